From an optimization exercise on the open Yosys and OpenROAD flow, aimed at small area; shortcuts taken in it are not production practice. RTL that was checked went through simulation tests only; none was proved equivalent to the original. Order is by start time. A run may have started before the one above it ended, and the first run may already hold edits. Some runs may be left out. An edit can pass the tests and still lose a function that they never use. Function not checked in runs 15 to 21 and 24: the RTL went through the layout flow alone.

File: run.sh
#!/bin/bash
# synth_recipe.tcl (not shown) runs the flow's synth.tcl, then flattens the netlist and writes it again
# the make line also repeats each setting of config.mk as NAME=value (left out here)
make -C /OpenROAD-flow-scripts/flow DESIGN_CONFIG=/design/flow/config.mk WORK_HOME=/design/flow/orfs CLKGATE_MAP_FILE= SYNTH_SCRIPT=/design/flow/synth_recipe.tcl finish
File: config.mk
export PLATFORM = sky130hd
export DESIGN_NAME = clefia_ks_gfn12
export DESIGN_NICKNAME = clefia_ks_gfn12
export VERILOG_FILES = /design/flow/design.v
export SDC_FILE = /design/flow/constraint.sdc
export NUM_CORES = 4
export LEC_CHECK = 0
export CAP_MARGIN = 20
export CORE_MARGIN = 2
export CORE_UTILIZATION = 40
export SLEW_MARGIN = 20
File: constraint.sdc
create_clock -name core_clock -period 8.0 [get_ports {clk}]
set_input_delay 1.6000 -clock core_clock [delete_from_list [all_inputs] [get_ports {clk}]]
set_output_delay 1.6000 -clock core_clock [all_outputs]
set_load 0.01 [all_outputs]
File: design.v
module clefia_gfn4_round
(
    input  logic [127:0] t_i,
    input  logic [31:0]  rk0_i,
    input  logic [31:0]  rk1_i,
    output logic [127:0] t_c_o
);
    localparam logic [63:0] SS0 = 64'he6ca872fb14059d3;
    localparam logic [63:0] SS1 = 64'h640d2ba39cef8751;
    localparam logic [63:0] SS2 = 64'hb85ea64cf72310d9;
    localparam logic [63:0] SS3 = 64'ha26d345e0789bfc1;
    function automatic logic [3:0] gf4_x2(input logic [3:0] a);
        gf4_x2 = {a[2:0], 1'b0} ^ (a[3] ? 4'h3 : 4'h0);
    endfunction
    function automatic logic [7:0] sbox0(input logic [7:0] x);
        logic [3:0] t0, t1, u0, u1;
        logic [3:0] i0, i1, i2, i3;
        i0 = ~x[7:4];
        i1 = ~x[3:0];
        t0 = SS0[4*i0 +: 4];
        t1 = SS1[4*i1 +: 4];
        u0 = t0 ^ gf4_x2(t1);
        u1 = gf4_x2(t0) ^ t1;
        i2 = ~u0;
        i3 = ~u1;
        sbox0 = {SS2[4*i2 +: 4], SS3[4*i3 +: 4]};
    endfunction
    function automatic logic [7:0] gf8_x2(input logic [7:0] a);
        gf8_x2 = {a[6:0], 1'b0} ^ (a[7] ? 8'h1d : 8'h00);
    endfunction
    function automatic logic [7:0] gf8_x4(input logic [7:0] a);
        gf8_x4 = gf8_x2(gf8_x2(a));
    endfunction
    function automatic logic [7:0] gf8_x8(input logic [7:0] a);
        gf8_x8 = gf8_x2(gf8_x4(a));
    endfunction
    logic [31:0] t0, t1, t2, t3;
    logic [31:0] x0, x2;
    logic [15:0] s1_0, s1_1;
    assign {t0, t1, t2, t3} = t_i;
    assign x0 = rk0_i ^ t0;
    assign x2 = rk1_i ^ t2;
    clefia_s1 u_s1_00 (.x(x0[23:16]), .y(s1_0[15:8]));
    clefia_s1 u_s1_01 (.x(x0[7:0]),   .y(s1_0[7:0]));
    clefia_s1 u_s1_10 (.x(x2[31:24]), .y(s1_1[15:8]));
    clefia_s1 u_s1_11 (.x(x2[15:8]),  .y(s1_1[7:0]));
    function automatic logic [31:0] f0(input logic [31:0] rk, input logic [31:0] x);
        logic [31:0] t;
        logic [7:0] y0, y1, y2, y3;
        t  = rk ^ x;
        y0 = sbox0(t[31:24]);
        y1 = s1_0[15:8];
        y2 = sbox0(t[15:8]);
        y3 = s1_0[7:0];
        f0 = {y0 ^ gf8_x2(y1) ^ gf8_x4(y2) ^ gf8_x4(y3) ^ gf8_x2(y3),
              gf8_x2(y0) ^ y1 ^ gf8_x4(y2) ^ gf8_x2(y2) ^ gf8_x4(y3),
              gf8_x4(y0) ^ gf8_x4(y1) ^ gf8_x2(y1) ^ y2 ^ gf8_x2(y3),
              gf8_x4(y0) ^ gf8_x2(y0) ^ gf8_x4(y1) ^ gf8_x2(y2) ^ y3};
    endfunction
    function automatic logic [31:0] f1(input logic [31:0] rk, input logic [31:0] x);
        logic [31:0] t;
        logic [7:0] y0, y1, y2, y3;
        t  = rk ^ x;
        y0 = s1_1[15:8];
        y1 = sbox0(t[23:16]);
        y2 = s1_1[7:0];
        y3 = sbox0(t[7:0]);
        f1 = {y0 ^ gf8_x8(y1) ^ gf8_x2(y2) ^ gf8_x8(y3) ^ gf8_x2(y3),
              gf8_x8(y0) ^ y1 ^ gf8_x8(y2) ^ gf8_x2(y2) ^ gf8_x2(y3),
              gf8_x2(y0) ^ gf8_x8(y1) ^ gf8_x2(y1) ^ y2 ^ gf8_x8(y3),
              gf8_x8(y0) ^ gf8_x2(y0) ^ gf8_x2(y1) ^ gf8_x8(y2) ^ y3};
    endfunction
    assign t_c_o = {t1 ^ f0(rk0_i, t0), t2, t3 ^ f1(rk1_i, t2), t0};
endmodule
module clefia_s1 (input logic [7:0] x, output logic [7:0] y);
    logic n0, n1, n2, n3, n4, n5, n6, n7, n8, n9, n10, n11, n12, n13, n14, n15, n16, n17, n18, n19, n20, n21, n22, n23, n24, n25, n26, n27, n28, n29, n30, n31, n32, n33, n34, n35, n36, n37, n38, n39, n40, n41, n42, n43, n44, n45, n46, n47, n48, n49, n50, n51, n52, n53, n54, n55, n56, n57, n58, n59, n60, n61, n62, n63, n64, n65, n66, n67, n68, n69, n70, n71, n72, n73, n74, n75, n76, n77, n78, n79, n80, n81, n82, n83, n84, n85, n86, n87, n88, n89, n90, n91, n92, n93, n94, n95, n96, n97, n98, n99, n100, n101, n102, n103, n104, n105, n106, n107, n108, n109, n110, n111, n112, n113, n114, n115, n116, n117, n118, n119, n120, n121, n122, n123, n124, n125, n126, n127, n128, n129, n130, n131, n132, n133, n134, n135, n136, n137, n138, n139, n140, n141, n142, n143, n144, n145, n146, n147, n148, n149, n150, n151, n152, n153, n154, n155, n156, n157, n158, n159, n160, n161, n162;
    assign n0 = x[4] ^ x[6];
    assign n1 = n0 ^ x[7];
    assign n2 = x[0] ^ x[2];
    assign n3 = x[0] ^ x[2];
    assign n4 = n3 ^ x[6];
    assign n5 = ~n4;
    assign n6 = ~x[4];
    assign n7 = x[2] ^ x[3];
    assign n8 = ~n7;
    assign n9 = x[1] ^ x[2];
    assign n10 = n9 ^ x[3];
    assign n11 = n10 ^ x[0];
    assign n12 = n8 ^ n10;
    assign n13 = n12 ^ x[0];
    assign n14 = n6 ^ x[0];
    assign n15 = n1 ^ n2;
    assign n16 = n15 ^ x[5];
    assign n17 = n2 ^ n5;
    assign n18 = n5 ^ x[5];
    assign n19 = x[0] & x[5];
    assign n20 = n10 & n5;
    assign n21 = x[0] ^ n10;
    assign n22 = x[5] ^ n5;
    assign n23 = n21 & n22;
    assign n24 = n23 ^ n20;
    assign n25 = n20 ^ n19;
    assign n26 = n8 & n2;
    assign n27 = n6 & n1;
    assign n28 = n8 ^ n6;
    assign n29 = n2 ^ n1;
    assign n30 = n28 & n29;
    assign n31 = n30 ^ n27;
    assign n32 = n27 ^ n26;
    assign n33 = x[0] ^ n8;
    assign n34 = n10 ^ n6;
    assign n35 = x[5] ^ n2;
    assign n36 = n5 ^ n1;
    assign n37 = n33 & n35;
    assign n38 = n34 & n36;
    assign n39 = n33 ^ n34;
    assign n40 = n35 ^ n36;
    assign n41 = n39 & n40;
    assign n42 = n41 ^ n38;
    assign n43 = n38 ^ n37;
    assign n44 = n24 ^ n25;
    assign n45 = n42 ^ n31;
    assign n46 = n43 ^ n32;
    assign n47 = n31 ^ n44;
    assign n48 = n32 ^ n24;
    assign n49 = n14 ^ x[5];
    assign n50 = n49 ^ n45;
    assign n51 = n13 ^ n18;
    assign n52 = n51 ^ n46;
    assign n53 = n11 ^ n17;
    assign n54 = n53 ^ n47;
    assign n55 = n10 ^ n16;
    assign n56 = n55 ^ n48;
    assign n57 = n56 ^ n54;
    assign n58 = n50 & n54;
    assign n59 = n52 & n56;
    assign n60 = n50 ^ n52;
    assign n61 = n54 ^ n56;
    assign n62 = n60 & n61;
    assign n63 = n62 ^ n59;
    assign n64 = n59 ^ n58;
    assign n65 = n52 ^ n54;
    assign n66 = n65 ^ n63;
    assign n67 = n50 ^ n57;
    assign n68 = n67 ^ n64;
    assign n69 = n66 ^ n68;
    assign n70 = n50 & n66;
    assign n71 = n52 & n69;
    assign n72 = n50 ^ n52;
    assign n73 = n66 ^ n69;
    assign n74 = n72 & n73;
    assign n75 = n74 ^ n71;
    assign n76 = n71 ^ n70;
    assign n77 = n50 ^ n54;
    assign n78 = n52 ^ n56;
    assign n79 = n77 & n66;
    assign n80 = n78 & n69;
    assign n81 = n77 ^ n78;
    assign n82 = n66 ^ n69;
    assign n83 = n81 & n82;
    assign n84 = n83 ^ n80;
    assign n85 = n80 ^ n79;
    assign n86 = x[0] & n75;
    assign n87 = n10 & n76;
    assign n88 = x[0] ^ n10;
    assign n89 = n75 ^ n76;
    assign n90 = n88 & n89;
    assign n91 = n90 ^ n87;
    assign n92 = n87 ^ n86;
    assign n93 = n8 & n84;
    assign n94 = n6 & n85;
    assign n95 = n8 ^ n6;
    assign n96 = n84 ^ n85;
    assign n97 = n95 & n96;
    assign n98 = n97 ^ n94;
    assign n99 = n94 ^ n93;
    assign n100 = x[0] ^ n8;
    assign n101 = n10 ^ n6;
    assign n102 = n75 ^ n84;
    assign n103 = n76 ^ n85;
    assign n104 = n100 & n102;
    assign n105 = n101 & n103;
    assign n106 = n100 ^ n101;
    assign n107 = n102 ^ n103;
    assign n108 = n106 & n107;
    assign n109 = n108 ^ n105;
    assign n110 = n105 ^ n104;
    assign n111 = n91 ^ n92;
    assign n112 = n109 ^ n98;
    assign n113 = n110 ^ n99;
    assign n114 = n98 ^ n111;
    assign n115 = n99 ^ n91;
    assign n116 = x[0] ^ x[5];
    assign n117 = n10 ^ n5;
    assign n118 = n8 ^ n2;
    assign n119 = n6 ^ n1;
    assign n120 = n116 & n75;
    assign n121 = n117 & n76;
    assign n122 = n116 ^ n117;
    assign n123 = n75 ^ n76;
    assign n124 = n122 & n123;
    assign n125 = n124 ^ n121;
    assign n126 = n121 ^ n120;
    assign n127 = n118 & n84;
    assign n128 = n119 & n85;
    assign n129 = n118 ^ n119;
    assign n130 = n84 ^ n85;
    assign n131 = n129 & n130;
    assign n132 = n131 ^ n128;
    assign n133 = n128 ^ n127;
    assign n134 = n116 ^ n118;
    assign n135 = n117 ^ n119;
    assign n136 = n75 ^ n84;
    assign n137 = n76 ^ n85;
    assign n138 = n134 & n136;
    assign n139 = n135 & n137;
    assign n140 = n134 ^ n135;
    assign n141 = n136 ^ n137;
    assign n142 = n140 & n141;
    assign n143 = n142 ^ n139;
    assign n144 = n139 ^ n138;
    assign n145 = n125 ^ n126;
    assign n146 = n143 ^ n132;
    assign n147 = n144 ^ n133;
    assign n148 = n132 ^ n145;
    assign n149 = n133 ^ n125;
    assign n150 = n114 ^ n112;
    assign n151 = ~n150;
    assign n152 = n115 ^ n113;
    assign n153 = n148 ^ n147;
    assign n154 = n153 ^ n146;
    assign n155 = n148 ^ n114;
    assign n156 = n155 ^ n113;
    assign n157 = ~n156;
    assign n158 = n146 ^ n115;
    assign n159 = n158 ^ n114;
    assign n160 = n159 ^ n113;
    assign n161 = ~n160;
    assign n162 = ~n149;
    assign y[0] = n151;
    assign y[1] = n152;
    assign y[2] = n154;
    assign y[3] = n157;
    assign y[4] = n112;
    assign y[5] = n161;
    assign y[6] = n162;
    assign y[7] = n148;
endmodule
module clefia_ks_gfn12
(
    input  logic               clk,
    input  logic               rst,
    input  logic               start,
    input  logic [127:0]       key,
    output logic [3:0]         Round,
    input  logic [63:0]        CON,
    output logic               busy,
    output logic               done,
    output logic [127:0]       L
);
    logic [127:0] t_q;
    logic [127:0] t_rnd;
    logic [3:0]   round_q;
    logic [127:0] l_q;
    logic         done_q;
    logic         run_c, last_c;
    assign run_c  = |round_q;
    assign last_c = round_q[3] & round_q[2];
    clefia_gfn4_round u_round (
        .t_i    (t_q),
        .rk0_i  (CON[63:32]),
        .rk1_i  (CON[31:0]),
        .t_c_o  (t_rnd)
    );
    always_ff @(posedge clk) begin
        t_q <= run_c ? t_rnd : key;
    end
    always_ff @(posedge clk) begin
        if (rst) begin
            round_q <= 4'd0;
            done_q  <= 1'b0;
            l_q     <= '0;
        end else begin
            done_q <= last_c;
            if (last_c)
                round_q <= 4'd0;
            else if (run_c)
                round_q <= round_q + 4'd1;
            else if (start && !done_q)
                round_q <= 4'd1;
            if (last_c)
                l_q <= {t_rnd[31:0], t_rnd[127:32]};
        end
    end
    assign Round = round_q;
    assign busy  = run_c;
    assign done  = done_q;
    assign L     = l_q;
endmodule
==> results of run 1 <==
worst paths after layout:
check,from,end,slack (ns),cells after the start
setup reg to reg,t_q[59]$_DFF_P_,t_q[37]$_DFF_P_,1.16,24
setup / recovery,CON[26],t_q[37]$_DFF_P_,0.36,24
hold reg to reg,l_q[87]$_SDFFE_PP0P_,l_q[87]$_SDFFE_PP0P_,0.45,2
hold / removal,l_q[87]$_SDFFE_PP0P_,l_q[87]$_SDFFE_PP0P_,0.45,2
cell usage after synthesis (all sizes together), types with 5 or more instances:
master / n
xnor3: 39
xor2: 165
o31ai: 8
a22o: 82
mux2i: 49
mux2: 19
buf: 14
ha: 89
a221o: 6
dfxtp: 261
a211oi: 16
a21o: 6
inv: 95
mux4: 19
nand2: 390
a2bb2oi: 5
nor2: 134
nor2b: 17
o221ai: 8
o211ai: 20
clkbuf: 82
a31oi: 11
o21ai: 153
xnor2: 483
xor3: 7
nor3b: 8
a21oi: 96
and2: 12
a22oi: 15
nor3: 28
a221oi: 11
or2: 5
o21a: 9
nand2b: 17
or3: 5
nand3: 27
nand4: 7
o22ai: 16
critical path, delay by kind of cell:
kind	cells	cell delay (ns)
buffers and inverters	3	0.75
and+or+nand+nor	4	1.00
AOI/OAI and AO/OA	5	1.09
xor gates and xnor gates	11	3.42
adders and majority gates	1	0.21
registers in the layout, indices dropped and copies added (netlist names):
name / cells
l_q: 128
round_q: 4
t_q: 128
done_q: 1
cell type report:
cell class / instances / share of cell area, %
Tap cell: 696 / 3.082
Sequential cell: 261 / 18.49
Inverter: 99 / 1.333
Clock inverter: 14 / 0.6643
Antenna cell: 4 / 0.03543
Multi-Input combinational cell: 2037 / 55.95
Timing Repair Buffer: 541 / 17.33
Clock buffer: 43 / 3.118
routing by layer:
metal	up-vias	GRT usage (%)
met3	109	2.856
met2	602	46.11
met5	-	0
met4	0	8.805
met1	9446	35.96
li1	9440	-
through the flow:
stage                     instance area, µm²  setup WS [ns]  utilization [%]  hold WS [ns]  instances
after floorplan                        21720        0.04270                -        0.4469       2493
after global placement                 27130        -0.2035            50.51        0.4390       3634
after CTS                              28200         0.3175            52.50        0.4576       3691
after detailed placement               27130        -0.2524            50.51        0.4458       3634
after global routing                   28250        0.02017            52.60        0.4732       3695
final                                  28250         0.3624            52.60        0.4532       3695
repair_timing:
item,4_1_cts,5_1_grt
setup buffers,0,0
endpoints found under the setup margin,0,15
hold endpoints to repair,0,0
gates resized for setup,0,6
logic make-up after synthesis:
family	count (synthesis)	synth area share (%)
buffers and inverters	195	3.461
AOI/OAI and AO/OA	503	15.68
adders and majority gates	90	5.172
DFF	261	24.05
xor gates and xnor gates	694	33.30
and+or+nand+nor	663	12.94
muxes	87	5.396
==> metrics.md, run 1 <==
| Metric | Value |
|---|---|
| Outcome | no timing/DRC/antenna violations |
| Row count | 85 |
| Clock slew at reported path FFs | 0.06 ns |
| Area Overhead vs Synth | 30.05% |
| Crit path cell chain | clkdlybuf4s50_1, xor2_1, xnor3_1, nor2_1, o32ai_1, a222oi_1, nand2_1, xor2_1, inv_1, ha_1, xnor3_1, xnor2_2, xnor3_2, buf_4, or2_1, a32o_1, or4_1, o311ai_0, xor2_1, xnor3_1, xnor2_1, xnor2_1, xnor2_1, o21ai_0 |
| Max Cap Viol | 0 |
| Most frequent cells in the layout | xnor2_1 (437), nand2_1 (390), clkdlybuf4s50_1 (328) |
| Ratio of cells with drive above 1 in the final layout | 13.69% |
| Yosys warns | 2 |
| Die height | 237.1 µm |
| Final Critical Period | 7.638 ns |
| Crit-path max FO | 7 |
| First-pass GRT wire length | 117,000 µm |
| Commonest non-fill, non-tap cell in the layout | xnor2_1 |
| Hold_buf cts | 0 |
| Drt initial violations | 1,300 |
| Number of antenna-violating nets in the routed design | 0 |
| Slew margin rel. | 33.90% |
| Worst Path Arrival | 8.06 ns |
| Ports | 329 |
| CTS tree | done |
| Root buffer cell | clkbuf_16 |
| Area of the die | 56,190 µm² |
| Hold/Removal Path Class | reg2reg |
| Initial Utilization | 40.45% |
| Core area | 53,710 µm² |
| Post-synth EDFFs | 0 |
| Cts bufs inserted | 31 |
| GRT Total Usage | 27.10% |
| Avg Synthesized Cell Area | 8.714 µm² |
| Share of Yosys cell area claimed by the top area cell type | 24.05% |
| Crit end category | register |
| Least-Margin Pin Slew | 0.9916 ns |
| Skew-Pair Late Insertion Delay | 0.60 ns |
| Syn_nets | 2,777 |
| Pins over their slew limit | 0 |
| Met1 WL | 34,470 µm |
| Gpl congestion | 0.9216 |
| FILL cells | 4,961 |
| Unique masters post-synth | 97 |
| Routed length on met3 | 4150 µm |
| Final-report hold violation count | 0 |
| Die X | 237.1 µm |
| Gr ovfl total | 0 |
| Clk buf depth | 3 |
| CP max stage delay | 0.56 ns |
| Pin count of the biggest net entering global routing | 77 |
| Vias per Instance | 5.304 |
| Seq cells post-synth | 261 |
| Final setup fails | 0 |
| WL met2 | 37,230 µm |
| Vias in the first global route | 19,530 |
| Startpoint types | input port |
| DRC | 0 |
| Fmax | 130.9 MHz |
| Unrepaired setup endpoints after global routing | no |
| Final worst-path cycle share | 95.47% |
| Reg area | 5225 µm² |
| Antenna violations before repair | 5 |
| Footprint of the multi-input gates | 15,810 µm² |
| Setup TNS | 0 ns |
| Synth Flop Type | dfxtp_1 |
| Drt wl/cell | 21.23 µm |
| Post-Synthesis Cells | 2,493 |
| Ys async rst share | 0% |
| Clk_skew | 0.01897 ns |
| Crit-path slowest cell | xnor3_1 |
| Top cell type by total area after synthesis | dfxtp_1 |
| Synth area leaders | dfxtp_1 (24%), xnor2_1 (18%), nand2_1 (6.7%), xor2_1 (6.2%), ha_1 (5.1%) |
| Top routing layer used | met4 |
| H-tree levels | 1 |
| Vias | 19,600 |
| Routed Wire Length | 78,440 µm |
| Nets@finish | 3,255 |
| Port-buffer cells | 328 |
| Syn Std Cell Area | 21,720 µm² |
| 1st-pass router iterations | 8 |
| Critical Path RT | 8.42 ns |
| Clk sink count | 261 |
| Post-detail-place hpwl | 62,320 µm |
| Register area share after synthesis | 24.05% |
| Critical path class | in2reg |
Power of run 1 is left out: the tool's default activity adds up to more than one toggle a clock period on the data nets, which glitch-free logic cannot reach.
==> run 2: changes to the inputs <==
==> flow/run.sh (new file) <==
#!/bin/bash
# Layout flow: the standard synthesis, then an area-oriented remap of the
# combinational logic (every flip-flop instance kept as synthesised), then
# the standard layout with minimum-size port buffers.
set -euo pipefail
W=$(pwd)
F=$W/flow
LIB=$FLOW_HOME/platforms/$FLOW_PLATFORM/lib/sky130_fd_sc_hd__tt_025C_1v80.lib
R=$W/orfs/results/$FLOW_PLATFORM/clefia_ks_gfn12/base

bash standard.sh synth > $W/synth_standard.log 2>&1

# Functional models of the combinational cells (flip-flops stay black boxes).
yosys -q -l $W/models.log -p "read_liberty -ignore_miss_func $LIB; write_verilog -noattr $W/all_models.v" > /dev/null 2>&1
python3 $F/comb_models.py $W/all_models.v $W/comb_models.v > $W/comb_models.log 2>&1

cp $R/1_2_yosys.v $W/netlist_standard.v
LIB=$LIB MODELS=$W/comb_models.v IN=$W/netlist_standard.v OUT=$W/netlist_remapped.v \
  ABC_SCRIPT=$F/area.abc TOP=$FLOW_TOP \
  yosys -l $W/remap.log -c $F/remap.tcl > /dev/null 2>&1
sleep 1
cp $W/netlist_remapped.v $R/1_2_yosys.v

bash standard.sh "BUFFER_PORTS_ARGS=-buffer_cell sky130_fd_sc_hd__buf_1" finish > $W/layout.log 2>&1
==> flow/area.abc (new file) <==
strash; dc2; dch -f; amap; topo
==> flow/comb_models.py (new file) <==
# Keep only the combinational cell modules of a Yosys dump of the liberty file.
import re, sys
t = open(sys.argv[1]).read()
keep = []
for body, name in re.findall(r'(module\s+(\S+)\s*\(.*?endmodule)', t, re.S):
    if re.search(r'always|\$dff|\$_DFF|\$dlatch|\breg\b', body):
        continue
    keep.append(body)
open(sys.argv[2], 'w').write("\n".join(keep) + "\n")
print(len(keep), "combinational cell models")
==> flow/remap.tcl (new file) <==
# Remap the combinational logic of the standard netlist for area. Flip-flops are
# black boxes here, so every register keeps its instance name and cell type.
yosys read_liberty -lib $::env(LIB)
yosys read_verilog -overwrite $::env(MODELS)
yosys read_verilog $::env(IN)
yosys hierarchy -top $::env(TOP)
yosys flatten
yosys rename -hide w:*.*
yosys techmap
yosys opt -fast -purge
yosys abc -liberty $::env(LIB) -script $::env(ABC_SCRIPT) -dont_use sky130_fd_sc_hd__probe* -dont_use sky130_fd_sc_hd__lpflow*
yosys opt_clean -purge
yosys hilomap -singleton -hicell sky130_fd_sc_hd__conb_1 HI -locell sky130_fd_sc_hd__conb_1 LO
yosys insbuf -buf sky130_fd_sc_hd__buf_1 A X
yosys opt_clean -purge
yosys stat -liberty $::env(LIB)
yosys write_verilog -noattr -noexpr -nohex -nodec $::env(OUT)
==> standard.sh (new file) <==
#!/bin/bash
# synth_recipe.tcl (not shown) runs the flow's synth.tcl, then flattens the netlist and writes it again
# the make line also repeats each setting of config.mk as NAME=value (left out here)
make -C /OpenROAD-flow-scripts/flow DESIGN_CONFIG=/design/flow/config.mk WORK_HOME=/design/flow/orfs CLKGATE_MAP_FILE= SYNTH_SCRIPT=/design/flow/synth_recipe.tcl "${@:-finish}"
removed: run.sh
==> run 2 against run 1 <==
Compared with the run above:
- first-iteration DRC count up 21%
- sequential share of layout area grew 3.7 points
- still clean
- maximum frequency grew 2.8%
- via count rose by 15%
- setup slack improved by 0.21 ns
- clock skew rose by 0.0095 ns
==> metrics.md, run 2 <==
| Metric | Value |
|---|---|
| Syn_nets | 3,046 |
| Hold/Removal Path Class | reg2reg |
| Critical path class | in2reg |
| Post-detail-place hpwl | 57,870 µm |
| Ports | 329 |
| Pin count of the biggest net entering global routing | 94 |
| Final-report hold violation count | 0 |
| Drt initial violations | 1,570 |
| Ratio of cells with drive above 1 in the final layout | 12.89% |
| Initial Utilization | 40.72% |
| Slew margin rel. | 29.97% |
| Fmax | 134.6 MHz |
| Area Overhead vs Synth | 33.14% |
| Avg Synthesized Cell Area | 6.194 µm² |
| First-pass GRT wire length | 110,400 µm |
| Dpl cells | 4,069 |
| Worst Setup SP | CON[28] |
| Routed Wire Length | 73,010 µm |
| Number of antenna-violating nets in the routed design | 0 |
| Clk_skew | 0.02845 ns |
| Bufs and invs on worst path | 10 |
| Vias | 22,590 |
| Cts bufs inserted | 31 |
| GRT Total Usage | 29.99% |
| Regs by FF count | l_q: 128 flops, t_q: 128 flops, round_q: 4 flops |
| Die height | 214.1 µm |
| CP max stage delay | 0.29 ns |
| Die X | 214.1 µm |
| Root buffer cell | clkbuf_16 |
| Reg-to-reg startpoint | t_q[115]$_DFF_P_ |
| Gr ovfl total | 0 |
| Final Critical Period | 7.429 ns |
| CP top delay family | compound AO/OA/AOI/OAI gates |
| CP most frequent cell | nor2_1 |
| Syn Std Cell Area | 17,660 µm² |
| Worst Path Arrival | 7.84 ns |
| 1st-pass router iterations | 5 |
| Fin cells | 4,135 |
| Vias in the first global route | 20,470 |
| Antenna violations before repair | 6 |
| Skew-Pair Late Insertion Delay | 0.60 ns |
| Crit-path slowest cell | o21ai_0 |
| Pins over their slew limit | 0 |
| Max Cap Viol | 0 |
| Crit-path max FO | 6 |
| Critical Path RT | 8.41 ns |
| DRC | 0 |
| CTS tree | done |
| Row count | 76 |
| HP Start | l_q[58]$_SDFFE_PP0P_ |
| Startpoint types | input port |
| Clk sink count | 261 |
| Most frequent cells in the layout | nor2_1 (615), a21oi_1 (372), clkinv_1 (349) |
| Drt wl/cell | 17.66 µm |
| Least-Margin Pin Slew | 1.050 ns |
| Final worst-path cycle share | 92.87% |
| Outcome | no timing/DRC/antenna violations |
| Hold_buf cts | 0 |
| Clock slew at reported path FFs | 0.06 ns |
| Core area | 43,360 µm² |
| Nets@finish | 3,716 |
| H-tree levels | 1 |
| Post-Synthesis Cells | 2,851 |
| Yosys warns | 2 |
| Hold_ws | 0.4522 ns |
| Commonest non-fill, non-tap cell in the layout | nor2_1 |
| Final setup fails | 0 |
| Vias per Instance | 5.463 |
| Clk buf depth | 3 |
| Gpl congestion | 0.9457 |
| Port-buffer cells | 328 |
| Area of the die | 45,840 µm² |
| Crit end category | register |
[run 2: final timing paths]
check	end	slack, ns	cells past startpoint
worst max-delay path	l_q[16]$_SDFFE_PP0P_	0.57	39
worst min-delay path	l_q[58]$_SDFFE_PP0P_	0.45	2
worst min register to register	l_q[58]$_SDFFE_PP0P_	0.45	2
worst max register to register	l_q[78]$_SDFFE_PP0P_	1.27	41
[run 2: what timing repair did]
| action | CTS | global route |
|---|---|---|
| endpoints found under the setup margin | 0 | 92 |
| setup buffers | 0 | 4 |
| gates resized for setup | 0 | 79 |
| endpoints found under the hold margin | 0 | 0 |
[run 2: per-layer routing]
layer	up-vias	track usage (%)	wire, µm
met3	135	2.894	3782
met4	0	10.35	2472
met2	718	53.61	35420
met1	10230	37.57	31330
met5	-	0	0
li1	11510	-	-
[run 2: through the flow]
step           utilization (%)  TNS, ns  setup WS (ns)  area [µm²]
2_1_floorplan                -        0        0.01013       17810
3_3_place_gp             50.95  -0.5328       -0.08953       22090
3_5_place_dp             50.95   -2.096        -0.1605       22090
4_1_cts                  53.42        0         0.3928       23160
5_1_grt                  54.20  -0.2751        -0.1169       23500
6_report                 54.22        0         0.5707       23510
[run 2: worst reg2reg max path, delay by kind of cell (launching register included)]
kind	cells	cell delay [ns]
flops	1	0.47
xor+xnor	2	0.50
compound gates	17	2.91
buf+inv	11	1.63
simple gates	11	1.06
[run 2: area by class of cell]
cell class / count / area, µm²
Sequential cell: 261 / 5225
Multi-Input combinational cell: 2227 / 11550
Clock buffer: 38 / 852.1
Timing Repair Buffer: 637 / 3551
Fill cell: 4463 / 19850
Antenna cell: 5 / 12.51
Clock inverter: 19 / 219.0
Inverter: 363 / 1371
Tap cell: 585 / 732.0
Power of run 2 is left out for the same reason.
==> run 3: changes to the inputs <==
==> design.v (replaced) <==
module clefia_gfn4_round
(
    input  logic [127:0] t_i,
    input  logic [31:0]  rk0_i,
    input  logic [31:0]  rk1_i,
    output logic [127:0] t_c_o
);
    localparam logic [63:0] SS0 = 64'he6ca872fb14059d3;
    localparam logic [63:0] SS1 = 64'h640d2ba39cef8751;
    localparam logic [63:0] SS2 = 64'hb85ea64cf72310d9;
    localparam logic [63:0] SS3 = 64'ha26d345e0789bfc1;
    function automatic logic [3:0] gf4_x2(input logic [3:0] a);
        gf4_x2 = {a[2:0], 1'b0} ^ (a[3] ? 4'h3 : 4'h0);
    endfunction
    function automatic logic [7:0] sbox0(input logic [7:0] x);
        logic [3:0] t0, t1, u0, u1;
        logic [3:0] i0, i1, i2, i3;
        i0 = ~x[7:4];
        i1 = ~x[3:0];
        t0 = SS0[4*i0 +: 4];
        t1 = SS1[4*i1 +: 4];
        u0 = t0 ^ gf4_x2(t1);
        u1 = gf4_x2(t0) ^ t1;
        i2 = ~u0;
        i3 = ~u1;
        sbox0 = {SS2[4*i2 +: 4], SS3[4*i3 +: 4]};
    endfunction
    logic [31:0] t0, t1, t2, t3;
    logic [31:0] x0, x2;       
    logic [31:0] y0, y2;       
    logic [31:0] f0, f2;       
    assign {t0, t1, t2, t3} = t_i;
    assign x0 = rk0_i ^ t0;
    assign x2 = rk1_i ^ t2;
    assign y0[31:24] = sbox0(x0[31:24]);
    clefia_s1 u_s1_01 (.x(x0[23:16]), .y(y0[23:16]));
    assign y0[15:8] = sbox0(x0[15:8]);
    clefia_s1 u_s1_03 (.x(x0[7:0]), .y(y0[7:0]));
    clefia_m0 u_m0 (.y(y0), .f(f0));
    clefia_s1 u_s1_10 (.x(x2[31:24]), .y(y2[31:24]));
    assign y2[23:16] = sbox0(x2[23:16]);
    clefia_s1 u_s1_12 (.x(x2[15:8]), .y(y2[15:8]));
    assign y2[7:0] = sbox0(x2[7:0]);
    clefia_m1 u_m1 (.y(y2), .f(f2));
    assign t_c_o = {t1 ^ f0, t2, t3 ^ f2, t0};
endmodule
module clefia_s1 (input logic [7:0] x, output logic [7:0] y);
    logic T1, T2, T3, T4, T6, T8, T9, T10, T13, T14, T15, T16, T17, T19, T20, T22, T23, T24, T25, T26, T27, U7;
    logic a0, a1, a2, a3, a4, a5, a6, a7, a8, a9, a10, a11, a12, a13, a14, a15, a16, a17, a18, a19, a20, a21, a22, a23;
    logic M1, M2, M3, M4, M5, M6, M7, M8, M9, M10, M11, M12, M13, M14, M15, M16, M17, M18, M19, M20, M21, M22, M23, M24, M25, M26, M27, M28, M29, M30, M31, M32, M33, M34, M35, M36, M37, M38, M39, M40, M41, M42, M43, M44, M45, M46, M47, M48, M49, M50, M51, M52, M53, M54, M55, M56, M57, M58, M59, M60, M61, M62, M63;
    logic b0, b1, b2, b3, b4, b5, b6, b7, b8, b9, b10, b11, b12, b13, b14, b15, b16, b17, b18, b19, b20, b21, b22, b23, b24, b25, b26, b27;
    assign a0 = x[2] ^ x[3];
    assign a1 = x[1] ^ x[4];
    assign a2 = x[6] ^ x[7];
    assign a3 = x[1] ^ a0;
    assign a4 = x[0] ^ x[4];
    assign a5 = x[3] ^ a1;
    assign a6 = x[3] ^ x[7];
    assign a7 = x[0] ^ a0;
    assign a8 = x[5] ^ x[7];
    assign a9 = x[5] ^ a2;
    assign a10 = x[5] ^ x[6];
    assign a11 = a0 ^ a1;
    assign a12 = x[0] ^ x[1];
    assign a13 = a2 ^ a5;
    assign a14 = x[7] ^ a0;
    assign a15 = a1 ^ a8;
    assign a16 = a0 ^ a10;
    assign a17 = x[0] ^ a1;
    assign a18 = x[0] ^ a3;
    assign a19 = a4 ^ a6;
    assign a20 = a7 ^ a10;
    assign a21 = a3 ^ a9;
    assign a22 = x[5] ^ a5;
    assign a23 = a2 ^ a11;
    assign T1 = a1;
    assign T2 = ~a4;
    assign T3 = a3;
    assign T4 = ~a12;
    assign T6 = a13;
    assign T8 = x[2];
    assign T9 = ~a14;
    assign T10 = ~a6;
    assign T13 = ~a7;
    assign T14 = a8;
    assign T15 = a15;
    assign T16 = ~a9;
    assign T17 = a16;
    assign T19 = a17;
    assign T20 = x[0];
    assign T22 = a18;
    assign T23 = ~a11;
    assign T24 = a19;
    assign T25 = a20;
    assign T26 = ~a21;
    assign T27 = ~a22;
    assign U7 = a23;
    assign M1 = T13 & T6;
    assign M2 = T23 & T8;
    assign M3 = T14 ^ M1;
    assign M4 = T19 & U7;
    assign M5 = M4 ^ M1;
    assign M6 = T3 & T16;
    assign M7 = T22 & T9;
    assign M8 = T26 ^ M6;
    assign M9 = T20 & T17;
    assign M10 = M9 ^ M6;
    assign M11 = T1 & T15;
    assign M12 = T4 & T27;
    assign M13 = M12 ^ M11;
    assign M14 = T2 & T10;
    assign M15 = M14 ^ M11;
    assign M16 = M3 ^ M2;
    assign M17 = M5 ^ T24;
    assign M18 = M8 ^ M7;
    assign M19 = M10 ^ M15;
    assign M20 = M16 ^ M13;
    assign M21 = M17 ^ M15;
    assign M22 = M18 ^ M13;
    assign M23 = M19 ^ T25;
    assign M24 = M22 ^ M23;
    assign M25 = M22 & M20;
    assign M26 = M21 ^ M25;
    assign M27 = M20 ^ M21;
    assign M28 = M23 ^ M25;
    assign M29 = M28 & M27;
    assign M30 = M26 & M24;
    assign M31 = M20 & M23;
    assign M32 = M27 & M31;
    assign M33 = M27 ^ M25;
    assign M34 = M21 & M22;
    assign M35 = M24 & M34;
    assign M36 = M24 ^ M25;
    assign M37 = M21 ^ M29;
    assign M38 = M32 ^ M33;
    assign M39 = M23 ^ M30;
    assign M40 = M35 ^ M36;
    assign M41 = M38 ^ M40;
    assign M42 = M37 ^ M39;
    assign M43 = M37 ^ M38;
    assign M44 = M39 ^ M40;
    assign M45 = M42 ^ M41;
    assign M46 = M44 & T6;
    assign M47 = M40 & T8;
    assign M48 = M39 & U7;
    assign M49 = M43 & T16;
    assign M50 = M38 & T9;
    assign M51 = M37 & T17;
    assign M52 = M42 & T15;
    assign M53 = M45 & T27;
    assign M54 = M41 & T10;
    assign M55 = M44 & T13;
    assign M56 = M40 & T23;
    assign M57 = M39 & T19;
    assign M58 = M43 & T3;
    assign M59 = M38 & T22;
    assign M60 = M37 & T20;
    assign M61 = M42 & T1;
    assign M62 = M45 & T4;
    assign M63 = M41 & T2;
    assign b0 = M59 ^ M62;
    assign b1 = M60 ^ M63;
    assign b2 = M53 ^ b1;
    assign b3 = M58 ^ b0;
    assign b4 = M49 ^ M50;
    assign b5 = b2 ^ b4;
    assign b6 = M61 ^ b3;
    assign b7 = M48 ^ M54;
    assign b8 = M55 ^ M56;
    assign b9 = M59 ^ M61;
    assign b10 = b5 ^ b8;
    assign b11 = b9 ^ b10;
    assign b12 = b0 ^ b1;
    assign b13 = M46 ^ b7;
    assign b14 = b11 ^ b13;
    assign b15 = M52 ^ b11;
    assign b16 = M55 ^ M57;
    assign b17 = M63 ^ b3;
    assign b18 = b16 ^ b17;
    assign b19 = M47 ^ b0;
    assign b20 = b2 ^ b7;
    assign b21 = b19 ^ b20;
    assign b22 = M49 ^ M51;
    assign b23 = M52 ^ M54;
    assign b24 = b6 ^ b22;
    assign b25 = b23 ^ b24;
    assign b26 = M52 ^ b0;
    assign b27 = b5 ^ b26;
    assign y[0] = ~b12;
    assign y[1] = b6;
    assign y[2] = b14;
    assign y[3] = ~b15;
    assign y[4] = b18;
    assign y[5] = ~b21;
    assign y[6] = ~b25;
    assign y[7] = b27;
endmodule
module clefia_m0 (input logic [31:0] y, output logic [31:0] f);
    logic m0, m1, m2, m3, m4, m5, m6, m7, m8, m9, m10, m11, m12, m13, m14, m15, m16, m17, m18, m19, m20, m21, m22, m23, m24, m25, m26, m27, m28, m29, m30, m31, m32, m33, m34, m35, m36, m37, m38, m39, m40, m41, m42, m43, m44, m45, m46, m47, m48, m49, m50, m51, m52, m53, m54, m55, m56, m57, m58, m59, m60, m61, m62, m63, m64, m65, m66, m67, m68, m69, m70, m71, m72, m73, m74, m75, m76, m77, m78, m79, m80, m81, m82, m83, m84, m85, m86, m87, m88, m89, m90, m91, m92, m93, m94, m95, m96, m97, m98, m99, m100, m101, m102, m103, m104, m105, m106, m107, m108, m109, m110, m111, m112, m113, m114, m115, m116, m117, m118, m119;
    assign m0 = y[6] ^ y[14];
    assign m1 = y[22] ^ y[30];
    assign m2 = y[19] ^ y[31];
    assign m3 = y[7] ^ m1;
    assign m4 = y[1] ^ y[23];
    assign m5 = y[7] ^ m0;
    assign m6 = y[7] ^ y[15];
    assign m7 = y[15] ^ m0;
    assign m8 = y[15] ^ m1;
    assign m9 = y[0] ^ y[31];
    assign m10 = y[2] ^ y[31];
    assign m11 = y[23] ^ y[27];
    assign m12 = y[5] ^ y[21];
    assign m13 = y[11] ^ y[20];
    assign m14 = y[26] ^ m5;
    assign m15 = y[20] ^ y[28];
    assign m16 = y[4] ^ m11;
    assign m17 = y[6] ^ y[22];
    assign m18 = y[13] ^ y[29];
    assign m19 = y[17] ^ m4;
    assign m20 = y[16] ^ y[25];
    assign m21 = y[9] ^ y[18];
    assign m22 = y[3] ^ y[10];
    assign m23 = y[11] ^ y[18];
    assign m24 = y[2] ^ m7;
    assign m25 = y[26] ^ m8;
    assign m26 = y[23] ^ m22;
    assign m27 = y[4] ^ y[12];
    assign m28 = y[5] ^ y[13];
    assign m29 = y[12] ^ m2;
    assign m30 = y[14] ^ y[30];
    assign m31 = y[8] ^ y[24];
    assign m32 = y[3] ^ m6;
    assign m33 = y[17] ^ y[25];
    assign m34 = y[21] ^ y[29];
    assign m35 = m2 ^ m14;
    assign m36 = y[5] ^ y[28];
    assign m37 = m6 ^ m20;
    assign m38 = y[23] ^ m28;
    assign m39 = y[31] ^ m17;
    assign m40 = y[16] ^ m9;
    assign m41 = m10 ^ m13;
    assign m42 = m4 ^ m24;
    assign m43 = m7 ^ m9;
    assign m44 = y[9] ^ y[24];
    assign m45 = y[0] ^ m37;
    assign m46 = y[11] ^ y[28];
    assign m47 = m16 ^ m23;
    assign m48 = m5 ^ m41;
    assign m49 = m8 ^ m44;
    assign m50 = m28 ^ m39;
    assign m51 = y[15] ^ m17;
    assign m52 = y[18] ^ m3;
    assign m53 = y[9] ^ m35;
    assign m54 = y[19] ^ m24;
    assign m55 = m8 ^ m9;
    assign m56 = y[20] ^ m16;
    assign m57 = y[16] ^ m3;
    assign m58 = y[6] ^ m18;
    assign m59 = m32 ^ m46;
    assign m60 = y[24] ^ m57;
    assign m61 = m23 ^ m33;
    assign m62 = y[23] ^ y[24];
    assign m63 = y[17] ^ m31;
    assign m64 = m25 ^ m33;
    assign m65 = y[13] ^ m56;
    assign m66 = m11 ^ m29;
    assign m67 = m34 ^ m51;
    assign m68 = m10 ^ m61;
    assign m69 = m12 ^ m27;
    assign m70 = y[4] ^ m32;
    assign m71 = m26 ^ m54;
    assign m72 = y[30] ^ m69;
    assign m73 = y[9] ^ y[23];
    assign m74 = y[16] ^ m7;
    assign m75 = y[1] ^ y[10];
    assign m76 = y[12] ^ m59;
    assign m77 = m3 ^ m68;
    assign m78 = y[7] ^ m30;
    assign m79 = y[26] ^ m29;
    assign m80 = m26 ^ m64;
    assign m81 = y[21] ^ m76;
    assign m82 = y[22] ^ m27;
    assign m83 = y[29] ^ m70;
    assign m84 = y[3] ^ m52;
    assign m85 = m12 ^ m15;
    assign m86 = y[31] ^ m4;
    assign m87 = m20 ^ m49;
    assign m88 = y[25] ^ m43;
    assign m89 = m10 ^ m87;
    assign m90 = y[0] ^ m19;
    assign m91 = y[8] ^ m21;
    assign m92 = m21 ^ m42;
    assign m93 = y[10] ^ m48;
    assign m94 = m25 ^ m47;
    assign m95 = y[8] ^ m90;
    assign m96 = y[23] ^ m3;
    assign m97 = m79 ^ m84;
    assign m98 = m19 ^ m60;
    assign m99 = m15 ^ m58;
    assign m100 = m5 ^ m62;
    assign m101 = m31 ^ m86;
    assign m102 = y[28] ^ m71;
    assign m103 = y[10] ^ m98;
    assign m104 = m30 ^ m38;
    assign m105 = m6 ^ m63;
    assign m106 = m14 ^ m95;
    assign m107 = y[27] ^ m93;
    assign m108 = y[31] ^ m74;
    assign m109 = y[8] ^ m96;
    assign m110 = m2 ^ m65;
    assign m111 = m88 ^ m91;
    assign m112 = m40 ^ m73;
    assign m113 = y[27] ^ m92;
    assign m114 = m36 ^ m66;
    assign m115 = y[14] ^ m85;
    assign m116 = m34 ^ m78;
    assign m117 = m13 ^ m83;
    assign m118 = m18 ^ m82;
    assign m119 = m53 ^ m75;
    assign f[0] = m55;
    assign f[1] = m101;
    assign f[2] = m89;
    assign f[3] = m80;
    assign f[4] = m94;
    assign f[5] = m114;
    assign f[6] = m99;
    assign f[7] = m116;
    assign f[8] = m109;
    assign f[9] = m112;
    assign f[10] = m103;
    assign f[11] = m77;
    assign f[12] = m97;
    assign f[13] = m110;
    assign f[14] = m115;
    assign f[15] = m67;
    assign f[16] = m108;
    assign f[17] = m105;
    assign f[18] = m111;
    assign f[19] = m119;
    assign f[20] = m107;
    assign f[21] = m81;
    assign f[22] = m118;
    assign f[23] = m104;
    assign f[24] = m100;
    assign f[25] = m45;
    assign f[26] = m106;
    assign f[27] = m113;
    assign f[28] = m102;
    assign f[29] = m117;
    assign f[30] = m72;
    assign f[31] = m50;
endmodule
module clefia_m1 (input logic [31:0] y, output logic [31:0] f);
    logic m0, m1, m2, m3, m4, m5, m6, m7, m8, m9, m10, m11, m12, m13, m14, m15, m16, m17, m18, m19, m20, m21, m22, m23, m24, m25, m26, m27, m28, m29, m30, m31, m32, m33, m34, m35, m36, m37, m38, m39, m40, m41, m42, m43, m44, m45, m46, m47, m48, m49, m50, m51, m52, m53, m54, m55, m56, m57, m58, m59, m60, m61, m62, m63, m64, m65, m66, m67, m68, m69, m70, m71, m72, m73, m74, m75, m76, m77, m78, m79, m80, m81, m82, m83, m84, m85, m86, m87, m88, m89, m90, m91, m92, m93, m94, m95, m96, m97, m98, m99, m100, m101, m102, m103, m104, m105, m106, m107, m108, m109, m110, m111, m112, m113, m114, m115, m116, m117, m118, m119;
    assign m0 = y[5] ^ y[21];
    assign m1 = y[14] ^ y[30];
    assign m2 = y[6] ^ y[22];
    assign m3 = y[13] ^ y[29];
    assign m4 = y[15] ^ y[31];
    assign m5 = m1 ^ m3;
    assign m6 = y[7] ^ y[15];
    assign m7 = y[23] ^ y[31];
    assign m8 = y[7] ^ y[23];
    assign m9 = m0 ^ m2;
    assign m10 = y[7] ^ y[31];
    assign m11 = y[15] ^ y[23];
    assign m12 = y[11] ^ m4;
    assign m13 = y[16] ^ y[24];
    assign m14 = y[1] ^ m10;
    assign m15 = y[10] ^ m1;
    assign m16 = y[4] ^ y[12];
    assign m17 = m4 ^ m15;
    assign m18 = y[4] ^ y[20];
    assign m19 = y[18] ^ m7;
    assign m20 = y[1] ^ m11;
    assign m21 = y[2] ^ y[10];
    assign m22 = y[0] ^ y[16];
    assign m23 = y[25] ^ m11;
    assign m24 = y[25] ^ m10;
    assign m25 = y[17] ^ m9;
    assign m26 = y[8] ^ y[24];
    assign m27 = y[6] ^ y[14];
    assign m28 = y[19] ^ y[27];
    assign m29 = y[5] ^ y[13];
    assign m30 = y[19] ^ m8;
    assign m31 = y[3] ^ y[11];
    assign m32 = y[26] ^ m19;
    assign m33 = m2 ^ m8;
    assign m34 = y[22] ^ y[30];
    assign m35 = y[2] ^ m33;
    assign m36 = y[0] ^ y[8];
    assign m37 = y[21] ^ y[29];
    assign m38 = y[26] ^ m17;
    assign m39 = y[12] ^ y[28];
    assign m40 = y[18] ^ m35;
    assign m41 = y[20] ^ y[28];
    assign m42 = m9 ^ m22;
    assign m43 = m5 ^ m26;
    assign m44 = y[3] ^ m30;
    assign m45 = y[27] ^ m12;
    assign m46 = m6 ^ m21;
    assign m47 = y[9] ^ m5;
    assign m48 = y[19] ^ m43;
    assign m49 = y[10] ^ m0;
    assign m50 = m24 ^ m47;
    assign m51 = m1 ^ m13;
    assign m52 = m24 ^ m49;
    assign m53 = y[3] ^ m32;
    assign m54 = y[30] ^ m44;
    assign m55 = y[0] ^ m3;
    assign m56 = y[21] ^ m38;
    assign m57 = y[15] ^ m34;
    assign m58 = y[17] ^ m52;
    assign m59 = m16 ^ m56;
    assign m60 = y[6] ^ m45;
    assign m61 = m40 ^ m41;
    assign m62 = y[14] ^ m37;
    assign m63 = y[16] ^ m3;
    assign m64 = y[23] ^ m39;
    assign m65 = y[24] ^ m0;
    assign m66 = m43 ^ m53;
    assign m67 = y[8] ^ m0;
    assign m68 = y[9] ^ m20;
    assign m69 = y[1] ^ m51;
    assign m70 = y[25] ^ m36;
    assign m71 = y[28] ^ m20;
    assign m72 = y[2] ^ y[17];
    assign m73 = m25 ^ m71;
    assign m74 = y[7] ^ m39;
    assign m75 = y[29] ^ m16;
    assign m76 = m0 ^ m68;
    assign m77 = y[18] ^ m14;
    assign m78 = y[4] ^ m28;
    assign m79 = m1 ^ m36;
    assign m80 = m6 ^ m65;
    assign m81 = m3 ^ m23;
    assign m82 = m34 ^ m74;
    assign m83 = m29 ^ m54;
    assign m84 = y[11] ^ m42;
    assign m85 = y[9] ^ m3;
    assign m86 = m6 ^ m63;
    assign m87 = m23 ^ m47;
    assign m88 = y[27] ^ m46;
    assign m89 = m78 ^ m87;
    assign m90 = m31 ^ m50;
    assign m91 = y[17] ^ m79;
    assign m92 = m31 ^ m73;
    assign m93 = y[31] ^ m27;
    assign m94 = m38 ^ m41;
    assign m95 = m2 ^ m13;
    assign m96 = m14 ^ m25;
    assign m97 = m37 ^ m60;
    assign m98 = m40 ^ m75;
    assign m99 = y[5] ^ m94;
    assign m100 = m27 ^ m64;
    assign m101 = y[9] ^ m95;
    assign m102 = y[13] ^ m61;
    assign m103 = m7 ^ m55;
    assign m104 = y[22] ^ m45;
    assign m105 = m7 ^ m67;
    assign m106 = m18 ^ m93;
    assign m107 = m42 ^ m88;
    assign m108 = m32 ^ m84;
    assign m109 = y[26] ^ m76;
    assign m110 = m2 ^ m70;
    assign m111 = m72 ^ m81;
    assign m112 = m46 ^ m48;
    assign m113 = m28 ^ m96;
    assign m114 = m29 ^ m104;
    assign m115 = m18 ^ m57;
    assign m116 = m44 ^ m62;
    assign m117 = y[12] ^ m113;
    assign m118 = m77 ^ m85;
    assign m119 = y[20] ^ m90;
    assign f[0] = m103;
    assign f[1] = m69;
    assign f[2] = m111;
    assign f[3] = m66;
    assign f[4] = m89;
    assign f[5] = m99;
    assign f[6] = m97;
    assign f[7] = m82;
    assign f[8] = m105;
    assign f[9] = m101;
    assign f[10] = m58;
    assign f[11] = m108;
    assign f[12] = m117;
    assign f[13] = m102;
    assign f[14] = m116;
    assign f[15] = m115;
    assign f[16] = m86;
    assign f[17] = m91;
    assign f[18] = m118;
    assign f[19] = m112;
    assign f[20] = m119;
    assign f[21] = m59;
    assign f[22] = m114;
    assign f[23] = m100;
    assign f[24] = m80;
    assign f[25] = m110;
    assign f[26] = m109;
    assign f[27] = m107;
    assign f[28] = m92;
    assign f[29] = m98;
    assign f[30] = m83;
    assign f[31] = m106;
endmodule
module clefia_ks_gfn12
(
    input  logic               clk,
    input  logic               rst,
    input  logic               start,
    input  logic [127:0]       key,
    output logic [3:0]         Round,
    input  logic [63:0]        CON,
    output logic               busy,
    output logic               done,
    output logic [127:0]       L
);
    logic [127:0] t_q;
    logic [127:0] t_rnd;
    logic [3:0]   round_q;
    logic [127:0] l_q;
    logic         done_q;
    logic         run_c, last_c;
    assign run_c  = |round_q;
    assign last_c = round_q[3] & round_q[2];
    clefia_gfn4_round u_round (
        .t_i    (t_q),
        .rk0_i  (CON[63:32]),
        .rk1_i  (CON[31:0]),
        .t_c_o  (t_rnd)
    );
    always_ff @(posedge clk) begin
        t_q <= run_c ? t_rnd : key;
    end
    always_ff @(posedge clk) begin
        if (rst) begin
            round_q <= 4'd0;
            done_q  <= 1'b0;
            l_q     <= '0;
        end else begin
            done_q <= last_c;
            if (last_c)
                round_q <= 4'd0;
            else if (run_c)
                round_q <= round_q + 4'd1;
            else if (start && !done_q)
                round_q <= 4'd1;
            if (last_c)
                l_q <= {t_rnd[31:0], t_rnd[127:32]};
        end
    end
    assign Round = round_q;
    assign busy  = run_c;
    assign done  = done_q;
    assign L     = l_q;
endmodule
==> flow/run.sh (replaced) <==
#!/bin/bash
# Layout flow: the standard flow (standard.sh) with
#  - synthesis by flow/synth.tcl: the standard synthesis with an area-oriented
#    final ABC mapping (registers unchanged),
#  - minimum-size buffers (buf_1) on the ports.
# make's full output goes to layout.log here; ORFS's per-step logs stay under orfs/logs.
set -euo pipefail
W=$(pwd)
F=$W/flow
bash standard.sh SYNTH_SCRIPT=$F/synth.tcl \
  "BUFFER_PORTS_ARGS=-buffer_cell sky130_fd_sc_hd__buf_1" \
  finish > $W/layout.log 2>&1
==> flow/area.abc (replaced) <==
strash; dch -f; amap -m; topo
==> flow/synth.tcl (new file) <==
# The standard synthesis script (synth_recipe.tcl) with one change: the final
# ABC technology mapping uses flow/area.abc, an area-oriented script, in place
# of ORFS's speed script. Everything before it (and so every register, its name
# and its cell type) is the standard synthesis.
set area_abc_script [file join [file dirname [file normalize [info script]]] area.abc]
proc synth {args} { yosys synth -nofsm -noshare {*}$args }
proc abc {args} {
  set i [lsearch -exact $args -script]
  if { $i >= 0 } { set args [lreplace $args $i [expr {$i + 1}] -script $::area_abc_script] }
  yosys abc {*}$args
}
source $::env(SCRIPTS_DIR)/synth.tcl
# left out here: clear keep_hierarchy, flatten, clean up, hide names made inside functions, write 1_2_yosys.v
--- a/config.mk
+++ b/config.mk
@@ -10,2 +10,4 @@
 export CORE_UTILIZATION = 40
+export CTS_BUF_LIST = sky130_fd_sc_hd__clkbuf_4 sky130_fd_sc_hd__clkbuf_8
+export GPL_TIMING_DRIVEN = 0
 export SLEW_MARGIN = 20
removed: flow/comb_models.py
removed: flow/remap.tcl
==> run 3 against run 2 <==
Compared with the run above:
- setup slack worse by 0.20 ns
- critical endpoint is now l_q[92]$_SDFFE_PP0P_
- area after synthesis is 3.3% lower
- still clean
- largest cell class unchanged
- final area is 7.2% lower
- sequential share of layout area is 1.7 points higher
- critical path type unchanged
==> metrics.md, run 3 <==
| Metric | Value |
|---|---|
| Outcome | no timing/DRC/antenna violations |
| H-tree levels | 2 |
| Max Cap Viol | 0 |
| Post-detail-place hpwl | 50,440 µm |
| Clk sink count | 261 |
| Least-Margin Pin Slew | 0.8326 ns |
| Regs by FF count | l_q: 128 flops, t_q: 128 flops, round_q: 4 flops |
| Top cell type by total area after synthesis | dfxtp_1 |
| Final-report hold violation count | 0 |
| Commonest non-fill, non-tap cell in the layout | nor2_1 |
| Most frequent cells in the layout | nor2_1 (522), clkinv_1 (336), buf_1 (328) |
| Die X | 210.6 µm |
| Final Critical Period | 7.632 ns |
| Ports | 329 |
| Worst Path Arrival | 8.15 ns |
| Area after DPL | 19,220 µm² |
| Seq cells post-synth | 261 |
| Row count | 75 |
| 1st-pass router iterations | 5 |
| Crit-path slowest cell | nor3_4 |
| Pin count of the biggest net entering global routing | 71 |
| Slew margin rel. | 43.91% |
| CP max stage delay | 0.30 ns |
| DRC | 0 |
| Pins over their slew limit | 0 |
| Critical Path RT | 8.51 ns |
| Nets@finish | 3,397 |
| Area Overhead vs Synth | 27.77% |
| Yosys warns | 2 |
| Antenna violations before repair | 2 |
| Clk buf depth | 3 |
| Unique masters post-synth | 27 |
| Routed Wire Length | 64,850 µm |
| Ys async rst share | 0% |
| Share of Yosys cell area claimed by the top area cell type | 30.61% |
| FILL cells | 4,332 |
| Port-buffer cells | 328 |
| Crit-path max FO | 5 |
| Clk_skew | 0.05447 ns |
| Unrepaired setup endpoints after global routing | yes |
| Initial Utilization | 40.60% |
| Syn_nets | 2,962 |
| Flop-to-flop setup slack | 0.95 ns |
| CTS tree | done |
| Synth area leaders | dfxtp_1 (31%), nor2_1 (12%), a21oi_1 (11%), o21ai_0 (10%), o22ai_1 (9.9%) |
| Register area share after synthesis | 30.61% |
| Synth Flop Type | dfxtp_1 |
| Hold/Removal Path Class | reg2reg |
| CP most frequent cell | nor2_1 |
| Syn Std Cell Area | 17,070 µm² |
| Post-route cell area | 21,810 µm² |
| Startpoint types | input port |
| Fmax | 131.0 MHz |
| Number of antenna-violating nets in the routed design | 0 |
| Worst setup margin | 0.3684 ns |
| Vias | 19,860 |
| Root buffer cell | clkbuf_8 |
| Vias per Instance | 5.373 |
| Post-Synthesis Cells | 2,694 |
| Antenna cells | 0 |
| Crit end category | register |
| Gr ovfl total | 0 |
| Cts bufs inserted | 48 |
| Vias in the first global route | 17,710 |
| Skew-Pair Late Insertion Delay | 0.66 ns |
| Ratio of cells with drive above 1 in the final layout | 12.35% |
| Final worst-path cycle share | 95.39% |
| Most common cell in the netlist | nor2_1 |
| Post-synth top cells | nor2_1 (535), a21oi_1 (391), clkinv_1 (380), o21ai_0 (343), nand2_1 (323) |
| GRT Total Usage | 27.85% |
| Die height | 210.6 µm |
| Critical path class | in2reg |
| Drt initial violations | 1,459 |
| Core area | 42,040 µm² |
| Clock slew at reported path FFs | 0.06 ns |
| Dpl ws | -2.567 ns |
| Gpl congestion | 0.9382 |
| Final setup fails | 0 |
| Hold_ws | 0.4499 ns |
| Drt wl/cell | 17.54 µm |
| Post-synth EDFFs | 0 |
| First-pass GRT wire length | 96,790 µm |
| Avg Synthesized Cell Area | 6.336 µm² |
| Area of the die | 44,340 µm² |
## run 3: worst paths after layout
kind / startpoint / end / depth (start not counted)
max reg2reg: t_q[98]$_DFF_P_ / l_q[92]$_SDFFE_PP0P_ / 42
min: l_q[23]$_SDFFE_PP0P_ / l_q[23]$_SDFFE_PP0P_ / 2
max: CON[36] / l_q[92]$_SDFFE_PP0P_ / 43
min reg2reg: l_q[23]$_SDFFE_PP0P_ / l_q[23]$_SDFFE_PP0P_ / 2
## run 3: timing repair
| item | 4_1_cts | 5_1_grt |
|---|---|---|
| resized for setup | 141 | 195 |
| pin swaps | 3 | 13 |
| setup buffers | 10 | 38 |
| setup endpoints to repair | 117 | 123 |
| hold buffers | 0 | 0 |
## run 3: routing by layer
layer | vias up | part of all wire [%] | track usage, %
li1 | 10190 | - | -
met1 | 8891 | 46 | 37.93
met2 | 686 | 44 | 44.45
met3 | 90 | 7.3 | 5.364
met4 | 2 | 2.7 | 8.669
met5 | - | 0.020 | 0
## run 3: final cells by class
type | instances | area [µm²] | area share, %
repair buffers | 385 | 1797 | 8.239
multi-input cells | 2053 | 11670 | 53.51
flip-flops and latches | 261 | 5225 | 23.96
well taps | 539 | 674.4 | 3.092
clock buffers | 66 | 864.6 | 3.964
inverters | 380 | 1450 | 6.649
clock inverters | 13 | 127.6 | 0.5852
## run 3: per-stage QoR
stage / TNS, ns / instances / utilization, %
floorplan: 0 / 2694 / -
global placement: -374.41 / 3561 / 45.16
detailed placement: -174.11 / 3570 / 45.72
CTS: 0 / 3659 / 49.49
global route: -3.354 / 3697 / 51.88
finish: 0 / 3697 / 51.88
## run 3: critical path: cells and delay by family
family                 cells  cell delay, ns
buffers and inverters      9            1.17
AOI/OAI and AO/OA         20            3.73
and+or+nand+nor           14            1.62
## run 3: kinds of logic after synthesis
group                    Yosys count  synth area share, %
adder cells (fa/ha/maj)           73                5.351
buffers and inverters            380                8.357
XOR/XNOR                          38                1.950
flip-flops                       261                30.61
AND/OR/NAND/NOR                  884                19.77
AO/OA/AOI/OAI                   1058                33.96
Power of run 3 is left out for the same reason.
==> run 4: changes to the inputs <==
--- a/config.mk
+++ b/config.mk
@@ -9,4 +9,6 @@
 export CORE_MARGIN = 2
-export CORE_UTILIZATION = 40
+export CORE_UTILIZATION = 60
 export CTS_BUF_LIST = sky130_fd_sc_hd__clkbuf_4 sky130_fd_sc_hd__clkbuf_8
+export CTS_CLUSTER_DIAMETER = 100
+export CTS_CLUSTER_SIZE = 14
 export GPL_TIMING_DRIVEN = 0
==> run 4 against run 3 <==
Compared with the run above:
- highest routed layer unchanged
- non-clock buffer count fell by 3
- core utilization rose by 23 points
- final area fell by 4.6%
- first-iteration DRC count rose by 40%
- cell count fell by 5.9%
- still clean on timing, DRC and antenna
- routed wire length fell by 6.4%
- hold slack improved by 0.0085 ns
- sequential cell count did not move
- critical path depth did not move
- maximum frequency fell by 0.87%
- register-to-register slack barely moved
- count of clock-buffer cells in the layout fell by 42
==> metrics.md, run 4 <==
| Metric | Value |
|---|---|
| Outcome | no timing/DRC/antenna violations |
| Commonest non-fill, non-tap cell in the layout | nor2_1 |
| 1st-pass router iterations | 8 |
| Die height | 172.7 µm |
| Skew-Pair Late Insertion Delay | 0.58 ns |
| Footprint of the multi-input gates | 11,560 µm² |
| Share of Yosys cell area claimed by the top area cell type | 30.61% |
| Core area | 27,930 µm² |
| Ys async rst share | 0% |
| Area after DPL | 19,010 µm² |
| Synth Flop Type | dfxtp_1 |
| Clk sink count | 261 |
| Final-report hold violation count | 0 |
| Drt wl/cell | 17.45 µm |
| GRT Total Usage | 37.37% |
| Root buffer cell | clkbuf_8 |
| Synth area leaders | dfxtp_1 (31%), nor2_1 (12%), a21oi_1 (11%), o21ai_0 (10%), o22ai_1 (9.9%) |
| DRC | 0 |
| Seq cells post-synth | 261 |
| Ports | 329 |
| CP most frequent cell | nor2_1 |
| Port-buffer cells | 328 |
| Post-synth top cells | nor2_1 (535), a21oi_1 (391), clkinv_1 (380), o21ai_0 (343), nand2_1 (323) |
| Final worst-path cycle share | 96.23% |
| CP max stage delay | 0.27 ns |
| Row count | 61 |
| CP top delay family | compound AO/OA/AOI/OAI gates |
| Crit-path max FO | 6 |
| Least-Margin Pin Slew | 0.9006 ns |
| Syn Std Cell Area | 17,070 µm² |
| Area Overhead vs Synth | 21.93% |
| Die X | 172.7 µm |
| Gpl congestion | 0.9986 |
| Number of antenna-violating nets in the routed design | 0 |
| Pins over their slew limit | 0 |
| CTS tree | done |
| Fmax | 129.9 MHz |
| Post-route cell area | 20,810 µm² |
| Reg area | 5225 µm² |
| Gr ovfl total | 0 |
| Bufs and invs on worst path | 10 |
| Regs by FF count | l_q: 128 flops, t_q: 128 flops, round_q: 4 flops |
| Area of the die | 29,810 µm² |
| Clock slew at reported path FFs | 0.09 ns |
| Cts bufs inserted | 22 |
| Startpoint types | input port |
| Antenna cells | 0 |
| Initial Utilization | 61.10% |
| Post-Synthesis Cells | 2,694 |
| Unique masters post-synth | 27 |
| Hold/Removal Path Class | reg2reg |
| Routed Wire Length | 60,720 µm |
| Vias in the first global route | 17,550 |
| Antenna violations before repair | 1 |
| Syn_nets | 2,962 |
| Top cell type by total area after synthesis | dfxtp_1 |
| Clk buf depth | 3 |
| Worst Path Arrival | 8.13 ns |
| Ratio of cells with drive above 1 in the final layout | 9.965% |
| Clk_skew | 0.03470 ns |
| Yosys warns | 2 |
| Crit-path slowest cell | a22oi_1 |
| Slew margin rel. | 39.96% |
| Critical Path RT | 8.43 ns |
| Drt initial violations | 2,046 |
| H-tree levels | 1 |
| Avg Synthesized Cell Area | 6.336 µm² |
| Post-detail-place hpwl | 46,840 µm |
| Nets@finish | 3,368 |
| Max Cap Viol | 0 |
| Vias per Instance | 5.890 |
| Final Critical Period | 7.698 ns |
| Post-synth EDFFs | 0 |
| FILL cells | 2,275 |
| Final setup fails | 0 |
| Vias | 20,490 |
| Pin count of the biggest net entering global routing | 67 |
| Hold_buf cts | 0 |
| Most common cell in the netlist | nor2_1 |
| First-pass GRT wire length | 91,160 µm |
| Most frequent cells in the layout | nor2_1 (522), clkinv_1 (342), buf_1 (328) |
| Crit end category | register |
| Register area share after synthesis | 30.61% |
| Critical path class | in2reg |
## run 4: worst paths after layout
path	endpoint	slack, ns	depth (start not counted)	start
setup reg to reg	l_q[3]$_SDFFE_PP0P_	0.95	47	t_q[47]$_DFF_P_
hold / removal	l_q[119]$_SDFFE_PP0P_	0.46	2	l_q[119]$_SDFFE_PP0P_
setup / recovery	l_q[3]$_SDFFE_PP0P_	0.30	43	CON[11]
hold reg to reg	l_q[119]$_SDFFE_PP0P_	0.46	2	l_q[119]$_SDFFE_PP0P_
## run 4: kinds of logic (layout without fill, tap and decap cells)
| group | after synthesis | count (layout) | synth area share [%] |
|---|---|---|---|
| simple gates | 884 | 884 | 19.77 |
| fa+ha+maj | 73 | 73 | 5.351 |
| buf+inv | 380 | 787 | 8.357 |
| compound gates | 1058 | 1058 | 33.96 |
| xor+xnor | 38 | 38 | 1.950 |
| flops | 261 | 261 | 30.61 |
## run 4: area by class of cell
cell class / instances / share of cell area (%)
clock buffer: 24 / 1.587
clock inverter: 1 / 0.02405
inverter: 380 / 6.962
multi-input combinational: 2053 / 55.56
sequential: 261 / 25.11
tap: 378 / 2.272
timing repair buffer: 382 / 8.489
## run 4: tightest hold or removal path, cell delays in order (launching register included)
cell and delay, ns:
dfxtp_1 0.33, nand2_1 0.04, o21ai_0 0.05
## run 4: metal layers
| layer | GRT usage (%) | vias to the layer above | wire, µm |
|---|---|---|---|
| li1 | - | 10110 | - |
| met1 | 49.71 | 9125 | 24660 |
| met2 | 59.35 | 1071 | 26550 |
| met3 | 5.981 | 184 | 5932 |
| met4 | 17.97 | 2 | 3566 |
| met5 | 0 | - | 12 |
## run 4: stage by stage
step	setup slack [ns]	cells	hold slack [ns]	util [%]	TNS (ns)
4_1_cts	0.01906	3443	0.4605	71.29	0
6_report	0.3016	3479	0.4584	74.51	0
5_1_grt	-0.1793	3479	0.4764	74.51	-2.525
3_5_place_dp	-2.151	3408	0.4397	68.04	-147.45
2_1_floorplan	0.006604	2694	0.4392	-	0
3_3_place_gp	-2.469	3400	0.4316	67.25	-247.20
## run 4: timing repair
| item | CTS | global route |
|---|---|---|
| setup buffers | 10 | 36 |
| setup endpoints to repair | 108 | 114 |
| pin swaps | 2 | 16 |
| gates cloned | 0 | 0 |
| gates resized for setup | 128 | 177 |
Power of run 4 is left out for the same reason.
==> run 5: changes to the inputs <==
==> design.v (replaced) <==
module clefia_gfn4_round
(
    input  logic [127:0] t_i,
    input  logic [31:0]  rk0_i,
    input  logic [31:0]  rk1_i,
    output logic [127:0] t_c_o
);
    localparam logic [63:0] SS0 = 64'he6ca872fb14059d3;
    localparam logic [63:0] SS1 = 64'h640d2ba39cef8751;
    localparam logic [63:0] SS2 = 64'hb85ea64cf72310d9;
    localparam logic [63:0] SS3 = 64'ha26d345e0789bfc1;
    function automatic logic [3:0] gf4_x2(input logic [3:0] a);
        gf4_x2 = {a[2:0], 1'b0} ^ (a[3] ? 4'h3 : 4'h0);
    endfunction
    function automatic logic [7:0] sbox0(input logic [7:0] x);
        logic [3:0] t0, t1, u0, u1;
        logic [3:0] i0, i1, i2, i3;
        i0 = ~x[7:4];
        i1 = ~x[3:0];
        t0 = SS0[4*i0 +: 4];
        t1 = SS1[4*i1 +: 4];
        u0 = t0 ^ gf4_x2(t1);
        u1 = gf4_x2(t0) ^ t1;
        i2 = ~u0;
        i3 = ~u1;
        sbox0 = {SS2[4*i2 +: 4], SS3[4*i3 +: 4]};
    endfunction
    logic [31:0] t0, t1, t2, t3;
    logic [31:0] x0, x2;       
    logic [31:0] y0, y2;       
    logic [31:0] f0, f2;       
    assign {t0, t1, t2, t3} = t_i;
    assign x0 = rk0_i ^ t0;
    assign x2 = rk1_i ^ t2;
    assign y0[31:24] = sbox0(x0[31:24]);
    clefia_s1 u_s1_01 (.x(x0[23:16]), .y(y0[23:16]));
    assign y0[15:8] = sbox0(x0[15:8]);
    clefia_s1 u_s1_03 (.x(x0[7:0]), .y(y0[7:0]));
    clefia_m0 u_m0 (.y(y0), .f(f0));
    clefia_s1 u_s1_10 (.x(x2[31:24]), .y(y2[31:24]));
    assign y2[23:16] = sbox0(x2[23:16]);
    clefia_s1 u_s1_12 (.x(x2[15:8]), .y(y2[15:8]));
    assign y2[7:0] = sbox0(x2[7:0]);
    clefia_m1 u_m1 (.y(y2), .f(f2));
    assign t_c_o = {t1 ^ f0, t2, t3 ^ f2, t0};
endmodule
module clefia_s1 (input logic [7:0] x, output logic [7:0] y);
    logic T1, T2, T3, T4, T6, T8, T9, T10, T13, T14, T15, T16, T17, T19, T20, T22, T23, T24, T25, T26, T27, U7;
    logic a0, a1, a2, a3, a4, a5, a6, a7, a8, a9, a10, a11, a12, a13, a14, a15, a16, a17, a18, a19, a20, a21, a22, a23;
    logic M1, M2, M3, M4, M5, M6, M7, M8, M9, M10, M11, M12, M13, M14, M15, M16, M17, M18, M19, M20, M21, M22, M23, M24, M25, M26, M27, M28, M29, M30, M31, M32, M33, M34, M35, M36, M37, M38, M39, M40, M41, M42, M43, M44, M45, M46, M47, M48, M49, M50, M51, M52, M53, M54, M55, M56, M57, M58, M59, M60, M61, M62, M63;
    logic b0, b1, b2, b3, b4, b5, b6, b7, b8, b9, b10, b11, b12, b13, b14, b15, b16, b17, b18, b19, b20, b21, b22, b23, b24, b25, b26, b27, b28;
    assign a0 = x[2] ^ x[3];
    assign a1 = x[1] ^ x[4];
    assign a2 = x[6] ^ x[7];
    assign a3 = x[0] ^ a0;
    assign a4 = x[0] ^ x[1];
    assign a5 = x[5] ^ a2;
    assign a6 = x[0] ^ x[4];
    assign a7 = a0 ^ a1;
    assign a8 = x[3] ^ a1;
    assign a9 = x[5] ^ x[7];
    assign a10 = x[1] ^ a0;
    assign a11 = x[5] ^ x[6];
    assign a12 = x[3] ^ x[7];
    assign a13 = a2 ^ a8;
    assign a14 = a2 ^ a7;
    assign a15 = a1 ^ a9;
    assign a16 = x[0] ^ a1;
    assign a17 = a0 ^ a11;
    assign a18 = a5 ^ a10;
    assign a19 = x[7] ^ a0;
    assign a20 = a6 ^ a12;
    assign a21 = x[1] ^ a3;
    assign a22 = a3 ^ a11;
    assign a23 = x[5] ^ a8;
    assign T1 = a1;
    assign T2 = ~a6;
    assign T3 = a10;
    assign T4 = ~a4;
    assign T6 = a13;
    assign T8 = x[2];
    assign T9 = ~a19;
    assign T10 = ~a12;
    assign T13 = ~a3;
    assign T14 = a9;
    assign T15 = a15;
    assign T16 = ~a5;
    assign T17 = a17;
    assign T19 = a16;
    assign T20 = x[0];
    assign T22 = a21;
    assign T23 = ~a7;
    assign T24 = a20;
    assign T25 = a22;
    assign T26 = ~a18;
    assign T27 = ~a23;
    assign U7 = a14;
    assign M1 = T13 & T6;
    assign M2 = T23 & T8;
    assign M3 = T14 ^ M1;
    assign M4 = T19 & U7;
    assign M5 = M4 ^ M1;
    assign M6 = T3 & T16;
    assign M7 = T22 & T9;
    assign M8 = T26 ^ M6;
    assign M9 = T20 & T17;
    assign M10 = M9 ^ M6;
    assign M11 = T1 & T15;
    assign M12 = T4 & T27;
    assign M13 = M12 ^ M11;
    assign M14 = T2 & T10;
    assign M15 = M14 ^ M11;
    assign M16 = M3 ^ M2;
    assign M17 = M5 ^ T24;
    assign M18 = M8 ^ M7;
    assign M19 = M10 ^ M15;
    assign M20 = M16 ^ M13;
    assign M21 = M17 ^ M15;
    assign M22 = M18 ^ M13;
    assign M23 = M19 ^ T25;
    assign M24 = M22 ^ M23;
    assign M25 = M22 & M20;
    assign M26 = M21 ^ M25;
    assign M27 = M20 ^ M21;
    assign M28 = M23 ^ M25;
    assign M29 = M28 & M27;
    assign M30 = M26 & M24;
    assign M31 = M20 & M23;
    assign M32 = M27 & M31;
    assign M33 = M27 ^ M25;
    assign M34 = M21 & M22;
    assign M35 = M24 & M34;
    assign M36 = M24 ^ M25;
    assign M37 = M21 ^ M29;
    assign M38 = M32 ^ M33;
    assign M39 = M23 ^ M30;
    assign M40 = M35 ^ M36;
    assign M41 = M38 ^ M40;
    assign M42 = M37 ^ M39;
    assign M43 = M37 ^ M38;
    assign M44 = M39 ^ M40;
    assign M45 = M42 ^ M41;
    assign M46 = M44 & T6;
    assign M47 = M40 & T8;
    assign M48 = M39 & U7;
    assign M49 = M43 & T16;
    assign M50 = M38 & T9;
    assign M51 = M37 & T17;
    assign M52 = M42 & T15;
    assign M53 = M45 & T27;
    assign M54 = M41 & T10;
    assign M55 = M44 & T13;
    assign M56 = M40 & T23;
    assign M57 = M39 & T19;
    assign M58 = M43 & T3;
    assign M59 = M38 & T22;
    assign M60 = M37 & T20;
    assign M61 = M42 & T1;
    assign M62 = M45 & T4;
    assign M63 = M41 & T2;
    assign b0 = M59 ^ M63;
    assign b1 = M60 ^ b0;
    assign b2 = M53 ^ b1;
    assign b3 = M50 ^ b2;
    assign b4 = M58 ^ M62;
    assign b5 = M49 ^ M52;
    assign b6 = M55 ^ M56;
    assign b7 = M61 ^ b6;
    assign b8 = M48 ^ M54;
    assign b9 = M59 ^ M61;
    assign b10 = b4 ^ b9;
    assign b11 = M51 ^ M54;
    assign b12 = M47 ^ b8;
    assign b13 = M62 ^ b2;
    assign b14 = M46 ^ M49;
    assign b15 = b8 ^ b14;
    assign b16 = M57 ^ b4;
    assign b17 = b7 ^ b15;
    assign b18 = M62 ^ b1;
    assign b19 = b12 ^ b13;
    assign b20 = b5 ^ b11;
    assign b21 = M55 ^ b0;
    assign b22 = b10 ^ b20;
    assign b23 = M62 ^ b5;
    assign b24 = b5 ^ b7;
    assign b25 = b3 ^ b24;
    assign b26 = b3 ^ b17;
    assign b27 = b16 ^ b21;
    assign b28 = b3 ^ b23;
    assign y[0] = ~b18;
    assign y[1] = b10;
    assign y[2] = b26;
    assign y[3] = ~b25;
    assign y[4] = b27;
    assign y[5] = ~b19;
    assign y[6] = ~b22;
    assign y[7] = b28;
endmodule
module clefia_m0 (input logic [31:0] y, output logic [31:0] f);
    logic m0, m1, m2, m3, m4, m5, m6, m7, m8, m9, m10, m11, m12, m13, m14, m15, m16, m17, m18, m19, m20, m21, m22, m23, m24, m25, m26, m27, m28, m29, m30, m31, m32, m33, m34, m35, m36, m37, m38, m39, m40, m41, m42, m43, m44, m45, m46, m47, m48, m49, m50, m51, m52, m53, m54, m55, m56, m57, m58, m59, m60, m61, m62, m63, m64, m65, m66, m67, m68, m69, m70, m71, m72, m73, m74, m75, m76, m77, m78, m79, m80, m81, m82, m83, m84, m85, m86, m87, m88, m89, m90, m91, m92, m93, m94, m95, m96, m97, m98, m99, m100, m101, m102, m103, m104, m105, m106, m107, m108, m109, m110, m111, m112, m113, m114, m115, m116, m117, m118, m119, m120, m121, m122, m123, m124, m125, m126, m127, m128;
    assign m0 = y[22] ^ y[30];
    assign m1 = y[6] ^ y[14];
    assign m2 = y[7] ^ y[31];
    assign m3 = y[15] ^ y[31];
    assign m4 = y[23] ^ m0;
    assign m5 = y[23] ^ m1;
    assign m6 = y[23] ^ y[31];
    assign m7 = y[7] ^ y[15];
    assign m8 = y[1] ^ y[17];
    assign m9 = y[6] ^ y[13];
    assign m10 = m1 ^ m3;
    assign m11 = y[4] ^ y[12];
    assign m12 = y[10] ^ y[15];
    assign m13 = y[9] ^ y[25];
    assign m14 = y[5] ^ y[28];
    assign m15 = y[5] ^ y[30];
    assign m16 = y[19] ^ y[27];
    assign m17 = y[2] ^ m0;
    assign m18 = y[7] ^ y[8];
    assign m19 = y[4] ^ y[11];
    assign m20 = y[21] ^ y[29];
    assign m21 = y[0] ^ y[16];
    assign m22 = y[3] ^ y[19];
    assign m23 = m6 ^ m16;
    assign m24 = m1 ^ m2;
    assign m25 = y[15] ^ y[27];
    assign m26 = y[3] ^ m7;
    assign m27 = y[8] ^ y[24];
    assign m28 = y[7] ^ y[24];
    assign m29 = y[20] ^ y[29];
    assign m30 = y[1] ^ y[9];
    assign m31 = y[24] ^ m13;
    assign m32 = m0 ^ m3;
    assign m33 = y[8] ^ y[18];
    assign m34 = y[9] ^ m21;
    assign m35 = y[2] ^ y[10];
    assign m36 = y[13] ^ y[23];
    assign m37 = y[12] ^ y[21];
    assign m38 = y[3] ^ y[17];
    assign m39 = m5 ^ m28;
    assign m40 = y[16] ^ m31;
    assign m41 = y[13] ^ y[22];
    assign m42 = y[25] ^ y[26];
    assign m43 = m9 ^ m29;
    assign m44 = m12 ^ m42;
    assign m45 = y[14] ^ m20;
    assign m46 = y[20] ^ y[21];
    assign m47 = y[7] ^ y[30];
    assign m48 = y[4] ^ y[13];
    assign m49 = y[25] ^ m7;
    assign m50 = y[22] ^ m20;
    assign m51 = y[12] ^ y[26];
    assign m52 = y[5] ^ m9;
    assign m53 = y[16] ^ m10;
    assign m54 = y[6] ^ y[15];
    assign m55 = y[1] ^ m27;
    assign m56 = y[22] ^ y[31];
    assign m57 = y[17] ^ m27;
    assign m58 = m52 ^ m56;
    assign m59 = m6 ^ m55;
    assign m60 = y[11] ^ y[27];
    assign m61 = m38 ^ m44;
    assign m62 = y[10] ^ y[26];
    assign m63 = y[19] ^ m30;
    assign m64 = y[20] ^ m60;
    assign m65 = y[18] ^ m51;
    assign m66 = y[12] ^ m14;
    assign m67 = y[14] ^ m15;
    assign m68 = m35 ^ m64;
    assign m69 = m11 ^ m15;
    assign m70 = y[26] ^ m25;
    assign m71 = y[14] ^ m46;
    assign m72 = m62 ^ m63;
    assign m73 = m36 ^ m67;
    assign m74 = y[18] ^ m25;
    assign m75 = m4 ^ m18;
    assign m76 = m24 ^ m72;
    assign m77 = y[28] ^ m43;
    assign m78 = y[2] ^ m30;
    assign m79 = y[11] ^ y[28];
    assign m80 = y[10] ^ y[16];
    assign m81 = y[0] ^ m32;
    assign m82 = m23 ^ m66;
    assign m83 = m2 ^ m22;
    assign m84 = m50 ^ m54;
    assign m85 = m0 ^ m65;
    assign m86 = y[28] ^ m12;
    assign m87 = m74 ^ m78;
    assign m88 = m3 ^ m40;
    assign m89 = m21 ^ m49;
    assign m90 = m14 ^ m71;
    assign m91 = y[29] ^ m41;
    assign m92 = y[2] ^ m86;
    assign m93 = y[20] ^ m48;
    assign m94 = y[11] ^ y[25];
    assign m95 = m45 ^ m47;
    assign m96 = m8 ^ m80;
    assign m97 = m24 ^ m68;
    assign m98 = m23 ^ m93;
    assign m99 = m83 ^ m85;
    assign m100 = m22 ^ m92;
    assign m101 = m11 ^ m91;
    assign m102 = y[0] ^ m13;
    assign m103 = y[17] ^ m94;
    assign m104 = y[21] ^ m69;
    assign m105 = m6 ^ m34;
    assign m106 = m5 ^ m100;
    assign m107 = m33 ^ m102;
    assign m108 = m17 ^ m88;
    assign m109 = y[18] ^ m70;
    assign m110 = m4 ^ m61;
    assign m111 = m19 ^ m29;
    assign m112 = m37 ^ m79;
    assign m113 = m7 ^ m57;
    assign m114 = m10 ^ m107;
    assign m115 = m19 ^ m109;
    assign m116 = m26 ^ m112;
    assign m117 = m28 ^ m96;
    assign m118 = m4 ^ m117;
    assign m119 = m26 ^ m111;
    assign m120 = y[18] ^ m103;
    assign m121 = m4 ^ m115;
    assign m122 = m2 ^ m120;
    assign m123 = y[0] ^ y[26];
    assign m124 = m5 ^ m87;
    assign m125 = m8 ^ m123;
    assign m126 = m18 ^ m125;
    assign m127 = m17 ^ m122;
    assign m128 = m5 ^ m126;
    assign f[0] = m81;
    assign f[1] = m59;
    assign f[2] = m108;
    assign f[3] = m110;
    assign f[4] = m121;
    assign f[5] = m82;
    assign f[6] = m77;
    assign f[7] = m95;
    assign f[8] = m75;
    assign f[9] = m105;
    assign f[10] = m118;
    assign f[11] = m127;
    assign f[12] = m99;
    assign f[13] = m98;
    assign f[14] = m90;
    assign f[15] = m84;
    assign f[16] = m53;
    assign f[17] = m113;
    assign f[18] = m114;
    assign f[19] = m76;
    assign f[20] = m97;
    assign f[21] = m116;
    assign f[22] = m101;
    assign f[23] = m73;
    assign f[24] = m39;
    assign f[25] = m89;
    assign f[26] = m128;
    assign f[27] = m124;
    assign f[28] = m106;
    assign f[29] = m119;
    assign f[30] = m104;
    assign f[31] = m58;
endmodule
module clefia_m1 (input logic [31:0] y, output logic [31:0] f);
    logic m0, m1, m2, m3, m4, m5, m6, m7, m8, m9, m10, m11, m12, m13, m14, m15, m16, m17, m18, m19, m20, m21, m22, m23, m24, m25, m26, m27, m28, m29, m30, m31, m32, m33, m34, m35, m36, m37, m38, m39, m40, m41, m42, m43, m44, m45, m46, m47, m48, m49, m50, m51, m52, m53, m54, m55, m56, m57, m58, m59, m60, m61, m62, m63, m64, m65, m66, m67, m68, m69, m70, m71, m72, m73, m74, m75, m76, m77, m78, m79, m80, m81, m82, m83, m84, m85, m86, m87, m88, m89, m90, m91, m92, m93, m94, m95, m96, m97, m98, m99, m100, m101, m102, m103, m104, m105, m106, m107, m108, m109, m110, m111, m112, m113, m114, m115, m116, m117, m118, m119, m120, m121, m122, m123, m124, m125, m126;
    assign m0 = y[5] ^ y[21];
    assign m1 = y[13] ^ y[29];
    assign m2 = y[6] ^ y[22];
    assign m3 = y[14] ^ y[30];
    assign m4 = m0 ^ m2;
    assign m5 = y[18] ^ y[23];
    assign m6 = y[2] ^ y[7];
    assign m7 = y[10] ^ y[15];
    assign m8 = y[11] ^ y[31];
    assign m9 = m1 ^ m3;
    assign m10 = y[19] ^ y[23];
    assign m11 = y[15] ^ y[27];
    assign m12 = y[26] ^ y[31];
    assign m13 = y[3] ^ y[7];
    assign m14 = y[7] ^ y[31];
    assign m15 = y[15] ^ y[23];
    assign m16 = y[8] ^ y[24];
    assign m17 = y[1] ^ y[9];
    assign m18 = y[0] ^ m4;
    assign m19 = y[17] ^ m14;
    assign m20 = m3 ^ m12;
    assign m21 = y[5] ^ y[13];
    assign m22 = y[21] ^ y[29];
    assign m23 = m10 ^ m13;
    assign m24 = m2 ^ m5;
    assign m25 = y[17] ^ m15;
    assign m26 = y[12] ^ y[28];
    assign m27 = y[0] ^ y[8];
    assign m28 = y[16] ^ y[24];
    assign m29 = y[22] ^ y[30];
    assign m30 = y[9] ^ y[25];
    assign m31 = y[16] ^ m18;
    assign m32 = y[6] ^ y[14];
    assign m33 = y[4] ^ y[20];
    assign m34 = m8 ^ m11;
    assign m35 = y[23] ^ y[31];
    assign m36 = y[7] ^ y[15];
    assign m37 = m6 ^ m24;
    assign m38 = y[1] ^ m4;
    assign m39 = m6 ^ m31;
    assign m40 = y[8] ^ m35;
    assign m41 = y[0] ^ m1;
    assign m42 = y[30] ^ m23;
    assign m43 = m0 ^ m15;
    assign m44 = y[11] ^ y[28];
    assign m45 = m5 ^ m31;
    assign m46 = y[17] ^ m3;
    assign m47 = y[26] ^ m17;
    assign m48 = m35 ^ m41;
    assign m49 = y[14] ^ m23;
    assign m50 = m1 ^ m14;
    assign m51 = m26 ^ m32;
    assign m52 = y[7] ^ m29;
    assign m53 = y[22] ^ m21;
    assign m54 = y[20] ^ m13;
    assign m55 = m5 ^ m16;
    assign m56 = y[5] ^ y[20];
    assign m57 = y[13] ^ m37;
    assign m58 = y[25] ^ m27;
    assign m59 = y[12] ^ y[19];
    assign m60 = m22 ^ m49;
    assign m61 = y[25] ^ m0;
    assign m62 = y[16] ^ m1;
    assign m63 = y[31] ^ m32;
    assign m64 = m6 ^ m16;
    assign m65 = m7 ^ m39;
    assign m66 = y[12] ^ y[29];
    assign m67 = m43 ^ m47;
    assign m68 = m21 ^ m42;
    assign m69 = y[28] ^ m57;
    assign m70 = y[19] ^ m64;
    assign m71 = y[6] ^ m22;
    assign m72 = y[23] ^ m51;
    assign m73 = y[15] ^ m29;
    assign m74 = m2 ^ m28;
    assign m75 = y[24] ^ m36;
    assign m76 = y[10] ^ m61;
    assign m77 = m0 ^ m75;
    assign m78 = m33 ^ m73;
    assign m79 = m8 ^ m45;
    assign m80 = m27 ^ m46;
    assign m81 = m34 ^ m71;
    assign m82 = y[4] ^ y[21];
    assign m83 = y[9] ^ m74;
    assign m84 = y[27] ^ m38;
    assign m85 = y[4] ^ m66;
    assign m86 = m30 ^ m54;
    assign m87 = m59 ^ m84;
    assign m88 = m37 ^ m85;
    assign m89 = m19 ^ m87;
    assign m90 = m26 ^ m52;
    assign m91 = m33 ^ m63;
    assign m92 = m36 ^ m62;
    assign m93 = m19 ^ m76;
    assign m94 = m8 ^ m86;
    assign m95 = y[28] ^ m56;
    assign m96 = m34 ^ m53;
    assign m97 = m7 ^ m70;
    assign m98 = m9 ^ m94;
    assign m99 = m3 ^ m28;
    assign m100 = y[12] ^ m82;
    assign m101 = y[26] ^ m79;
    assign m102 = y[3] ^ m55;
    assign m103 = y[3] ^ m38;
    assign m104 = m12 ^ m102;
    assign m105 = y[18] ^ m17;
    assign m106 = m2 ^ m58;
    assign m107 = y[27] ^ m65;
    assign m108 = y[20] ^ m69;
    assign m109 = m9 ^ m104;
    assign m110 = m7 ^ m95;
    assign m111 = y[1] ^ m99;
    assign m112 = m44 ^ m103;
    assign m113 = m9 ^ m97;
    assign m114 = y[2] ^ y[25];
    assign m115 = m20 ^ m110;
    assign m116 = m50 ^ m105;
    assign m117 = m0 ^ m40;
    assign m118 = m7 ^ m100;
    assign m119 = m25 ^ m112;
    assign m120 = y[4] ^ m10;
    assign m121 = m1 ^ m114;
    assign m122 = m30 ^ m120;
    assign m123 = m11 ^ m122;
    assign m124 = m20 ^ m118;
    assign m125 = m9 ^ m123;
    assign m126 = m25 ^ m121;
    assign f[0] = m48;
    assign f[1] = m111;
    assign f[2] = m126;
    assign f[3] = m109;
    assign f[4] = m125;
    assign f[5] = m115;
    assign f[6] = m81;
    assign f[7] = m90;
    assign f[8] = m117;
    assign f[9] = m83;
    assign f[10] = m93;
    assign f[11] = m101;
    assign f[12] = m89;
    assign f[13] = m108;
    assign f[14] = m60;
    assign f[15] = m78;
    assign f[16] = m92;
    assign f[17] = m80;
    assign f[18] = m116;
    assign f[19] = m113;
    assign f[20] = m98;
    assign f[21] = m124;
    assign f[22] = m96;
    assign f[23] = m72;
    assign f[24] = m77;
    assign f[25] = m106;
    assign f[26] = m67;
    assign f[27] = m107;
    assign f[28] = m119;
    assign f[29] = m88;
    assign f[30] = m68;
    assign f[31] = m91;
endmodule
module clefia_ks_gfn12
(
    input  logic               clk,
    input  logic               rst,
    input  logic               start,
    input  logic [127:0]       key,
    output logic [3:0]         Round,
    input  logic [63:0]        CON,
    output logic               busy,
    output logic               done,
    output logic [127:0]       L
);
    logic [127:0] t_q;
    logic [127:0] t_rnd;
    logic [3:0]   round_q;
    logic [127:0] l_q;
    logic         done_q;
    logic         run_c, last_c;
    assign run_c  = |round_q;
    assign last_c = round_q[3] & round_q[2];
    clefia_gfn4_round u_round (
        .t_i    (t_q),
        .rk0_i  (CON[63:32]),
        .rk1_i  (CON[31:0]),
        .t_c_o  (t_rnd)
    );
    always_ff @(posedge clk) begin
        t_q <= run_c ? t_rnd : key;
    end
    always_ff @(posedge clk) begin
        if (rst) begin
            round_q <= 4'd0;
            done_q  <= 1'b0;
            l_q     <= '0;
        end else begin
            done_q <= last_c;
            if (last_c)
                round_q <= 4'd0;
            else if (run_c)
                round_q <= round_q + 4'd1;
            else if (start && !done_q)
                round_q <= 4'd1;
            if (last_c)
                l_q <= {t_rnd[31:0], t_rnd[127:32]};
        end
    end
    assign Round = round_q;
    assign busy  = run_c;
    assign done  = done_q;
    assign L     = l_q;
endmodule
==> run 5 against run 4 <==
Compared with the run above:
- count of clock-buffer cells in the layout is 2 higher
- sequential share of layout area increased by 0.11 points
- core utilization decreased by 0.54 points
- die area is 0.67% higher
- non-clock buffer count decreased by 12
- cell count increased by 0.17%
- via count up 0.51%
- critical path depth decreased by 3
- area after synthesis is 0.68% higher
- setup slack improved by 0.038 ns
- maximum frequency up 0.49%
- critical path type unchanged
==> metrics.md, run 5 <==
| Metric | Value |
|---|---|
| Gpl congestion | 0.9725 |
| Syn_nets | 2,977 |
| Pin count of the biggest net entering global routing | 71 |
| Ratio of cells with drive above 1 in the final layout | 8.696% |
| Fmax | 130.5 MHz |
| Vias | 20,600 |
| Clk sink count | 261 |
| Least-Margin Pin Slew | 1.011 ns |
| H-tree levels | 1 |
| Bufs and invs on worst path | 11 |
| Crit-path slowest cell | a222oi_1 |
| Clk buf depth | 3 |
| Drt wl/cell | 17.15 µm |
| Ys async rst share | 0% |
| Worst Path Arrival | 8.13 ns |
| Vias per Instance | 5.910 |
| Cts bufs inserted | 22 |
| Core area | 28,010 µm² |
| Post-route cell area | 20,720 µm² |
| Post-Synthesis Cells | 2,709 |
| Final worst-path cycle share | 95.76% |
| Hold/Removal Path Class | reg2reg |
| Avg Synthesized Cell Area | 6.344 µm² |
| Crit-path max FO | 5 |
| Clk_skew | 0.02062 ns |
| Share of Yosys cell area claimed by the top area cell type | 30.40% |
| Most common cell in the netlist | nor2_1 |
| Skew-Pair Late Insertion Delay | 0.59 ns |
| Crit end category | register |
| Final-report hold violation count | 0 |
| Yosys warns | 2 |
| Pins over their slew limit | 0 |
| Final setup fails | 0 |
| Synth area leaders | dfxtp_1 (30%), nor2_1 (12%), a21oi_1 (12%), o22ai_1 (10%), o21ai_0 (9.6%) |
| Critical path class | in2reg |
| Ports | 329 |
| Antenna violations before repair | 1 |
| GRT busiest layer | met2 |
| Most frequent cells in the layout | nor2_1 (532), clkinv_1 (344), buf_1 (328) |
| Met2 Track Usage GR | 63.90% |
| Area of the die | 30,010 µm² |
| Startpoint types | input port |
| Nets@finish | 3,371 |
| Vias in the first global route | 18,190 |
| DRC | 0 |
| Synth Flop Type | dfxtp_1 |
| CP top delay family | compound AO/OA/AOI/OAI gates |
| Regs by FF count | l_q: 128 flops, t_q: 128 flops, round_q: 4 flops |
| Critical Path RT | 8.47 ns |
| Post-detail-place hpwl | 46,140 µm |
| Commonest non-fill, non-tap cell in the layout | nor2_1 |
| Post-synth top cells | nor2_1 (539), a21oi_1 (404), clkinv_1 (383), o21ai_0 (331), nand2_1 (313) |
| Hold_buf cts | 0 |
| Die X | 173.2 µm |
| First-pass GRT wire length | 91,170 µm |
| Area after DPL | 19,110 µm² |
| Row count | 61 |
| Initial Utilization | 61.35% |
| Met3 usage | 4.561% |
| Gr ovfl total | 0 |
| FILL cells | 2,374 |
| Met1 Use GR | 46.06% |
| Max Cap Viol | 0 |
| Outcome | no timing/DRC/antenna violations |
| CP max stage delay | 0.41 ns |
| Post-synth EDFFs | 0 |
| 1st-pass router iterations | 8 |
| Hold_ws | 0.4590 ns |
| CP most frequent cell | nor2_1 |
| Syn Std Cell Area | 17,190 µm² |
| Slew margin rel. | 32.38% |
| Number of antenna-violating nets in the routed design | 0 |
| Area Overhead vs Synth | 20.56% |
| GRT Total Usage | 37.04% |
| Drt initial violations | 1,807 |
| Die height | 173.2 µm |
| Final Critical Period | 7.661 ns |
| Top cell type by total area after synthesis | dfxtp_1 |
| Seq cells post-synth | 261 |
| Unique masters post-synth | 29 |
| CTS tree | done |
| Routed Wire Length | 59,750 µm |
| Register area share after synthesis | 30.40% |
| Root buffer cell | clkbuf_8 |
| Port-buffer cells | 328 |
| Setup TNS | 0 ns |
| Clock slew at reported path FFs | 0.11 ns |
-- run 5: cell count changes after synthesis, sizes merged, moves of 5 or more --
cell   change
o21ai     -12
o21a       +5
a32oi      +5
a21oi     +13
a22oi      -5
o22ai     +16
nand2     -10
-- run 5: what timing repair did --
item,in CTS,in global routing
pin swaps,6,11
setup buffers,5,29
setup endpoints to repair,109,120
resized for setup,96,170
-- run 5: final timing paths --
check                           slack (ns)                 start  cells after the start                    to
worst max-delay path                  0.34               CON[31]                     40  l_q[21]$_SDFFE_PP0P_
worst min-delay path                  0.46  l_q[54]$_SDFFE_PP0P_                      2  l_q[54]$_SDFFE_PP0P_
worst max register to register        0.95      t_q[112]$_DFF_P_                     34  l_q[69]$_SDFFE_PP0P_
worst min register to register        0.46  l_q[54]$_SDFFE_PP0P_                      2  l_q[54]$_SDFFE_PP0P_
-- run 5: kinds of logic (layout without fill, tap and decap cells) --
logic type	after synthesis	count (layout)	synth area share (%)
XOR/XNOR	37	37	1.886
adder cells (fa/ha/maj)	73	73	5.315
other	0	2	0
AO/OA/AOI/OAI	1079	1079	34.60
flip-flops	261	261	30.40
buffers and inverters	383	779	8.365
AND/OR/NAND/NOR	876	876	19.43
-- run 5: area by class of cell --
| class | count | area, µm² | share of cell area, % |
|---|---|---|---|
| Multi-Input combinational cell | 2065 | 11520 | 55.62 |
| Antenna cell | 2 | 5.005 | 0.02416 |
| Tap cell | 378 | 473.0 | 2.283 |
| Inverter | 383 | 1464 | 7.066 |
| Timing Repair Buffer | 370 | 1677 | 8.092 |
| Clock buffer | 26 | 351.6 | 1.697 |
| Sequential cell | 261 | 5225 | 25.22 |
-- run 5: per-layer routing --
metal  vias to the layer above  routed length [µm]
met2                       918               28090
met4                         0                3454
li1                      10190                   -
met5                         -                   0
met3                       209                4750
met1                      9279               23460
-- run 5: per-stage QoR --
step	instances	worst slack [ns]	util, %
6_report	3485	0.3392	73.97
5_1_grt	3484	-0.06111	73.96
2_1_floorplan	2709	0.01430	-
3_5_place_dp	3423	-2.197	68.22
4_1_cts	3454	0.001969	71.01
3_3_place_gp	3415	-2.321	67.44
-- run 5: worst register-to-register path, delay by kind of cell (launching register included) --
| kind | cells | cell delay (ns) |
|---|---|---|
| AO/OA/AOI/OAI | 17 | 3.97 |
| AND/OR/NAND/NOR | 9 | 0.96 |
| buffers and inverters | 5 | 0.94 |
| XOR/XNOR | 2 | 0.50 |
| flip-flops | 1 | 0.33 |
| adder cells (fa/ha/maj) | 1 | 0.22 |
Power of run 5 is left out for the same reason.
==> run 6: changes to the inputs <==
==> flow/area.abc (replaced) <==
strash; dch -f; map -a; topo
==> run 6 against run 5 <==
Compared with the run above:
- routed wire length down 4.9%
- critical path depth down 8
- cell count down 7.4%
- non-clock buffer count down 33
- first-iteration DRC count down 29%
- largest cell class unchanged
- sequential share of layout area up 0.41 points
- area after synthesis up 4.7%
- maximum frequency up 1.3%
==> metrics.md, run 6 <==
| Metric | Value |
|---|---|
| Avg Synthesized Cell Area | 7.272 µm² |
| Post-Synthesis Cells | 2,473 |
| Core area | 29,560 µm² |
| Crit-path max FO | 5 |
| Clk sink count | 261 |
| Skew-Pair Late Insertion Delay | 0.58 ns |
| Antenna violations before repair | 3 |
| Most frequent cells in the layout | nand2_1 (561), xor2_1 (388), buf_1 (328) |
| Gpl congestion | 0.9527 |
| Ys async rst share | 0% |
| Clock slew at reported path FFs | 0.09 ns |
| Ratio of cells with drive above 1 in the final layout | 4.797% |
| Root buffer cell | clkbuf_8 |
| Commonest non-fill, non-tap cell in the layout | nand2_1 |
| Post-synth top cells | nand2_1 (564), xor2_1 (397), clkinv_1 (270), dfxtp_1 (261), o21ai_0 (248) |
| Syn_nets | 2,741 |
| Seq cells post-synth | 261 |
| Crit end category | register |
| Register area share after synthesis | 29.05% |
| Synth area leaders | dfxtp_1 (29%), xor2_1 (19%), nand2_1 (12%), xnor2_1 (9.1%), o21ai_0 (6.9%) |
| Unique masters post-synth | 24 |
| Max Cap Viol | 0 |
| CTS tree | done |
| Most common cell in the netlist | nand2_1 |
| Regs by FF count | l_q: 128 flops, t_q: 128 flops, round_q: 4 flops |
| Final setup fails | 0 |
| Hold/Removal Path Class | reg2reg |
| Worst setup margin | 0.4352 ns |
| Row count | 63 |
| Crit-path slowest cell | xor2_1 |
| Clk buf depth | 3 |
| Outcome | no timing/DRC/antenna violations |
| Dpl ws | -0.4666 ns |
| First-pass GRT wire length | 86,160 µm |
| Area of the die | 31,380 µm² |
| Met1 Use GR | 46.12% |
| Startpoint types | input port |
| Drt initial violations | 1,287 |
| Post-detail-place hpwl | 46,430 µm |
| Die X | 177.1 µm |
| Worst Path Arrival | 8.02 ns |
| Complex-gate fraction of the synthesized area | 11.85% |
| Final Critical Period | 7.565 ns |
| Largest family of logic cells by synthesized area | XOR/XNOR gates |
| Port-buffer cells | 328 |
| Area Overhead vs Synth | 13.36% |
| Critical path class | in2reg |
| Critical Path RT | 8.46 ns |
| Die height | 177.1 µm |
| Setup TNS | 0 ns |
| Post-synth EDFFs | 0 |
| Vias in the first global route | 16,170 |
| Worst Setup SP | CON[49] |
| Gr ovfl total | 0 |
| Hold_ws | 0.4614 ns |
| Slew margin rel. | 28.94% |
| Reg-to-reg startpoint | t_q[113]$_DFF_P_ |
| GRT busiest layer | met2 |
| Clk_skew | 0.02319 ns |
| Fmax | 132.2 MHz |
| Ports | 329 |
| Top cell type by total area after synthesis | dfxtp_1 |
| CP most frequent cell | nand2_1 |
| Number of antenna-violating nets in the routed design | 0 |
| Synth Flop Type | dfxtp_1 |
| Met3 usage | 5.670% |
| Vias | 17,170 |
| GRT Total Usage | 35.12% |
| DRC | 0 |
| Drt wl/cell | 17.61 µm |
| Adder-cell share of the synthesized area | 5.079% |
| Unrepaired setup endpoints after global routing | yes |
| Dpl cells | 3,199 |
| Nets@finish | 3,102 |
| H-tree levels | 1 |
| Post-synthesis mux area share | 0% |
| Simple-Gate Fraction of Synth Area | 19.94% |
| Share of Yosys cell area claimed by the top area cell type | 29.05% |
| Met2 Track Usage GR | 58.11% |
| Final worst-path cycle share | 94.56% |
| Final-report hold violation count | 0 |
| CP max stage delay | 0.39 ns |
| Syn Std Cell Area | 17,980 µm² |
| Initial Utilization | 60.84% |
| Vias per Instance | 5.321 |
| Cts bufs inserted | 22 |
| Routed Wire Length | 56,820 µm |
| Fin cells | 3,226 |
| Yosys warns | 2 |
| XOR/XNOR Fraction of Synth Area | 28.44% |
| Pin count of the biggest net entering global routing | 86 |
| HP Start | l_q[106]$_SDFFE_PP0P_ |
| Hold_buf cts | 0 |
| 1st-pass router iterations | 6 |
| Least-Margin Pin Slew | 1.055 ns |
| Pins over their slew limit | 0 |
[run 6: layer usage]
metal,up-vias,share of wire (%)
li1,8488,-
met4,2,3.8
met3,99,8.4
met5,-,0.019
met1,7875,43
met2,702,45
[run 6: timing repair]
action	4_1_cts	5_1_grt
setup buffers	0	1
setup endpoints to repair	0	24
resized for setup	0	17
[run 6: path summary, 6_finish.rpt]
check | to | slack (ns) | cells past startpoint
hold / removal | l_q[106]$_SDFFE_PP0P_ | 0.46 | 2
hold reg to reg | l_q[106]$_SDFFE_PP0P_ | 0.46 | 2
setup reg to reg | l_q[77]$_SDFFE_PP0P_ | 1.19 | 31
setup / recovery | l_q[77]$_SDFFE_PP0P_ | 0.44 | 32
[run 6: layout make-up]
type | count | area, µm²
antenna | 1 | 2.502
clock buffer | 24 | 330.3
clock inverter | 1 | 5.005
fill | 2657 | 9173
inverter | 270 | 1018
multi-input combinational | 1942 | 11890
sequential | 261 | 5225
tap | 390 | 488.0
timing repair buffer | 337 | 1429
[run 6: cells by family (layout without fill, tap and decap cells)]
kind of cell    after synthesis  count (layout)
fa+ha+maj                    73              73
simple gates                879             879
xor+xnor                    584             584
other cells                   0               1
flops                       261             261
compound gates              406             406
buf+inv                     270             632
[run 6: worst max-delay path, delay by kind of cell]
family                    cells  cell delay [ns]
AOI/OAI and AO/OA             2             0.31
buffers and inverters         6             0.70
xor gates and xnor gates     10             2.90
and+or+nand+nor              14             2.51
[run 6: metrics by stage]
stage,instance area (µm²),utilization [%]
final,20390,68.97
after global routing,20380,68.96
after CTS,20260,68.55
after detailed placement,19930,67.41
after global placement,19700,66.66
after floorplan,17980,-
Power of run 6 is left out for the same reason.
==> run 7: changes to the inputs <==
==> design.v (replaced) <==
module clefia_gfn4_round
(
    input  logic [127:0] t_i,
    input  logic [31:0]  rk0_i,
    input  logic [31:0]  rk1_i,
    output logic [127:0] t_c_o
);
    localparam logic [63:0] SS0 = 64'he6ca872fb14059d3;
    localparam logic [63:0] SS1 = 64'h640d2ba39cef8751;
    localparam logic [63:0] SS2 = 64'hb85ea64cf72310d9;
    localparam logic [63:0] SS3 = 64'ha26d345e0789bfc1;
    function automatic logic [3:0] gf4_x2(input logic [3:0] a);
        gf4_x2 = {a[2:0], 1'b0} ^ (a[3] ? 4'h3 : 4'h0);
    endfunction
    function automatic logic [7:0] sbox0(input logic [7:0] x);
        logic [3:0] t0, t1, u0, u1;
        logic [3:0] i0, i1, i2, i3;
        i0 = ~x[7:4];
        i1 = ~x[3:0];
        t0 = SS0[4*i0 +: 4];
        t1 = SS1[4*i1 +: 4];
        u0 = t0 ^ gf4_x2(t1);
        u1 = gf4_x2(t0) ^ t1;
        i2 = ~u0;
        i3 = ~u1;
        sbox0 = {SS2[4*i2 +: 4], SS3[4*i3 +: 4]};
    endfunction
    logic [31:0] t0, t1, t2, t3;
    logic [31:0] x0, x2;       
    logic [31:0] y0, y2;       
    logic [31:0] f0, f2;       
    assign {t0, t1, t2, t3} = t_i;
    assign x0 = rk0_i ^ t0;
    assign x2 = rk1_i ^ t2;
    assign y0[31:24] = sbox0(x0[31:24]);
    clefia_s1 u_s1_01 (.x(x0[23:16]), .y(y0[23:16]));
    assign y0[15:8] = sbox0(x0[15:8]);
    clefia_s1 u_s1_03 (.x(x0[7:0]), .y(y0[7:0]));
    clefia_m0 u_m0 (.y(y0), .f(f0));
    clefia_s1 u_s1_10 (.x(x2[31:24]), .y(y2[31:24]));
    assign y2[23:16] = sbox0(x2[23:16]);
    clefia_s1 u_s1_12 (.x(x2[15:8]), .y(y2[15:8]));
    assign y2[7:0] = sbox0(x2[7:0]);
    clefia_m1 u_m1 (.y(y2), .f(f2));
    assign t_c_o = {t1 ^ f0, t2, t3 ^ f2, t0};
endmodule
module clefia_s1 (input logic [7:0] x, output logic [7:0] y);
    logic T1, T2, T3, T4, T6, T8, T9, T10, T13, T14, T15, T16, T17, T19, T20, T22, T23, T24, T25, T26, T27, U7;
    logic a0, a1, a2, a3, a4, a5, a6, a7, a8, a9, a10, a11, a12, a13, a14, a15, a16, a17, a18, a19, a20, a21, a22, a23;
    logic M1, M2, M3, M4, M5, M6, M7, M8, M9, M10, M11, M12, M13, M14, M15, M16, M17, M18, M19, M20, M21, M22, M23, M24, M25, M26, M27, M28, M29, M30, M31, M32, M33, M34, M35, M36, M37, M38, M39, M40, M41, M42, M43, M44, M45, M46, M47, M48, M49, M50, M51, M52, M53, M54, M55, M56, M57, M58, M59, M60, M61, M62, M63;
    logic b0, b1, b2, b3, b4, b5, b6, b7, b8, b9, b10, b11, b12, b13, b14, b15, b16, b17, b18, b19, b20, b21, b22, b23, b24, b25, b26, b27, b28;
    assign a0 = x[2] ^ x[3];
    assign a1 = x[1] ^ x[4];
    assign a2 = x[6] ^ x[7];
    assign a3 = x[0] ^ a0;
    assign a4 = x[0] ^ x[1];
    assign a5 = x[5] ^ a2;
    assign a6 = x[0] ^ x[4];
    assign a7 = a0 ^ a1;
    assign a8 = x[3] ^ a1;
    assign a9 = x[5] ^ x[7];
    assign a10 = x[1] ^ a0;
    assign a11 = x[5] ^ x[6];
    assign a12 = x[3] ^ x[7];
    assign a13 = a2 ^ a8;
    assign a14 = a2 ^ a7;
    assign a15 = a1 ^ a9;
    assign a16 = x[0] ^ a1;
    assign a17 = a0 ^ a11;
    assign a18 = a5 ^ a10;
    assign a19 = x[7] ^ a0;
    assign a20 = a6 ^ a12;
    assign a21 = x[1] ^ a3;
    assign a22 = a3 ^ a11;
    assign a23 = x[5] ^ a8;
    assign T1 = a1;
    assign T2 = ~a6;
    assign T3 = a10;
    assign T4 = ~a4;
    assign T6 = a13;
    assign T8 = x[2];
    assign T9 = ~a19;
    assign T10 = ~a12;
    assign T13 = ~a3;
    assign T14 = a9;
    assign T15 = a15;
    assign T16 = ~a5;
    assign T17 = a17;
    assign T19 = a16;
    assign T20 = x[0];
    assign T22 = a21;
    assign T23 = ~a7;
    assign T24 = a20;
    assign T25 = a22;
    assign T26 = ~a18;
    assign T27 = ~a23;
    assign U7 = a14;
    assign M1 = T13 & T6;
    assign M2 = T23 & T8;
    assign M3 = T14 ^ M1;
    assign M4 = T19 & U7;
    assign M5 = M4 ^ M1;
    assign M6 = T3 & T16;
    assign M7 = T22 & T9;
    assign M8 = T26 ^ M6;
    assign M9 = T20 & T17;
    assign M10 = M9 ^ M6;
    assign M11 = T1 & T15;
    assign M12 = T4 & T27;
    assign M13 = M12 ^ M11;
    assign M14 = T2 & T10;
    assign M15 = M14 ^ M11;
    assign M16 = M3 ^ M2;
    assign M17 = M5 ^ T24;
    assign M18 = M8 ^ M7;
    assign M19 = M10 ^ M15;
    assign M20 = M16 ^ M13;
    assign M21 = M17 ^ M15;
    assign M22 = M18 ^ M13;
    assign M23 = M19 ^ T25;
    assign M24 = M22 ^ M23;
    assign M25 = M22 & M20;
    assign M26 = M21 ^ M25;
    assign M27 = M20 ^ M21;
    assign M28 = M23 ^ M25;
    assign M29 = M28 & M27;
    assign M30 = M26 & M24;
    assign M31 = M20 & M23;
    assign M32 = M27 & M31;
    assign M33 = M27 ^ M25;
    assign M34 = M21 & M22;
    assign M35 = M24 & M34;
    assign M36 = M24 ^ M25;
    assign M37 = M21 ^ M29;
    assign M38 = M32 ^ M33;
    assign M39 = M23 ^ M30;
    assign M40 = M35 ^ M36;
    assign M41 = M38 ^ M40;
    assign M42 = M37 ^ M39;
    assign M43 = M37 ^ M38;
    assign M44 = M39 ^ M40;
    assign M45 = M42 ^ M41;
    assign M46 = M44 & T6;
    assign M47 = M40 & T8;
    assign M48 = M39 & U7;
    assign M49 = M43 & T16;
    assign M50 = M38 & T9;
    assign M51 = M37 & T17;
    assign M52 = M42 & T15;
    assign M53 = M45 & T27;
    assign M54 = M41 & T10;
    assign M55 = M44 & T13;
    assign M56 = M40 & T23;
    assign M57 = M39 & T19;
    assign M58 = M43 & T3;
    assign M59 = M38 & T22;
    assign M60 = M37 & T20;
    assign M61 = M42 & T1;
    assign M62 = M45 & T4;
    assign M63 = M41 & T2;
    assign b0 = M59 ^ M63;
    assign b1 = M60 ^ b0;
    assign b2 = M53 ^ b1;
    assign b3 = M50 ^ b2;
    assign b4 = M58 ^ M62;
    assign b5 = M49 ^ M52;
    assign b6 = M55 ^ M56;
    assign b7 = M61 ^ b6;
    assign b8 = M48 ^ M54;
    assign b9 = M59 ^ M61;
    assign b10 = b4 ^ b9;
    assign b11 = M51 ^ M54;
    assign b12 = M47 ^ b8;
    assign b13 = M62 ^ b2;
    assign b14 = M46 ^ M49;
    assign b15 = b8 ^ b14;
    assign b16 = M57 ^ b4;
    assign b17 = b7 ^ b15;
    assign b18 = M62 ^ b1;
    assign b19 = b12 ^ b13;
    assign b20 = b5 ^ b11;
    assign b21 = M55 ^ b0;
    assign b22 = b10 ^ b20;
    assign b23 = M62 ^ b5;
    assign b24 = b5 ^ b7;
    assign b25 = b3 ^ b24;
    assign b26 = b3 ^ b17;
    assign b27 = b16 ^ b21;
    assign b28 = b3 ^ b23;
    assign y[0] = ~b18;
    assign y[1] = b10;
    assign y[2] = b26;
    assign y[3] = ~b25;
    assign y[4] = b27;
    assign y[5] = ~b19;
    assign y[6] = ~b22;
    assign y[7] = b28;
endmodule
module clefia_m0 (input logic [31:0] y, output logic [31:0] f);
    logic s0, s1, s2, s3, s4, s5, s6, s7, s8, s9, s10, s11, s12, s13, s14, s15, s16, s17, s18, s19, s20, s21, s22, s23, s24, s25, s26, s27, s28, s29, s30, s31, s32, s33, s34, s35, s36, s37, s38, s39, s40, s41, s42, s43, s44, s45, s46, s47, s48, s49, s50, s51, s52, s53, s54, s55, s56, s57, s58, s59, s60, s61, s62, s63, s64, s65, s66, s67, s68, s69, s70, s71, s72, s73, s74, s75, s76, s77, s78, s79, s80, s81, s82, s83, s84, s85, s86, s87, s88, s89, s90, s91, s92, s93, s94, s95, s96, s97, s98, s99, s100, s101, s102, s103, s104, s105, s106, s107, s108, s109, s110, s111;
    assign s0 = y[16] ^ y[0];
    assign s1 = y[17] ^ y[1];
    assign s2 = y[18] ^ y[2];
    assign s3 = y[19] ^ y[3];
    assign s4 = y[20] ^ y[4];
    assign s5 = y[21] ^ y[5];
    assign s6 = y[22] ^ y[6];
    assign s7 = y[23] ^ y[7];
    assign s8 = y[24] ^ y[8];
    assign s9 = y[25] ^ y[9];
    assign s10 = y[26] ^ y[10];
    assign s11 = y[27] ^ y[11];
    assign s12 = y[28] ^ y[12];
    assign s13 = y[29] ^ y[13];
    assign s14 = y[30] ^ y[14];
    assign s15 = y[31] ^ y[15];
    assign s16 = y[8] ^ y[0];
    assign s17 = y[9] ^ y[1];
    assign s18 = y[10] ^ y[2];
    assign s19 = y[11] ^ y[3];
    assign s20 = y[12] ^ y[4];
    assign s21 = y[13] ^ y[5];
    assign s22 = y[14] ^ y[6];
    assign s23 = y[15] ^ y[7];
    assign s24 = y[24] ^ y[16];
    assign s25 = y[25] ^ y[17];
    assign s26 = y[26] ^ y[18];
    assign s27 = y[27] ^ y[19];
    assign s28 = y[28] ^ y[20];
    assign s29 = y[29] ^ y[21];
    assign s30 = y[30] ^ y[22];
    assign s31 = y[31] ^ y[23];
    assign s32 = s1 ^ s7;
    assign s33 = s2 ^ s7;
    assign s34 = s3 ^ s7;
    assign s35 = s9 ^ s15;
    assign s36 = s10 ^ s15;
    assign s37 = s11 ^ s15;
    assign s38 = s22 ^ s23;
    assign s39 = s16 ^ s22;
    assign s40 = s17 ^ s38;
    assign s41 = s18 ^ s38;
    assign s42 = s19 ^ s23;
    assign s43 = s30 ^ s31;
    assign s44 = s24 ^ s30;
    assign s45 = s25 ^ s43;
    assign s46 = s26 ^ s43;
    assign s47 = s27 ^ s31;
    assign s48 = s7 ^ s22;
    assign s49 = s48 ^ y[24];
    assign s50 = s0 ^ s23;
    assign s51 = s50 ^ y[25];
    assign s52 = s32 ^ s39;
    assign s53 = s52 ^ y[26];
    assign s54 = s33 ^ s40;
    assign s55 = s54 ^ y[27];
    assign s56 = s34 ^ s41;
    assign s57 = s56 ^ y[28];
    assign s58 = s4 ^ s42;
    assign s59 = s58 ^ y[29];
    assign s60 = s5 ^ s20;
    assign s61 = s60 ^ y[30];
    assign s62 = s6 ^ s21;
    assign s63 = s62 ^ y[31];
    assign s64 = s15 ^ s22;
    assign s65 = s64 ^ y[16];
    assign s66 = s8 ^ s23;
    assign s67 = s66 ^ y[17];
    assign s68 = s35 ^ s39;
    assign s69 = s68 ^ y[18];
    assign s70 = s36 ^ s40;
    assign s71 = s70 ^ y[19];
    assign s72 = s37 ^ s41;
    assign s73 = s72 ^ y[20];
    assign s74 = s12 ^ s42;
    assign s75 = s74 ^ y[21];
    assign s76 = s13 ^ s20;
    assign s77 = s76 ^ y[22];
    assign s78 = s14 ^ s21;
    assign s79 = s78 ^ y[23];
    assign s80 = s7 ^ s30;
    assign s81 = s80 ^ y[8];
    assign s82 = s0 ^ s31;
    assign s83 = s82 ^ y[9];
    assign s84 = s32 ^ s44;
    assign s85 = s84 ^ y[10];
    assign s86 = s33 ^ s45;
    assign s87 = s86 ^ y[11];
    assign s88 = s34 ^ s46;
    assign s89 = s88 ^ y[12];
    assign s90 = s4 ^ s47;
    assign s91 = s90 ^ y[13];
    assign s92 = s5 ^ s28;
    assign s93 = s92 ^ y[14];
    assign s94 = s6 ^ s29;
    assign s95 = s94 ^ y[15];
    assign s96 = s15 ^ s30;
    assign s97 = s96 ^ y[0];
    assign s98 = s8 ^ s31;
    assign s99 = s98 ^ y[1];
    assign s100 = s35 ^ s44;
    assign s101 = s100 ^ y[2];
    assign s102 = s36 ^ s45;
    assign s103 = s102 ^ y[3];
    assign s104 = s37 ^ s46;
    assign s105 = s104 ^ y[4];
    assign s106 = s12 ^ s47;
    assign s107 = s106 ^ y[5];
    assign s108 = s13 ^ s28;
    assign s109 = s108 ^ y[6];
    assign s110 = s14 ^ s29;
    assign s111 = s110 ^ y[7];
    assign f[0] = s97;
    assign f[1] = s99;
    assign f[2] = s101;
    assign f[3] = s103;
    assign f[4] = s105;
    assign f[5] = s107;
    assign f[6] = s109;
    assign f[7] = s111;
    assign f[8] = s81;
    assign f[9] = s83;
    assign f[10] = s85;
    assign f[11] = s87;
    assign f[12] = s89;
    assign f[13] = s91;
    assign f[14] = s93;
    assign f[15] = s95;
    assign f[16] = s65;
    assign f[17] = s67;
    assign f[18] = s69;
    assign f[19] = s71;
    assign f[20] = s73;
    assign f[21] = s75;
    assign f[22] = s77;
    assign f[23] = s79;
    assign f[24] = s49;
    assign f[25] = s51;
    assign f[26] = s53;
    assign f[27] = s55;
    assign f[28] = s57;
    assign f[29] = s59;
    assign f[30] = s61;
    assign f[31] = s63;
endmodule
module clefia_m1 (input logic [31:0] y, output logic [31:0] f);
    logic s0, s1, s2, s3, s4, s5, s6, s7, s8, s9, s10, s11, s12, s13, s14, s15, s16, s17, s18, s19, s20, s21, s22, s23, s24, s25, s26, s27, s28, s29, s30, s31, s32, s33, s34, s35, s36, s37, s38, s39, s40, s41, s42, s43, s44, s45, s46, s47, s48, s49, s50, s51, s52, s53, s54, s55, s56, s57, s58, s59, s60, s61, s62, s63, s64, s65, s66, s67, s68, s69, s70, s71, s72, s73, s74, s75, s76, s77, s78, s79, s80, s81, s82, s83, s84, s85, s86, s87, s88, s89, s90, s91, s92, s93, s94, s95, s96, s97, s98, s99, s100, s101, s102, s103, s104, s105, s106, s107, s108, s109, s110, s111, s112, s113, s114, s115, s116, s117;
    assign s0 = y[16] ^ y[0];
    assign s1 = y[17] ^ y[1];
    assign s2 = y[18] ^ y[2];
    assign s3 = y[19] ^ y[3];
    assign s4 = y[20] ^ y[4];
    assign s5 = y[21] ^ y[5];
    assign s6 = y[22] ^ y[6];
    assign s7 = y[23] ^ y[7];
    assign s8 = y[24] ^ y[8];
    assign s9 = y[25] ^ y[9];
    assign s10 = y[26] ^ y[10];
    assign s11 = y[27] ^ y[11];
    assign s12 = y[28] ^ y[12];
    assign s13 = y[29] ^ y[13];
    assign s14 = y[30] ^ y[14];
    assign s15 = y[31] ^ y[15];
    assign s16 = y[8] ^ y[0];
    assign s17 = y[9] ^ y[1];
    assign s18 = y[10] ^ y[2];
    assign s19 = y[11] ^ y[3];
    assign s20 = y[12] ^ y[4];
    assign s21 = y[13] ^ y[5];
    assign s22 = y[14] ^ y[6];
    assign s23 = y[15] ^ y[7];
    assign s24 = y[24] ^ y[16];
    assign s25 = y[25] ^ y[17];
    assign s26 = y[26] ^ y[18];
    assign s27 = y[27] ^ y[19];
    assign s28 = y[28] ^ y[20];
    assign s29 = y[29] ^ y[21];
    assign s30 = y[30] ^ y[22];
    assign s31 = y[31] ^ y[23];
    assign s32 = s5 ^ s7;
    assign s33 = s0 ^ s5;
    assign s34 = s6 ^ s33;
    assign s35 = s1 ^ s6;
    assign s36 = s32 ^ s35;
    assign s37 = s2 ^ s6;
    assign s38 = s7 ^ s37;
    assign s39 = s3 ^ s7;
    assign s40 = s13 ^ s15;
    assign s41 = s8 ^ s13;
    assign s42 = s14 ^ s41;
    assign s43 = s9 ^ s14;
    assign s44 = s40 ^ s43;
    assign s45 = s10 ^ s14;
    assign s46 = s15 ^ s45;
    assign s47 = s11 ^ s15;
    assign s48 = s17 ^ s23;
    assign s49 = s18 ^ s23;
    assign s50 = s19 ^ s23;
    assign s51 = s25 ^ s31;
    assign s52 = s26 ^ s31;
    assign s53 = s27 ^ s31;
    assign s54 = s5 ^ s23;
    assign s55 = s54 ^ y[24];
    assign s56 = s6 ^ s16;
    assign s57 = s56 ^ y[25];
    assign s58 = s32 ^ s48;
    assign s59 = s58 ^ y[26];
    assign s60 = s34 ^ s49;
    assign s61 = s60 ^ y[27];
    assign s62 = s36 ^ s50;
    assign s63 = s62 ^ y[28];
    assign s64 = s38 ^ s20;
    assign s65 = s64 ^ y[29];
    assign s66 = s39 ^ s21;
    assign s67 = s66 ^ y[30];
    assign s68 = s4 ^ s22;
    assign s69 = s68 ^ y[31];
    assign s70 = s13 ^ s23;
    assign s71 = s70 ^ y[16];
    assign s72 = s14 ^ s16;
    assign s73 = s72 ^ y[17];
    assign s74 = s40 ^ s48;
    assign s75 = s74 ^ y[18];
    assign s76 = s42 ^ s49;
    assign s77 = s76 ^ y[19];
    assign s78 = s44 ^ s50;
    assign s79 = s78 ^ y[20];
    assign s80 = s46 ^ s20;
    assign s81 = s80 ^ y[21];
    assign s82 = s47 ^ s21;
    assign s83 = s82 ^ y[22];
    assign s84 = s12 ^ s22;
    assign s85 = s84 ^ y[23];
    assign s86 = s5 ^ s31;
    assign s87 = s86 ^ y[8];
    assign s88 = s6 ^ s24;
    assign s89 = s88 ^ y[9];
    assign s90 = s32 ^ s51;
    assign s91 = s90 ^ y[10];
    assign s92 = s34 ^ s52;
    assign s93 = s92 ^ y[11];
    assign s94 = s36 ^ s53;
    assign s95 = s94 ^ y[12];
    assign s96 = s38 ^ s28;
    assign s97 = s96 ^ y[13];
    assign s98 = s39 ^ s29;
    assign s99 = s98 ^ y[14];
    assign s100 = s4 ^ s30;
    assign s101 = s100 ^ y[15];
    assign s102 = s13 ^ s31;
    assign s103 = s102 ^ y[0];
    assign s104 = s14 ^ s24;
    assign s105 = s104 ^ y[1];
    assign s106 = s40 ^ s51;
    assign s107 = s106 ^ y[2];
    assign s108 = s42 ^ s52;
    assign s109 = s108 ^ y[3];
    assign s110 = s44 ^ s53;
    assign s111 = s110 ^ y[4];
    assign s112 = s46 ^ s28;
    assign s113 = s112 ^ y[5];
    assign s114 = s47 ^ s29;
    assign s115 = s114 ^ y[6];
    assign s116 = s12 ^ s30;
    assign s117 = s116 ^ y[7];
    assign f[0] = s103;
    assign f[1] = s105;
    assign f[2] = s107;
    assign f[3] = s109;
    assign f[4] = s111;
    assign f[5] = s113;
    assign f[6] = s115;
    assign f[7] = s117;
    assign f[8] = s87;
    assign f[9] = s89;
    assign f[10] = s91;
    assign f[11] = s93;
    assign f[12] = s95;
    assign f[13] = s97;
    assign f[14] = s99;
    assign f[15] = s101;
    assign f[16] = s71;
    assign f[17] = s73;
    assign f[18] = s75;
    assign f[19] = s77;
    assign f[20] = s79;
    assign f[21] = s81;
    assign f[22] = s83;
    assign f[23] = s85;
    assign f[24] = s55;
    assign f[25] = s57;
    assign f[26] = s59;
    assign f[27] = s61;
    assign f[28] = s63;
    assign f[29] = s65;
    assign f[30] = s67;
    assign f[31] = s69;
endmodule
module clefia_ks_gfn12
(
    input  logic               clk,
    input  logic               rst,
    input  logic               start,
    input  logic [127:0]       key,
    output logic [3:0]         Round,
    input  logic [63:0]        CON,
    output logic               busy,
    output logic               done,
    output logic [127:0]       L
);
    logic [127:0] t_q;
    logic [127:0] t_rnd;
    logic [3:0]   round_q;
    logic [127:0] l_q;
    logic         done_q;
    logic         run_c, last_c;
    assign run_c  = |round_q;
    assign last_c = round_q[3] & round_q[2];
    clefia_gfn4_round u_round (
        .t_i    (t_q),
        .rk0_i  (CON[63:32]),
        .rk1_i  (CON[31:0]),
        .t_c_o  (t_rnd)
    );
    always_ff @(posedge clk) begin
        t_q <= run_c ? t_rnd : key;
    end
    always_ff @(posedge clk) begin
        if (rst) begin
            round_q <= 4'd0;
            done_q  <= 1'b0;
            l_q     <= '0;
        end else begin
            done_q <= last_c;
            if (last_c)
                round_q <= 4'd0;
            else if (run_c)
                round_q <= round_q + 4'd1;
            else if (start && !done_q)
                round_q <= 4'd1;
            if (last_c)
                l_q <= {t_rnd[31:0], t_rnd[127:32]};
        end
    end
    assign Round = round_q;
    assign busy  = run_c;
    assign done  = done_q;
    assign L     = l_q;
endmodule
==> flow/area.abc (replaced) <==
strash; &get -n; &dch; &nf -a -R 1000; &put; topo
==> run 7 against run 6 <==
Compared with the run above:
- register-to-register slack worse by 0.15 ns
- final area fell by 5.9%
- die area is 6.1% lower
- first-iteration DRC count fell by 11%
- critical path type unchanged
- critical endpoint is now l_q[11]$_SDFFE_PP0P_
==> metrics.md, run 7 <==
| Metric | Value |
|---|---|
| Outcome | no timing/DRC/antenna violations |
| Die X | 171.7 µm |
| Worst Path Arrival | 8.00 ns |
| Syn_nets | 2,288 |
| Hold_buf cts | 0 |
| Die height | 171.7 µm |
| Synth Flop Type | dfxtp_1 |
| Ports | 329 |
| Final setup fails | 0 |
| Seq cells post-synth | 261 |
| Cells on Worst Hold Path | 2 |
| Nets@finish | 2,647 |
| Reg-to-Reg End | l_q[11]$_SDFFE_PP0P_ |
| Avg Synthesized Cell Area | 8.347 µm² |
| Fmax | 132.0 MHz |
| Flop-to-flop setup slack | 1.04 ns |
| Antenna violations before repair | 1 |
| HP Start | l_q[16]$_SDFFE_PP0P_ |
| Gpl congestion | 0.9729 |
| Most frequent cells in the layout | xnor2_1 (465), nand2_1 (347), buf_1 (328) |
| Hold/Removal Path Class | reg2reg |
| First-pass GRT wire length | 77,470 µm |
| Register area share after synthesis | 30.97% |
| Syn Std Cell Area | 16,870 µm² |
| Drt wl/cell | 18.91 µm |
| Unique masters post-synth | 34 |
| GRT Total Usage | 34.44% |
| Post-detail-place hpwl | 41,510 µm |
| Post CTS Setup Buffer Count | 0 |
| Initial Utilization | 60.89% |
| Least-Margin Pin Slew | 0.9637 ns |
| Area Overhead vs Synth | 13.74% |
| End of the worst hold path | l_q[16]$_SDFFE_PP0P_ |
| Core area | 27,710 µm² |
| Area after DPL | 18,790 µm² |
| Regs by FF count | l_q: 128 flops, t_q: 128 flops, round_q: 4 flops |
| Pin count of the biggest net entering global routing | 98 |
| Startpoint types | input port |
| Post-Synthesis Cells | 2,021 |
| Worst r2r path cells | 22 |
| Post-synth top cells | xnor2_1 (474), nand2_1 (347), dfxtp_1 (261), xor2_1 (214), nor2_1 (204) |
| Area of the die | 29,470 µm² |
| Max Cap Viol | 0 |
| Commonest non-fill, non-tap cell in the layout | xnor2_1 |
| Ratio of cells with drive above 1 in the final layout | 1.933% |
| Crit-path max FO | 7 |
| Crit end category | register |
| Root buffer cell | clkbuf_8 |
| Clock slew at reported path FFs | 0.09 ns |
| Slew margin rel. | 35.08% |
| Cts bufs inserted | 22 |
| Skew-Pair Late Insertion Delay | 0.59 ns |
| Routed Wire Length | 52,180 µm |
| Vias | 15,050 |
| Reg-to-reg startpoint | t_q[60]$_DFF_P_ |
| Post-synth EDFFs | 0 |
| Share of Yosys cell area claimed by the top area cell type | 30.97% |
| Row count | 61 |
| Number of antenna-violating nets in the routed design | 0 |
| Post-route cell area | 19,190 µm² |
| CTS tree | done |
| Critical path class | in2reg |
| Ys async rst share | 0% |
| Final core utilization | 69.25% |
| Final worst-path cycle share | 94.72% |
| Hold_ws | 0.4564 ns |
| Dpl ws | -0.2369 ns |
| Vias in the first global route | 14,230 |
| Clk sink count | 261 |
| DRC | 0 |
| Worst setup margin | 0.4225 ns |
| H-tree levels | 1 |
| Clk buf depth | 3 |
| 1st-pass router iterations | 5 |
| Final Critical Period | 7.577 ns |
| Pins over their slew limit | 0 |
| Top cell type by total area after synthesis | dfxtp_1 |
| Vias per Instance | 5.453 |
| Final-report hold violation count | 0 |
| Drt initial violations | 1,148 |
| Yosys warns | 2 |
| Critical Path RT | 8.42 ns |
| Most common cell in the netlist | xnor2_1 |
| Gr ovfl total | 0 |
| Port-buffer cells | 328 |
| Synth area leaders | dfxtp_1 (31%), xnor2_1 (25%), xor2_1 (11%), nand2_1 (7.7%), ha_1 (5.3%) |
| Clk_skew | 0.03214 ns |
==> run 7: stage by stage <==
step	std cells	setup TNS, ns
3_3_place_gp	2727	-679.51
5_1_grt	2758	-0.007677
6_report	2759	0
2_1_floorplan	2021	0
4_1_cts	2758	0
3_5_place_dp	2734	-2.115
==> run 7: cell families after synthesis <==
kind of cell / count (synthesis) / synth area share [%]
simple gates: 596 / 13.81
buf+inv: 60 / 1.335
flops: 261 / 30.97
mux: 10 / 0.6749
compound gates: 334 / 12.15
fa+ha+maj: 72 / 5.340
xor+xnor: 688 / 35.72
==> run 7: cell type report <==
class / count / area, µm²
tap: 378 / 473.0
antenna: 1 / 2.502
clock inverter: 1 / 7.507
multi-input combinational: 1700 / 11500
sequential: 261 / 5225
clock buffer: 23 / 316.6
timing repair buffer: 335 / 1424
inverter: 60 / 235.2
fill: 2473 / 8518
==> run 7: routing by layer <==
metal / share of wire [%] / vias up / track usage, %
li1: - / 7273 / -
met1: 44 / 6996 / 46.02
met2: 43 / 663 / 53.85
met3: 8.5 / 113 / 7.018
met4: 4.5 / 0 / 14.85
met5: 0 / - / 0
==> run 7: worst max-delay path, stage by stage <==
cell,delay [ns]
buf_1,0.09
xor2_1,0.19
xnor2_1,0.55
xnor2_1,0.27
xnor2_1,0.22
or2_0,0.29
xnor2_1,0.15
xnor2_1,0.44
a21oi_1,0.15
xnor2_1,0.42
xor2_1,0.32
nand2_1,0.11
xnor2_1,0.32
xor2_1,0.28
xnor2_1,0.21
xor2_1,0.35
xnor2_1,0.26
xnor2_1,0.68
xnor2_1,0.24
xor2_1,0.20
xnor2_1,0.16
xnor2_1,0.34
o21ai_0,0.14
==> run 7: how the worst max path moves through the flow <==
stage | startpoint | to | slack [ns] | depth (start not counted)
detailed placement | CON[49] | l_q[67]$_SDFFE_PP0P_ | -0.24 | 23
global route | CON[49] | l_q[67]$_SDFFE_PP0P_ | -0.008 | 23
global placement | round_q[0]$_SDFFE_PP0P_ | busy | -4.26 | 5
CTS | CON[49] | l_q[67]$_SDFFE_PP0P_ | 0.35 | 23
finish | CON[25] | l_q[11]$_SDFFE_PP0P_ | 0.42 | 23
floorplan | round_q[0]$_SDFFE_PP0P_ | busy | 0.47 | 4
==> run 7: repair_timing <==
item,CTS,global route
hold endpoints to repair,0,0
setup endpoints to repair,0,27
gates resized for setup,0,9
Power of run 7 is left out for the same reason.
==> run 8: changes to the inputs <==
==> design.v: back to that of run 5 <==
==> run 8 against run 7 <==
Compared with the run above:
- still clean
- core utilization rose by 0.31 points
- setup slack got worse by 0.048 ns
- die area rose by 1.1%
- maximum frequency fell by 0.63%
==> metrics.md, run 8 <==
| Metric | Value |
|---|---|
| Yosys warns | 2 |
| Worst setup margin | 0.3743 ns |
| Post-synthesis mux area share | 0.7482% |
| Hold_buf cts | 0 |
| Dpl ws | -0.4705 ns |
| Ratio of cells with drive above 1 in the final layout | 1.962% |
| Root buffer cell | clkbuf_8 |
| Crit-path max FO | 5 |
| Area of the die | 29,790 µm² |
| XOR/XNOR Fraction of Synth Area | 36.08% |
| Area Overhead vs Synth | 13.61% |
| Initial Utilization | 61.23% |
| Post-Synthesis Cells | 2,036 |
| Post-CTS sizing | 0 |
| Critical Path RT | 8.45 ns |
| Avg Synthesized Cell Area | 8.378 µm² |
| Nets@finish | 2,664 |
| Complex-gate fraction of the synthesized area | 12.26% |
| Post CTS Setup Buffer Count | 0 |
| GRT Total Usage | 34.06% |
| Gpl congestion | 0.9716 |
| Startpoint types | input port |
| Final core utilization | 69.57% |
| CTS tree | done |
| Ys async rst share | 0% |
| CP most frequent cell | xnor2_1 |
| Register area share after synthesis | 30.63% |
| Clk sink count | 261 |
| Die X | 172.6 µm |
| DRC | 0 |
| Critical path class | in2reg |
| H-tree levels | 1 |
| Post-detail-place hpwl | 42,260 µm |
| Skew-Pair Late Insertion Delay | 0.59 ns |
| Regs by FF count | l_q: 128 flops, t_q: 128 flops, round_q: 4 flops |
| Seq cells post-synth | 261 |
| Cts bufs inserted | 22 |
| Hold/Removal Path Class | reg2reg |
| Gr ovfl total | 0 |
| Vias | 15,250 |
| Final-report hold violation count | 0 |
| Crit-path slowest cell | xnor2_1 |
| Syn_nets | 2,304 |
| Pins over their slew limit | 0 |
| Max Cap Viol | 0 |
| Clk buf depth | 3 |
| Clk_skew | 0.02263 ns |
| CP max stage delay | 0.55 ns |
| Fmax | 131.1 MHz |
| First-pass GRT wire length | 80,470 µm |
| Ports | 329 |
| Syn Std Cell Area | 17,060 µm² |
| Row count | 61 |
| Vias per Instance | 5.497 |
| Core area | 27,860 µm² |
| 1st-pass router iterations | 5 |
| Final Critical Period | 7.626 ns |
| Drt initial violations | 1,076 |
| Post-synth top cells | xnor2_1 (495), nand2_1 (335), dfxtp_1 (261), nor2_1 (211), xor2_1 (205) |
| Unique masters post-synth | 32 |
| Slew margin rel. | 30.58% |
| Port-buffer cells | 328 |
| Top cell type by total area after synthesis | dfxtp_1 |
| Drt wl/cell | 19.11 µm |
| Simple-Gate Fraction of Synth Area | 13.72% |
| Number of antenna-violating nets in the routed design | 0 |
| Post-synth EDFFs | 0 |
| Crit end category | register |
| Least-Margin Pin Slew | 1.030 ns |
| Vias in the first global route | 14,480 |
| Most common cell in the netlist | xnor2_1 |
| Worst Path Arrival | 8.08 ns |
| Synth Flop Type | dfxtp_1 |
| Outcome | no timing/DRC/antenna violations |
| Adder-cell share of the synthesized area | 5.355% |
| Crit path cell chain | buf_1, xor2_1, xnor2_1, xor2_1, xnor2_1, nor2_1, xnor2_1, xor3_1, nor2_1, xor2_1, nand2_1, o21ai_0, xor2_1, xnor2_1, nor2_1, xor2_1, xnor2_2, xnor2_1, xor2_1, xnor2_1, xnor2_1, xnor2_1, a21oi_1 |
| Clock slew at reported path FFs | 0.09 ns |
| Antenna violations before repair | 4 |
| Synth area leaders | dfxtp_1 (31%), xnor2_1 (25%), xor2_1 (11%), nand2_1 (7.4%), ha_1 (5.4%) |
| Most frequent cells in the layout | xnor2_1 (490), nand2_1 (335), buf_1 (328) |
| Largest family of logic cells by synthesized area | XOR/XNOR gates |
| Routed Wire Length | 53,030 µm |
| Die height | 172.6 µm |
| Final worst-path cycle share | 95.32% |
| Commonest non-fill, non-tap cell in the layout | xnor2_1 |
| Pin count of the biggest net entering global routing | 105 |
| Final setup fails | 0 |
| Share of Yosys cell area claimed by the top area cell type | 30.63% |
-- run 8: changes by cell type in the layout (fill, tap and decap cells not counted), sizes merged, moves of 3 or more --
cell,before,now
o21ai,91,107
and2,1,4
clkinv,60,55
a21oi,125,115
xor2,214,205
nand2,347,335
nor3,17,12
o22ai,5,9
nand2b,10,15
nor2,204,211
xnor2,474,495
-- run 8: critical path, delay by kind of cell --
kind,cells,cell delay [ns]
AOI/OAI and AO/OA,2,0.56
and+or+nand+nor,4,0.76
buffers and inverters,1,0.08
xor gates and xnor gates,16,5.06
-- run 8: cells by family (layout without fill, tap and decap cells) --
kind of cell | after synthesis | after routing
xor gates and xnor gates | 701 | 701
and+or+nand+nor | 595 | 595
AOI/OAI and AO/OA | 342 | 342
DFF | 261 | 261
adders and majority gates | 73 | 73
buffers and inverters | 55 | 415
muxes | 9 | 9
other | 0 | 1
-- run 8: path summary, 6_finish.rpt --
path	start	end	slack [ns]	cells past startpoint
max	CON[25]	t_q[52]$_DFF_P_	0.37	23
min	l_q[22]$_SDFFE_PP0P_	l_q[22]$_SDFFE_PP0P_	0.46	2
max reg2reg	t_q[57]$_DFF_P_	t_q[52]$_DFF_P_	1.06	22
min reg2reg	l_q[22]$_SDFFE_PP0P_	l_q[22]$_SDFFE_PP0P_	0.46	2
-- run 8: final cells by class --
class,instances,area (µm²)
Fill cell,2462,8478
Clock buffer,23,316.6
Timing Repair Buffer,336,1444
Clock inverter,1,7.507
Inverter,55,216.5
Multi-Input combinational cell,1720,11700
Tap cell,378,473.0
Antenna cell,1,2.502
Sequential cell,261,5225
-- run 8: metrics by stage --
| stage | hold slack [ns] | setup TNS, ns | std cells | cell area, µm² |
|---|---|---|---|---|
| after floorplan | 0.4469 | 0 | 2036 | 17060 |
| after global placement | 0.4320 | -655.85 | 2742 | 18760 |
| after detailed placement | 0.4403 | -6.050 | 2750 | 19010 |
| after CTS | 0.4616 | 0 | 2774 | 19330 |
| after global routing | 0.4917 | -0.007034 | 2774 | 19380 |
| final | 0.4585 | 0 | 2775 | 19380 |
-- run 8: metal layers --
metal	track usage, %	part of all wire [%]	up-vias
met5	0	0.10	-
met2	54.72	45	654
li1	-	-	7338
met3	4.793	8.1	87
met1	47.76	44	7167
met4	9.687	2.9	8
Power of run 8 is left out for the same reason.
==> run 9: changes to the inputs <==
==> design.v: back to that of run 7 <==
--- a/flow/run.sh
+++ b/flow/run.sh
@@ -2,4 +2,4 @@
 # Layout flow: the standard flow (standard.sh) with
-#  - synthesis by flow/synth.tcl: the standard synthesis with an area-oriented
-#    final ABC mapping (registers unchanged),
+#  - synthesis by flow/synth.tcl: the standard synthesis with its combinational
+#    logic mapped for area (registers unchanged; see synth.tcl),
 #  - minimum-size buffers (buf_1) on the ports.
==> flow/synth.tcl (replaced) <==
# The standard synthesis script (synth_recipe.tcl) with three changes that
# touch only the combinational logic:
#  - Yosys's synth runs with -noabc (no intermediate generic ABC pass),
#  - ORFS's half/full-adder extraction (extract_fa) is skipped,
#  - the final ABC technology mapping uses flow/area.abc, an area-oriented
#    script, in place of ORFS's speed script.
# Every register, its name and its cell type are those of the standard synthesis.
set area_abc_script [file join [file dirname [file normalize [info script]]] area.abc]
proc synth {args} { yosys synth -nofsm -noshare -noabc {*}$args }
proc extract_fa {args} { puts "extract_fa skipped" }
proc abc {args} {
  set i [lsearch -exact $args -script]
  if { $i >= 0 } { set args [lreplace $args $i [expr {$i + 1}] -script $::area_abc_script] }
  yosys abc {*}$args
}
source $::env(SCRIPTS_DIR)/synth.tcl
# left out here: clear keep_hierarchy, flatten, clean up, hide names made inside functions, write 1_2_yosys.v
--- a/config.mk
+++ b/config.mk
@@ -11,4 +11,4 @@
 export CTS_BUF_LIST = sky130_fd_sc_hd__clkbuf_4 sky130_fd_sc_hd__clkbuf_8
-export CTS_CLUSTER_DIAMETER = 100
-export CTS_CLUSTER_SIZE = 14
+export CTS_CLUSTER_DIAMETER = 80
+export CTS_CLUSTER_SIZE = 12
 export GPL_TIMING_DRIVEN = 0
==> run 9 against run 8 <==
Compared with the run above:
- still clean
- die area is 7.4% lower
- setup slack improved by 0.11 ns
- first-iteration DRC count fell by 2.7%
- via count decreased by 8.4%
- largest cell class unchanged
- highest routed layer is now met4
- clock skew is 0.0020 ns higher
- maximum frequency rose by 1.5%
- register-to-register slack gained 0.15 ns
==> metrics.md, run 9 <==
| Metric | Value |
|---|---|
| Skew-Pair Late Insertion Delay | 0.58 ns |
| Post-Synthesis Cells | 1,894 |
| Area Overhead vs Synth | 14.64% |
| XOR/XNOR Fraction of Synth Area | 39.66% |
| Simple-Gate Fraction of Synth Area | 14.77% |
| Clk buf depth | 3 |
| Routed Wire Length | 47,990 µm |
| Post-synthesis mux area share | 0.2619% |
| Share of Yosys cell area claimed by the top area cell type | 33.15% |
| Syn_nets | 2,089 |
| Unrepaired setup endpoints after global routing | no |
| Area after DPL | 17,680 µm² |
| DRC | 0 |
| Routed length on met3 | 3707 µm |
| Commonest non-fill, non-tap cell in the layout | xnor2_1 |
| Antenna violations before repair | 2 |
| Number of antenna-violating nets in the routed design | 0 |
| Avg Synthesized Cell Area | 8.322 µm² |
| CP top delay family | XOR/XNOR gates |
| Cts bufs inserted | 25 |
| Most common cell in the netlist | xnor2_1 |
| WL met2 | 21,550 µm |
| Critical Path RT | 8.43 ns |
| Die X | 166.1 µm |
| Root buffer cell | clkbuf_8 |
| Bufs and invs on worst path | 1 |
| Clock slew at reported path FFs | 0.09 ns |
| Top routing layer used | met4 |
| Die height | 166.1 µm |
| 1st-pass router iterations | 5 |
| Synth Flop Type | dfxtp_1 |
| Met1 WL | 21,160 µm |
| H-tree levels | 1 |
| Pins over their slew limit | 0 |
| Crit-path max FO | 6 |
| Vias per Instance | 5.379 |
| Ratio of cells with drive above 1 in the final layout | 2.123% |
| GRT Total Usage | 33.33% |
| Area of the die | 27,580 µm² |
| Ports | 329 |
| Max Cap Viol | 0 |
| Nets@finish | 2,456 |
| Synth area leaders | dfxtp_1 (33%), xnor2_1 (28%), xor2_1 (12%), nand2_1 (8.0%), nor2_1 (4.8%) |
| Drt wl/cell | 18.47 µm |
| FILL cells | 2,251 |
| Complex-gate fraction of the synthesized area | 11.66% |
| Initial Utilization | 60.83% |
| Regs by FF count | l_q: 128 flops, t_q: 128 flops, round_q: 4 flops |
| Largest family of logic cells by synthesized area | XOR/XNOR gates |
| Outcome | no timing/DRC/antenna violations |
| Syn Std Cell Area | 15,760 µm² |
| Critical path class | in2reg |
| Final-report hold violation count | 0 |
| Startpoint types | input port |
| Post-route cell area | 18,070 µm² |
| Pin count of the biggest net entering global routing | 106 |
| Core area | 25,910 µm² |
| Fmax | 133.1 MHz |
| Crit end category | register |
| Final Critical Period | 7.511 ns |
| Post-detail-place hpwl | 38,750 µm |
| Post-synth top cells | xnor2_1 (503), nand2_1 (334), dfxtp_1 (261), xor2_1 (208), nor2_1 (202) |
| Gr ovfl total | 0 |
| First-pass GRT wire length | 72,850 µm |
| Crit path cell chain | buf_1, xnor2_1, xnor2_2, xnor2_1, xnor2_1, o21ai_0, o21ai_0, xnor2_1, nor2b_1, xor2_1, mux2i_1, xor2_1, xor2_1, nor2_1, xor2_1, xnor2_2, xnor2_2, xor2_1, xor2_1, xnor2_1, xnor2_1, a21oi_1 |
| Unique masters post-synth | 33 |
| Drt initial violations | 1,047 |
| Post-synth EDFFs | 0 |
| CTS tree | done |
| Port-buffer cells | 328 |
| Seq cells post-synth | 261 |
| Crit-path slowest cell | mux2i_1 |
| Adder-cell share of the synthesized area | 0% |
| Least-Margin Pin Slew | 0.8767 ns |
| Register area share after synthesis | 33.15% |
| Final setup fails | 0 |
| Clk sink count | 261 |
| Clk_skew | 0.02462 ns |
| Most frequent cells in the layout | xnor2_1 (499), nand2_1 (334), buf_1 (328) |
| Top cell type by total area after synthesis | dfxtp_1 |
| Worst Path Arrival | 7.94 ns |
| Final worst-path cycle share | 93.89% |
| Vias in the first global route | 13,260 |
| Hold/Removal Path Class | reg2reg |
| Slew margin rel. | 41.37% |
| Vias | 13,980 |
| CP max stage delay | 0.50 ns |
| Gpl congestion | 0.9680 |
| Row count | 59 |
| Yosys warns | 2 |
| Ys async rst share | 0% |
-- run 9: cell count changes after synthesis, sizes merged, moves of 5 or more --
cell,previous run,this run
a22oi,5,0
clkinv,55,21
a22o,74,64
nor2,211,202
nor3,12,6
ha,73,0
xnor2,495,503
o21ai,107,101
-- run 9: path summary, 6_finish.rpt --
kind	startpoint	to	slack, ns	cells past startpoint
worst max register to register	t_q[97]$_DFF_P_	t_q[124]$_DFF_P_	1.21	21
worst min register to register	l_q[6]$_SDFFE_PP0P_	l_q[6]$_SDFFE_PP0P_	0.46	2
worst max-delay path	CON[33]	t_q[124]$_DFF_P_	0.49	22
worst min-delay path	l_q[6]$_SDFFE_PP0P_	l_q[6]$_SDFFE_PP0P_	0.46	2
-- run 9: area by class of cell --
cell class	instances	area, µm²	area share, %
Timing Repair Buffer	340	1458	8.067
Sequential cell	261	5225	28.92
Tap cell	335	419.2	2.320
Inverter	21	88.84	0.4916
Antenna cell	2	5.005	0.02770
Clock buffer	25	344.1	1.904
Multi-Input combinational cell	1612	10520	58.21
Clock inverter	2	12.51	0.06924
-- run 9: cells by family after synthesis --
family	Yosys count
AOI/OAI and AO/OA	308
xor gates and xnor gates	712
buffers and inverters	21
DFF	261
muxes	4
and+or+nand+nor	588
-- run 9: what timing repair did --
item / CTS / global route
hold buffers: 0 / 0
setup buffers: 0 / 0
endpoints found under the setup margin: 0 / 24
resized for setup: 0 / 4
-- run 9: metrics by stage --
stage	TNS, ns	setup slack, ns	std cells	utilization, %	hold slack, ns
final	0	0.4892	2598	69.74	0.4562
after global routing	0	0.03124	2596	69.72	0.4809
after CTS	0	0.2376	2596	69.60	0.4586
after floorplan	0	0.9903	1894	-	0.4469
after detailed placement	-3.610	-0.3581	2569	68.23	0.4408
after global placement	-516.25	-3.372	2557	67.26	0.4327
-- run 9: metal layers --
layer / GRT usage (%) / vias up
met1: 45.95 / 6434
met4: 11.00 / 0
met5: 0 / -
met3: 5.338 / 84
li1: - / 6863
met2: 53.49 / 594
-- run 9: worst reg2reg max path: cells and delay by family (launching register included) --
kind,cells,cell delay (ns)
AO/OA/AOI/OAI,3,0.57
multiplexers,1,0.50
AND/OR/NAND/NOR,2,0.60
XOR/XNOR,15,4.60
flip-flops,1,0.36
Power of run 9 is left out for the same reason.
==> run 10: changes to the inputs <==
--- a/config.mk
+++ b/config.mk
@@ -9,6 +9,6 @@
 export CORE_MARGIN = 2
-export CORE_UTILIZATION = 60
-export CTS_BUF_LIST = sky130_fd_sc_hd__clkbuf_4 sky130_fd_sc_hd__clkbuf_8
-export CTS_CLUSTER_DIAMETER = 80
-export CTS_CLUSTER_SIZE = 12
+export CORE_UTILIZATION = 70
+export CTS_BUF_LIST = sky130_fd_sc_hd__clkbuf_4
+export CTS_CLUSTER_DIAMETER = 60
+export CTS_CLUSTER_SIZE = 10
 export GPL_TIMING_DRIVEN = 0
==> run 10 against run 9 <==
Compared with the run above:
- via count up 4.8%
- die area down 14%
- synthesized cell count unchanged
- core utilization up 12 points
- clock skew up 0.016 ns
- final area down 1.1%
- critical path depth up 1
- global-route usage up 6.1 points
- register-to-register slack worse by 0.14 ns
==> metrics.md, run 10 <==
| Metric | Value |
|---|---|
| Reg-to-reg startpoint | t_q[57]$_DFF_P_ |
| Initial Utilization | 71.78% |
| Critical Path RT | 8.57 ns |
| Startpoint types | input port |
| 1st-pass router iterations | 6 |
| Bufs and invs on worst path | 1 |
| Post-synth top cells | xnor2_1 (503), nand2_1 (334), dfxtp_1 (261), xor2_1 (208), nor2_1 (202) |
| Unrepaired setup endpoints after global routing | no |
| Final Critical Period | 7.474 ns |
| Worst setup path end | l_q[4]$_SDFFE_PP0P_ |
| Crit-path slowest cell | xnor2_1 |
| CP top delay family | XOR/XNOR gates |
| Port-buffer cells | 328 |
| Synth area leaders | dfxtp_1 (33%), xnor2_1 (28%), xor2_1 (12%), nand2_1 (8.0%), nor2_1 (4.8%) |
| Top cell type by total area after synthesis | dfxtp_1 |
| Crit end category | register |
| Worst Setup SP | CON[25] |
| Max Cap Viol | 0 |
| Root buffer cell | clkbuf_4 |
| Drt initial violations | 1,237 |
| Final setup fails | 0 |
| Avg Synthesized Cell Area | 8.322 µm² |
| Ys async rst share | 0% |
| Worst r2r path cells | 22 |
| Flop-to-flop setup slack | 1.07 ns |
| Cts bufs inserted | 30 |
| CP max stage delay | 0.75 ns |
| Core area | 21,960 µm² |
| Critical path depth | 23 |
| Clk sink count | 261 |
| CP most frequent cell | xnor2_1 |
| Largest family of logic cells by synthesized area | XOR/XNOR gates |
| Least-Margin Pin Slew | 0.9842 ns |
| Final-report hold violation count | 0 |
| Post-synthesis mux area share | 0.2619% |
| First-pass GRT wire length | 74,310 µm |
| Nets@finish | 2,461 |
| XOR/XNOR Fraction of Synth Area | 39.66% |
| Simple-Gate Fraction of Synth Area | 14.77% |
| Post-synth EDFFs | 0 |
| Crit path cell chain | buf_1, xor2_1, xor2_1, xnor2_1, xor2_1, nor2_1, xnor2_1, xnor2_1, xnor2_1, o21ai_0, xnor2_1, xnor2_1, nor2_1, xor2_1, xnor2_1, xnor2_1, xor2_1, xnor2_1, xnor2_1, xnor2_1, xor2_1, xnor2_1, o21ai_0 |
| Vias in the first global route | 14,180 |
| Outcome | no timing/DRC/antenna violations |
| Vias per Instance | 5.743 |
| Clk buf depth | 3 |
| Die height | 154.1 µm |
| Clk_skew | 0.04101 ns |
| Row count | 54 |
| Final worst-path cycle share | 93.43% |
| Unique masters post-synth | 33 |
| Yosys warns | 2 |
| Commonest non-fill, non-tap cell in the layout | xnor2_1 |
| Hold/Removal Path Class | reg2reg |
| DRC | 0 |
| Synth Flop Type | dfxtp_1 |
| CTS tree | done |
| Syn Std Cell Area | 15,760 µm² |
| Skew-Pair Late Insertion Delay | 0.74 ns |
| Vias | 14,640 |
| Most common cell in the netlist | xnor2_1 |
| Pins over their slew limit | 0 |
| Share of Yosys cell area claimed by the top area cell type | 33.15% |
| Gr ovfl total | 0 |
| Gpl congestion | 0.9835 |
| Pin count of the biggest net entering global routing | 102 |
| Antenna violations before repair | 2 |
| Fmax | 133.8 MHz |
| H-tree levels | 1 |
| Worst Path Arrival | 8.04 ns |
| Register area share after synthesis | 33.15% |
| Clock slew at reported path FFs | 0.10 ns |
| Area Overhead vs Synth | 13.38% |
| Regs by FF count | l_q: 128 flops, t_q: 128 flops, round_q: 4 flops |
| Routed Wire Length | 48,630 µm |
| Ports | 329 |
| Critical path class | in2reg |
| Post-route cell area | 17,870 µm² |
| Adder-cell share of the synthesized area | 0% |
| Slew margin rel. | 33.69% |
| Reg-to-Reg End | l_q[4]$_SDFFE_PP0P_ |
| GRT Total Usage | 39.48% |
| Area of the die | 23,730 µm² |
| Most frequent cells in the layout | xnor2_1 (502), nand2_1 (334), buf_1 (328) |
| Complex-gate fraction of the synthesized area | 11.66% |
| Area after DPL | 17,610 µm² |
| Die X | 154.1 µm |
| Post-detail-place hpwl | 38,720 µm |
| Number of antenna-violating nets in the routed design | 0 |
| Seq cells post-synth | 261 |
| Ratio of cells with drive above 1 in the final layout | 2.250% |
| Crit-path max FO | 6 |
| Post CTS Setup Buffer Count | 0 |
| Drt wl/cell | 19.08 µm |
| Syn_nets | 2,089 |
| Post-Synthesis Cells | 1,894 |
[run 10: cell counts after synthesis]
No cell type changed its count.
[run 10: cells by family (layout without fill, tap and decap cells)]
family / count (synthesis) / count (layout)
xor gates and xnor gates: 712 / 712
and+or+nand+nor: 588 / 588
AOI/OAI and AO/OA: 308 / 308
DFF: 261 / 261
buffers and inverters: 21 / 394
muxes: 4 / 4
other: 0 / 2
[run 10: metrics by stage]
| step | setup TNS (ns) | instances | setup slack [ns] | util, % | hold WS, ns |
|---|---|---|---|---|---|
| floorplan | 0 | 1894 | 0.9903 | - | 0.4469 |
| global placement | -444.52 | 2502 | -3.056 | 79.05 | 0.4328 |
| detailed placement | -1.324 | 2514 | -0.2026 | 80.21 | 0.4403 |
| CTS | 0 | 2547 | 0.5198 | 81.33 | 0.4660 |
| global route | 0 | 2549 | 0.02147 | 81.39 | 0.4936 |
| finish | 0 | 2549 | 0.5256 | 81.39 | 0.4629 |
[run 10: routing by layer]
metal | global-route usage (%) | vias to the layer above | part of all wire, %
met5 | 0 | - | 0
met4 | 19.09 | 0 | 5.3
met3 | 5.665 | 152 | 8.7
met2 | 66.15 | 822 | 46
met1 | 50.10 | 6783 | 40
li1 | - | 6883 | -
[run 10: timing repair]
action                                 in CTS  in global routing
endpoints found under the hold margin       0                  0
hold buffers                                0                  0
setup endpoints to repair                   0                  8
resized for setup                           0                  1
[run 10: cell type report]
cell class / count / area [µm²]
multi-input combinational: 1612 / 10500
sequential: 261 / 5225
fill: 1497 / 4086
timing repair buffer: 340 / 1465
tap: 280 / 350.3
clock buffer: 31 / 232.7
inverter: 21 / 85.08
clock inverter: 2 / 13.76
antenna: 2 / 5.005
[run 10: worst min path at each step]
stage | end | slack (ns) | startpoint | cells past startpoint
floorplan | t_q[12]$_DFF_P_ | 0.45 | t_q[108]$_DFF_P_ | 2
global placement | l_q[23]$_SDFFE_PP0P_ | 0.43 | l_q[23]$_SDFFE_PP0P_ | 2
detailed placement | l_q[79]$_SDFFE_PP0P_ | 0.44 | l_q[79]$_SDFFE_PP0P_ | 2
global route | l_q[79]$_SDFFE_PP0P_ | 0.49 | l_q[79]$_SDFFE_PP0P_ | 2
finish | l_q[14]$_SDFFE_PP0P_ | 0.46 | l_q[14]$_SDFFE_PP0P_ | 2
CTS | l_q[79]$_SDFFE_PP0P_ | 0.47 | l_q[79]$_SDFFE_PP0P_ | 2
[run 10: worst register-to-register path: cells and delay by family (launching register included)]
family / cells / cell delay (ns)
AOI/OAI and AO/OA: 2 / 0.35
xor gates and xnor gates: 18 / 5.68
DFF: 1 / 0.41
and+or+nand+nor: 2 / 0.36
Power of run 10 is left out for the same reason.
==> run 11: changes to the inputs <==
--- a/config.mk
+++ b/config.mk
@@ -11,4 +11,4 @@
 export CTS_BUF_LIST = sky130_fd_sc_hd__clkbuf_4
-export CTS_CLUSTER_DIAMETER = 60
-export CTS_CLUSTER_SIZE = 10
+export CTS_CLUSTER_DIAMETER = 50
+export CTS_CLUSTER_SIZE = 8
 export GPL_TIMING_DRIVEN = 0
==> run 11 against run 10 <==
Compared with the run above:
- setup slack got worse by 0.047 ns
- critical endpoint is now l_q[82]$_SDFFE_PP0P_
- highest routed layer unchanged
- largest cell class unchanged
- maximum frequency decreased by 0.62%
- hold slack got worse by 0.0020 ns
- via count increased by 1.7%
==> metrics.md, run 11 <==
| Metric | Value |
|---|---|
| Syn Std Cell Area | 15,760 µm² |
| Max Cap Viol | 0 |
| Clock slew at reported path FFs | 0.09 ns |
| Pins over their slew limit | 0 |
| Ratio of cells with drive above 1 in the final layout | 2.936% |
| Fmax | 133.0 MHz |
| Final setup fails | 0 |
| Gr ovfl total | 0 |
| Startpoint types | input port |
| GRT Total Usage | 39.95% |
| Routed Wire Length | 49,040 µm |
| H-tree levels | 2 |
| Most frequent cells in the layout | xnor2_1 (501), nand2_1 (334), buf_1 (328) |
| Skew-Pair Late Insertion Delay | 0.68 ns |
| Final worst-path cycle share | 94.01% |
| Final Critical Period | 7.521 ns |
| Vias | 14,880 |
| Final-report hold violation count | 0 |
| Most common cell in the netlist | xnor2_1 |
| Row count | 54 |
| Clk_skew | 0.03085 ns |
| Clk buf depth | 3 |
| Core area | 21,960 µm² |
| Post-synth top cells | xnor2_1 (503), nand2_1 (334), dfxtp_1 (261), xor2_1 (208), nor2_1 (202) |
| Number of antenna-violating nets in the routed design | 0 |
| Post-route cell area | 18,030 µm² |
| Area Overhead vs Synth | 14.37% |
| Cts bufs inserted | 40 |
| Gpl congestion | 0.9835 |
| Register area share after synthesis | 33.15% |
| Ports | 329 |
| Share of Yosys cell area claimed by the top area cell type | 33.15% |
| Unrepaired setup endpoints after global routing | no |
| Ys async rst share | 0% |
| Root buffer cell | clkbuf_4 |
| Clk sink count | 261 |
| Synth Flop Type | dfxtp_1 |
| Worst Path Arrival | 8.04 ns |
| Syn_nets | 2,089 |
| Post-Synthesis Cells | 1,894 |
| Crit-path max FO | 6 |
| Pin count of the biggest net entering global routing | 102 |
| Synth area leaders | dfxtp_1 (33%), xnor2_1 (28%), xor2_1 (12%), nand2_1 (8.0%), nor2_1 (4.8%) |
| Commonest non-fill, non-tap cell in the layout | xnor2_1 |
| Post-detail-place hpwl | 38,720 µm |
| Yosys warns | 2 |
| Critical path class | in2reg |
| Seq cells post-synth | 261 |
| Initial Utilization | 71.78% |
| Post-synth EDFFs | 0 |
| Drt wl/cell | 19.13 µm |
| DRC | 0 |
| Unique masters post-synth | 33 |
| Worst Setup SP | CON[33] |
| 1st-pass router iterations | 6 |
| Slew margin rel. | 33.04% |
| Regs by FF count | l_q: 128 flops, t_q: 128 flops, round_q: 4 flops |
| Crit end category | register |
| Avg Synthesized Cell Area | 8.322 µm² |
| Area after DPL | 17,610 µm² |
| Antenna violations before repair | 2 |
| Area of the die | 23,730 µm² |
| Hold_ws | 0.4610 ns |
| Nets@finish | 2,471 |
| Vias in the first global route | 14,340 |
| Vias per Instance | 5.805 |
| CTS tree | done |
| Post CTS Setup Buffer Count | 0 |
| Critical Path RT | 8.52 ns |
| Drt initial violations | 1,392 |
| Outcome | no timing/DRC/antenna violations |
| Die height | 154.1 µm |
| Die X | 154.1 µm |
| HP Start | l_q[79]$_SDFFE_PP0P_ |
| Port-buffer cells | 328 |
| First-pass GRT wire length | 74,910 µm |
| Least-Margin Pin Slew | 0.9939 ns |
| Reg-to-reg startpoint | t_q[57]$_DFF_P_ |
| Top cell type by total area after synthesis | dfxtp_1 |
| Hold/Removal Path Class | reg2reg |
run 11: cell count changes in the layout (fill, tap and decap cells not counted):
cell and delta:
inv_2 +1, xnor2_1 -1, xnor2_2 +1, clkinv_2 +2, clkbuf_4 +10, clkinv_4 -1, clkinvlp_4 +1, bufinv_16 +2
run 11: kinds of logic (layout without fill, tap and decap cells):
logic type             Yosys count  in the layout  synth area share [%]
XOR/XNOR                       712            712                 39.66
buffers and inverters           21            409                0.5001
AO/OA/AOI/OAI                  308            308                 11.66
other                            0              2                     0
flip-flops                     261            261                 33.15
multiplexers                     4              4                0.2619
AND/OR/NAND/NOR                588            588                 14.77
run 11: worst max-delay path, cell delays in order:
cell and delay [ns]:
buf_1 0.09, xnor2_1 0.38, xnor2_2 0.23, xnor2_1 0.37
xnor2_1 0.15, o21ai_0 0.18, o21ai_0 0.18, xnor2_1 0.37
nor2b_1 0.28, xor2_1 0.20, mux2i_1 0.46, xor2_1 0.31
xor2_1 0.13, nor2_1 0.35, xor2_1 0.35, xnor2_2 0.22
xnor2_1 0.58, xor2_1 0.55, xnor2_1 0.23, xnor2_1 0.22
xnor2_1 0.42, o21ai_0 0.17
run 11: worst paths after layout:
check                                       endpoint  slack (ns)  depth (start not counted)
worst max-delay path            l_q[82]$_SDFFE_PP0P_        0.48                         22
worst min-delay path            l_q[79]$_SDFFE_PP0P_        0.46                          2
worst max register to register   l_q[4]$_SDFFE_PP0P_        1.11                         22
worst min register to register  l_q[79]$_SDFFE_PP0P_        0.46                          2
run 11: layout make-up:
cell class / instances / area [µm²]
Antenna cell: 2 / 5.005
Clock buffer: 41 / 307.8
Clock inverter: 7 / 86.33
Fill cell: 1471 / 3931
Inverter: 21 / 85.08
Multi-Input combinational cell: 1612 / 10500
Sequential cell: 261 / 5225
Tap cell: 280 / 350.3
Timing Repair Buffer: 340 / 1465
run 11: metrics by stage:
| step | cells | setup TNS (ns) | utilization, % | worst slack, ns |
|---|---|---|---|---|
| 2_1_floorplan | 1894 | 0 | - | 0.9903 |
| 3_3_place_gp | 2502 | -444.52 | 79.05 | -3.056 |
| 3_5_place_dp | 2514 | -1.324 | 80.21 | -0.2026 |
| 4_1_cts | 2562 | 0 | 82.01 | 0.4600 |
| 5_1_grt | 2564 | 0 | 82.10 | 0.05123 |
| 6_report | 2564 | 0 | 82.10 | 0.4790 |
run 11: routing by layer:
layer | routed length [µm] | vias to the layer above | GRT usage, %
met4 | 2462 | 0 | 20.34
met1 | 19350 | 6916 | 50.29
met5 | 0 | - | 0
met3 | 4490 | 155 | 6.116
li1 | - | 6912 | -
met2 | 22750 | 900 | 66.67
run 11: what timing repair did:
item,CTS,global route
setup endpoints to repair,0,11
hold buffers,0,0
gates resized for setup,0,2
Power of run 11 is left out for the same reason.
==> run 12: changes to the inputs <==
--- a/config.mk
+++ b/config.mk
@@ -10,5 +10,5 @@
 export CORE_UTILIZATION = 70
-export CTS_BUF_LIST = sky130_fd_sc_hd__clkbuf_4
-export CTS_CLUSTER_DIAMETER = 50
-export CTS_CLUSTER_SIZE = 8
+export CTS_BUF_LIST = sky130_fd_sc_hd__clkbuf_4 sky130_fd_sc_hd__clkbuf_8
+export CTS_CLUSTER_DIAMETER = 80
+export CTS_CLUSTER_SIZE = 12
 export GPL_TIMING_DRIVEN = 0
==> run 12 against run 11 <==
Compared with the run above:
- setup slack better by 0.046 ns
- first-iteration DRC count is 1.4% lower
- via count is 0.91% lower
- maximum frequency is 0.62% higher
- highest routed layer unchanged
==> metrics.md, run 12 <==
| Metric | Value |
|---|---|
| Drt wl/cell | 19.20 µm |
| Final worst-path cycle share | 93.43% |
| H-tree levels | 1 |
| Cts bufs inserted | 25 |
| CTS tree | done |
| Vias in the first global route | 14,120 |
| Most common cell in the netlist | xnor2_1 |
| Core area | 21,960 µm² |
| Root buffer cell | clkbuf_8 |
| Hold/Removal Path Class | reg2reg |
| Syn_nets | 2,089 |
| Vias | 14,750 |
| XOR/XNOR Fraction of Synth Area | 39.66% |
| Final-report hold violation count | 0 |
| Outcome | no timing/DRC/antenna violations |
| Regs by FF count | l_q: 128 flops, t_q: 128 flops, round_q: 4 flops |
| Max Cap Viol | 0 |
| Ports | 329 |
| Nets@finish | 2,456 |
| Critical path class | in2reg |
| Register area share after synthesis | 33.15% |
| Crit path cell chain | buf_1, xor2_1, xnor2_1, xnor2_1, xnor2_1, nor2_1, xnor2_1, xnor2_1, clkinv_1, o21ai_0, xnor2_1, xor2_1, nor2_1, xor2_1, xnor2_1, xnor2_1, xnor2_1, xnor2_1, xnor2_1, xor3_1, xnor2_1, o21ai_0 |
| Crit-path slowest cell | xnor2_1 |
| Complex-gate fraction of the synthesized area | 11.66% |
| Final setup fails | 0 |
| Synth area leaders | dfxtp_1 (33%), xnor2_1 (28%), xor2_1 (12%), nand2_1 (8.0%), nor2_1 (4.8%) |
| FILL cells | 1,463 |
| Area of the die | 23,730 µm² |
| Row count | 54 |
| Seq cells post-synth | 261 |
| Footprint of the multi-input gates | 10,530 µm² |
| Post-Synthesis Cells | 1,894 |
| Final Critical Period | 7.475 ns |
| Least-Margin Pin Slew | 1.013 ns |
| Flop-to-flop setup slack | 1.26 ns |
| Vias per Instance | 5.801 |
| CP most frequent cell | xnor2_1 |
| Die X | 154.1 µm |
| Most frequent cells in the layout | xnor2_1 (499), nand2_1 (334), buf_1 (328) |
| Clk_skew | 0.02830 ns |
| Critical Path RT | 8.39 ns |
| Worst Path Arrival | 7.87 ns |
| Slew margin rel. | 31.74% |
| Adder-cell share of the synthesized area | 0% |
| GRT Total Usage | 39.65% |
| Skew-Pair Late Insertion Delay | 0.57 ns |
| Gr ovfl total | 0 |
| DRC | 0 |
| Clk sink count | 261 |
| Avg Synthesized Cell Area | 8.322 µm² |
| Area Overhead vs Synth | 14.31% |
| Yosys warns | 2 |
| First-pass GRT wire length | 74,740 µm |
| Unique masters post-synth | 33 |
| Largest family of logic cells by synthesized area | XOR/XNOR gates |
| Number of antenna-violating nets in the routed design | 0 |
| Die height | 154.1 µm |
| Crit end category | register |
| Top cell type by total area after synthesis | dfxtp_1 |
| Crit-path max FO | 6 |
| Antenna violations before repair | 1 |
| CP max stage delay | 0.62 ns |
| Port-buffer cells | 328 |
| Pin count of the biggest net entering global routing | 102 |
| Unrepaired setup endpoints after global routing | no |
| Ratio of cells with drive above 1 in the final layout | 2.167% |
| Startpoint types | input port |
| Clk buf depth | 3 |
| Gpl congestion | 0.9835 |
| 1st-pass router iterations | 6 |
| Ys async rst share | 0% |
| Hold_buf cts | 0 |
| Post-synthesis mux area share | 0.2619% |
| Routed Wire Length | 48,800 µm |
| Post-detail-place hpwl | 38,720 µm |
| Fmax | 133.8 MHz |
| Pins over their slew limit | 0 |
| Post-synth top cells | xnor2_1 (503), nand2_1 (334), dfxtp_1 (261), xor2_1 (208), nor2_1 (202) |
| Drt initial violations | 1,372 |
| Initial Utilization | 71.78% |
| Clock slew at reported path FFs | 0.09 ns |
| Setup TNS | 0 ns |
| Syn Std Cell Area | 15,760 µm² |
| Synth Flop Type | dfxtp_1 |
| Simple-Gate Fraction of Synth Area | 14.77% |
| Share of Yosys cell area claimed by the top area cell type | 33.15% |
| Commonest non-fill, non-tap cell in the layout | xnor2_1 |
| Post-synth EDFFs | 0 |
| Reg area | 5225 µm² |
-- run 12: cell counts after synthesis --
No cell type changed its count.
-- run 12: critical path, delay by kind of cell --
| family | cells | cell delay, ns |
|---|---|---|
| xor+xnor | 16 | 5.38 |
| simple gates | 2 | 0.21 |
| compound gates | 2 | 0.43 |
| buf+inv | 2 | 0.26 |
-- run 12: cell families after synthesis --
family	count (synthesis)
and+or+nand+nor	588
AOI/OAI and AO/OA	308
DFF	261
xor gates and xnor gates	712
buffers and inverters	21
muxes	4
-- run 12: final timing paths --
path	from	endpoint	cells past startpoint
worst min-delay path	l_q[65]$_SDFFE_PP0P_	l_q[65]$_SDFFE_PP0P_	2
worst max-delay path	CON[9]	l_q[20]$_SDFFE_PP0P_	22
worst max register to register	t_q[44]$_DFF_P_	l_q[20]$_SDFFE_PP0P_	21
worst min register to register	l_q[65]$_SDFFE_PP0P_	l_q[65]$_SDFFE_PP0P_	2
-- run 12: layout make-up --
type	count	share of cell area [%]
diodes	1	0.01389
clock buffers	27	2.028
inverters	21	0.4722
multi-input cells	1612	58.41
flip-flops and latches	261	29.00
well taps	280	1.944
repair buffers	340	8.131
-- run 12: per-stage QoR --
stage	cell area [µm²]	std cells	hold slack (ns)	utilization, %	setup WS [ns]
2_1_floorplan	15780	1894	0.4469	-	0.9903
3_3_place_gp	17360	2502	0.4328	79.05	-3.056
3_5_place_dp	17610	2514	0.4403	80.21	-0.2026
4_1_cts	17980	2541	0.4608	81.87	0.3468
5_1_grt	18020	2542	0.4885	82.06	0.1034
6_report	18020	2542	0.4601	82.06	0.5254
-- run 12: per-layer routing --
| metal | vias up | global-route usage (%) | part of all wire, % |
|---|---|---|---|
| li1 | 6863 | - | - |
| met1 | 6906 | 50.62 | 40 |
| met2 | 832 | 66.88 | 46 |
| met3 | 146 | 5.778 | 8.2 |
| met4 | 0 | 17.40 | 4.9 |
| met5 | - | 0 | 0 |
-- run 12: repair_timing --
item                       4_1_cts  5_1_grt
gates resized for setup          0        5
setup buffers                    0        0
setup endpoints to repair        0       14
Power of run 12 is left out for the same reason.
==> run 13: changes to the inputs <==
--- a/config.mk
+++ b/config.mk
@@ -7,5 +7,5 @@
 export LEC_CHECK = 0
-export CAP_MARGIN = 20
+export CAP_MARGIN = 0
 export CORE_MARGIN = 2
-export CORE_UTILIZATION = 70
+export CORE_UTILIZATION = 60
 export CTS_BUF_LIST = sky130_fd_sc_hd__clkbuf_4 sky130_fd_sc_hd__clkbuf_8
@@ -14,2 +14,2 @@
 export GPL_TIMING_DRIVEN = 0
-export SLEW_MARGIN = 20
+export SLEW_MARGIN = 0
==> run 13 against run 12 <==
Compared with the run above:
- first-iteration DRC count is 33% lower
- still clean on timing, DRC and antenna
- synthesized cell count stayed put
- register-to-register slack hardly changed
- global-route usage is 6.3 points lower
- cell count is 2.2% higher
- critical endpoint is now t_q[124]$_DFF_P_
- critical path depth stayed put
- non-clock buffer count is 1 lower
- die area is 16% higher
- count of clock-buffer cells in the layout stayed put
- final area is 0.26% higher
==> metrics.md, run 13 <==
| Metric | Value |
|---|---|
| Vias in the first global route | 13,530 |
| Port-buffer cells | 328 |
| Startpoint types | input port |
| Register area share after synthesis | 33.15% |
| Worst setup margin | 0.5546 ns |
| H-tree levels | 1 |
| Critical Path RT | 8.42 ns |
| Clock slew at reported path FFs | 0.09 ns |
| Post-detail-place hpwl | 39,010 µm |
| Post-synth EDFFs | 0 |
| HP Start | l_q[18]$_SDFFE_PP0P_ |
| Top cell type by total area after synthesis | dfxtp_1 |
| Syn_nets | 2,089 |
| Reg-to-reg startpoint | t_q[113]$_DFF_P_ |
| Pins over their slew limit | 0 |
| Crit path cell chain | buf_1, xnor2_1, xnor2_2, xnor2_1, xnor2_1, o21ai_0, o21ai_0, xnor2_1, nor2b_1, xor2_1, mux2i_1, xor2_1, xor2_1, nor2_1, xor2_1, xnor2_2, xnor2_2, xor2_1, xor2_1, xnor2_1, xnor2_1, a21oi_1 |
| Slew margin rel. | 32.08% |
| Unique masters post-synth | 33 |
| Yosys warns | 2 |
| Ys async rst share | 0% |
| Vias per Instance | 5.428 |
| GRT Total Usage | 33.33% |
| DRC | 0 |
| Setup TNS | 0 ns |
| Clk_skew | 0.02548 ns |
| Skew-Pair Late Insertion Delay | 0.58 ns |
| Die X | 166.1 µm |
| Post-CTS sizing | 0 |
| Hold_buf cts | 0 |
| Met1 Use GR | 45.43% |
| Area Overhead vs Synth | 14.61% |
| Nets@finish | 2,455 |
| Clk buf depth | 3 |
| Regs by FF count | l_q: 128 flops, t_q: 128 flops, round_q: 4 flops |
| Max Cap Viol | 0 |
| Post-Synthesis Cells | 1,894 |
| Met2 Track Usage GR | 54.32% |
| Final Critical Period | 7.445 ns |
| Final-report hold violation count | 0 |
| Unrepaired setup endpoints after global routing | no |
| Final worst-path cycle share | 93.07% |
| Bufs and invs on worst path | 1 |
| Commonest non-fill, non-tap cell in the layout | xnor2_1 |
| Reg-to-Reg End | t_q[124]$_DFF_P_ |
| Clk sink count | 261 |
| Root buffer cell | clkbuf_8 |
| Worst r2r path cells | 22 |
| Ratio of cells with drive above 1 in the final layout | 2.123% |
| CP top delay family | XOR/XNOR gates |
| Met3 usage | 4.838% |
| Crit-path slowest cell | mux2i_1 |
| Antenna violations before repair | 2 |
| Worst Path Arrival | 7.86 ns |
| Post CTS Setup Buffer Count | 0 |
| Critical path class | in2reg |
| Share of Yosys cell area claimed by the top area cell type | 33.15% |
| Drt wl/cell | 18.57 µm |
| Vias | 14,100 |
| Avg Synthesized Cell Area | 8.322 µm² |
| 1st-pass router iterations | 5 |
| Number of antenna-violating nets in the routed design | 0 |
| Die height | 166.1 µm |
| Most common cell in the netlist | xnor2_1 |
| Crit end category | register |
| Synth Flop Type | dfxtp_1 |
| Cells on Worst Hold Path | 2 |
| CP max stage delay | 0.52 ns |
| Dpl ws | -0.3479 ns |
| Core area | 25,910 µm² |
| Fmax | 134.3 MHz |
| Initial Utilization | 60.83% |
| Outcome | no timing/DRC/antenna violations |
| Synth area leaders | dfxtp_1 (33%), xnor2_1 (28%), xor2_1 (12%), nand2_1 (8.0%), nor2_1 (4.8%) |
| Gpl congestion | 0.9680 |
| CTS tree | done |
| Crit-path max FO | 6 |
| GRT busiest layer | met2 |
| First-pass GRT wire length | 72,840 µm |
| Final setup fails | 0 |
| Dpl cells | 2,568 |
| Ports | 329 |
| Post-synth top cells | xnor2_1 (503), nand2_1 (334), dfxtp_1 (261), xor2_1 (208), nor2_1 (202) |
| Row count | 59 |
| Gr ovfl total | 0 |
| End of the worst hold path | l_q[18]$_SDFFE_PP0P_ |
| Area of the die | 27,580 µm² |
| Least-Margin Pin Slew | 1.011 ns |
| Most frequent cells in the layout | xnor2_1 (499), nand2_1 (334), buf_1 (328) |
| Hold/Removal Path Class | reg2reg |
| Flop-to-flop setup slack | 1.27 ns |
| Pin count of the biggest net entering global routing | 106 |
| Routed Wire Length | 48,240 µm |
| Fin cells | 2,598 |
| Syn Std Cell Area | 15,760 µm² |
| Cts bufs inserted | 25 |
| Hold_ws | 0.4544 ns |
| Seq cells post-synth | 261 |
| Drt initial violations | 921 |
run 13: cell counts after synthesis:
Identical to the previous run, type by type.
run 13: worst max path at each step:
stage                     cells past startpoint               startpoint                  end  slack [ns]
after global routing                         23                  CON[25]  l_q[4]$_SDFFE_PP0P_        0.03
after detailed placement                     22                  CON[33]     t_q[124]$_DFF_P_       -0.35
after floorplan                               2  round_q[3]$_SDFFE_PP0P_                 busy        0.99
final                                        22                  CON[33]     t_q[124]$_DFF_P_        0.55
after global placement                        3  round_q[0]$_SDFFE_PP0P_                 busy       -3.37
after CTS                                    22                  CON[33]     t_q[124]$_DFF_P_        0.23
run 13: stage by stage:
stage / instance area, µm² / utilization (%)
CTS: 18030 / 69.58
finish: 18060 / 69.72
detailed placement: 17660 / 68.14
global route: 18060 / 69.70
floorplan: 15780 / -
global placement: 17430 / 67.26
run 13: cells by family after synthesis:
kind of cell | count (synthesis) | share of synthesized area (%)
AOI/OAI and AO/OA | 308 | 11.66
xor gates and xnor gates | 712 | 39.66
buffers and inverters | 21 | 0.5001
DFF | 261 | 33.15
muxes | 4 | 0.2619
and+or+nand+nor | 588 | 14.77
run 13: per-layer routing:
| metal | wire [µm] | vias to the layer above |
|---|---|---|
| li1 | - | 6867 |
| met1 | 21350 | 6563 |
| met2 | 21670 | 587 |
| met3 | 3530 | 86 |
| met4 | 1687 | 0 |
| met5 | 0 | - |
run 13: tightest hold or removal path, stage by stage (launching register included):
cell and delay [ns]:
dfxtp_1 0.33, nand2_1 0.04, o21ai_0 0.05
run 13: cell type report:
class                   instances  area [µm²]
diodes                          2       5.005
clock buffers                  27       365.4
repair buffers                339        1443
multi-input cells            1612       10520
clock inverters                 1       7.507
well taps                     335       419.2
inverters                      21       85.08
flip-flops and latches        261        5225
fillers                      2245        7846
Power of run 13 is left out for the same reason.
==> run 14: changes to the inputs <==
--- a/config.mk
+++ b/config.mk
@@ -7,3 +7,3 @@
 export LEC_CHECK = 0
-export CAP_MARGIN = 0
+export CAP_MARGIN = 20
 export CORE_MARGIN = 2
@@ -11,5 +11,5 @@
 export CTS_BUF_LIST = sky130_fd_sc_hd__clkbuf_4 sky130_fd_sc_hd__clkbuf_8
-export CTS_CLUSTER_DIAMETER = 80
-export CTS_CLUSTER_SIZE = 12
+export CTS_CLUSTER_DIAMETER = 100
+export CTS_CLUSTER_SIZE = 16
 export GPL_TIMING_DRIVEN = 0
-export SLEW_MARGIN = 0
+export SLEW_MARGIN = 20
==> run 14 against run 13 <==
Compared with the run above:
- maximum frequency decreased by 1.5%
- routed wire length decreased by 0.13%
- first-iteration DRC count shrank 0.22%
- area after synthesis is the same
- core utilization fell by 0.18 points
- largest cell class unchanged
- cell count is 0.19% lower
==> metrics.md, run 14 <==
| Metric | Value |
|---|---|
| CP max stage delay | 0.51 ns |
| CTS tree | done |
| Top cell type by total area after synthesis | dfxtp_1 |
| Critical path class | in2reg |
| Fmax | 132.4 MHz |
| Crit-path max FO | 6 |
| Worst setup margin | 0.4447 ns |
| Final setup fails | 0 |
| Drt initial violations | 919 |
| FILL cells | 2,256 |
| Hold_buf cts | 0 |
| Final worst-path cycle share | 94.44% |
| Vias in the first global route | 13,200 |
| Antenna violations before repair | 2 |
| Worst r2r path cells | 21 |
| Yosys warns | 2 |
| Syn Std Cell Area | 15,760 µm² |
| Avg Synthesized Cell Area | 8.322 µm² |
| Unique masters post-synth | 33 |
| Drt wl/cell | 18.58 µm |
| Cts bufs inserted | 20 |
| Crit path cell chain | buf_1, xnor2_1, xnor2_2, xnor2_1, xnor2_1, o21ai_0, o21ai_0, xnor2_1, nor2b_1, xor2_1, mux2i_1, xor2_1, xor2_1, nor2_1, xor2_1, xnor2_2, xnor2_2, xor2_1, xor2_1, xnor2_1, xnor2_1, a21oi_1 |
| Area Overhead vs Synth | 14.31% |
| Bufs and invs on worst path | 1 |
| Hold/Removal Path Class | reg2reg |
| Clk_skew | 0.02440 ns |
| Crit-path slowest cell | mux2i_1 |
| Cells on Worst Hold Path | 2 |
| Most common cell in the netlist | xnor2_1 |
| Routed Wire Length | 48,170 µm |
| Critical Path RT | 8.42 ns |
| Pins over their slew limit | 0 |
| Ratio of cells with drive above 1 in the final layout | 1.906% |
| Area of the die | 27,580 µm² |
| Number of antenna-violating nets in the routed design | 0 |
| Regs by FF count | l_q: 128 flops, t_q: 128 flops, round_q: 4 flops |
| Footprint of the multi-input gates | 10,520 µm² |
| Worst Path Arrival | 7.98 ns |
| Post-detail-place hpwl | 38,750 µm |
| Post-synth EDFFs | 0 |
| H-tree levels | 1 |
| Syn_nets | 2,089 |
| Final-report hold violation count | 0 |
| Unrepaired setup endpoints after global routing | no |
| Die X | 166.1 µm |
| Fin cells | 2,593 |
| Core area | 25,910 µm² |
| Max Cap Viol | 0 |
| Pin count of the biggest net entering global routing | 106 |
| Clock slew at reported path FFs | 0.11 ns |
| Dpl ws | -0.3581 ns |
| First-pass GRT wire length | 72,660 µm |
| Root buffer cell | clkbuf_8 |
| Least-Margin Pin Slew | 0.8789 ns |
| 1st-pass router iterations | 5 |
| Vias per Instance | 5.407 |
| Seq cells post-synth | 261 |
| Slew margin rel. | 40.98% |
| Vias | 14,020 |
| Synth Flop Type | dfxtp_1 |
| Final core utilization | 69.54% |
| Reg area | 5225 µm² |
| HP Start | l_q[6]$_SDFFE_PP0P_ |
| Commonest non-fill, non-tap cell in the layout | xnor2_1 |
| Startpoint types | input port |
| Port-buffer cells | 328 |
| Flop-to-flop setup slack | 1.16 ns |
| Ys async rst share | 0% |
| Final Critical Period | 7.555 ns |
| Post-synth top cells | xnor2_1 (503), nand2_1 (334), dfxtp_1 (261), xor2_1 (208), nor2_1 (202) |
| Gr ovfl total | 0 |
| Clk sink count | 261 |
| Most frequent cells in the layout | xnor2_1 (499), nand2_1 (334), buf_1 (328) |
| Register area share after synthesis | 33.15% |
| Nets@finish | 2,451 |
| Reg-to-Reg End | t_q[124]$_DFF_P_ |
| Row count | 59 |
| Die height | 166.1 µm |
| Ports | 329 |
| Synth area leaders | dfxtp_1 (33%), xnor2_1 (28%), xor2_1 (12%), nand2_1 (8.0%), nor2_1 (4.8%) |
| Outcome | no timing/DRC/antenna violations |
| Share of Yosys cell area claimed by the top area cell type | 33.15% |
| Clk buf depth | 3 |
| Reg-to-reg startpoint | t_q[97]$_DFF_P_ |
| DRC | 0 |
| Post-Synthesis Cells | 1,894 |
| Gpl congestion | 0.9680 |
| End of the worst hold path | l_q[6]$_SDFFE_PP0P_ |
| GRT Total Usage | 33.24% |
| Skew-Pair Late Insertion Delay | 0.57 ns |
| Initial Utilization | 60.83% |
| Dpl cells | 2,569 |
| Crit end category | register |
| CP top delay family | XOR/XNOR gates |
-- run 14: final cells by class --
type / count / area share, %
Multi-Input combinational cell: 1612 / 58.37
Clock inverter: 1 / 0.09027
Sequential cell: 261 / 29.00
Antenna cell: 2 / 0.02778
Tap cell: 335 / 2.326
Inverter: 21 / 0.4930
Timing Repair Buffer: 340 / 8.090
Clock buffer: 21 / 1.604
-- run 14: metal layers --
metal / wire, µm / up-vias / track usage, % / part of all wire, %
li1: - / 6848 / - / -
met1: 21250 / 6487 / 46.19 / 44
met2: 21470 / 600 / 52.90 / 45
met3: 3744 / 86 / 5.100 / 7.8
met4: 1712 / 0 / 11.34 / 3.6
met5: 0 / - / 0 / 0
-- run 14: what timing repair did --
action,in CTS,in global routing
gates resized for setup,0,4
setup buffers,0,0
setup endpoints to repair,0,24
-- run 14: worst max-delay path by stage --
stage / start / endpoint / slack [ns] / cells past startpoint
2_1_floorplan: round_q[3]$_SDFFE_PP0P_ / busy / 0.99 / 2
3_3_place_gp: round_q[0]$_SDFFE_PP0P_ / busy / -3.37 / 3
5_1_grt: CON[25] / l_q[20]$_SDFFE_PP0P_ / 0.05 / 23
4_1_cts: CON[33] / t_q[124]$_DFF_P_ / 0.21 / 22
3_5_place_dp: CON[33] / t_q[124]$_DFF_P_ / -0.36 / 22
6_report: CON[33] / t_q[124]$_DFF_P_ / 0.44 / 22
-- run 14: worst reg2reg max path: stages (launching register included) --
cell     delay [ns]
dfxtp_1        0.37
xnor2_1        0.42
xnor2_2        0.24
xnor2_1        0.38
xnor2_1        0.16
o21ai_0        0.19
o21ai_0        0.20
xnor2_1        0.36
nor2b_1        0.25
xor2_1         0.19
mux2i_1        0.51
xor2_1         0.31
xor2_1         0.13
nor2_1         0.36
xor2_1         0.36
xnor2_2        0.25
xnor2_2        0.40
xor2_1         0.51
xor2_1         0.32
xnor2_1        0.17
xnor2_1        0.41
a21oi_1        0.17
-- run 14: stage by stage --
| stage | instance area [µm²] | hold WS (ns) | setup TNS [ns] |
|---|---|---|---|
| after global placement | 17430 | 0.4327 | -516.25 |
| after CTS | 17980 | 0.4631 | 0 |
| final | 18020 | 0.4609 | 0 |
| after floorplan | 15780 | 0.4469 | 0 |
| after detailed placement | 17680 | 0.4408 | -3.610 |
| after global routing | 18010 | 0.4873 | 0 |
-- run 14: kinds of logic after synthesis --
kind of cell           Yosys count  share of synthesized area, %
multiplexers                     4                        0.2619
XOR/XNOR                       712                         39.66
AO/OA/AOI/OAI                  308                         11.66
AND/OR/NAND/NOR                588                         14.77
buffers and inverters           21                        0.5001
flip-flops                     261                         33.15
Power of run 14 is left out for the same reason.
==> run 15: changes to the inputs <==
--- a/design.v
+++ b/design.v
@@ -46,153 +46,246 @@
 endmodule
-module clefia_s1 (input logic [7:0] x, output logic [7:0] y);
-    logic T1, T2, T3, T4, T6, T8, T9, T10, T13, T14, T15, T16, T17, T19, T20, T22, T23, T24, T25, T26, T27, U7;
-    logic a0, a1, a2, a3, a4, a5, a6, a7, a8, a9, a10, a11, a12, a13, a14, a15, a16, a17, a18, a19, a20, a21, a22, a23;
-    logic M1, M2, M3, M4, M5, M6, M7, M8, M9, M10, M11, M12, M13, M14, M15, M16, M17, M18, M19, M20, M21, M22, M23, M24, M25, M26, M27, M28, M29, M30, M31, M32, M33, M34, M35, M36, M37, M38, M39, M40, M41, M42, M43, M44, M45, M46, M47, M48, M49, M50, M51, M52, M53, M54, M55, M56, M57, M58, M59, M60, M61, M62, M63;
-    logic b0, b1, b2, b3, b4, b5, b6, b7, b8, b9, b10, b11, b12, b13, b14, b15, b16, b17, b18, b19, b20, b21, b22, b23, b24, b25, b26, b27, b28;
-    assign a0 = x[2] ^ x[3];
-    assign a1 = x[1] ^ x[4];
-    assign a2 = x[6] ^ x[7];
-    assign a3 = x[0] ^ a0;
-    assign a4 = x[0] ^ x[1];
-    assign a5 = x[5] ^ a2;
-    assign a6 = x[0] ^ x[4];
-    assign a7 = a0 ^ a1;
-    assign a8 = x[3] ^ a1;
-    assign a9 = x[5] ^ x[7];
-    assign a10 = x[1] ^ a0;
-    assign a11 = x[5] ^ x[6];
-    assign a12 = x[3] ^ x[7];
-    assign a13 = a2 ^ a8;
-    assign a14 = a2 ^ a7;
-    assign a15 = a1 ^ a9;
-    assign a16 = x[0] ^ a1;
-    assign a17 = a0 ^ a11;
-    assign a18 = a5 ^ a10;
-    assign a19 = x[7] ^ a0;
-    assign a20 = a6 ^ a12;
-    assign a21 = x[1] ^ a3;
-    assign a22 = a3 ^ a11;
-    assign a23 = x[5] ^ a8;
-    assign T1 = a1;
-    assign T2 = ~a6;
-    assign T3 = a10;
-    assign T4 = ~a4;
-    assign T6 = a13;
-    assign T8 = x[2];
-    assign T9 = ~a19;
-    assign T10 = ~a12;
-    assign T13 = ~a3;
-    assign T14 = a9;
-    assign T15 = a15;
-    assign T16 = ~a5;
-    assign T17 = a17;
-    assign T19 = a16;
-    assign T20 = x[0];
-    assign T22 = a21;
-    assign T23 = ~a7;
-    assign T24 = a20;
-    assign T25 = a22;
-    assign T26 = ~a18;
-    assign T27 = ~a23;
-    assign U7 = a14;
-    assign M1 = T13 & T6;
-    assign M2 = T23 & T8;
-    assign M3 = T14 ^ M1;
-    assign M4 = T19 & U7;
-    assign M5 = M4 ^ M1;
-    assign M6 = T3 & T16;
-    assign M7 = T22 & T9;
-    assign M8 = T26 ^ M6;
-    assign M9 = T20 & T17;
-    assign M10 = M9 ^ M6;
-    assign M11 = T1 & T15;
-    assign M12 = T4 & T27;
-    assign M13 = M12 ^ M11;
-    assign M14 = T2 & T10;
-    assign M15 = M14 ^ M11;
-    assign M16 = M3 ^ M2;
-    assign M17 = M5 ^ T24;
-    assign M18 = M8 ^ M7;
-    assign M19 = M10 ^ M15;
-    assign M20 = M16 ^ M13;
-    assign M21 = M17 ^ M15;
-    assign M22 = M18 ^ M13;
-    assign M23 = M19 ^ T25;
-    assign M24 = M22 ^ M23;
-    assign M25 = M22 & M20;
-    assign M26 = M21 ^ M25;
-    assign M27 = M20 ^ M21;
-    assign M28 = M23 ^ M25;
-    assign M29 = M28 & M27;
-    assign M30 = M26 & M24;
-    assign M31 = M20 & M23;
-    assign M32 = M27 & M31;
-    assign M33 = M27 ^ M25;
-    assign M34 = M21 & M22;
-    assign M35 = M24 & M34;
-    assign M36 = M24 ^ M25;
-    assign M37 = M21 ^ M29;
-    assign M38 = M32 ^ M33;
-    assign M39 = M23 ^ M30;
-    assign M40 = M35 ^ M36;
-    assign M41 = M38 ^ M40;
-    assign M42 = M37 ^ M39;
-    assign M43 = M37 ^ M38;
-    assign M44 = M39 ^ M40;
-    assign M45 = M42 ^ M41;
-    assign M46 = M44 & T6;
-    assign M47 = M40 & T8;
-    assign M48 = M39 & U7;
-    assign M49 = M43 & T16;
-    assign M50 = M38 & T9;
-    assign M51 = M37 & T17;
-    assign M52 = M42 & T15;
-    assign M53 = M45 & T27;
-    assign M54 = M41 & T10;
-    assign M55 = M44 & T13;
-    assign M56 = M40 & T23;
-    assign M57 = M39 & T19;
-    assign M58 = M43 & T3;
-    assign M59 = M38 & T22;
-    assign M60 = M37 & T20;
-    assign M61 = M42 & T1;
-    assign M62 = M45 & T4;
-    assign M63 = M41 & T2;
-    assign b0 = M59 ^ M63;
-    assign b1 = M60 ^ b0;
-    assign b2 = M53 ^ b1;
-    assign b3 = M50 ^ b2;
-    assign b4 = M58 ^ M62;
-    assign b5 = M49 ^ M52;
-    assign b6 = M55 ^ M56;
-    assign b7 = M61 ^ b6;
-    assign b8 = M48 ^ M54;
-    assign b9 = M59 ^ M61;
-    assign b10 = b4 ^ b9;
-    assign b11 = M51 ^ M54;
-    assign b12 = M47 ^ b8;
-    assign b13 = M62 ^ b2;
-    assign b14 = M46 ^ M49;
-    assign b15 = b8 ^ b14;
-    assign b16 = M57 ^ b4;
-    assign b17 = b7 ^ b15;
-    assign b18 = M62 ^ b1;
-    assign b19 = b12 ^ b13;
-    assign b20 = b5 ^ b11;
-    assign b21 = M55 ^ b0;
-    assign b22 = b10 ^ b20;
-    assign b23 = M62 ^ b5;
-    assign b24 = b5 ^ b7;
-    assign b25 = b3 ^ b24;
-    assign b26 = b3 ^ b17;
-    assign b27 = b16 ^ b21;
-    assign b28 = b3 ^ b23;
-    assign y[0] = ~b18;
-    assign y[1] = b10;
-    assign y[2] = b26;
-    assign y[3] = ~b25;
-    assign y[4] = b27;
-    assign y[5] = ~b19;
-    assign y[6] = ~b22;
-    assign y[7] = b28;
+module clefia_s1(x, y);
+  input [7:0] x;
+  wire [7:0] x;
+  output [7:0] y;
+  wire [7:0] y;
+  wire _000_;
+  wire _001_;
+  wire _002_;
+  wire _003_;
+  wire _004_;
+  wire _005_;
+  wire _006_;
+  wire _007_;
+  wire _008_;
+  wire _009_;
+  wire _010_;
+  wire _011_;
+  wire _012_;
+  wire _013_;
+  wire _014_;
+  wire _015_;
+  wire _016_;
+  wire _017_;
+  wire _018_;
+  wire _019_;
+  wire _020_;
+  wire _021_;
+  wire _022_;
+  wire _023_;
+  wire _024_;
+  wire _025_;
+  wire _026_;
+  wire _027_;
+  wire _028_;
+  wire _029_;
+  wire _030_;
+  wire _031_;
+  wire _032_;
+  wire _033_;
+  wire _034_;
+  wire _035_;
+  wire _036_;
+  wire _037_;
+  wire _038_;
+  wire _039_;
+  wire _040_;
+  wire _041_;
+  wire _042_;
+  wire _043_;
+  wire _044_;
+  wire _045_;
+  wire _046_;
+  wire _047_;
+  wire _048_;
+  wire _049_;
+  wire _050_;
+  wire _051_;
+  wire _052_;
+  wire _053_;
+  wire _054_;
+  wire _055_;
+  wire _056_;
+  wire _057_;
+  wire _058_;
+  wire _059_;
+  wire _060_;
+  wire _061_;
+  wire _062_;
+  wire _063_;
+  wire _064_;
+  wire _065_;
+  wire _066_;
+  wire _067_;
+  wire _068_;
+  wire _069_;
+  wire _070_;
+  wire _071_;
+  wire _072_;
+  wire _073_;
+  wire _074_;
+  wire _075_;
+  wire _076_;
+  wire _077_;
+  wire _078_;
+  wire _079_;
+  wire _080_;
+  wire _081_;
+  wire _082_;
+  wire _083_;
+  wire _084_;
+  wire _085_;
+  wire _086_;
+  wire _087_;
+  wire _088_;
+  wire _089_;
+  wire _090_;
+  wire _091_;
+  wire _092_;
+  wire _093_;
+  wire _094_;
+  wire _095_;
+  wire _096_;
+  wire _097_;
+  wire _098_;
+  wire _099_;
+  wire _100_;
+  wire _101_;
+  wire _102_;
+  wire _103_;
+  wire _104_;
+  wire _105_;
+  wire _106_;
+  wire _107_;
+  wire _108_;
+  wire _109_;
+  wire _110_;
+  wire _111_;
+  wire _112_;
+  wire b10;
+  wire b26;
+  wire b27;
+  wire b28;
+  assign _031_ = ~(x[1] ^ x[0]);
+  assign _032_ = x[4] ^ x[1];
+  assign _033_ = _032_ ^ x[3];
+  assign _034_ = _033_ & x[2];
+  assign _035_ = x[7] ^ x[5];
+  assign _036_ = _032_ & ~(_035_);
+  assign _037_ = ~(x[3] ^ x[2]);
+  assign _038_ = _037_ ^ x[0];
+  assign _039_ = ~(x[6] ^ x[7]);
+  assign _040_ = _039_ ^ _033_;
+  assign _041_ = _038_ & ~(_040_);
+  assign _042_ = _041_ ^ _036_;
+  assign _043_ = _033_ ^ x[5];
+  assign _044_ = _031_ & ~(_043_);
+  assign _045_ = _044_ ^ _035_;
+  assign _046_ = _045_ ^ _042_;
+  assign _047_ = ~(_046_ ^ _034_);
+  assign _048_ = ~(_039_ ^ x[5]);
+  assign _049_ = ~(_037_ ^ x[1]);
+  assign _050_ = _049_ & ~(_048_);
+  assign _051_ = _050_ ^ _036_;
+  assign _052_ = ~(x[4] ^ x[0]);
+  assign _053_ = x[3] ^ x[7];
+  assign _054_ = _052_ & ~(_053_);
+  assign _055_ = ~x[0];
+  assign _056_ = ~(x[6] ^ x[5]);
+  assign _057_ = _056_ ^ _037_;
+  assign _058_ = _055_ & ~(_057_);
+  assign _059_ = _058_ ^ _054_;
+  assign _060_ = _059_ ^ _051_;
+  assign _061_ = _047_ & ~(_060_);
+  assign _062_ = _032_ ^ x[0];
+  assign _063_ = _033_ ^ x[2];
+  assign _064_ = _063_ ^ _039_;
+  assign _065_ = _064_ | ~(_062_);
+  assign _066_ = _053_ & ~(_052_);
+  assign _067_ = _066_ ^ _042_;
+  assign _068_ = ~(_067_ ^ _065_);
+  assign _069_ = ~_060_;
+  assign _070_ = ~(_044_ | _036_);
+  assign _071_ = ~(_070_ | _066_);
+  assign _072_ = _037_ ^ x[7];
+  assign _073_ = ~(_037_ ^ _031_);
+  assign _074_ = _072_ & ~(_073_);
+  assign _075_ = _048_ & ~(_049_);
+  assign _076_ = _075_ ^ _074_;
+  assign _077_ = _076_ ^ _071_;
+  assign _078_ = ~(_077_ | _047_);
+  assign _079_ = _078_ ^ _069_;
+  assign _080_ = _068_ & ~(_079_);
+  assign _081_ = _080_ | _061_;
+  assign _082_ = _067_ ^ _065_;
+  assign _083_ = ~(_077_ & _082_);
+  assign _084_ = _078_ ^ _068_;
+  assign _085_ = _084_ & ~(_069_);
+  assign _086_ = _085_ | ~(_083_);
+  assign _087_ = _086_ ^ _081_;
+  assign _088_ = _082_ & ~(_077_);
+  assign _089_ = _060_ & ~(_088_);
+  assign _090_ = _047_ & ~(_077_);
+  assign _091_ = _090_ ^ _089_;
+  assign _092_ = _069_ & ~(_082_);
+  assign _093_ = ~(_092_ | _047_);
+  assign _094_ = _084_ | ~(_093_);
+  assign _095_ = _068_ & ~(_078_);
+  assign _096_ = _095_ & ~(_093_);
+  assign _097_ = _094_ & ~(_096_);
+  assign _098_ = _097_ ^ _091_;
+  assign _099_ = _098_ ^ _087_;
+  assign _100_ = _031_ & ~(_099_);
+  assign _101_ = _088_ & ~(_047_);
+  assign _102_ = _079_ & ~(_095_);
+  assign _103_ = _047_ & ~(_102_);
+  assign _104_ = _103_ | _101_;
+  assign _105_ = _049_ & ~(_104_);
+  assign _106_ = _105_ ^ _100_;
+  assign _107_ = _097_ & ~(_073_);
+  assign _108_ = ~(_087_ & _032_);
+  assign _109_ = _108_ ^ _107_;
+  assign b10 = ~(_109_ ^ _106_);
+  assign _110_ = ~(_104_ | _048_);
+  assign _111_ = ~(_035_ ^ _032_);
+  assign _112_ = _087_ & ~(_111_);
+  assign _000_ = _112_ ^ _110_;
+  assign _001_ = _098_ | _053_;
+  assign _002_ = _057_ & ~(_081_);
+  assign _003_ = _002_ ^ _001_;
+  assign _004_ = _003_ ^ _000_;
+  assign y[6] = _004_ ^ b10;
+  assign _005_ = _099_ | _043_;
+  assign _006_ = _081_ | _055_;
+  assign _007_ = _052_ & ~(_098_);
+  assign _008_ = ~(_007_ ^ _107_);
+  assign _009_ = _008_ ^ _006_;
+  assign _010_ = _009_ ^ _005_;
+  assign _011_ = _091_ | ~(x[2]);
+  assign _012_ = ~(_086_ | _064_);
+  assign _013_ = _012_ ^ _001_;
+  assign _014_ = _013_ ^ _100_;
+  assign _015_ = _014_ ^ _011_;
+  assign y[5] = _015_ ^ _010_;
+  assign _016_ = _097_ & _072_;
+  assign _017_ = ~(_016_ ^ _010_);
+  assign _018_ = ~(_102_ | _090_);
+  assign _019_ = _038_ & ~(_018_);
+  assign _020_ = ~(_091_ | _063_);
+  assign _021_ = _020_ ^ _019_;
+  assign _022_ = _021_ ^ _108_;
+  assign _023_ = _022_ ^ _017_;
+  assign y[3] = _023_ ^ _000_;
+  assign y[0] = ~(_009_ ^ _100_);
+  assign _024_ = _000_ ^ _100_;
+  assign b28 = _024_ ^ _017_;
+  assign _025_ = _062_ & ~(_086_);
+  assign _026_ = _025_ ^ _008_;
+  assign _027_ = ~(_026_ ^ _106_);
+  assign b27 = _027_ ^ _019_;
+  assign _028_ = ~(_018_ | _040_);
+  assign _029_ = _028_ ^ _110_;
+  assign _030_ = _029_ ^ _013_;
+  assign b26 = _030_ ^ _023_;
+  assign { y[7], y[4], y[2:1] } = { b28, b27, b26, b10 };
 endmodule
--- a/config.mk
+++ b/config.mk
@@ -10,5 +10,5 @@
 export CORE_UTILIZATION = 60
-export CTS_BUF_LIST = sky130_fd_sc_hd__clkbuf_4 sky130_fd_sc_hd__clkbuf_8
-export CTS_CLUSTER_DIAMETER = 100
-export CTS_CLUSTER_SIZE = 16
+export CTS_BUF_LIST = sky130_fd_sc_hd__clkbuf_8 sky130_fd_sc_hd__clkbuf_16
+export CTS_CLUSTER_DIAMETER = 120
+export CTS_CLUSTER_SIZE = 24
 export GPL_TIMING_DRIVEN = 0
==> run 15 against run 14 <==
Compared with the run above:
- die area shrank 0.16%
- count of clock-buffer cells in the layout shrank 6
- sequential cell count is the same
- maximum frequency shrank 0.85%
- critical path depth grew 2
- sequential share of layout area shrank 0.38 points
- first-iteration DRC count grew 25%
- critical endpoint is now l_q[82]$_SDFFE_PP0P_
- largest cell class unchanged
==> metrics.md, run 15 <==
| Metric | Value |
|---|---|
| Antenna violations before repair | 2 |
| Hold_buf cts | 0 |
| Syn Std Cell Area | 15,740 µm² |
| Critical path class | in2reg |
| Regs by FF count | l_q: 128 flops, t_q: 128 flops, round_q: 4 flops |
| Synth Flop Type | dfxtp_1 |
| Row count | 59 |
| Pin count of the biggest net entering global routing | 102 |
| Most frequent cells in the layout | xnor2_1 (485), nand2_1 (336), buf_1 (328) |
| Vias per Instance | 5.481 |
| Outcome | no timing/DRC/antenna violations |
| Startpoint types | input port |
| Pins over their slew limit | 0 |
| Crit path cell chain | buf_1, xor2_1, xor2_2, xor2_2, xnor2_1, nor2_1, xnor2_1, xor2_1, xnor2_1, clkinv_1, xnor2_1, nand2_1, o31ai_1, xnor2_1, xnor2_1, nor2_1, xor2_1, xnor2_2, xnor2_2, xnor2_2, xnor2_1, xnor2_1, xnor2_1, o21ai_0 |
| Root buffer cell | clkbuf_16 |
| DRC | 0 |
| Unique masters post-synth | 30 |
| Drt initial violations | 1,145 |
| Max Cap Viol | 0 |
| Final-report hold violation count | 0 |
| Crit-path max FO | 6 |
| Cts bufs inserted | 14 |
| Critical Path RT | 8.35 ns |
| Clock slew at reported path FFs | 0.10 ns |
| Number of antenna-violating nets in the routed design | 0 |
| Skew-Pair Late Insertion Delay | 0.51 ns |
| Drt wl/cell | 18.80 µm |
| GRT Total Usage | 33.71% |
| Commonest non-fill, non-tap cell in the layout | xnor2_1 |
| Vias in the first global route | 13,670 |
| Least-Margin Pin Slew | 0.8035 ns |
| Die X | 166.0 µm |
| Post-route cell area | 18,260 µm² |
| CP max stage delay | 0.50 ns |
| Port-buffer cells | 328 |
| Clk sink count | 261 |
| H-tree levels | 1 |
| FILL cells | 2,231 |
| Post CTS Setup Buffer Count | 0 |
| Slew margin rel. | 45.87% |
| Ys async rst share | 0% |
| Area after DPL | 17,650 µm² |
| Final Critical Period | 7.620 ns |
| Ports | 329 |
| Seq cells post-synth | 261 |
| Unrepaired setup endpoints after global routing | no |
| Gr ovfl total | 0 |
| First-pass GRT wire length | 73,740 µm |
| Synth area leaders | dfxtp_1 (33%), xnor2_1 (28%), xor2_1 (11%), nand2_1 (8.0%), nor2_1 (5.0%) |
| Fmax | 131.2 MHz |
| Final setup fails | 0 |
| Crit end category | register |
| Post-Synthesis Cells | 1,905 |
| Most common cell in the netlist | xnor2_1 |
| CP most frequent cell | xnor2_1 |
| Post-synth EDFFs | 0 |
| Hold/Removal Path Class | reg2reg |
| Yosys warns | 2 |
| Bufs and invs on worst path | 2 |
| Routed Wire Length | 48,830 µm |
| Area of the die | 27,540 µm² |
| Post-synth top cells | xnor2_1 (504), nand2_1 (336), dfxtp_1 (261), nor2_1 (211), xor2_1 (191) |
| Final worst-path cycle share | 95.25% |
| Post-detail-place hpwl | 39,170 µm |
| Ratio of cells with drive above 1 in the final layout | 2.698% |
| CP top delay family | XOR/XNOR gates |
| Reg area | 5225 µm² |
| Die height | 166.0 µm |
| Worst Path Arrival | 7.97 ns |
| Share of Yosys cell area claimed by the top area cell type | 33.20% |
| Clk buf depth | 3 |
| Initial Utilization | 60.74% |
| Register area share after synthesis | 33.20% |
| CTS tree | done |
| Area Overhead vs Synth | 16.03% |
| Avg Synthesized Cell Area | 8.261 µm² |
| Nets@finish | 2,456 |
| Syn_nets | 2,100 |
| 1st-pass router iterations | 5 |
| Gpl congestion | 0.9585 |
| Crit-path slowest cell | xnor2_2 |
| Footprint of the multi-input gates | 10,670 µm² |
| Clk_skew | 0.02165 ns |
| Core area | 25,910 µm² |
| Vias | 14,230 |
| Top cell type by total area after synthesis | dfxtp_1 |
## run 15: cell types whose count changed in the layout (fill, tap and decap cells not counted), sizes merged, moves of 3 or more
cell    change
a21oi       +4
a22o        +3
a22oi       +3
and2        +4
clkbuf      -6
clkinv      +5
nand2b      +3
nor2        +9
o21ai       -6
o22ai       +5
or2         +3
xor2       -17
## run 15: final timing paths
kind	slack, ns	depth (start not counted)	end	start
worst max register to register	1.10	23	l_q[82]$_SDFFE_PP0P_	t_q[97]$_DFF_P_
worst max-delay path	0.38	24	l_q[82]$_SDFFE_PP0P_	CON[33]
worst min-delay path	0.46	2	l_q[94]$_SDFFE_PP0P_	l_q[94]$_SDFFE_PP0P_
worst min register to register	0.46	2	l_q[94]$_SDFFE_PP0P_	l_q[94]$_SDFFE_PP0P_
## run 15: area by class of cell
cell class                      count  area share (%)
Antenna cell                        1         0.01370
Clock buffer                       15           2.056
Clock inverter                      1         0.02741
Inverter                           26          0.5893
Multi-Input combinational cell   1618           58.45
Sequential cell                   261           28.61
Tap cell                          335           2.295
Timing Repair Buffer              340           7.955
## run 15: worst register-to-register path, cell delays in order (launching register included)
cell,delay (ns)
dfxtp_1,0.44
xor2_1,0.46
xor2_2,0.33
xor2_2,0.30
xnor2_1,0.23
nor2_1,0.10
xnor2_1,0.26
xor2_1,0.12
xnor2_1,0.42
clkinv_1,0.27
xnor2_1,0.33
nand2_1,0.08
o31ai_1,0.18
xnor2_1,0.25
xnor2_1,0.20
nor2_1,0.36
xor2_1,0.21
xnor2_2,0.50
xnor2_2,0.23
xnor2_2,0.42
xnor2_1,0.21
xnor2_1,0.17
xnor2_1,0.49
o21ai_0,0.20
## run 15: through the flow
step	TNS, ns	setup slack, ns	std cells	hold slack (ns)	utilization, %
2_1_floorplan	0	0.9173	1905	0.4469	-
3_3_place_gp	-510.91	-3.349	2568	0.4329	67.16
3_5_place_dp	-18.31	-0.7318	2580	0.4405	68.11
4_1_cts	0	0.05809	2596	0.4630	69.69
5_1_grt	0	0.02126	2597	0.4851	70.47
6_report	0	0.3796	2597	0.4579	70.47
## run 15: routing by layer
layer  share of wire [%]  global-route usage (%)
met2                  45                   54.68
met5               0.027                       0
met3                 8.0                   6.101
met4                 3.9                   11.76
met1                  43                   45.30
## run 15: cell families (layout without fill, tap and decap cells)
group,after synthesis,after routing,synth area share [%]
AO/OA/AOI/OAI,312,312,11.88
multiplexers,3,3,0.1908
other,0,1,0
AND/OR/NAND/NOR,608,608,15.43
XOR/XNOR,695,695,38.68
buffers and inverters,26,382,0.6201
flip-flops,261,261,33.20
## run 15: what timing repair did
| item | 4_1_cts | 5_1_grt |
|---|---|---|
| setup endpoints to repair | 14 | 59 |
| resized for setup | 4 | 26 |
| pin swaps | 0 | 1 |
| cloned | 0 | 0 |
Power of run 15 is left out for the same reason.
==> run 16: changes to the inputs <==
--- a/config.mk
+++ b/config.mk
@@ -10,5 +10,5 @@
 export CORE_UTILIZATION = 60
-export CTS_BUF_LIST = sky130_fd_sc_hd__clkbuf_8 sky130_fd_sc_hd__clkbuf_16
-export CTS_CLUSTER_DIAMETER = 120
-export CTS_CLUSTER_SIZE = 24
+export CTS_BUF_LIST = sky130_fd_sc_hd__clkbuf_16
+export CTS_CLUSTER_DIAMETER = 150
+export CTS_CLUSTER_SIZE = 30
 export GPL_TIMING_DRIVEN = 0
==> run 16 against run 15 <==
Compared with the run above:
- routed wire length decreased by 0.16%
- critical endpoint unchanged
- sequential cell count unchanged
- core utilization decreased by 0.097 points
- register-to-register slack got worse by 0.04 ns
- via count decreased by 0.32%
- highest routed layer is now met4
- clock skew increased by 0.0016 ns
- setup slack got worse by 0.049 ns
==> metrics.md, run 16 <==
| Metric | Value |
|---|---|
| Outcome | no timing/DRC/antenna violations |
| Met3 usage | 5.481% |
| Footprint of the multi-input gates | 10,690 µm² |
| Critical path class | in2reg |
| Initial Utilization | 60.74% |
| Flop-to-flop setup slack | 1.06 ns |
| Drt wl/cell | 18.79 µm |
| Post-detail-place hpwl | 39,170 µm |
| GRT busiest layer | met2 |
| Most common cell in the netlist | xnor2_1 |
| Cts bufs inserted | 12 |
| DRC | 0 |
| Seq cells post-synth | 261 |
| Met2 Track Usage GR | 54.61% |
| Clk sink count | 261 |
| Area Overhead vs Synth | 15.87% |
| Ratio of cells with drive above 1 in the final layout | 2.656% |
| Gr ovfl total | 0 |
| Unique masters post-synth | 30 |
| Critical Path RT | 8.36 ns |
| Post-synth EDFFs | 0 |
| Nets@finish | 2,454 |
| Antenna violations before repair | 1 |
| Setup TNS | 0 ns |
| Area of the die | 27,540 µm² |
| Worst r2r path cells | 23 |
| Ys async rst share | 0% |
| Worst Path Arrival | 8.03 ns |
| CTS tree | done |
| Reg-to-Reg End | l_q[82]$_SDFFE_PP0P_ |
| Yosys warns | 2 |
| Post-Synthesis Cells | 1,905 |
| Vias | 14,190 |
| H-tree levels | 1 |
| Crit end category | register |
| Clk buf depth | 3 |
| HP Start | l_q[94]$_SDFFE_PP0P_ |
| Ports | 329 |
| Final worst-path cycle share | 95.86% |
| Reg-to-reg startpoint | t_q[97]$_DFF_P_ |
| Met1 Use GR | 45.59% |
| Synth area leaders | dfxtp_1 (33%), xnor2_1 (28%), xor2_1 (11%), nand2_1 (8.0%), nor2_1 (5.0%) |
| Crit-path max FO | 6 |
| Top cell type by total area after synthesis | dfxtp_1 |
| Skew-Pair Late Insertion Delay | 0.50 ns |
| Hold/Removal Path Class | reg2reg |
| Final Critical Period | 7.669 ns |
| Vias in the first global route | 13,640 |
| Clk_skew | 0.02323 ns |
| Register area share after synthesis | 33.20% |
| 1st-pass router iterations | 7 |
| Root buffer cell | clkbuf_16 |
| Vias per Instance | 5.467 |
| Startpoint types | input port |
| Slew margin rel. | 48.00% |
| Share of Yosys cell area claimed by the top area cell type | 33.20% |
| Core area | 25,910 µm² |
| Commonest non-fill, non-tap cell in the layout | xnor2_1 |
| Routed Wire Length | 48,760 µm |
| Pins over their slew limit | 0 |
| Die height | 166.0 µm |
| Worst setup margin | 0.3309 ns |
| Hold_buf cts | 0 |
| Dpl ws | -0.7318 ns |
| Final setup fails | 0 |
| Number of antenna-violating nets in the routed design | 0 |
| End of the worst hold path | l_q[94]$_SDFFE_PP0P_ |
| Least-Margin Pin Slew | 0.7744 ns |
| Final-report hold violation count | 0 |
| Row count | 59 |
| Pin count of the biggest net entering global routing | 102 |
| Unrepaired setup endpoints after global routing | no |
| GRT Total Usage | 33.72% |
| Gpl congestion | 0.9585 |
| Avg Synthesized Cell Area | 8.261 µm² |
| Port-buffer cells | 328 |
| Synth Flop Type | dfxtp_1 |
| Reg area | 5225 µm² |
| Syn Std Cell Area | 15,740 µm² |
| Fmax | 130.4 MHz |
| Cells on Worst Hold Path | 2 |
| Most frequent cells in the layout | xnor2_1 (484), nand2_1 (336), buf_1 (328) |
| Post CTS Setup Buffer Count | 0 |
| Max Cap Viol | 0 |
| Syn_nets | 2,100 |
| Regs by FF count | l_q: 128 flops, t_q: 128 flops, round_q: 4 flops |
| Clock slew at reported path FFs | 0.12 ns |
| Post-synth top cells | xnor2_1 (504), nand2_1 (336), dfxtp_1 (261), nor2_1 (211), xor2_1 (191) |
| First-pass GRT wire length | 73,730 µm |
| Die X | 166.0 µm |
| FILL cells | 2,235 |
| Drt initial violations | 1,049 |
==> run 16: changes by cell type in the layout (fill, tap and decap cells not counted), sizes merged <==
cell,change
clkbuf,-2
clkinv,-1
inv,+1
==> run 16: timing repair <==
item / in CTS / in global routing
endpoints found under the setup margin: 14 / 61
gates resized for setup: 4 / 28
pin swaps: 0 / 1
==> run 16: per-stage QoR <==
stage               hold slack, ns  instance area, µm²  cells  utilization (%)
detailed placement          0.4405               17650   2580            68.11
floorplan                   0.4469               15750   1905                -
global route                0.4955               18240   2595            70.38
finish                      0.4638               18240   2595            70.38
CTS                         0.4641               18010   2594            69.53
global placement            0.4329               17400   2568            67.16
==> run 16: worst max-delay path, stage by stage <==
cell and delay [ns]:
buf_1 0.09, xor2_1 0.42, xor2_2 0.33, xor2_2 0.31, xnor2_1 0.23, nor2_1 0.10
xnor2_1 0.26, xor2_1 0.12, xnor2_1 0.42, clkinv_1 0.27, xnor2_1 0.33, nand2_1 0.08
o31ai_1 0.18, xnor2_1 0.26, xnor2_1 0.19, nor2_1 0.36, xor2_1 0.21, xnor2_2 0.52
xnor2_2 0.23, xnor2_2 0.43, xnor2_1 0.21, xnor2_1 0.18, xnor2_1 0.47, o21ai_0 0.20
==> run 16: final cells by class <==
class,instances,area share [%]
antenna,1,0.01372
clock inverter,1,0.06175
inverter,26,0.5901
tap,335,2.299
clock buffer,13,1.784
multi-input combinational,1618,58.63
timing repair buffer,340,7.966
sequential,261,28.65
==> run 16: per-layer routing <==
| metal | vias to the layer above | share of wire [%] |
|---|---|---|
| met3 | 88 | 7.8 |
| met5 | - | 0 |
| met1 | 6628 | 43 |
| met2 | 596 | 45 |
| li1 | 6876 | - |
| met4 | 0 | 4.0 |
==> run 16: worst max path at each step <==
stage / startpoint / slack, ns / depth (start not counted) / endpoint
2_1_floorplan: CON[49] / 0.92 / 23 / t_q[107]$_DFF_P_
3_3_place_gp: round_q[0]$_SDFFE_PP0P_ / -3.35 / 3 / busy
3_5_place_dp: CON[25] / -0.73 / 26 / l_q[10]$_SDFFE_PP0P_
4_1_cts: CON[25] / 0.05 / 27 / l_q[11]$_SDFFE_PP0P_
5_1_grt: CON[9] / 0.003 / 27 / t_q[51]$_DFF_P_
6_report: CON[33] / 0.33 / 24 / l_q[82]$_SDFFE_PP0P_
==> run 16: cell families after synthesis <==
| logic type | synth area share [%] |
|---|---|
| mux | 0.1908 |
| simple gates | 15.43 |
| compound gates | 11.88 |
| flops | 33.20 |
| xor+xnor | 38.68 |
| buf+inv | 0.6201 |
Power of run 16 is left out for the same reason.
==> run 17: changes to the inputs <==
--- a/config.mk
+++ b/config.mk
@@ -10,5 +10,5 @@
 export CORE_UTILIZATION = 60
-export CTS_BUF_LIST = sky130_fd_sc_hd__clkbuf_16
-export CTS_CLUSTER_DIAMETER = 150
-export CTS_CLUSTER_SIZE = 30
+export CTS_BUF_LIST = sky130_fd_sc_hd__clkbuf_4 sky130_fd_sc_hd__clkbuf_8
+export CTS_CLUSTER_DIAMETER = 100
+export CTS_CLUSTER_SIZE = 16
 export GPL_TIMING_DRIVEN = 0
==> run 17 against run 16 <==
Compared with the run above:
- area after synthesis unchanged
- cell count up 0.31%
- register-to-register slack worse by 0.07 ns
- non-clock buffer count unchanged
- sequential share of layout area up 0.12 points
- core utilization down 0.29 points
- largest cell class unchanged
- critical path depth unchanged
==> metrics.md, run 17 <==
| Metric | Value |
|---|---|
| Crit end category | register |
| Final worst-path cycle share | 95.87% |
| Routed Wire Length | 49,040 µm |
| Top cell type by total area after synthesis | dfxtp_1 |
| Core area | 25,910 µm² |
| DRC | 0 |
| Critical Path RT | 8.42 ns |
| GRT Total Usage | 33.88% |
| Vias per Instance | 5.472 |
| Port-buffer cells | 328 |
| Skew-Pair Late Insertion Delay | 0.58 ns |
| Pins over their slew limit | 0 |
| Share of Yosys cell area claimed by the top area cell type | 33.20% |
| Synth area leaders | dfxtp_1 (33%), xnor2_1 (28%), xor2_1 (11%), nand2_1 (8.0%), nor2_1 (5.0%) |
| Post-synth EDFFs | 0 |
| Number of antenna-violating nets in the routed design | 0 |
| Syn_nets | 2,100 |
| Fmax | 130.4 MHz |
| Final-report hold violation count | 0 |
| Most frequent cells in the layout | xnor2_1 (486), nand2_1 (336), buf_1 (328) |
| CP top delay family | XOR/XNOR gates |
| Drt wl/cell | 18.84 µm |
| Footprint of the multi-input gates | 10,650 µm² |
| Synth Flop Type | dfxtp_1 |
| Most common cell in the netlist | xnor2_1 |
| Regs by FF count | l_q: 128 flops, t_q: 128 flops, round_q: 4 flops |
| HP Start | l_q[94]$_SDFFE_PP0P_ |
| Initial Utilization | 60.74% |
| Ports | 329 |
| Die X | 166.0 µm |
| Final setup fails | 0 |
| Final core utilization | 70.08% |
| First-pass GRT wire length | 74,110 µm |
| Post CTS Setup Buffer Count | 0 |
| Dpl cells | 2,580 |
| 1st-pass router iterations | 6 |
| CP most frequent cell | xnor2_1 |
| Drt initial violations | 1,208 |
| Setup TNS | 0 ns |
| Ys async rst share | 0% |
| CTS tree | done |
| Die height | 166.0 µm |
| Antenna violations before repair | 3 |
| Post-detail-place hpwl | 39,170 µm |
| Avg Synthesized Cell Area | 8.261 µm² |
| Reg area | 5225 µm² |
| Row count | 59 |
| Least-Margin Pin Slew | 0.8236 ns |
| Reg-to-reg startpoint | t_q[97]$_DFF_P_ |
| Critical path class | in2reg |
| Seq cells post-synth | 261 |
| Worst Path Arrival | 8.09 ns |
| Yosys warns | 2 |
| Commonest non-fill, non-tap cell in the layout | xnor2_1 |
| Bufs and invs on worst path | 2 |
| Crit-path slowest cell | xnor2_2 |
| Fin cells | 2,603 |
| Cts bufs inserted | 20 |
| Vias in the first global route | 13,670 |
| Clk buf depth | 3 |
| Vias | 14,240 |
| Register area share after synthesis | 33.20% |
| FILL cells | 2,253 |
| Worst Setup SP | CON[33] |
| Area of the die | 27,540 µm² |
| Startpoint types | input port |
| Hold/Removal Path Class | reg2reg |
| Gr ovfl total | 0 |
| Root buffer cell | clkbuf_8 |
| Crit path cell chain | buf_1, xor2_1, xor2_1, xor2_2, xnor2_1, nor2_1, xnor2_1, xor2_1, xnor2_1, clkinv_1, xnor2_1, nand2_1, o31ai_1, xnor2_1, xnor2_1, nor2_1, xor2_1, xnor2_2, xnor2_2, xnor2_2, xnor2_1, xnor2_1, xnor2_1, o21ai_0 |
| Unique masters post-synth | 30 |
| Pin count of the biggest net entering global routing | 102 |
| Ratio of cells with drive above 1 in the final layout | 2.779% |
| Post-synth top cells | xnor2_1 (504), nand2_1 (336), dfxtp_1 (261), nor2_1 (211), xor2_1 (191) |
| Outcome | no timing/DRC/antenna violations |
| Final Critical Period | 7.669 ns |
| Crit-path max FO | 6 |
| Clk_skew | 0.05012 ns |
| H-tree levels | 1 |
| Clk sink count | 261 |
| Area Overhead vs Synth | 15.38% |
| Max Cap Viol | 0 |
| Nets@finish | 2,462 |
| Slew margin rel. | 44.70% |
| Clock slew at reported path FFs | 0.11 ns |
| Post-Synthesis Cells | 1,905 |
| CP max stage delay | 0.53 ns |
| Syn Std Cell Area | 15,740 µm² |
| Gpl congestion | 0.9585 |
-- run 17: changes by cell type in the layout (fill, tap and decap cells not counted) --
cell       before  now
mux2i_2         1    0
clkbuf_8        0   21
xor2_2          5    4
mux2i_1         2    3
xnor2_1       484  486
xor2_4          3    2
inv_8           1    0
clkbuf_16      13    0
clkinv_8        0    1
xor2_1        183  185
xnor2_2        20   18
-- run 17: final cells by class --
class | count | area share, %
Multi-Input combinational cell | 1618 | 58.63
Antenna cell | 1 | 0.01378
Timing Repair Buffer | 340 | 8.000
Tap cell | 335 | 2.308
Clock buffer | 21 | 1.592
Clock inverter | 1 | 0.08957
Inverter | 26 | 0.5926
Sequential cell | 261 | 28.77
-- run 17: logic make-up (layout without fill, tap and decap cells) --
family / after synthesis / count (layout) / share of synthesized area (%)
XOR/XNOR: 695 / 695 / 38.68
buffers and inverters: 26 / 388 / 0.6201
multiplexers: 3 / 3 / 0.1908
AND/OR/NAND/NOR: 608 / 608 / 15.43
flip-flops: 261 / 261 / 33.20
other: 0 / 1 / 0
AO/OA/AOI/OAI: 312 / 312 / 11.88
-- run 17: worst paths after layout --
| path | to | slack [ns] | depth (start not counted) |
|---|---|---|---|
| max | l_q[82]$_SDFFE_PP0P_ | 0.33 | 24 |
| min | l_q[94]$_SDFFE_PP0P_ | 0.46 | 2 |
| max reg2reg | l_q[82]$_SDFFE_PP0P_ | 0.99 | 23 |
| min reg2reg | l_q[94]$_SDFFE_PP0P_ | 0.46 | 2 |
-- run 17: stage by stage --
stage / hold slack (ns) / setup WS [ns] / cell area [µm²]
2_1_floorplan: 0.4469 / 0.9173 / 15750
3_3_place_gp: 0.4329 / -3.349 / 17400
3_5_place_dp: 0.4405 / -0.7318 / 17650
4_1_cts: 0.4637 / 0.009960 / 17970
5_1_grt: 0.4873 / -0.01143 / 18160
6_report: 0.4595 / 0.3306 / 18160
-- run 17: per-layer routing --
metal / up-vias / wire length (µm) / GRT usage [%]
li1: 6889 / - / -
met1: 6644 / 20780 / 45.86
met2: 603 / 21900 / 53.80
met3: 105 / 4298 / 6.292
met4: 2 / 2052 / 13.12
met5: - / 13 / 0
-- run 17: what timing repair did --
item / 4_1_cts / 5_1_grt
hold buffers: 0 / 0
endpoints found under the setup margin: 8 / 55
resized for setup: 2 / 24
-- run 17: worst min-delay path, stage by stage, from the launching register on --
cell and delay (ns):
dfxtp_1 0.34, nand2_1 0.04, o21ai_0 0.05
Power of run 17 is left out for the same reason.
==> run 18: changes to the inputs <==
--- a/design.v
+++ b/design.v
@@ -46,246 +46,153 @@
 endmodule
-module clefia_s1(x, y);
-  input [7:0] x;
-  wire [7:0] x;
-  output [7:0] y;
-  wire [7:0] y;
-  wire _000_;
-  wire _001_;
-  wire _002_;
-  wire _003_;
-  wire _004_;
-  wire _005_;
-  wire _006_;
-  wire _007_;
-  wire _008_;
-  wire _009_;
-  wire _010_;
-  wire _011_;
-  wire _012_;
-  wire _013_;
-  wire _014_;
-  wire _015_;
-  wire _016_;
-  wire _017_;
-  wire _018_;
-  wire _019_;
-  wire _020_;
-  wire _021_;
-  wire _022_;
-  wire _023_;
-  wire _024_;
-  wire _025_;
-  wire _026_;
-  wire _027_;
-  wire _028_;
-  wire _029_;
-  wire _030_;
-  wire _031_;
-  wire _032_;
-  wire _033_;
-  wire _034_;
-  wire _035_;
-  wire _036_;
-  wire _037_;
-  wire _038_;
-  wire _039_;
-  wire _040_;
-  wire _041_;
-  wire _042_;
-  wire _043_;
-  wire _044_;
-  wire _045_;
-  wire _046_;
-  wire _047_;
-  wire _048_;
-  wire _049_;
-  wire _050_;
-  wire _051_;
-  wire _052_;
-  wire _053_;
-  wire _054_;
-  wire _055_;
-  wire _056_;
-  wire _057_;
-  wire _058_;
-  wire _059_;
-  wire _060_;
-  wire _061_;
-  wire _062_;
-  wire _063_;
-  wire _064_;
-  wire _065_;
-  wire _066_;
-  wire _067_;
-  wire _068_;
-  wire _069_;
-  wire _070_;
-  wire _071_;
-  wire _072_;
-  wire _073_;
-  wire _074_;
-  wire _075_;
-  wire _076_;
-  wire _077_;
-  wire _078_;
-  wire _079_;
-  wire _080_;
-  wire _081_;
-  wire _082_;
-  wire _083_;
-  wire _084_;
-  wire _085_;
-  wire _086_;
-  wire _087_;
-  wire _088_;
-  wire _089_;
-  wire _090_;
-  wire _091_;
-  wire _092_;
-  wire _093_;
-  wire _094_;
-  wire _095_;
-  wire _096_;
-  wire _097_;
-  wire _098_;
-  wire _099_;
-  wire _100_;
-  wire _101_;
-  wire _102_;
-  wire _103_;
-  wire _104_;
-  wire _105_;
-  wire _106_;
-  wire _107_;
-  wire _108_;
-  wire _109_;
-  wire _110_;
-  wire _111_;
-  wire _112_;
-  wire b10;
-  wire b26;
-  wire b27;
-  wire b28;
-  assign _031_ = ~(x[1] ^ x[0]);
-  assign _032_ = x[4] ^ x[1];
-  assign _033_ = _032_ ^ x[3];
-  assign _034_ = _033_ & x[2];
-  assign _035_ = x[7] ^ x[5];
-  assign _036_ = _032_ & ~(_035_);
-  assign _037_ = ~(x[3] ^ x[2]);
-  assign _038_ = _037_ ^ x[0];
-  assign _039_ = ~(x[6] ^ x[7]);
-  assign _040_ = _039_ ^ _033_;
-  assign _041_ = _038_ & ~(_040_);
-  assign _042_ = _041_ ^ _036_;
-  assign _043_ = _033_ ^ x[5];
-  assign _044_ = _031_ & ~(_043_);
-  assign _045_ = _044_ ^ _035_;
-  assign _046_ = _045_ ^ _042_;
-  assign _047_ = ~(_046_ ^ _034_);
-  assign _048_ = ~(_039_ ^ x[5]);
-  assign _049_ = ~(_037_ ^ x[1]);
-  assign _050_ = _049_ & ~(_048_);
-  assign _051_ = _050_ ^ _036_;
-  assign _052_ = ~(x[4] ^ x[0]);
-  assign _053_ = x[3] ^ x[7];
-  assign _054_ = _052_ & ~(_053_);
-  assign _055_ = ~x[0];
-  assign _056_ = ~(x[6] ^ x[5]);
-  assign _057_ = _056_ ^ _037_;
-  assign _058_ = _055_ & ~(_057_);
-  assign _059_ = _058_ ^ _054_;
-  assign _060_ = _059_ ^ _051_;
-  assign _061_ = _047_ & ~(_060_);
-  assign _062_ = _032_ ^ x[0];
-  assign _063_ = _033_ ^ x[2];
-  assign _064_ = _063_ ^ _039_;
-  assign _065_ = _064_ | ~(_062_);
-  assign _066_ = _053_ & ~(_052_);
-  assign _067_ = _066_ ^ _042_;
-  assign _068_ = ~(_067_ ^ _065_);
-  assign _069_ = ~_060_;
-  assign _070_ = ~(_044_ | _036_);
-  assign _071_ = ~(_070_ | _066_);
-  assign _072_ = _037_ ^ x[7];
-  assign _073_ = ~(_037_ ^ _031_);
-  assign _074_ = _072_ & ~(_073_);
-  assign _075_ = _048_ & ~(_049_);
-  assign _076_ = _075_ ^ _074_;
-  assign _077_ = _076_ ^ _071_;
-  assign _078_ = ~(_077_ | _047_);
-  assign _079_ = _078_ ^ _069_;
-  assign _080_ = _068_ & ~(_079_);
-  assign _081_ = _080_ | _061_;
-  assign _082_ = _067_ ^ _065_;
-  assign _083_ = ~(_077_ & _082_);
-  assign _084_ = _078_ ^ _068_;
-  assign _085_ = _084_ & ~(_069_);
-  assign _086_ = _085_ | ~(_083_);
-  assign _087_ = _086_ ^ _081_;
-  assign _088_ = _082_ & ~(_077_);
-  assign _089_ = _060_ & ~(_088_);
-  assign _090_ = _047_ & ~(_077_);
-  assign _091_ = _090_ ^ _089_;
-  assign _092_ = _069_ & ~(_082_);
-  assign _093_ = ~(_092_ | _047_);
-  assign _094_ = _084_ | ~(_093_);
-  assign _095_ = _068_ & ~(_078_);
-  assign _096_ = _095_ & ~(_093_);
-  assign _097_ = _094_ & ~(_096_);
-  assign _098_ = _097_ ^ _091_;
-  assign _099_ = _098_ ^ _087_;
-  assign _100_ = _031_ & ~(_099_);
-  assign _101_ = _088_ & ~(_047_);
-  assign _102_ = _079_ & ~(_095_);
-  assign _103_ = _047_ & ~(_102_);
-  assign _104_ = _103_ | _101_;
-  assign _105_ = _049_ & ~(_104_);
-  assign _106_ = _105_ ^ _100_;
-  assign _107_ = _097_ & ~(_073_);
-  assign _108_ = ~(_087_ & _032_);
-  assign _109_ = _108_ ^ _107_;
-  assign b10 = ~(_109_ ^ _106_);
-  assign _110_ = ~(_104_ | _048_);
-  assign _111_ = ~(_035_ ^ _032_);
-  assign _112_ = _087_ & ~(_111_);
-  assign _000_ = _112_ ^ _110_;
-  assign _001_ = _098_ | _053_;
-  assign _002_ = _057_ & ~(_081_);
-  assign _003_ = _002_ ^ _001_;
-  assign _004_ = _003_ ^ _000_;
-  assign y[6] = _004_ ^ b10;
-  assign _005_ = _099_ | _043_;
-  assign _006_ = _081_ | _055_;
-  assign _007_ = _052_ & ~(_098_);
-  assign _008_ = ~(_007_ ^ _107_);
-  assign _009_ = _008_ ^ _006_;
-  assign _010_ = _009_ ^ _005_;
-  assign _011_ = _091_ | ~(x[2]);
-  assign _012_ = ~(_086_ | _064_);
-  assign _013_ = _012_ ^ _001_;
-  assign _014_ = _013_ ^ _100_;
-  assign _015_ = _014_ ^ _011_;
-  assign y[5] = _015_ ^ _010_;
-  assign _016_ = _097_ & _072_;
-  assign _017_ = ~(_016_ ^ _010_);
-  assign _018_ = ~(_102_ | _090_);
-  assign _019_ = _038_ & ~(_018_);
-  assign _020_ = ~(_091_ | _063_);
-  assign _021_ = _020_ ^ _019_;
-  assign _022_ = _021_ ^ _108_;
-  assign _023_ = _022_ ^ _017_;
-  assign y[3] = _023_ ^ _000_;
-  assign y[0] = ~(_009_ ^ _100_);
-  assign _024_ = _000_ ^ _100_;
-  assign b28 = _024_ ^ _017_;
-  assign _025_ = _062_ & ~(_086_);
-  assign _026_ = _025_ ^ _008_;
-  assign _027_ = ~(_026_ ^ _106_);
-  assign b27 = _027_ ^ _019_;
-  assign _028_ = ~(_018_ | _040_);
-  assign _029_ = _028_ ^ _110_;
-  assign _030_ = _029_ ^ _013_;
-  assign b26 = _030_ ^ _023_;
-  assign { y[7], y[4], y[2:1] } = { b28, b27, b26, b10 };
+module clefia_s1 (input logic [7:0] x, output logic [7:0] y);
+    logic T1, T2, T3, T4, T6, T8, T9, T10, T13, T14, T15, T16, T17, T19, T20, T22, T23, T24, T25, T26, T27, U7;
+    logic a0, a1, a2, a3, a4, a5, a6, a7, a8, a9, a10, a11, a12, a13, a14, a15, a16, a17, a18, a19, a20, a21, a22, a23;
+    logic M1, M2, M3, M4, M5, M6, M7, M8, M9, M10, M11, M12, M13, M14, M15, M16, M17, M18, M19, M20, M21, M22, M23, M24, M25, M26, M27, M28, M29, M30, M31, M32, M33, M34, M35, M36, M37, M38, M39, M40, M41, M42, M43, M44, M45, M46, M47, M48, M49, M50, M51, M52, M53, M54, M55, M56, M57, M58, M59, M60, M61, M62, M63;
+    logic b0, b1, b2, b3, b4, b5, b6, b7, b8, b9, b10, b11, b12, b13, b14, b15, b16, b17, b18, b19, b20, b21, b22, b23, b24, b25, b26, b27, b28;
+    assign a0 = x[2] ^ x[3];
+    assign a1 = x[1] ^ x[4];
+    assign a2 = x[6] ^ x[7];
+    assign a3 = x[0] ^ a0;
+    assign a4 = x[0] ^ x[1];
+    assign a5 = x[5] ^ a2;
+    assign a6 = x[0] ^ x[4];
+    assign a7 = a0 ^ a1;
+    assign a8 = x[3] ^ a1;
+    assign a9 = x[5] ^ x[7];
+    assign a10 = x[1] ^ a0;
+    assign a11 = x[5] ^ x[6];
+    assign a12 = x[3] ^ x[7];
+    assign a13 = a2 ^ a8;
+    assign a14 = a2 ^ a7;
+    assign a15 = a1 ^ a9;
+    assign a16 = x[0] ^ a1;
+    assign a17 = a0 ^ a11;
+    assign a18 = a5 ^ a10;
+    assign a19 = x[7] ^ a0;
+    assign a20 = a6 ^ a12;
+    assign a21 = x[1] ^ a3;
+    assign a22 = a3 ^ a11;
+    assign a23 = x[5] ^ a8;
+    assign T1 = a1;
+    assign T2 = ~a6;
+    assign T3 = a10;
+    assign T4 = ~a4;
+    assign T6 = a13;
+    assign T8 = x[2];
+    assign T9 = ~a19;
+    assign T10 = ~a12;
+    assign T13 = ~a3;
+    assign T14 = a9;
+    assign T15 = a15;
+    assign T16 = ~a5;
+    assign T17 = a17;
+    assign T19 = a16;
+    assign T20 = x[0];
+    assign T22 = a21;
+    assign T23 = ~a7;
+    assign T24 = a20;
+    assign T25 = a22;
+    assign T26 = ~a18;
+    assign T27 = ~a23;
+    assign U7 = a14;
+    assign M1 = T13 & T6;
+    assign M2 = T23 & T8;
+    assign M3 = T14 ^ M1;
+    assign M4 = T19 & U7;
+    assign M5 = M4 ^ M1;
+    assign M6 = T3 & T16;
+    assign M7 = T22 & T9;
+    assign M8 = T26 ^ M6;
+    assign M9 = T20 & T17;
+    assign M10 = M9 ^ M6;
+    assign M11 = T1 & T15;
+    assign M12 = T4 & T27;
+    assign M13 = M12 ^ M11;
+    assign M14 = T2 & T10;
+    assign M15 = M14 ^ M11;
+    assign M16 = M3 ^ M2;
+    assign M17 = M5 ^ T24;
+    assign M18 = M8 ^ M7;
+    assign M19 = M10 ^ M15;
+    assign M20 = M16 ^ M13;
+    assign M21 = M17 ^ M15;
+    assign M22 = M18 ^ M13;
+    assign M23 = M19 ^ T25;
+    assign M24 = M22 ^ M23;
+    assign M25 = M22 & M20;
+    assign M26 = M21 ^ M25;
+    assign M27 = M20 ^ M21;
+    assign M28 = M23 ^ M25;
+    assign M29 = M28 & M27;
+    assign M30 = M26 & M24;
+    assign M31 = M20 & M23;
+    assign M32 = M27 & M31;
+    assign M33 = M27 ^ M25;
+    assign M34 = M21 & M22;
+    assign M35 = M24 & M34;
+    assign M36 = M24 ^ M25;
+    assign M37 = M21 ^ M29;
+    assign M38 = M32 ^ M33;
+    assign M39 = M23 ^ M30;
+    assign M40 = M35 ^ M36;
+    assign M41 = M38 ^ M40;
+    assign M42 = M37 ^ M39;
+    assign M43 = M37 ^ M38;
+    assign M44 = M39 ^ M40;
+    assign M45 = M42 ^ M41;
+    assign M46 = M44 & T6;
+    assign M47 = M40 & T8;
+    assign M48 = M39 & U7;
+    assign M49 = M43 & T16;
+    assign M50 = M38 & T9;
+    assign M51 = M37 & T17;
+    assign M52 = M42 & T15;
+    assign M53 = M45 & T27;
+    assign M54 = M41 & T10;
+    assign M55 = M44 & T13;
+    assign M56 = M40 & T23;
+    assign M57 = M39 & T19;
+    assign M58 = M43 & T3;
+    assign M59 = M38 & T22;
+    assign M60 = M37 & T20;
+    assign M61 = M42 & T1;
+    assign M62 = M45 & T4;
+    assign M63 = M41 & T2;
+    assign b0 = M59 ^ M63;
+    assign b1 = M60 ^ b0;
+    assign b2 = M53 ^ b1;
+    assign b3 = M50 ^ b2;
+    assign b4 = M58 ^ M62;
+    assign b5 = M49 ^ M52;
+    assign b6 = M55 ^ M56;
+    assign b7 = M61 ^ b6;
+    assign b8 = M48 ^ M54;
+    assign b9 = M59 ^ M61;
+    assign b10 = b4 ^ b9;
+    assign b11 = M51 ^ M54;
+    assign b12 = M47 ^ b8;
+    assign b13 = M62 ^ b2;
+    assign b14 = M46 ^ M49;
+    assign b15 = b8 ^ b14;
+    assign b16 = M57 ^ b4;
+    assign b17 = b7 ^ b15;
+    assign b18 = M62 ^ b1;
+    assign b19 = b12 ^ b13;
+    assign b20 = b5 ^ b11;
+    assign b21 = M55 ^ b0;
+    assign b22 = b10 ^ b20;
+    assign b23 = M62 ^ b5;
+    assign b24 = b5 ^ b7;
+    assign b25 = b3 ^ b24;
+    assign b26 = b3 ^ b17;
+    assign b27 = b16 ^ b21;
+    assign b28 = b3 ^ b23;
+    assign y[0] = ~b18;
+    assign y[1] = b10;
+    assign y[2] = b26;
+    assign y[3] = ~b25;
+    assign y[4] = b27;
+    assign y[5] = ~b19;
+    assign y[6] = ~b22;
+    assign y[7] = b28;
 endmodule
@@ -608,5 +515,6 @@
     logic         done_q;
-    logic         run_c, last_c;
+    logic         run_c, load_c, last_c;
     assign run_c  = |round_q;
     assign last_c = round_q[3] & round_q[2];
+    assign load_c = ~run_c & ~done_q;
     clefia_gfn4_round u_round (
@@ -618,3 +526,3 @@
     always_ff @(posedge clk) begin
-        t_q <= run_c ? t_rnd : key;
+        t_q <= ({128{run_c}} & t_rnd) | ({128{load_c}} & key);
     end
==> run 18 against run 17 <==
Compared with the run above:
- maximum frequency grew 1.6%
- routed wire length rose by 0.79%
- setup slack better by 0.12 ns
- register-to-register slack better by 0.17 ns
- sequential share of layout area is 0.23 points higher
==> metrics.md, run 18 <==
| Metric | Value |
|---|---|
| Outcome | no timing/DRC/antenna violations |
| Syn_nets | 1,960 |
| Critical path class | in2reg |
| Seq cells post-synth | 261 |
| Post-route cell area | 18,010 µm² |
| Max Cap Viol | 0 |
| Slew margin rel. | 36.83% |
| Die X | 165.4 µm |
| Gpl congestion | 0.9795 |
| Most common cell in the netlist | xnor2_1 |
| Reg-to-reg startpoint | t_q[41]$_DFF_P_ |
| Crit-path max FO | 6 |
| Port-buffer cells | 328 |
| DRC | 0 |
| Cells on Worst Hold Path | 2 |
| Post-synth EDFFs | 0 |
| Ratio of cells with drive above 1 in the final layout | 2.344% |
| Routed Wire Length | 49,430 µm |
| Clk buf depth | 3 |
| Clk sink count | 261 |
| Avg Synthesized Cell Area | 8.859 µm² |
| Clock slew at reported path FFs | 0.10 ns |
| End of the worst hold path | l_q[89]$_SDFFE_PP0P_ |
| Final worst-path cycle share | 94.34% |
| Pins over their slew limit | 0 |
| Dpl cells | 2,443 |
| Final core utilization | 69.72% |
| Worst Path Arrival | 7.98 ns |
| Least-Margin Pin Slew | 0.9408 ns |
| Die height | 165.4 µm |
| Reg-to-Reg End | l_q[4]$_SDFFE_PP0P_ |
| Row count | 59 |
| Post CTS Setup Buffer Count | 0 |
| Synth Flop Type | dfxtp_1 |
| Share of Yosys cell area claimed by the top area cell type | 33.42% |
| Final setup fails | 0 |
| First-pass GRT wire length | 72,330 µm |
| Vias | 13,750 |
| Cts bufs inserted | 20 |
| Area Overhead vs Synth | 15.21% |
| Vias per Instance | 5.567 |
| Area after DPL | 17,650 µm² |
| Worst r2r path cells | 21 |
| Pin count of the biggest net entering global routing | 72 |
| CTS tree | done |
| Register area share after synthesis | 33.42% |
| Crit end category | register |
| Vias in the first global route | 13,010 |
| Regs by FF count | l_q: 128 flops, t_q: 128 flops, round_q: 4 flops |
| Most frequent cells in the layout | xnor2_1 (504), buf_1 (328), dfxtp_1 (261) |
| Root buffer cell | clkbuf_8 |
| H-tree levels | 1 |
| Gr ovfl total | 0 |
| Hold/Removal Path Class | reg2reg |
| Worst Setup SP | CON[49] |
| Flop-to-flop setup slack | 1.16 ns |
| Antenna violations before repair | 4 |
| Final Critical Period | 7.547 ns |
| Startpoint types | input port |
| Yosys warns | 2 |
| Post-CTS sizing | 0 |
| Initial Utilization | 60.52% |
| Fin cells | 2,469 |
| Clk_skew | 0.02661 ns |
| Area of the die | 27,370 µm² |
| Final-report hold violation count | 0 |
| Post-synth top cells | xnor2_1 (507), dfxtp_1 (261), nand2_1 (207), xor2_1 (207), o21ai_0 (152) |
| Ports | 329 |
| Nets@finish | 2,325 |
| Drt wl/cell | 20.02 µm |
| Commonest non-fill, non-tap cell in the layout | xnor2_1 |
| GRT Total Usage | 34.67% |
| 1st-pass router iterations | 5 |
| Critical Path RT | 8.43 ns |
| Skew-Pair Late Insertion Delay | 0.57 ns |
| Top cell type by total area after synthesis | dfxtp_1 |
| Ys async rst share | 0% |
| Synth area leaders | dfxtp_1 (33%), xnor2_1 (28%), xor2_1 (12%), a22o_1 (7.6%), nand2_1 (5.0%) |
| Post-detail-place hpwl | 39,030 µm |
| Post-Synthesis Cells | 1,765 |
| Number of antenna-violating nets in the routed design | 0 |
| Hold_buf cts | 0 |
| Fmax | 132.5 MHz |
| Core area | 25,840 µm² |
| HP Start | l_q[89]$_SDFFE_PP0P_ |
| Syn Std Cell Area | 15,640 µm² |
| Unique masters post-synth | 27 |
| Drt initial violations | 965 |
## run 18: changes by cell type in the layout (fill, tap and decap cells not counted), moves of 9 or more
cell,previous run,this run
a21oi_1,120,57
a22o_1,67,136
clkinv_1,24,15
nand2_1,336,207
nor2_1,211,133
o21ai_0,95,152
xnor2_1,486,504
xnor2_2,18,3
xor2_1,185,206
## run 18: cell families (layout without fill, tap and decap cells)
family                 after synthesis  in the layout  synth area share (%)
multiplexers                         1              1               0.06402
buffers and inverters               17            385                0.4081
AND/OR/NAND/NOR                    396            396                 10.34
other                                0              1                     0
AO/OA/AOI/OAI                      375            375                 15.64
XOR/XNOR                           715            715                 40.14
flip-flops                         261            261                 33.42
## run 18: cell type report
cell class	count	area, µm²
multi-input cells	1487	10410
fillers	2226	7823
flip-flops and latches	261	5225
repair buffers	343	1544
well taps	335	419.2
clock buffers	22	296.5
inverters	17	73.82
clock inverters	3	40.04
diodes	1	2.502
## run 18: worst max-delay path by stage
stage,to,depth (start not counted)
3_5_place_dp,l_q[75]$_SDFFE_PP0P_,25
3_3_place_gp,t_q[95]$_DFF_P_,4
4_1_cts,l_q[75]$_SDFFE_PP0P_,25
2_1_floorplan,t_q[107]$_DFF_P_,4
5_1_grt,l_q[4]$_SDFFE_PP0P_,22
6_report,l_q[68]$_SDFFE_PP0P_,22
## run 18: stage by stage
| step | setup TNS [ns] | setup slack (ns) | hold WS (ns) |
|---|---|---|---|
| 6_report | 0 | 0.4527 | 0.4604 |
| 5_1_grt | -0.06210 | -0.04814 | 0.4816 |
| 4_1_cts | 0 | 0.3960 | 0.4620 |
| 3_5_place_dp | -1.181 | -0.1860 | 0.4405 |
| 3_3_place_gp | -1096.43 | -6.886 | 0.4338 |
| 2_1_floorplan | 0 | 0.3291 | 0.4830 |
## run 18: routing by layer
metal / GRT usage, % / vias to the layer above / wire length (µm)
li1: - / 6610 / -
met5: 0 / - / 13
met3: 5.944 / 96 / 3754
met1: 45.90 / 6477 / 21430
met4: 13.52 / 2 / 2062
met2: 56.46 / 561 / 22170
## run 18: critical path: stages
cell and delay (ns):
buf_1 0.08, xor2_1 0.19, xnor2_1 0.57, xor2_1 0.36, xor2_1 0.22, nor2_1 0.11, xnor2_1 0.18, xnor2_1 0.42
nor2b_1 0.27, nor3_1 0.07, a21oi_1 0.34, xor2_1 0.30, xnor2_1 0.12, nor2_1 0.37, xnor2_1 0.20, xnor2_1 0.56
xnor2_1 0.36, xnor2_2 0.45, xor2_1 0.28, xnor2_1 0.18, xnor2_1 0.53, o21ai_0 0.19
Power of run 18 is left out for the same reason.
==> run 19: changes to the inputs <==
--- a/flow/run.sh
+++ b/flow/run.sh
@@ -4,3 +4,5 @@
 #    logic mapped for area (registers unchanged; see synth.tcl),
-#  - minimum-size buffers (buf_1) on the ports.
+#  - minimum-size buffers (buf_1) on the ports,
+#  - the largest buffers and inverters added to the platform's don't-use list,
+#    so that high-fanout nets are repaired with smaller buffers.
 # make's full output goes to layout.log here; ORFS's per-step logs stay under orfs/logs.
@@ -9,4 +11,7 @@
 F=$W/flow
+PLATFORM_DONT_USE="sky130_fd_sc_hd__probe_p_8 sky130_fd_sc_hd__probec_p_8 sky130_fd_sc_hd__lpflow_bleeder_1 sky130_fd_sc_hd__lpflow_clkbufkapwr_1 sky130_fd_sc_hd__lpflow_clkbufkapwr_16 sky130_fd_sc_hd__lpflow_clkbufkapwr_2 sky130_fd_sc_hd__lpflow_clkbufkapwr_4 sky130_fd_sc_hd__lpflow_clkbufkapwr_8 sky130_fd_sc_hd__lpflow_clkinvkapwr_1 sky130_fd_sc_hd__lpflow_clkinvkapwr_16 sky130_fd_sc_hd__lpflow_clkinvkapwr_2 sky130_fd_sc_hd__lpflow_clkinvkapwr_4 sky130_fd_sc_hd__lpflow_clkinvkapwr_8 sky130_fd_sc_hd__lpflow_decapkapwr_12 sky130_fd_sc_hd__lpflow_decapkapwr_3 sky130_fd_sc_hd__lpflow_decapkapwr_4 sky130_fd_sc_hd__lpflow_decapkapwr_6 sky130_fd_sc_hd__lpflow_decapkapwr_8 sky130_fd_sc_hd__lpflow_inputiso0n_1 sky130_fd_sc_hd__lpflow_inputiso0p_1 sky130_fd_sc_hd__lpflow_inputiso1n_1 sky130_fd_sc_hd__lpflow_inputiso1p_1 sky130_fd_sc_hd__lpflow_inputisolatch_1 sky130_fd_sc_hd__lpflow_isobufsrc_1 sky130_fd_sc_hd__lpflow_isobufsrc_16 sky130_fd_sc_hd__lpflow_isobufsrc_2 sky130_fd_sc_hd__lpflow_isobufsrc_4 sky130_fd_sc_hd__lpflow_isobufsrc_8 sky130_fd_sc_hd__lpflow_isobufsrckapwr_16 sky130_fd_sc_hd__lpflow_lsbuf_lh_hl_isowell_tap_1 sky130_fd_sc_hd__lpflow_lsbuf_lh_hl_isowell_tap_2 sky130_fd_sc_hd__lpflow_lsbuf_lh_hl_isowell_tap_4 sky130_fd_sc_hd__lpflow_lsbuf_lh_isowell_4 sky130_fd_sc_hd__lpflow_lsbuf_lh_isowell_tap_1 sky130_fd_sc_hd__lpflow_lsbuf_lh_isowell_tap_2 sky130_fd_sc_hd__lpflow_lsbuf_lh_isowell_tap_4"
+EXTRA_DONT_USE="sky130_fd_sc_hd__buf_12 sky130_fd_sc_hd__buf_16 sky130_fd_sc_hd__bufinv_8 sky130_fd_sc_hd__bufinv_16 sky130_fd_sc_hd__inv_12 sky130_fd_sc_hd__inv_16 sky130_fd_sc_hd__clkinv_16"
 bash standard.sh SYNTH_SCRIPT=$F/synth.tcl \
   "BUFFER_PORTS_ARGS=-buffer_cell sky130_fd_sc_hd__buf_1" \
+  "DONT_USE_CELLS=$PLATFORM_DONT_USE $EXTRA_DONT_USE" \
   finish > $W/layout.log 2>&1
==> run 19 against run 18 <==
Compared with the run above:
- synthesized cell count stayed put
- first-iteration DRC count is 8.6% higher
- critical endpoint is now l_q[4]$_SDFFE_PP0P_
- global-route usage is 0.20 points lower
- maximum frequency decreased by 1.8%
- critical path type unchanged
- largest cell class unchanged
- die area is the same
==> metrics.md, run 19 <==
| Metric | Value |
|---|---|
| Commonest non-fill, non-tap cell in the layout | xnor2_1 |
| Register area share after synthesis | 33.42% |
| Clk sink count | 261 |
| Pin count of the biggest net entering global routing | 72 |
| Worst setup margin | 0.3141 ns |
| Post-Synthesis Cells | 1,765 |
| Post-synth top cells | xnor2_1 (507), dfxtp_1 (261), nand2_1 (207), xor2_1 (207), o21ai_0 (152) |
| Vias in the first global route | 12,980 |
| Area of the die | 27,370 µm² |
| Ys async rst share | 0% |
| Top cell type by total area after synthesis | dfxtp_1 |
| FILL cells | 2,284 |
| Setup TNS | 0 ns |
| Slew margin rel. | 40.08% |
| Port-buffer cells | 328 |
| Hold/Removal Path Class | reg2reg |
| Skew-Pair Late Insertion Delay | 0.58 ns |
| Clock slew at reported path FFs | 0.11 ns |
| Ratio of cells with drive above 1 in the final layout | 2.441% |
| Final-report hold violation count | 0 |
| Crit-path max FO | 6 |
| Vias per Instance | 5.559 |
| Routed Wire Length | 49,000 µm |
| Clk_skew | 0.03453 ns |
| Antenna violations before repair | 2 |
| Critical Path RT | 8.44 ns |
| Final setup fails | 0 |
| Dpl ws | -0.1749 ns |
| Seq cells post-synth | 261 |
| 1st-pass router iterations | 5 |
| Root buffer cell | clkbuf_8 |
| Share of Yosys cell area claimed by the top area cell type | 33.42% |
| Startpoint types | input port |
| Initial Utilization | 60.52% |
| Crit end category | register |
| Drt wl/cell | 19.88 µm |
| Max Cap Viol | 0 |
| Worst Path Arrival | 8.13 ns |
| CTS tree | done |
| Post-synth EDFFs | 0 |
| Avg Synthesized Cell Area | 8.859 µm² |
| Hold_ws | 0.4598 ns |
| Final Critical Period | 7.686 ns |
| Unrepaired setup endpoints after global routing | no |
| Most frequent cells in the layout | xnor2_1 (500), buf_1 (328), dfxtp_1 (261) |
| Pins over their slew limit | 0 |
| DRC | 0 |
| H-tree levels | 1 |
| Synth Flop Type | dfxtp_1 |
| Cts bufs inserted | 20 |
| Regs by FF count | l_q: 128 flops, t_q: 128 flops, round_q: 4 flops |
| Least-Margin Pin Slew | 0.8924 ns |
| Critical path class | in2reg |
| Die X | 165.4 µm |
| Number of antenna-violating nets in the routed design | 0 |
| Antenna cells | 0 |
| Row count | 59 |
| Most common cell in the netlist | xnor2_1 |
| First-pass GRT wire length | 71,890 µm |
| Ports | 329 |
| Fmax | 130.1 MHz |
| Die height | 165.4 µm |
| Clk buf depth | 3 |
| Drt initial violations | 1,048 |
| Syn_nets | 1,960 |
| Outcome | no timing/DRC/antenna violations |
| Core area | 25,840 µm² |
| Yosys warns | 2 |
| Unique masters post-synth | 27 |
| GRT Total Usage | 34.47% |
| Final worst-path cycle share | 96.07% |
| Flop-to-flop setup slack | 1.04 ns |
| Synth area leaders | dfxtp_1 (33%), xnor2_1 (28%), xor2_1 (12%), a22o_1 (7.6%), nand2_1 (5.0%) |
| Post-detail-place hpwl | 38,920 µm |
| Vias | 13,700 |
| Gr ovfl total | 0 |
| Syn Std Cell Area | 15,640 µm² |
| Gpl congestion | 0.9795 |
| Nets@finish | 2,325 |
| Area Overhead vs Synth | 14.46% |
==> run 19: final cells by class <==
class	instances	area (µm²)	share of cell area, %
tap	335	419.2	2.342
inverter	17	73.82	0.4125
clock inverter	1	16.27	0.09088
multi-input combinational	1487	10450	58.40
clock buffer	21	289.0	1.615
sequential	261	5225	29.19
timing repair buffer	343	1423	7.949
==> run 19: worst paths after layout <==
kind | from | to | depth (start not counted)
max | CON[9] | l_q[4]$_SDFFE_PP0P_ | 22
min | l_q[89]$_SDFFE_PP0P_ | l_q[89]$_SDFFE_PP0P_ | 2
max reg2reg | t_q[41]$_DFF_P_ | l_q[4]$_SDFFE_PP0P_ | 21
min reg2reg | l_q[89]$_SDFFE_PP0P_ | l_q[89]$_SDFFE_PP0P_ | 2
==> run 19: timing repair <==
action	CTS	global route
hold endpoints to repair	0	0
hold buffers	0	0
resized for setup	0	9
setup buffers	0	0
setup endpoints to repair	0	27
==> run 19: metal layers <==
metal  track usage, %  wire length (µm)  vias to the layer above  part of all wire (%)
li1                 -                 -                     6582                     -
met1            46.36             21210                     6483                    43
met2            56.08             22040                      547                    45
met3            5.844              3941                       90                   8.0
met4            11.83              1795                        2                   3.7
met5                0                12                        -                 0.024
==> run 19: kinds of logic after synthesis <==
logic type	count (synthesis)	share of synthesized area, %
compound gates	375	15.64
mux	1	0.06402
flops	261	33.42
xor+xnor	715	40.14
buf+inv	17	0.4081
simple gates	396	10.34
==> run 19: worst max-delay path, stage by stage <==
cell,delay [ns]
buf_1,0.09
xor2_1,0.19
xnor2_1,0.62
xor2_1,0.37
xnor2_1,0.21
nor2_1,0.09
xor2_1,0.19
xnor2_1,0.45
clkinv_1,0.13
o21ai_0,0.24
xor2_1,0.39
xnor2_1,0.19
nor2_1,0.18
xor2_1,0.27
xnor2_1,0.16
xnor2_1,0.64
xnor2_1,0.35
xor2_1,0.65
xnor2_1,0.30
xnor3_1,0.37
xnor2_1,0.31
o21ai_0,0.13
==> run 19: stage by stage <==
stage	util (%)	instance area, µm²	instances
floorplan	-	15650	1765
global placement	66.94	17300	2428
detailed placement	67.83	17520	2443
CTS	69.01	17830	2465
global route	69.27	17900	2465
finish	69.27	17900	2465
Power of run 19 is left out for the same reason.
==> run 20: changes to the inputs <==
--- a/flow/run.sh
+++ b/flow/run.sh
@@ -12,3 +12,3 @@
 PLATFORM_DONT_USE="sky130_fd_sc_hd__probe_p_8 sky130_fd_sc_hd__probec_p_8 sky130_fd_sc_hd__lpflow_bleeder_1 sky130_fd_sc_hd__lpflow_clkbufkapwr_1 sky130_fd_sc_hd__lpflow_clkbufkapwr_16 sky130_fd_sc_hd__lpflow_clkbufkapwr_2 sky130_fd_sc_hd__lpflow_clkbufkapwr_4 sky130_fd_sc_hd__lpflow_clkbufkapwr_8 sky130_fd_sc_hd__lpflow_clkinvkapwr_1 sky130_fd_sc_hd__lpflow_clkinvkapwr_16 sky130_fd_sc_hd__lpflow_clkinvkapwr_2 sky130_fd_sc_hd__lpflow_clkinvkapwr_4 sky130_fd_sc_hd__lpflow_clkinvkapwr_8 sky130_fd_sc_hd__lpflow_decapkapwr_12 sky130_fd_sc_hd__lpflow_decapkapwr_3 sky130_fd_sc_hd__lpflow_decapkapwr_4 sky130_fd_sc_hd__lpflow_decapkapwr_6 sky130_fd_sc_hd__lpflow_decapkapwr_8 sky130_fd_sc_hd__lpflow_inputiso0n_1 sky130_fd_sc_hd__lpflow_inputiso0p_1 sky130_fd_sc_hd__lpflow_inputiso1n_1 sky130_fd_sc_hd__lpflow_inputiso1p_1 sky130_fd_sc_hd__lpflow_inputisolatch_1 sky130_fd_sc_hd__lpflow_isobufsrc_1 sky130_fd_sc_hd__lpflow_isobufsrc_16 sky130_fd_sc_hd__lpflow_isobufsrc_2 sky130_fd_sc_hd__lpflow_isobufsrc_4 sky130_fd_sc_hd__lpflow_isobufsrc_8 sky130_fd_sc_hd__lpflow_isobufsrckapwr_16 sky130_fd_sc_hd__lpflow_lsbuf_lh_hl_isowell_tap_1 sky130_fd_sc_hd__lpflow_lsbuf_lh_hl_isowell_tap_2 sky130_fd_sc_hd__lpflow_lsbuf_lh_hl_isowell_tap_4 sky130_fd_sc_hd__lpflow_lsbuf_lh_isowell_4 sky130_fd_sc_hd__lpflow_lsbuf_lh_isowell_tap_1 sky130_fd_sc_hd__lpflow_lsbuf_lh_isowell_tap_2 sky130_fd_sc_hd__lpflow_lsbuf_lh_isowell_tap_4"
-EXTRA_DONT_USE="sky130_fd_sc_hd__buf_12 sky130_fd_sc_hd__buf_16 sky130_fd_sc_hd__bufinv_8 sky130_fd_sc_hd__bufinv_16 sky130_fd_sc_hd__inv_12 sky130_fd_sc_hd__inv_16 sky130_fd_sc_hd__clkinv_16"
+EXTRA_DONT_USE="sky130_fd_sc_hd__buf_8 sky130_fd_sc_hd__buf_12 sky130_fd_sc_hd__buf_16 sky130_fd_sc_hd__bufinv_8 sky130_fd_sc_hd__bufinv_16 sky130_fd_sc_hd__inv_12 sky130_fd_sc_hd__inv_16 sky130_fd_sc_hd__clkinv_16"
 bash standard.sh SYNTH_SCRIPT=$F/synth.tcl \
--- a/config.mk
+++ b/config.mk
@@ -11,4 +11,4 @@
 export CTS_BUF_LIST = sky130_fd_sc_hd__clkbuf_4 sky130_fd_sc_hd__clkbuf_8
-export CTS_CLUSTER_DIAMETER = 100
-export CTS_CLUSTER_SIZE = 16
+export CTS_CLUSTER_DIAMETER = 80
+export CTS_CLUSTER_SIZE = 12
 export GPL_TIMING_DRIVEN = 0
==> run 20 against run 19 <==
Compared with the run above:
- final area is essentially flat
- sequential share of layout area is essentially flat
- non-clock buffer count shrank 1
- count of clock-buffer cells in the layout grew 6
- cell count grew 0.20%
- first-iteration DRC count grew 18%
- area after synthesis is the same
- clock skew shrank 0.0039 ns
- die area is the same
- via count grew 0.87%
- setup slack gained 0.12 ns
- register-to-register slack lost 0.03 ns
==> metrics.md, run 20 <==
| Metric | Value |
|---|---|
| CP max stage delay | 0.63 ns |
| Post-Synthesis Cells | 1,765 |
| Row count | 59 |
| Met1 Use GR | 46.79% |
| Syn_nets | 1,960 |
| Clk_skew | 0.03066 ns |
| Startpoint types | input port |
| GRT Total Usage | 34.63% |
| HP Start | l_q[14]$_SDFFE_PP0P_ |
| Register area share after synthesis | 33.42% |
| Gr ovfl total | 0 |
| Outcome | no timing/DRC/antenna violations |
| First-pass GRT wire length | 72,340 µm |
| Post-synth top cells | xnor2_1 (507), dfxtp_1 (261), nand2_1 (207), xor2_1 (207), o21ai_0 (152) |
| Commonest non-fill, non-tap cell in the layout | xnor2_1 |
| Reg area | 5225 µm² |
| Ratio of cells with drive above 1 in the final layout | 2.530% |
| Final worst-path cycle share | 94.62% |
| DRC | 0 |
| Post-synth EDFFs | 0 |
| Final core utilization | 69.33% |
| Seq cells post-synth | 261 |
| Hold_buf cts | 0 |
| Ys async rst share | 0% |
| Core area | 25,840 µm² |
| Clock slew at reported path FFs | 0.10 ns |
| CTS tree | done |
| Bufs and invs on worst path | 2 |
| 1st-pass router iterations | 5 |
| Area Overhead vs Synth | 14.56% |
| Clk sink count | 261 |
| Area after DPL | 17,490 µm² |
| Max Cap Viol | 0 |
| Synth Flop Type | dfxtp_1 |
| Final Critical Period | 7.569 ns |
| Vias | 13,820 |
| Port-buffer cells | 328 |
| Post-route cell area | 17,910 µm² |
| Setup TNS | 0 ns |
| Die X | 165.4 µm |
| Synth area leaders | dfxtp_1 (33%), xnor2_1 (28%), xor2_1 (12%), a22o_1 (7.6%), nand2_1 (5.0%) |
| H-tree levels | 1 |
| Number of antenna-violating nets in the routed design | 0 |
| Antenna violations before repair | 3 |
| Unrepaired setup endpoints after global routing | no |
| Final setup fails | 0 |
| Root buffer cell | clkbuf_8 |
| Crit-path max FO | 6 |
| Most common cell in the netlist | xnor2_1 |
| Clk buf depth | 3 |
| Vias per Instance | 5.596 |
| Area of the die | 27,370 µm² |
| Fmax | 132.1 MHz |
| Post CTS Setup Buffer Count | 0 |
| Final-report hold violation count | 0 |
| Top cell type by total area after synthesis | dfxtp_1 |
| Crit end category | register |
| Footprint of the multi-input gates | 10,440 µm² |
| Drt initial violations | 1,240 |
| Hold_ws | 0.4537 ns |
| Routed Wire Length | 48,980 µm |
| Worst Setup SP | CON[9] |
| Hold/Removal Path Class | reg2reg |
| Critical path class | in2reg |
| Met3 usage | 6.019% |
| Pin count of the biggest net entering global routing | 72 |
| Critical Path RT | 8.47 ns |
| Crit path cell chain | buf_1, xor2_1, xnor2_1, xor2_1, xnor2_1, nor2_1, xor2_1, xnor2_1, clkinv_1, o21ai_0, xor2_1, xnor2_1, nor2_1, xor2_1, xnor2_1, xnor2_1, xnor2_1, xor2_1, xnor2_1, xnor3_1, xnor2_1, o21ai_0 |
| Syn Std Cell Area | 15,640 µm² |
| Cts bufs inserted | 25 |
| Die height | 165.4 µm |
| Initial Utilization | 60.52% |
| Nets@finish | 2,329 |
| Worst Path Arrival | 8.04 ns |
| Vias in the first global route | 12,950 |
| Pins over their slew limit | 0 |
| Drt wl/cell | 19.83 µm |
| Post-detail-place hpwl | 38,650 µm |
| Regs by FF count | l_q: 128 flops, t_q: 128 flops, round_q: 4 flops |
| Reg-to-reg startpoint | t_q[60]$_DFF_P_ |
| GRT busiest layer | met2 |
| Yosys warns | 2 |
| Met2 Track Usage GR | 56.08% |
| Gpl congestion | 0.9795 |
| CP most frequent cell | xnor2_1 |
| FILL cells | 2,234 |
| Skew-Pair Late Insertion Delay | 0.59 ns |
| Least-Margin Pin Slew | 0.9095 ns |
| Share of Yosys cell area claimed by the top area cell type | 33.42% |
| Avg Synthesized Cell Area | 8.859 µm² |
| Most frequent cells in the layout | xnor2_1 (501), buf_1 (328), dfxtp_1 (261) |
| Ports | 329 |
| Unique masters post-synth | 27 |
| Crit-path slowest cell | xnor2_1 |
| CP top delay family | XOR/XNOR gates |
| Slew margin rel. | 38.93% |
run 20: cell counts after synthesis:
Identical to the previous run, type by type.
run 20: final timing paths:
kind         cells past startpoint                    to  slack, ns
max                             22   l_q[4]$_SDFFE_PP0P_       0.43
min                              2  l_q[14]$_SDFFE_PP0P_       0.45
max reg2reg                     21   l_q[4]$_SDFFE_PP0P_       1.01
min reg2reg                      2  l_q[14]$_SDFFE_PP0P_       0.45
run 20: stage by stage:
step	instances	setup WS, ns
after floorplan	1765	0.3291
after global placement	2428	-6.886
after detailed placement	2442	-0.1640
after CTS	2469	0.4224
after global routing	2469	0.009781
final	2470	0.4307
run 20: what timing repair did:
action | CTS | global route
setup endpoints to repair | 0 | 18
resized for setup | 0 | 7
hold endpoints to repair | 0 | 0
run 20: routing by layer:
layer  up-vias  wire length [µm]
li1       6602                 -
met1      6546             21240
met2       582             21950
met3        91              4031
met4         2              1749
met5         -                15
run 20: layout make-up:
type	count	area share, %
Multi-Input combinational cell	1487	58.26
Sequential cell	261	29.17
Timing Repair Buffer	342	7.767
Tap cell	335	2.340
Clock buffer	27	2.040
Inverter	17	0.4121
Antenna cell	1	0.01397
run 20: worst register-to-register path, delay by kind of cell, from the launching register on:
kind	cells	cell delay, ns
xor+xnor	15	5.01
buf+inv	1	0.14
flops	1	0.64
compound gates	2	0.68
simple gates	3	0.40
run 20: logic make-up after synthesis:
kind of cell	Yosys count	share of synthesized area, %
xor gates and xnor gates	715	40.14
muxes	1	0.06402
AOI/OAI and AO/OA	375	15.64
DFF	261	33.42
and+or+nand+nor	396	10.34
buffers and inverters	17	0.4081
Power of run 20 is left out for the same reason.
==> run 21: changes to the inputs <==
--- a/flow/run.sh
+++ b/flow/run.sh
@@ -12,3 +12,3 @@
 PLATFORM_DONT_USE="sky130_fd_sc_hd__probe_p_8 sky130_fd_sc_hd__probec_p_8 sky130_fd_sc_hd__lpflow_bleeder_1 sky130_fd_sc_hd__lpflow_clkbufkapwr_1 sky130_fd_sc_hd__lpflow_clkbufkapwr_16 sky130_fd_sc_hd__lpflow_clkbufkapwr_2 sky130_fd_sc_hd__lpflow_clkbufkapwr_4 sky130_fd_sc_hd__lpflow_clkbufkapwr_8 sky130_fd_sc_hd__lpflow_clkinvkapwr_1 sky130_fd_sc_hd__lpflow_clkinvkapwr_16 sky130_fd_sc_hd__lpflow_clkinvkapwr_2 sky130_fd_sc_hd__lpflow_clkinvkapwr_4 sky130_fd_sc_hd__lpflow_clkinvkapwr_8 sky130_fd_sc_hd__lpflow_decapkapwr_12 sky130_fd_sc_hd__lpflow_decapkapwr_3 sky130_fd_sc_hd__lpflow_decapkapwr_4 sky130_fd_sc_hd__lpflow_decapkapwr_6 sky130_fd_sc_hd__lpflow_decapkapwr_8 sky130_fd_sc_hd__lpflow_inputiso0n_1 sky130_fd_sc_hd__lpflow_inputiso0p_1 sky130_fd_sc_hd__lpflow_inputiso1n_1 sky130_fd_sc_hd__lpflow_inputiso1p_1 sky130_fd_sc_hd__lpflow_inputisolatch_1 sky130_fd_sc_hd__lpflow_isobufsrc_1 sky130_fd_sc_hd__lpflow_isobufsrc_16 sky130_fd_sc_hd__lpflow_isobufsrc_2 sky130_fd_sc_hd__lpflow_isobufsrc_4 sky130_fd_sc_hd__lpflow_isobufsrc_8 sky130_fd_sc_hd__lpflow_isobufsrckapwr_16 sky130_fd_sc_hd__lpflow_lsbuf_lh_hl_isowell_tap_1 sky130_fd_sc_hd__lpflow_lsbuf_lh_hl_isowell_tap_2 sky130_fd_sc_hd__lpflow_lsbuf_lh_hl_isowell_tap_4 sky130_fd_sc_hd__lpflow_lsbuf_lh_isowell_4 sky130_fd_sc_hd__lpflow_lsbuf_lh_isowell_tap_1 sky130_fd_sc_hd__lpflow_lsbuf_lh_isowell_tap_2 sky130_fd_sc_hd__lpflow_lsbuf_lh_isowell_tap_4"
-EXTRA_DONT_USE="sky130_fd_sc_hd__buf_8 sky130_fd_sc_hd__buf_12 sky130_fd_sc_hd__buf_16 sky130_fd_sc_hd__bufinv_8 sky130_fd_sc_hd__bufinv_16 sky130_fd_sc_hd__inv_12 sky130_fd_sc_hd__inv_16 sky130_fd_sc_hd__clkinv_16"
+EXTRA_DONT_USE="sky130_fd_sc_hd__buf_12 sky130_fd_sc_hd__buf_16 sky130_fd_sc_hd__bufinv_8 sky130_fd_sc_hd__bufinv_16 sky130_fd_sc_hd__inv_12 sky130_fd_sc_hd__inv_16 sky130_fd_sc_hd__clkinv_16"
 bash standard.sh SYNTH_SCRIPT=$F/synth.tcl \
==> run 21 against run 20 <==
Compared with the run above:
- area after synthesis unchanged
- count of clock-buffer cells in the layout decreased by 2
- non-clock buffer count increased by 1
- via count decreased by 0.68%
- maximum frequency decreased by 1.1%
- clock skew increased by 0.013 ns
- synthesized cell count unchanged
- setup slack got worse by 0.084 ns
- final area increased by 0.16%
- cell count about the same
- sequential share of layout area about the same
- die area unchanged
- critical endpoint unchanged
==> metrics.md, run 21 <==
| Metric | Value |
|---|---|
| Outcome | no timing/DRC/antenna violations |
| Yosys warns | 2 |
| Setup TNS | 0 ns |
| Footprint of the multi-input gates | 10,440 µm² |
| Syn_nets | 1,960 |
| Top cell type by total area after synthesis | dfxtp_1 |
| Synth Flop Type | dfxtp_1 |
| Post-detail-place hpwl | 38,920 µm |
| Pin count of the biggest net entering global routing | 72 |
| Final-report hold violation count | 0 |
| Drt initial violations | 1,053 |
| Routed length on met3 | 3780 µm |
| GRT Total Usage | 34.74% |
| Gpl congestion | 0.9795 |
| Adder-cell share of the synthesized area | 0% |
| Nets@finish | 2,330 |
| Pins over their slew limit | 0 |
| Routed Wire Length | 49,210 µm |
| Crit end category | register |
| H-tree levels | 1 |
| Critical path class | in2reg |
| Met1 WL | 21,380 µm |
| Port-buffer cells | 328 |
| FILL cells | 2,268 |
| CP max stage delay | 0.66 ns |
| Die X | 165.4 µm |
| Bufs and invs on worst path | 2 |
| Root buffer cell | clkbuf_8 |
| Cts bufs inserted | 25 |
| Dpl ws | -0.1749 ns |
| Fmax | 130.7 MHz |
| Crit-path slowest cell | xnor2_1 |
| Worst r2r path cells | 21 |
| Largest family of logic cells by synthesized area | XOR/XNOR gates |
| Critical Path RT | 8.50 ns |
| Vias | 13,730 |
| Seq cells post-synth | 261 |
| Post CTS Setup Buffer Count | 0 |
| Final core utilization | 69.44% |
| Reg area | 5225 µm² |
| Regs by FF count | l_q: 128 flops, t_q: 128 flops, round_q: 4 flops |
| Post-synth top cells | xnor2_1 (507), dfxtp_1 (261), nand2_1 (207), xor2_1 (207), o21ai_0 (152) |
| Post-Synthesis Cells | 1,765 |
| Core area | 25,840 µm² |
| Max Cap Viol | 0 |
| Number of antenna-violating nets in the routed design | 0 |
| Startpoint types | input port |
| Initial Utilization | 60.52% |
| Ports | 329 |
| Area after DPL | 17,520 µm² |
| Avg Synthesized Cell Area | 8.859 µm² |
| Gr ovfl total | 0 |
| Final worst-path cycle share | 95.67% |
| Post-synthesis mux area share | 0.06402% |
| Most common cell in the netlist | xnor2_1 |
| Cells on Worst Hold Path | 2 |
| XOR/XNOR Fraction of Synth Area | 40.14% |
| Crit-path max FO | 6 |
| Critical path depth | 22 |
| Hold_buf cts | 0 |
| Least-Margin Pin Slew | 0.9231 ns |
| Commonest non-fill, non-tap cell in the layout | xnor2_1 |
| Row count | 59 |
| Clk_skew | 0.04370 ns |
| DRC | 0 |
| Unrepaired setup endpoints after global routing | no |
| Hold/Removal Path Class | reg2reg |
| Skew-Pair Late Insertion Delay | 0.61 ns |
| Worst setup margin | 0.3465 ns |
| Antenna violations before repair | 4 |
| CTS tree | done |
| Post-synth EDFFs | 0 |
| Clock slew at reported path FFs | 0.09 ns |
| Post-route cell area | 17,940 µm² |
| Vias in the first global route | 13,040 |
| Clk buf depth | 3 |
| Share of Yosys cell area claimed by the top area cell type | 33.42% |
| Synth area leaders | dfxtp_1 (33%), xnor2_1 (28%), xor2_1 (12%), a22o_1 (7.6%), nand2_1 (5.0%) |
| Slew margin rel. | 38.02% |
| Final Critical Period | 7.653 ns |
| Clk sink count | 261 |
| WL met2 | 22,220 µm |
| First-pass GRT wire length | 72,140 µm |
| Worst Path Arrival | 8.15 ns |
| Area Overhead vs Synth | 14.75% |
| Unique masters post-synth | 27 |
| Ys async rst share | 0% |
| Area of the die | 27,370 µm² |
| Final setup fails | 0 |
| Syn Std Cell Area | 15,640 µm² |
| Most frequent cells in the layout | xnor2_1 (502), buf_1 (328), dfxtp_1 (261) |
| Crit path cell chain | buf_1, xor2_1, xnor2_1, xor2_1, xnor2_1, nor2_1, xor2_1, xnor2_1, clkinv_1, o21ai_0, xor2_1, xnor2_1, nor2_1, xor2_1, xnor2_1, xnor2_1, xnor2_1, xor2_1, xnor2_1, xnor3_1, xnor2_1, o21ai_0 |
| Simple-Gate Fraction of Synth Area | 10.34% |
| Drt wl/cell | 19.91 µm |
| Top routing layer used | met5 |
| Ratio of cells with drive above 1 in the final layout | 2.576% |
| Register area share after synthesis | 33.42% |
| Complex-gate fraction of the synthesized area | 15.64% |
| 1st-pass router iterations | 5 |
| Die height | 165.4 µm |
| Vias per Instance | 5.554 |
| CP top delay family | XOR/XNOR gates |
| CP most frequent cell | xnor2_1 |
run 21: cell counts after synthesis:
No cell type changed its count.
run 21: repair_timing:
action                     CTS  global route
setup endpoints to repair    0            21
hold endpoints to repair     0             0
gates resized for setup      0             7
run 21: final cells by class:
| class | count | area share (%) |
|---|---|---|
| clock buffers | 25 | 1.918 |
| repair buffers | 343 | 7.929 |
| flip-flops and latches | 261 | 29.12 |
| multi-input cells | 1487 | 58.17 |
| diodes | 2 | 0.02789 |
| well taps | 335 | 2.336 |
| clock inverters | 2 | 0.09066 |
| inverters | 17 | 0.4114 |
run 21: worst reg2reg max path: cells and delay by family (launching register included):
| kind | cells | cell delay [ns] |
|---|---|---|
| AO/OA/AOI/OAI | 2 | 0.36 |
| XOR/XNOR | 16 | 5.66 |
| buffers and inverters | 1 | 0.14 |
| flip-flops | 1 | 0.44 |
| AND/OR/NAND/NOR | 2 | 0.27 |
run 21: stage by stage:
step / hold WS [ns] / cells
4_1_cts: 0.4584 / 2470
3_5_place_dp: 0.4408 / 2443
5_1_grt: 0.4787 / 2471
2_1_floorplan: 0.4830 / 1765
3_3_place_gp: 0.4338 / 2428
6_report: 0.4570 / 2472
run 21: worst paths after layout:
kind                   startpoint                    to  slack [ns]
max                        CON[9]   l_q[4]$_SDFFE_PP0P_        0.35
min          l_q[25]$_SDFFE_PP0P_  l_q[25]$_SDFFE_PP0P_        0.46
max reg2reg       t_q[41]$_DFF_P_   l_q[4]$_SDFFE_PP0P_        1.01
min reg2reg  l_q[25]$_SDFFE_PP0P_  l_q[25]$_SDFFE_PP0P_        0.46
run 21: cells by family (layout without fill, tap and decap cells):
kind of cell    Yosys count  in the layout
simple gates            396            396
mux                       1              1
buf+inv                  17            387
compound gates          375            375
flops                   261            261
xor+xnor                715            715
other cells               0              2
run 21: routing by layer:
layer | track usage (%) | vias to the layer above
met1 | 46.50 | 6507
met3 | 6.244 | 89
met2 | 56.23 | 534
met4 | 12.54 | 4
li1 | - | 6595
met5 | 0 | -
Power of run 21 is left out for the same reason.
==> run 22: changes to the inputs <==
--- a/design.v
+++ b/design.v
@@ -38,3 +38,3 @@
     clefia_s1 u_s1_03 (.x(x0[7:0]), .y(y0[7:0]));
-    clefia_m0 u_m0 (.y(y0), .f(f0));
+    clefia_m0 u_m0 (.t(t1), .y(y0), .f(f0));
     clefia_s1 u_s1_10 (.x(x2[31:24]), .y(y2[31:24]));
@@ -43,4 +43,4 @@
     assign y2[7:0] = sbox0(x2[7:0]);
-    clefia_m1 u_m1 (.y(y2), .f(f2));
-    assign t_c_o = {t1 ^ f0, t2, t3 ^ f2, t0};
+    clefia_m1 u_m1 (.t(t3), .y(y2), .f(f2));
+    assign t_c_o = {f0, t2, f2, t0};
 endmodule
@@ -198,4 +198,4 @@
 endmodule
-module clefia_m0 (input logic [31:0] y, output logic [31:0] f);
-    logic s0, s1, s2, s3, s4, s5, s6, s7, s8, s9, s10, s11, s12, s13, s14, s15, s16, s17, s18, s19, s20, s21, s22, s23, s24, s25, s26, s27, s28, s29, s30, s31, s32, s33, s34, s35, s36, s37, s38, s39, s40, s41, s42, s43, s44, s45, s46, s47, s48, s49, s50, s51, s52, s53, s54, s55, s56, s57, s58, s59, s60, s61, s62, s63, s64, s65, s66, s67, s68, s69, s70, s71, s72, s73, s74, s75, s76, s77, s78, s79, s80, s81, s82, s83, s84, s85, s86, s87, s88, s89, s90, s91, s92, s93, s94, s95, s96, s97, s98, s99, s100, s101, s102, s103, s104, s105, s106, s107, s108, s109, s110, s111;
+module clefia_m0 (input logic [31:0] t, input logic [31:0] y, output logic [31:0] f);
+    logic s0, s1, s2, s3, s4, s5, s6, s7, s8, s9, s10, s11, s12, s13, s14, s15, s16, s17, s18, s19, s20, s21, s22, s23, s24, s25, s26, s27, s28, s29, s30, s31, s32, s33, s34, s35, s36, s37, s38, s39, s40, s41, s42, s43, s44, s45, s46, s47, s48, s49, s50, s51, s52, s53, s54, s55, s56, s57, s58, s59, s60, s61, s62, s63, s64, s65, s66, s67, s68, s69, s70, s71, s72, s73, s74, s75, s76, s77, s78, s79, s80, s81, s82, s83, s84, s85, s86, s87, s88, s89, s90, s91, s92, s93, s94, s95, s96, s97, s98, s99, s100, s101, s102, s103, s104, s105, s106, s107, s108, s109, s110, s111, s112, s113, s114, s115, s116, s117, s118, s119, s120, s121, s122, s123, s124, s125, s126, s127, s128, s129, s130, s131, s132, s133, s134, s135, s136, s137, s138, s139, s140, s141, s142, s143;
     assign s0 = y[16] ^ y[0];
@@ -248,101 +248,133 @@
     assign s47 = s27 ^ s31;
-    assign s48 = s7 ^ s22;
-    assign s49 = s48 ^ y[24];
-    assign s50 = s0 ^ s23;
-    assign s51 = s50 ^ y[25];
-    assign s52 = s32 ^ s39;
-    assign s53 = s52 ^ y[26];
-    assign s54 = s33 ^ s40;
-    assign s55 = s54 ^ y[27];
-    assign s56 = s34 ^ s41;
-    assign s57 = s56 ^ y[28];
-    assign s58 = s4 ^ s42;
-    assign s59 = s58 ^ y[29];
-    assign s60 = s5 ^ s20;
-    assign s61 = s60 ^ y[30];
-    assign s62 = s6 ^ s21;
-    assign s63 = s62 ^ y[31];
-    assign s64 = s15 ^ s22;
-    assign s65 = s64 ^ y[16];
-    assign s66 = s8 ^ s23;
-    assign s67 = s66 ^ y[17];
-    assign s68 = s35 ^ s39;
-    assign s69 = s68 ^ y[18];
-    assign s70 = s36 ^ s40;
-    assign s71 = s70 ^ y[19];
-    assign s72 = s37 ^ s41;
-    assign s73 = s72 ^ y[20];
-    assign s74 = s12 ^ s42;
-    assign s75 = s74 ^ y[21];
-    assign s76 = s13 ^ s20;
-    assign s77 = s76 ^ y[22];
-    assign s78 = s14 ^ s21;
-    assign s79 = s78 ^ y[23];
-    assign s80 = s7 ^ s30;
-    assign s81 = s80 ^ y[8];
-    assign s82 = s0 ^ s31;
-    assign s83 = s82 ^ y[9];
-    assign s84 = s32 ^ s44;
-    assign s85 = s84 ^ y[10];
-    assign s86 = s33 ^ s45;
-    assign s87 = s86 ^ y[11];
-    assign s88 = s34 ^ s46;
-    assign s89 = s88 ^ y[12];
-    assign s90 = s4 ^ s47;
-    assign s91 = s90 ^ y[13];
-    assign s92 = s5 ^ s28;
-    assign s93 = s92 ^ y[14];
-    assign s94 = s6 ^ s29;
-    assign s95 = s94 ^ y[15];
-    assign s96 = s15 ^ s30;
-    assign s97 = s96 ^ y[0];
-    assign s98 = s8 ^ s31;
-    assign s99 = s98 ^ y[1];
-    assign s100 = s35 ^ s44;
-    assign s101 = s100 ^ y[2];
-    assign s102 = s36 ^ s45;
-    assign s103 = s102 ^ y[3];
-    assign s104 = s37 ^ s46;
-    assign s105 = s104 ^ y[4];
-    assign s106 = s12 ^ s47;
-    assign s107 = s106 ^ y[5];
-    assign s108 = s13 ^ s28;
-    assign s109 = s108 ^ y[6];
-    assign s110 = s14 ^ s29;
-    assign s111 = s110 ^ y[7];
-    assign f[0] = s97;
-    assign f[1] = s99;
-    assign f[2] = s101;
-    assign f[3] = s103;
-    assign f[4] = s105;
-    assign f[5] = s107;
-    assign f[6] = s109;
-    assign f[7] = s111;
-    assign f[8] = s81;
-    assign f[9] = s83;
-    assign f[10] = s85;
-    assign f[11] = s87;
-    assign f[12] = s89;
-    assign f[13] = s91;
-    assign f[14] = s93;
-    assign f[15] = s95;
-    assign f[16] = s65;
-    assign f[17] = s67;
-    assign f[18] = s69;
-    assign f[19] = s71;
-    assign f[20] = s73;
-    assign f[21] = s75;
-    assign f[22] = s77;
-    assign f[23] = s79;
-    assign f[24] = s49;
-    assign f[25] = s51;
-    assign f[26] = s53;
-    assign f[27] = s55;
-    assign f[28] = s57;
-    assign f[29] = s59;
-    assign f[30] = s61;
-    assign f[31] = s63;
+    assign s48 = t[24] ^ y[24];
+    assign s49 = s7 ^ s22;
+    assign s50 = s48 ^ s49;
+    assign s51 = t[25] ^ y[25];
+    assign s52 = s0 ^ s23;
+    assign s53 = s51 ^ s52;
+    assign s54 = t[26] ^ y[26];
+    assign s55 = s32 ^ s39;
+    assign s56 = s54 ^ s55;
+    assign s57 = t[27] ^ y[27];
+    assign s58 = s33 ^ s40;
+    assign s59 = s57 ^ s58;
+    assign s60 = t[28] ^ y[28];
+    assign s61 = s34 ^ s41;
+    assign s62 = s60 ^ s61;
+    assign s63 = t[29] ^ y[29];
+    assign s64 = s4 ^ s42;
+    assign s65 = s63 ^ s64;
+    assign s66 = t[30] ^ y[30];
+    assign s67 = s5 ^ s20;
+    assign s68 = s66 ^ s67;
+    assign s69 = t[31] ^ y[31];
+    assign s70 = s6 ^ s21;
+    assign s71 = s69 ^ s70;
+    assign s72 = t[16] ^ y[16];
+    assign s73 = s15 ^ s22;
+    assign s74 = s72 ^ s73;
+    assign s75 = t[17] ^ y[17];
+    assign s76 = s8 ^ s23;
+    assign s77 = s75 ^ s76;
+    assign s78 = t[18] ^ y[18];
+    assign s79 = s35 ^ s39;
+    assign s80 = s78 ^ s79;
+    assign s81 = t[19] ^ y[19];
+    assign s82 = s36 ^ s40;
+    assign s83 = s81 ^ s82;
+    assign s84 = t[20] ^ y[20];
+    assign s85 = s37 ^ s41;
+    assign s86 = s84 ^ s85;
+    assign s87 = t[21] ^ y[21];
+    assign s88 = s12 ^ s42;
+    assign s89 = s87 ^ s88;
+    assign s90 = t[22] ^ y[22];
+    assign s91 = s13 ^ s20;
+    assign s92 = s90 ^ s91;
+    assign s93 = t[23] ^ y[23];
+    assign s94 = s14 ^ s21;
+    assign s95 = s93 ^ s94;
+    assign s96 = t[8] ^ y[8];
+    assign s97 = s7 ^ s30;
+    assign s98 = s96 ^ s97;
+    assign s99 = t[9] ^ y[9];
+    assign s100 = s0 ^ s31;
+    assign s101 = s99 ^ s100;
+    assign s102 = t[10] ^ y[10];
+    assign s103 = s32 ^ s44;
+    assign s104 = s102 ^ s103;
+    assign s105 = t[11] ^ y[11];
+    assign s106 = s33 ^ s45;
+    assign s107 = s105 ^ s106;
+    assign s108 = t[12] ^ y[12];
+    assign s109 = s34 ^ s46;
+    assign s110 = s108 ^ s109;
+    assign s111 = t[13] ^ y[13];
+    assign s112 = s4 ^ s47;
+    assign s113 = s111 ^ s112;
+    assign s114 = t[14] ^ y[14];
+    assign s115 = s5 ^ s28;
+    assign s116 = s114 ^ s115;
+    assign s117 = t[15] ^ y[15];
+    assign s118 = s6 ^ s29;
+    assign s119 = s117 ^ s118;
+    assign s120 = t[0] ^ y[0];
+    assign s121 = s15 ^ s30;
+    assign s122 = s120 ^ s121;
+    assign s123 = t[1] ^ y[1];
+    assign s124 = s8 ^ s31;
+    assign s125 = s123 ^ s124;
+    assign s126 = t[2] ^ y[2];
+    assign s127 = s35 ^ s44;
+    assign s128 = s126 ^ s127;
+    assign s129 = t[3] ^ y[3];
+    assign s130 = s36 ^ s45;
+    assign s131 = s129 ^ s130;
+    assign s132 = t[4] ^ y[4];
+    assign s133 = s37 ^ s46;
+    assign s134 = s132 ^ s133;
+    assign s135 = t[5] ^ y[5];
+    assign s136 = s12 ^ s47;
+    assign s137 = s135 ^ s136;
+    assign s138 = t[6] ^ y[6];
+    assign s139 = s13 ^ s28;
+    assign s140 = s138 ^ s139;
+    assign s141 = t[7] ^ y[7];
+    assign s142 = s14 ^ s29;
+    assign s143 = s141 ^ s142;
+    assign f[0] = s122;
+    assign f[1] = s125;
+    assign f[2] = s128;
+    assign f[3] = s131;
+    assign f[4] = s134;
+    assign f[5] = s137;
+    assign f[6] = s140;
+    assign f[7] = s143;
+    assign f[8] = s98;
+    assign f[9] = s101;
+    assign f[10] = s104;
+    assign f[11] = s107;
+    assign f[12] = s110;
+    assign f[13] = s113;
+    assign f[14] = s116;
+    assign f[15] = s119;
+    assign f[16] = s74;
+    assign f[17] = s77;
+    assign f[18] = s80;
+    assign f[19] = s83;
+    assign f[20] = s86;
+    assign f[21] = s89;
+    assign f[22] = s92;
+    assign f[23] = s95;
+    assign f[24] = s50;
+    assign f[25] = s53;
+    assign f[26] = s56;
+    assign f[27] = s59;
+    assign f[28] = s62;
+    assign f[29] = s65;
+    assign f[30] = s68;
+    assign f[31] = s71;
 endmodule
-module clefia_m1 (input logic [31:0] y, output logic [31:0] f);
-    logic s0, s1, s2, s3, s4, s5, s6, s7, s8, s9, s10, s11, s12, s13, s14, s15, s16, s17, s18, s19, s20, s21, s22, s23, s24, s25, s26, s27, s28, s29, s30, s31, s32, s33, s34, s35, s36, s37, s38, s39, s40, s41, s42, s43, s44, s45, s46, s47, s48, s49, s50, s51, s52, s53, s54, s55, s56, s57, s58, s59, s60, s61, s62, s63, s64, s65, s66, s67, s68, s69, s70, s71, s72, s73, s74, s75, s76, s77, s78, s79, s80, s81, s82, s83, s84, s85, s86, s87, s88, s89, s90, s91, s92, s93, s94, s95, s96, s97, s98, s99, s100, s101, s102, s103, s104, s105, s106, s107, s108, s109, s110, s111, s112, s113, s114, s115, s116, s117;
+module clefia_m1 (input logic [31:0] t, input logic [31:0] y, output logic [31:0] f);
+    logic s0, s1, s2, s3, s4, s5, s6, s7, s8, s9, s10, s11, s12, s13, s14, s15, s16, s17, s18, s19, s20, s21, s22, s23, s24, s25, s26, s27, s28, s29, s30, s31, s32, s33, s34, s35, s36, s37, s38, s39, s40, s41, s42, s43, s44, s45, s46, s47, s48, s49, s50, s51, s52, s53, s54, s55, s56, s57, s58, s59, s60, s61, s62, s63, s64, s65, s66, s67, s68, s69, s70, s71, s72, s73, s74, s75, s76, s77, s78, s79, s80, s81, s82, s83, s84, s85, s86, s87, s88, s89, s90, s91, s92, s93, s94, s95, s96, s97, s98, s99, s100, s101, s102, s103, s104, s105, s106, s107, s108, s109, s110, s111, s112, s113, s114, s115, s116, s117, s118, s119, s120, s121, s122, s123, s124, s125, s126, s127, s128, s129, s130, s131, s132, s133, s134, s135, s136, s137, s138, s139, s140, s141, s142, s143, s144, s145, s146, s147, s148, s149;
     assign s0 = y[16] ^ y[0];
@@ -401,98 +433,130 @@
     assign s53 = s27 ^ s31;
-    assign s54 = s5 ^ s23;
-    assign s55 = s54 ^ y[24];
-    assign s56 = s6 ^ s16;
-    assign s57 = s56 ^ y[25];
-    assign s58 = s32 ^ s48;
-    assign s59 = s58 ^ y[26];
-    assign s60 = s34 ^ s49;
-    assign s61 = s60 ^ y[27];
-    assign s62 = s36 ^ s50;
-    assign s63 = s62 ^ y[28];
-    assign s64 = s38 ^ s20;
-    assign s65 = s64 ^ y[29];
-    assign s66 = s39 ^ s21;
-    assign s67 = s66 ^ y[30];
-    assign s68 = s4 ^ s22;
-    assign s69 = s68 ^ y[31];
-    assign s70 = s13 ^ s23;
-    assign s71 = s70 ^ y[16];
-    assign s72 = s14 ^ s16;
-    assign s73 = s72 ^ y[17];
-    assign s74 = s40 ^ s48;
-    assign s75 = s74 ^ y[18];
-    assign s76 = s42 ^ s49;
-    assign s77 = s76 ^ y[19];
-    assign s78 = s44 ^ s50;
-    assign s79 = s78 ^ y[20];
-    assign s80 = s46 ^ s20;
-    assign s81 = s80 ^ y[21];
-    assign s82 = s47 ^ s21;
-    assign s83 = s82 ^ y[22];
-    assign s84 = s12 ^ s22;
-    assign s85 = s84 ^ y[23];
-    assign s86 = s5 ^ s31;
-    assign s87 = s86 ^ y[8];
-    assign s88 = s6 ^ s24;
-    assign s89 = s88 ^ y[9];
-    assign s90 = s32 ^ s51;
-    assign s91 = s90 ^ y[10];
-    assign s92 = s34 ^ s52;
-    assign s93 = s92 ^ y[11];
-    assign s94 = s36 ^ s53;
-    assign s95 = s94 ^ y[12];
-    assign s96 = s38 ^ s28;
-    assign s97 = s96 ^ y[13];
-    assign s98 = s39 ^ s29;
-    assign s99 = s98 ^ y[14];
-    assign s100 = s4 ^ s30;
-    assign s101 = s100 ^ y[15];
-    assign s102 = s13 ^ s31;
-    assign s103 = s102 ^ y[0];
-    assign s104 = s14 ^ s24;
-    assign s105 = s104 ^ y[1];
-    assign s106 = s40 ^ s51;
-    assign s107 = s106 ^ y[2];
-    assign s108 = s42 ^ s52;
-    assign s109 = s108 ^ y[3];
-    assign s110 = s44 ^ s53;
-    assign s111 = s110 ^ y[4];
-    assign s112 = s46 ^ s28;
-    assign s113 = s112 ^ y[5];
-    assign s114 = s47 ^ s29;
-    assign s115 = s114 ^ y[6];
-    assign s116 = s12 ^ s30;
-    assign s117 = s116 ^ y[7];
-    assign f[0] = s103;
-    assign f[1] = s105;
-    assign f[2] = s107;
-    assign f[3] = s109;
-    assign f[4] = s111;
-    assign f[5] = s113;
-    assign f[6] = s115;
-    assign f[7] = s117;
-    assign f[8] = s87;
-    assign f[9] = s89;
-    assign f[10] = s91;
-    assign f[11] = s93;
-    assign f[12] = s95;
-    assign f[13] = s97;
-    assign f[14] = s99;
-    assign f[15] = s101;
-    assign f[16] = s71;
-    assign f[17] = s73;
-    assign f[18] = s75;
-    assign f[19] = s77;
-    assign f[20] = s79;
-    assign f[21] = s81;
-    assign f[22] = s83;
-    assign f[23] = s85;
-    assign f[24] = s55;
-    assign f[25] = s57;
-    assign f[26] = s59;
-    assign f[27] = s61;
-    assign f[28] = s63;
-    assign f[29] = s65;
-    assign f[30] = s67;
-    assign f[31] = s69;
+    assign s54 = t[24] ^ y[24];
+    assign s55 = s5 ^ s23;
+    assign s56 = s54 ^ s55;
+    assign s57 = t[25] ^ y[25];
+    assign s58 = s6 ^ s16;
+    assign s59 = s57 ^ s58;
+    assign s60 = t[26] ^ y[26];
+    assign s61 = s32 ^ s48;
+    assign s62 = s60 ^ s61;
+    assign s63 = t[27] ^ y[27];
+    assign s64 = s34 ^ s49;
+    assign s65 = s63 ^ s64;
+    assign s66 = t[28] ^ y[28];
+    assign s67 = s36 ^ s50;
+    assign s68 = s66 ^ s67;
+    assign s69 = t[29] ^ y[29];
+    assign s70 = s38 ^ s20;
+    assign s71 = s69 ^ s70;
+    assign s72 = t[30] ^ y[30];
+    assign s73 = s39 ^ s21;
+    assign s74 = s72 ^ s73;
+    assign s75 = t[31] ^ y[31];
+    assign s76 = s4 ^ s22;
+    assign s77 = s75 ^ s76;
+    assign s78 = t[16] ^ y[16];
+    assign s79 = s13 ^ s23;
+    assign s80 = s78 ^ s79;
+    assign s81 = t[17] ^ y[17];
+    assign s82 = s14 ^ s16;
+    assign s83 = s81 ^ s82;
+    assign s84 = t[18] ^ y[18];
+    assign s85 = s40 ^ s48;
+    assign s86 = s84 ^ s85;
+    assign s87 = t[19] ^ y[19];
+    assign s88 = s42 ^ s49;
+    assign s89 = s87 ^ s88;
+    assign s90 = t[20] ^ y[20];
+    assign s91 = s44 ^ s50;
+    assign s92 = s90 ^ s91;
+    assign s93 = t[21] ^ y[21];
+    assign s94 = s46 ^ s20;
+    assign s95 = s93 ^ s94;
+    assign s96 = t[22] ^ y[22];
+    assign s97 = s47 ^ s21;
+    assign s98 = s96 ^ s97;
+    assign s99 = t[23] ^ y[23];
+    assign s100 = s12 ^ s22;
+    assign s101 = s99 ^ s100;
+    assign s102 = t[8] ^ y[8];
+    assign s103 = s5 ^ s31;
+    assign s104 = s102 ^ s103;
+    assign s105 = t[9] ^ y[9];
+    assign s106 = s6 ^ s24;
+    assign s107 = s105 ^ s106;
+    assign s108 = t[10] ^ y[10];
+    assign s109 = s32 ^ s51;
+    assign s110 = s108 ^ s109;
+    assign s111 = t[11] ^ y[11];
+    assign s112 = s34 ^ s52;
+    assign s113 = s111 ^ s112;
+    assign s114 = t[12] ^ y[12];
+    assign s115 = s36 ^ s53;
+    assign s116 = s114 ^ s115;
+    assign s117 = t[13] ^ y[13];
+    assign s118 = s38 ^ s28;
+    assign s119 = s117 ^ s118;
+    assign s120 = t[14] ^ y[14];
+    assign s121 = s39 ^ s29;
+    assign s122 = s120 ^ s121;
+    assign s123 = t[15] ^ y[15];
+    assign s124 = s4 ^ s30;
+    assign s125 = s123 ^ s124;
+    assign s126 = t[0] ^ y[0];
+    assign s127 = s13 ^ s31;
+    assign s128 = s126 ^ s127;
+    assign s129 = t[1] ^ y[1];
+    assign s130 = s14 ^ s24;
+    assign s131 = s129 ^ s130;
+    assign s132 = t[2] ^ y[2];
+    assign s133 = s40 ^ s51;
+    assign s134 = s132 ^ s133;
+    assign s135 = t[3] ^ y[3];
+    assign s136 = s42 ^ s52;
+    assign s137 = s135 ^ s136;
+    assign s138 = t[4] ^ y[4];
+    assign s139 = s44 ^ s53;
+    assign s140 = s138 ^ s139;
+    assign s141 = t[5] ^ y[5];
+    assign s142 = s46 ^ s28;
+    assign s143 = s141 ^ s142;
+    assign s144 = t[6] ^ y[6];
+    assign s145 = s47 ^ s29;
+    assign s146 = s144 ^ s145;
+    assign s147 = t[7] ^ y[7];
+    assign s148 = s12 ^ s30;
+    assign s149 = s147 ^ s148;
+    assign f[0] = s128;
+    assign f[1] = s131;
+    assign f[2] = s134;
+    assign f[3] = s137;
+    assign f[4] = s140;
+    assign f[5] = s143;
+    assign f[6] = s146;
+    assign f[7] = s149;
+    assign f[8] = s104;
+    assign f[9] = s107;
+    assign f[10] = s110;
+    assign f[11] = s113;
+    assign f[12] = s116;
+    assign f[13] = s119;
+    assign f[14] = s122;
+    assign f[15] = s125;
+    assign f[16] = s80;
+    assign f[17] = s83;
+    assign f[18] = s86;
+    assign f[19] = s89;
+    assign f[20] = s92;
+    assign f[21] = s95;
+    assign f[22] = s98;
+    assign f[23] = s101;
+    assign f[24] = s56;
+    assign f[25] = s59;
+    assign f[26] = s62;
+    assign f[27] = s65;
+    assign f[28] = s68;
+    assign f[29] = s71;
+    assign f[30] = s74;
+    assign f[31] = s77;
 endmodule
--- a/flow/run.sh
+++ b/flow/run.sh
@@ -12,3 +12,3 @@
 PLATFORM_DONT_USE="sky130_fd_sc_hd__probe_p_8 sky130_fd_sc_hd__probec_p_8 sky130_fd_sc_hd__lpflow_bleeder_1 sky130_fd_sc_hd__lpflow_clkbufkapwr_1 sky130_fd_sc_hd__lpflow_clkbufkapwr_16 sky130_fd_sc_hd__lpflow_clkbufkapwr_2 sky130_fd_sc_hd__lpflow_clkbufkapwr_4 sky130_fd_sc_hd__lpflow_clkbufkapwr_8 sky130_fd_sc_hd__lpflow_clkinvkapwr_1 sky130_fd_sc_hd__lpflow_clkinvkapwr_16 sky130_fd_sc_hd__lpflow_clkinvkapwr_2 sky130_fd_sc_hd__lpflow_clkinvkapwr_4 sky130_fd_sc_hd__lpflow_clkinvkapwr_8 sky130_fd_sc_hd__lpflow_decapkapwr_12 sky130_fd_sc_hd__lpflow_decapkapwr_3 sky130_fd_sc_hd__lpflow_decapkapwr_4 sky130_fd_sc_hd__lpflow_decapkapwr_6 sky130_fd_sc_hd__lpflow_decapkapwr_8 sky130_fd_sc_hd__lpflow_inputiso0n_1 sky130_fd_sc_hd__lpflow_inputiso0p_1 sky130_fd_sc_hd__lpflow_inputiso1n_1 sky130_fd_sc_hd__lpflow_inputiso1p_1 sky130_fd_sc_hd__lpflow_inputisolatch_1 sky130_fd_sc_hd__lpflow_isobufsrc_1 sky130_fd_sc_hd__lpflow_isobufsrc_16 sky130_fd_sc_hd__lpflow_isobufsrc_2 sky130_fd_sc_hd__lpflow_isobufsrc_4 sky130_fd_sc_hd__lpflow_isobufsrc_8 sky130_fd_sc_hd__lpflow_isobufsrckapwr_16 sky130_fd_sc_hd__lpflow_lsbuf_lh_hl_isowell_tap_1 sky130_fd_sc_hd__lpflow_lsbuf_lh_hl_isowell_tap_2 sky130_fd_sc_hd__lpflow_lsbuf_lh_hl_isowell_tap_4 sky130_fd_sc_hd__lpflow_lsbuf_lh_isowell_4 sky130_fd_sc_hd__lpflow_lsbuf_lh_isowell_tap_1 sky130_fd_sc_hd__lpflow_lsbuf_lh_isowell_tap_2 sky130_fd_sc_hd__lpflow_lsbuf_lh_isowell_tap_4"
-EXTRA_DONT_USE="sky130_fd_sc_hd__buf_12 sky130_fd_sc_hd__buf_16 sky130_fd_sc_hd__bufinv_8 sky130_fd_sc_hd__bufinv_16 sky130_fd_sc_hd__inv_12 sky130_fd_sc_hd__inv_16 sky130_fd_sc_hd__clkinv_16"
+EXTRA_DONT_USE="sky130_fd_sc_hd__buf_8 sky130_fd_sc_hd__buf_12 sky130_fd_sc_hd__buf_16 sky130_fd_sc_hd__bufinv_8 sky130_fd_sc_hd__bufinv_16 sky130_fd_sc_hd__inv_12 sky130_fd_sc_hd__inv_16 sky130_fd_sc_hd__clkinv_16"
 bash standard.sh SYNTH_SCRIPT=$F/synth.tcl \
==> run 22 against run 21 <==
Compared with the run above:
- critical path depth unchanged
- core utilization down 0.16 points
- register-to-register slack better by 0.15 ns
- die area rose by 0.16%
- maximum frequency rose by 0.84%
- global-route usage is 0.38 points lower
- final area down 0.23%
- routed wire length decreased by 0.25%
- sequential share of layout area is 0.081 points higher
- count of clock-buffer cells in the layout did not move
- critical path type unchanged
==> metrics.md, run 22 <==
| Metric | Value |
|---|---|
| Outcome | no timing/DRC/antenna violations |
| Slew margin rel. | 42.63% |
| CP max stage delay | 0.55 ns |
| Top cell type by total area after synthesis | dfxtp_1 |
| Commonest non-fill, non-tap cell in the layout | xnor2_1 |
| Most frequent cells in the layout | xnor2_1 (493), buf_1 (328), dfxtp_1 (259) |
| Hold_ws | 0.4547 ns |
| Crit-path slowest cell | xnor2_1 |
| 1st-pass router iterations | 5 |
| Post-synth top cells | xnor2_1 (496), dfxtp_1 (261), xor2_1 (222), nand2_1 (202), nor2_1 (148) |
| Nets@finish | 2,331 |
| Clock slew at reported path FFs | 0.08 ns |
| Gpl congestion | 0.9707 |
| Syn_nets | 1,962 |
| Cts bufs inserted | 25 |
| Final-report hold violation count | 0 |
| Pins over their slew limit | 0 |
| Met1 Use GR | 46.58% |
| Seq cells post-synth | 261 |
| Ports | 329 |
| Least-Margin Pin Slew | 0.8544 ns |
| Dpl cells | 2,444 |
| Bufs and invs on worst path | 1 |
| CTS tree | done |
| Hold/Removal Path Class | reg2reg |
| Met2 Track Usage GR | 53.96% |
| Routed Wire Length | 49,090 µm |
| Clk_skew | 0.02742 ns |
| Ratio of cells with drive above 1 in the final layout | 2.482% |
| Yosys warns | 2 |
| Regs by FF count | l_q: 128 flops, t_q: 128 flops, round_q: 4 flops |
| Die X | 165.6 µm |
| Post-synth EDFFs | 0 |
| Post-Synthesis Cells | 1,767 |
| Area of the die | 27,410 µm² |
| Critical Path RT | 8.44 ns |
| GRT busiest layer | met2 |
| CP top delay family | XOR/XNOR gates |
| DRC | 0 |
| Final worst-path cycle share | 94.87% |
| Antenna violations before repair | 4 |
| Avg Synthesized Cell Area | 8.864 µm² |
| Setup TNS | 0 ns |
| Met3 usage | 6.868% |
| Unrepaired setup endpoints after global routing | no |
| Final Critical Period | 7.590 ns |
| Skew-Pair Late Insertion Delay | 0.58 ns |
| Synth area leaders | dfxtp_1 (33%), xnor2_1 (28%), xor2_1 (12%), a22o_1 (7.7%), nand2_1 (4.8%) |
| Flop-to-flop setup slack | 1.16 ns |
| Crit end category | register |
| CP most frequent cell | xnor2_1 |
| Die height | 165.6 µm |
| H-tree levels | 1 |
| Ys async rst share | 0% |
| Crit-path max FO | 6 |
| Initial Utilization | 60.62% |
| Fin cells | 2,474 |
| Drt initial violations | 1,146 |
| Vias | 13,720 |
| Clk sink count | 261 |
| Synth Flop Type | dfxtp_1 |
| Register area share after synthesis | 33.36% |
| Drt wl/cell | 19.84 µm |
| Critical path class | in2reg |
| First-pass GRT wire length | 71,150 µm |
| Core area | 25,840 µm² |
| Area Overhead vs Synth | 14.29% |
| GRT Total Usage | 34.36% |
| Startpoint types | input port |
| Share of Yosys cell area claimed by the top area cell type | 33.36% |
| Syn Std Cell Area | 15,660 µm² |
| Gr ovfl total | 0 |
| Vias in the first global route | 12,570 |
| Root buffer cell | clkbuf_8 |
| Clk buf depth | 3 |
| Max Cap Viol | 0 |
| Unique masters post-synth | 27 |
| Pin count of the biggest net entering global routing | 73 |
| Fmax | 131.8 MHz |
| FILL cells | 2,262 |
| Row count | 59 |
| Crit path cell chain | buf_1, xnor2_1, xor2_2, xor2_1, xnor2_1, nor2_1, xor2_1, xnor2_1, nand2b_1, xnor2_1, mux2i_1, xor2_1, xnor2_1, nor2_1, xor2_1, xnor2_1, xnor2_1, xnor2_2, xor2_1, xnor2_1, xnor2_1, o21ai_0 |
| Final setup fails | 0 |
| Vias per Instance | 5.545 |
| Number of antenna-violating nets in the routed design | 0 |
| Post-detail-place hpwl | 38,920 µm |
| Port-buffer cells | 328 |
| Most common cell in the netlist | xnor2_1 |
| Worst Path Arrival | 8.03 ns |
run 22: area by class of cell:
type	count	area, µm²	area share [%]
multi-input combinational	1489	10450	58.36
timing repair buffer	342	1374	7.675
inverter	17	73.82	0.4124
antenna	4	10.01	0.05592
clock inverter	1	5.005	0.02796
clock buffer	25	344.1	1.922
tap	335	419.2	2.342
sequential	261	5228	29.20
run 22: worst reg2reg max path, delay by kind of cell (launching register included):
family	cells	cell delay (ns)
AOI/OAI and AO/OA	1	0.16
xor gates and xnor gates	16	5.17
DFF	1	0.34
muxes	1	0.42
and+or+nand+nor	3	0.64
run 22: metrics by stage:
stage	utilization [%]	worst slack [ns]	area, µm²
after floorplan	-	-0.1057	15680
after global placement	67.08	-6.907	17330
after CTS	69.10	0.2840	17850
final	69.28	0.4104	17900
after detailed placement	67.75	-0.3219	17500
after global routing	69.27	0.007533	17900
run 22: path summary, 6_finish.rpt:
check	depth (start not counted)	to	start
min reg2reg	2	l_q[92]$_SDFFE_PP0P_	l_q[92]$_SDFFE_PP0P_
max	22	l_q[84]$_SDFFE_PP0P_	CON[33]
min	2	l_q[92]$_SDFFE_PP0P_	l_q[92]$_SDFFE_PP0P_
max reg2reg	21	l_q[84]$_SDFFE_PP0P_	t_q[97]$_DFF_P_
run 22: cells by family after synthesis:
logic type,count (synthesis),synth area share [%]
XOR/XNOR,718,40.15
AND/OR/NAND/NOR,404,10.49
multiplexers,6,0.3914
flip-flops,261,33.36
AO/OA/AOI/OAI,361,15.20
buffers and inverters,17,0.4074
run 22: layer usage:
layer | routed length, µm | part of all wire (%) | vias to the layer above
met5 | 0 | 0 | -
met4 | 1893 | 3.9 | 0
met3 | 4515 | 9.2 | 79
met2 | 21520 | 44 | 585
met1 | 21160 | 43 | 6447
li1 | - | - | 6608
run 22: what timing repair did:
action,in CTS,in global routing
hold buffers,0,0
gates resized for setup,0,5
setup buffers,0,0
endpoints found under the setup margin,0,22
Power of run 22 is left out for the same reason.
==> run 23: changes to the inputs <==
--- a/flow/run.sh
+++ b/flow/run.sh
@@ -12,3 +12,3 @@
 PLATFORM_DONT_USE="sky130_fd_sc_hd__probe_p_8 sky130_fd_sc_hd__probec_p_8 sky130_fd_sc_hd__lpflow_bleeder_1 sky130_fd_sc_hd__lpflow_clkbufkapwr_1 sky130_fd_sc_hd__lpflow_clkbufkapwr_16 sky130_fd_sc_hd__lpflow_clkbufkapwr_2 sky130_fd_sc_hd__lpflow_clkbufkapwr_4 sky130_fd_sc_hd__lpflow_clkbufkapwr_8 sky130_fd_sc_hd__lpflow_clkinvkapwr_1 sky130_fd_sc_hd__lpflow_clkinvkapwr_16 sky130_fd_sc_hd__lpflow_clkinvkapwr_2 sky130_fd_sc_hd__lpflow_clkinvkapwr_4 sky130_fd_sc_hd__lpflow_clkinvkapwr_8 sky130_fd_sc_hd__lpflow_decapkapwr_12 sky130_fd_sc_hd__lpflow_decapkapwr_3 sky130_fd_sc_hd__lpflow_decapkapwr_4 sky130_fd_sc_hd__lpflow_decapkapwr_6 sky130_fd_sc_hd__lpflow_decapkapwr_8 sky130_fd_sc_hd__lpflow_inputiso0n_1 sky130_fd_sc_hd__lpflow_inputiso0p_1 sky130_fd_sc_hd__lpflow_inputiso1n_1 sky130_fd_sc_hd__lpflow_inputiso1p_1 sky130_fd_sc_hd__lpflow_inputisolatch_1 sky130_fd_sc_hd__lpflow_isobufsrc_1 sky130_fd_sc_hd__lpflow_isobufsrc_16 sky130_fd_sc_hd__lpflow_isobufsrc_2 sky130_fd_sc_hd__lpflow_isobufsrc_4 sky130_fd_sc_hd__lpflow_isobufsrc_8 sky130_fd_sc_hd__lpflow_isobufsrckapwr_16 sky130_fd_sc_hd__lpflow_lsbuf_lh_hl_isowell_tap_1 sky130_fd_sc_hd__lpflow_lsbuf_lh_hl_isowell_tap_2 sky130_fd_sc_hd__lpflow_lsbuf_lh_hl_isowell_tap_4 sky130_fd_sc_hd__lpflow_lsbuf_lh_isowell_4 sky130_fd_sc_hd__lpflow_lsbuf_lh_isowell_tap_1 sky130_fd_sc_hd__lpflow_lsbuf_lh_isowell_tap_2 sky130_fd_sc_hd__lpflow_lsbuf_lh_isowell_tap_4"
-EXTRA_DONT_USE="sky130_fd_sc_hd__buf_8 sky130_fd_sc_hd__buf_12 sky130_fd_sc_hd__buf_16 sky130_fd_sc_hd__bufinv_8 sky130_fd_sc_hd__bufinv_16 sky130_fd_sc_hd__inv_12 sky130_fd_sc_hd__inv_16 sky130_fd_sc_hd__clkinv_16"
+EXTRA_DONT_USE="sky130_fd_sc_hd__buf_8 sky130_fd_sc_hd__buf_12 sky130_fd_sc_hd__buf_16 sky130_fd_sc_hd__bufinv_8 sky130_fd_sc_hd__bufinv_16 sky130_fd_sc_hd__inv_12 sky130_fd_sc_hd__inv_16 sky130_fd_sc_hd__clkinv_16 sky130_fd_sc_hd__bufbuf_8 sky130_fd_sc_hd__bufbuf_16"
 bash standard.sh SYNTH_SCRIPT=$F/synth.tcl \
--- a/config.mk
+++ b/config.mk
@@ -11,4 +11,4 @@
 export CTS_BUF_LIST = sky130_fd_sc_hd__clkbuf_4 sky130_fd_sc_hd__clkbuf_8
-export CTS_CLUSTER_DIAMETER = 80
-export CTS_CLUSTER_SIZE = 12
+export CTS_CLUSTER_DIAMETER = 90
+export CTS_CLUSTER_SIZE = 14
 export GPL_TIMING_DRIVEN = 0
==> run 23 against run 22 <==
Compared with the run above:
- sequential cell count unchanged
- via count stayed put
- highest routed layer unchanged
- setup slack worse by 0.11 ns
- still clean on timing, DRC and antenna
==> metrics.md, run 23 <==
| Metric | Value |
|---|---|
| Pin count of the biggest net entering global routing | 73 |
| Routed Wire Length | 49,010 µm |
| Vias | 13,720 |
| Outcome | no timing/DRC/antenna violations |
| Clk buf depth | 3 |
| Vias in the first global route | 12,590 |
| Skew-Pair Late Insertion Delay | 0.58 ns |
| Final worst-path cycle share | 96.30% |
| Clock slew at reported path FFs | 0.10 ns |
| Die height | 165.6 µm |
| Crit-path slowest cell | xnor2_1 |
| Gr ovfl total | 0 |
| Synth Flop Type | dfxtp_1 |
| CTS tree | done |
| Yosys warns | 2 |
| Post-synth top cells | xnor2_1 (496), dfxtp_1 (261), xor2_1 (222), nand2_1 (202), nor2_1 (148) |
| Ys async rst share | 0% |
| Post-CTS sizing | 0 |
| Regs by FF count | l_q: 128 flops, t_q: 128 flops, round_q: 4 flops |
| Antenna violations before repair | 2 |
| Synth area leaders | dfxtp_1 (33%), xnor2_1 (28%), xor2_1 (12%), a22o_1 (7.7%), nand2_1 (4.8%) |
| Share of Yosys cell area claimed by the top area cell type | 33.36% |
| Post-synth EDFFs | 0 |
| Top cell type by total area after synthesis | dfxtp_1 |
| Register area share after synthesis | 33.36% |
| Least-Margin Pin Slew | 0.8706 ns |
| HP Start | l_q[2]$_SDFFE_PP0P_ |
| Gpl congestion | 0.9707 |
| GRT Total Usage | 34.32% |
| Avg Synthesized Cell Area | 8.864 µm² |
| Met1 Use GR | 47.64% |
| Post-detail-place hpwl | 38,920 µm |
| Met2 Track Usage GR | 55.75% |
| First-pass GRT wire length | 71,400 µm |
| FILL cells | 2,245 |
| Ports | 329 |
| Ratio of cells with drive above 1 in the final layout | 2.390% |
| Area of the die | 27,410 µm² |
| Area Overhead vs Synth | 14.10% |
| Most common cell in the netlist | xnor2_1 |
| Flop-to-flop setup slack | 1.06 ns |
| Unrepaired setup endpoints after global routing | no |
| Most frequent cells in the layout | xnor2_1 (494), buf_1 (328), dfxtp_1 (259) |
| Syn_nets | 1,962 |
| Critical path class | in2reg |
| Post-Synthesis Cells | 1,767 |
| Hold/Removal Path Class | reg2reg |
| Cells on Worst Hold Path | 2 |
| Slew margin rel. | 41.54% |
| Dpl ws | -0.3219 ns |
| Final setup fails | 0 |
| Number of antenna-violating nets in the routed design | 0 |
| Worst setup margin | 0.2962 ns |
| Nets@finish | 2,328 |
| End of the worst hold path | l_q[2]$_SDFFE_PP0P_ |
| Commonest non-fill, non-tap cell in the layout | xnor2_1 |
| GRT busiest layer | met2 |
| Root buffer cell | clkbuf_8 |
| CP most frequent cell | xnor2_1 |
| Fmax | 129.8 MHz |
| Unique masters post-synth | 27 |
| Crit path cell chain | buf_1, xnor2_1, xnor2_1, xnor2_1, xor2_1, nor2_1, xnor2_1, xnor2_1, clkinv_1, a21oi_1, xor2_1, xnor2_1, nor2_1, xnor2_1, xor2_1, xor2_1, xnor2_1, xnor2_1, xor2_1, xnor2_1, xnor2_1, xnor2_1, o21ai_0 |
| Die X | 165.6 µm |
| Crit-path max FO | 6 |
| CP max stage delay | 0.59 ns |
| H-tree levels | 1 |
| Port-buffer cells | 328 |
| Clk sink count | 261 |
| Seq cells post-synth | 261 |
| Startpoint types | input port |
| Crit end category | register |
| Core area | 25,840 µm² |
| Drt wl/cell | 19.84 µm |
| Worst r2r path cells | 22 |
| Critical Path RT | 8.41 ns |
| Met3 usage | 4.920% |
| Clk_skew | 0.02704 ns |
| Final Critical Period | 7.704 ns |
| Reg-to-reg startpoint | t_q[113]$_DFF_P_ |
| Post CTS Setup Buffer Count | 0 |
| Cts bufs inserted | 22 |
| Drt initial violations | 1,117 |
| Syn Std Cell Area | 15,660 µm² |
| Row count | 59 |
| Max Cap Viol | 0 |
| 1st-pass router iterations | 7 |
| Reg-to-Reg End | l_q[68]$_SDFFE_PP0P_ |
| DRC | 0 |
| Hold_buf cts | 0 |
| Initial Utilization | 60.62% |
| Pins over their slew limit | 0 |
| Vias per Instance | 5.552 |
| Final-report hold violation count | 0 |
| Worst Path Arrival | 8.12 ns |
==> run 23: worst max-delay path: cells and delay by family <==
family / cells / cell delay, ns
AOI/OAI and AO/OA: 2 / 0.39
and+or+nand+nor: 2 / 0.19
buffers and inverters: 2 / 0.19
xor gates and xnor gates: 17 / 5.74
==> run 23: how the worst max path moves through the flow <==
stage | from | end | slack [ns] | cells after the start
2_1_floorplan | round_q[1]$_SDFFE_PP0P_ | t_q[114]$_DFF_P_ | -0.11 | 4
3_3_place_gp | round_q[0]$_SDFFE_PP0P_ | t_q[104]$_DFF_P_ | -6.91 | 5
3_5_place_dp | CON[33] | l_q[84]$_SDFFE_PP0P_ | -0.32 | 22
4_1_cts | CON[33] | l_q[84]$_SDFFE_PP0P_ | 0.28 | 22
5_1_grt | CON[33] | l_q[92]$_SDFFE_PP0P_ | 0.04 | 22
6_report | CON[49] | l_q[68]$_SDFFE_PP0P_ | 0.30 | 23
==> run 23: cells by family (layout without fill, tap and decap cells) <==
group	after synthesis	after routing	synth area share (%)
xor gates and xnor gates	718	718	40.15
DFF	261	261	33.36
other	0	2	0
and+or+nand+nor	404	404	10.49
muxes	6	6	0.3914
AOI/OAI and AO/OA	361	361	15.20
buffers and inverters	17	384	0.4074
==> run 23: area by class of cell <==
class                           instances  area [µm²]  share of cell area (%)
Multi-Input combinational cell       1489       10440                   58.42
Sequential cell                       261        5228                   29.25
Timing Repair Buffer                  342        1374                   7.687
Tap cell                              335       419.2                   2.345
Clock buffer                           24       324.1                   1.813
Inverter                               17       73.82                  0.4131
Clock inverter                          1       7.507                 0.04201
Antenna cell                            2       5.005                 0.02801
==> run 23: layer usage <==
metal  up-vias  wire length [µm]
met5         -                 0
met4         0              1506
met3        73              3731
met2       566             22030
met1      6488             21740
li1       6592                 -
==> run 23: stage by stage <==
stage          cell area [µm²]  hold slack (ns)   TNS, ns  utilization, %  std cells
6_report                 17870           0.4618         0           69.17       2471
4_1_cts                  17840           0.4636         0           69.03       2469
3_5_place_dp             17500           0.4423    -2.996           67.75       2444
2_1_floorplan            15680           0.4830    -1.252               -       1767
3_3_place_gp             17330           0.4346  -1093.23           67.08       2430
5_1_grt                  17870           0.4885         0           69.16       2470
Power of run 23 is left out for the same reason.
==> run 24: changes to the inputs <==
--- a/design.v
+++ b/design.v
@@ -48,50 +48,47 @@
     logic T1, T2, T3, T4, T6, T8, T9, T10, T13, T14, T15, T16, T17, T19, T20, T22, T23, T24, T25, T26, T27, U7;
-    logic a0, a1, a2, a3, a4, a5, a6, a7, a8, a9, a10, a11, a12, a13, a14, a15, a16, a17, a18, a19, a20, a21, a22, a23;
+    logic a0, a1, a2, a3, a4, a5, a6, a7, a8, a9, a10, a11, a12, a13, a14, a15, a16, a17, a18, a19, a20;
     logic M1, M2, M3, M4, M5, M6, M7, M8, M9, M10, M11, M12, M13, M14, M15, M16, M17, M18, M19, M20, M21, M22, M23, M24, M25, M26, M27, M28, M29, M30, M31, M32, M33, M34, M35, M36, M37, M38, M39, M40, M41, M42, M43, M44, M45, M46, M47, M48, M49, M50, M51, M52, M53, M54, M55, M56, M57, M58, M59, M60, M61, M62, M63;
     logic b0, b1, b2, b3, b4, b5, b6, b7, b8, b9, b10, b11, b12, b13, b14, b15, b16, b17, b18, b19, b20, b21, b22, b23, b24, b25, b26, b27, b28;
-    assign a0 = x[2] ^ x[3];
-    assign a1 = x[1] ^ x[4];
-    assign a2 = x[6] ^ x[7];
-    assign a3 = x[0] ^ a0;
-    assign a4 = x[0] ^ x[1];
-    assign a5 = x[5] ^ a2;
-    assign a6 = x[0] ^ x[4];
-    assign a7 = a0 ^ a1;
-    assign a8 = x[3] ^ a1;
-    assign a9 = x[5] ^ x[7];
-    assign a10 = x[1] ^ a0;
-    assign a11 = x[5] ^ x[6];
-    assign a12 = x[3] ^ x[7];
-    assign a13 = a2 ^ a8;
-    assign a14 = a2 ^ a7;
-    assign a15 = a1 ^ a9;
-    assign a16 = x[0] ^ a1;
-    assign a17 = a0 ^ a11;
-    assign a18 = a5 ^ a10;
-    assign a19 = x[7] ^ a0;
-    assign a20 = a6 ^ a12;
-    assign a21 = x[1] ^ a3;
-    assign a22 = a3 ^ a11;
-    assign a23 = x[5] ^ a8;
-    assign T1 = a1;
-    assign T2 = ~a6;
-    assign T3 = a10;
-    assign T4 = ~a4;
+    assign a0 = x[0] ^ x[1];
+    assign a1 = x[0] ^ x[4];
+    assign a2 = x[1] ^ x[4];
+    assign a3 = x[0] ^ a2;
+    assign a4 = x[3] ^ x[7];
+    assign a5 = x[2] ^ a4;
+    assign a6 = a1 ^ a4;
+    assign a7 = x[5] ^ x[7];
+    assign a8 = a2 ^ a7;
+    assign a9 = a4 ^ a8;
+    assign a10 = x[6] ^ a7;
+    assign a11 = a5 ^ a10;
+    assign a12 = x[0] ^ a11;
+    assign a13 = a9 ^ a10;
+    assign a14 = a8 ^ a11;
+    assign a15 = x[2] ^ x[3];
+    assign a16 = x[0] ^ a15;
+    assign a17 = x[1] ^ a15;
+    assign a18 = a0 ^ a15;
+    assign a19 = a2 ^ a15;
+    assign a20 = a10 ^ a17;
+    assign T1 = a2;
+    assign T2 = ~a1;
+    assign T3 = a17;
+    assign T4 = ~a0;
     assign T6 = a13;
     assign T8 = x[2];
-    assign T9 = ~a19;
-    assign T10 = ~a12;
-    assign T13 = ~a3;
-    assign T14 = a9;
-    assign T15 = a15;
-    assign T16 = ~a5;
-    assign T17 = a17;
-    assign T19 = a16;
+    assign T9 = ~a5;
+    assign T10 = ~a4;
+    assign T13 = ~a16;
+    assign T14 = a7;
+    assign T15 = a8;
+    assign T16 = ~a10;
+    assign T17 = a11;
+    assign T19 = a3;
     assign T20 = x[0];
-    assign T22 = a21;
-    assign T23 = ~a7;
-    assign T24 = a20;
-    assign T25 = a22;
-    assign T26 = ~a18;
-    assign T27 = ~a23;
+    assign T22 = a18;
+    assign T23 = ~a19;
+    assign T24 = a6;
+    assign T25 = a12;
+    assign T26 = ~a20;
+    assign T27 = ~a9;
     assign U7 = a14;
--- a/flow/run.sh
+++ b/flow/run.sh
@@ -12,3 +12,3 @@
 PLATFORM_DONT_USE="sky130_fd_sc_hd__probe_p_8 sky130_fd_sc_hd__probec_p_8 sky130_fd_sc_hd__lpflow_bleeder_1 sky130_fd_sc_hd__lpflow_clkbufkapwr_1 sky130_fd_sc_hd__lpflow_clkbufkapwr_16 sky130_fd_sc_hd__lpflow_clkbufkapwr_2 sky130_fd_sc_hd__lpflow_clkbufkapwr_4 sky130_fd_sc_hd__lpflow_clkbufkapwr_8 sky130_fd_sc_hd__lpflow_clkinvkapwr_1 sky130_fd_sc_hd__lpflow_clkinvkapwr_16 sky130_fd_sc_hd__lpflow_clkinvkapwr_2 sky130_fd_sc_hd__lpflow_clkinvkapwr_4 sky130_fd_sc_hd__lpflow_clkinvkapwr_8 sky130_fd_sc_hd__lpflow_decapkapwr_12 sky130_fd_sc_hd__lpflow_decapkapwr_3 sky130_fd_sc_hd__lpflow_decapkapwr_4 sky130_fd_sc_hd__lpflow_decapkapwr_6 sky130_fd_sc_hd__lpflow_decapkapwr_8 sky130_fd_sc_hd__lpflow_inputiso0n_1 sky130_fd_sc_hd__lpflow_inputiso0p_1 sky130_fd_sc_hd__lpflow_inputiso1n_1 sky130_fd_sc_hd__lpflow_inputiso1p_1 sky130_fd_sc_hd__lpflow_inputisolatch_1 sky130_fd_sc_hd__lpflow_isobufsrc_1 sky130_fd_sc_hd__lpflow_isobufsrc_16 sky130_fd_sc_hd__lpflow_isobufsrc_2 sky130_fd_sc_hd__lpflow_isobufsrc_4 sky130_fd_sc_hd__lpflow_isobufsrc_8 sky130_fd_sc_hd__lpflow_isobufsrckapwr_16 sky130_fd_sc_hd__lpflow_lsbuf_lh_hl_isowell_tap_1 sky130_fd_sc_hd__lpflow_lsbuf_lh_hl_isowell_tap_2 sky130_fd_sc_hd__lpflow_lsbuf_lh_hl_isowell_tap_4 sky130_fd_sc_hd__lpflow_lsbuf_lh_isowell_4 sky130_fd_sc_hd__lpflow_lsbuf_lh_isowell_tap_1 sky130_fd_sc_hd__lpflow_lsbuf_lh_isowell_tap_2 sky130_fd_sc_hd__lpflow_lsbuf_lh_isowell_tap_4"
-EXTRA_DONT_USE="sky130_fd_sc_hd__buf_8 sky130_fd_sc_hd__buf_12 sky130_fd_sc_hd__buf_16 sky130_fd_sc_hd__bufinv_8 sky130_fd_sc_hd__bufinv_16 sky130_fd_sc_hd__inv_12 sky130_fd_sc_hd__inv_16 sky130_fd_sc_hd__clkinv_16 sky130_fd_sc_hd__bufbuf_8 sky130_fd_sc_hd__bufbuf_16"
+EXTRA_DONT_USE="sky130_fd_sc_hd__buf_8 sky130_fd_sc_hd__buf_12 sky130_fd_sc_hd__buf_16 sky130_fd_sc_hd__bufinv_8 sky130_fd_sc_hd__bufinv_16 sky130_fd_sc_hd__inv_12 sky130_fd_sc_hd__inv_16 sky130_fd_sc_hd__clkinv_16"
 bash standard.sh SYNTH_SCRIPT=$F/synth.tcl \
--- a/config.mk
+++ b/config.mk
@@ -11,4 +11,4 @@
 export CTS_BUF_LIST = sky130_fd_sc_hd__clkbuf_4 sky130_fd_sc_hd__clkbuf_8
-export CTS_CLUSTER_DIAMETER = 90
-export CTS_CLUSTER_SIZE = 14
+export CTS_CLUSTER_DIAMETER = 80
+export CTS_CLUSTER_SIZE = 12
 export GPL_TIMING_DRIVEN = 0
==> run 24 against run 23 <==
Compared with the run above:
- clock skew shrank 0.0016 ns
- largest cell class unchanged
- core utilization grew 1.4 points
- final area is essentially flat
- routed wire length shrank 0.55%
- global-route usage grew 0.37 points
==> metrics.md, run 24 <==
| Metric | Value |
|---|---|
| H-tree levels | 1 |
| Register area share after synthesis | 33.57% |
| Number of antenna-violating nets in the routed design | 0 |
| Antenna violations before repair | 2 |
| Final Critical Period | 7.611 ns |
| Regs by FF count | l_q: 128 flops, t_q: 128 flops, round_q: 4 flops |
| Ratio of cells with drive above 1 in the final layout | 2.884% |
| DRC | 0 |
| Final setup fails | 0 |
| Row count | 58 |
| Post-Synthesis Cells | 1,745 |
| Gr ovfl total | 0 |
| Clk buf depth | 3 |
| Final-report hold violation count | 0 |
| Pins over their slew limit | 0 |
| Least-Margin Pin Slew | 0.9431 ns |
| Skew-Pair Late Insertion Delay | 0.58 ns |
| Area Overhead vs Synth | 14.88% |
| Port-buffer cells | 328 |
| Yosys warns | 2 |
| Commonest non-fill, non-tap cell in the layout | xnor2_1 |
| Clk sink count | 261 |
| Synth area leaders | dfxtp_1 (34%), xnor2_1 (28%), xor2_1 (12%), a22o_1 (8.0%), o21ai_0 (4.7%) |
| Most frequent cells in the layout | xnor2_1 (482), buf_1 (328), dfxtp_1 (261) |
| Vias | 13,720 |
| Post-synth EDFFs | 0 |
| Post-synth top cells | xnor2_1 (490), dfxtp_1 (261), xor2_1 (209), nand2_1 (182), nor2_1 (148) |
| Startpoint types | input port |
| Syn Std Cell Area | 15,560 µm² |
| Critical path class | in2reg |
| Unique masters post-synth | 32 |
| Ys async rst share | 0% |
| GRT Total Usage | 34.69% |
| Critical Path RT | 8.44 ns |
| Root buffer cell | clkbuf_8 |
| Cts bufs inserted | 25 |
| Pin count of the biggest net entering global routing | 75 |
| Clock slew at reported path FFs | 0.08 ns |
| Die X | 165.1 µm |
| Avg Synthesized Cell Area | 8.920 µm² |
| Ports | 329 |
| Crit end category | register |
| Final worst-path cycle share | 95.13% |
| Drt initial violations | 1,247 |
| Synth Flop Type | dfxtp_1 |
| Syn_nets | 1,940 |
| Vias in the first global route | 13,020 |
| Nets@finish | 2,311 |
| Share of Yosys cell area claimed by the top area cell type | 33.57% |
| Most common cell in the netlist | xnor2_1 |
| Post-detail-place hpwl | 37,980 µm |
| Crit-path max FO | 5 |
| Core area | 25,330 µm² |
| Vias per Instance | 5.607 |
| Slew margin rel. | 36.68% |
| Hold/Removal Path Class | reg2reg |
| Area of the die | 27,250 µm² |
| Worst Path Arrival | 8.05 ns |
| CTS tree | done |
| Top cell type by total area after synthesis | dfxtp_1 |
| Outcome | no timing/DRC/antenna violations |
| Gpl congestion | 0.9879 |
| First-pass GRT wire length | 72,140 µm |
| Final core utilization | 70.60% |
| Fmax | 131.4 MHz |
| Initial Utilization | 61.46% |
| Max Cap Viol | 0 |
| 1st-pass router iterations | 8 |
| Seq cells post-synth | 261 |
| Drt wl/cell | 19.92 µm |
| Die height | 165.1 µm |
| Clk_skew | 0.02541 ns |
| Routed Wire Length | 48,740 µm |
[run 24: cell count changes in the layout (fill, tap and decap cells not counted), moves of 3 or more]
cell / previous run / this run
nand2_1: 202 / 182
xor2_1: 220 / 204
xnor2_1: 494 / 482
xnor2_2: 2 / 8
clkinv_1: 15 / 20
a22o_1: 138 / 142
nor2b_1: 18 / 22
or2_0: 6 / 3
xor2_2: 2 / 5
[run 24: path summary, 6_finish.rpt]
check / startpoint / endpoint / slack (ns) / depth (start not counted)
hold reg to reg: l_q[85]$_SDFFE_PP0P_ / l_q[85]$_SDFFE_PP0P_ / 0.46 / 2
setup / recovery: CON[33] / l_q[90]$_SDFFE_PP0P_ / 0.39 / 23
setup reg to reg: t_q[97]$_DFF_P_ / l_q[90]$_SDFFE_PP0P_ / 1.00 / 22
hold / removal: l_q[85]$_SDFFE_PP0P_ / l_q[85]$_SDFFE_PP0P_ / 0.46 / 2
[run 24: critical path, cell delays in order]
cell and delay (ns):
buf_1 0.09, xor2_1 0.40, xor2_1 0.39, xnor2_1 0.21
xnor2_1 0.33, nor2_1 0.13, xnor2_1 0.29, xnor2_1 0.13
xnor2_1 0.32, nor2b_1 0.13, xnor2_1 0.28, mux2i_1 0.33
o21ai_0 0.23, xor2_1 0.22, nor2_1 0.35, xor2_1 0.30
xnor2_1 0.24, xnor2_1 0.66, xor2_2 0.42, xor2_1 0.42
xnor2_1 0.13, xnor2_1 0.28, o21ai_0 0.14
[run 24: final cells by class]
| cell class | count | area [µm²] |
|---|---|---|
| Timing Repair Buffer | 344 | 1405 |
| Multi-Input combinational cell | 1462 | 10390 |
| Antenna cell | 2 | 5.005 |
| Fill cell | 2174 | 7446 |
| Sequential cell | 261 | 5225 |
| Tap cell | 330 | 412.9 |
| Clock inverter | 1 | 5.005 |
| Clock buffer | 25 | 344.1 |
| Inverter | 22 | 92.59 |
[run 24: cells by family (layout without fill, tap and decap cells)]
logic type	count (synthesis)	after routing	share of synthesized area, %
xor gates and xnor gates	701	701	39.62
and+or+nand+nor	386	386	10.16
DFF	261	261	33.57
other	0	2	0
AOI/OAI and AO/OA	369	369	15.72
muxes	6	6	0.4019
buffers and inverters	22	392	0.5306
[run 24: timing repair]
action	CTS	global route
setup buffers	0	2
hold endpoints to repair	0	0
hold buffers	0	0
resized for setup	0	14
endpoints found under the setup margin	0	31
[run 24: through the flow]
stage	hold slack [ns]	area (µm²)	setup WS (ns)	setup TNS, ns	instances
2_1_floorplan	0.4830	15580	0.6145	0	1745
3_3_place_gp	0.4319	17230	-5.140	-890.97	2403
3_5_place_dp	0.4403	17420	-0.2389	-2.966	2417
4_1_cts	0.4615	17770	0.2636	0	2443
5_1_grt	0.4880	17880	-0.02676	-0.06691	2447
6_report	0.4609	17880	0.3893	0	2447
[run 24: metal layers]
metal | vias to the layer above | GRT usage [%] | share of wire (%)
li1 | 6551 | - | -
met1 | 6464 | 45.38 | 42
met2 | 605 | 55.78 | 45
met3 | 101 | 6.943 | 8.9
met4 | 0 | 14.82 | 4.5
met5 | - | 0 | 0
Power of run 24 is left out for the same reason.

==> afterwards: timing with drivers on the ports <==
Ports are ideal in the flow. The routed layouts listed here were re-timed in OpenROAD.
Step 1 assumes that a clkbuf_16 drives the clock port and a buf_2 every other input.
Step 2 adds t to the input delays and takes it off the output delays; t is the mean of the earliest and latest rising clock arrival at the registers after step 1. Input paths then give back, and output paths get back, about the clock's delay inside the block.
a / b / c = no drivers / after step 1 / after step 2; a / b = the first two.
| run | t, ns | setup slack, ns | pins driven straight from the clock port |
|---|---|---|---|
| run 1 | 0.645 | 0.362 / 0.385 / -0.260 | 1 |
| run 2 | 0.643 | 0.571 / 0.605 / -0.038 | 1 |
| run 3 | 0.677 | 0.368 / 0.388 / -0.289 | 1 |
| run 4 | 0.615 | 0.302 / 0.328 / -0.287 | 1 |
| run 5 | 0.625 | 0.339 / 0.365 / -0.261 | 1 |
| run 6 | 0.625 | 0.435 / 0.466 / -0.159 | 1 |
| run 7 | 0.617 | 0.423 / 0.442 / -0.175 | 1 |
| run 8 | 0.617 | 0.374 / 0.400 / -0.217 | 1 |
| run 9 | 0.619 | 0.489 / 0.516 / -0.103 | 1 |
| run 10 | 0.763 | 0.526 / 0.547 / -0.216 | 1 |
| run 11 | 0.711 | 0.479 / 0.499 / -0.212 | 1 |
| run 12 | 0.605 | 0.525 / 0.550 / -0.055 | 1 |
| run 13 | 0.609 | 0.555 / 0.574 / -0.035 | 1 |
| run 14 | 0.607 | 0.445 / 0.472 / -0.135 | 1 |
| run 15 | 0.546 | 0.380 / 0.405 / -0.141 | 1 |
| run 16 | 0.540 | 0.331 / 0.359 / -0.181 | 1 |
| run 17 | 0.605 | 0.331 / 0.352 / -0.253 | 1 |
| run 18 | 0.600 | 0.453 / 0.477 / -0.123 | 1 |
| run 19 | 0.599 | 0.314 / 0.340 / -0.259 | 1 |
| run 20 | 0.617 | 0.431 / 0.450 / -0.167 | 1 |
| run 21 | 0.643 | 0.347 / 0.376 / -0.267 | 1 |
| run 22 | 0.607 | 0.410 / 0.418 / -0.189 | 1 |
| run 23 | 0.609 | 0.296 / 0.319 / -0.291 | 1 |
| run 24 | 0.617 | 0.389 / 0.414 / -0.203 | 1 |
With both steps, setup timing fails in every run listed, where it was met with ideal ports. The setup slack of run 10, which loses most, moves by +0.021 ns with the drivers and by -0.742 ns with both steps.
